What follows belongs to an exercise in optimizing a design on an open flow for small area and a short achievable clock period; a production flow would make more cautious choices.
At most, simulation tests tie the RTL to the original design; equivalence was not proved.
Runs are listed by start time; runs that overlapped did not see each other's results, and the first one shown may already differ from the original design.
Some runs may be left out. An edit can pass the tests and still lose a function that they never use.
No functional check of the RTL was part of runs 2, 3, 6 to 13, 15, 17 to 20, 22, 23 and 27 to 29.

===== design.v =====
module nn_mac_engine #(
  parameter int unsigned DW      = 8,
  parameter int unsigned N_LANES = 4,
  parameter int unsigned ACC_W   = 24,
  parameter int unsigned LEN_W   = 8,
  parameter int unsigned SH_W    = 5
) (
  input  logic                    clk,
  input  logic                    rst,
  input  logic                    start,
  input  logic [LEN_W-1:0]        len,
  input  logic [SH_W-1:0]         shift,
  input  logic                    relu_en,
  input  logic [N_LANES*DW-1:0]   in_a,
  input  logic [N_LANES*DW-1:0]   in_b,
  input  logic                    in_valid,
  output logic                    in_ready,
  output logic [DW-1:0]           out_data,
  output logic                    out_valid,
  input  logic                    out_ready,
  output logic                    busy,
  output logic                    done
);
  localparam int unsigned LG_LANES = $clog2(N_LANES);
  localparam int unsigned SUM_W    = ACC_W + LG_LANES;
  localparam int unsigned PW       = 2 * DW;
  localparam logic signed [SUM_W-1:0] SAT_MAX = SUM_W'((2 ** (DW - 1)) - 1);
  localparam logic signed [SUM_W-1:0] SAT_MIN = ~SAT_MAX;
  typedef enum logic [1:0] {
    IDLE  = 2'd0,
    ACCUM = 2'd1,
    AGG   = 2'd2,
    OUT   = 2'd3
  } state_t;
  typedef struct packed {
    logic [LEN_W-1:0] vlen;
    logic [SH_W-1:0]  sh;
    logic             relu;
  } cfg_t;
  state_t state, state_nx;
  cfg_t   cfg;
  logic in_ready_nx, out_valid_nx, busy_nx;
  logic cap_cfg, acc_en, res_ld;
  logic beat;
  logic [LEN_W-1:0]        cnt;
  logic [LEN_W-1:0]        last_cnt;
  logic signed [ACC_W-1:0] acc      [N_LANES];
  logic signed [ACC_W-1:0] prod_ext [N_LANES];
  logic signed [SUM_W-1:0] sum;
  logic signed [SUM_W-1:0] res;
  logic [DW-1:0]           res_sat;
  assign beat     = in_valid & in_ready;
  assign last_cnt = cfg.vlen - LEN_W'(1);
  assign done     = out_valid & out_ready;
  for (genvar g = 0; g < N_LANES; g++) begin : g_lane
    logic signed [DW-1:0] a_s;
    logic signed [DW-1:0] b_s;
    logic signed [PW-1:0] p;
    assign a_s         = in_a[g*DW +: DW];
    assign b_s         = in_b[g*DW +: DW];
    assign p           = a_s * b_s;
    assign prod_ext[g] = ACC_W'(p);
  end
  always_ff @(posedge clk or negedge rst) begin
    if (!rst) begin
      state     <= IDLE;
      in_ready  <= 1'b0;
      out_valid <= 1'b0;
      busy      <= 1'b0;
    end else begin
      state     <= state_nx;
      in_ready  <= in_ready_nx;
      out_valid <= out_valid_nx;
      busy      <= busy_nx;
    end
  end
  always_comb begin
    state_nx = state;
    cap_cfg  = 1'b0;
    acc_en   = 1'b0;
    res_ld   = 1'b0;
    case (state)
      IDLE: begin
        if (start) begin
          cap_cfg  = 1'b1;
          state_nx = (len != '0) ? ACCUM : AGG;
        end
      end
      ACCUM: begin
        if (beat) begin
          acc_en = 1'b1;
          if (cnt == last_cnt) state_nx = AGG;
        end
      end
      AGG: begin
        res_ld   = 1'b1;
        state_nx = OUT;
      end
      OUT: begin
        if (out_valid && out_ready) state_nx = IDLE;
      end
      default: state_nx = IDLE;
    endcase
    in_ready_nx  = (state_nx == ACCUM);
    out_valid_nx = (state_nx == OUT);
    busy_nx      = (state_nx != IDLE);
  end
  always_comb begin
    sum = '0;
    for (int unsigned i = 0; i < N_LANES; i++) begin
      sum = sum + SUM_W'(acc[i]);
    end
    res = sum >>> cfg.sh;
    if (cfg.relu && res[SUM_W-1]) res = '0;
    if (res > SAT_MAX)      res_sat = DW'(SAT_MAX);
    else if (res < SAT_MIN) res_sat = DW'(SAT_MIN);
    else                    res_sat = DW'(res);
  end
  always_ff @(posedge clk or negedge rst) begin
    if (!rst) begin
      cfg      <= '0;
      cnt      <= '0;
      out_data <= '0;
      for (int unsigned i = 0; i < N_LANES; i++) acc[i] <= '0;
    end else begin
      if (cap_cfg) begin
        cfg.vlen <= len;
        cfg.sh   <= shift;
        cfg.relu <= relu_en;
        cnt      <= '0;
        for (int unsigned i = 0; i < N_LANES; i++) acc[i] <= '0;
      end else if (acc_en) begin
        cnt <= cnt + LEN_W'(1);
        for (int unsigned i = 0; i < N_LANES; i++) acc[i] <= acc[i] + prod_ext[i];
      end
      if (res_ld) out_data <= res_sat;
    end
  end
endmodule

===== run.sh =====
#!/bin/bash
# synth_recipe.tcl (not shown) runs the flow's synth.tcl, then flattens the netlist and writes it again
# the make line also repeats each setting of config.mk as NAME=value (left out here)
make -C /OpenROAD-flow-scripts/flow DESIGN_CONFIG=/design/flow/config.mk WORK_HOME=/design/flow/orfs CLKGATE_MAP_FILE= SYNTH_SCRIPT=/design/flow/synth_recipe.tcl finish

===== config.mk =====
export PLATFORM = sky130hd
export DESIGN_NAME = nn_mac_engine
export DESIGN_NICKNAME = nn_mac_engine
export VERILOG_FILES = /design/flow/design.v
export SDC_FILE = /design/flow/constraint.sdc
export NUM_CORES = 4
export LEC_CHECK = 0
export CAP_MARGIN = 20
export CORE_MARGIN = 2
export CORE_UTILIZATION = 40
export PLACE_DENSITY = 0.6
export SLEW_MARGIN = 20

===== constraint.sdc =====
create_clock -name core_clock -period 7.5 [get_ports {clk}]
set_input_delay 1.5000 -clock core_clock [delete_from_list [all_inputs] [get_ports {clk}]]
set_output_delay 1.5000 -clock core_clock [all_outputs]
set_load 0.01 [all_outputs]

==> impl_metrics.tcl, run 1 <==
set metrics [dict create \
    status "timing/DRC/antenna clean" \
    yosys-top-cells-area "fa_1 35%, dfrtp_1 12%, ha_1 12%" \
    wl_met1_mm 29.32 \
    totalWireLength_mm 65.45 \
    min_path_type "register to register" \
    netlist_instances 2876 \
    drtIter0Drc 1064 \
    die_w_um 260.2 \
    hold_viol_final 0 \
    holdBufCountCts 0 \
    end_kind "register" \
    synth-edff-count 0 \
    netlist_area_um2 26260 \
    cts_root_buf "clkbuf_16" \
    io_pins 95 \
    yosysTopAreaCell "fa_1" \
    grt_overflow 0 \
    cts_buffer_depth 2 \
    cp_max_fo 4 \
    track_usage_pct 20.51 \
    top_layer "met4" \
    drtPass1Iterations 5 \
    avgRoutedWirePerCell_um 16.63 \
    areaGrowthSynthToFinish_pct 13.33 \
    dr_wl_met3_mm 1.853 \
    dr_wl_met2_mm 32.80 \
    drive_gt1_share_pct 7.407 \
    yosysWarnings 3 \
    cts.sinks 131 \
    grt_start_max_net_pins 74 \
    cts_tree "done" \
    remaining_drc_errors 0 \
    stdcell_count 3935 \
    reg2reg_slack_ns 1.31 \
    setup-tns-final_ns 0 \
    coreArea_um2 64700 \
    place.gp.congestion 0.9178 \
    placed_cells 3902 \
    async_flop_share_pct 100.0 \
    rows 93 \
    antenna_found_initial 0 \
    die_area_um2 67720 \
    cap_violations 0 \
    cp-start-kind "input pin" \
    maxSlewHeadroom_pct 28.13 \
    post_cts_buffers 0 \
    final_antenna_net_count 0 \
    io_buffers 94 \
    grt_pass1_vias 21413 \
    rsz0062_at_grt "no" \
    finalSetupViolations 0 \
    ys_seq_area_share_pct 12.48 \
    vias 19824 \
    tightest_slew_ns 1.078 \
    initial_core_util_pct 40.59 \
    fp.dieH_um 260.2 \
    synth_fp_nets 3667 \
    crit_arrival_ns 7.52 \
    period_share_pct 95.64 \
    crit_required_ns 7.85 \
    finalMaxSlewViolations 0 \
    path_clk_slew_ns 0.06 \
    fin_skew_ns 0.01198 \
    avgViaCountPerCell 5.038 \
    max_freq_mhz 139.4 \
    synth-seq-cells 131 \
    layout.nets 3857 \
    h-tree-depth 4 \
    fin_crit_ns 7.173 \
    synth_cell_types 85 \
    hpwl_mm 56.02 \
    synth_ff_type "dfrtp_1" \
    numCtsBuffers 17 \
    synth_top_area_share_pct 35.45 \
    crit_type "input pin to register" \
    clk_latency_ns 0.46 \
    avgSynthCellArea_um2 9.131 \
    grt_pass1_wl_mm 110.8 \
]
[placed cells by master, fill, tap and decap left out, types with 18 or more instances in the layout]
master           count
inv_1              626
fa_1               465
nand2_1            308
ha_1               243
buf_4              151
o21ai_0            131
dfrtp_1            131
and2_1             122
nor2_1             101
clkdlybuf4s50_1     89
a21oi_1             80
xnor2_1             71
xor2_1              46
nand2b_1            45
nor3_1              34
a21o_1              34
mux2i_1             30
nand3_1             28
a211oi_1            25
and3_1              20
a22o_1              20
a31oi_1             18
[kinds of logic after synthesis]
| group | after synthesis | synth area share, % |
|---|---|---|
| mux | 39 | 1.658 |
| compound gates | 453 | 11.70 |
| buf+inv | 704 | 10.11 |
| simple gates | 724 | 13.13 |
| flops | 131 | 12.48 |
| fa+ha+maj | 708 | 47.02 |
| xor+xnor | 117 | 3.902 |
[worst max-delay path: stages]
cell and delay (ns):
clkdlybuf4s50_1 0.54, buf_4 0.14, and2_1 0.14, inv_1 0.13, buf_4 0.19, fa_1 0.49
inv_1 0.06, fa_1 0.50, inv_1 0.06, fa_1 0.52, inv_1 0.05, fa_1 0.43
ha_1 0.29, ha_1 0.31, nand3_1 0.10, o31ai_2 0.34, or2_2 0.18, or4b_2 0.61
a31oi_1 0.24, a21o_1 0.14, a21oi_1 0.07, xnor2_1 0.20, nor2_1 0.06, o31a_1 0.24
[state kept, by name, indices dropped and copies added, names as in the netlist]
register   count
busy           1
out_data       8
out_valid      1
in_ready       1
cnt            8
state          2
acc           96
cfg           14
[final timing paths]
kind / endpoint / cells past startpoint / startpoint
max in group asynchronous: acc[2][9] / 2 / rst
max reg2reg: out_data[1] / 20 / acc[2][1]
min reg2reg: acc[0][13] / 2 / acc[0][13]
min: acc[0][13] / 2 / acc[0][13]
max: acc[0][23] / 24 / in_b[1]
min in group asynchronous: cnt[5] / 1 / rst
[stage by stage]
| stage | hold WS [ns] | area, µm² | setup slack (ns) | util, % |
|---|---|---|---|---|
| global placement | 0.4592 | 29170 | -0.1741 | 45.08 |
| detailed placement | 0.4595 | 29170 | -0.1853 | 45.08 |
| finish | 0.4671 | 29760 | 0.3273 | 46.00 |
| floorplan | 0.4387 | 26260 | 0.1656 | - |
| global route | 0.4910 | 29760 | 0.005014 | 45.99 |
| CTS | 0.4731 | 29730 | 0.2769 | 45.96 |
[synthesized netlist by cell type (5+ instances only)]
| cell | number |
|---|---|
| clkbuf_1 | 59 |
| inv_1 | 626 |
| mux2i_1 | 30 |
| a22o_1 | 20 |
| a211oi_1 | 25 |
| ha_1 | 243 |
| and3_1 | 20 |
| xnor2_1 | 71 |
| o22ai_1 | 11 |
| a2111oi_0 | 6 |
| nor2_1 | 103 |
| buf_1 | 8 |
| xor2_1 | 46 |
| nand2_1 | 309 |
| nor3_1 | 34 |
| nand3b_1 | 5 |
| a21o_1 | 34 |
| o21ai_0 | 131 |
| a21oi_1 | 80 |
| o31ai_1 | 17 |
| fa_1 | 465 |
| nand2b_1 | 45 |
| nand4_1 | 16 |
| nand3_1 | 28 |
| or2_2 | 10 |
| o21a_1 | 12 |
| or3_1 | 9 |
| buf_2 | 8 |
| o211ai_1 | 13 |
| dfrtp_1 | 131 |
| or4_1 | 6 |
| a31oi_1 | 19 |
| a21boi_0 | 9 |
| mux2_2 | 6 |
| and2_1 | 122 |
| a211o_1 | 7 |
| nor2b_1 | 9 |
[final cells by class]
type | instances | area (µm²)
fillers | 6277 | 34930
multi-input cells | 2041 | 20360
flip-flops and latches | 131 | 3278
inverters | 628 | 2357
repair buffers | 247 | 2126
well taps | 855 | 1070
clock buffers | 19 | 432.9
clock inverters | 12 | 133.9
diodes | 2 | 5.005
[repair_timing]
action	CTS	global route
resized for setup	0	8
endpoints found under the hold margin	0	0
setup endpoints to repair	0	4
[metal layers]
layer	GRT usage, %	vias up
met4	5.333	0
met1	27.13	9949
met5	0	-
met3	1.901	55
met2	36.00	319
li1	-	9501
Power of run 1 is left out: the tool's default activity adds up to more than one toggle a clock period on the data nets, which glitch-free logic cannot reach.
==> run 2: changes to the inputs <==
==> design.v (replaced) <==
module nn_mac_engine #(
  parameter int unsigned DW      = 8,
  parameter int unsigned N_LANES = 4,
  parameter int unsigned ACC_W   = 24,
  parameter int unsigned LEN_W   = 8,
  parameter int unsigned SH_W    = 5
) (
  input  logic                    clk,
  input  logic                    rst,
  input  logic                    start,
  input  logic [LEN_W-1:0]        len,
  input  logic [SH_W-1:0]         shift,
  input  logic                    relu_en,
  input  logic [N_LANES*DW-1:0]   in_a,
  input  logic [N_LANES*DW-1:0]   in_b,
  input  logic                    in_valid,
  output logic                    in_ready,
  output logic [DW-1:0]           out_data,
  output logic                    out_valid,
  input  logic                    out_ready,
  output logic                    busy,
  output logic                    done
);
  localparam int unsigned SUM_W = 26;
  logic             agg;
  logic             beat;
  logic             last;
  logic [LEN_W-1:0] cnt;
  logic [SH_W-1:0]  sh;
  logic             relu;
  logic             v;
  logic signed [SUM_W-1:0] acc;
  logic [SUM_W-1:0] acc_fb;
  logic [SUM_W-1:0] row_a, row_b;
  assign agg  = busy & ~in_ready & ~out_valid;
  assign beat = in_valid & in_ready;
  assign last = (cnt == LEN_W'(1));
  assign done = out_valid & out_ready;
  always_ff @(posedge clk or negedge rst) begin
    if (!rst) begin
      in_ready  <= 1'b0;
      out_valid <= 1'b0;
      busy      <= 1'b0;
    end else begin
      if (!busy) begin
        if (start) begin
          busy     <= 1'b1;
          in_ready <= (len != '0);
        end
      end else if (in_ready) begin
        if (beat && last) in_ready <= 1'b0;
      end else if (agg) begin
        out_valid <= 1'b1;
      end else if (out_ready) begin
        out_valid <= 1'b0;
        busy      <= 1'b0;
      end
    end
  end
  always_ff @(posedge clk) begin
    if (!busy) begin
      cnt  <= len;
      sh   <= shift;
      relu <= relu_en;
    end else if (beat) begin
      cnt <= cnt - LEN_W'(1);
    end
  end
  wire pp_0_0_0 = beat & in_a[0] & in_b[0];
  wire pp_0_0_1 = beat & in_a[0] & in_b[1];
  wire pp_0_0_2 = beat & in_a[0] & in_b[2];
  wire pp_0_0_3 = beat & in_a[0] & in_b[3];
  wire pp_0_0_4 = beat & in_a[0] & in_b[4];
  wire pp_0_0_5 = beat & in_a[0] & in_b[5];
  wire pp_0_0_6 = beat & in_a[0] & in_b[6];
  wire pp_0_0_7 = beat & ~(in_a[0] & in_b[7]);
  wire pp_0_1_0 = beat & in_a[1] & in_b[0];
  wire pp_0_1_1 = beat & in_a[1] & in_b[1];
  wire pp_0_1_2 = beat & in_a[1] & in_b[2];
  wire pp_0_1_3 = beat & in_a[1] & in_b[3];
  wire pp_0_1_4 = beat & in_a[1] & in_b[4];
  wire pp_0_1_5 = beat & in_a[1] & in_b[5];
  wire pp_0_1_6 = beat & in_a[1] & in_b[6];
  wire pp_0_1_7 = beat & ~(in_a[1] & in_b[7]);
  wire pp_0_2_0 = beat & in_a[2] & in_b[0];
  wire pp_0_2_1 = beat & in_a[2] & in_b[1];
  wire pp_0_2_2 = beat & in_a[2] & in_b[2];
  wire pp_0_2_3 = beat & in_a[2] & in_b[3];
  wire pp_0_2_4 = beat & in_a[2] & in_b[4];
  wire pp_0_2_5 = beat & in_a[2] & in_b[5];
  wire pp_0_2_6 = beat & in_a[2] & in_b[6];
  wire pp_0_2_7 = beat & ~(in_a[2] & in_b[7]);
  wire pp_0_3_0 = beat & in_a[3] & in_b[0];
  wire pp_0_3_1 = beat & in_a[3] & in_b[1];
  wire pp_0_3_2 = beat & in_a[3] & in_b[2];
  wire pp_0_3_3 = beat & in_a[3] & in_b[3];
  wire pp_0_3_4 = beat & in_a[3] & in_b[4];
  wire pp_0_3_5 = beat & in_a[3] & in_b[5];
  wire pp_0_3_6 = beat & in_a[3] & in_b[6];
  wire pp_0_3_7 = beat & ~(in_a[3] & in_b[7]);
  wire pp_0_4_0 = beat & in_a[4] & in_b[0];
  wire pp_0_4_1 = beat & in_a[4] & in_b[1];
  wire pp_0_4_2 = beat & in_a[4] & in_b[2];
  wire pp_0_4_3 = beat & in_a[4] & in_b[3];
  wire pp_0_4_4 = beat & in_a[4] & in_b[4];
  wire pp_0_4_5 = beat & in_a[4] & in_b[5];
  wire pp_0_4_6 = beat & in_a[4] & in_b[6];
  wire pp_0_4_7 = beat & ~(in_a[4] & in_b[7]);
  wire pp_0_5_0 = beat & in_a[5] & in_b[0];
  wire pp_0_5_1 = beat & in_a[5] & in_b[1];
  wire pp_0_5_2 = beat & in_a[5] & in_b[2];
  wire pp_0_5_3 = beat & in_a[5] & in_b[3];
  wire pp_0_5_4 = beat & in_a[5] & in_b[4];
  wire pp_0_5_5 = beat & in_a[5] & in_b[5];
  wire pp_0_5_6 = beat & in_a[5] & in_b[6];
  wire pp_0_5_7 = beat & ~(in_a[5] & in_b[7]);
  wire pp_0_6_0 = beat & in_a[6] & in_b[0];
  wire pp_0_6_1 = beat & in_a[6] & in_b[1];
  wire pp_0_6_2 = beat & in_a[6] & in_b[2];
  wire pp_0_6_3 = beat & in_a[6] & in_b[3];
  wire pp_0_6_4 = beat & in_a[6] & in_b[4];
  wire pp_0_6_5 = beat & in_a[6] & in_b[5];
  wire pp_0_6_6 = beat & in_a[6] & in_b[6];
  wire pp_0_6_7 = beat & ~(in_a[6] & in_b[7]);
  wire pp_0_7_0 = beat & ~(in_a[7] & in_b[0]);
  wire pp_0_7_1 = beat & ~(in_a[7] & in_b[1]);
  wire pp_0_7_2 = beat & ~(in_a[7] & in_b[2]);
  wire pp_0_7_3 = beat & ~(in_a[7] & in_b[3]);
  wire pp_0_7_4 = beat & ~(in_a[7] & in_b[4]);
  wire pp_0_7_5 = beat & ~(in_a[7] & in_b[5]);
  wire pp_0_7_6 = beat & ~(in_a[7] & in_b[6]);
  wire pp_0_7_7 = beat & in_a[7] & in_b[7];
  wire pp_1_0_0 = beat & in_a[8] & in_b[8];
  wire pp_1_0_1 = beat & in_a[8] & in_b[9];
  wire pp_1_0_2 = beat & in_a[8] & in_b[10];
  wire pp_1_0_3 = beat & in_a[8] & in_b[11];
  wire pp_1_0_4 = beat & in_a[8] & in_b[12];
  wire pp_1_0_5 = beat & in_a[8] & in_b[13];
  wire pp_1_0_6 = beat & in_a[8] & in_b[14];
  wire pp_1_0_7 = beat & ~(in_a[8] & in_b[15]);
  wire pp_1_1_0 = beat & in_a[9] & in_b[8];
  wire pp_1_1_1 = beat & in_a[9] & in_b[9];
  wire pp_1_1_2 = beat & in_a[9] & in_b[10];
  wire pp_1_1_3 = beat & in_a[9] & in_b[11];
  wire pp_1_1_4 = beat & in_a[9] & in_b[12];
  wire pp_1_1_5 = beat & in_a[9] & in_b[13];
  wire pp_1_1_6 = beat & in_a[9] & in_b[14];
  wire pp_1_1_7 = beat & ~(in_a[9] & in_b[15]);
  wire pp_1_2_0 = beat & in_a[10] & in_b[8];
  wire pp_1_2_1 = beat & in_a[10] & in_b[9];
  wire pp_1_2_2 = beat & in_a[10] & in_b[10];
  wire pp_1_2_3 = beat & in_a[10] & in_b[11];
  wire pp_1_2_4 = beat & in_a[10] & in_b[12];
  wire pp_1_2_5 = beat & in_a[10] & in_b[13];
  wire pp_1_2_6 = beat & in_a[10] & in_b[14];
  wire pp_1_2_7 = beat & ~(in_a[10] & in_b[15]);
  wire pp_1_3_0 = beat & in_a[11] & in_b[8];
  wire pp_1_3_1 = beat & in_a[11] & in_b[9];
  wire pp_1_3_2 = beat & in_a[11] & in_b[10];
  wire pp_1_3_3 = beat & in_a[11] & in_b[11];
  wire pp_1_3_4 = beat & in_a[11] & in_b[12];
  wire pp_1_3_5 = beat & in_a[11] & in_b[13];
  wire pp_1_3_6 = beat & in_a[11] & in_b[14];
  wire pp_1_3_7 = beat & ~(in_a[11] & in_b[15]);
  wire pp_1_4_0 = beat & in_a[12] & in_b[8];
  wire pp_1_4_1 = beat & in_a[12] & in_b[9];
  wire pp_1_4_2 = beat & in_a[12] & in_b[10];
  wire pp_1_4_3 = beat & in_a[12] & in_b[11];
  wire pp_1_4_4 = beat & in_a[12] & in_b[12];
  wire pp_1_4_5 = beat & in_a[12] & in_b[13];
  wire pp_1_4_6 = beat & in_a[12] & in_b[14];
  wire pp_1_4_7 = beat & ~(in_a[12] & in_b[15]);
  wire pp_1_5_0 = beat & in_a[13] & in_b[8];
  wire pp_1_5_1 = beat & in_a[13] & in_b[9];
  wire pp_1_5_2 = beat & in_a[13] & in_b[10];
  wire pp_1_5_3 = beat & in_a[13] & in_b[11];
  wire pp_1_5_4 = beat & in_a[13] & in_b[12];
  wire pp_1_5_5 = beat & in_a[13] & in_b[13];
  wire pp_1_5_6 = beat & in_a[13] & in_b[14];
  wire pp_1_5_7 = beat & ~(in_a[13] & in_b[15]);
  wire pp_1_6_0 = beat & in_a[14] & in_b[8];
  wire pp_1_6_1 = beat & in_a[14] & in_b[9];
  wire pp_1_6_2 = beat & in_a[14] & in_b[10];
  wire pp_1_6_3 = beat & in_a[14] & in_b[11];
  wire pp_1_6_4 = beat & in_a[14] & in_b[12];
  wire pp_1_6_5 = beat & in_a[14] & in_b[13];
  wire pp_1_6_6 = beat & in_a[14] & in_b[14];
  wire pp_1_6_7 = beat & ~(in_a[14] & in_b[15]);
  wire pp_1_7_0 = beat & ~(in_a[15] & in_b[8]);
  wire pp_1_7_1 = beat & ~(in_a[15] & in_b[9]);
  wire pp_1_7_2 = beat & ~(in_a[15] & in_b[10]);
  wire pp_1_7_3 = beat & ~(in_a[15] & in_b[11]);
  wire pp_1_7_4 = beat & ~(in_a[15] & in_b[12]);
  wire pp_1_7_5 = beat & ~(in_a[15] & in_b[13]);
  wire pp_1_7_6 = beat & ~(in_a[15] & in_b[14]);
  wire pp_1_7_7 = beat & in_a[15] & in_b[15];
  wire pp_2_0_0 = beat & in_a[16] & in_b[16];
  wire pp_2_0_1 = beat & in_a[16] & in_b[17];
  wire pp_2_0_2 = beat & in_a[16] & in_b[18];
  wire pp_2_0_3 = beat & in_a[16] & in_b[19];
  wire pp_2_0_4 = beat & in_a[16] & in_b[20];
  wire pp_2_0_5 = beat & in_a[16] & in_b[21];
  wire pp_2_0_6 = beat & in_a[16] & in_b[22];
  wire pp_2_0_7 = beat & ~(in_a[16] & in_b[23]);
  wire pp_2_1_0 = beat & in_a[17] & in_b[16];
  wire pp_2_1_1 = beat & in_a[17] & in_b[17];
  wire pp_2_1_2 = beat & in_a[17] & in_b[18];
  wire pp_2_1_3 = beat & in_a[17] & in_b[19];
  wire pp_2_1_4 = beat & in_a[17] & in_b[20];
  wire pp_2_1_5 = beat & in_a[17] & in_b[21];
  wire pp_2_1_6 = beat & in_a[17] & in_b[22];
  wire pp_2_1_7 = beat & ~(in_a[17] & in_b[23]);
  wire pp_2_2_0 = beat & in_a[18] & in_b[16];
  wire pp_2_2_1 = beat & in_a[18] & in_b[17];
  wire pp_2_2_2 = beat & in_a[18] & in_b[18];
  wire pp_2_2_3 = beat & in_a[18] & in_b[19];
  wire pp_2_2_4 = beat & in_a[18] & in_b[20];
  wire pp_2_2_5 = beat & in_a[18] & in_b[21];
  wire pp_2_2_6 = beat & in_a[18] & in_b[22];
  wire pp_2_2_7 = beat & ~(in_a[18] & in_b[23]);
  wire pp_2_3_0 = beat & in_a[19] & in_b[16];
  wire pp_2_3_1 = beat & in_a[19] & in_b[17];
  wire pp_2_3_2 = beat & in_a[19] & in_b[18];
  wire pp_2_3_3 = beat & in_a[19] & in_b[19];
  wire pp_2_3_4 = beat & in_a[19] & in_b[20];
  wire pp_2_3_5 = beat & in_a[19] & in_b[21];
  wire pp_2_3_6 = beat & in_a[19] & in_b[22];
  wire pp_2_3_7 = beat & ~(in_a[19] & in_b[23]);
  wire pp_2_4_0 = beat & in_a[20] & in_b[16];
  wire pp_2_4_1 = beat & in_a[20] & in_b[17];
  wire pp_2_4_2 = beat & in_a[20] & in_b[18];
  wire pp_2_4_3 = beat & in_a[20] & in_b[19];
  wire pp_2_4_4 = beat & in_a[20] & in_b[20];
  wire pp_2_4_5 = beat & in_a[20] & in_b[21];
  wire pp_2_4_6 = beat & in_a[20] & in_b[22];
  wire pp_2_4_7 = beat & ~(in_a[20] & in_b[23]);
  wire pp_2_5_0 = beat & in_a[21] & in_b[16];
  wire pp_2_5_1 = beat & in_a[21] & in_b[17];
  wire pp_2_5_2 = beat & in_a[21] & in_b[18];
  wire pp_2_5_3 = beat & in_a[21] & in_b[19];
  wire pp_2_5_4 = beat & in_a[21] & in_b[20];
  wire pp_2_5_5 = beat & in_a[21] & in_b[21];
  wire pp_2_5_6 = beat & in_a[21] & in_b[22];
  wire pp_2_5_7 = beat & ~(in_a[21] & in_b[23]);
  wire pp_2_6_0 = beat & in_a[22] & in_b[16];
  wire pp_2_6_1 = beat & in_a[22] & in_b[17];
  wire pp_2_6_2 = beat & in_a[22] & in_b[18];
  wire pp_2_6_3 = beat & in_a[22] & in_b[19];
  wire pp_2_6_4 = beat & in_a[22] & in_b[20];
  wire pp_2_6_5 = beat & in_a[22] & in_b[21];
  wire pp_2_6_6 = beat & in_a[22] & in_b[22];
  wire pp_2_6_7 = beat & ~(in_a[22] & in_b[23]);
  wire pp_2_7_0 = beat & ~(in_a[23] & in_b[16]);
  wire pp_2_7_1 = beat & ~(in_a[23] & in_b[17]);
  wire pp_2_7_2 = beat & ~(in_a[23] & in_b[18]);
  wire pp_2_7_3 = beat & ~(in_a[23] & in_b[19]);
  wire pp_2_7_4 = beat & ~(in_a[23] & in_b[20]);
  wire pp_2_7_5 = beat & ~(in_a[23] & in_b[21]);
  wire pp_2_7_6 = beat & ~(in_a[23] & in_b[22]);
  wire pp_2_7_7 = beat & in_a[23] & in_b[23];
  wire pp_3_0_0 = beat & in_a[24] & in_b[24];
  wire pp_3_0_1 = beat & in_a[24] & in_b[25];
  wire pp_3_0_2 = beat & in_a[24] & in_b[26];
  wire pp_3_0_3 = beat & in_a[24] & in_b[27];
  wire pp_3_0_4 = beat & in_a[24] & in_b[28];
  wire pp_3_0_5 = beat & in_a[24] & in_b[29];
  wire pp_3_0_6 = beat & in_a[24] & in_b[30];
  wire pp_3_0_7 = beat & ~(in_a[24] & in_b[31]);
  wire pp_3_1_0 = beat & in_a[25] & in_b[24];
  wire pp_3_1_1 = beat & in_a[25] & in_b[25];
  wire pp_3_1_2 = beat & in_a[25] & in_b[26];
  wire pp_3_1_3 = beat & in_a[25] & in_b[27];
  wire pp_3_1_4 = beat & in_a[25] & in_b[28];
  wire pp_3_1_5 = beat & in_a[25] & in_b[29];
  wire pp_3_1_6 = beat & in_a[25] & in_b[30];
  wire pp_3_1_7 = beat & ~(in_a[25] & in_b[31]);
  wire pp_3_2_0 = beat & in_a[26] & in_b[24];
  wire pp_3_2_1 = beat & in_a[26] & in_b[25];
  wire pp_3_2_2 = beat & in_a[26] & in_b[26];
  wire pp_3_2_3 = beat & in_a[26] & in_b[27];
  wire pp_3_2_4 = beat & in_a[26] & in_b[28];
  wire pp_3_2_5 = beat & in_a[26] & in_b[29];
  wire pp_3_2_6 = beat & in_a[26] & in_b[30];
  wire pp_3_2_7 = beat & ~(in_a[26] & in_b[31]);
  wire pp_3_3_0 = beat & in_a[27] & in_b[24];
  wire pp_3_3_1 = beat & in_a[27] & in_b[25];
  wire pp_3_3_2 = beat & in_a[27] & in_b[26];
  wire pp_3_3_3 = beat & in_a[27] & in_b[27];
  wire pp_3_3_4 = beat & in_a[27] & in_b[28];
  wire pp_3_3_5 = beat & in_a[27] & in_b[29];
  wire pp_3_3_6 = beat & in_a[27] & in_b[30];
  wire pp_3_3_7 = beat & ~(in_a[27] & in_b[31]);
  wire pp_3_4_0 = beat & in_a[28] & in_b[24];
  wire pp_3_4_1 = beat & in_a[28] & in_b[25];
  wire pp_3_4_2 = beat & in_a[28] & in_b[26];
  wire pp_3_4_3 = beat & in_a[28] & in_b[27];
  wire pp_3_4_4 = beat & in_a[28] & in_b[28];
  wire pp_3_4_5 = beat & in_a[28] & in_b[29];
  wire pp_3_4_6 = beat & in_a[28] & in_b[30];
  wire pp_3_4_7 = beat & ~(in_a[28] & in_b[31]);
  wire pp_3_5_0 = beat & in_a[29] & in_b[24];
  wire pp_3_5_1 = beat & in_a[29] & in_b[25];
  wire pp_3_5_2 = beat & in_a[29] & in_b[26];
  wire pp_3_5_3 = beat & in_a[29] & in_b[27];
  wire pp_3_5_4 = beat & in_a[29] & in_b[28];
  wire pp_3_5_5 = beat & in_a[29] & in_b[29];
  wire pp_3_5_6 = beat & in_a[29] & in_b[30];
  wire pp_3_5_7 = beat & ~(in_a[29] & in_b[31]);
  wire pp_3_6_0 = beat & in_a[30] & in_b[24];
  wire pp_3_6_1 = beat & in_a[30] & in_b[25];
  wire pp_3_6_2 = beat & in_a[30] & in_b[26];
  wire pp_3_6_3 = beat & in_a[30] & in_b[27];
  wire pp_3_6_4 = beat & in_a[30] & in_b[28];
  wire pp_3_6_5 = beat & in_a[30] & in_b[29];
  wire pp_3_6_6 = beat & in_a[30] & in_b[30];
  wire pp_3_6_7 = beat & ~(in_a[30] & in_b[31]);
  wire pp_3_7_0 = beat & ~(in_a[31] & in_b[24]);
  wire pp_3_7_1 = beat & ~(in_a[31] & in_b[25]);
  wire pp_3_7_2 = beat & ~(in_a[31] & in_b[26]);
  wire pp_3_7_3 = beat & ~(in_a[31] & in_b[27]);
  wire pp_3_7_4 = beat & ~(in_a[31] & in_b[28]);
  wire pp_3_7_5 = beat & ~(in_a[31] & in_b[29]);
  wire pp_3_7_6 = beat & ~(in_a[31] & in_b[30]);
  wire pp_3_7_7 = beat & in_a[31] & in_b[31];
  wire xs1, xc2;
  nn_fa u_xs1 (.a(pp_0_0_1), .b(pp_0_1_0), .ci(pp_1_0_1), .s(xs1), .co(xc2));
  wire xs3, xc4;
  nn_fa u_xs3 (.a(pp_0_0_2), .b(pp_0_1_1), .ci(pp_0_2_0), .s(xs3), .co(xc4));
  wire xs5, xc6;
  nn_fa u_xs5 (.a(pp_1_0_2), .b(pp_1_1_1), .ci(pp_1_2_0), .s(xs5), .co(xc6));
  wire xs7, xc8;
  nn_fa u_xs7 (.a(pp_2_0_2), .b(pp_2_1_1), .ci(pp_2_2_0), .s(xs7), .co(xc8));
  wire xs9, xc10;
  nn_ha u_xs9 (.a(pp_3_0_2), .b(pp_3_1_1), .s(xs9), .co(xc10));
  wire xs11, xc12;
  nn_fa u_xs11 (.a(pp_0_0_3), .b(pp_0_1_2), .ci(pp_0_2_1), .s(xs11), .co(xc12));
  wire xs13, xc14;
  nn_fa u_xs13 (.a(pp_0_3_0), .b(pp_1_0_3), .ci(pp_1_1_2), .s(xs13), .co(xc14));
  wire xs15, xc16;
  nn_fa u_xs15 (.a(pp_1_2_1), .b(pp_1_3_0), .ci(pp_2_0_3), .s(xs15), .co(xc16));
  wire xs17, xc18;
  nn_fa u_xs17 (.a(pp_2_1_2), .b(pp_2_2_1), .ci(pp_2_3_0), .s(xs17), .co(xc18));
  wire xs19, xc20;
  nn_fa u_xs19 (.a(pp_3_0_3), .b(pp_3_1_2), .ci(pp_3_2_1), .s(xs19), .co(xc20));
  wire xs21, xc22;
  nn_fa u_xs21 (.a(pp_3_3_0), .b(xc10), .ci(xc4), .s(xs21), .co(xc22));
  wire xs23, xc24;
  nn_fa u_xs23 (.a(xc6), .b(xc8), .ci(xs11), .s(xs23), .co(xc24));
  wire xs25, xc26;
  nn_fa u_xs25 (.a(pp_0_0_4), .b(pp_0_1_3), .ci(pp_0_2_2), .s(xs25), .co(xc26));
  wire xs27, xc28;
  nn_fa u_xs27 (.a(pp_0_3_1), .b(pp_0_4_0), .ci(pp_1_0_4), .s(xs27), .co(xc28));
  wire xs29, xc30;
  nn_fa u_xs29 (.a(pp_1_1_3), .b(pp_1_2_2), .ci(pp_1_3_1), .s(xs29), .co(xc30));
  wire xs31, xc32;
  nn_fa u_xs31 (.a(pp_1_4_0), .b(pp_2_0_4), .ci(pp_2_1_3), .s(xs31), .co(xc32));
  wire xs33, xc34;
  nn_fa u_xs33 (.a(pp_2_2_2), .b(pp_2_3_1), .ci(pp_2_4_0), .s(xs33), .co(xc34));
  wire xs35, xc36;
  nn_fa u_xs35 (.a(pp_3_0_4), .b(pp_3_1_3), .ci(pp_3_2_2), .s(xs35), .co(xc36));
  wire xs37, xc38;
  nn_fa u_xs37 (.a(pp_3_3_1), .b(pp_3_4_0), .ci(xc12), .s(xs37), .co(xc38));
  wire xs39, xc40;
  nn_fa u_xs39 (.a(xc14), .b(xc16), .ci(xc18), .s(xs39), .co(xc40));
  wire xs41, xc42;
  nn_fa u_xs41 (.a(xc20), .b(xs25), .ci(xs27), .s(xs41), .co(xc42));
  wire xs43, xc44;
  nn_fa u_xs43 (.a(xs29), .b(xs31), .ci(xs33), .s(xs43), .co(xc44));
  wire xs45, xc46;
  nn_ha u_xs45 (.a(xs35), .b(xc22), .s(xs45), .co(xc46));
  wire xs47, xc48;
  nn_fa u_xs47 (.a(pp_0_0_5), .b(pp_0_1_4), .ci(pp_0_2_3), .s(xs47), .co(xc48));
  wire xs49, xc50;
  nn_fa u_xs49 (.a(pp_0_3_2), .b(pp_0_4_1), .ci(pp_0_5_0), .s(xs49), .co(xc50));
  wire xs51, xc52;
  nn_fa u_xs51 (.a(pp_1_0_5), .b(pp_1_1_4), .ci(pp_1_2_3), .s(xs51), .co(xc52));
  wire xs53, xc54;
  nn_fa u_xs53 (.a(pp_1_3_2), .b(pp_1_4_1), .ci(pp_1_5_0), .s(xs53), .co(xc54));
  wire xs55, xc56;
  nn_fa u_xs55 (.a(pp_2_0_5), .b(pp_2_1_4), .ci(pp_2_2_3), .s(xs55), .co(xc56));
  wire xs57, xc58;
  nn_fa u_xs57 (.a(pp_2_3_2), .b(pp_2_4_1), .ci(pp_2_5_0), .s(xs57), .co(xc58));
  wire xs59, xc60;
  nn_fa u_xs59 (.a(pp_3_0_5), .b(pp_3_1_4), .ci(pp_3_2_3), .s(xs59), .co(xc60));
  wire xs61, xc62;
  nn_fa u_xs61 (.a(pp_3_3_2), .b(pp_3_4_1), .ci(pp_3_5_0), .s(xs61), .co(xc62));
  wire xs63, xc64;
  nn_fa u_xs63 (.a(xc26), .b(xc28), .ci(xc30), .s(xs63), .co(xc64));
  wire xs65, xc66;
  nn_fa u_xs65 (.a(xc32), .b(xc34), .ci(xc36), .s(xs65), .co(xc66));
  wire xs67, xc68;
  nn_fa u_xs67 (.a(xs47), .b(xs49), .ci(xs51), .s(xs67), .co(xc68));
  wire xs69, xc70;
  nn_fa u_xs69 (.a(xs53), .b(xs55), .ci(xs57), .s(xs69), .co(xc70));
  wire xs71, xc72;
  nn_fa u_xs71 (.a(xs59), .b(xs61), .ci(xc38), .s(xs71), .co(xc72));
  wire xs73, xc74;
  nn_fa u_xs73 (.a(xc40), .b(xc42), .ci(xc44), .s(xs73), .co(xc74));
  wire xs75, xc76;
  nn_ha u_xs75 (.a(xs63), .b(xs65), .s(xs75), .co(xc76));
  wire xs77, xc78;
  nn_fa u_xs77 (.a(pp_0_0_6), .b(pp_0_1_5), .ci(pp_0_2_4), .s(xs77), .co(xc78));
  wire xs79, xc80;
  nn_fa u_xs79 (.a(pp_0_3_3), .b(pp_0_4_2), .ci(pp_0_5_1), .s(xs79), .co(xc80));
  wire xs81, xc82;
  nn_fa u_xs81 (.a(pp_0_6_0), .b(pp_1_0_6), .ci(pp_1_1_5), .s(xs81), .co(xc82));
  wire xs83, xc84;
  nn_fa u_xs83 (.a(pp_1_2_4), .b(pp_1_3_3), .ci(pp_1_4_2), .s(xs83), .co(xc84));
  wire xs85, xc86;
  nn_fa u_xs85 (.a(pp_1_5_1), .b(pp_1_6_0), .ci(pp_2_0_6), .s(xs85), .co(xc86));
  wire xs87, xc88;
  nn_fa u_xs87 (.a(pp_2_1_5), .b(pp_2_2_4), .ci(pp_2_3_3), .s(xs87), .co(xc88));
  wire xs89, xc90;
  nn_fa u_xs89 (.a(pp_2_4_2), .b(pp_2_5_1), .ci(pp_2_6_0), .s(xs89), .co(xc90));
  wire xs91, xc92;
  nn_fa u_xs91 (.a(pp_3_0_6), .b(pp_3_1_5), .ci(pp_3_2_4), .s(xs91), .co(xc92));
  wire xs93, xc94;
  nn_fa u_xs93 (.a(pp_3_3_3), .b(pp_3_4_2), .ci(pp_3_5_1), .s(xs93), .co(xc94));
  wire xs95, xc96;
  nn_fa u_xs95 (.a(pp_3_6_0), .b(xc48), .ci(xc50), .s(xs95), .co(xc96));
  wire xs97, xc98;
  nn_fa u_xs97 (.a(xc52), .b(xc54), .ci(xc56), .s(xs97), .co(xc98));
  wire xs99, xc100;
  nn_fa u_xs99 (.a(xc58), .b(xc60), .ci(xc62), .s(xs99), .co(xc100));
  wire xs101, xc102;
  nn_fa u_xs101 (.a(xs77), .b(xs79), .ci(xs81), .s(xs101), .co(xc102));
  wire xs103, xc104;
  nn_fa u_xs103 (.a(xs83), .b(xs85), .ci(xs87), .s(xs103), .co(xc104));
  wire xs105, xc106;
  nn_fa u_xs105 (.a(xs89), .b(xs91), .ci(xs93), .s(xs105), .co(xc106));
  wire xs107, xc108;
  nn_fa u_xs107 (.a(xc64), .b(xc66), .ci(xc68), .s(xs107), .co(xc108));
  wire xs109, xc110;
  nn_fa u_xs109 (.a(xc70), .b(xs95), .ci(xs97), .s(xs109), .co(xc110));
  wire xs111, xc112;
  nn_fa u_xs111 (.a(xs99), .b(xs101), .ci(xs103), .s(xs111), .co(xc112));
  wire xs113, xc114;
  nn_ha u_xs113 (.a(xs105), .b(xc76), .s(xs113), .co(xc114));
  wire xs115, xc116;
  nn_fa u_xs115 (.a(pp_0_0_7), .b(pp_0_1_6), .ci(pp_0_2_5), .s(xs115), .co(xc116));
  wire xs117, xc118;
  nn_fa u_xs117 (.a(pp_0_3_4), .b(pp_0_4_3), .ci(pp_0_5_2), .s(xs117), .co(xc118));
  wire xs119, xc120;
  nn_fa u_xs119 (.a(pp_0_6_1), .b(pp_0_7_0), .ci(pp_1_0_7), .s(xs119), .co(xc120));
  wire xs121, xc122;
  nn_fa u_xs121 (.a(pp_1_1_6), .b(pp_1_2_5), .ci(pp_1_3_4), .s(xs121), .co(xc122));
  wire xs123, xc124;
  nn_fa u_xs123 (.a(pp_1_4_3), .b(pp_1_5_2), .ci(pp_1_6_1), .s(xs123), .co(xc124));
  wire xs125, xc126;
  nn_fa u_xs125 (.a(pp_1_7_0), .b(pp_2_0_7), .ci(pp_2_1_6), .s(xs125), .co(xc126));
  wire xs127, xc128;
  nn_fa u_xs127 (.a(pp_2_2_5), .b(pp_2_3_4), .ci(pp_2_4_3), .s(xs127), .co(xc128));
  wire xs129, xc130;
  nn_fa u_xs129 (.a(pp_2_5_2), .b(pp_2_6_1), .ci(pp_2_7_0), .s(xs129), .co(xc130));
  wire xs131, xc132;
  nn_fa u_xs131 (.a(pp_3_0_7), .b(pp_3_1_6), .ci(pp_3_2_5), .s(xs131), .co(xc132));
  wire xs133, xc134;
  nn_fa u_xs133 (.a(pp_3_3_4), .b(pp_3_4_3), .ci(pp_3_5_2), .s(xs133), .co(xc134));
  wire xs135, xc136;
  nn_fa u_xs135 (.a(pp_3_6_1), .b(pp_3_7_0), .ci(xc78), .s(xs135), .co(xc136));
  wire xs137, xc138;
  nn_fa u_xs137 (.a(xc80), .b(xc82), .ci(xc84), .s(xs137), .co(xc138));
  wire xs139, xc140;
  nn_fa u_xs139 (.a(xc86), .b(xc88), .ci(xc90), .s(xs139), .co(xc140));
  wire xs141, xc142;
  nn_fa u_xs141 (.a(xc92), .b(xc94), .ci(xs115), .s(xs141), .co(xc142));
  wire xs143, xc144;
  nn_fa u_xs143 (.a(xs117), .b(xs119), .ci(xs121), .s(xs143), .co(xc144));
  wire xs145, xc146;
  nn_fa u_xs145 (.a(xs123), .b(xs125), .ci(xs127), .s(xs145), .co(xc146));
  wire xs147, xc148;
  nn_fa u_xs147 (.a(xs129), .b(xs131), .ci(xs133), .s(xs147), .co(xc148));
  wire xs149, xc150;
  nn_fa u_xs149 (.a(xc96), .b(xc98), .ci(xc100), .s(xs149), .co(xc150));
  wire xs151, xc152;
  nn_fa u_xs151 (.a(xc102), .b(xc104), .ci(xc106), .s(xs151), .co(xc152));
  wire xs153, xc154;
  nn_fa u_xs153 (.a(xs135), .b(xs137), .ci(xs139), .s(xs153), .co(xc154));
  wire xs155, xc156;
  nn_fa u_xs155 (.a(xs141), .b(xs143), .ci(xs145), .s(xs155), .co(xc156));
  wire xs157, xc158;
  nn_fa u_xs157 (.a(xs147), .b(xc108), .ci(xc110), .s(xs157), .co(xc158));
  wire xs159, xc160;
  nn_ha u_xs159 (.a(xs149), .b(xc112), .s(xs159), .co(xc160));
  wire xs161, xc162;
  nn_fa u_xs161 (.a(pp_0_1_7), .b(pp_0_2_6), .ci(pp_0_3_5), .s(xs161), .co(xc162));
  wire xs163, xc164;
  nn_fa u_xs163 (.a(pp_0_4_4), .b(pp_0_5_3), .ci(pp_0_6_2), .s(xs163), .co(xc164));
  wire xs165, xc166;
  nn_fa u_xs165 (.a(pp_0_7_1), .b(pp_1_1_7), .ci(pp_1_2_6), .s(xs165), .co(xc166));
  wire xs167, xc168;
  nn_fa u_xs167 (.a(pp_1_3_5), .b(pp_1_4_4), .ci(pp_1_5_3), .s(xs167), .co(xc168));
  wire xs169, xc170;
  nn_fa u_xs169 (.a(pp_1_6_2), .b(pp_1_7_1), .ci(pp_2_1_7), .s(xs169), .co(xc170));
  wire xs171, xc172;
  nn_fa u_xs171 (.a(pp_2_2_6), .b(pp_2_3_5), .ci(pp_2_4_4), .s(xs171), .co(xc172));
  wire xs173, xc174;
  nn_fa u_xs173 (.a(pp_2_5_3), .b(pp_2_6_2), .ci(pp_2_7_1), .s(xs173), .co(xc174));
  wire xs175, xc176;
  nn_fa u_xs175 (.a(pp_3_1_7), .b(pp_3_2_6), .ci(pp_3_3_5), .s(xs175), .co(xc176));
  wire xs177, xc178;
  nn_fa u_xs177 (.a(pp_3_4_4), .b(pp_3_5_3), .ci(pp_3_6_2), .s(xs177), .co(xc178));
  wire xs179, xc180;
  nn_fa u_xs179 (.a(pp_3_7_1), .b(xc116), .ci(xc118), .s(xs179), .co(xc180));
  wire xs181, xc182;
  nn_fa u_xs181 (.a(xc120), .b(xc122), .ci(xc124), .s(xs181), .co(xc182));
  wire xs183, xc184;
  nn_fa u_xs183 (.a(xc126), .b(xc128), .ci(xc130), .s(xs183), .co(xc184));
  wire xs185, xc186;
  nn_fa u_xs185 (.a(xc132), .b(xc134), .ci(xs161), .s(xs185), .co(xc186));
  wire xs187, xc188;
  nn_fa u_xs187 (.a(xs163), .b(xs165), .ci(xs167), .s(xs187), .co(xc188));
  wire xs189, xc190;
  nn_fa u_xs189 (.a(xs169), .b(xs171), .ci(xs173), .s(xs189), .co(xc190));
  wire xs191, xc192;
  nn_fa u_xs191 (.a(xs175), .b(xs177), .ci(xc136), .s(xs191), .co(xc192));
  wire xs193, xc194;
  nn_fa u_xs193 (.a(xc138), .b(xc140), .ci(xc142), .s(xs193), .co(xc194));
  wire xs195, xc196;
  nn_fa u_xs195 (.a(xc144), .b(xc146), .ci(xc148), .s(xs195), .co(xc196));
  wire xs197, xc198;
  nn_fa u_xs197 (.a(xs179), .b(xs181), .ci(xs183), .s(xs197), .co(xc198));
  wire xs199, xc200;
  nn_fa u_xs199 (.a(xs185), .b(xs187), .ci(xs189), .s(xs199), .co(xc200));
  wire xs201, xc202;
  nn_fa u_xs201 (.a(xc150), .b(xc152), .ci(xc154), .s(xs201), .co(xc202));
  wire xs203, xc204;
  nn_fa u_xs203 (.a(xs191), .b(xc156), .ci(xs193), .s(xs203), .co(xc204));
  wire xs205, xc206;
  nn_ha u_xs205 (.a(xs195), .b(xs197), .s(xs205), .co(xc206));
  wire xs207, xc208;
  nn_fa u_xs207 (.a(pp_0_2_7), .b(pp_0_3_6), .ci(pp_0_4_5), .s(xs207), .co(xc208));
  wire xs209, xc210;
  nn_fa u_xs209 (.a(pp_0_5_4), .b(pp_0_6_3), .ci(pp_0_7_2), .s(xs209), .co(xc210));
  wire xs211, xc212;
  nn_fa u_xs211 (.a(pp_1_2_7), .b(pp_1_3_6), .ci(pp_1_4_5), .s(xs211), .co(xc212));
  wire xs213, xc214;
  nn_fa u_xs213 (.a(pp_1_5_4), .b(pp_1_6_3), .ci(pp_1_7_2), .s(xs213), .co(xc214));
  wire xs215, xc216;
  nn_fa u_xs215 (.a(pp_2_2_7), .b(pp_2_3_6), .ci(pp_2_4_5), .s(xs215), .co(xc216));
  wire xs217, xc218;
  nn_fa u_xs217 (.a(pp_2_5_4), .b(pp_2_6_3), .ci(pp_2_7_2), .s(xs217), .co(xc218));
  wire xs219, xc220;
  nn_fa u_xs219 (.a(pp_3_2_7), .b(pp_3_3_6), .ci(pp_3_4_5), .s(xs219), .co(xc220));
  wire xs221, xc222;
  nn_fa u_xs221 (.a(pp_3_5_4), .b(pp_3_6_3), .ci(pp_3_7_2), .s(xs221), .co(xc222));
  wire xs223, xc224;
  nn_fa u_xs223 (.a(xc162), .b(xc164), .ci(xc166), .s(xs223), .co(xc224));
  wire xs225, xc226;
  nn_fa u_xs225 (.a(xc168), .b(xc170), .ci(xc172), .s(xs225), .co(xc226));
  wire xs227, xc228;
  nn_fa u_xs227 (.a(xc174), .b(xc176), .ci(xc178), .s(xs227), .co(xc228));
  wire xs229, xc230;
  nn_fa u_xs229 (.a(xs207), .b(xs209), .ci(xs211), .s(xs229), .co(xc230));
  wire xs231, xc232;
  nn_fa u_xs231 (.a(xs213), .b(xs215), .ci(xs217), .s(xs231), .co(xc232));
  wire xs233, xc234;
  nn_fa u_xs233 (.a(xs219), .b(xs221), .ci(xc180), .s(xs233), .co(xc234));
  wire xs235, xc236;
  nn_fa u_xs235 (.a(xc182), .b(xc184), .ci(xc186), .s(xs235), .co(xc236));
  wire xs237, xc238;
  nn_fa u_xs237 (.a(xc188), .b(xc190), .ci(xs223), .s(xs237), .co(xc238));
  wire xs239, xc240;
  nn_fa u_xs239 (.a(xs225), .b(xs227), .ci(xs229), .s(xs239), .co(xc240));
  wire xs241, xc242;
  nn_fa u_xs241 (.a(xs231), .b(xc192), .ci(xc194), .s(xs241), .co(xc242));
  wire xs243, xc244;
  nn_fa u_xs243 (.a(xc196), .b(xc198), .ci(xs233), .s(xs243), .co(xc244));
  wire xs245, xc246;
  nn_fa u_xs245 (.a(xc200), .b(xs235), .ci(xs237), .s(xs245), .co(xc246));
  wire xs247, xc248;
  nn_ha u_xs247 (.a(xs239), .b(xc206), .s(xs247), .co(xc248));
  wire xs249, xc250;
  nn_fa u_xs249 (.a(pp_0_3_7), .b(pp_0_4_6), .ci(pp_0_5_5), .s(xs249), .co(xc250));
  wire xs251, xc252;
  nn_fa u_xs251 (.a(pp_0_6_4), .b(pp_0_7_3), .ci(pp_1_3_7), .s(xs251), .co(xc252));
  wire xs253, xc254;
  nn_fa u_xs253 (.a(pp_1_4_6), .b(pp_1_5_5), .ci(pp_1_6_4), .s(xs253), .co(xc254));
  wire xs255, xc256;
  nn_fa u_xs255 (.a(pp_1_7_3), .b(pp_2_3_7), .ci(pp_2_4_6), .s(xs255), .co(xc256));
  wire xs257, xc258;
  nn_fa u_xs257 (.a(pp_2_5_5), .b(pp_2_6_4), .ci(pp_2_7_3), .s(xs257), .co(xc258));
  wire xs259, xc260;
  nn_fa u_xs259 (.a(pp_3_3_7), .b(pp_3_4_6), .ci(pp_3_5_5), .s(xs259), .co(xc260));
  wire xs261, xc262;
  nn_fa u_xs261 (.a(pp_3_6_4), .b(pp_3_7_3), .ci(xc208), .s(xs261), .co(xc262));
  wire xs263, xc264;
  nn_fa u_xs263 (.a(xc210), .b(xc212), .ci(xc214), .s(xs263), .co(xc264));
  wire xs265, xc266;
  nn_fa u_xs265 (.a(xc216), .b(xc218), .ci(xc220), .s(xs265), .co(xc266));
  wire xs267, xc268;
  nn_fa u_xs267 (.a(xc222), .b(xs249), .ci(xs251), .s(xs267), .co(xc268));
  wire xs269, xc270;
  nn_fa u_xs269 (.a(xs253), .b(xs255), .ci(xs257), .s(xs269), .co(xc270));
  wire xs271, xc272;
  nn_fa u_xs271 (.a(xs259), .b(xc224), .ci(xc226), .s(xs271), .co(xc272));
  wire xs273, xc274;
  nn_fa u_xs273 (.a(xc228), .b(xc230), .ci(xc232), .s(xs273), .co(xc274));
  wire xs275, xc276;
  nn_fa u_xs275 (.a(xs261), .b(xs263), .ci(xs265), .s(xs275), .co(xc276));
  wire xs277, xc278;
  nn_fa u_xs277 (.a(xs267), .b(xs269), .ci(xc234), .s(xs277), .co(xc278));
  wire xs279, xc280;
  nn_fa u_xs279 (.a(xc236), .b(xc238), .ci(xs271), .s(xs279), .co(xc280));
  wire xs281, xc282;
  nn_fa u_xs281 (.a(xc240), .b(xs273), .ci(xs275), .s(xs281), .co(xc282));
  wire xs283, xc284;
  nn_ha u_xs283 (.a(xc242), .b(xc244), .s(xs283), .co(xc284));
  wire xs285, xc286;
  nn_fa u_xs285 (.a(pp_0_4_7), .b(pp_0_5_6), .ci(pp_0_6_5), .s(xs285), .co(xc286));
  wire xs287, xc288;
  nn_fa u_xs287 (.a(pp_0_7_4), .b(pp_1_4_7), .ci(pp_1_5_6), .s(xs287), .co(xc288));
  wire xs289, xc290;
  nn_fa u_xs289 (.a(pp_1_6_5), .b(pp_1_7_4), .ci(pp_2_4_7), .s(xs289), .co(xc290));
  wire xs291, xc292;
  nn_fa u_xs291 (.a(pp_2_5_6), .b(pp_2_6_5), .ci(pp_2_7_4), .s(xs291), .co(xc292));
  wire xs293, xc294;
  nn_fa u_xs293 (.a(pp_3_4_7), .b(pp_3_5_6), .ci(pp_3_6_5), .s(xs293), .co(xc294));
  wire xs295, xc296;
  nn_fa u_xs295 (.a(pp_3_7_4), .b(xc250), .ci(xc252), .s(xs295), .co(xc296));
  wire xs297, xc298;
  nn_fa u_xs297 (.a(xc254), .b(xc256), .ci(xc258), .s(xs297), .co(xc298));
  wire xs299, xc300;
  nn_fa u_xs299 (.a(xc260), .b(xs285), .ci(xs287), .s(xs299), .co(xc300));
  wire xs301, xc302;
  nn_fa u_xs301 (.a(xs289), .b(xs291), .ci(xs293), .s(xs301), .co(xc302));
  wire xs303, xc304;
  nn_fa u_xs303 (.a(xc262), .b(xc264), .ci(xc266), .s(xs303), .co(xc304));
  wire xs305, xc306;
  nn_fa u_xs305 (.a(xc268), .b(xc270), .ci(xs295), .s(xs305), .co(xc306));
  wire xs307, xc308;
  nn_fa u_xs307 (.a(xs297), .b(xs299), .ci(xs301), .s(xs307), .co(xc308));
  wire xs309, xc310;
  nn_fa u_xs309 (.a(xc272), .b(xc274), .ci(xc276), .s(xs309), .co(xc310));
  wire xs311, xc312;
  nn_fa u_xs311 (.a(xs303), .b(xs305), .ci(xs307), .s(xs311), .co(xc312));
  wire xs313, xc314;
  nn_fa u_xs313 (.a(pp_0_5_7), .b(pp_0_6_6), .ci(pp_0_7_5), .s(xs313), .co(xc314));
  wire xs315, xc316;
  nn_fa u_xs315 (.a(pp_1_5_7), .b(pp_1_6_6), .ci(pp_1_7_5), .s(xs315), .co(xc316));
  wire xs317, xc318;
  nn_fa u_xs317 (.a(pp_2_5_7), .b(pp_2_6_6), .ci(pp_2_7_5), .s(xs317), .co(xc318));
  wire xs319, xc320;
  nn_fa u_xs319 (.a(pp_3_5_7), .b(pp_3_6_6), .ci(pp_3_7_5), .s(xs319), .co(xc320));
  wire xs321, xc322;
  nn_fa u_xs321 (.a(xc286), .b(xc288), .ci(xc290), .s(xs321), .co(xc322));
  wire xs323, xc324;
  nn_fa u_xs323 (.a(xc292), .b(xc294), .ci(xs313), .s(xs323), .co(xc324));
  wire xs325, xc326;
  nn_fa u_xs325 (.a(xs315), .b(xs317), .ci(xs319), .s(xs325), .co(xc326));
  wire xs327, xc328;
  nn_fa u_xs327 (.a(xc296), .b(xc298), .ci(xc300), .s(xs327), .co(xc328));
  wire xs329, xc330;
  nn_fa u_xs329 (.a(xc302), .b(xs321), .ci(xs323), .s(xs329), .co(xc330));
  wire xs331, xc332;
  nn_fa u_xs331 (.a(xs325), .b(xc304), .ci(xc306), .s(xs331), .co(xc332));
  wire xs333, xc334;
  nn_fa u_xs333 (.a(pp_0_6_7), .b(pp_0_7_6), .ci(pp_1_6_7), .s(xs333), .co(xc334));
  wire xs335, xc336;
  nn_fa u_xs335 (.a(pp_1_7_6), .b(pp_2_6_7), .ci(pp_2_7_6), .s(xs335), .co(xc336));
  wire xs337, xc338;
  nn_fa u_xs337 (.a(pp_3_6_7), .b(pp_3_7_6), .ci(xc314), .s(xs337), .co(xc338));
  wire xs339, xc340;
  nn_fa u_xs339 (.a(xc316), .b(xc318), .ci(xc320), .s(xs339), .co(xc340));
  wire xs341, xc342;
  nn_fa u_xs341 (.a(xs333), .b(xs335), .ci(xc322), .s(xs341), .co(xc342));
  wire xs343, xc344;
  nn_fa u_xs343 (.a(xc324), .b(xc326), .ci(xs337), .s(xs343), .co(xc344));
  wire xs345, xc346;
  nn_fa u_xs345 (.a(pp_0_7_7), .b(pp_1_7_7), .ci(pp_2_7_7), .s(xs345), .co(xc346));
  wire xs347, xc348;
  nn_fa u_xs347 (.a(pp_3_7_7), .b(xc334), .ci(xc336), .s(xs347), .co(xc348));
  wire ys349, yc350;
  nn_fa u_ys349 (.a(q0), .b(q1), .ci(q2), .s(ys349), .co(yc350));
  wire ys351, yc352;
  nn_ha u_ys351 (.a(q3), .b(acc_fb[0]), .s(ys351), .co(yc352));
  wire ys353, yc354;
  nn_fa u_ys353 (.a(q4), .b(q5), .ci(q6), .s(ys353), .co(yc354));
  wire ys355, yc356;
  nn_fa u_ys355 (.a(q7), .b(q8), .ci(q9), .s(ys355), .co(yc356));
  wire ys357, yc358;
  nn_fa u_ys357 (.a(acc_fb[1]), .b(yc352), .ci(yc350), .s(ys357), .co(yc358));
  wire ys359, yc360;
  nn_ha u_ys359 (.a(ys353), .b(ys355), .s(ys359), .co(yc360));
  wire ys361, yc362;
  nn_fa u_ys361 (.a(q10), .b(q11), .ci(q12), .s(ys361), .co(yc362));
  wire ys363, yc364;
  nn_fa u_ys363 (.a(q13), .b(q14), .ci(q15), .s(ys363), .co(yc364));
  wire ys365, yc366;
  nn_fa u_ys365 (.a(acc_fb[2]), .b(yc354), .ci(yc356), .s(ys365), .co(yc366));
  wire ys367, yc368;
  nn_fa u_ys367 (.a(ys361), .b(ys363), .ci(yc358), .s(ys367), .co(yc368));
  wire ys369, yc370;
  nn_ha u_ys369 (.a(yc360), .b(ys365), .s(ys369), .co(yc370));
  wire ys371, yc372;
  nn_fa u_ys371 (.a(q16), .b(q17), .ci(q18), .s(ys371), .co(yc372));
  wire ys373, yc374;
  nn_fa u_ys373 (.a(q19), .b(q20), .ci(q21), .s(ys373), .co(yc374));
  wire ys375, yc376;
  nn_fa u_ys375 (.a(acc_fb[3]), .b(yc362), .ci(yc364), .s(ys375), .co(yc376));
  wire ys377, yc378;
  nn_fa u_ys377 (.a(ys371), .b(ys373), .ci(yc366), .s(ys377), .co(yc378));
  wire ys379, yc380;
  nn_fa u_ys379 (.a(ys375), .b(yc370), .ci(yc368), .s(ys379), .co(yc380));
  wire ys381, yc382;
  nn_fa u_ys381 (.a(q22), .b(q23), .ci(q24), .s(ys381), .co(yc382));
  wire ys383, yc384;
  nn_fa u_ys383 (.a(q25), .b(q26), .ci(q27), .s(ys383), .co(yc384));
  wire ys385, yc386;
  nn_fa u_ys385 (.a(acc_fb[4]), .b(yc372), .ci(yc374), .s(ys385), .co(yc386));
  wire ys387, yc388;
  nn_fa u_ys387 (.a(ys381), .b(ys383), .ci(yc376), .s(ys387), .co(yc388));
  wire ys389, yc390;
  nn_fa u_ys389 (.a(ys385), .b(yc378), .ci(ys387), .s(ys389), .co(yc390));
  wire ys391, yc392;
  nn_fa u_ys391 (.a(q28), .b(q29), .ci(q30), .s(ys391), .co(yc392));
  wire ys393, yc394;
  nn_fa u_ys393 (.a(q31), .b(q32), .ci(q33), .s(ys393), .co(yc394));
  wire ys395, yc396;
  nn_fa u_ys395 (.a(acc_fb[5]), .b(yc382), .ci(yc384), .s(ys395), .co(yc396));
  wire ys397, yc398;
  nn_fa u_ys397 (.a(ys391), .b(ys393), .ci(yc386), .s(ys397), .co(yc398));
  wire ys399, yc400;
  nn_fa u_ys399 (.a(ys395), .b(yc388), .ci(ys397), .s(ys399), .co(yc400));
  wire ys401, yc402;
  nn_fa u_ys401 (.a(q34), .b(q35), .ci(q36), .s(ys401), .co(yc402));
  wire ys403, yc404;
  nn_fa u_ys403 (.a(q37), .b(q38), .ci(q39), .s(ys403), .co(yc404));
  wire ys405, yc406;
  nn_fa u_ys405 (.a(acc_fb[6]), .b(yc392), .ci(yc394), .s(ys405), .co(yc406));
  wire ys407, yc408;
  nn_fa u_ys407 (.a(ys401), .b(ys403), .ci(yc396), .s(ys407), .co(yc408));
  wire ys409, yc410;
  nn_fa u_ys409 (.a(ys405), .b(yc398), .ci(ys407), .s(ys409), .co(yc410));
  wire ys411, yc412;
  nn_fa u_ys411 (.a(q40), .b(q41), .ci(q42), .s(ys411), .co(yc412));
  wire ys413, yc414;
  nn_fa u_ys413 (.a(q43), .b(q44), .ci(q45), .s(ys413), .co(yc414));
  wire ys415, yc416;
  nn_fa u_ys415 (.a(acc_fb[7]), .b(yc402), .ci(yc404), .s(ys415), .co(yc416));
  wire ys417, yc418;
  nn_fa u_ys417 (.a(ys411), .b(ys413), .ci(yc406), .s(ys417), .co(yc418));
  wire ys419, yc420;
  nn_fa u_ys419 (.a(ys415), .b(yc408), .ci(ys417), .s(ys419), .co(yc420));
  wire ys421, yc422;
  nn_fa u_ys421 (.a(q46), .b(q47), .ci(q48), .s(ys421), .co(yc422));
  wire ys423, yc424;
  nn_fa u_ys423 (.a(q49), .b(q50), .ci(q51), .s(ys423), .co(yc424));
  wire ys425, yc426;
  nn_fa u_ys425 (.a(acc_fb[8]), .b(yc412), .ci(yc414), .s(ys425), .co(yc426));
  wire ys427, yc428;
  nn_fa u_ys427 (.a(ys421), .b(ys423), .ci(yc416), .s(ys427), .co(yc428));
  wire ys429, yc430;
  nn_fa u_ys429 (.a(ys425), .b(yc418), .ci(ys427), .s(ys429), .co(yc430));
  wire ys431, yc432;
  nn_fa u_ys431 (.a(q52), .b(q53), .ci(q54), .s(ys431), .co(yc432));
  wire ys433, yc434;
  nn_fa u_ys433 (.a(q55), .b(q56), .ci(q57), .s(ys433), .co(yc434));
  wire ys435, yc436;
  nn_fa u_ys435 (.a(acc_fb[9]), .b(yc422), .ci(yc424), .s(ys435), .co(yc436));
  wire ys437, yc438;
  nn_fa u_ys437 (.a(ys431), .b(ys433), .ci(yc426), .s(ys437), .co(yc438));
  wire ys439, yc440;
  nn_fa u_ys439 (.a(ys435), .b(yc428), .ci(ys437), .s(ys439), .co(yc440));
  wire ys441, yc442;
  nn_fa u_ys441 (.a(q58), .b(q59), .ci(q60), .s(ys441), .co(yc442));
  wire ys443, yc444;
  nn_fa u_ys443 (.a(q61), .b(q62), .ci(q63), .s(ys443), .co(yc444));
  wire ys445, yc446;
  nn_fa u_ys445 (.a(v), .b(acc_fb[10]), .ci(yc432), .s(ys445), .co(yc446));
  wire ys447, yc448;
  nn_fa u_ys447 (.a(yc434), .b(ys441), .ci(ys443), .s(ys447), .co(yc448));
  wire ys449, yc450;
  nn_fa u_ys449 (.a(yc436), .b(ys445), .ci(ys447), .s(ys449), .co(yc450));
  wire ys451, yc452;
  nn_ha u_ys451 (.a(yc438), .b(ys449), .s(ys451), .co(yc452));
  wire ys453, yc454;
  nn_fa u_ys453 (.a(q64), .b(q65), .ci(q66), .s(ys453), .co(yc454));
  wire ys455, yc456;
  nn_fa u_ys455 (.a(q67), .b(q68), .ci(q69), .s(ys455), .co(yc456));
  wire ys457, yc458;
  nn_fa u_ys457 (.a(acc_fb[11]), .b(yc442), .ci(yc444), .s(ys457), .co(yc458));
  wire ys459, yc460;
  nn_fa u_ys459 (.a(ys453), .b(ys455), .ci(yc446), .s(ys459), .co(yc460));
  wire ys461, yc462;
  nn_fa u_ys461 (.a(yc448), .b(ys457), .ci(ys459), .s(ys461), .co(yc462));
  wire ys463, yc464;
  nn_ha u_ys463 (.a(yc450), .b(yc452), .s(ys463), .co(yc464));
  wire ys465, yc466;
  nn_fa u_ys465 (.a(q70), .b(q71), .ci(q72), .s(ys465), .co(yc466));
  wire ys467, yc468;
  nn_fa u_ys467 (.a(q73), .b(q74), .ci(q75), .s(ys467), .co(yc468));
  wire ys469, yc470;
  nn_fa u_ys469 (.a(acc_fb[12]), .b(yc454), .ci(yc456), .s(ys469), .co(yc470));
  wire ys471, yc472;
  nn_fa u_ys471 (.a(ys465), .b(ys467), .ci(yc458), .s(ys471), .co(yc472));
  wire ys473, yc474;
  nn_fa u_ys473 (.a(ys469), .b(yc460), .ci(ys471), .s(ys473), .co(yc474));
  wire ys475, yc476;
  nn_ha u_ys475 (.a(yc462), .b(ys473), .s(ys475), .co(yc476));
  wire ys477, yc478;
  nn_fa u_ys477 (.a(q76), .b(q77), .ci(q78), .s(ys477), .co(yc478));
  wire ys479, yc480;
  nn_fa u_ys479 (.a(q79), .b(q80), .ci(q81), .s(ys479), .co(yc480));
  wire ys481, yc482;
  nn_fa u_ys481 (.a(acc_fb[13]), .b(yc466), .ci(yc468), .s(ys481), .co(yc482));
  wire ys483, yc484;
  nn_fa u_ys483 (.a(ys477), .b(ys479), .ci(yc470), .s(ys483), .co(yc484));
  wire ys485, yc486;
  nn_fa u_ys485 (.a(ys481), .b(yc472), .ci(ys483), .s(ys485), .co(yc486));
  wire ys487, yc488;
  nn_ha u_ys487 (.a(yc474), .b(ys485), .s(ys487), .co(yc488));
  wire ys489, yc490;
  nn_fa u_ys489 (.a(q82), .b(q83), .ci(q84), .s(ys489), .co(yc490));
  wire ys491, yc492;
  nn_fa u_ys491 (.a(q85), .b(q86), .ci(q87), .s(ys491), .co(yc492));
  wire ys493, yc494;
  nn_fa u_ys493 (.a(acc_fb[14]), .b(yc478), .ci(yc480), .s(ys493), .co(yc494));
  wire ys495, yc496;
  nn_fa u_ys495 (.a(ys489), .b(ys491), .ci(yc482), .s(ys495), .co(yc496));
  wire ys497, yc498;
  nn_fa u_ys497 (.a(ys493), .b(yc484), .ci(ys495), .s(ys497), .co(yc498));
  wire ys499, yc500;
  nn_ha u_ys499 (.a(yc486), .b(ys497), .s(ys499), .co(yc500));
  wire ys501, yc502;
  nn_fa u_ys501 (.a(q88), .b(q89), .ci(acc_fb[15]), .s(ys501), .co(yc502));
  wire ys503, yc504;
  nn_fa u_ys503 (.a(yc490), .b(yc492), .ci(ys501), .s(ys503), .co(yc504));
  wire ys505, yc506;
  nn_fa u_ys505 (.a(yc494), .b(ys503), .ci(yc496), .s(ys505), .co(yc506));
  wire ys507, yc508;
  nn_ha u_ys507 (.a(yc498), .b(ys505), .s(ys507), .co(yc508));
  wire ys509, yc510;
  nn_fa u_ys509 (.a(acc_fb[16]), .b(yc502), .ci(yc504), .s(ys509), .co(yc510));
  wire ys511, yc512;
  nn_ha u_ys511 (.a(ys509), .b(yc506), .s(ys511), .co(yc512));
  wire ys513, yc514;
  nn_fa u_ys513 (.a(v), .b(acc_fb[17]), .ci(yc510), .s(ys513), .co(yc514));
  wire ys515, yc516;
  nn_ha u_ys515 (.a(v), .b(acc_fb[18]), .s(ys515), .co(yc516));
  wire ys517, yc518;
  nn_ha u_ys517 (.a(v), .b(acc_fb[19]), .s(ys517), .co(yc518));
  wire ys519, yc520;
  nn_ha u_ys519 (.a(v), .b(acc_fb[20]), .s(ys519), .co(yc520));
  wire ys521, yc522;
  nn_ha u_ys521 (.a(v), .b(acc_fb[21]), .s(ys521), .co(yc522));
  wire ys523, yc524;
  nn_ha u_ys523 (.a(v), .b(acc_fb[22]), .s(ys523), .co(yc524));
  wire ys525, yc526;
  nn_ha u_ys525 (.a(v), .b(acc_fb[23]), .s(ys525), .co(yc526));
  wire ys527, yc528;
  nn_ha u_ys527 (.a(v), .b(acc_fb[24]), .s(ys527), .co(yc528));
  wire ys529, yc530;
  nn_ha u_ys529 (.a(v), .b(acc_fb[25]), .s(ys529), .co(yc530));
  logic q0;
  logic q1;
  logic q2;
  logic q3;
  logic q4;
  logic q5;
  logic q6;
  logic q7;
  logic q8;
  logic q9;
  logic q10;
  logic q11;
  logic q12;
  logic q13;
  logic q14;
  logic q15;
  logic q16;
  logic q17;
  logic q18;
  logic q19;
  logic q20;
  logic q21;
  logic q22;
  logic q23;
  logic q24;
  logic q25;
  logic q26;
  logic q27;
  logic q28;
  logic q29;
  logic q30;
  logic q31;
  logic q32;
  logic q33;
  logic q34;
  logic q35;
  logic q36;
  logic q37;
  logic q38;
  logic q39;
  logic q40;
  logic q41;
  logic q42;
  logic q43;
  logic q44;
  logic q45;
  logic q46;
  logic q47;
  logic q48;
  logic q49;
  logic q50;
  logic q51;
  logic q52;
  logic q53;
  logic q54;
  logic q55;
  logic q56;
  logic q57;
  logic q58;
  logic q59;
  logic q60;
  logic q61;
  logic q62;
  logic q63;
  logic q64;
  logic q65;
  logic q66;
  logic q67;
  logic q68;
  logic q69;
  logic q70;
  logic q71;
  logic q72;
  logic q73;
  logic q74;
  logic q75;
  logic q76;
  logic q77;
  logic q78;
  logic q79;
  logic q80;
  logic q81;
  logic q82;
  logic q83;
  logic q84;
  logic q85;
  logic q86;
  logic q87;
  logic q88;
  logic q89;
  always_ff @(posedge clk) begin
      v <= beat;
      q0 <= pp_0_0_0;
      q1 <= pp_1_0_0;
      q2 <= pp_2_0_0;
      q3 <= pp_3_0_0;
      q4 <= pp_1_1_0;
      q5 <= pp_2_0_1;
      q6 <= pp_2_1_0;
      q7 <= pp_3_0_1;
      q8 <= pp_3_1_0;
      q9 <= xs1;
      q10 <= pp_3_2_0;
      q11 <= xc2;
      q12 <= xs3;
      q13 <= xs5;
      q14 <= xs7;
      q15 <= xs9;
      q16 <= xs13;
      q17 <= xs15;
      q18 <= xs17;
      q19 <= xs19;
      q20 <= xs21;
      q21 <= xs23;
      q22 <= xc24;
      q23 <= xs37;
      q24 <= xs39;
      q25 <= xs41;
      q26 <= xs43;
      q27 <= xs45;
      q28 <= xs67;
      q29 <= xs69;
      q30 <= xc46;
      q31 <= xs71;
      q32 <= xs73;
      q33 <= xs75;
      q34 <= xc72;
      q35 <= xc74;
      q36 <= xs107;
      q37 <= xs109;
      q38 <= xs111;
      q39 <= xs113;
      q40 <= xs151;
      q41 <= xs153;
      q42 <= xc114;
      q43 <= xs155;
      q44 <= xs157;
      q45 <= xs159;
      q46 <= xs199;
      q47 <= xc160;
      q48 <= xc158;
      q49 <= xs201;
      q50 <= xs203;
      q51 <= xs205;
      q52 <= xc202;
      q53 <= xc204;
      q54 <= xs241;
      q55 <= xs243;
      q56 <= xs245;
      q57 <= xs247;
      q58 <= xs277;
      q59 <= xc246;
      q60 <= xs279;
      q61 <= xs281;
      q62 <= xc248;
      q63 <= xs283;
      q64 <= xc278;
      q65 <= xc280;
      q66 <= xc282;
      q67 <= xs309;
      q68 <= xc284;
      q69 <= xs311;
      q70 <= xc308;
      q71 <= xs327;
      q72 <= xs329;
      q73 <= xc310;
      q74 <= xc312;
      q75 <= xs331;
      q76 <= xs339;
      q77 <= xc328;
      q78 <= xs341;
      q79 <= xc330;
      q80 <= xc332;
      q81 <= xs343;
      q82 <= xs345;
      q83 <= xc338;
      q84 <= xc340;
      q85 <= xc342;
      q86 <= xc344;
      q87 <= xs347;
      q88 <= xc346;
      q89 <= xc348;
  end
  assign acc_fb = acc;
  assign row_a = {yc528, yc526, yc524, yc522, yc520, yc518, yc516, yc514, yc512, yc508, yc500, yc488, yc476, yc464, ys461, yc440, yc430, yc420, yc410, yc400, yc390, yc380, ys377, ys367, ys357, ys349};
  assign row_b = {ys529, ys527, ys525, ys523, ys521, ys519, ys517, ys515, ys513, ys511, ys507, ys499, ys487, ys475, ys463, ys451, ys439, ys429, ys419, ys409, ys399, ys389, ys379, ys369, ys359, ys351};
  always_ff @(posedge clk) begin
    acc <= busy ? (row_a + row_b) : '0;
  end
  logic             sgn;
  logic             ovf;
  logic [SUM_W-1:0] dif;
  logic [SUM_W-1:0] sel;
  logic [6:0]       low;
  always_comb begin
    sgn = acc[SUM_W-1];
    dif = acc ^ {SUM_W{sgn}};
    ovf = 1'b0;
    for (int k = 0; k < SUM_W - 8; k++) begin
      if (SH_W'(k) >= sh) ovf = ovf | dif[k + 7];
    end
    sel = acc >>> sh;
    low = sel[6:0];
    out_data[7]   = sgn & ~relu;
    out_data[6:0] = (relu & sgn) ? 7'd0 : ovf ? {7{~sgn}} : low;
  end
endmodule
module nn_fa (
  input  logic a,
  input  logic b,
  input  logic ci,
  output logic s,
  output logic co
);
  assign s  = a ^ b ^ ci;
  assign co = (a & b) | (a & ci) | (b & ci);
endmodule
module nn_ha (
  input  logic a,
  input  logic b,
  output logic s,
  output logic co
);
  assign s  = a ^ b;
  assign co = a & b;
endmodule
--- a/config.mk
+++ b/config.mk
@@ -7,2 +7,3 @@
 export LEC_CHECK = 0
+export ABC_CLOCK_PERIOD_IN_PS = 4000
 export CAP_MARGIN = 20
@@ -11,2 +12,4 @@
 export PLACE_DENSITY = 0.6
+export SETUP_SLACK_MARGIN = 3.5
 export SLEW_MARGIN = 20
+export SYNTH_HIERARCHICAL = 1
==> run 2 against run 1 <==
  * Still clean on timing, DRC and antenna
  * Cell count shrank 58%
  * Die area is 50% lower
  * Non-clock buffer count fell by 94
  * First-iteration DRC count decreased by 17%
  * Sequential share of layout area grew 6.8 points
  * Area after synthesis down 51%
  * Synthesized cell count decreased by 60%
  * Critical path depth fell by 14
  * Critical endpoint is now out_data[3]
==> impl_metrics.tcl, run 2 <==
set metrics [dict create \
    status "timing/DRC/antenna clean" \
    min_path_type "register to register" \
    largest_reg_flops 26 \
    tightest_slew_ns 0.7643 \
    maxSlewHeadroom_pct 48.58 \
    most-common-layout-cells "198 x and3_1, 178 x fa_1, 114 x dfxtp_1, 97 x a21oi_1, 62 x fa_2" \
    synth-seq-cells 134 \
    vias 10075 \
    cap_violations 0 \
    h-tree-depth 4 \
    initial_core_util_pct 40.64 \
    setup-tns-final_ns 0 \
    fp.dieH_um 183.3 \
    layout.nets 1632 \
    ys_seq_area_share_pct 22.07 \
    track_usage_pct 24.58 \
    drtPass1Iterations 6 \
    cts.sinks 134 \
    cts_buffer_depth 2 \
    r2r_cells 11 \
    layout_commonest_cell "and3_1" \
    grt_pass1_wl_mm 62.30 \
    clk_latency_ns 0.44 \
    synth_fp_nets 1516 \
    avgRoutedWirePerCell_um 24.59 \
    crit_type "register to output port" \
    rsz0062_at_grt "yes" \
    cts_root_buf "clkbuf_16" \
    numCtsBuffers 17 \
    min_path_cells 2 \
    rows 65 \
    period_share_pct 54.90 \
    netlist_instances 1140 \
    holdBufCountCts 0 \
    avgViaCountPerCell 6.026 \
    totalWireLength_mm 41.11 \
    cp-start-kind "register" \
    io_buffers 94 \
    max_freq_mhz 242.9 \
    die_w_um 183.3 \
    io_pins 95 \
    grt_pass1_vias 10540 \
    finalMaxSlewViolations 0 \
    placed_cells 1580 \
    synth_ff_type "dfxtp_1" \
    remaining_drc_errors 0 \
    top_regs "acc: 26 flops, cnt: 8 flops, sh: 5 flops" \
    grt_overflow 0 \
    worstSetupStartpoint "sh[1]" \
    crit_arrival_ns 2.62 \
    yosys-top-cells-area "fa_1 37%, dfxtp_1 18%, and3_1 10%" \
    drtIter0Drc 878 \
    synth_top_area_share_pct 37.36 \
    cts_tree "done" \
    synth_commonest_cells "240 x fa_1, 209 x and3_1, 117 x dfxtp_1" \
    async_flop_share_pct 2.239 \
    r2r-start "q58" \
    fin_skew_ns 0.01635 \
    synth_cell_types 65 \
    coreArea_um2 31640 \
    finalSetupViolations 0 \
    synth-edff-count 14 \
    yosysWarnings 7 \
    yosysTopAreaCell "fa_1" \
    die_area_um2 33600 \
    cp_max_fo 5 \
    regMostFlops "acc" \
    areaGrowthSynthToFinish_pct 24.35 \
    path_clk_slew_ns 0.07 \
    crit_required_ns 6.00 \
    synth_most_common_cell "fa_1" \
    hold_viol_final 0 \
    final_antenna_net_count 0 \
    drive_gt1_share_pct 20.65 \
    hpwl_mm 28.69 \
    min-delay-start "out_valid" \
    grt_start_max_net_pins 73 \
    stdcell_count 1672 \
    netlist_area_um2 12860 \
    antenna_found_initial 0 \
    fin_crit_ns 4.117 \
    avgSynthCellArea_um2 11.28 \
    end_kind "output port" \
    place.gp.congestion 0.8822 \
]
## run 2: cell types whose count changed after synthesis, sizes merged, moves of 102 or more
cell   delta
ha      -190
and2    -115
dfrtp   -128
and3    +189
nand2   -263
dfxtp   +117
o21ai   -102
inv     -611
fa      -225
## run 2: path summary, 6_finish.rpt
path,slack [ns],endpoint
hold reg to reg,0.57,out_valid
hold / removal,0.57,out_valid
max in group asynchronous,6.12,in_ready
min in group asynchronous,1.25,busy
setup / recovery,3.38,out_data[3]
setup reg to reg,3.52,acc[21]
## run 2: per-layer routing
layer / vias to the layer above / track usage (%) / part of all wire (%)
met5: - / 0 / 0
met4: 0 / 10.27 / 4.0
met3: 122 / 4.369 / 7.8
met2: 577 / 38.85 / 46
met1: 5037 / 33.51 / 42
li1: 4339 / - / -
## run 2: per-module statistics from Yosys, one instance, submodules excluded
| module | cells | flip-flops and latches | area (µm²) | times used |
|---|---|---|---|---|
| nn_mac_engine | 875 | 134 | 7749 | 1 |
| nn_fa | 1 | 0 | 20.02 | 239 |
| nn_ha | 1 | 0 | 12.51 | 26 |
## run 2: cell type report
class | instances | area, µm²
multi-input combinational | 930 | 10320
sequential | 134 | 2844
tap | 402 | 503.0
timing repair inverter | 5 | 53.80
inverter | 15 | 82.58
antenna | 1 | 2.502
fill | 2735 | 15650
clock buffer | 17 | 425.4
timing repair buffer | 153 | 1574
clock inverter | 15 | 178.9
## run 2: critical path: stages, from the launching register on
cell and delay [ns]:
edfxtp_1 0.34, buf_6 0.14, buf_12 0.12, and3_4 0.18, o211a_1 0.13, o21ai_1 0.07, a311o_1 0.38, a221o_1 0.38
buf_4 0.16, a31oi_2 0.13, buf_2 0.15
## run 2: timing repair
item                       CTS  global route
setup buffers               34            12
resized for setup          142            91
pin swaps                   10            29
setup endpoints to repair   92            29
cloned                       8             5
## run 2: cell families (layout without fill, tap and decap cells)
logic type                 Yosys count  after routing  share of synthesized area [%]
xor gates and xnor gates            17             17                          1.158
buffers and inverters               78            205                          2.637
AOI/OAI and AO/OA                  210            210                          9.857
adders and majority gates          293            293                          42.52
DFF                                134            134                          22.07
muxes                               46             46                          5.673
other                                0              1                              0
and+or+nand+nor                    362            364                          16.08
## run 2: through the flow
| step | util, % | hold slack [ns] | cell area, µm² | worst slack, ns |
|---|---|---|---|---|
| 2_1_floorplan | - | 0.5653 | 13170 | 3.433 |
| 3_3_place_gp | 45.01 | 0.5380 | 14240 | 1.680 |
| 3_5_place_dp | 45.01 | 0.5479 | 14240 | 1.597 |
| 4_1_cts | 48.81 | 0.5643 | 15440 | 3.404 |
| 5_1_grt | 50.53 | 0.5964 | 15990 | 3.318 |
| 6_report | 50.54 | 0.5674 | 15990 | 3.383 |
Power of run 2 is left out for the same reason.
==> run 3: changes to the inputs <==
--- a/design.v
+++ b/design.v
@@ -68,57 +68,59 @@
   end
-  wire pp_0_0_0 = beat & in_a[0] & in_b[0];
-  wire pp_0_0_1 = beat & in_a[0] & in_b[1];
-  wire pp_0_0_2 = beat & in_a[0] & in_b[2];
-  wire pp_0_0_3 = beat & in_a[0] & in_b[3];
-  wire pp_0_0_4 = beat & in_a[0] & in_b[4];
-  wire pp_0_0_5 = beat & in_a[0] & in_b[5];
-  wire pp_0_0_6 = beat & in_a[0] & in_b[6];
+  logic [N_LANES*DW-1:0] a_g;
+  assign a_g = in_a & {(N_LANES*DW){beat}};
+  wire pp_0_0_0 = a_g[0] & in_b[0];
+  wire pp_0_0_1 = a_g[0] & in_b[1];
+  wire pp_0_0_2 = a_g[0] & in_b[2];
+  wire pp_0_0_3 = a_g[0] & in_b[3];
+  wire pp_0_0_4 = a_g[0] & in_b[4];
+  wire pp_0_0_5 = a_g[0] & in_b[5];
+  wire pp_0_0_6 = a_g[0] & in_b[6];
   wire pp_0_0_7 = beat & ~(in_a[0] & in_b[7]);
-  wire pp_0_1_0 = beat & in_a[1] & in_b[0];
-  wire pp_0_1_1 = beat & in_a[1] & in_b[1];
-  wire pp_0_1_2 = beat & in_a[1] & in_b[2];
-  wire pp_0_1_3 = beat & in_a[1] & in_b[3];
-  wire pp_0_1_4 = beat & in_a[1] & in_b[4];
-  wire pp_0_1_5 = beat & in_a[1] & in_b[5];
-  wire pp_0_1_6 = beat & in_a[1] & in_b[6];
+  wire pp_0_1_0 = a_g[1] & in_b[0];
+  wire pp_0_1_1 = a_g[1] & in_b[1];
+  wire pp_0_1_2 = a_g[1] & in_b[2];
+  wire pp_0_1_3 = a_g[1] & in_b[3];
+  wire pp_0_1_4 = a_g[1] & in_b[4];
+  wire pp_0_1_5 = a_g[1] & in_b[5];
+  wire pp_0_1_6 = a_g[1] & in_b[6];
   wire pp_0_1_7 = beat & ~(in_a[1] & in_b[7]);
-  wire pp_0_2_0 = beat & in_a[2] & in_b[0];
-  wire pp_0_2_1 = beat & in_a[2] & in_b[1];
-  wire pp_0_2_2 = beat & in_a[2] & in_b[2];
-  wire pp_0_2_3 = beat & in_a[2] & in_b[3];
-  wire pp_0_2_4 = beat & in_a[2] & in_b[4];
-  wire pp_0_2_5 = beat & in_a[2] & in_b[5];
-  wire pp_0_2_6 = beat & in_a[2] & in_b[6];
+  wire pp_0_2_0 = a_g[2] & in_b[0];
+  wire pp_0_2_1 = a_g[2] & in_b[1];
+  wire pp_0_2_2 = a_g[2] & in_b[2];
+  wire pp_0_2_3 = a_g[2] & in_b[3];
+  wire pp_0_2_4 = a_g[2] & in_b[4];
+  wire pp_0_2_5 = a_g[2] & in_b[5];
+  wire pp_0_2_6 = a_g[2] & in_b[6];
   wire pp_0_2_7 = beat & ~(in_a[2] & in_b[7]);
-  wire pp_0_3_0 = beat & in_a[3] & in_b[0];
-  wire pp_0_3_1 = beat & in_a[3] & in_b[1];
-  wire pp_0_3_2 = beat & in_a[3] & in_b[2];
-  wire pp_0_3_3 = beat & in_a[3] & in_b[3];
-  wire pp_0_3_4 = beat & in_a[3] & in_b[4];
-  wire pp_0_3_5 = beat & in_a[3] & in_b[5];
-  wire pp_0_3_6 = beat & in_a[3] & in_b[6];
+  wire pp_0_3_0 = a_g[3] & in_b[0];
+  wire pp_0_3_1 = a_g[3] & in_b[1];
+  wire pp_0_3_2 = a_g[3] & in_b[2];
+  wire pp_0_3_3 = a_g[3] & in_b[3];
+  wire pp_0_3_4 = a_g[3] & in_b[4];
+  wire pp_0_3_5 = a_g[3] & in_b[5];
+  wire pp_0_3_6 = a_g[3] & in_b[6];
   wire pp_0_3_7 = beat & ~(in_a[3] & in_b[7]);
-  wire pp_0_4_0 = beat & in_a[4] & in_b[0];
-  wire pp_0_4_1 = beat & in_a[4] & in_b[1];
-  wire pp_0_4_2 = beat & in_a[4] & in_b[2];
-  wire pp_0_4_3 = beat & in_a[4] & in_b[3];
-  wire pp_0_4_4 = beat & in_a[4] & in_b[4];
-  wire pp_0_4_5 = beat & in_a[4] & in_b[5];
-  wire pp_0_4_6 = beat & in_a[4] & in_b[6];
+  wire pp_0_4_0 = a_g[4] & in_b[0];
+  wire pp_0_4_1 = a_g[4] & in_b[1];
+  wire pp_0_4_2 = a_g[4] & in_b[2];
+  wire pp_0_4_3 = a_g[4] & in_b[3];
+  wire pp_0_4_4 = a_g[4] & in_b[4];
+  wire pp_0_4_5 = a_g[4] & in_b[5];
+  wire pp_0_4_6 = a_g[4] & in_b[6];
   wire pp_0_4_7 = beat & ~(in_a[4] & in_b[7]);
-  wire pp_0_5_0 = beat & in_a[5] & in_b[0];
-  wire pp_0_5_1 = beat & in_a[5] & in_b[1];
-  wire pp_0_5_2 = beat & in_a[5] & in_b[2];
-  wire pp_0_5_3 = beat & in_a[5] & in_b[3];
-  wire pp_0_5_4 = beat & in_a[5] & in_b[4];
-  wire pp_0_5_5 = beat & in_a[5] & in_b[5];
-  wire pp_0_5_6 = beat & in_a[5] & in_b[6];
+  wire pp_0_5_0 = a_g[5] & in_b[0];
+  wire pp_0_5_1 = a_g[5] & in_b[1];
+  wire pp_0_5_2 = a_g[5] & in_b[2];
+  wire pp_0_5_3 = a_g[5] & in_b[3];
+  wire pp_0_5_4 = a_g[5] & in_b[4];
+  wire pp_0_5_5 = a_g[5] & in_b[5];
+  wire pp_0_5_6 = a_g[5] & in_b[6];
   wire pp_0_5_7 = beat & ~(in_a[5] & in_b[7]);
-  wire pp_0_6_0 = beat & in_a[6] & in_b[0];
-  wire pp_0_6_1 = beat & in_a[6] & in_b[1];
-  wire pp_0_6_2 = beat & in_a[6] & in_b[2];
-  wire pp_0_6_3 = beat & in_a[6] & in_b[3];
-  wire pp_0_6_4 = beat & in_a[6] & in_b[4];
-  wire pp_0_6_5 = beat & in_a[6] & in_b[5];
-  wire pp_0_6_6 = beat & in_a[6] & in_b[6];
+  wire pp_0_6_0 = a_g[6] & in_b[0];
+  wire pp_0_6_1 = a_g[6] & in_b[1];
+  wire pp_0_6_2 = a_g[6] & in_b[2];
+  wire pp_0_6_3 = a_g[6] & in_b[3];
+  wire pp_0_6_4 = a_g[6] & in_b[4];
+  wire pp_0_6_5 = a_g[6] & in_b[5];
+  wire pp_0_6_6 = a_g[6] & in_b[6];
   wire pp_0_6_7 = beat & ~(in_a[6] & in_b[7]);
@@ -131,58 +133,58 @@
   wire pp_0_7_6 = beat & ~(in_a[7] & in_b[6]);
-  wire pp_0_7_7 = beat & in_a[7] & in_b[7];
-  wire pp_1_0_0 = beat & in_a[8] & in_b[8];
-  wire pp_1_0_1 = beat & in_a[8] & in_b[9];
-  wire pp_1_0_2 = beat & in_a[8] & in_b[10];
-  wire pp_1_0_3 = beat & in_a[8] & in_b[11];
-  wire pp_1_0_4 = beat & in_a[8] & in_b[12];
-  wire pp_1_0_5 = beat & in_a[8] & in_b[13];
-  wire pp_1_0_6 = beat & in_a[8] & in_b[14];
+  wire pp_0_7_7 = a_g[7] & in_b[7];
+  wire pp_1_0_0 = a_g[8] & in_b[8];
+  wire pp_1_0_1 = a_g[8] & in_b[9];
+  wire pp_1_0_2 = a_g[8] & in_b[10];
+  wire pp_1_0_3 = a_g[8] & in_b[11];
+  wire pp_1_0_4 = a_g[8] & in_b[12];
+  wire pp_1_0_5 = a_g[8] & in_b[13];
+  wire pp_1_0_6 = a_g[8] & in_b[14];
   wire pp_1_0_7 = beat & ~(in_a[8] & in_b[15]);
-  wire pp_1_1_0 = beat & in_a[9] & in_b[8];
-  wire pp_1_1_1 = beat & in_a[9] & in_b[9];
-  wire pp_1_1_2 = beat & in_a[9] & in_b[10];
-  wire pp_1_1_3 = beat & in_a[9] & in_b[11];
-  wire pp_1_1_4 = beat & in_a[9] & in_b[12];
-  wire pp_1_1_5 = beat & in_a[9] & in_b[13];
-  wire pp_1_1_6 = beat & in_a[9] & in_b[14];
+  wire pp_1_1_0 = a_g[9] & in_b[8];
+  wire pp_1_1_1 = a_g[9] & in_b[9];
+  wire pp_1_1_2 = a_g[9] & in_b[10];
+  wire pp_1_1_3 = a_g[9] & in_b[11];
+  wire pp_1_1_4 = a_g[9] & in_b[12];
+  wire pp_1_1_5 = a_g[9] & in_b[13];
+  wire pp_1_1_6 = a_g[9] & in_b[14];
   wire pp_1_1_7 = beat & ~(in_a[9] & in_b[15]);
-  wire pp_1_2_0 = beat & in_a[10] & in_b[8];
-  wire pp_1_2_1 = beat & in_a[10] & in_b[9];
-  wire pp_1_2_2 = beat & in_a[10] & in_b[10];
-  wire pp_1_2_3 = beat & in_a[10] & in_b[11];
-  wire pp_1_2_4 = beat & in_a[10] & in_b[12];
-  wire pp_1_2_5 = beat & in_a[10] & in_b[13];
-  wire pp_1_2_6 = beat & in_a[10] & in_b[14];
+  wire pp_1_2_0 = a_g[10] & in_b[8];
+  wire pp_1_2_1 = a_g[10] & in_b[9];
+  wire pp_1_2_2 = a_g[10] & in_b[10];
+  wire pp_1_2_3 = a_g[10] & in_b[11];
+  wire pp_1_2_4 = a_g[10] & in_b[12];
+  wire pp_1_2_5 = a_g[10] & in_b[13];
+  wire pp_1_2_6 = a_g[10] & in_b[14];
   wire pp_1_2_7 = beat & ~(in_a[10] & in_b[15]);
-  wire pp_1_3_0 = beat & in_a[11] & in_b[8];
-  wire pp_1_3_1 = beat & in_a[11] & in_b[9];
-  wire pp_1_3_2 = beat & in_a[11] & in_b[10];
-  wire pp_1_3_3 = beat & in_a[11] & in_b[11];
-  wire pp_1_3_4 = beat & in_a[11] & in_b[12];
-  wire pp_1_3_5 = beat & in_a[11] & in_b[13];
-  wire pp_1_3_6 = beat & in_a[11] & in_b[14];
+  wire pp_1_3_0 = a_g[11] & in_b[8];
+  wire pp_1_3_1 = a_g[11] & in_b[9];
+  wire pp_1_3_2 = a_g[11] & in_b[10];
+  wire pp_1_3_3 = a_g[11] & in_b[11];
+  wire pp_1_3_4 = a_g[11] & in_b[12];
+  wire pp_1_3_5 = a_g[11] & in_b[13];
+  wire pp_1_3_6 = a_g[11] & in_b[14];
   wire pp_1_3_7 = beat & ~(in_a[11] & in_b[15]);
-  wire pp_1_4_0 = beat & in_a[12] & in_b[8];
-  wire pp_1_4_1 = beat & in_a[12] & in_b[9];
-  wire pp_1_4_2 = beat & in_a[12] & in_b[10];
-  wire pp_1_4_3 = beat & in_a[12] & in_b[11];
-  wire pp_1_4_4 = beat & in_a[12] & in_b[12];
-  wire pp_1_4_5 = beat & in_a[12] & in_b[13];
-  wire pp_1_4_6 = beat & in_a[12] & in_b[14];
+  wire pp_1_4_0 = a_g[12] & in_b[8];
+  wire pp_1_4_1 = a_g[12] & in_b[9];
+  wire pp_1_4_2 = a_g[12] & in_b[10];
+  wire pp_1_4_3 = a_g[12] & in_b[11];
+  wire pp_1_4_4 = a_g[12] & in_b[12];
+  wire pp_1_4_5 = a_g[12] & in_b[13];
+  wire pp_1_4_6 = a_g[12] & in_b[14];
   wire pp_1_4_7 = beat & ~(in_a[12] & in_b[15]);
-  wire pp_1_5_0 = beat & in_a[13] & in_b[8];
-  wire pp_1_5_1 = beat & in_a[13] & in_b[9];
-  wire pp_1_5_2 = beat & in_a[13] & in_b[10];
-  wire pp_1_5_3 = beat & in_a[13] & in_b[11];
-  wire pp_1_5_4 = beat & in_a[13] & in_b[12];
-  wire pp_1_5_5 = beat & in_a[13] & in_b[13];
-  wire pp_1_5_6 = beat & in_a[13] & in_b[14];
+  wire pp_1_5_0 = a_g[13] & in_b[8];
+  wire pp_1_5_1 = a_g[13] & in_b[9];
+  wire pp_1_5_2 = a_g[13] & in_b[10];
+  wire pp_1_5_3 = a_g[13] & in_b[11];
+  wire pp_1_5_4 = a_g[13] & in_b[12];
+  wire pp_1_5_5 = a_g[13] & in_b[13];
+  wire pp_1_5_6 = a_g[13] & in_b[14];
   wire pp_1_5_7 = beat & ~(in_a[13] & in_b[15]);
-  wire pp_1_6_0 = beat & in_a[14] & in_b[8];
-  wire pp_1_6_1 = beat & in_a[14] & in_b[9];
-  wire pp_1_6_2 = beat & in_a[14] & in_b[10];
-  wire pp_1_6_3 = beat & in_a[14] & in_b[11];
-  wire pp_1_6_4 = beat & in_a[14] & in_b[12];
-  wire pp_1_6_5 = beat & in_a[14] & in_b[13];
-  wire pp_1_6_6 = beat & in_a[14] & in_b[14];
+  wire pp_1_6_0 = a_g[14] & in_b[8];
+  wire pp_1_6_1 = a_g[14] & in_b[9];
+  wire pp_1_6_2 = a_g[14] & in_b[10];
+  wire pp_1_6_3 = a_g[14] & in_b[11];
+  wire pp_1_6_4 = a_g[14] & in_b[12];
+  wire pp_1_6_5 = a_g[14] & in_b[13];
+  wire pp_1_6_6 = a_g[14] & in_b[14];
   wire pp_1_6_7 = beat & ~(in_a[14] & in_b[15]);
@@ -195,58 +197,58 @@
   wire pp_1_7_6 = beat & ~(in_a[15] & in_b[14]);
-  wire pp_1_7_7 = beat & in_a[15] & in_b[15];
-  wire pp_2_0_0 = beat & in_a[16] & in_b[16];
-  wire pp_2_0_1 = beat & in_a[16] & in_b[17];
-  wire pp_2_0_2 = beat & in_a[16] & in_b[18];
-  wire pp_2_0_3 = beat & in_a[16] & in_b[19];
-  wire pp_2_0_4 = beat & in_a[16] & in_b[20];
-  wire pp_2_0_5 = beat & in_a[16] & in_b[21];
-  wire pp_2_0_6 = beat & in_a[16] & in_b[22];
+  wire pp_1_7_7 = a_g[15] & in_b[15];
+  wire pp_2_0_0 = a_g[16] & in_b[16];
+  wire pp_2_0_1 = a_g[16] & in_b[17];
+  wire pp_2_0_2 = a_g[16] & in_b[18];
+  wire pp_2_0_3 = a_g[16] & in_b[19];
+  wire pp_2_0_4 = a_g[16] & in_b[20];
+  wire pp_2_0_5 = a_g[16] & in_b[21];
+  wire pp_2_0_6 = a_g[16] & in_b[22];
   wire pp_2_0_7 = beat & ~(in_a[16] & in_b[23]);
-  wire pp_2_1_0 = beat & in_a[17] & in_b[16];
-  wire pp_2_1_1 = beat & in_a[17] & in_b[17];
-  wire pp_2_1_2 = beat & in_a[17] & in_b[18];
-  wire pp_2_1_3 = beat & in_a[17] & in_b[19];
-  wire pp_2_1_4 = beat & in_a[17] & in_b[20];
-  wire pp_2_1_5 = beat & in_a[17] & in_b[21];
-  wire pp_2_1_6 = beat & in_a[17] & in_b[22];
+  wire pp_2_1_0 = a_g[17] & in_b[16];
+  wire pp_2_1_1 = a_g[17] & in_b[17];
+  wire pp_2_1_2 = a_g[17] & in_b[18];
+  wire pp_2_1_3 = a_g[17] & in_b[19];
+  wire pp_2_1_4 = a_g[17] & in_b[20];
+  wire pp_2_1_5 = a_g[17] & in_b[21];
+  wire pp_2_1_6 = a_g[17] & in_b[22];
   wire pp_2_1_7 = beat & ~(in_a[17] & in_b[23]);
-  wire pp_2_2_0 = beat & in_a[18] & in_b[16];
-  wire pp_2_2_1 = beat & in_a[18] & in_b[17];
-  wire pp_2_2_2 = beat & in_a[18] & in_b[18];
-  wire pp_2_2_3 = beat & in_a[18] & in_b[19];
-  wire pp_2_2_4 = beat & in_a[18] & in_b[20];
-  wire pp_2_2_5 = beat & in_a[18] & in_b[21];
-  wire pp_2_2_6 = beat & in_a[18] & in_b[22];
+  wire pp_2_2_0 = a_g[18] & in_b[16];
+  wire pp_2_2_1 = a_g[18] & in_b[17];
+  wire pp_2_2_2 = a_g[18] & in_b[18];
+  wire pp_2_2_3 = a_g[18] & in_b[19];
+  wire pp_2_2_4 = a_g[18] & in_b[20];
+  wire pp_2_2_5 = a_g[18] & in_b[21];
+  wire pp_2_2_6 = a_g[18] & in_b[22];
   wire pp_2_2_7 = beat & ~(in_a[18] & in_b[23]);
-  wire pp_2_3_0 = beat & in_a[19] & in_b[16];
-  wire pp_2_3_1 = beat & in_a[19] & in_b[17];
-  wire pp_2_3_2 = beat & in_a[19] & in_b[18];
-  wire pp_2_3_3 = beat & in_a[19] & in_b[19];
-  wire pp_2_3_4 = beat & in_a[19] & in_b[20];
-  wire pp_2_3_5 = beat & in_a[19] & in_b[21];
-  wire pp_2_3_6 = beat & in_a[19] & in_b[22];
+  wire pp_2_3_0 = a_g[19] & in_b[16];
+  wire pp_2_3_1 = a_g[19] & in_b[17];
+  wire pp_2_3_2 = a_g[19] & in_b[18];
+  wire pp_2_3_3 = a_g[19] & in_b[19];
+  wire pp_2_3_4 = a_g[19] & in_b[20];
+  wire pp_2_3_5 = a_g[19] & in_b[21];
+  wire pp_2_3_6 = a_g[19] & in_b[22];
   wire pp_2_3_7 = beat & ~(in_a[19] & in_b[23]);
-  wire pp_2_4_0 = beat & in_a[20] & in_b[16];
-  wire pp_2_4_1 = beat & in_a[20] & in_b[17];
-  wire pp_2_4_2 = beat & in_a[20] & in_b[18];
-  wire pp_2_4_3 = beat & in_a[20] & in_b[19];
-  wire pp_2_4_4 = beat & in_a[20] & in_b[20];
-  wire pp_2_4_5 = beat & in_a[20] & in_b[21];
-  wire pp_2_4_6 = beat & in_a[20] & in_b[22];
+  wire pp_2_4_0 = a_g[20] & in_b[16];
+  wire pp_2_4_1 = a_g[20] & in_b[17];
+  wire pp_2_4_2 = a_g[20] & in_b[18];
+  wire pp_2_4_3 = a_g[20] & in_b[19];
+  wire pp_2_4_4 = a_g[20] & in_b[20];
+  wire pp_2_4_5 = a_g[20] & in_b[21];
+  wire pp_2_4_6 = a_g[20] & in_b[22];
   wire pp_2_4_7 = beat & ~(in_a[20] & in_b[23]);
-  wire pp_2_5_0 = beat & in_a[21] & in_b[16];
-  wire pp_2_5_1 = beat & in_a[21] & in_b[17];
-  wire pp_2_5_2 = beat & in_a[21] & in_b[18];
-  wire pp_2_5_3 = beat & in_a[21] & in_b[19];
-  wire pp_2_5_4 = beat & in_a[21] & in_b[20];
-  wire pp_2_5_5 = beat & in_a[21] & in_b[21];
-  wire pp_2_5_6 = beat & in_a[21] & in_b[22];
+  wire pp_2_5_0 = a_g[21] & in_b[16];
+  wire pp_2_5_1 = a_g[21] & in_b[17];
+  wire pp_2_5_2 = a_g[21] & in_b[18];
+  wire pp_2_5_3 = a_g[21] & in_b[19];
+  wire pp_2_5_4 = a_g[21] & in_b[20];
+  wire pp_2_5_5 = a_g[21] & in_b[21];
+  wire pp_2_5_6 = a_g[21] & in_b[22];
   wire pp_2_5_7 = beat & ~(in_a[21] & in_b[23]);
-  wire pp_2_6_0 = beat & in_a[22] & in_b[16];
-  wire pp_2_6_1 = beat & in_a[22] & in_b[17];
-  wire pp_2_6_2 = beat & in_a[22] & in_b[18];
-  wire pp_2_6_3 = beat & in_a[22] & in_b[19];
-  wire pp_2_6_4 = beat & in_a[22] & in_b[20];
-  wire pp_2_6_5 = beat & in_a[22] & in_b[21];
-  wire pp_2_6_6 = beat & in_a[22] & in_b[22];
+  wire pp_2_6_0 = a_g[22] & in_b[16];
+  wire pp_2_6_1 = a_g[22] & in_b[17];
+  wire pp_2_6_2 = a_g[22] & in_b[18];
+  wire pp_2_6_3 = a_g[22] & in_b[19];
+  wire pp_2_6_4 = a_g[22] & in_b[20];
+  wire pp_2_6_5 = a_g[22] & in_b[21];
+  wire pp_2_6_6 = a_g[22] & in_b[22];
   wire pp_2_6_7 = beat & ~(in_a[22] & in_b[23]);
@@ -259,58 +261,58 @@
   wire pp_2_7_6 = beat & ~(in_a[23] & in_b[22]);
-  wire pp_2_7_7 = beat & in_a[23] & in_b[23];
-  wire pp_3_0_0 = beat & in_a[24] & in_b[24];
-  wire pp_3_0_1 = beat & in_a[24] & in_b[25];
-  wire pp_3_0_2 = beat & in_a[24] & in_b[26];
-  wire pp_3_0_3 = beat & in_a[24] & in_b[27];
-  wire pp_3_0_4 = beat & in_a[24] & in_b[28];
-  wire pp_3_0_5 = beat & in_a[24] & in_b[29];
-  wire pp_3_0_6 = beat & in_a[24] & in_b[30];
+  wire pp_2_7_7 = a_g[23] & in_b[23];
+  wire pp_3_0_0 = a_g[24] & in_b[24];
+  wire pp_3_0_1 = a_g[24] & in_b[25];
+  wire pp_3_0_2 = a_g[24] & in_b[26];
+  wire pp_3_0_3 = a_g[24] & in_b[27];
+  wire pp_3_0_4 = a_g[24] & in_b[28];
+  wire pp_3_0_5 = a_g[24] & in_b[29];
+  wire pp_3_0_6 = a_g[24] & in_b[30];
   wire pp_3_0_7 = beat & ~(in_a[24] & in_b[31]);
-  wire pp_3_1_0 = beat & in_a[25] & in_b[24];
-  wire pp_3_1_1 = beat & in_a[25] & in_b[25];
-  wire pp_3_1_2 = beat & in_a[25] & in_b[26];
-  wire pp_3_1_3 = beat & in_a[25] & in_b[27];
-  wire pp_3_1_4 = beat & in_a[25] & in_b[28];
-  wire pp_3_1_5 = beat & in_a[25] & in_b[29];
-  wire pp_3_1_6 = beat & in_a[25] & in_b[30];
+  wire pp_3_1_0 = a_g[25] & in_b[24];
+  wire pp_3_1_1 = a_g[25] & in_b[25];
+  wire pp_3_1_2 = a_g[25] & in_b[26];
+  wire pp_3_1_3 = a_g[25] & in_b[27];
+  wire pp_3_1_4 = a_g[25] & in_b[28];
+  wire pp_3_1_5 = a_g[25] & in_b[29];
+  wire pp_3_1_6 = a_g[25] & in_b[30];
   wire pp_3_1_7 = beat & ~(in_a[25] & in_b[31]);
-  wire pp_3_2_0 = beat & in_a[26] & in_b[24];
-  wire pp_3_2_1 = beat & in_a[26] & in_b[25];
-  wire pp_3_2_2 = beat & in_a[26] & in_b[26];
-  wire pp_3_2_3 = beat & in_a[26] & in_b[27];
-  wire pp_3_2_4 = beat & in_a[26] & in_b[28];
-  wire pp_3_2_5 = beat & in_a[26] & in_b[29];
-  wire pp_3_2_6 = beat & in_a[26] & in_b[30];
+  wire pp_3_2_0 = a_g[26] & in_b[24];
+  wire pp_3_2_1 = a_g[26] & in_b[25];
+  wire pp_3_2_2 = a_g[26] & in_b[26];
+  wire pp_3_2_3 = a_g[26] & in_b[27];
+  wire pp_3_2_4 = a_g[26] & in_b[28];
+  wire pp_3_2_5 = a_g[26] & in_b[29];
+  wire pp_3_2_6 = a_g[26] & in_b[30];
   wire pp_3_2_7 = beat & ~(in_a[26] & in_b[31]);
-  wire pp_3_3_0 = beat & in_a[27] & in_b[24];
-  wire pp_3_3_1 = beat & in_a[27] & in_b[25];
-  wire pp_3_3_2 = beat & in_a[27] & in_b[26];
-  wire pp_3_3_3 = beat & in_a[27] & in_b[27];
-  wire pp_3_3_4 = beat & in_a[27] & in_b[28];
-  wire pp_3_3_5 = beat & in_a[27] & in_b[29];
-  wire pp_3_3_6 = beat & in_a[27] & in_b[30];
+  wire pp_3_3_0 = a_g[27] & in_b[24];
+  wire pp_3_3_1 = a_g[27] & in_b[25];
+  wire pp_3_3_2 = a_g[27] & in_b[26];
+  wire pp_3_3_3 = a_g[27] & in_b[27];
+  wire pp_3_3_4 = a_g[27] & in_b[28];
+  wire pp_3_3_5 = a_g[27] & in_b[29];
+  wire pp_3_3_6 = a_g[27] & in_b[30];
   wire pp_3_3_7 = beat & ~(in_a[27] & in_b[31]);
-  wire pp_3_4_0 = beat & in_a[28] & in_b[24];
-  wire pp_3_4_1 = beat & in_a[28] & in_b[25];
-  wire pp_3_4_2 = beat & in_a[28] & in_b[26];
-  wire pp_3_4_3 = beat & in_a[28] & in_b[27];
-  wire pp_3_4_4 = beat & in_a[28] & in_b[28];
-  wire pp_3_4_5 = beat & in_a[28] & in_b[29];
-  wire pp_3_4_6 = beat & in_a[28] & in_b[30];
+  wire pp_3_4_0 = a_g[28] & in_b[24];
+  wire pp_3_4_1 = a_g[28] & in_b[25];
+  wire pp_3_4_2 = a_g[28] & in_b[26];
+  wire pp_3_4_3 = a_g[28] & in_b[27];
+  wire pp_3_4_4 = a_g[28] & in_b[28];
+  wire pp_3_4_5 = a_g[28] & in_b[29];
+  wire pp_3_4_6 = a_g[28] & in_b[30];
   wire pp_3_4_7 = beat & ~(in_a[28] & in_b[31]);
-  wire pp_3_5_0 = beat & in_a[29] & in_b[24];
-  wire pp_3_5_1 = beat & in_a[29] & in_b[25];
-  wire pp_3_5_2 = beat & in_a[29] & in_b[26];
-  wire pp_3_5_3 = beat & in_a[29] & in_b[27];
-  wire pp_3_5_4 = beat & in_a[29] & in_b[28];
-  wire pp_3_5_5 = beat & in_a[29] & in_b[29];
-  wire pp_3_5_6 = beat & in_a[29] & in_b[30];
+  wire pp_3_5_0 = a_g[29] & in_b[24];
+  wire pp_3_5_1 = a_g[29] & in_b[25];
+  wire pp_3_5_2 = a_g[29] & in_b[26];
+  wire pp_3_5_3 = a_g[29] & in_b[27];
+  wire pp_3_5_4 = a_g[29] & in_b[28];
+  wire pp_3_5_5 = a_g[29] & in_b[29];
+  wire pp_3_5_6 = a_g[29] & in_b[30];
   wire pp_3_5_7 = beat & ~(in_a[29] & in_b[31]);
-  wire pp_3_6_0 = beat & in_a[30] & in_b[24];
-  wire pp_3_6_1 = beat & in_a[30] & in_b[25];
-  wire pp_3_6_2 = beat & in_a[30] & in_b[26];
-  wire pp_3_6_3 = beat & in_a[30] & in_b[27];
-  wire pp_3_6_4 = beat & in_a[30] & in_b[28];
-  wire pp_3_6_5 = beat & in_a[30] & in_b[29];
-  wire pp_3_6_6 = beat & in_a[30] & in_b[30];
+  wire pp_3_6_0 = a_g[30] & in_b[24];
+  wire pp_3_6_1 = a_g[30] & in_b[25];
+  wire pp_3_6_2 = a_g[30] & in_b[26];
+  wire pp_3_6_3 = a_g[30] & in_b[27];
+  wire pp_3_6_4 = a_g[30] & in_b[28];
+  wire pp_3_6_5 = a_g[30] & in_b[29];
+  wire pp_3_6_6 = a_g[30] & in_b[30];
   wire pp_3_6_7 = beat & ~(in_a[30] & in_b[31]);
@@ -323,3 +325,3 @@
   wire pp_3_7_6 = beat & ~(in_a[31] & in_b[30]);
-  wire pp_3_7_7 = beat & in_a[31] & in_b[31];
+  wire pp_3_7_7 = a_g[31] & in_b[31];
   wire xs1, xc2;
@@ -1080 +1082,10 @@
 endmodule
+module nn_hac (
+  input  logic a,
+  input  logic b,
+  output logic s,
+  output logic co
+);
+  assign s  = ~(a ^ b);
+  assign co = a | b;
+endmodule
==> run 3 against run 2 <==
  * Critical path depth unchanged
  * Setup slack got worse by 0.12 ns
  * Sequential cell count is the same
  * Non-clock buffer count increased by 4
  * Global-route usage fell by 0.20 points
  * Final area decreased by 0.37%
  * Area after synthesis down 0.74%
  * Largest cell class unchanged
==> impl_metrics.tcl, run 3 <==
set metrics [dict create \
    synth_mux_area_share_pct 4.960 \
    most-common-layout-cells "193 x and3_1, 187 x fa_1, 110 x dfxtp_1, 90 x a21oi_1, 53 x fa_2" \
    avgSynthCellArea_um2 11.29 \
    vias 9879 \
    num_antenna_cells 0 \
    crit_path_end "out_data[1]" \
    totalWireLength_mm 40.42 \
    grt_start_max_net_pins 77 \
    synth_fa_ha_area_share_pct 42.84 \
    r2r_cells 11 \
    netlist_area_um2 12760 \
    crit_arrival_ns 2.74 \
    synth_comb_area_leader "adder cells" \
    rows 65 \
    drive_gt1_share_pct 20.76 \
    end_kind "output port" \
    yosysWarnings 7 \
    cap_violations 0 \
    use_met3_pct 3.971 \
    hold_viol_final 0 \
    crit_required_ns 6.00 \
    path_cells "buf_12 -> nor2b_1 -> or4_1 -> o22ai_2 -> a21oi_2 -> o41a_1 -> buf_6 -> buf_6 -> a21oi_2 -> buf_2" \
    hpwl_mm 29.04 \
    layout.nets 1630 \
    layout_commonest_cell "and3_1" \
    async_flop_share_pct 2.239 \
    maxSlewHeadroom_pct 40.57 \
    drtPass1Iterations 5 \
    areaGrowthSynthToFinish_pct 24.81 \
    synth_top_area_share_pct 37.64 \
    finalMaxSlewViolations 0 \
    yosysTopAreaCell "fa_1" \
    regMostFlops "acc" \
    rsz0062_at_grt "yes" \
    ys_seq_area_share_pct 22.23 \
    timing.rr.end "acc[25]" \
    netlist_instances 1131 \
    worst_path_largest_cell_delay_ns 0.48 \
    path_clk_slew_ns 0.06 \
    avgRoutedWirePerCell_um 24.22 \
    synth-seq-cells 134 \
    grt_pass1_vias 10288 \
    met1_usage_pct 33.67 \
    status "timing/DRC/antenna clean" \
    synth_ff_type "dfxtp_1" \
    io_pins 95 \
    initial_core_util_pct 40.55 \
    min_path_type "register to register" \
    holdWs_ns 0.5740 \
    synth_most_common_cell "fa_1" \
    cts.sinks 134 \
    period_share_pct 56.47 \
    fin_skew_ns 0.01373 \
    io_buffers 94 \
    fin_crit_ns 4.236 \
    synth_commonest_cells "240 x fa_1, 201 x and3_1, 117 x dfxtp_1" \
    numCtsBuffers 17 \
    cts_buffer_depth 2 \
    antenna_found_initial 0 \
    tightest_slew_ns 0.8834 \
    clk_latency_ns 0.44 \
    h-tree-depth 4 \
    critPathBufInv 4 \
    track_usage_pct 24.37 \
    grt_busiest_layer "met2" \
    cpLargestDelayFamily "compound AO/OA/AOI/OAI gates" \
    synth_cell_types 68 \
    grt_overflow 0 \
    synth-edff-count 14 \
    cp_max_fo 7 \
    drtIter0Drc 848 \
    yosys-top-cells-area "fa_1 38%, dfxtp_1 18%, and3_1 9.9%" \
    synth-compound-area-share_pct 10.03 \
    r2r-start "q82" \
    crit_type "register to output port" \
    worstSetupStartpoint "sh[3]" \
    reg2reg_slack_ns 3.57 \
    max_freq_mhz 236.1 \
    slowest_stage "or4_1" \
    avgViaCountPerCell 5.919 \
    final_antenna_net_count 0 \
    place.gp.congestion 0.8677 \
    holdBufCountCts 0 \
    cts_tree "done" \
    fp.dieH_um 182.6 \
    die_w_um 182.6 \
    cts_root_buf "clkbuf_16" \
    synth_fp_nets 1507 \
    top_regs "acc: 26 flops, cnt: 8 flops, sh: 5 flops" \
    setup-tns-final_ns 0 \
    cp-start-kind "register" \
    die_area_um2 33350 \
    path_depth 10 \
    synth_xor_area_share_pct 1.235 \
    n_fill_cell 2749 \
    yosys.area_share.simple_pct 16.12 \
    remaining_drc_errors 0 \
    use_met2_pct 39.88 \
    coreArea_um2 31470 \
    grt_pass1_wl_mm 60.84 \
    largest_reg_flops 26 \
    finalSetupViolations 0 \
]
[run 3: cell count changes after synthesis, sizes merged, moves of 6 or more]
cell and delta:
a21o +8, a21oi -8, and3 -8, mux2i -7, nand3 -6, nor2 +6
[run 3: per-stage QoR]
step                utilization (%)  cell area, µm²  worst slack, ns  cells
floorplan                         -           13040            3.435   1131
CTS                           49.18           15480            3.321   1653
global placement              44.92           14140            1.589   1574
detailed placement            44.92           14140            1.514   1574
finish                        50.61           15930            3.264   1669
global route                  50.61           15930            3.169   1669
[run 3: worst min path at each step]
stage / slack (ns) / from / cells past startpoint / end
global placement: 0.54 / out_valid / 2 / out_valid
finish: 0.57 / out_valid / 2 / out_valid
detailed placement: 0.55 / out_valid / 2 / out_valid
global route: 0.59 / out_valid / 2 / out_valid
floorplan: 0.57 / out_valid / 2 / out_valid
CTS: 0.56 / out_valid / 2 / out_valid
[run 3: kinds of logic after synthesis]
kind of cell / count (synthesis)
adder cells (fa/ha/maj): 293
buffers and inverters: 78
AO/OA/AOI/OAI: 208
multiplexers: 41
flip-flops: 134
XOR/XNOR: 18
AND/OR/NAND/NOR: 359
[run 3: final cells by class]
class,count,area [µm²],share of cell area [%]
multi-input combinational,922,10230,64.24
sequential,134,2849,17.88
timing repair buffer,157,1610,10.11
tap,402,503.0,3.157
clock buffer,17,425.4,2.670
clock inverter,15,180.2,1.131
inverter,18,83.83,0.5262
timing repair inverter,4,45.04,0.2828
[run 3: timing repair]
action,CTS,global route
resized for setup,155,74
hold endpoints to repair,0,0
setup endpoints to repair,85,40
setup buffers,39,12
cloned,8,4
pin swaps,24,20
[run 3: worst reg2reg max path: stages (launching register included)]
cell	delay, ns
dfxtp_1	0.32
fa_1	0.48
fa_1	0.47
fa_1	0.44
fa_1	0.46
ha_1	0.45
nand3_2	0.19
or3_1	0.44
nor2_1	0.15
o211ai_1	0.11
nand4_1	0.15
mux2i_1	0.19
[run 3: layer usage]
layer	part of all wire, %	vias to the layer above
li1	-	4292
met1	43	5060
met2	48	483
met3	7.3	44
met4	1.8	0
met5	0	-
[run 3: per-module statistics from Yosys, one instance, submodules excluded]
module | cells | flops+latches
nn_fa | 1 | 0
nn_ha | 1 | 0
nn_mac_engine | 866 | 134
Power of run 3 is left out for the same reason.
==> run 4: changes to the inputs <==
--- a/design.v
+++ b/design.v
@@ -1047,16 +1047,36 @@
   logic             ovf;
-  logic [SUM_W-1:0] dif;
-  logic [SUM_W-1:0] sel;
-  logic [6:0]       low;
+  logic [17:0]      dif;           
+  logic [17:0]      thr;           
+  logic [3:0]       sh_hi, sh_md;  
+  logic [37:0]      ext;           
+  logic [13:0]      sel_hi;        
+  logic [7:0]       sel_md;        
+  logic [6:0]       low;           
   always_comb begin
     sgn = acc[SUM_W-1];
-    dif = acc ^ {SUM_W{sgn}};
-    ovf = 1'b0;
-    for (int k = 0; k < SUM_W - 8; k++) begin
-      if (SH_W'(k) >= sh) ovf = ovf | dif[k + 7];
-    end
-    sel = acc >>> sh;
-    low = sel[6:0];
-    out_data[7]   = sgn & ~relu;
-    out_data[6:0] = (relu & sgn) ? 7'd0 : ovf ? {7{~sgn}} : low;
+    for (int k = 0; k < 18; k++) begin
+      dif[k] = acc[k + 7] ^ sgn;
+      thr[k] = (sh <= SH_W'(k));
+    end
+    ovf = |(dif & thr);
+    for (int m = 0; m < 4; m++) begin
+      sh_hi[m] = (sh[4:3] == 2'(m));
+      sh_md[m] = (sh[2:1] == 2'(m));
+    end
+    ext = {{(38 - SUM_W){sgn}}, acc};
+    for (int y = 0; y < 14; y++) begin
+      sel_hi[y] = (sh_hi[0] & ext[y]) | (sh_hi[1] & ext[y + 8]) |
+                  (sh_hi[2] & ext[y + 16]) | (sh_hi[3] & ext[y + 24]);
+    end
+    for (int z = 0; z < 8; z++) begin
+      sel_md[z] = (sh_md[0] & sel_hi[z]) | (sh_md[1] & sel_hi[z + 2]) |
+                  (sh_md[2] & sel_hi[z + 4]) | (sh_md[3] & sel_hi[z + 6]);
+    end
+    for (int i = 0; i < 7; i++) begin
+      low[i] = sh[0] ? sel_md[i + 1] : sel_md[i];
+    end
+    out_data[7] = sgn & ~relu;
+    for (int i = 0; i < 7; i++) begin
+      out_data[i] = ~(relu & sgn) & (ovf ? ~sgn : low[i]);
+    end
   end
==> run 4 against run 3 <==
  * Setup slack improved by 0.20 ns
  * Wire length fell by 6.5%
  * Final area down 4.6%
  * Global-route usage decreased by 1.3 points
  * Area after synthesis decreased by 2.3%
  * Synthesized cell count is 1.2% lower
  * Sequential share of layout area increased by 0.80 points
  * Via count down 4.0%
  * Critical path depth fell by 1
==> impl_metrics.tcl, run 4 <==
set metrics [dict create \
    status "timing/DRC/antenna clean" \
    synth-seq-cells 134 \
    crit_type "register to output port" \
    remaining_drc_errors 0 \
    r2r_cells 12 \
    netlist_instances 1117 \
    yosys-top-cells-area "fa_1 39%, dfxtp_1 19%, and3_1 10%" \
    final_antenna_net_count 0 \
    grt_start_max_net_pins 65 \
    areaGrowthSynthToFinish_pct 21.85 \
    hold_viol_final 0 \
    setup-tns-final_ns 0 \
    synth_top_area_share_pct 38.52 \
    layout_commonest_cell "and3_1" \
    crit_required_ns 6.00 \
    n_fill_cell 2785 \
    hold_end "out_valid" \
    avgViaCountPerCell 5.853 \
    crit_arrival_ns 2.54 \
    layout.nets 1588 \
    rows 64 \
    initial_core_util_pct 40.67 \
    final-seq-area_um2 2839 \
    end_kind "output port" \
    fp.dieH_um 180.6 \
    totalWireLength_mm 37.79 \
    grt_pass1_wl_mm 57.53 \
    rsz0062_at_grt "yes" \
    finalMaxSlewViolations 0 \
    cts_root_buf "clkbuf_16" \
    fin_crit_ns 4.038 \
    io_buffers 94 \
    min_path_type "register to register" \
    cts_buffer_depth 2 \
    h-tree-depth 4 \
    hpwl_mm 28.05 \
    synth_fp_nets 1493 \
    numCtsBuffers 17 \
    cts.sinks 134 \
    yosysWarnings 7 \
    min-delay-start "out_valid" \
    avgRoutedWirePerCell_um 23.31 \
    drtPass1Iterations 5 \
    cap_violations 0 \
    synth_most_common_cell "fa_1" \
    synth_cell_types 68 \
    multi_input_area_um2 9842 \
    io_pins 95 \
    fin_ws_ns 3.462 \
    synth_ff_type "dfxtp_1" \
    grt_overflow 0 \
    top_regs "acc: 26 flops, cnt: 8 flops, sh: 5 flops" \
    largest_reg_flops 26 \
    synth_commonest_cells "240 x fa_1, 200 x and3_1, 117 x dfxtp_1" \
    avgSynthCellArea_um2 11.17 \
    timing.rr.end "acc[21]" \
    path_cells "buf_4 -> a21oi_1 -> nor2_1 -> o32ai_1 -> nand2_1 -> nand4_2 -> or2_4 -> o21a_1 -> buf_2" \
    regMostFlops "acc" \
    reg2reg_slack_ns 3.54 \
    cts_tree "done" \
    drtIter0Drc 826 \
    yosysTopAreaCell "fa_1" \
    track_usage_pct 23.08 \
    maxSlewHeadroom_pct 39.86 \
    place.gp.congestion 0.8880 \
    grt_pass1_vias 9925 \
    clk_latency_ns 0.43 \
    worst_path_largest_cell_delay_ns 0.50 \
    cpLargestDelayFamily "compound AO/OA/AOI/OAI gates" \
    slowest_stage "edfxtp_1" \
    critPathBufInv 2 \
    finalSetupViolations 0 \
    tightest_slew_ns 0.9021 \
    period_share_pct 53.83 \
    synth-edff-count 14 \
    netlist_area_um2 12470 \
    place_ws_ns 1.542 \
    path_clk_slew_ns 0.06 \
    ys_seq_area_share_pct 22.75 \
    max_freq_mhz 247.7 \
    antenna_found_initial 0 \
    num_antenna_cells 0 \
    holdWs_ns 0.5577 \
    async_flop_share_pct 2.239 \
    cp_max_fo 7 \
    min_path_cells 2 \
    cp-start-kind "register" \
    drive_gt1_share_pct 17.63 \
    r2r-start "q69" \
    coreArea_um2 30670 \
    most-common-layout-cells "192 x and3_1, 188 x fa_1, 116 x dfxtp_1, 89 x a21oi_1" \
    fin_skew_ns 0.009688 \
    holdBufCountCts 0 \
    die_w_um 180.6 \
    die_area_um2 32610 \
    vias 9488 \
]
==> run 4: cell count changes after synthesis, moves of 6 or more <==
cell,change
mux4_2,-14
clkbuf_1,+8
a21o_1,-10
nor2_1,+18
nor2b_1,-6
mux2i_1,+6
xor2_1,+7
==> run 4: repair_timing <==
| item | 4_1_cts | 5_1_grt |
|---|---|---|
| cloned | 5 | 4 |
| setup buffers | 19 | 12 |
| hold endpoints to repair | 0 | 0 |
| gates resized for setup | 127 | 69 |
| pin swaps | 15 | 27 |
| setup endpoints to repair | 84 | 26 |
==> run 4: final cells by class <==
type | count | area share (%)
Clock buffer | 17 | 2.799
Timing Repair inverter | 5 | 0.3870
Sequential cell | 134 | 18.68
Clock inverter | 15 | 1.202
Timing Repair Buffer | 131 | 8.340
Multi-Input combinational cell | 907 | 64.76
Inverter | 16 | 0.5681
Tap cell | 396 | 3.260
==> run 4: how the worst max path moves through the flow <==
stage             start          end  slack (ns)  cells after the start
6_report          sh[1]  out_data[0]        3.46                      9
5_1_grt           sh[2]  out_data[0]        3.37                      9
4_1_cts           sh[2]  out_data[0]        3.49                      8
3_5_place_dp   in_valid          q49        1.54                      9
3_3_place_gp   in_valid          q49        1.60                      9
2_1_floorplan  in_valid          q69        3.43                      9
==> run 4: Yosys stat by module, one instance, submodules excluded <==
module | cells | cell area, µm² | times used | flip-flops and latches
nn_mac_engine | 852 | 7362 | 1 | 134
nn_fa | 1 | 20.02 | 239 | 0
nn_ha | 1 | 12.51 | 26 | 0
==> run 4: logic make-up (layout without fill, tap and decap cells) <==
| kind of cell | count (synthesis) | count (layout) | share of synthesized area, % |
|---|---|---|---|
| xor+xnor | 27 | 27 | 1.896 |
| compound gates | 198 | 198 | 9.982 |
| simple gates | 353 | 355 | 15.84 |
| fa+ha+maj | 294 | 294 | 43.92 |
| mux | 33 | 33 | 3.030 |
| buf+inv | 78 | 184 | 2.578 |
| flops | 134 | 134 | 22.75 |
==> run 4: layer usage <==
metal	vias up	wire length (µm)	track usage [%]
met2	472	17900	38.56
met4	0	1152	7.774
li1	4132	-	-
met3	67	2365	2.951
met5	-	0	0
met1	4817	16370	31.15
==> run 4: stage by stage <==
step | area [µm²] | std cells | utilization (%)
global placement | 13820 | 1549 | 45.06
floorplan | 12760 | 1117 | -
CTS | 14790 | 1605 | 48.23
finish | 15200 | 1621 | 49.55
detailed placement | 13820 | 1549 | 45.06
global route | 15200 | 1621 | 49.55
==> run 4: tightest hold or removal path: stages (launching register included) <==
cell	delay, ns
dfrtp_1	0.36
a21oi_1	0.05
a21oi_1	0.11
Power of run 4 is left out for the same reason.
==> run 5: changes to the inputs <==
==> flow/run.sh (new file) <==
#!/bin/bash
# Layout flow: the standard layout (standard.sh, unchanged synthesis), except that the
# buffers ORFS puts on the ports are the smallest plain buffer, buf_1, instead of the default
# delay-style buffer; the resizer may still size them up where timing needs it.
set -euo pipefail
bash standard.sh BUFFER_PORTS_ARGS="-buffer_cell sky130_fd_sc_hd__buf_1" finish > standard.log 2>&1
==> standard.sh (new file) <==
#!/bin/bash
# synth_recipe.tcl (not shown) runs the flow's synth.tcl, then flattens the netlist and writes it again
# the make line also repeats each setting of config.mk as NAME=value (left out here)
make -C /OpenROAD-flow-scripts/flow DESIGN_CONFIG=/design/flow/config.mk WORK_HOME=/design/flow/orfs CLKGATE_MAP_FILE= SYNTH_SCRIPT=/design/flow/synth_recipe.tcl "${@:-finish}"
removed: run.sh
==> run 5 against run 4 <==
  * Setup slack worse by 0.035 ns
  * Sequential share of layout area up 0.86 points
  * Register-to-register slack better by 0.03 ns
  * Critical path type unchanged
  * Still clean
  * Global-route usage up 0.39 points
  * Utilization down 2.1 points
  * Largest cell class unchanged
  * Clock skew up 0.0053 ns
  * Area after synthesis unchanged
  * Critical path depth unchanged
==> impl_metrics.tcl, run 5 <==
set metrics [dict create \
    synth-seq-cells 134 \
    antenna_found_initial 1 \
    final_antenna_net_count 0 \
    numCtsBuffers 17 \
    ys_seq_area_share_pct 22.75 \
    avgSynthCellArea_um2 11.17 \
    num_antenna_cells 0 \
    crit_required_ns 6.00 \
    layout.nets 1578 \
    yosys-top-cells-area "fa_1 39%, dfxtp_1 19%, and3_1 10%" \
    hold_viol_final 0 \
    dr_wl_met3_mm 3.124 \
    most-common-layout-cells "193 x and3_1, 187 x fa_1, 114 x dfxtp_1, 88 x a21oi_1, 86 x buf_1" \
    grt_start_max_net_pins 83 \
    grt_pass1_vias 9987 \
    initial_core_util_pct 40.67 \
    hpwl_mm 27.77 \
    cts_buffer_depth 2 \
    vias 9452 \
    synth_top_area_share_pct 38.52 \
    finalSetupViolations 0 \
    status "timing/DRC/antenna clean" \
    io_pins 95 \
    n_fill_cell 2799 \
    final_area_um2 14540 \
    cp-start-kind "register" \
    coreArea_um2 30670 \
    period_share_pct 54.30 \
    grt_pass1_wl_mm 58.33 \
    synth-edff-count 14 \
    max_freq_mhz 245.6 \
    crit_arrival_ns 2.57 \
    fin_skew_ns 0.01499 \
    h-tree-depth 4 \
    yosysWarnings 7 \
    netlist_area_um2 12470 \
    clk_latency_ns 0.44 \
    final-seq-area_um2 2841 \
    wl_met1_mm 15.93 \
    place.gp.congestion 0.9327 \
    synth_cell_types 68 \
    placedInstanceArea_um2 13230 \
    rsz0062_at_grt "yes" \
    tightest_slew_ns 0.9136 \
    cap_violations 0 \
    rows 64 \
    areaGrowthSynthToFinish_pct 16.61 \
    setup-tns-final_ns 0 \
    cts_root_buf "clkbuf_16" \
    layout_commonest_cell "and3_1" \
    yosysTopAreaCell "fa_1" \
    synth_commonest_cells "240 x fa_1, 200 x and3_1, 117 x dfxtp_1" \
    remaining_drc_errors 0 \
    path_clk_slew_ns 0.07 \
    r2r_cells 12 \
    cts_tree "done" \
    multi_input_area_um2 9883 \
    maxSlewHeadroom_pct 38.53 \
    fp.dieH_um 180.6 \
    top_regs "acc: 26 flops, cnt: 8 flops, sh: 5 flops" \
    async_flop_share_pct 2.239 \
    synth_fp_nets 1493 \
    die_w_um 180.6 \
    drtPass1Iterations 5 \
    io_buffers 94 \
    drtIter0Drc 697 \
    netlist_instances 1117 \
    avgViaCountPerCell 5.867 \
    dr_wl_met2_mm 17.37 \
    synth_most_common_cell "fa_1" \
    largest_reg_flops 26 \
    top_layer "met4" \
    avgRoutedWirePerCell_um 23.34 \
    crit_type "register to output port" \
    drive_gt1_share_pct 17.45 \
    fin_crit_ns 4.072 \
    end_kind "output port" \
    grt_overflow 0 \
    holdWs_ns 0.5493 \
    cts.sinks 134 \
    totalWireLength_mm 37.59 \
    finalMaxSlewViolations 0 \
    die_area_um2 32610 \
    synth_ff_type "dfxtp_1" \
    track_usage_pct 23.46 \
    min_path_type "register to register" \
    regMostFlops "acc" \
    cp_max_fo 7 \
    min_path_cells 2 \
]
## run 5: worst paths after layout
path	startpoint	to	slack (ns)
max in group asynchronous	rst	in_ready	6.47
worst min register to register	out_valid	out_valid	0.55
worst max-delay path	sh[2]	out_data[1]	3.43
worst min-delay path	out_valid	out_valid	0.55
worst max register to register	q70	acc[25]	3.57
min in group asynchronous	rst	out_valid	0.87
## run 5: repair_timing
action,in CTS,in global routing
endpoints found under the setup margin,71,29
resized for setup,56,54
setup buffers,17,7
hold endpoints to repair,0,0
hold buffers,0,0
pin swaps,11,17
cloned,5,1
## run 5: Yosys stat by module, one instance, submodules excluded
module	copies in the design	cell area, µm²
nn_ha	26	12.51
nn_mac_engine	1	7362
nn_fa	239	20.02
## run 5: stage by stage
step           util, %  setup WS (ns)  cells
2_1_floorplan        -          3.433   1117
3_3_place_gp     43.15          2.011   1549
3_5_place_dp     43.15          1.930   1549
4_1_cts          46.46          3.472   1603
5_1_grt          47.42          3.300   1611
6_report         47.42          3.428   1611
## run 5: layout make-up
cell class / count / share of cell area (%)
Sequential cell: 134 / 19.54
Clock buffer: 17 / 2.925
Timing Repair Buffer: 122 / 4.147
Multi-Input combinational cell: 907 / 67.95
Inverter: 16 / 0.5248
Tap cell: 396 / 3.407
Clock inverter: 15 / 1.213
Timing Repair inverter: 4 / 0.2925
## run 5: worst max-delay path, stage by stage, from the launching register on
cell      delay [ns]
edfxtp_1        0.52
buf_4           0.19
nand2_1         0.07
a211oi_2        0.28
o32ai_2         0.16
nand2_1         0.10
nand4_2         0.15
o31ai_4         0.37
o21a_1          0.18
buf_2           0.12
## run 5: kinds of logic (layout without fill, tap and decap cells)
group / Yosys count / after routing / share of synthesized area [%]
XOR/XNOR: 27 / 27 / 1.896
multiplexers: 33 / 33 / 3.030
buffers and inverters: 78 / 174 / 2.578
AND/OR/NAND/NOR: 353 / 355 / 15.84
adder cells (fa/ha/maj): 294 / 294 / 43.92
flip-flops: 134 / 134 / 22.75
AO/OA/AOI/OAI: 198 / 198 / 9.982
## run 5: metal layers
metal	global-route usage (%)	vias to the layer above
met5	0	-
met4	7.839	0
li1	-	4126
met3	4.325	82
met1	32.34	4778
met2	37.45	466
Power of run 5 is left out for the same reason.
==> run 6: changes to the inputs <==
--- a/design.v
+++ b/design.v
@@ -30,3 +30,2 @@
   logic             relu;
-  logic             v;
   logic signed [SUM_W-1:0] acc;
@@ -69,3 +68,3 @@
   logic [N_LANES*DW-1:0] a_g;
-  assign a_g = in_a & {(N_LANES*DW){beat}};
+  nn_gate #(.W(N_LANES*DW)) u_gate (.a(in_a), .en(beat), .y(a_g));
   wire pp_0_0_0 = a_g[0] & in_b[0];
@@ -77,3 +76,3 @@
   wire pp_0_0_6 = a_g[0] & in_b[6];
-  wire pp_0_0_7 = beat & ~(in_a[0] & in_b[7]);
+  wire pp_0_0_7 = ~(a_g[0] & in_b[7]);
   wire pp_0_1_0 = a_g[1] & in_b[0];
@@ -85,3 +84,3 @@
   wire pp_0_1_6 = a_g[1] & in_b[6];
-  wire pp_0_1_7 = beat & ~(in_a[1] & in_b[7]);
+  wire pp_0_1_7 = ~(a_g[1] & in_b[7]);
   wire pp_0_2_0 = a_g[2] & in_b[0];
@@ -93,3 +92,3 @@
   wire pp_0_2_6 = a_g[2] & in_b[6];
-  wire pp_0_2_7 = beat & ~(in_a[2] & in_b[7]);
+  wire pp_0_2_7 = ~(a_g[2] & in_b[7]);
   wire pp_0_3_0 = a_g[3] & in_b[0];
@@ -101,3 +100,3 @@
   wire pp_0_3_6 = a_g[3] & in_b[6];
-  wire pp_0_3_7 = beat & ~(in_a[3] & in_b[7]);
+  wire pp_0_3_7 = ~(a_g[3] & in_b[7]);
   wire pp_0_4_0 = a_g[4] & in_b[0];
@@ -109,3 +108,3 @@
   wire pp_0_4_6 = a_g[4] & in_b[6];
-  wire pp_0_4_7 = beat & ~(in_a[4] & in_b[7]);
+  wire pp_0_4_7 = ~(a_g[4] & in_b[7]);
   wire pp_0_5_0 = a_g[5] & in_b[0];
@@ -117,3 +116,3 @@
   wire pp_0_5_6 = a_g[5] & in_b[6];
-  wire pp_0_5_7 = beat & ~(in_a[5] & in_b[7]);
+  wire pp_0_5_7 = ~(a_g[5] & in_b[7]);
   wire pp_0_6_0 = a_g[6] & in_b[0];
@@ -125,10 +124,10 @@
   wire pp_0_6_6 = a_g[6] & in_b[6];
-  wire pp_0_6_7 = beat & ~(in_a[6] & in_b[7]);
-  wire pp_0_7_0 = beat & ~(in_a[7] & in_b[0]);
-  wire pp_0_7_1 = beat & ~(in_a[7] & in_b[1]);
-  wire pp_0_7_2 = beat & ~(in_a[7] & in_b[2]);
-  wire pp_0_7_3 = beat & ~(in_a[7] & in_b[3]);
-  wire pp_0_7_4 = beat & ~(in_a[7] & in_b[4]);
-  wire pp_0_7_5 = beat & ~(in_a[7] & in_b[5]);
-  wire pp_0_7_6 = beat & ~(in_a[7] & in_b[6]);
+  wire pp_0_6_7 = ~(a_g[6] & in_b[7]);
+  wire pp_0_7_0 = ~(a_g[7] & in_b[0]);
+  wire pp_0_7_1 = ~(a_g[7] & in_b[1]);
+  wire pp_0_7_2 = ~(a_g[7] & in_b[2]);
+  wire pp_0_7_3 = ~(a_g[7] & in_b[3]);
+  wire pp_0_7_4 = ~(a_g[7] & in_b[4]);
+  wire pp_0_7_5 = ~(a_g[7] & in_b[5]);
+  wire pp_0_7_6 = ~(a_g[7] & in_b[6]);
   wire pp_0_7_7 = a_g[7] & in_b[7];
@@ -141,3 +140,3 @@
   wire pp_1_0_6 = a_g[8] & in_b[14];
-  wire pp_1_0_7 = beat & ~(in_a[8] & in_b[15]);
+  wire pp_1_0_7 = ~(a_g[8] & in_b[15]);
   wire pp_1_1_0 = a_g[9] & in_b[8];
@@ -149,3 +148,3 @@
   wire pp_1_1_6 = a_g[9] & in_b[14];
-  wire pp_1_1_7 = beat & ~(in_a[9] & in_b[15]);
+  wire pp_1_1_7 = ~(a_g[9] & in_b[15]);
   wire pp_1_2_0 = a_g[10] & in_b[8];
@@ -157,3 +156,3 @@
   wire pp_1_2_6 = a_g[10] & in_b[14];
-  wire pp_1_2_7 = beat & ~(in_a[10] & in_b[15]);
+  wire pp_1_2_7 = ~(a_g[10] & in_b[15]);
   wire pp_1_3_0 = a_g[11] & in_b[8];
@@ -165,3 +164,3 @@
   wire pp_1_3_6 = a_g[11] & in_b[14];
-  wire pp_1_3_7 = beat & ~(in_a[11] & in_b[15]);
+  wire pp_1_3_7 = ~(a_g[11] & in_b[15]);
   wire pp_1_4_0 = a_g[12] & in_b[8];
@@ -173,3 +172,3 @@
   wire pp_1_4_6 = a_g[12] & in_b[14];
-  wire pp_1_4_7 = beat & ~(in_a[12] & in_b[15]);
+  wire pp_1_4_7 = ~(a_g[12] & in_b[15]);
   wire pp_1_5_0 = a_g[13] & in_b[8];
@@ -181,3 +180,3 @@
   wire pp_1_5_6 = a_g[13] & in_b[14];
-  wire pp_1_5_7 = beat & ~(in_a[13] & in_b[15]);
+  wire pp_1_5_7 = ~(a_g[13] & in_b[15]);
   wire pp_1_6_0 = a_g[14] & in_b[8];
@@ -189,10 +188,10 @@
   wire pp_1_6_6 = a_g[14] & in_b[14];
-  wire pp_1_6_7 = beat & ~(in_a[14] & in_b[15]);
-  wire pp_1_7_0 = beat & ~(in_a[15] & in_b[8]);
-  wire pp_1_7_1 = beat & ~(in_a[15] & in_b[9]);
-  wire pp_1_7_2 = beat & ~(in_a[15] & in_b[10]);
-  wire pp_1_7_3 = beat & ~(in_a[15] & in_b[11]);
-  wire pp_1_7_4 = beat & ~(in_a[15] & in_b[12]);
-  wire pp_1_7_5 = beat & ~(in_a[15] & in_b[13]);
-  wire pp_1_7_6 = beat & ~(in_a[15] & in_b[14]);
+  wire pp_1_6_7 = ~(a_g[14] & in_b[15]);
+  wire pp_1_7_0 = ~(a_g[15] & in_b[8]);
+  wire pp_1_7_1 = ~(a_g[15] & in_b[9]);
+  wire pp_1_7_2 = ~(a_g[15] & in_b[10]);
+  wire pp_1_7_3 = ~(a_g[15] & in_b[11]);
+  wire pp_1_7_4 = ~(a_g[15] & in_b[12]);
+  wire pp_1_7_5 = ~(a_g[15] & in_b[13]);
+  wire pp_1_7_6 = ~(a_g[15] & in_b[14]);
   wire pp_1_7_7 = a_g[15] & in_b[15];
@@ -205,3 +204,3 @@
   wire pp_2_0_6 = a_g[16] & in_b[22];
-  wire pp_2_0_7 = beat & ~(in_a[16] & in_b[23]);
+  wire pp_2_0_7 = ~(a_g[16] & in_b[23]);
   wire pp_2_1_0 = a_g[17] & in_b[16];
@@ -213,3 +212,3 @@
   wire pp_2_1_6 = a_g[17] & in_b[22];
-  wire pp_2_1_7 = beat & ~(in_a[17] & in_b[23]);
+  wire pp_2_1_7 = ~(a_g[17] & in_b[23]);
   wire pp_2_2_0 = a_g[18] & in_b[16];
@@ -221,3 +220,3 @@
   wire pp_2_2_6 = a_g[18] & in_b[22];
-  wire pp_2_2_7 = beat & ~(in_a[18] & in_b[23]);
+  wire pp_2_2_7 = ~(a_g[18] & in_b[23]);
   wire pp_2_3_0 = a_g[19] & in_b[16];
@@ -229,3 +228,3 @@
   wire pp_2_3_6 = a_g[19] & in_b[22];
-  wire pp_2_3_7 = beat & ~(in_a[19] & in_b[23]);
+  wire pp_2_3_7 = ~(a_g[19] & in_b[23]);
   wire pp_2_4_0 = a_g[20] & in_b[16];
@@ -237,3 +236,3 @@
   wire pp_2_4_6 = a_g[20] & in_b[22];
-  wire pp_2_4_7 = beat & ~(in_a[20] & in_b[23]);
+  wire pp_2_4_7 = ~(a_g[20] & in_b[23]);
   wire pp_2_5_0 = a_g[21] & in_b[16];
@@ -245,3 +244,3 @@
   wire pp_2_5_6 = a_g[21] & in_b[22];
-  wire pp_2_5_7 = beat & ~(in_a[21] & in_b[23]);
+  wire pp_2_5_7 = ~(a_g[21] & in_b[23]);
   wire pp_2_6_0 = a_g[22] & in_b[16];
@@ -253,10 +252,10 @@
   wire pp_2_6_6 = a_g[22] & in_b[22];
-  wire pp_2_6_7 = beat & ~(in_a[22] & in_b[23]);
-  wire pp_2_7_0 = beat & ~(in_a[23] & in_b[16]);
-  wire pp_2_7_1 = beat & ~(in_a[23] & in_b[17]);
-  wire pp_2_7_2 = beat & ~(in_a[23] & in_b[18]);
-  wire pp_2_7_3 = beat & ~(in_a[23] & in_b[19]);
-  wire pp_2_7_4 = beat & ~(in_a[23] & in_b[20]);
-  wire pp_2_7_5 = beat & ~(in_a[23] & in_b[21]);
-  wire pp_2_7_6 = beat & ~(in_a[23] & in_b[22]);
+  wire pp_2_6_7 = ~(a_g[22] & in_b[23]);
+  wire pp_2_7_0 = ~(a_g[23] & in_b[16]);
+  wire pp_2_7_1 = ~(a_g[23] & in_b[17]);
+  wire pp_2_7_2 = ~(a_g[23] & in_b[18]);
+  wire pp_2_7_3 = ~(a_g[23] & in_b[19]);
+  wire pp_2_7_4 = ~(a_g[23] & in_b[20]);
+  wire pp_2_7_5 = ~(a_g[23] & in_b[21]);
+  wire pp_2_7_6 = ~(a_g[23] & in_b[22]);
   wire pp_2_7_7 = a_g[23] & in_b[23];
@@ -269,3 +268,3 @@
   wire pp_3_0_6 = a_g[24] & in_b[30];
-  wire pp_3_0_7 = beat & ~(in_a[24] & in_b[31]);
+  wire pp_3_0_7 = ~(a_g[24] & in_b[31]);
   wire pp_3_1_0 = a_g[25] & in_b[24];
@@ -277,3 +276,3 @@
   wire pp_3_1_6 = a_g[25] & in_b[30];
-  wire pp_3_1_7 = beat & ~(in_a[25] & in_b[31]);
+  wire pp_3_1_7 = ~(a_g[25] & in_b[31]);
   wire pp_3_2_0 = a_g[26] & in_b[24];
@@ -285,3 +284,3 @@
   wire pp_3_2_6 = a_g[26] & in_b[30];
-  wire pp_3_2_7 = beat & ~(in_a[26] & in_b[31]);
+  wire pp_3_2_7 = ~(a_g[26] & in_b[31]);
   wire pp_3_3_0 = a_g[27] & in_b[24];
@@ -293,3 +292,3 @@
   wire pp_3_3_6 = a_g[27] & in_b[30];
-  wire pp_3_3_7 = beat & ~(in_a[27] & in_b[31]);
+  wire pp_3_3_7 = ~(a_g[27] & in_b[31]);
   wire pp_3_4_0 = a_g[28] & in_b[24];
@@ -301,3 +300,3 @@
   wire pp_3_4_6 = a_g[28] & in_b[30];
-  wire pp_3_4_7 = beat & ~(in_a[28] & in_b[31]);
+  wire pp_3_4_7 = ~(a_g[28] & in_b[31]);
   wire pp_3_5_0 = a_g[29] & in_b[24];
@@ -309,3 +308,3 @@
   wire pp_3_5_6 = a_g[29] & in_b[30];
-  wire pp_3_5_7 = beat & ~(in_a[29] & in_b[31]);
+  wire pp_3_5_7 = ~(a_g[29] & in_b[31]);
   wire pp_3_6_0 = a_g[30] & in_b[24];
@@ -317,10 +316,10 @@
   wire pp_3_6_6 = a_g[30] & in_b[30];
-  wire pp_3_6_7 = beat & ~(in_a[30] & in_b[31]);
-  wire pp_3_7_0 = beat & ~(in_a[31] & in_b[24]);
-  wire pp_3_7_1 = beat & ~(in_a[31] & in_b[25]);
-  wire pp_3_7_2 = beat & ~(in_a[31] & in_b[26]);
-  wire pp_3_7_3 = beat & ~(in_a[31] & in_b[27]);
-  wire pp_3_7_4 = beat & ~(in_a[31] & in_b[28]);
-  wire pp_3_7_5 = beat & ~(in_a[31] & in_b[29]);
-  wire pp_3_7_6 = beat & ~(in_a[31] & in_b[30]);
+  wire pp_3_6_7 = ~(a_g[30] & in_b[31]);
+  wire pp_3_7_0 = ~(a_g[31] & in_b[24]);
+  wire pp_3_7_1 = ~(a_g[31] & in_b[25]);
+  wire pp_3_7_2 = ~(a_g[31] & in_b[26]);
+  wire pp_3_7_3 = ~(a_g[31] & in_b[27]);
+  wire pp_3_7_4 = ~(a_g[31] & in_b[28]);
+  wire pp_3_7_5 = ~(a_g[31] & in_b[29]);
+  wire pp_3_7_6 = ~(a_g[31] & in_b[30]);
   wire pp_3_7_7 = a_g[31] & in_b[31];
@@ -767,7 +766,7 @@
   wire ys441, yc442;
-  nn_fa u_ys441 (.a(q58), .b(q59), .ci(q60), .s(ys441), .co(yc442));
+  nn_fa1 u_ys441 (.a(q58), .b(q59), .s(ys441), .co(yc442));
   wire ys443, yc444;
-  nn_fa u_ys443 (.a(q61), .b(q62), .ci(q63), .s(ys443), .co(yc444));
+  nn_fa u_ys443 (.a(q60), .b(q61), .ci(q62), .s(ys443), .co(yc444));
   wire ys445, yc446;
-  nn_fa u_ys445 (.a(v), .b(acc_fb[10]), .ci(yc432), .s(ys445), .co(yc446));
+  nn_fa u_ys445 (.a(q63), .b(acc_fb[10]), .ci(yc432), .s(ys445), .co(yc446));
   wire ys447, yc448;
@@ -839,19 +838,27 @@
   wire ys513, yc514;
-  nn_fa u_ys513 (.a(v), .b(acc_fb[17]), .ci(yc510), .s(ys513), .co(yc514));
+  nn_fa1 u_ys513 (.a(acc_fb[17]), .b(yc510), .s(ys513), .co(yc514));
   wire ys515, yc516;
-  nn_ha u_ys515 (.a(v), .b(acc_fb[18]), .s(ys515), .co(yc516));
+  assign ys515 = ~acc_fb[18];
+  assign yc516 = acc_fb[18];
   wire ys517, yc518;
-  nn_ha u_ys517 (.a(v), .b(acc_fb[19]), .s(ys517), .co(yc518));
+  assign ys517 = ~acc_fb[19];
+  assign yc518 = acc_fb[19];
   wire ys519, yc520;
-  nn_ha u_ys519 (.a(v), .b(acc_fb[20]), .s(ys519), .co(yc520));
+  assign ys519 = ~acc_fb[20];
+  assign yc520 = acc_fb[20];
   wire ys521, yc522;
-  nn_ha u_ys521 (.a(v), .b(acc_fb[21]), .s(ys521), .co(yc522));
+  assign ys521 = ~acc_fb[21];
+  assign yc522 = acc_fb[21];
   wire ys523, yc524;
-  nn_ha u_ys523 (.a(v), .b(acc_fb[22]), .s(ys523), .co(yc524));
+  assign ys523 = ~acc_fb[22];
+  assign yc524 = acc_fb[22];
   wire ys525, yc526;
-  nn_ha u_ys525 (.a(v), .b(acc_fb[23]), .s(ys525), .co(yc526));
+  assign ys525 = ~acc_fb[23];
+  assign yc526 = acc_fb[23];
   wire ys527, yc528;
-  nn_ha u_ys527 (.a(v), .b(acc_fb[24]), .s(ys527), .co(yc528));
+  assign ys527 = ~acc_fb[24];
+  assign yc528 = acc_fb[24];
   wire ys529, yc530;
-  nn_ha u_ys529 (.a(v), .b(acc_fb[25]), .s(ys529), .co(yc530));
+  assign ys529 = ~acc_fb[25];
+  assign yc530 = acc_fb[25];
   logic q0;
@@ -947,3 +954,2 @@
   always_ff @(posedge clk) begin
-      v <= beat;
       q0 <= pp_0_0_0;
@@ -1111 +1117,19 @@
 endmodule
+module nn_fa1 (
+  input  logic a,
+  input  logic b,
+  output logic s,
+  output logic co
+);
+  assign s  = ~(a ^ b);
+  assign co = a | b;
+endmodule
+module nn_gate #(
+  parameter int unsigned W = 32
+) (
+  input  logic [W-1:0] a,
+  input  logic         en,
+  output logic [W-1:0] y
+);
+  assign y = a & {W{en}};
+endmodule
==> run 6 against run 5 <==
  * Critical path depth increased by 3
  * First-iteration DRC count fell by 14%
  * Clock skew grew 0.0049 ns
  * Sequential cell count is 1 lower
  * Sequential share of layout area is essentially flat
  * Setup slack gained 0.12 ns
  * Wire length is 11% lower
  * Utilization shrank 0.091 points
  * Global-route usage decreased by 2.5 points
  * Final area is 0.71% lower
  * Cell count grew 0.62%
  * Synthesized cell count decreased by 1.9%
  * Critical endpoint is now acc[18]
==> impl_metrics.tcl, run 6 <==
set metrics [dict create \
    status "timing/DRC/antenna clean" \
    netlist_area_um2 12340 \
    h-tree-depth 4 \
    ys_seq_area_share_pct 22.83 \
    most-common-layout-cells "195 x and2_1, 168 x fa_1, 113 x dfxtp_1, 91 x buf_1, 88 x nand2_1" \
    maxSlewHeadroom_pct 65.30 \
    drtIter0Drc 601 \
    synth-edff-count 14 \
    drive_gt1_share_pct 20.34 \
    synth_cell_types 64 \
    clk_latency_ns 0.44 \
    cp_max_fo 4 \
    track_usage_pct 20.96 \
    holdBufCountCts 0 \
    initial_core_util_pct 40.45 \
    end_kind "register" \
    period_share_pct 52.72 \
    drtPass1Iterations 7 \
    cp-start-kind "register" \
    avgViaCountPerCell 5.256 \
    io_pins 95 \
    die_area_um2 32280 \
    largest_reg_flops 26 \
    synth_top_area_share_pct 38.61 \
    regMostFlops "acc" \
    yosysWarnings 7 \
    areaGrowthSynthToFinish_pct 17.00 \
    cap_violations 0 \
    rows 64 \
    finalMaxSlewViolations 0 \
    io_buffers 94 \
    synth_ff_type "dfxtp_1" \
    crit_arrival_ns 4.32 \
    rsz0062_at_grt "yes" \
    vias 8520 \
    fp.dieH_um 179.7 \
    die_w_um 179.7 \
    min_path_type "register to register" \
    grt_overflow 0 \
    netlist_instances 1096 \
    hpwl_mm 26.27 \
    synth_most_common_cell "fa_1" \
    synth_commonest_cells "238 x fa_1, 207 x and2_1, 116 x dfxtp_1" \
    yosysTopAreaCell "fa_1" \
    place.gp.congestion 0.8863 \
    avgSynthCellArea_um2 11.26 \
    fin_crit_ns 3.954 \
    placedInstanceArea_um2 13240 \
    top_regs "acc: 26 flops, cnt: 8 flops, sh: 5 flops" \
    async_flop_share_pct 2.256 \
    crit_required_ns 7.87 \
    synth_fp_nets 1464 \
    antenna_found_initial 0 \
    cts_buffer_depth 2 \
    hold_viol_final 0 \
    slowest_stage "fa_1" \
    stdcell_count 1621 \
    path_cells "fa_2 -> fa_2 -> fa_1 -> fa_1 -> ha_4 -> a21o_1 -> a21oi_1 -> nand2_1 -> a21oi_4 -> o21ai_1 -> a41oi_1 -> mux2i_1" \
    numCtsBuffers 17 \
    finalSetupViolations 0 \
    cts_root_buf "clkbuf_16" \
    grt_start_max_net_pins 39 \
    fin_skew_ns 0.01990 \
    setup-tns-final_ns 0 \
    path_clk_slew_ns 0.07 \
    final_area_um2 14440 \
    worst_path_largest_cell_delay_ns 0.60 \
    yosys-top-cells-area "fa_1 39%, dfxtp_1 19%, and2_1 10%" \
    final_antenna_net_count 0 \
    avgRoutedWirePerCell_um 20.64 \
    cts.sinks 133 \
    remaining_drc_errors 0 \
    layout_commonest_cell "and2_1" \
    max_freq_mhz 252.9 \
    tightest_slew_ns 0.5205 \
    grt_pass1_wl_mm 51.12 \
    placed_cells 1555 \
    coreArea_um2 30510 \
    final_util_pct 47.33 \
    crit_type "register to register" \
    totalWireLength_mm 33.45 \
    grt_pass1_vias 8777 \
    cts_tree "done" \
    layout.nets 1579 \
    synth-seq-cells 133 \
]
[run 6: kinds of logic after synthesis]
group | Yosys count | share of synthesized area (%)
adders and majority gates | 285 | 43.37
muxes | 34 | 3.660
AOI/OAI and AO/OA | 140 | 7.381
and+or+nand+nor | 422 | 19.03
DFF | 133 | 22.83
xor gates and xnor gates | 25 | 1.774
buffers and inverters | 57 | 1.956
[run 6: timing repair]
item                                    4_1_cts  5_1_grt
gates resized for setup                      33       56
pin swaps                                    10       28
gates cloned                                  2        2
endpoints found under the setup margin       26       26
setup buffers                                17       12
[run 6: final timing paths]
kind / to / slack [ns] / cells past startpoint / from
min in group asynchronous: busy / 0.86 / 1 / rst
max in group asynchronous: in_ready / 6.48 / 1 / rst
setup reg to reg: acc[18] / 3.55 / 12 / q15
hold reg to reg: out_valid / 0.56 / 2 / out_valid
hold / removal: out_valid / 0.56 / 2 / out_valid
setup / recovery: acc[18] / 3.55 / 12 / q15
[run 6: modules after synthesis (local to each module, per instance), a selection]
module         cell area, µm²  flops+latches  cells inside
nn_ha                   12.51              0             1
nn_fa                   20.02              0             1
nn_fa1                  27.53              0             5
nn_mac_engine            7062            133           796
[run 6: cell type report]
type,count,area [µm²]
Tap cell,396,495.5
Sequential cell,133,2824
Clock inverter,15,157.7
Inverter,24,90.09
Antenna cell,1,2.502
Multi-Input combinational cell,910,9834
Fill cell,2784,16070
Clock buffer,17,425.4
Timing Repair Buffer,125,610.6
[run 6: critical path, delay by kind of cell, from the launching register on]
family | cells | cell delay, ns
multiplexers | 1 | 0.20
AO/OA/AOI/OAI | 5 | 1.08
adder cells (fa/ha/maj) | 5 | 2.11
AND/OR/NAND/NOR | 1 | 0.16
flip-flops | 1 | 0.32
[run 6: per-stage QoR]
| stage | hold WS, ns | setup slack [ns] |
|---|---|---|
| after floorplan | 0.5653 | 3.356 |
| after global placement | 0.5263 | 2.975 |
| after detailed placement | 0.5469 | 2.953 |
| after CTS | 0.5647 | 3.506 |
| after global routing | 0.6015 | 3.439 |
| final | 0.5595 | 3.546 |
[run 6: routing by layer]
metal  vias to the layer above  part of all wire [%]  GRT usage, %
li1                       3854                     -             -
met1                      4414                    43         28.03
met2                       223                    52         35.72
met3                        29                   4.1         3.525
met4                         0                   1.4         4.878
met5                         -                     0             0
Power of run 6 is left out for the same reason.
==> run 7: changes to the inputs <==
--- a/config.mk
+++ b/config.mk
@@ -10,4 +10,4 @@
 export CORE_MARGIN = 2
-export CORE_UTILIZATION = 40
-export PLACE_DENSITY = 0.6
+export CORE_UTILIZATION = 60
+export PLACE_DENSITY = 0.75
 export SETUP_SLACK_MARGIN = 3.5
==> run 7 against run 6 <==
  * Die area down 33%
  * Via count up 2.1%
  * Non-clock buffer count decreased by 7
  * Global-route usage up 9.4 points
  * Worst hold slack worse by 0.011 ns
  * Cell count down 8.3%
  * Final area down 1.2%
  * Area after synthesis is the same
  * Register-to-register slack better by 0.05 ns
  * Still clean
  * Critical path depth decreased by 3
  * Critical endpoint is now q57
  * Setup slack lost 0.021 ns
==> impl_metrics.tcl, run 7 <==
set metrics [dict create \
    synth-seq-cells 133 \
    coreArea_um2 20230 \
    cts_root_buf "clkbuf_16" \
    grt_pass1_wl_mm 49.11 \
    fp.dieH_um 147.4 \
    finalSetupViolations 0 \
    numCtsBuffers 17 \
    crit_required_ns 7.80 \
    synth_fp_nets 1464 \
    avgViaCountPerCell 5.855 \
    cts_buffer_depth 2 \
    totalWireLength_mm 32.01 \
    track_usage_pct 30.39 \
    die_area_um2 21730 \
    async_flop_share_pct 2.256 \
    hold_viol_final 0 \
    grt_overflow 0 \
    n_fill_cell 1485 \
    io_pins 95 \
    drive_gt1_share_pct 19.41 \
    synth_most_common_cell "fa_1" \
    path_depth 9 \
    grt_start_max_net_pins 39 \
    hpwl_mm 24.49 \
    h-tree-depth 4 \
    regMostFlops "acc" \
    die_w_um 147.4 \
    worstSetupStartpoint "in_valid" \
    cp_max_fo 8 \
    fin_skew_ns 0.01038 \
    status "timing/DRC/antenna clean" \
    tightest_slew_ns 0.8611 \
    drtIter0Drc 610 \
    crit_path_end "q57" \
    synth_ff_type "dfxtp_1" \
    worst_path_largest_cell_delay_ns 0.58 \
    num_antenna_cells 0 \
    path_clk_slew_ns 0.06 \
    netlist_instances 1096 \
    cts_tree "done" \
    cp-start-kind "input pin" \
    timing.rr.end "acc[19]" \
    r2r_cells 13 \
    top_regs "acc: 26 flops, cnt: 8 flops, sh: 5 flops" \
    max_freq_mhz 251.6 \
    setup-tns-final_ns 0 \
    avgSynthCellArea_um2 11.26 \
    fin_crit_ns 3.975 \
    reg2reg_slack_ns 3.60 \
    rows 52 \
    min-delay-start "out_valid" \
    largest_reg_flops 26 \
    critPathBufInv 1 \
    netlist_area_um2 12340 \
    initial_core_util_pct 60.99 \
    avgRoutedWirePerCell_um 21.54 \
    crit_arrival_ns 4.27 \
    yosysTopAreaCell "fa_1" \
    synth_top_area_share_pct 38.61 \
    r2r-start "q18" \
    slowest_stage "fa_1" \
    ys_seq_area_share_pct 22.83 \
    drtPass1Iterations 5 \
    end_kind "register" \
    cpLargestDelayFamily "adder cells" \
    crit_type "input pin to register" \
    final_antenna_net_count 0 \
    synth_cell_types 64 \
    path_cells "buf_2 -> and2_4 -> and2_4 -> and2_1 -> fa_2 -> fa_1 -> fa_2 -> ha_1 -> ha_1" \
    maxSlewHeadroom_pct 42.24 \
    cts.sinks 133 \
    place.gp.congestion 0.9175 \
    yosys-top-cells-area "fa_1 39%, dfxtp_1 19%, and2_1 10%" \
    layout.nets 1572 \
    min_path_type "register to register" \
    synth_commonest_cells "238 x fa_1, 207 x and2_1, 116 x dfxtp_1" \
    areaGrowthSynthToFinish_pct 15.60 \
    remaining_drc_errors 0 \
    io_buffers 94 \
    layout_commonest_cell "and2_1" \
    vias 8700 \
    synth-edff-count 14 \
    most-common-layout-cells "194 x and2_1, 168 x fa_1, 114 x dfxtp_1, 93 x buf_1, 87 x nand2_1" \
    period_share_pct 53.00 \
    grt_pass1_vias 8967 \
    antenna_found_initial 0 \
    finalMaxSlewViolations 0 \
    clk_latency_ns 0.43 \
    yosysWarnings 7 \
    rsz0062_at_grt "yes" \
    cap_violations 0 \
]
run 7: cells by family (layout without fill, tap and decap cells):
family	count (synthesis)	in the layout	synth area share, %
AND/OR/NAND/NOR	422	426	19.03
adder cells (fa/ha/maj)	285	285	43.37
AO/OA/AOI/OAI	140	140	7.381
flip-flops	133	133	22.83
buffers and inverters	57	173	1.956
multiplexers	34	34	3.660
XOR/XNOR	25	25	1.774
run 7: area by class of cell:
| type | instances | area [µm²] | share of cell area (%) |
|---|---|---|---|
| Inverter | 24 | 90.09 | 0.6314 |
| Timing Repair Buffer | 118 | 560.5 | 3.929 |
| Clock inverter | 14 | 198.9 | 1.394 |
| Tap cell | 270 | 337.8 | 2.368 |
| Sequential cell | 133 | 2823 | 19.78 |
| Multi-Input combinational cell | 910 | 9832 | 68.91 |
| Clock buffer | 17 | 425.4 | 2.982 |
run 7: metrics by stage:
step                std cells  instance area, µm²  hold slack (ns)  worst slack (ns)  utilization, %
CTS                      1474               13960           0.5565             3.480           68.97
global route             1486               14270           0.5948             3.434           70.51
detailed placement       1428               13080           0.5407             2.990           64.62
floorplan                1096               12580           0.5653             3.356               -
global placement         1428               13080           0.5234             3.052           64.62
finish                   1486               14270           0.5485             3.525           70.51
run 7: timing repair:
action                     4_1_cts  5_1_grt
hold buffers                     0        0
gates cloned                     2        2
setup endpoints to repair       22       24
gates resized for setup         25       56
pin swaps                        5       24
setup buffers                   13       10
run 7: tightest hold or removal path, cell delays in order, from the launching register on:
cell and delay (ns):
dfrtp_1 0.36, a21oi_1 0.05, a21oi_1 0.10
run 7: worst min-delay path by stage:
stage                     depth (start not counted)  slack (ns)         to
after floorplan                                   2        0.57  out_valid
after global placement                            2        0.52  out_valid
after detailed placement                          2        0.54  out_valid
after CTS                                         2        0.56  out_valid
after global routing                              2        0.59  out_valid
final                                             2        0.55  out_valid
run 7: per-module statistics from Yosys, one instance, submodules excluded, excerpt:
module,area (µm²),flops+latches
nn_fa,20.02,0
nn_fa1,27.53,0
nn_ha,12.51,0
nn_mac_engine,7062,133
run 7: per-layer routing:
layer	global-route usage [%]	up-vias	part of all wire [%]
li1	-	3851	-
met1	41.81	4418	41
met2	49.25	364	49
met3	5.278	67	6.0
met4	11.11	0	3.1
met5	0	-	0
Power of run 7 is left out for the same reason.
## Run 8: large edit since run 7, in outline
design.v: 1135 -> 1089 lines; modules unchanged: 5
  nn_mac_engine: edited, 1089 -> 1025 lines, shown in part
  nn_hcc: new, 9 lines
  nn_hct: new, 9 lines
==> module nn_mac_engine, changes in run 8, first 32 of 1012 lines <==
@@ -326,231 +326,231 @@
   wire xs1, xc2;
-  nn_fa u_xs1 (.a(pp_0_0_1), .b(pp_0_1_0), .ci(pp_1_0_1), .s(xs1), .co(xc2));
+  nn_fa u_xs1 (.a(pp_0_0_0), .b(pp_1_0_0), .ci(pp_2_0_0), .s(xs1), .co(xc2));
   wire xs3, xc4;
-  nn_fa u_xs3 (.a(pp_0_0_2), .b(pp_0_1_1), .ci(pp_0_2_0), .s(xs3), .co(xc4));
+  nn_fa u_xs3 (.a(pp_0_0_1), .b(pp_0_1_0), .ci(pp_1_0_1), .s(xs3), .co(xc4));
   wire xs5, xc6;
-  nn_fa u_xs5 (.a(pp_1_0_2), .b(pp_1_1_1), .ci(pp_1_2_0), .s(xs5), .co(xc6));
+  nn_ha u_xs5 (.a(pp_1_1_0), .b(pp_2_0_1), .s(xs5), .co(xc6));
   wire xs7, xc8;
-  nn_fa u_xs7 (.a(pp_2_0_2), .b(pp_2_1_1), .ci(pp_2_2_0), .s(xs7), .co(xc8));
+  nn_fa u_xs7 (.a(pp_2_1_0), .b(pp_3_0_1), .ci(pp_3_1_0), .s(xs7), .co(xc8));
   wire xs9, xc10;
-  nn_ha u_xs9 (.a(pp_3_0_2), .b(pp_3_1_1), .s(xs9), .co(xc10));
+  nn_fa u_xs9 (.a(xs5), .b(xc2), .ci(xs3), .s(xs9), .co(xc10));
   wire xs11, xc12;
-  nn_fa u_xs11 (.a(pp_0_0_3), .b(pp_0_1_2), .ci(pp_0_2_1), .s(xs11), .co(xc12));
+  nn_fa u_xs11 (.a(pp_0_0_2), .b(pp_0_1_1), .ci(pp_0_2_0), .s(xs11), .co(xc12));
   wire xs13, xc14;
-  nn_fa u_xs13 (.a(pp_0_3_0), .b(pp_1_0_3), .ci(pp_1_1_2), .s(xs13), .co(xc14));
+  nn_fa u_xs13 (.a(pp_1_0_2), .b(pp_1_1_1), .ci(pp_1_2_0), .s(xs13), .co(xc14));
   wire xs15, xc16;
-  nn_fa u_xs15 (.a(pp_1_2_1), .b(pp_1_3_0), .ci(pp_2_0_3), .s(xs15), .co(xc16));
+  nn_fa u_xs15 (.a(pp_2_0_2), .b(pp_2_1_1), .ci(pp_2_2_0), .s(xs15), .co(xc16));
   wire xs17, xc18;
-  nn_fa u_xs17 (.a(pp_2_1_2), .b(pp_2_2_1), .ci(pp_2_3_0), .s(xs17), .co(xc18));
+  nn_fa u_xs17 (.a(pp_3_0_2), .b(pp_3_1_1), .ci(pp_3_2_0), .s(xs17), .co(xc18));
   wire xs19, xc20;
-  nn_fa u_xs19 (.a(pp_3_0_3), .b(pp_3_1_2), .ci(pp_3_2_1), .s(xs19), .co(xc20));
+  nn_fa u_xs19 (.a(xc6), .b(xc4), .ci(xc8), .s(xs19), .co(xc20));
   wire xs21, xc22;
==> module nn_hcc as of run 8 <==
module nn_hcc (
  input  logic a,
  input  logic b,
  output logic s,
  output logic co
);
  assign s  = a ^ b;
  assign co = ~(a | b);
endmodule
==> module nn_hct as of run 8 <==
module nn_hct (
  input  logic a,
  input  logic b,
  output logic s,
  output logic co
);
  assign s  = ~(a ^ b);
  assign co = ~a & b;
endmodule
--- a/config.mk
+++ b/config.mk
@@ -10,4 +10,4 @@
 export CORE_MARGIN = 2
-export CORE_UTILIZATION = 60
-export PLACE_DENSITY = 0.75
+export CORE_UTILIZATION = 40
+export PLACE_DENSITY = 0.6
 export SETUP_SLACK_MARGIN = 3.5
==> run 8 against run 7 <==
  * Via count down 3.7%
  * Still clean
  * Clock skew up 0.0031 ns
  * Register-to-register slack worse by 0.04 ns
  * First-iteration DRC count down 17%
  * Die area up 42%
  * Synthesized cell count down 2.3%
  * Cell count up 6.7%
  * Non-clock buffer count up 26
  * Worst hold slack better by 0.0015 ns
==> impl_metrics.tcl, run 8 <==
set metrics [dict create \
    status "timing/DRC/antenna clean" \
    coreArea_um2 28940 \
    synth-edff-count 14 \
    synth-seq-cells 110 \
    h-tree-depth 3 \
    maxSlewHeadroom_pct 33.55 \
    grt_pass1_wl_mm 52.74 \
    synth_ff_type "dfxtp_1" \
    vias 8382 \
    holdBufCountCts 0 \
    synth_commonest_cells "238 x fa_1, 209 x and2_1, 93 x dfxtp_1" \
    avgViaCountPerCell 5.285 \
    regMostFlops "acc" \
    remaining_drc_errors 0 \
    cp-start-kind "input pin" \
    most-common-layout-cells "186 x and2_1, 153 x fa_1, 91 x dfxtp_1, 88 x buf_1, 85 x fa_2" \
    final_util_pct 48.14 \
    synth_fp_nets 1438 \
    avgRoutedWirePerCell_um 21.45 \
    antenna_found_initial 0 \
    end_kind "register" \
    track_usage_pct 22.84 \
    initial_core_util_pct 40.86 \
    numCtsBuffers 9 \
    tightest_slew_ns 0.9906 \
    crit_arrival_ns 4.26 \
    cp_max_fo 8 \
    r2r_cells 13 \
    netlist_area_um2 11820 \
    synth_cell_types 61 \
    io_pins 95 \
    fin_crit_ns 4.027 \
    cts.sinks 110 \
    rows 62 \
    synth_top_area_share_pct 40.30 \
    die_w_um 175.9 \
    rsz0062_at_grt "yes" \
    path_clk_slew_ns 0.09 \
    place_ws_ns 2.872 \
    drive_gt1_share_pct 23.29 \
    cap_violations 0 \
    yosys-top-cells-area "fa_1 40%, dfxtp_1 16%, and2_1 11%" \
    setup-tns-final_ns 0 \
    fin_skew_ns 0.01350 \
    async_flop_share_pct 2.727 \
    cts_tree "done" \
    grt_start_max_net_pins 34 \
    largest_reg_flops 26 \
    top_regs "acc: 26 flops, cnt: 8 flops, sh: 5 flops" \
    grt_overflow 0 \
    hold_viol_final 0 \
    max_freq_mhz 248.3 \
    crit_required_ns 7.73 \
    areaGrowthSynthToFinish_pct 17.81 \
    clk_latency_ns 0.36 \
    finalMaxSlewViolations 0 \
    yosysTopAreaCell "fa_1" \
    fin_ws_ns 3.473 \
    num_antenna_cells 0 \
    place.gp.congestion 0.8724 \
    period_share_pct 53.69 \
    grt_pass1_vias 9206 \
    crit_type "input pin to register" \
    ys_seq_area_share_pct 19.94 \
    netlist_instances 1071 \
    fp.dieH_um 175.9 \
    die_area_um2 30950 \
    totalWireLength_mm 34.02 \
    finalSetupViolations 0 \
    layout.nets 1564 \
    layout_commonest_cell "and2_1" \
    final_antenna_net_count 0 \
    avgSynthCellArea_um2 11.04 \
    io_buffers 94 \
    cts_root_buf "clkbuf_16" \
    synth_most_common_cell "fa_1" \
    hpwl_mm 26.28 \
    min_path_type "register to register" \
    cts_buffer_depth 2 \
    drtPass1Iterations 4 \
    min_path_cells 2 \
    yosysWarnings 7 \
    drtIter0Drc 508 \
]
-- run 8: worst paths after layout --
check                          start        end  slack, ns
min                        out_valid  out_valid       0.55
max in group asynchronous        rst  out_valid       6.43
min in group asynchronous        rst   in_ready       0.92
max                         in_valid        q51       3.47
min reg2reg                out_valid  out_valid       0.55
max reg2reg                      q44    acc[22]       3.56
-- run 8: logic make-up after synthesis --
kind of cell               synth area share, %
AOI/OAI and AO/OA                        7.968
adders and majority gates                45.16
buffers and inverters                    1.989
DFF                                      19.94
xor gates and xnor gates                 1.704
muxes                                    3.323
and+or+nand+nor                          19.92
-- run 8: routing by layer --
metal	wire length (µm)	global-route usage (%)	vias up
met2	16930	39.26	246
met1	14450	29.93	4299
met5	0	0	-
li1	-	-	3787
met3	1669	3.510	50
met4	979	6.887	0
-- run 8: area by class of cell --
cell class	count	area (µm²)
Timing Repair Buffer	144	828.3
Multi-Input combinational cell	905	9856
Tap cell	384	480.5
Clock buffer	9	225.2
Clock inverter	7	76.32
Inverter	27	101.3
Fill cell	2658	15010
Sequential cell	110	2362
-- run 8: per-module statistics from Yosys (local to each module, per instance), excerpt --
module | flip-flops and latches | cell area [µm²] | copies in the design | cells
nn_fa1 | 0 | 27.53 | 2 | 5
nn_mac_engine | 110 | 6556 | 1 | 772
nn_fa | 0 | 20.02 | 237 | 1
nn_ha | 0 | 12.51 | 17 | 1
-- run 8: metrics by stage --
stage,hold WS [ns],std cells,instance area (µm²)
3_5_place_dp,0.5369,1518,12780
4_1_cts,0.5569,1563,13500
3_3_place_gp,0.5279,1518,12780
6_report,0.5501,1586,13930
2_1_floorplan,0.5526,1071,12130
5_1_grt,0.5893,1586,13930
-- run 8: what timing repair did --
| action | in CTS | in global routing |
|---|---|---|
| cloned | 3 | 1 |
| setup endpoints to repair | 52 | 21 |
| setup buffers | 26 | 22 |
| pin swaps | 21 | 64 |
| resized for setup | 44 | 63 |
-- run 8: critical path, cell delays in order --
cell and delay (ns):
buf_12 0.12, and2_4 0.18, buf_12 0.13, and2_4 0.18, and2_1 0.18, fa_2 0.53
fa_2 0.44, fa_1 0.56, fa_1 0.43
Power of run 8 is left out for the same reason.
==> run 9: changes to the inputs <==
--- a/config.mk
+++ b/config.mk
@@ -7,3 +7,3 @@
 export LEC_CHECK = 0
-export ABC_CLOCK_PERIOD_IN_PS = 4000
+export ABC_CLOCK_PERIOD_IN_PS = 3500
 export CAP_MARGIN = 20
@@ -12,3 +12,3 @@
 export PLACE_DENSITY = 0.6
-export SETUP_SLACK_MARGIN = 3.5
+export SETUP_SLACK_MARGIN = 3.8
 export SLEW_MARGIN = 20
==> run 9 against run 8 <==
  * Via count increased by 0.66%
  * Clock-buffer cell count is 1 higher
  * Synthesized cell count unchanged
  * First-iteration DRC count up 19%
  * Maximum frequency up 1.1%
  * Wire length shrank 4.3%
  * Still clean
  * Cell count is 0.69% higher
  * Worst hold slack better by 0.010 ns
  * Global-route usage decreased by 0.81 points
  * Clock skew rose by 0.0016 ns
  * Critical path depth is 1 lower
  * Non-clock buffer count up 10
==> impl_metrics.tcl, run 9 <==
set metrics [dict create \
    crit_type "input pin to register" \
    top_regs "acc: 26 flops, cnt: 8 flops, sh: 5 flops" \
    crit_arrival_ns 4.22 \
    setup-tns-final_ns 0 \
    clk_latency_ns 0.36 \
    tightest_slew_ns 0.6434 \
    cts_root_buf "clkbuf_16" \
    largest_reg_flops 26 \
    slowest_stage "fa_2" \
    most-common-layout-cells "162 x fa_2, 142 x and2_1, 103 x and2_4, 91 x dfxtp_1, 87 x buf_1" \
    maxSlewHeadroom_pct 56.72 \
    grt_pass1_wl_mm 51.14 \
    initial_core_util_pct 40.86 \
    holdBufCountCts 0 \
    fin_skew_ns 0.01506 \
    end_kind "register" \
    coreArea_um2 28940 \
    yosys-top-cells-area "fa_1 40%, dfxtp_1 16%, and2_1 11%" \
    areaGrowthSynthToFinish_pct 23.67 \
    status "timing/DRC/antenna clean" \
    fin_crit_ns 3.982 \
    timing.rr.end "acc[22]" \
    layout_commonest_cell "fa_2" \
    num_antenna_cells 0 \
    totalWireLength_mm 32.55 \
    numCtsBuffers 9 \
    hpwl_mm 25.71 \
    worstSetupStartpoint "in_valid" \
    period_share_pct 53.09 \
    stdcell_count 1597 \
    cts_tree "done" \
    synth_ff_type "dfxtp_1" \
    synth-edff-count 14 \
    hold_viol_final 0 \
    async_flop_share_pct 2.727 \
    avgSynthCellArea_um2 11.04 \
    finalMaxSlewViolations 0 \
    final_antenna_net_count 0 \
    drtIter0Drc 605 \
    finalSetupViolations 0 \
    drive_gt1_share_pct 36.60 \
    regMostFlops "acc" \
    placed_cells 1518 \
    r2r_cells 13 \
    worst_path_largest_cell_delay_ns 0.57 \
    avgViaCountPerCell 5.283 \
    yosysWarnings 7 \
    netlist_instances 1071 \
    die_w_um 175.9 \
    synth_most_common_cell "fa_1" \
    grt_pass1_vias 9085 \
    track_usage_pct 22.03 \
    cp_max_fo 8 \
    ys_seq_area_share_pct 19.94 \
    synth_fp_nets 1438 \
    drtPass1Iterations 7 \
    synth_cell_types 61 \
    crit_required_ns 7.74 \
    io_buffers 94 \
    cp-start-kind "input pin" \
    synth-seq-cells 110 \
    grt_start_max_net_pins 34 \
    reg2reg_slack_ns 3.57 \
    cp_common_cell "fa_2" \
    yosysTopAreaCell "fa_1" \
    layout.nets 1575 \
    vias 8437 \
    synth_commonest_cells "238 x fa_1, 209 x and2_1, 93 x dfxtp_1" \
    max_freq_mhz 251.1 \
    cap_violations 0 \
    fp.dieH_um 175.9 \
    r2r-start "q42" \
    synth_top_area_share_pct 40.30 \
    path_clk_slew_ns 0.08 \
    cts.sinks 110 \
    antenna_found_initial 0 \
    min_path_type "register to register" \
    crit_path_end "q51" \
    h-tree-depth 3 \
    path_cells "buf_12 -> and2_4 -> and2_4 -> and2_4 -> fa_2 -> fa_2 -> fa_2 -> fa_2" \
    grt_overflow 0 \
    die_area_um2 30950 \
    place.gp.congestion 0.8910 \
    remaining_drc_errors 0 \
    rsz0062_at_grt "yes" \
    netlist_area_um2 11820 \
    avgRoutedWirePerCell_um 20.38 \
    io_pins 95 \
    cts_buffer_depth 2 \
    rows 62 \
]
## run 9: area by class of cell
cell class              count  area [µm²]
clock buffers              10       250.2
clock inverters             6       66.31
fillers                  2615       14310
inverters                  27       101.3
multi-input cells         906       10400
flip-flops and latches    110        2362
well taps                 384       480.5
repair buffers            154       965.9
## run 9: repair_timing
item	4_1_cts	5_1_grt
hold endpoints to repair	0	0
pin swaps	107	101
resized for setup	115	68
setup buffers	46	11
cloned	4	1
setup endpoints to repair	75	59
## run 9: cell families after synthesis
kind of cell | after synthesis | share of synthesized area, %
compound gates | 147 | 7.968
fa+ha+maj | 284 | 45.16
flops | 110 | 19.94
buf+inv | 59 | 1.989
mux | 27 | 3.323
xor+xnor | 23 | 1.704
simple gates | 421 | 19.92
## run 9: how the worst min path moves through the flow
| stage | startpoint | endpoint | slack [ns] | cells after the start |
|---|---|---|---|---|
| 6_report | out_valid | out_valid | 0.56 | 2 |
| 3_3_place_gp | out_valid | out_valid | 0.53 | 2 |
| 5_1_grt | out_valid | out_valid | 0.60 | 2 |
| 2_1_floorplan | acc[0] | acc[0] | 0.55 | 2 |
| 3_5_place_dp | out_valid | out_valid | 0.55 | 2 |
| 4_1_cts | out_valid | out_valid | 0.57 | 2 |
## run 9: routing by layer
metal  wire length [µm]  vias to the layer above  global-route usage (%)
li1                   -                     3815                       -
met1              13900                     4355                   29.73
met2              16250                      225                   37.57
met3               1713                       42                   3.553
met4                679                        0                   4.855
met5                  0                        -                       0
## run 9: Yosys stat by module (local to each module, per instance), excerpt
| module | cells | copies in the design | flip-flops and latches | area, µm² |
|---|---|---|---|---|
| nn_fa | 1 | 237 | 0 | 20.02 |
| nn_ha | 1 | 17 | 0 | 12.51 |
| nn_fa1 | 5 | 2 | 0 | 27.53 |
| nn_mac_engine | 772 | 1 | 110 | 6556 |
## run 9: metrics by stage
step                      utilization (%)  cell area [µm²]  hold slack, ns  setup WS, ns
after floorplan                         -            12470          0.5526         3.355
after global placement              45.35            13120          0.5277         2.921
after detailed placement            45.35            13120          0.5502         2.857
after CTS                           49.21            14240          0.5678         3.531
after global routing                50.54            14620          0.5971         3.420
final                               50.54            14620          0.5601         3.518
## run 9: critical path, delay by kind of cell
family                     cells  cell delay (ns)
and+or+nand+nor                3             0.59
adders and majority gates      4             1.99
buffers and inverters          1             0.12
Power of run 9 is left out for the same reason.
==> run 10: changes to the inputs <==
--- a/config.mk
+++ b/config.mk
@@ -7,3 +7,3 @@
 export LEC_CHECK = 0
-export ABC_CLOCK_PERIOD_IN_PS = 3500
+export ABC_AREA = 1
 export CAP_MARGIN = 20
@@ -12,3 +12,3 @@
 export PLACE_DENSITY = 0.6
-export SETUP_SLACK_MARGIN = 3.8
+export SETUP_SLACK_MARGIN = 3.5
 export SLEW_MARGIN = 20
==> run 10 against run 9 <==
  * Still clean on timing, DRC and antenna
  * Sequential cell count unchanged
  * Global-route usage increased by 1.1 points
  * Maximum frequency decreased by 0.77%
  * Clock skew decreased by 0.0025 ns
  * Sequential share of layout area increased by 0.48 points
  * Worst hold slack got worse by 0.0017 ns
  * Area after synthesis increased by 8.4%
  * Synthesized cell count increased by 55%
  * Clock-buffer cell count unchanged
  * Via count increased by 23%
  * Utilization decreased by 5.6 points
  * Critical path type unchanged
  * Critical endpoint is now q55
==> impl_metrics.tcl, run 10 <==
set metrics [dict create \
    hpwl_mm 30.96 \
    io_buffers 94 \
    cts_buffer_depth 2 \
    cp-start-kind "input pin" \
    rsz0062_at_grt "yes" \
    fp.dieH_um 183.0 \
    coreArea_um2 31560 \
    synth-seq-cells 110 \
    largest_reg_flops 26 \
    drtIter0Drc 747 \
    hold_viol_final 0 \
    cts_root_buf "clkbuf_16" \
    yosysTopAreaCell "fa_1" \
    setup-tns-final_ns 0 \
    finalSetupViolations 0 \
    synth_top_area_share_pct 37.17 \
    die_w_um 183.0 \
    synth_most_common_cell "nand2_1" \
    grt_overflow 0 \
    crit_arrival_ns 4.26 \
    n_fill_cell 3145 \
    cap_violations 0 \
    grt_start_max_net_pins 36 \
    fin_ws_ns 3.487 \
    most-common-layout-cells "514 x nand2_1, 291 x inv_1, 183 x fa_1, 139 x nor2_1, 93 x buf_1" \
    place_ws_ns 2.603 \
    clk_latency_ns 0.37 \
    die_area_um2 33490 \
    ys_seq_area_share_pct 18.39 \
    worstSetupStartpoint "in_valid" \
    cts_tree "done" \
    holdWs_ns 0.5585 \
    async_flop_share_pct 2.727 \
    regMostFlops "acc" \
    track_usage_pct 23.10 \
    synth-edff-count 14 \
    yosys-top-cells-area "fa_1 37%, nand2_1 15%, dfxtp_1 15%" \
    status "timing/DRC/antenna clean" \
    maxSlewHeadroom_pct 50.06 \
    synth_fp_nets 2025 \
    layout.nets 2078 \
    finalMaxSlewViolations 0 \
    top_regs "acc: 26 flops, cnt: 8 flops, sh: 5 flops" \
    r2r-start "q42" \
    grt_pass1_wl_mm 59.22 \
    cp_max_fo 33 \
    netlist_area_um2 12820 \
    min_path_type "register to register" \
    max_freq_mhz 249.2 \
    h-tree-depth 3 \
    drtPass1Iterations 5 \
    place.gp.congestion 0.9107 \
    totalWireLength_mm 36.77 \
    io_pins 95 \
    avgSynthCellArea_um2 7.731 \
    antenna_found_initial 1 \
    netlist_instances 1658 \
    min-delay-start "out_valid" \
    synth_cell_types 35 \
    num_antenna_cells 0 \
    tightest_slew_ns 0.7413 \
    layout_commonest_cell "nand2_1" \
    avgRoutedWirePerCell_um 17.36 \
    numCtsBuffers 9 \
    final_antenna_net_count 0 \
    crit_required_ns 7.75 \
    initial_core_util_pct 40.62 \
    yosysWarnings 7 \
    vias 10350 \
    drive_gt1_share_pct 9.382 \
    placedInstanceArea_um2 13440 \
    fin_skew_ns 0.01256 \
    holdBufCountCts 0 \
    grt_pass1_vias 10975 \
    final_area_um2 14190 \
    avgViaCountPerCell 4.887 \
    period_share_pct 53.50 \
    cts.sinks 110 \
    fin_crit_ns 4.013 \
    remaining_drc_errors 0 \
    areaGrowthSynthToFinish_pct 10.73 \
    rows 65 \
    crit_type "input pin to register" \
    synth_commonest_cells "522 x nand2_1, 324 x inv_1, 238 x fa_1" \
    path_clk_slew_ns 0.08 \
    synth_ff_type "dfxtp_1" \
    end_kind "register" \
]
run 10: final cells by class:
class	count	area [µm²]	area share, %
flip-flops and latches	110	2361	16.63
clock inverters	6	61.31	0.4319
inverters	326	1294	9.115
well taps	402	503.0	3.544
repair buffers	124	628.1	4.425
multi-input cells	1140	9117	64.24
clock buffers	10	229.0	1.613
run 10: routing by layer:
layer  share of wire, %  vias to the layer above  global-route usage, %
met4                2.7                        2                  6.528
met2                 47                      342                  38.64
li1                   -                     4936                      -
met5              0.035                        -                      0
met3                5.0                       53                  2.998
met1                 45                     5017                  31.64
run 10: critical path: stages:
cell and delay (ns):
buf_2 0.13, nand2_8 0.08, inv_16 0.13, nand2_1 0.11, inv_4 0.12, nand2_1 0.08, fa_1 0.63, fa_2 0.46
fa_2 0.54, fa_2 0.42
run 10: stage by stage:
| step | utilization, % | instances |
|---|---|---|
| CTS | 44.05 | 2105 |
| global placement | 42.61 | 2073 |
| global route | 44.98 | 2118 |
| floorplan | - | 1658 |
| detailed placement | 42.61 | 2073 |
| finish | 44.98 | 2118 |
run 10: worst paths after layout:
| kind | to | slack (ns) | cells after the start |
|---|---|---|---|
| worst max-delay path | q55 | 3.49 | 10 |
| worst max register to register | acc[14] | 3.64 | 15 |
| max in group asynchronous | busy | 6.40 | 1 |
| worst min-delay path | out_valid | 0.56 | 2 |
| min in group asynchronous | out_valid | 0.94 | 1 |
| worst min register to register | out_valid | 0.56 | 2 |
run 10: logic make-up (layout without fill, tap and decap cells):
kind of cell	Yosys count	after routing	synth area share, %
and+or+nand+nor	742	742	22.70
buffers and inverters	408	466	12.27
adders and majority gates	284	284	41.66
DFF	110	110	18.39
AOI/OAI and AO/OA	103	103	4.226
xor gates and xnor gates	11	11	0.7516
run 10: modules after synthesis, one instance, submodules excluded, excerpt:
module | cells inside | flops+latches | copies in the design
nn_fa | 1 | 0 | 237
nn_fa1 | 5 | 0 | 2
nn_ha | 1 | 0 | 17
nn_mac_engine | 1327 | 110 | 1
run 10: repair_timing:
item                                    in CTS  in global routing
pin swaps                                    6                 15
gates resized for setup                     36                 55
endpoints found under the setup margin      55                 39
setup buffers                               16                 13
Power of run 10 is left out for the same reason.
==> run 11: changes to the inputs <==
--- a/design.v
+++ b/design.v
@@ -23,3 +23,4 @@
 );
-  localparam int unsigned SUM_W = 26;
+  localparam int unsigned SUM_W = 25;
+  localparam int unsigned NOV   = SUM_W - 8;
   logic             agg;
@@ -844,3 +845,2 @@
   wire yi519 = ~acc_fb[24];
-  wire yi520 = ~acc_fb[25];
   logic q0;
@@ -982,4 +982,4 @@
   assign acc_fb = acc;
-  assign row_a = {acc_fb[24], acc_fb[23], acc_fb[22], acc_fb[21], acc_fb[20], acc_fb[19], acc_fb[18], yi513, ys511, ys509, ys505, ys499, yc484, yc474, ys471, yc450, yc440, yc430, ys427, yc412, ys409, ys403, yc400, yc398, yc396, acc_fb[0]};
-  assign row_b = {yi520, yi519, yi518, yi517, yi516, yi515, yi514, yc512, yc510, yc506, yc500, yc492, ys491, ys483, ys473, ys461, ys449, ys439, ys429, ys419, ys411, ys405, ys401, ys399, ys397, ys395};
+  assign row_a = {acc_fb[23], acc_fb[22], acc_fb[21], acc_fb[20], acc_fb[19], acc_fb[18], yi513, ys511, ys509, ys505, ys499, yc484, yc474, ys471, yc450, yc440, yc430, ys427, yc412, ys409, ys403, yc400, yc398, yc396, acc_fb[0]};
+  assign row_b = {yi519, yi518, yi517, yi516, yi515, yi514, yc512, yc510, yc506, yc500, yc492, ys491, ys483, ys473, ys461, ys449, ys439, ys429, ys419, ys411, ys405, ys401, ys399, ys397, ys395};
   always_ff @(posedge clk) begin
@@ -989,4 +989,4 @@
   logic             ovf;
-  logic [17:0]      dif;           
-  logic [17:0]      thr;           
+  logic [NOV-1:0]   dif;           
+  logic [NOV-1:0]   thr;           
   logic [3:0]       sh_hi, sh_md;  
@@ -998,3 +998,3 @@
     sgn = acc[SUM_W-1];
-    for (int k = 0; k < 18; k++) begin
+    for (int k = 0; k < NOV; k++) begin
       dif[k] = acc[k + 7] ^ sgn;
--- a/config.mk
+++ b/config.mk
@@ -7,3 +7,3 @@
 export LEC_CHECK = 0
-export ABC_AREA = 1
+export ABC_CLOCK_PERIOD_IN_PS = 4000
 export CAP_MARGIN = 20
==> run 11 against run 10 <==
  * Cell count shrank 24%
  * Non-clock buffer count grew 2
  * Clock-buffer cell count increased by 1
  * Setup slack got worse by 0.074 ns
  * Critical endpoint is now out_data[5]
==> impl_metrics.tcl, run 11 <==
set metrics [dict create \
    status "timing/DRC/antenna clean" \
    timing.rr.end "acc[24]" \
    synth_fp_nets 1469 \
    remaining_drc_errors 0 \
    die_w_um 176.8 \
    cts_tree "done" \
    layout_commonest_cell "and2_1" \
    die_area_um2 31250 \
    path_clk_slew_ns 0.06 \
    rows 63 \
    hold_viol_final 0 \
    avgRoutedWirePerCell_um 20.98 \
    fp.dieH_um 176.8 \
    synth_ff_type "dfxtp_1" \
    synth-edff-count 14 \
    end_kind "output port" \
    vias 8532 \
    synth_cell_types 64 \
    avgSynthCellArea_um2 10.83 \
    most-common-layout-cells "191 x and2_1, 163 x fa_1, 93 x nand2_1, 91 x dfxtp_1, 86 x buf_1" \
    yosys-top-cells-area "fa_1 40%, dfxtp_1 15%, and2_1 11%" \
    areaGrowthSynthToFinish_pct 14.96 \
    critPathBufInv 2 \
    finalSetupViolations 0 \
    path_cells "buf_12 -> or2_4 -> o221a_4 -> a311o_1 -> o41a_1 -> a21oi_1 -> buf_2" \
    initial_core_util_pct 40.50 \
    h-tree-depth 3 \
    io_pins 95 \
    synth_commonest_cells "238 x fa_1, 206 x and2_1, 96 x nand2_1" \
    track_usage_pct 22.23 \
    layout.nets 1573 \
    min_path_type "register to register" \
    place.gp.congestion 0.9243 \
    grt_pass1_vias 9081 \
    drtIter0Drc 720 \
    netlist_area_um2 11940 \
    drtPass1Iterations 5 \
    r2r-start "q42" \
    crit_arrival_ns 2.59 \
    cp_max_fo 7 \
    avgViaCountPerCell 5.323 \
    holdWs_ns 0.5621 \
    final_antenna_net_count 0 \
    tightest_slew_ns 0.9103 \
    fin_ws_ns 3.413 \
    io_buffers 94 \
    crit_path_end "out_data[5]" \
    coreArea_um2 29480 \
    cts.sinks 109 \
    regMostFlops "acc" \
    r2r_cells 12 \
    stdcell_count 1603 \
    crit_type "register to output port" \
    top_regs "acc: 25 flops, cnt: 8 flops, sh: 5 flops" \
    antenna_found_initial 1 \
    yosysWarnings 7 \
    setup-tns-final_ns 0 \
    placed_cells 1552 \
    ys_seq_area_share_pct 19.57 \
    path_depth 7 \
    cp-start-kind "register" \
    synth_top_area_share_pct 39.90 \
    reg2reg_slack_ns 3.58 \
    finalMaxSlewViolations 0 \
    n_fill_cell 2786 \
    netlist_instances 1103 \
    grt_start_max_net_pins 37 \
    maxSlewHeadroom_pct 39.24 \
    place_ws_ns 2.912 \
    yosysTopAreaCell "fa_1" \
    drive_gt1_share_pct 19.47 \
    fin_skew_ns 0.01297 \
    totalWireLength_mm 33.63 \
    cpLargestDelayFamily "compound AO/OA/AOI/OAI gates" \
    cts_buffer_depth 2 \
    period_share_pct 54.49 \
    hpwl_mm 27.21 \
    async_flop_share_pct 2.752 \
    cts_root_buf "clkbuf_16" \
    clk_latency_ns 0.35 \
    numCtsBuffers 9 \
    grt_pass1_wl_mm 52.18 \
    fin_crit_ns 4.087 \
    cap_violations 0 \
    grt_overflow 0 \
    crit_required_ns 6.00 \
    synth-seq-cells 109 \
    slowest_stage "o41a_1" \
    worst_path_largest_cell_delay_ns 0.52 \
    worstSetupStartpoint "acc[24]" \
    synth_most_common_cell "fa_1" \
    rsz0062_at_grt "yes" \
    max_freq_mhz 244.7 \
    largest_reg_flops 25 \
]
==> run 11: tightest hold or removal path: cells and delay by family, from the launching register on <==
family	cells	cell delay, ns
AOI/OAI and AO/OA	2	0.16
DFF	1	0.36
==> run 11: metal layers <==
metal	vias to the layer above	GRT usage, %	share of wire (%)
met4	0	5.131	1.7
met5	-	0	0
met2	306	36.78	47
li1	3867	-	-
met1	4327	30.48	45
met3	32	3.973	6.6
==> run 11: cell type report <==
class	count	area [µm²]	area share (%)
clock inverters	5	61.31	0.4466
well taps	390	488.0	3.555
multi-input cells	932	9803	71.42
flip-flops and latches	109	2341	17.05
clock buffers	11	264.0	1.923
diodes	1	2.502	0.01823
inverters	29	108.9	0.7930
repair buffers	126	658.1	4.794
==> run 11: kinds of logic (layout without fill, tap and decap cells) <==
group | count (synthesis) | after routing | share of synthesized area, %
buffers and inverters | 66 | 171 | 2.389
AOI/OAI and AO/OA | 147 | 147 | 7.964
other | 0 | 1 | 0
muxes | 33 | 33 | 3.385
DFF | 109 | 109 | 19.57
xor gates and xnor gates | 20 | 20 | 1.467
adders and majority gates | 283 | 283 | 44.62
and+or+nand+nor | 445 | 449 | 20.60
==> run 11: modules after synthesis, one instance, submodules excluded, excerpt <==
module / flops+latches / cell area, µm² / cells
nn_fa: 0 / 20.02 / 1
nn_fa1: 0 / 27.53 / 5
nn_ha: 0 / 12.51 / 1
nn_mac_engine: 109 / 6673 / 804
==> run 11: how the worst min path moves through the flow <==
| stage | slack [ns] | startpoint | depth (start not counted) | to |
|---|---|---|---|---|
| after global routing | 0.62 | out_valid | 2 | out_valid |
| after floorplan | 0.55 | acc[0] | 2 | acc[0] |
| after CTS | 0.58 | out_valid | 2 | out_valid |
| final | 0.56 | out_valid | 2 | out_valid |
| after global placement | 0.53 | out_valid | 2 | out_valid |
| after detailed placement | 0.56 | out_valid | 2 | out_valid |
==> run 11: repair_timing <==
action,CTS,global route
pin swaps,8,20
setup buffers,24,5
gates resized for setup,37,40
endpoints found under the setup margin,52,23
hold buffers,0,0
gates cloned,5,0
==> run 11: through the flow <==
stage | utilization [%] | cell area [µm²]
2_1_floorplan | - | 12240
3_3_place_gp | 43.62 | 12860
3_5_place_dp | 43.62 | 12860
4_1_cts | 45.87 | 13520
5_1_grt | 46.55 | 13720
6_report | 46.56 | 13730
Power of run 11 is left out for the same reason.
==> run 12: changes to the inputs <==
--- a/config.mk
+++ b/config.mk
@@ -7,3 +7,3 @@
 export LEC_CHECK = 0
-export ABC_CLOCK_PERIOD_IN_PS = 4000
+export ABC_CLOCK_PERIOD_IN_PS = 4500
 export CAP_MARGIN = 20
@@ -12,3 +12,3 @@
 export PLACE_DENSITY = 0.6
-export SETUP_SLACK_MARGIN = 3.5
+export SETUP_SLACK_MARGIN = 3.0
 export SLEW_MARGIN = 20
==> run 12 against run 11 <==
  * Critical endpoint is now q45
  * Maximum frequency shrank 5.5%
  * Cell count fell by 1.2%
  * Register-to-register slack worse by 0.33 ns
  * Synthesized cell count did not move
  * Highest routed layer unchanged
  * Global-route usage down 0.76 points
  * Still clean
  * Clock-buffer cell count shrank 2
==> impl_metrics.tcl, run 12 <==
set metrics [dict create \
    fp.dieH_um 176.8 \
    cts.sinks 109 \
    largest_reg_flops 25 \
    synth_top_area_share_pct 39.90 \
    setup-tns-final_ns 0 \
    tightest_slew_ns 0.9704 \
    h-tree-depth 3 \
    netlist_area_um2 11940 \
    place.gp.congestion 0.9916 \
    cts_buffer_depth 2 \
    finalSetupViolations 0 \
    layout.nets 1555 \
    path_cells "buf_1 -> and2_4 -> and2_2 -> and2_1 -> fa_1 -> fa_1 -> fa_1 -> fa_1 -> ha_1" \
    final_antenna_net_count 0 \
    fin_skew_ns 0.01141 \
    stdcell_count 1584 \
    n_fill_cell 2851 \
    grt_overflow 0 \
    period_share_pct 57.69 \
    finalMaxSlewViolations 0 \
    final-seq-area_um2 2337 \
    status "timing/DRC/antenna clean" \
    synth-seq-cells 109 \
    placedInstanceArea_um2 12620 \
    remaining_drc_errors 0 \
    max_freq_mhz 231.1 \
    grt_pass1_wl_mm 50.60 \
    hold_viol_final 0 \
    num_antenna_cells 0 \
    ys_seq_area_share_pct 19.57 \
    clk_latency_ns 0.36 \
    placed_cells 1552 \
    crit_required_ns 7.75 \
    async_flop_share_pct 2.752 \
    drtPass1Iterations 7 \
    end_kind "register" \
    drive_gt1_share_pct 7.370 \
    avgSynthCellArea_um2 10.83 \
    layout_commonest_cell "fa_1" \
    netlist_instances 1103 \
    cp_common_cell "fa_1" \
    crit_arrival_ns 4.57 \
    top_regs "acc: 25 flops, cnt: 8 flops, sh: 5 flops" \
    io_buffers 94 \
    path_clk_slew_ns 0.07 \
    grt_pass1_vias 8906 \
    die_w_um 176.8 \
    grt_start_max_net_pins 37 \
    cts_root_buf "clkbuf_16" \
    drtIter0Drc 570 \
    hpwl_mm 27.56 \
    slowest_stage "fa_1" \
    yosysWarnings 7 \
    die_area_um2 31250 \
    numCtsBuffers 9 \
    cp-start-kind "input pin" \
    cts_tree "done" \
    yosys-top-cells-area "fa_1 40%, dfxtp_1 15%, and2_1 11%" \
    synth_commonest_cells "238 x fa_1, 206 x and2_1, 96 x nand2_1" \
    rows 63 \
    maxSlewHeadroom_pct 35.23 \
    synth_fp_nets 1469 \
    min_path_type "register to register" \
    avgRoutedWirePerCell_um 20.55 \
    io_pins 95 \
    regMostFlops "acc" \
    avgViaCountPerCell 5.336 \
    rsz0062_at_grt "no" \
    totalWireLength_mm 32.55 \
    synth_most_common_cell "fa_1" \
    initial_core_util_pct 40.50 \
    synth_ff_type "dfxtp_1" \
    yosysTopAreaCell "fa_1" \
    antenna_found_initial 0 \
    coreArea_um2 29480 \
    vias 8452 \
    cap_violations 0 \
    synth_cell_types 64 \
    track_usage_pct 21.47 \
    crit_type "input pin to register" \
    areaGrowthSynthToFinish_pct 9.483 \
    synth-edff-count 14 \
    final_area_um2 13070 \
    cp_max_fo 33 \
    worst_path_largest_cell_delay_ns 0.50 \
    fin_crit_ns 4.326 \
    most-common-layout-cells "238 x fa_1, 205 x and2_1, 96 x nand2_1, 94 x buf_1, 92 x dfxtp_1" \
    multi_input_area_um2 9320 \
]
-- run 12: logic make-up (layout without fill, tap and decap cells) --
logic type      count (synthesis)  in the layout  synth area share, %
compound gates                147            147                7.964
buf+inv                        66            157                2.389
mux                            33             33                3.385
flops                         109            109                19.57
xor+xnor                       20             20                1.467
simple gates                  445            445                20.60
fa+ha+maj                     283            283                44.62
-- run 12: layout make-up --
type | instances | area share [%]
inverter | 29 | 0.8327
multi-input combinational | 928 | 71.30
sequential | 109 | 17.88
clock inverter | 7 | 0.7083
clock buffer | 9 | 1.723
tap | 390 | 3.733
timing repair buffer | 112 | 3.828
-- run 12: critical path: cells and delay by family --
| kind | cells | cell delay (ns) |
|---|---|---|
| adder cells (fa/ha/maj) | 5 | 2.15 |
| AND/OR/NAND/NOR | 3 | 0.78 |
| buffers and inverters | 1 | 0.10 |
-- run 12: final timing paths --
| path | start | to | slack (ns) | cells past startpoint |
|---|---|---|---|---|
| max | in_valid | q45 | 3.17 | 9 |
| min | out_valid | out_valid | 0.56 | 2 |
| max reg2reg | q42 | acc[24] | 3.25 | 12 |
| min reg2reg | out_valid | out_valid | 0.56 | 2 |
| max in group asynchronous | rst | out_valid | 6.41 | 1 |
| min in group asynchronous | rst | in_ready | 0.93 | 1 |
-- run 12: what timing repair did --
action	CTS	global route
pin swaps	0	0
setup buffers	1	15
hold buffers	0	0
resized for setup	1	1
endpoints found under the setup margin	49	12
-- run 12: routing by layer --
| layer | GRT usage [%] | share of wire (%) | up-vias |
|---|---|---|---|
| met4 | 7.300 | 3.1 | 0 |
| met5 | 0 | 0 | - |
| li1 | - | - | 3818 |
| met3 | 2.814 | 5.0 | 47 |
| met1 | 29.66 | 45 | 4302 |
| met2 | 34.93 | 46 | 285 |
-- run 12: Yosys stat by module, one instance, submodules excluded, excerpt --
module         area [µm²]  cells inside  flops+latches
nn_ha               12.51             1              0
nn_fa1              27.53             5              0
nn_fa               20.02             1              0
nn_mac_engine        6673           804            109
-- run 12: metrics by stage --
step	hold WS [ns]	utilization [%]	setup WS, ns
4_1_cts	0.5815	43.91	3.011
2_1_floorplan	0.5526	-	3.066
5_1_grt	0.6072	44.34	3.016
3_5_place_dp	0.5637	42.81	2.255
3_3_place_gp	0.5226	42.81	2.337
6_report	0.5610	44.34	3.174
Power of run 12 is left out for the same reason.
==> run 13: changes to the inputs <==
--- a/design.v
+++ b/design.v
@@ -988,4 +988,4 @@
   logic             sgn;
-  logic             ovf;
-  logic [NOV-1:0]   dif;           
+  logic             ovf_p;         
+  logic             ovf_n;         
   logic [NOV-1:0]   thr;           
@@ -999,6 +999,6 @@
     for (int k = 0; k < NOV; k++) begin
-      dif[k] = acc[k + 7] ^ sgn;
       thr[k] = (sh <= SH_W'(k));
     end
-    ovf = |(dif & thr);
+    ovf_p = |(acc[SUM_W-2:7] & thr);
+    ovf_n = |(~acc[SUM_W-2:7] & thr);
     for (int m = 0; m < 4; m++) begin
@@ -1021,3 +1021,3 @@
     for (int i = 0; i < 7; i++) begin
-      out_data[i] = ~(relu & sgn) & (ovf ? ~sgn : low[i]);
+      out_data[i] = sgn ? (~relu & ~ovf_n & low[i]) : (ovf_p | low[i]);
     end
--- a/config.mk
+++ b/config.mk
@@ -7,3 +7,3 @@
 export LEC_CHECK = 0
-export ABC_CLOCK_PERIOD_IN_PS = 4500
+export ABC_CLOCK_PERIOD_IN_PS = 4000
 export CAP_MARGIN = 20
@@ -12,3 +12,3 @@
 export PLACE_DENSITY = 0.6
-export SETUP_SLACK_MARGIN = 3.0
+export SETUP_SLACK_MARGIN = 3.5
 export SLEW_MARGIN = 20
==> run 13 against run 12 <==
  * Clock skew shrank 0.0022 ns
  * Still clean on timing, DRC and antenna
  * Sequential cell count is the same
  * Register-to-register slack gained 0.35 ns
  * Global-route usage grew 0.92 points
  * Highest routed layer unchanged
==> impl_metrics.tcl, run 13 <==
set metrics [dict create \
    yosysTopAreaCell "fa_1" \
    rows 63 \
    cts_root_buf "clkbuf_16" \
    end_kind "register" \
    fin_ws_ns 3.535 \
    numCtsBuffers 9 \
    rsz0062_at_grt "yes" \
    areaGrowthSynthToFinish_pct 15.14 \
    fp.dieH_um 177.0 \
    top_regs "acc: 25 flops, cnt: 8 flops, sh: 5 flops" \
    hold_end "out_valid" \
    finalSetupViolations 0 \
    cts_tree "done" \
    async_flop_share_pct 2.752 \
    crit_required_ns 7.74 \
    critPathBufInv 1 \
    avgRoutedWirePerCell_um 20.53 \
    synth-edff-count 14 \
    n_fill_cell 2768 \
    crit_type "input pin to register" \
    io_buffers 94 \
    yosys-top-cells-area "fa_1 40%, dfxtp_1 15%, and2_1 11%" \
    clk_latency_ns 0.37 \
    cpLargestDelayFamily "adder cells" \
    synth_commonest_cells "238 x fa_1, 207 x and2_1, 92 x dfxtp_1" \
    coreArea_um2 29560 \
    synth_fp_nets 1469 \
    synth_ff_type "dfxtp_1" \
    reg2reg_slack_ns 3.60 \
    largest_reg_flops 25 \
    tightest_slew_ns 0.5116 \
    cp-start-kind "input pin" \
    min-delay-start "out_valid" \
    crit_arrival_ns 4.20 \
    totalWireLength_mm 32.92 \
    worst_path_largest_cell_delay_ns 0.58 \
    final_antenna_net_count 0 \
    drtIter0Drc 614 \
    worstSetupStartpoint "in_valid" \
    num_antenna_cells 0 \
    hpwl_mm 26.30 \
    die_area_um2 31330 \
    synth-seq-cells 109 \
    cp_max_fo 8 \
    initial_core_util_pct 40.51 \
    netlist_instances 1103 \
    cap_violations 0 \
    synth_most_common_cell "fa_1" \
    avgViaCountPerCell 5.360 \
    max_freq_mhz 252.2 \
    timing.rr.end "acc[24]" \
    min_path_type "register to register" \
    r2r-start "q44" \
    die_w_um 177.0 \
    synth_top_area_share_pct 39.79 \
    path_cells "buf_12 -> and2_4 -> and2_4 -> and2_1 -> fa_1 -> fa_2 -> fa_1 -> fa_1" \
    layout.nets 1574 \
    holdBufCountCts 0 \
    yosysWarnings 7 \
    path_clk_slew_ns 0.07 \
    layout_commonest_cell "and2_1" \
    r2r_cells 13 \
    stdcell_count 1603 \
    io_pins 95 \
    fin_skew_ns 0.009193 \
    final_util_pct 46.64 \
    placed_cells 1549 \
    ys_seq_area_share_pct 19.52 \
    slowest_stage "fa_2" \
    min_path_cells 2 \
    hold_viol_final 0 \
    vias 8592 \
    track_usage_pct 22.39 \
    grt_pass1_wl_mm 52.29 \
    h-tree-depth 3 \
    period_share_pct 52.87 \
    cts.sinks 109 \
    cp_common_cell "fa_1" \
    finalMaxSlewViolations 0 \
    antenna_found_initial 0 \
    setup-tns-final_ns 0 \
    place.gp.congestion 0.9351 \
    remaining_drc_errors 0 \
    grt_overflow 0 \
    regMostFlops "acc" \
    maxSlewHeadroom_pct 65.89 \
    drive_gt1_share_pct 20.53 \
    synth_cell_types 68 \
    drtPass1Iterations 5 \
    grt_pass1_vias 9273 \
    cts_buffer_depth 2 \
    status "timing/DRC/antenna clean" \
    grt_start_max_net_pins 33 \
    fin_crit_ns 3.965 \
    most-common-layout-cells "193 x and2_1, 163 x fa_1, 91 x dfxtp_1, 87 x nand2_1, 86 x buf_1" \
    place_ws_ns 2.951 \
    netlist_area_um2 11970 \
    avgSynthCellArea_um2 10.86 \
]
run 13: cell types whose count changed in the layout (fill, tap and decap cells not counted), moves of 7 or more:
cell	change
fa_1	-75
buf_1	-8
and2_2	-27
and2_4	+44
clkbuf_2	+7
a21oi_1	-11
nand3_1	+10
o21ai_1	-7
nand2_1	-9
fa_2	+75
and2_1	-12
nor2_1	-13
buf_4	+12
run 13: how the worst max path moves through the flow:
stage	endpoint	cells after the start
after floorplan	q51	8
after global placement	q45	9
after CTS	out_data[0]	8
final	q51	8
after global routing	out_data[2]	9
after detailed placement	q51	8
run 13: worst register-to-register path, delay by kind of cell (launching register included):
kind,cells,cell delay (ns)
adder cells (fa/ha/maj),6,2.47
flip-flops,1,0.33
buffers and inverters,1,0.17
AND/OR/NAND/NOR,3,0.53
AO/OA/AOI/OAI,3,0.27
run 13: per-module statistics from Yosys (local to each module, per instance), excerpt:
module | cells inside | area [µm²] | copies in the design
nn_mac_engine | 804 | 6706 | 1
nn_ha | 1 | 12.51 | 17
nn_fa | 1 | 20.02 | 237
nn_fa1 | 5 | 27.53 | 2
run 13: stage by stage:
step                      area [µm²]  hold WS (ns)
after floorplan                12260        0.5526
after global placement         12870        0.5328
after detailed placement       12870        0.5406
after CTS                      13460        0.5611
after global routing           13790        0.6068
final                          13790        0.5634
run 13: cell type report:
class / count / area [µm²] / share of cell area, %
multi-input combinational: 929 / 9867 / 71.57
timing repair buffer: 130 / 691.9 / 5.019
inverter: 29 / 108.9 / 0.7895
clock inverter: 7 / 67.56 / 0.4901
clock buffer: 9 / 225.2 / 1.634
sequential: 109 / 2338 / 16.96
tap: 390 / 488.0 / 3.539
run 13: routing by layer:
layer	up-vias	GRT usage, %	part of all wire (%)
met5	-	0	0
met4	0	5.647	2.1
met3	38	2.599	4.1
met1	4417	30.38	44
met2	240	38.21	50
li1	3897	-	-
run 13: what timing repair did:
action | in CTS | in global routing
setup endpoints to repair | 36 | 28
hold endpoints to repair | 0 | 0
setup buffers | 23 | 11
cloned | 4 | 0
gates resized for setup | 27 | 66
pin swaps | 2 | 37
run 13: cells by family (layout without fill, tap and decap cells):
kind of cell	count (synthesis)	count (layout)	synth area share [%]
AOI/OAI and AO/OA	152	152	8.485
DFF	109	109	19.52
xor gates and xnor gates	15	15	1.097
and+or+nand+nor	445	449	20.94
buffers and inverters	69	175	2.435
adders and majority gates	283	283	44.49
muxes	30	30	3.030
Power of run 13 is left out for the same reason.
--- run 14: outline of the changes from run 13 ---
design.v: 1089 -> 1378 lines; modules unchanged: 7
  nn_mac_engine: edited, 1025 -> 1283 lines, shown in part
  nn_gaten: new, 9 lines
  nn_invw: new, 8 lines
  nn_ppa: new, 7 lines
  nn_ppo: new, 7 lines
==> module nn_mac_engine, changes in run 14, first 48 of 777 lines <==
@@ -68,260 +68,518 @@
   end
-  logic [N_LANES*DW-1:0] a_g;
-  nn_gate #(.W(N_LANES*DW)) u_gate (.a(in_a), .en(beat), .y(a_g));
-  wire pp_0_0_0 = a_g[0] & in_b[0];
-  wire pp_0_0_1 = a_g[0] & in_b[1];
-  wire pp_0_0_2 = a_g[0] & in_b[2];
-  wire pp_0_0_3 = a_g[0] & in_b[3];
-  wire pp_0_0_4 = a_g[0] & in_b[4];
-  wire pp_0_0_5 = a_g[0] & in_b[5];
-  wire pp_0_0_6 = a_g[0] & in_b[6];
-  wire pp_0_0_7 = ~(a_g[0] & in_b[7]);
-  wire pp_0_1_0 = a_g[1] & in_b[0];
-  wire pp_0_1_1 = a_g[1] & in_b[1];
-  wire pp_0_1_2 = a_g[1] & in_b[2];
-  wire pp_0_1_3 = a_g[1] & in_b[3];
-  wire pp_0_1_4 = a_g[1] & in_b[4];
-  wire pp_0_1_5 = a_g[1] & in_b[5];
-  wire pp_0_1_6 = a_g[1] & in_b[6];
-  wire pp_0_1_7 = ~(a_g[1] & in_b[7]);
-  wire pp_0_2_0 = a_g[2] & in_b[0];
-  wire pp_0_2_1 = a_g[2] & in_b[1];
-  wire pp_0_2_2 = a_g[2] & in_b[2];
-  wire pp_0_2_3 = a_g[2] & in_b[3];
-  wire pp_0_2_4 = a_g[2] & in_b[4];
-  wire pp_0_2_5 = a_g[2] & in_b[5];
-  wire pp_0_2_6 = a_g[2] & in_b[6];
-  wire pp_0_2_7 = ~(a_g[2] & in_b[7]);
-  wire pp_0_3_0 = a_g[3] & in_b[0];
-  wire pp_0_3_1 = a_g[3] & in_b[1];
-  wire pp_0_3_2 = a_g[3] & in_b[2];
-  wire pp_0_3_3 = a_g[3] & in_b[3];
-  wire pp_0_3_4 = a_g[3] & in_b[4];
-  wire pp_0_3_5 = a_g[3] & in_b[5];
-  wire pp_0_3_6 = a_g[3] & in_b[6];
-  wire pp_0_3_7 = ~(a_g[3] & in_b[7]);
-  wire pp_0_4_0 = a_g[4] & in_b[0];
-  wire pp_0_4_1 = a_g[4] & in_b[1];
-  wire pp_0_4_2 = a_g[4] & in_b[2];
-  wire pp_0_4_3 = a_g[4] & in_b[3];
-  wire pp_0_4_4 = a_g[4] & in_b[4];
-  wire pp_0_4_5 = a_g[4] & in_b[5];
-  wire pp_0_4_6 = a_g[4] & in_b[6];
-  wire pp_0_4_7 = ~(a_g[4] & in_b[7]);
-  wire pp_0_5_0 = a_g[5] & in_b[0];
-  wire pp_0_5_1 = a_g[5] & in_b[1];
-  wire pp_0_5_2 = a_g[5] & in_b[2];
-  wire pp_0_5_3 = a_g[5] & in_b[3];
==> module nn_gaten as of run 14 <==
module nn_gaten #(
  parameter int unsigned W = 32
) (
  input  logic [W-1:0] a,
  input  logic         en,
  output logic [W-1:0] yn
);
  assign yn = ~(a & {W{en}});
endmodule
==> module nn_invw as of run 14 <==
module nn_invw #(
  parameter int unsigned W = 32
) (
  input  logic [W-1:0] a,
  output logic [W-1:0] yn
);
  assign yn = ~a;
endmodule
==> module nn_ppa as of run 14 <==
module nn_ppa (
  input  logic an,
  input  logic bn,
  output logic y
);
  assign y = ~(an | bn);
endmodule
==> module nn_ppo as of run 14 <==
module nn_ppo (
  input  logic an,
  input  logic bn,
  output logic y
);
  assign y = an | bn;
endmodule
==> run 14 against run 13 <==
  * Still clean
  * Sequential share of layout area is 0.27 points higher
  * Global-route usage is 0.58 points lower
  * Worst hold slack worse by 0.017 ns
  * Critical path type unchanged
  * Largest cell class unchanged
==> impl_metrics.tcl, run 14 <==
set metrics [dict create \
    use_met2_pct 38.13 \
    remaining_drc_errors 0 \
    drive_gt1_share_pct 15.15 \
    avgRoutedWirePerCell_um 20.21 \
    finalMaxSlewViolations 0 \
    top_regs "acc: 25 flops, cnt: 8 flops, sh: 5 flops" \
    layout_commonest_cell "nor2_1" \
    h-tree-depth 3 \
    netlist_area_um2 11600 \
    period_share_pct 53.47 \
    use_met3_pct 2.253 \
    synth-seq-cells 109 \
    synth_commonest_cells "238 x fa_1, 238 x nor2_1, 92 x dfxtp_1" \
    largest_reg_flops 25 \
    finalSetupViolations 0 \
    rows 62 \
    maxSlewHeadroom_pct 45.82 \
    max_freq_mhz 249.4 \
    antenna_found_initial 0 \
    drtPass1Iterations 5 \
    yosysTopAreaCell "fa_1" \
    cts_tree "done" \
    final_antenna_net_count 0 \
    track_usage_pct 21.81 \
    crit_arrival_ns 4.26 \
    avgSynthCellArea_um2 10.34 \
    layout.nets 1595 \
    avgViaCountPerCell 5.313 \
    ys_seq_area_share_pct 20.14 \
    grt_busiest_layer "met2" \
    fin_skew_ns 0.01031 \
    path_cells "buf_8 -> nand2_8 -> inv_16 -> nand2_4 -> or2_1 -> fa_1 -> fa_2 -> fa_2 -> fa_2 -> ha_1" \
    final-seq-area_um2 2338 \
    most-common-layout-cells "232 x nor2_1, 201 x fa_1, 91 x dfxtp_1, 87 x buf_1, 54 x inv_1" \
    cp_common_cell "fa_2" \
    n_fill_cell 2675 \
    end_kind "register" \
    coreArea_um2 28630 \
    yosys-top-cells-area "fa_1 41%, dfxtp_1 16%, nor2_1 7.7%" \
    initial_core_util_pct 40.53 \
    rsz0062_at_grt "yes" \
    cts_buffer_depth 2 \
    die_area_um2 30380 \
    path_clk_slew_ns 0.08 \
    holdBufCountCts 0 \
    yosysWarnings 7 \
    synth_fp_nets 1488 \
    num_antenna_cells 0 \
    setup-tns-final_ns 0 \
    cap_violations 0 \
    regMostFlops "acc" \
    cp_max_fo 8 \
    fp.dieH_um 174.3 \
    multi_input_area_um2 9463 \
    totalWireLength_mm 32.70 \
    synth-edff-count 14 \
    reg2reg_slack_ns 3.64 \
    critPathBufInv 2 \
    place.gp.congestion 0.9624 \
    hold_viol_final 0 \
    hpwl_mm 26.55 \
    drtIter0Drc 600 \
    tightest_slew_ns 0.8118 \
    cts.sinks 109 \
    fin_crit_ns 4.010 \
    synth_top_area_share_pct 41.07 \
    slowest_stage "fa_1" \
    cp-start-kind "input pin" \
    crit_type "input pin to register" \
    worst_path_largest_cell_delay_ns 0.48 \
    synth_cell_types 65 \
    cts_root_buf "clkbuf_16" \
    numCtsBuffers 9 \
    die_w_um 174.3 \
    status "timing/DRC/antenna clean" \
    crit_required_ns 7.75 \
    clk_latency_ns 0.36 \
    areaGrowthSynthToFinish_pct 17.00 \
    met1_usage_pct 29.55 \
    grt_overflow 0 \
    io_buffers 94 \
    synth_ff_type "dfxtp_1" \
    grt_start_max_net_pins 38 \
    netlist_instances 1122 \
    async_flop_share_pct 2.752 \
    min_path_type "register to register" \
    grt_pass1_vias 9084 \
    cpLargestDelayFamily "adder cells" \
    io_pins 95 \
    vias 8597 \
    grt_pass1_wl_mm 50.93 \
]
-- run 14: cells by family after synthesis --
group,share of synthesized area [%]
multiplexers,3.354
buffers and inverters,3.332
XOR/XNOR,1.434
AO/OA/AOI/OAI,8.951
adder cells (fa/ha/maj),45.92
flip-flops,20.14
AND/OR/NAND/NOR,16.87
-- run 14: path summary, 6_finish.rpt --
| path | endpoint | from | cells after the start |
|---|---|---|---|
| worst max-delay path | q45 | in_valid | 10 |
| worst min-delay path | out_valid | out_valid | 2 |
| worst max register to register | acc[17] | q19 | 11 |
| worst min register to register | out_valid | out_valid | 2 |
| max in group asynchronous | busy | rst | 1 |
| min in group asynchronous | out_valid | rst | 1 |
-- run 14: area by class of cell --
class	count	share of cell area, %
Multi-Input combinational cell	926	69.71
Tap cell	384	3.539
Clock buffer	9	1.659
Inverter	57	1.724
Timing Repair Buffer	123	5.051
Timing Repair inverter	3	0.4885
Sequential cell	109	17.23
Clock inverter	7	0.5991
-- run 14: Yosys stat by module, one instance, submodules excluded, excerpt --
module | cells | times used | area, µm² | flip-flops and latches
nn_ppa | 1 | 200 | 3.754 | 0
nn_ha | 1 | 17 | 12.51 | 0
nn_mac_engine | 535 | 1 | 5215 | 109
nn_fa1 | 5 | 2 | 27.53 | 0
nn_fa | 1 | 237 | 20.02 | 0
nn_ppo | 1 | 56 | 6.256 | 0
-- run 14: stage by stage --
stage                     area [µm²]  worst slack (ns)  instances  utilization [%]  hold WS [ns]
after floorplan                11810             3.384       1122                -        0.5526
after global placement         12470             2.873       1572            43.56        0.5239
after detailed placement       12470             2.819       1572            43.56        0.5341
after CTS                      13130             3.502       1610            45.88        0.5527
after global routing           13570             3.445       1618            47.42        0.5762
final                          13570             3.490       1618            47.42        0.5464
-- run 14: tightest hold or removal path, cell delays in order (launching register included) --
cell	delay (ns)
dfrtp_1	0.36
a21oi_1	0.04
a21oi_1	0.10
-- run 14: routing by layer --
layer | vias up | wire length, µm
li1 | 3910 | -
met1 | 4333 | 14300
met2 | 314 | 16110
met3 | 40 | 1780
met4 | 0 | 510
met5 | - | 0
-- run 14: repair_timing --
action / in CTS / in global routing
pin swaps: 9 / 29
gates cloned: 4 / 0
setup buffers: 18 / 8
endpoints found under the setup margin: 59 / 33
resized for setup: 44 / 96
Power of run 14 is left out for the same reason.
## Run 15: large edit since run 14, in outline
design.v: 1378 -> 1349 lines; modules unchanged: 11
  nn_mac_engine: edited, 1283 -> 1254 lines, shown in part
==> module nn_mac_engine, changes in run 15, first 40 of 1604 lines <==
@@ -31,2 +31,3 @@
   logic             relu;
+  logic             v;
   logic signed [SUM_W-1:0] acc;
@@ -68,518 +69,518 @@
   end
-  logic [N_LANES*DW-1:0] a_gn;   
+  logic [N_LANES*DW-1:0] a_n;    
   logic [N_LANES*DW-1:0] b_n;    
-  nn_gaten #(.W(N_LANES*DW)) u_gate (.a(in_a), .en(beat), .yn(a_gn));
+  nn_invw #(.W(N_LANES*DW)) u_ainv (.a(in_a), .yn(a_n));
   nn_invw #(.W(N_LANES*DW)) u_binv (.a(in_b), .yn(b_n));
   wire pp_0_0_0;
-  nn_ppa u_pp_0_0_0 (.an(a_gn[0]), .bn(b_n[0]), .y(pp_0_0_0));
+  nn_ppa u_pp_0_0_0 (.an(a_n[0]), .bn(b_n[0]), .y(pp_0_0_0));
   wire pp_0_0_1;
-  nn_ppa u_pp_0_0_1 (.an(a_gn[0]), .bn(b_n[1]), .y(pp_0_0_1));
+  nn_ppa u_pp_0_0_1 (.an(a_n[0]), .bn(b_n[1]), .y(pp_0_0_1));
   wire pp_0_0_2;
-  nn_ppa u_pp_0_0_2 (.an(a_gn[0]), .bn(b_n[2]), .y(pp_0_0_2));
+  nn_ppa u_pp_0_0_2 (.an(a_n[0]), .bn(b_n[2]), .y(pp_0_0_2));
   wire pp_0_0_3;
-  nn_ppa u_pp_0_0_3 (.an(a_gn[0]), .bn(b_n[3]), .y(pp_0_0_3));
+  nn_ppa u_pp_0_0_3 (.an(a_n[0]), .bn(b_n[3]), .y(pp_0_0_3));
   wire pp_0_0_4;
-  nn_ppa u_pp_0_0_4 (.an(a_gn[0]), .bn(b_n[4]), .y(pp_0_0_4));
+  nn_ppa u_pp_0_0_4 (.an(a_n[0]), .bn(b_n[4]), .y(pp_0_0_4));
   wire pp_0_0_5;
-  nn_ppa u_pp_0_0_5 (.an(a_gn[0]), .bn(b_n[5]), .y(pp_0_0_5));
+  nn_ppa u_pp_0_0_5 (.an(a_n[0]), .bn(b_n[5]), .y(pp_0_0_5));
   wire pp_0_0_6;
-  nn_ppa u_pp_0_0_6 (.an(a_gn[0]), .bn(b_n[6]), .y(pp_0_0_6));
+  nn_ppa u_pp_0_0_6 (.an(a_n[0]), .bn(b_n[6]), .y(pp_0_0_6));
   wire pp_0_0_7;
-  nn_ppo u_pp_0_0_7 (.an(a_gn[0]), .bn(b_n[7]), .y(pp_0_0_7));
+  nn_ppo u_pp_0_0_7 (.an(a_n[0]), .bn(b_n[7]), .y(pp_0_0_7));
   wire pp_0_1_0;
-  nn_ppa u_pp_0_1_0 (.an(a_gn[1]), .bn(b_n[0]), .y(pp_0_1_0));
+  nn_ppa u_pp_0_1_0 (.an(a_n[1]), .bn(b_n[0]), .y(pp_0_1_0));
   wire pp_0_1_1;
==> run 15 against run 14 <==
  * Area after synthesis is 2.1% lower
  * Critical path depth is 1 lower
  * Maximum frequency is 4.5% lower
  * Setup slack worse by 0.19 ns
  * Critical path type unchanged
  * Critical endpoint is now q23
==> impl_metrics.tcl, run 15 <==
set metrics [dict create \
    most-common-layout-cells "218 x nor2_1, 163 x fa_1, 82 x buf_1, 78 x dfxtp_1, 75 x fa_2" \
    crit_type "input pin to register" \
    fp.dieH_um 172.5 \
    top_regs "acc: 25 flops, cnt: 8 flops, sh: 5 flops" \
    yosysWarnings 7 \
    cp_max_fo 7 \
    grt_pass1_wl_mm 47.64 \
    place.gp.congestion 0.8846 \
    synth_top_area_share_pct 41.96 \
    layout_commonest_cell "nor2_1" \
    cts_root_buf "clkbuf_16" \
    synth_cell_types 74 \
    fin_crit_ns 4.200 \
    rows 61 \
    cts_buffer_depth 2 \
    status "timing/DRC/antenna clean" \
    grt_busiest_layer "met2" \
    grt_overflow 0 \
    synth_ff_type "dfxtp_1" \
    end_kind "register" \
    die_w_um 172.5 \
    cts.sinks 95 \
    num_antenna_cells 0 \
    ys_seq_area_share_pct 18.11 \
    antenna_found_initial 0 \
    synth-seq-cells 95 \
    fin_ws_ns 3.300 \
    use_met2_pct 36.35 \
    met1_usage_pct 27.31 \
    final_antenna_net_count 0 \
    numCtsBuffers 9 \
    areaGrowthSynthToFinish_pct 16.19 \
    setup-tns-final_ns 0 \
    io_pins 95 \
    vias 8594 \
    netlist_area_um2 11360 \
    min_path_type "register to register" \
    n_fill_cell 2592 \
    holdWs_ns 0.5493 \
    yosysTopAreaCell "fa_1" \
    synth_commonest_cells "247 x nor2_1, 238 x fa_1, 90 x inv_1" \
    finalMaxSlewViolations 0 \
    tightest_slew_ns 0.8764 \
    layout.nets 1608 \
    use_met3_pct 3.708 \
    clk_latency_ns 0.35 \
    grt_pass1_vias 8869 \
    path_clk_slew_ns 0.07 \
    finalSetupViolations 0 \
    largest_reg_flops 25 \
    rsz0062_at_grt "yes" \
    crit_arrival_ns 4.43 \
    fin_skew_ns 0.01167 \
    hpwl_mm 25.13 \
    crit_required_ns 7.73 \
    netlist_instances 1113 \
    async_flop_share_pct 3.158 \
    synth_most_common_cell "nor2_1" \
    cp-start-kind "input pin" \
    cts_tree "done" \
    yosys-top-cells-area "fa_1 42%, dfxtp_1 14%, nor2_1 8.2%" \
    drtPass1Iterations 5 \
    cap_violations 0 \
    avgViaCountPerCell 5.285 \
    place_ws_ns 2.842 \
    grt_start_max_net_pins 30 \
    drtIter0Drc 556 \
    avgRoutedWirePerCell_um 18.74 \
    period_share_pct 56.00 \
    maxSlewHeadroom_pct 41.57 \
    final_area_um2 13190 \
    drive_gt1_share_pct 22.76 \
    placedInstanceArea_um2 12180 \
    track_usage_pct 21.23 \
    avgSynthCellArea_um2 10.20 \
    totalWireLength_mm 30.47 \
    hold_viol_final 0 \
    regMostFlops "acc" \
    h-tree-depth 3 \
    synth-edff-count 14 \
    coreArea_um2 27860 \
    io_buffers 94 \
    remaining_drc_errors 0 \
    max_freq_mhz 238.1 \
    synth_fp_nets 1478 \
    die_area_um2 29750 \
    holdBufCountCts 0 \
    initial_core_util_pct 40.76 \
]
==> run 15: final cells by class <==
cell class	instances	area (µm²)	area share (%)
Clock buffer	11	242.7	1.840
Clock inverter	5	65.06	0.4931
Inverter	93	391.6	2.968
Sequential cell	95	2057	15.59
Tap cell	378	473.0	3.585
Timing Repair Buffer	142	804.5	6.098
Multi-Input combinational cell	902	9160	69.43
==> run 15: cell families (layout without fill, tap and decap cells) <==
| family | count (synthesis) | after routing | synth area share (%) |
|---|---|---|---|
| and+or+nand+nor | 406 | 406 | 15.81 |
| adders and majority gates | 283 | 283 | 46.89 |
| AOI/OAI and AO/OA | 156 | 156 | 8.991 |
| buffers and inverters | 116 | 251 | 4.253 |
| DFF | 95 | 95 | 18.11 |
| muxes | 36 | 36 | 4.319 |
| xor gates and xnor gates | 21 | 21 | 1.620 |
==> run 15: layer usage <==
metal	share of wire (%)	vias to the layer above
met3	6.1	71
met1	43	4278
met5	0	-
met4	2.7	0
li1	-	3894
met2	48	351
==> run 15: timing repair <==
action	CTS	global route
cloned	0	0
gates resized for setup	141	31
pin swaps	59	19
setup buffers	39	6
endpoints found under the setup margin	27	30
==> run 15: modules after synthesis (local to each module, per instance), a selection <==
module	copies in the design	cell area, µm²	flops+latches
nn_ppo	56	6.256	0
nn_mac_engine	1	5015	95
nn_fa	237	20.02	0
nn_fa1	2	27.53	0
nn_ppa	200	3.754	0
nn_ha	16	12.51	0
==> run 15: worst paths after layout <==
path                           start   endpoint  slack, ns  depth (start not counted)
min in group asynchronous        rst  out_valid       0.94                          1
hold reg to reg            out_valid  out_valid       0.55                          2
max in group asynchronous        rst   in_ready       6.40                          1
hold / removal             out_valid  out_valid       0.55                          2
setup / recovery            in_a[11]        q23       3.30                          9
setup reg to reg                 q38    acc[22]       3.70                         12
==> run 15: critical path, stage by stage <==
cell and delay [ns]:
buf_6 0.08, clkinvlp_4 0.20, buf_4 0.20, nor2_1 0.11, fa_1 0.46, fa_2 0.37
fa_2 0.48, fa_1 0.59, fa_2 0.43
==> run 15: stage by stage <==
| step | util, % | instances |
|---|---|---|
| floorplan | - | 1113 |
| global placement | 43.72 | 1565 |
| detailed placement | 43.72 | 1565 |
| CTS | 46.83 | 1620 |
| global route | 47.36 | 1626 |
| finish | 47.36 | 1626 |
Power of run 15 is not shown: the default activity estimate is doubtful for this run.
## Run 16: large edit since run 15, in outline
design.v: 1349 -> 1373 lines; modules unchanged: 11
  nn_mac_engine: edited, 1254 -> 1278 lines, shown in part
==> module nn_mac_engine, changes in run 16, first 29 of 673 lines <==
@@ -740,364 +740,366 @@
   wire xs155, xc156;
-  nn_fa u_xs155 (.a(xs149), .b(xs151), .ci(xc112), .s(xs155), .co(xc156));
+  nn_fa u_xs155 (.a(pp_0_0_7), .b(pp_0_1_6), .ci(pp_0_2_5), .s(xs155), .co(xc156));
   wire xs157, xc158;
-  nn_fa u_xs157 (.a(pp_0_0_7), .b(pp_0_1_6), .ci(pp_0_2_5), .s(xs157), .co(xc158));
+  nn_fa u_xs157 (.a(pp_0_3_4), .b(pp_0_4_3), .ci(pp_0_5_2), .s(xs157), .co(xc158));
   wire xs159, xc160;
-  nn_fa u_xs159 (.a(pp_0_3_4), .b(pp_0_4_3), .ci(pp_0_5_2), .s(xs159), .co(xc160));
+  nn_fa u_xs159 (.a(pp_0_6_1), .b(pp_0_7_0), .ci(pp_1_0_7), .s(xs159), .co(xc160));
   wire xs161, xc162;
-  nn_fa u_xs161 (.a(pp_0_6_1), .b(pp_0_7_0), .ci(pp_1_0_7), .s(xs161), .co(xc162));
+  nn_fa u_xs161 (.a(pp_1_1_6), .b(pp_1_2_5), .ci(pp_1_3_4), .s(xs161), .co(xc162));
   wire xs163, xc164;
-  nn_fa u_xs163 (.a(pp_1_1_6), .b(pp_1_2_5), .ci(pp_1_3_4), .s(xs163), .co(xc164));
+  nn_fa u_xs163 (.a(pp_1_4_3), .b(pp_1_5_2), .ci(pp_1_6_1), .s(xs163), .co(xc164));
   wire xs165, xc166;
-  nn_fa u_xs165 (.a(pp_1_4_3), .b(pp_1_5_2), .ci(pp_1_6_1), .s(xs165), .co(xc166));
+  nn_fa u_xs165 (.a(pp_1_7_0), .b(pp_2_0_7), .ci(pp_2_1_6), .s(xs165), .co(xc166));
   wire xs167, xc168;
-  nn_fa u_xs167 (.a(pp_1_7_0), .b(pp_2_0_7), .ci(pp_2_1_6), .s(xs167), .co(xc168));
+  nn_fa u_xs167 (.a(pp_2_2_5), .b(pp_2_3_4), .ci(pp_2_4_3), .s(xs167), .co(xc168));
   wire xs169, xc170;
-  nn_fa u_xs169 (.a(pp_2_2_5), .b(pp_2_3_4), .ci(pp_2_4_3), .s(xs169), .co(xc170));
+  nn_fa u_xs169 (.a(pp_2_5_2), .b(pp_2_6_1), .ci(pp_2_7_0), .s(xs169), .co(xc170));
   wire xs171, xc172;
-  nn_fa u_xs171 (.a(pp_2_5_2), .b(pp_2_6_1), .ci(pp_2_7_0), .s(xs171), .co(xc172));
+  nn_fa u_xs171 (.a(pp_3_0_7), .b(pp_3_1_6), .ci(pp_3_2_5), .s(xs171), .co(xc172));
   wire xs173, xc174;
==> run 16 against run 15 <==
  * Still clean on timing, DRC and antenna
  * Final area fell by 1.9%
  * Maximum frequency grew 6.1%
  * Die area rose by 2.0%
  * Non-clock buffer count shrank 30
  * Sequential cell count grew 11
  * Sequential share of layout area is 2.0 points higher
  * Critical endpoint is now q41
  * Largest cell class unchanged
  * Highest routed layer unchanged
==> impl_metrics.tcl, run 16 <==
set metrics [dict create \
    h-tree-depth 3 \
    grt_overflow 0 \
    min_path_type "register to register" \
    r2r_cells 13 \
    antenna_found_initial 0 \
    avgRoutedWirePerCell_um 19.17 \
    final_antenna_net_count 0 \
    yosys-top-cells-area "fa_1 41%, dfxtp_1 15%, nor2_1 8.0%" \
    hpwl_mm 25.25 \
    synth-edff-count 14 \
    drtPass1Iterations 5 \
    drive_gt1_share_pct 8.293 \
    max_freq_mhz 252.7 \
    yosysTopAreaCell "fa_1" \
    netlist_instances 1125 \
    finalSetupViolations 0 \
    cts_buffer_depth 2 \
    layout.nets 1591 \
    grt_pass1_wl_mm 49.65 \
    tightest_slew_ns 0.8905 \
    most-common-layout-cells "245 x nor2_1, 228 x fa_1, 93 x buf_1, 89 x dfxtp_1, 85 x inv_1" \
    totalWireLength_mm 30.93 \
    fin_crit_ns 3.958 \
    place.gp.congestion 0.9580 \
    cp_max_fo 8 \
    clk_latency_ns 0.36 \
    synth_ff_type "dfxtp_1" \
    min_path_cells 2 \
    end_kind "register" \
    cp-start-kind "input pin" \
    fp.dieH_um 174.2 \
    vias 8503 \
    stdcell_count 1614 \
    layout_commonest_cell "nor2_1" \
    drtIter0Drc 489 \
    maxSlewHeadroom_pct 40.63 \
    num_antenna_cells 0 \
    remaining_drc_errors 0 \
    async_flop_share_pct 2.830 \
    status "timing/DRC/antenna clean" \
    finalMaxSlewViolations 0 \
    cap_violations 0 \
    grt_start_max_net_pins 30 \
    path_clk_slew_ns 0.07 \
    initial_core_util_pct 40.48 \
    hold_viol_final 0 \
    coreArea_um2 28630 \
    top_regs "acc: 25 flops, cnt: 8 flops, sh: 5 flops" \
    rsz0062_at_grt "yes" \
    largest_reg_flops 25 \
    crit_arrival_ns 4.20 \
    synth_top_area_share_pct 41.11 \
    cts_root_buf "clkbuf_16" \
    synth-seq-cells 106 \
    synth_commonest_cells "247 x nor2_1, 238 x fa_1, 90 x inv_1" \
    avgSynthCellArea_um2 10.30 \
    rows 62 \
    areaGrowthSynthToFinish_pct 11.65 \
    regMostFlops "acc" \
    ys_seq_area_share_pct 19.65 \
    yosysWarnings 7 \
    cts_tree "done" \
    period_share_pct 52.77 \
    crit_type "input pin to register" \
    netlist_area_um2 11590 \
    grt_pass1_vias 9058 \
    die_w_um 174.2 \
    setup-tns-final_ns 0 \
    synth_fp_nets 1491 \
    synth_cell_types 74 \
    io_buffers 94 \
    numCtsBuffers 9 \
    crit_required_ns 7.74 \
    fin_skew_ns 0.01042 \
    track_usage_pct 20.96 \
    placed_cells 1583 \
    io_pins 95 \
    die_area_um2 30350 \
    avgViaCountPerCell 5.268 \
    synth_most_common_cell "nor2_1" \
    cts.sinks 106 \
]
## run 16: cell types whose count changed in the layout (fill, tap and decap cells not counted), sizes merged
| cell | before | now |
|---|---|---|
| buf | 141 | 111 |
| bufinv | 1 | 0 |
| clkbuf | 12 | 11 |
| clkinv | 4 | 5 |
| clkinvlp | 11 | 2 |
| dfxtp | 78 | 89 |
| ha | 44 | 45 |
| inv | 82 | 92 |
## run 16: what timing repair did
item                       4_1_cts  5_1_grt
setup buffers                   10        5
pin swaps                        5       14
setup endpoints to repair       16       17
resized for setup               20       29
hold buffers                     0        0
gates cloned                     0        0
## run 16: final cells by class
| class | instances | area, µm² |
|---|---|---|
| fill | 2730 | 15690 |
| multi-input combinational | 903 | 9032 |
| sequential | 106 | 2277 |
| timing repair buffer | 112 | 501.7 |
| tap | 384 | 480.5 |
| inverter | 93 | 357.8 |
| clock buffer | 10 | 229.0 |
| clock inverter | 6 | 60.06 |
## run 16: cells by family after synthesis
| group | synth area share, % |
|---|---|
| compound gates | 8.810 |
| xor+xnor | 1.587 |
| simple gates | 15.49 |
| fa+ha+maj | 46.06 |
| mux | 4.232 |
| flops | 19.65 |
| buf+inv | 4.168 |
## run 16: final timing paths
| check | start | endpoint | slack [ns] |
|---|---|---|---|
| setup / recovery | in_b[0] | q41 | 3.54 |
| min in group asynchronous | rst | out_valid | 0.94 |
| max in group asynchronous | rst | in_ready | 6.41 |
| hold reg to reg | acc[2] | acc[2] | 0.55 |
| hold / removal | acc[2] | acc[2] | 0.55 |
| setup reg to reg | q40 | acc[24] | 3.57 |
## run 16: worst max-delay path: stages
cell        delay [ns]
buf_1             0.12
clkinvlp_4        0.22
or2_1             0.29
fa_1              0.41
fa_1              0.49
fa_1              0.44
fa_1              0.43
ha_1              0.30
## run 16: through the flow
stage          hold WS (ns)  cell area [µm²]  util, %  setup slack [ns]
5_1_grt              0.5968            12940    45.20             3.444
3_3_place_gp         0.5344            12320    43.04             3.143
4_1_cts              0.5718            12790    44.67             3.502
2_1_floorplan        0.4754            11600        -             3.488
6_report             0.5528            12940    45.20             3.542
3_5_place_dp         0.5575            12320    43.04             3.111
## run 16: per-module statistics from Yosys, one instance, submodules excluded, excerpt
module | flip-flops and latches | cells inside | times used | area [µm²]
nn_fa1 | 0 | 5 | 2 | 27.53
nn_ppa | 0 | 1 | 200 | 3.754
nn_ha | 0 | 1 | 17 | 12.51
nn_fa | 0 | 1 | 237 | 20.02
nn_mac_engine | 106 | 541 | 1 | 5235
nn_ppo | 0 | 1 | 56 | 6.256
## run 16: per-layer routing
metal | GRT usage [%] | wire [µm]
met3 | 2.297 | 1431
met5 | 0 | 0
met2 | 35.19 | 14730
met4 | 6.478 | 598
met1 | 28.66 | 14180
Power of run 16 is not shown: default switching activity piles up to over one toggle a cycle in this logic, so the estimate is an artifact.
==> run 17: changes to the inputs <==
--- a/design.v
+++ b/design.v
@@ -788,309 +788,309 @@
   wire xs203, xc204;
-  nn_fa u_xs203 (.a(pp_0_1_7), .b(pp_0_2_6), .ci(pp_0_3_5), .s(xs203), .co(xc204));
+  nn_fa u_xs203 (.a(xc150), .b(xc152), .ci(xs197), .s(xs203), .co(xc204));
   wire xs205, xc206;
-  nn_fa u_xs205 (.a(pp_0_4_4), .b(pp_0_5_3), .ci(pp_0_6_2), .s(xs205), .co(xc206));
+  nn_fa u_xs205 (.a(pp_0_1_7), .b(pp_0_2_6), .ci(pp_0_3_5), .s(xs205), .co(xc206));
   wire xs207, xc208;
-  nn_fa u_xs207 (.a(pp_0_7_1), .b(pp_1_1_7), .ci(pp_1_2_6), .s(xs207), .co(xc208));
+  nn_fa u_xs207 (.a(pp_0_4_4), .b(pp_0_5_3), .ci(pp_0_6_2), .s(xs207), .co(xc208));
   wire xs209, xc210;
-  nn_fa u_xs209 (.a(pp_1_3_5), .b(pp_1_4_4), .ci(pp_1_5_3), .s(xs209), .co(xc210));
+  nn_fa u_xs209 (.a(pp_0_7_1), .b(pp_1_1_7), .ci(pp_1_2_6), .s(xs209), .co(xc210));
   wire xs211, xc212;
-  nn_fa u_xs211 (.a(pp_1_6_2), .b(pp_1_7_1), .ci(pp_2_1_7), .s(xs211), .co(xc212));
+  nn_fa u_xs211 (.a(pp_1_3_5), .b(pp_1_4_4), .ci(pp_1_5_3), .s(xs211), .co(xc212));
   wire xs213, xc214;
-  nn_fa u_xs213 (.a(pp_2_2_6), .b(pp_2_3_5), .ci(pp_2_4_4), .s(xs213), .co(xc214));
+  nn_fa u_xs213 (.a(pp_1_6_2), .b(pp_1_7_1), .ci(pp_2_1_7), .s(xs213), .co(xc214));
   wire xs215, xc216;
-  nn_fa u_xs215 (.a(pp_2_5_3), .b(pp_2_6_2), .ci(pp_2_7_1), .s(xs215), .co(xc216));
+  nn_fa u_xs215 (.a(pp_2_2_6), .b(pp_2_3_5), .ci(pp_2_4_4), .s(xs215), .co(xc216));
   wire xs217, xc218;
-  nn_fa u_xs217 (.a(pp_3_1_7), .b(pp_3_2_6), .ci(pp_3_3_5), .s(xs217), .co(xc218));
+  nn_fa u_xs217 (.a(pp_2_5_3), .b(pp_2_6_2), .ci(pp_2_7_1), .s(xs217), .co(xc218));
   wire xs219, xc220;
-  nn_fa u_xs219 (.a(pp_3_4_4), .b(pp_3_5_3), .ci(pp_3_6_2), .s(xs219), .co(xc220));
+  nn_fa u_xs219 (.a(pp_3_1_7), .b(pp_3_2_6), .ci(pp_3_3_5), .s(xs219), .co(xc220));
   wire xs221, xc222;
-  nn_fa u_xs221 (.a(pp_3_7_1), .b(xc156), .ci(xc158), .s(xs221), .co(xc222));
+  nn_fa u_xs221 (.a(pp_3_4_4), .b(pp_3_5_3), .ci(pp_3_6_2), .s(xs221), .co(xc222));
   wire xs223, xc224;
-  nn_fa u_xs223 (.a(xc160), .b(xc162), .ci(xc164), .s(xs223), .co(xc224));
+  nn_fa u_xs223 (.a(pp_3_7_1), .b(xc156), .ci(xc158), .s(xs223), .co(xc224));
   wire xs225, xc226;
-  nn_fa u_xs225 (.a(xc166), .b(xc168), .ci(xc170), .s(xs225), .co(xc226));
+  nn_fa u_xs225 (.a(xc160), .b(xc162), .ci(xc164), .s(xs225), .co(xc226));
   wire xs227, xc228;
-  nn_fa u_xs227 (.a(xc172), .b(xc174), .ci(xs203), .s(xs227), .co(xc228));
+  nn_fa u_xs227 (.a(xc166), .b(xc168), .ci(xc170), .s(xs227), .co(xc228));
   wire xs229, xc230;
-  nn_fa u_xs229 (.a(xs205), .b(xs207), .ci(xs209), .s(xs229), .co(xc230));
+  nn_fa u_xs229 (.a(xc172), .b(xc174), .ci(xs205), .s(xs229), .co(xc230));
   wire xs231, xc232;
-  nn_fa u_xs231 (.a(xs211), .b(xs213), .ci(xs215), .s(xs231), .co(xc232));
+  nn_fa u_xs231 (.a(xs207), .b(xs209), .ci(xs211), .s(xs231), .co(xc232));
   wire xs233, xc234;
-  nn_fa u_xs233 (.a(xs217), .b(xs219), .ci(xc176), .s(xs233), .co(xc234));
+  nn_fa u_xs233 (.a(xs213), .b(xs215), .ci(xs217), .s(xs233), .co(xc234));
   wire xs235, xc236;
-  nn_fa u_xs235 (.a(xc178), .b(xc180), .ci(xc182), .s(xs235), .co(xc236));
+  nn_fa u_xs235 (.a(xs219), .b(xs221), .ci(xc176), .s(xs235), .co(xc236));
   wire xs237, xc238;
-  nn_fa u_xs237 (.a(xc184), .b(xc186), .ci(xc188), .s(xs237), .co(xc238));
+  nn_fa u_xs237 (.a(xc178), .b(xc180), .ci(xc182), .s(xs237), .co(xc238));
   wire xs239, xc240;
-  nn_fa u_xs239 (.a(xs221), .b(xs223), .ci(xs225), .s(xs239), .co(xc240));
+  nn_fa u_xs239 (.a(xc184), .b(xc186), .ci(xc188), .s(xs239), .co(xc240));
   wire xs241, xc242;
-  nn_fa u_xs241 (.a(xs227), .b(xs229), .ci(xs231), .s(xs241), .co(xc242));
+  nn_fa u_xs241 (.a(xs223), .b(xs225), .ci(xs227), .s(xs241), .co(xc242));
   wire xs243, xc244;
-  nn_fa u_xs243 (.a(xc190), .b(xc192), .ci(xc194), .s(xs243), .co(xc244));
+  nn_fa u_xs243 (.a(xs229), .b(xs231), .ci(xs233), .s(xs243), .co(xc244));
   wire xs245, xc246;
-  nn_fa u_xs245 (.a(xs233), .b(xc196), .ci(xs235), .s(xs245), .co(xc246));
+  nn_fa u_xs245 (.a(xc190), .b(xc192), .ci(xc194), .s(xs245), .co(xc246));
   wire xs247, xc248;
-  nn_fa u_xs247 (.a(xs237), .b(xs239), .ci(xs241), .s(xs247), .co(xc248));
+  nn_fa u_xs247 (.a(xs235), .b(xc196), .ci(xs237), .s(xs247), .co(xc248));
   wire xs249, xc250;
-  nn_fa u_xs249 (.a(pp_0_2_7), .b(pp_0_3_6), .ci(pp_0_4_5), .s(xs249), .co(xc250));
+  nn_fa u_xs249 (.a(xs239), .b(xs241), .ci(xs243), .s(xs249), .co(xc250));
   wire xs251, xc252;
-  nn_fa u_xs251 (.a(pp_0_5_4), .b(pp_0_6_3), .ci(pp_0_7_2), .s(xs251), .co(xc252));
+  nn_ha u_xs251 (.a(xc198), .b(xc200), .s(xs251), .co(xc252));
   wire xs253, xc254;
-  nn_fa u_xs253 (.a(pp_1_2_7), .b(pp_1_3_6), .ci(pp_1_4_5), .s(xs253), .co(xc254));
+  nn_fa u_xs253 (.a(pp_0_2_7), .b(pp_0_3_6), .ci(pp_0_4_5), .s(xs253), .co(xc254));
   wire xs255, xc256;
-  nn_fa u_xs255 (.a(pp_1_5_4), .b(pp_1_6_3), .ci(pp_1_7_2), .s(xs255), .co(xc256));
+  nn_fa u_xs255 (.a(pp_0_5_4), .b(pp_0_6_3), .ci(pp_0_7_2), .s(xs255), .co(xc256));
   wire xs257, xc258;
-  nn_fa u_xs257 (.a(pp_2_2_7), .b(pp_2_3_6), .ci(pp_2_4_5), .s(xs257), .co(xc258));
+  nn_fa u_xs257 (.a(pp_1_2_7), .b(pp_1_3_6), .ci(pp_1_4_5), .s(xs257), .co(xc258));
   wire xs259, xc260;
-  nn_fa u_xs259 (.a(pp_2_5_4), .b(pp_2_6_3), .ci(pp_2_7_2), .s(xs259), .co(xc260));
+  nn_fa u_xs259 (.a(pp_1_5_4), .b(pp_1_6_3), .ci(pp_1_7_2), .s(xs259), .co(xc260));
   wire xs261, xc262;
-  nn_fa u_xs261 (.a(pp_3_2_7), .b(pp_3_3_6), .ci(pp_3_4_5), .s(xs261), .co(xc262));
+  nn_fa u_xs261 (.a(pp_2_2_7), .b(pp_2_3_6), .ci(pp_2_4_5), .s(xs261), .co(xc262));
   wire xs263, xc264;
-  nn_fa u_xs263 (.a(pp_3_5_4), .b(pp_3_6_3), .ci(pp_3_7_2), .s(xs263), .co(xc264));
+  nn_fa u_xs263 (.a(pp_2_5_4), .b(pp_2_6_3), .ci(pp_2_7_2), .s(xs263), .co(xc264));
   wire xs265, xc266;
-  nn_fa u_xs265 (.a(xc204), .b(xc206), .ci(xc208), .s(xs265), .co(xc266));
+  nn_fa u_xs265 (.a(pp_3_2_7), .b(pp_3_3_6), .ci(pp_3_4_5), .s(xs265), .co(xc266));
   wire xs267, xc268;
-  nn_fa u_xs267 (.a(xc210), .b(xc212), .ci(xc214), .s(xs267), .co(xc268));
+  nn_fa u_xs267 (.a(pp_3_5_4), .b(pp_3_6_3), .ci(pp_3_7_2), .s(xs267), .co(xc268));
   wire xs269, xc270;
-  nn_fa u_xs269 (.a(xc216), .b(xc218), .ci(xc220), .s(xs269), .co(xc270));
+  nn_fa u_xs269 (.a(xc206), .b(xc208), .ci(xc210), .s(xs269), .co(xc270));
   wire xs271, xc272;
-  nn_fa u_xs271 (.a(xs249), .b(xs251), .ci(xs253), .s(xs271), .co(xc272));
+  nn_fa u_xs271 (.a(xc212), .b(xc214), .ci(xc216), .s(xs271), .co(xc272));
   wire xs273, xc274;
-  nn_fa u_xs273 (.a(xs255), .b(xs257), .ci(xs259), .s(xs273), .co(xc274));
+  nn_fa u_xs273 (.a(xc218), .b(xc220), .ci(xc222), .s(xs273), .co(xc274));
   wire xs275, xc276;
-  nn_fa u_xs275 (.a(xs261), .b(xs263), .ci(xc222), .s(xs275), .co(xc276));
+  nn_fa u_xs275 (.a(xs253), .b(xs255), .ci(xs257), .s(xs275), .co(xc276));
   wire xs277, xc278;
-  nn_fa u_xs277 (.a(xc224), .b(xc226), .ci(xc228), .s(xs277), .co(xc278));
+  nn_fa u_xs277 (.a(xs259), .b(xs261), .ci(xs263), .s(xs277), .co(xc278));
   wire xs279, xc280;
-  nn_fa u_xs279 (.a(xc230), .b(xc232), .ci(xs265), .s(xs279), .co(xc280));
+  nn_fa u_xs279 (.a(xs265), .b(xs267), .ci(xc224), .s(xs279), .co(xc280));
   wire xs281, xc282;
-  nn_fa u_xs281 (.a(xs267), .b(xs269), .ci(xs271), .s(xs281), .co(xc282));
+  nn_fa u_xs281 (.a(xc226), .b(xc228), .ci(xc230), .s(xs281), .co(xc282));
   wire xs283, xc284;
-  nn_fa u_xs283 (.a(xs273), .b(xc234), .ci(xc236), .s(xs283), .co(xc284));
+  nn_fa u_xs283 (.a(xc232), .b(xc234), .ci(xs269), .s(xs283), .co(xc284));
   wire xs285, xc286;
-  nn_fa u_xs285 (.a(xc238), .b(xc240), .ci(xs275), .s(xs285), .co(xc286));
+  nn_fa u_xs285 (.a(xs271), .b(xs273), .ci(xs275), .s(xs285), .co(xc286));
   wire xs287, xc288;
-  nn_fa u_xs287 (.a(xc242), .b(xs277), .ci(xs279), .s(xs287), .co(xc288));
+  nn_fa u_xs287 (.a(xs277), .b(xc236), .ci(xc238), .s(xs287), .co(xc288));
   wire xs289, xc290;
-  nn_ha u_xs289 (.a(xs281), .b(xc244), .s(xs289), .co(xc290));
+  nn_fa u_xs289 (.a(xc240), .b(xc242), .ci(xs279), .s(xs289), .co(xc290));
   wire xs291, xc292;
-  nn_fa u_xs291 (.a(pp_0_3_7), .b(pp_0_4_6), .ci(pp_0_5_5), .s(xs291), .co(xc292));
+  nn_fa u_xs291 (.a(xc244), .b(xs281), .ci(xs283), .s(xs291), .co(xc292));
   wire xs293, xc294;
-  nn_fa u_xs293 (.a(pp_0_6_4), .b(pp_0_7_3), .ci(pp_1_3_7), .s(xs293), .co(xc294));
+  nn_fa u_xs293 (.a(xs285), .b(xc246), .ci(xc248), .s(xs293), .co(xc294));
   wire xs295, xc296;
-  nn_fa u_xs295 (.a(pp_1_4_6), .b(pp_1_5_5), .ci(pp_1_6_4), .s(xs295), .co(xc296));
+  nn_fa u_xs295 (.a(pp_0_3_7), .b(pp_0_4_6), .ci(pp_0_5_5), .s(xs295), .co(xc296));
   wire xs297, xc298;
-  nn_fa u_xs297 (.a(pp_1_7_3), .b(pp_2_3_7), .ci(pp_2_4_6), .s(xs297), .co(xc298));
+  nn_fa u_xs297 (.a(pp_0_6_4), .b(pp_0_7_3), .ci(pp_1_3_7), .s(xs297), .co(xc298));
   wire xs299, xc300;
-  nn_fa u_xs299 (.a(pp_2_5_5), .b(pp_2_6_4), .ci(pp_2_7_3), .s(xs299), .co(xc300));
+  nn_fa u_xs299 (.a(pp_1_4_6), .b(pp_1_5_5), .ci(pp_1_6_4), .s(xs299), .co(xc300));
   wire xs301, xc302;
-  nn_fa u_xs301 (.a(pp_3_3_7), .b(pp_3_4_6), .ci(pp_3_5_5), .s(xs301), .co(xc302));
+  nn_fa u_xs301 (.a(pp_1_7_3), .b(pp_2_3_7), .ci(pp_2_4_6), .s(xs301), .co(xc302));
   wire xs303, xc304;
-  nn_fa u_xs303 (.a(pp_3_6_4), .b(pp_3_7_3), .ci(xc250), .s(xs303), .co(xc304));
+  nn_fa u_xs303 (.a(pp_2_5_5), .b(pp_2_6_4), .ci(pp_2_7_3), .s(xs303), .co(xc304));
   wire xs305, xc306;
-  nn_fa u_xs305 (.a(xc252), .b(xc254), .ci(xc256), .s(xs305), .co(xc306));
+  nn_fa u_xs305 (.a(pp_3_3_7), .b(pp_3_4_6), .ci(pp_3_5_5), .s(xs305), .co(xc306));
   wire xs307, xc308;
-  nn_fa u_xs307 (.a(xc258), .b(xc260), .ci(xc262), .s(xs307), .co(xc308));
+  nn_fa u_xs307 (.a(pp_3_6_4), .b(pp_3_7_3), .ci(xc254), .s(xs307), .co(xc308));
   wire xs309, xc310;
-  nn_fa u_xs309 (.a(xc264), .b(xs291), .ci(xs293), .s(xs309), .co(xc310));
+  nn_fa u_xs309 (.a(xc256), .b(xc258), .ci(xc260), .s(xs309), .co(xc310));
   wire xs311, xc312;
-  nn_fa u_xs311 (.a(xs295), .b(xs297), .ci(xs299), .s(xs311), .co(xc312));
+  nn_fa u_xs311 (.a(xc262), .b(xc264), .ci(xc266), .s(xs311), .co(xc312));
   wire xs313, xc314;
-  nn_fa u_xs313 (.a(xs301), .b(xc266), .ci(xc268), .s(xs313), .co(xc314));
+  nn_fa u_xs313 (.a(xc268), .b(xs295), .ci(xs297), .s(xs313), .co(xc314));
   wire xs315, xc316;
-  nn_fa u_xs315 (.a(xc270), .b(xc272), .ci(xc274), .s(xs315), .co(xc316));
+  nn_fa u_xs315 (.a(xs299), .b(xs301), .ci(xs303), .s(xs315), .co(xc316));
   wire xs317, xc318;
-  nn_fa u_xs317 (.a(xs303), .b(xs305), .ci(xs307), .s(xs317), .co(xc318));
+  nn_fa u_xs317 (.a(xs305), .b(xc270), .ci(xc272), .s(xs317), .co(xc318));
   wire xs319, xc320;
-  nn_fa u_xs319 (.a(xs309), .b(xs311), .ci(xc276), .s(xs319), .co(xc320));
+  nn_fa u_xs319 (.a(xc274), .b(xc276), .ci(xc278), .s(xs319), .co(xc320));
   wire xs321, xc322;
-  nn_fa u_xs321 (.a(xc278), .b(xc280), .ci(xs313), .s(xs321), .co(xc322));
+  nn_fa u_xs321 (.a(xs307), .b(xs309), .ci(xs311), .s(xs321), .co(xc322));
   wire xs323, xc324;
-  nn_fa u_xs323 (.a(xc282), .b(xs315), .ci(xs317), .s(xs323), .co(xc324));
+  nn_fa u_xs323 (.a(xs313), .b(xs315), .ci(xc280), .s(xs323), .co(xc324));
   wire xs325, xc326;
-  nn_ha u_xs325 (.a(xc284), .b(xc286), .s(xs325), .co(xc326));
+  nn_fa u_xs325 (.a(xc282), .b(xc284), .ci(xs317), .s(xs325), .co(xc326));
   wire xs327, xc328;
-  nn_fa u_xs327 (.a(pp_0_4_7), .b(pp_0_5_6), .ci(pp_0_6_5), .s(xs327), .co(xc328));
+  nn_fa u_xs327 (.a(xc286), .b(xs319), .ci(xs321), .s(xs327), .co(xc328));
   wire xs329, xc330;
-  nn_fa u_xs329 (.a(pp_0_7_4), .b(pp_1_4_7), .ci(pp_1_5_6), .s(xs329), .co(xc330));
+  nn_ha u_xs329 (.a(xc288), .b(xc290), .s(xs329), .co(xc330));
   wire xs331, xc332;
-  nn_fa u_xs331 (.a(pp_1_6_5), .b(pp_1_7_4), .ci(pp_2_4_7), .s(xs331), .co(xc332));
+  nn_fa u_xs331 (.a(xs323), .b(xc292), .ci(xs325), .s(xs331), .co(xc332));
   wire xs333, xc334;
-  nn_fa u_xs333 (.a(pp_2_5_6), .b(pp_2_6_5), .ci(pp_2_7_4), .s(xs333), .co(xc334));
+  nn_fa u_xs333 (.a(pp_0_4_7), .b(pp_0_5_6), .ci(pp_0_6_5), .s(xs333), .co(xc334));
   wire xs335, xc336;
-  nn_fa u_xs335 (.a(pp_3_4_7), .b(pp_3_5_6), .ci(pp_3_6_5), .s(xs335), .co(xc336));
+  nn_fa u_xs335 (.a(pp_0_7_4), .b(pp_1_4_7), .ci(pp_1_5_6), .s(xs335), .co(xc336));
   wire xs337, xc338;
-  nn_fa u_xs337 (.a(pp_3_7_4), .b(xc292), .ci(xc294), .s(xs337), .co(xc338));
+  nn_fa u_xs337 (.a(pp_1_6_5), .b(pp_1_7_4), .ci(pp_2_4_7), .s(xs337), .co(xc338));
   wire xs339, xc340;
-  nn_fa u_xs339 (.a(xc296), .b(xc298), .ci(xc300), .s(xs339), .co(xc340));
+  nn_fa u_xs339 (.a(pp_2_5_6), .b(pp_2_6_5), .ci(pp_2_7_4), .s(xs339), .co(xc340));
   wire xs341, xc342;
-  nn_fa u_xs341 (.a(xc302), .b(xs327), .ci(xs329), .s(xs341), .co(xc342));
+  nn_fa u_xs341 (.a(pp_3_4_7), .b(pp_3_5_6), .ci(pp_3_6_5), .s(xs341), .co(xc342));
   wire xs343, xc344;
-  nn_fa u_xs343 (.a(xs331), .b(xs333), .ci(xs335), .s(xs343), .co(xc344));
+  nn_fa u_xs343 (.a(pp_3_7_4), .b(xc296), .ci(xc298), .s(xs343), .co(xc344));
   wire xs345, xc346;
-  nn_fa u_xs345 (.a(xc304), .b(xc306), .ci(xc308), .s(xs345), .co(xc346));
+  nn_fa u_xs345 (.a(xc300), .b(xc302), .ci(xc304), .s(xs345), .co(xc346));
   wire xs347, xc348;
-  nn_fa u_xs347 (.a(xc310), .b(xc312), .ci(xs337), .s(xs347), .co(xc348));
+  nn_fa u_xs347 (.a(xc306), .b(xs333), .ci(xs335), .s(xs347), .co(xc348));
   wire xs349, xc350;
-  nn_fa u_xs349 (.a(xs339), .b(xs341), .ci(xs343), .s(xs349), .co(xc350));
+  nn_fa u_xs349 (.a(xs337), .b(xs339), .ci(xs341), .s(xs349), .co(xc350));
   wire xs351, xc352;
-  nn_fa u_xs351 (.a(xc314), .b(xc316), .ci(xc318), .s(xs351), .co(xc352));
+  nn_fa u_xs351 (.a(xc308), .b(xc310), .ci(xc312), .s(xs351), .co(xc352));
   wire xs353, xc354;
-  nn_fa u_xs353 (.a(xs345), .b(xs347), .ci(xs349), .s(xs353), .co(xc354));
+  nn_fa u_xs353 (.a(xc314), .b(xc316), .ci(xs343), .s(xs353), .co(xc354));
   wire xs355, xc356;
-  nn_fa u_xs355 (.a(pp_0_5_7), .b(pp_0_6_6), .ci(pp_0_7_5), .s(xs355), .co(xc356));
+  nn_fa u_xs355 (.a(xs345), .b(xs347), .ci(xs349), .s(xs355), .co(xc356));
   wire xs357, xc358;
-  nn_fa u_xs357 (.a(pp_1_5_7), .b(pp_1_6_6), .ci(pp_1_7_5), .s(xs357), .co(xc358));
+  nn_fa u_xs357 (.a(xc318), .b(xc320), .ci(xc322), .s(xs357), .co(xc358));
   wire xs359, xc360;
-  nn_fa u_xs359 (.a(pp_2_5_7), .b(pp_2_6_6), .ci(pp_2_7_5), .s(xs359), .co(xc360));
+  nn_fa u_xs359 (.a(xs351), .b(xs353), .ci(xs355), .s(xs359), .co(xc360));
   wire xs361, xc362;
-  nn_fa u_xs361 (.a(pp_3_5_7), .b(pp_3_6_6), .ci(pp_3_7_5), .s(xs361), .co(xc362));
+  nn_ha u_xs361 (.a(xc324), .b(xc326), .s(xs361), .co(xc362));
   wire xs363, xc364;
-  nn_fa u_xs363 (.a(xc328), .b(xc330), .ci(xc332), .s(xs363), .co(xc364));
+  nn_fa u_xs363 (.a(pp_0_5_7), .b(pp_0_6_6), .ci(pp_0_7_5), .s(xs363), .co(xc364));
   wire xs365, xc366;
-  nn_fa u_xs365 (.a(xc334), .b(xc336), .ci(xs355), .s(xs365), .co(xc366));
+  nn_fa u_xs365 (.a(pp_1_5_7), .b(pp_1_6_6), .ci(pp_1_7_5), .s(xs365), .co(xc366));
   wire xs367, xc368;
-  nn_fa u_xs367 (.a(xs357), .b(xs359), .ci(xs361), .s(xs367), .co(xc368));
+  nn_fa u_xs367 (.a(pp_2_5_7), .b(pp_2_6_6), .ci(pp_2_7_5), .s(xs367), .co(xc368));
   wire xs369, xc370;
-  nn_fa u_xs369 (.a(xc338), .b(xc340), .ci(xc342), .s(xs369), .co(xc370));
+  nn_fa u_xs369 (.a(pp_3_5_7), .b(pp_3_6_6), .ci(pp_3_7_5), .s(xs369), .co(xc370));
   wire xs371, xc372;
-  nn_fa u_xs371 (.a(xc344), .b(xs363), .ci(xs365), .s(xs371), .co(xc372));
+  nn_fa u_xs371 (.a(xc334), .b(xc336), .ci(xc338), .s(xs371), .co(xc372));
   wire xs373, xc374;
-  nn_fa u_xs373 (.a(xs367), .b(xc346), .ci(xc348), .s(xs373), .co(xc374));
+  nn_fa u_xs373 (.a(xc340), .b(xc342), .ci(xs363), .s(xs373), .co(xc374));
   wire xs375, xc376;
-  nn_fa u_xs375 (.a(xc350), .b(xs369), .ci(xs371), .s(xs375), .co(xc376));
+  nn_fa u_xs375 (.a(xs365), .b(xs367), .ci(xs369), .s(xs375), .co(xc376));
   wire xs377, xc378;
-  nn_fa u_xs377 (.a(pp_0_6_7), .b(pp_0_7_6), .ci(pp_1_6_7), .s(xs377), .co(xc378));
+  nn_fa u_xs377 (.a(xc344), .b(xc346), .ci(xc348), .s(xs377), .co(xc378));
   wire xs379, xc380;
-  nn_fa u_xs379 (.a(pp_1_7_6), .b(pp_2_6_7), .ci(pp_2_7_6), .s(xs379), .co(xc380));
+  nn_fa u_xs379 (.a(xc350), .b(xs371), .ci(xs373), .s(xs379), .co(xc380));
   wire xs381, xc382;
-  nn_fa u_xs381 (.a(pp_3_6_7), .b(pp_3_7_6), .ci(xc356), .s(xs381), .co(xc382));
+  nn_fa u_xs381 (.a(xs375), .b(xc352), .ci(xc354), .s(xs381), .co(xc382));
   wire xs383, xc384;
-  nn_fa u_xs383 (.a(xc358), .b(xc360), .ci(xc362), .s(xs383), .co(xc384));
+  nn_ha u_xs383 (.a(xc356), .b(xs377), .s(xs383), .co(xc384));
   wire xs385, xc386;
-  nn_fa u_xs385 (.a(xs377), .b(xs379), .ci(xc364), .s(xs385), .co(xc386));
+  nn_fa u_xs385 (.a(xs379), .b(xs383), .ci(xc358), .s(xs385), .co(xc386));
   wire xs387, xc388;
-  nn_fa u_xs387 (.a(xc366), .b(xc368), .ci(xs381), .s(xs387), .co(xc388));
+  nn_fa u_xs387 (.a(pp_0_6_7), .b(pp_0_7_6), .ci(pp_1_6_7), .s(xs387), .co(xc388));
   wire xs389, xc390;
-  nn_ha u_xs389 (.a(xs383), .b(xc370), .s(xs389), .co(xc390));
+  nn_fa u_xs389 (.a(pp_1_7_6), .b(pp_2_6_7), .ci(pp_2_7_6), .s(xs389), .co(xc390));
   wire xs391, xc392;
-  nn_fa u_xs391 (.a(xs385), .b(xc372), .ci(xs387), .s(xs391), .co(xc392));
+  nn_fa u_xs391 (.a(pp_3_6_7), .b(pp_3_7_6), .ci(xc364), .s(xs391), .co(xc392));
   wire xs393, xc394;
-  nn_fa u_xs393 (.a(pp_0_7_7), .b(pp_1_7_7), .ci(pp_2_7_7), .s(xs393), .co(xc394));
+  nn_fa u_xs393 (.a(xc366), .b(xc368), .ci(xc370), .s(xs393), .co(xc394));
   wire xs395, xc396;
-  nn_fa u_xs395 (.a(pp_3_7_7), .b(xc378), .ci(xc380), .s(xs395), .co(xc396));
+  nn_fa u_xs395 (.a(xs387), .b(xs389), .ci(xc372), .s(xs395), .co(xc396));
   wire xs397, xc398;
-  nn_fa u_xs397 (.a(xs393), .b(xc382), .ci(xc384), .s(xs397), .co(xc398));
+  nn_fa u_xs397 (.a(xc374), .b(xc376), .ci(xs391), .s(xs397), .co(xc398));
   wire xs399, xc400;
-  nn_fa u_xs399 (.a(xs395), .b(xc386), .ci(xc388), .s(xs399), .co(xc400));
+  nn_fa u_xs399 (.a(xs393), .b(xc378), .ci(xs395), .s(xs399), .co(xc400));
   wire xs401, xc402;
-  nn_fa u_xs401 (.a(xc394), .b(xc396), .ci(xc398), .s(xs401), .co(xc402));
-  wire ys403, yc404;
-  nn_ha u_ys403 (.a(q0), .b(q1), .s(ys403), .co(yc404));
-  wire ys405, yc406;
-  nn_fa u_ys405 (.a(q2), .b(q3), .ci(acc_fb[1]), .s(ys405), .co(yc406));
-  wire ys407, yc408;
-  nn_fa u_ys407 (.a(q4), .b(q5), .ci(acc_fb[2]), .s(ys407), .co(yc408));
-  wire ys409, yc410;
-  nn_fa u_ys409 (.a(q6), .b(q7), .ci(acc_fb[3]), .s(ys409), .co(yc410));
-  wire ys411, yc412;
-  nn_fa u_ys411 (.a(q8), .b(q9), .ci(acc_fb[4]), .s(ys411), .co(yc412));
-  wire ys413, yc414;
-  nn_fa u_ys413 (.a(q10), .b(q11), .ci(q12), .s(ys413), .co(yc414));
-  wire ys415, yc416;
-  nn_fa u_ys415 (.a(q13), .b(acc_fb[5]), .ci(yc412), .s(ys415), .co(yc416));
+  nn_fa u_xs401 (.a(xc380), .b(xs397), .ci(xc384), .s(xs401), .co(xc402));
+  wire xs403, xc404;
+  nn_fa u_xs403 (.a(pp_0_7_7), .b(pp_1_7_7), .ci(pp_2_7_7), .s(xs403), .co(xc404));
+  wire xs405, xc406;
+  nn_fa u_xs405 (.a(pp_3_7_7), .b(xc388), .ci(xc390), .s(xs405), .co(xc406));
+  wire xs407, xc408;
+  nn_fa u_xs407 (.a(xs403), .b(xc392), .ci(xc394), .s(xs407), .co(xc408));
+  wire xs409, xc410;
+  nn_fa u_xs409 (.a(xs405), .b(xc396), .ci(xc398), .s(xs409), .co(xc410));
+  wire xs411, xc412;
+  nn_fa u_xs411 (.a(xs407), .b(xc400), .ci(xs409), .s(xs411), .co(xc412));
+  wire xs413, xc414;
+  nn_fa u_xs413 (.a(xc404), .b(xc406), .ci(xc408), .s(xs413), .co(xc414));
+  wire xs415, xc416;
+  nn_ha u_xs415 (.a(xc410), .b(xs413), .s(xs415), .co(xc416));
   wire ys417, yc418;
-  nn_fa u_ys417 (.a(q14), .b(q15), .ci(q16), .s(ys417), .co(yc418));
+  nn_ha u_ys417 (.a(q0), .b(q1), .s(ys417), .co(yc418));
   wire ys419, yc420;
-  nn_fa u_ys419 (.a(q17), .b(acc_fb[6]), .ci(yc414), .s(ys419), .co(yc420));
+  nn_fa u_ys419 (.a(q2), .b(q3), .ci(acc_fb[1]), .s(ys419), .co(yc420));
   wire ys421, yc422;
-  nn_ha u_ys421 (.a(ys417), .b(yc416), .s(ys421), .co(yc422));
+  nn_fa u_ys421 (.a(q4), .b(q5), .ci(acc_fb[2]), .s(ys421), .co(yc422));
   wire ys423, yc424;
-  nn_fa u_ys423 (.a(q18), .b(q19), .ci(q20), .s(ys423), .co(yc424));
+  nn_fa u_ys423 (.a(q6), .b(q7), .ci(acc_fb[3]), .s(ys423), .co(yc424));
   wire ys425, yc426;
-  nn_fa u_ys425 (.a(q21), .b(q22), .ci(q23), .s(ys425), .co(yc426));
+  nn_fa u_ys425 (.a(q8), .b(q9), .ci(acc_fb[4]), .s(ys425), .co(yc426));
   wire ys427, yc428;
-  nn_fa u_ys427 (.a(acc_fb[7]), .b(yc418), .ci(ys423), .s(ys427), .co(yc428));
+  nn_fa u_ys427 (.a(q10), .b(q11), .ci(q12), .s(ys427), .co(yc428));
   wire ys429, yc430;
-  nn_fa u_ys429 (.a(ys425), .b(yc420), .ci(ys427), .s(ys429), .co(yc430));
+  nn_fa u_ys429 (.a(q13), .b(acc_fb[5]), .ci(yc426), .s(ys429), .co(yc430));
   wire ys431, yc432;
-  nn_fa u_ys431 (.a(q24), .b(q25), .ci(q26), .s(ys431), .co(yc432));
+  nn_fa u_ys431 (.a(q14), .b(q15), .ci(q16), .s(ys431), .co(yc432));
   wire ys433, yc434;
-  nn_fa u_ys433 (.a(q27), .b(q28), .ci(q29), .s(ys433), .co(yc434));
+  nn_fa u_ys433 (.a(q17), .b(acc_fb[6]), .ci(yc428), .s(ys433), .co(yc434));
   wire ys435, yc436;
-  nn_fa u_ys435 (.a(acc_fb[8]), .b(yc424), .ci(yc426), .s(ys435), .co(yc436));
+  nn_ha u_ys435 (.a(ys431), .b(yc430), .s(ys435), .co(yc436));
   wire ys437, yc438;
-  nn_fa u_ys437 (.a(ys431), .b(ys433), .ci(yc428), .s(ys437), .co(yc438));
+  nn_fa u_ys437 (.a(q18), .b(q19), .ci(q20), .s(ys437), .co(yc438));
   wire ys439, yc440;
-  nn_ha u_ys439 (.a(ys435), .b(yc430), .s(ys439), .co(yc440));
+  nn_fa u_ys439 (.a(q21), .b(acc_fb[7]), .ci(yc432), .s(ys439), .co(yc440));
   wire ys441, yc442;
-  nn_fa u_ys441 (.a(q30), .b(q31), .ci(q32), .s(ys441), .co(yc442));
+  nn_fa u_ys441 (.a(ys437), .b(yc434), .ci(ys439), .s(ys441), .co(yc442));
   wire ys443, yc444;
-  nn_fa u_ys443 (.a(q33), .b(q34), .ci(q35), .s(ys443), .co(yc444));
+  nn_fa u_ys443 (.a(q22), .b(q23), .ci(q24), .s(ys443), .co(yc444));
   wire ys445, yc446;
-  nn_fa u_ys445 (.a(acc_fb[9]), .b(yc432), .ci(yc434), .s(ys445), .co(yc446));
+  nn_fa u_ys445 (.a(q25), .b(q26), .ci(q27), .s(ys445), .co(yc446));
   wire ys447, yc448;
-  nn_fa u_ys447 (.a(ys441), .b(ys443), .ci(yc436), .s(ys447), .co(yc448));
+  nn_fa u_ys447 (.a(acc_fb[8]), .b(yc438), .ci(ys443), .s(ys447), .co(yc448));
   wire ys449, yc450;
-  nn_fa u_ys449 (.a(ys445), .b(yc438), .ci(ys447), .s(ys449), .co(yc450));
+  nn_fa u_ys449 (.a(ys445), .b(yc440), .ci(ys447), .s(ys449), .co(yc450));
   wire ys451, yc452;
-  nn_fa1 u_ys451 (.a(q36), .b(q37), .s(ys451), .co(yc452));
+  nn_fa u_ys451 (.a(q28), .b(q29), .ci(q30), .s(ys451), .co(yc452));
   wire ys453, yc454;
-  nn_fa u_ys453 (.a(q38), .b(q39), .ci(q40), .s(ys453), .co(yc454));
+  nn_fa u_ys453 (.a(q31), .b(q32), .ci(q33), .s(ys453), .co(yc454));
   wire ys455, yc456;
-  nn_fa u_ys455 (.a(q41), .b(acc_fb[10]), .ci(yc442), .s(ys455), .co(yc456));
+  nn_fa u_ys455 (.a(acc_fb[9]), .b(yc444), .ci(yc446), .s(ys455), .co(yc456));
   wire ys457, yc458;
-  nn_fa u_ys457 (.a(yc444), .b(ys451), .ci(ys453), .s(ys457), .co(yc458));
+  nn_fa u_ys457 (.a(ys451), .b(ys453), .ci(yc448), .s(ys457), .co(yc458));
   wire ys459, yc460;
-  nn_fa u_ys459 (.a(yc446), .b(ys455), .ci(ys457), .s(ys459), .co(yc460));
+  nn_ha u_ys459 (.a(ys455), .b(yc450), .s(ys459), .co(yc460));
   wire ys461, yc462;
-  nn_ha u_ys461 (.a(yc448), .b(ys459), .s(ys461), .co(yc462));
+  nn_fa1 u_ys461 (.a(q34), .b(q35), .s(ys461), .co(yc462));
   wire ys463, yc464;
-  nn_fa u_ys463 (.a(q42), .b(q43), .ci(q44), .s(ys463), .co(yc464));
+  nn_fa u_ys463 (.a(q36), .b(q37), .ci(acc_fb[10]), .s(ys463), .co(yc464));
   wire ys465, yc466;
-  nn_fa u_ys465 (.a(q45), .b(q46), .ci(q47), .s(ys465), .co(yc466));
+  nn_fa u_ys465 (.a(yc452), .b(yc454), .ci(ys461), .s(ys465), .co(yc466));
   wire ys467, yc468;
-  nn_fa u_ys467 (.a(acc_fb[11]), .b(yc452), .ci(yc454), .s(ys467), .co(yc468));
+  nn_fa u_ys467 (.a(ys463), .b(yc456), .ci(ys465), .s(ys467), .co(yc468));
   wire ys469, yc470;
-  nn_fa u_ys469 (.a(ys463), .b(ys465), .ci(yc456), .s(ys469), .co(yc470));
+  nn_ha u_ys469 (.a(yc458), .b(ys467), .s(ys469), .co(yc470));
   wire ys471, yc472;
-  nn_fa u_ys471 (.a(yc458), .b(ys467), .ci(ys469), .s(ys471), .co(yc472));
+  nn_fa u_ys471 (.a(q38), .b(q39), .ci(q40), .s(ys471), .co(yc472));
   wire ys473, yc474;
-  nn_ha u_ys473 (.a(yc460), .b(yc462), .s(ys473), .co(yc474));
+  nn_fa u_ys473 (.a(q41), .b(q42), .ci(q43), .s(ys473), .co(yc474));
   wire ys475, yc476;
-  nn_fa u_ys475 (.a(q48), .b(q49), .ci(q50), .s(ys475), .co(yc476));
+  nn_fa u_ys475 (.a(acc_fb[11]), .b(yc462), .ci(yc464), .s(ys475), .co(yc476));
   wire ys477, yc478;
-  nn_fa u_ys477 (.a(q51), .b(acc_fb[12]), .ci(yc464), .s(ys477), .co(yc478));
+  nn_fa u_ys477 (.a(ys471), .b(ys473), .ci(yc466), .s(ys477), .co(yc478));
   wire ys479, yc480;
-  nn_fa u_ys479 (.a(yc466), .b(ys475), .ci(yc468), .s(ys479), .co(yc480));
+  nn_fa u_ys479 (.a(ys475), .b(yc468), .ci(ys477), .s(ys479), .co(yc480));
   wire ys481, yc482;
-  nn_fa u_ys481 (.a(ys477), .b(yc470), .ci(ys479), .s(ys481), .co(yc482));
+  nn_fa u_ys481 (.a(q44), .b(q45), .ci(q46), .s(ys481), .co(yc482));
   wire ys483, yc484;
-  nn_ha u_ys483 (.a(yc472), .b(ys481), .s(ys483), .co(yc484));
+  nn_fa u_ys483 (.a(q47), .b(acc_fb[12]), .ci(yc472), .s(ys483), .co(yc484));
   wire ys485, yc486;
-  nn_fa u_ys485 (.a(q52), .b(q53), .ci(q54), .s(ys485), .co(yc486));
+  nn_fa u_ys485 (.a(yc474), .b(ys481), .ci(yc476), .s(ys485), .co(yc486));
   wire ys487, yc488;
-  nn_fa u_ys487 (.a(q55), .b(acc_fb[13]), .ci(yc476), .s(ys487), .co(yc488));
+  nn_fa u_ys487 (.a(ys483), .b(yc478), .ci(ys485), .s(ys487), .co(yc488));
   wire ys489, yc490;
-  nn_fa u_ys489 (.a(ys485), .b(yc478), .ci(ys487), .s(ys489), .co(yc490));
+  nn_fa u_ys489 (.a(q48), .b(q49), .ci(q50), .s(ys489), .co(yc490));
   wire ys491, yc492;
-  nn_fa u_ys491 (.a(yc480), .b(ys489), .ci(yc482), .s(ys491), .co(yc492));
+  nn_fa u_ys491 (.a(q51), .b(acc_fb[13]), .ci(yc482), .s(ys491), .co(yc492));
   wire ys493, yc494;
-  nn_fa u_ys493 (.a(q56), .b(q57), .ci(q58), .s(ys493), .co(yc494));
+  nn_fa u_ys493 (.a(ys489), .b(yc484), .ci(ys491), .s(ys493), .co(yc494));
   wire ys495, yc496;
-  nn_fa u_ys495 (.a(q59), .b(acc_fb[14]), .ci(yc486), .s(ys495), .co(yc496));
+  nn_ha u_ys495 (.a(yc486), .b(ys493), .s(ys495), .co(yc496));
   wire ys497, yc498;
-  nn_fa u_ys497 (.a(ys493), .b(yc488), .ci(ys495), .s(ys497), .co(yc498));
+  nn_fa u_ys497 (.a(q52), .b(q53), .ci(acc_fb[14]), .s(ys497), .co(yc498));
   wire ys499, yc500;
-  nn_ha u_ys499 (.a(yc490), .b(ys497), .s(ys499), .co(yc500));
+  nn_fa u_ys499 (.a(yc490), .b(ys497), .ci(yc492), .s(ys499), .co(yc500));
   wire ys501, yc502;
-  nn_fa u_ys501 (.a(q60), .b(q61), .ci(acc_fb[15]), .s(ys501), .co(yc502));
+  nn_ha u_ys501 (.a(yc494), .b(ys499), .s(ys501), .co(yc502));
   wire ys503, yc504;
-  nn_fa u_ys503 (.a(yc494), .b(ys501), .ci(yc496), .s(ys503), .co(yc504));
+  nn_fa u_ys503 (.a(q54), .b(q55), .ci(acc_fb[15]), .s(ys503), .co(yc504));
   wire ys505, yc506;
-  nn_ha u_ys505 (.a(yc498), .b(ys503), .s(ys505), .co(yc506));
+  nn_fa u_ys505 (.a(yc498), .b(ys503), .ci(yc500), .s(ys505), .co(yc506));
   wire ys507, yc508;
-  nn_fa u_ys507 (.a(q62), .b(acc_fb[16]), .ci(yc502), .s(ys507), .co(yc508));
+  nn_fa u_ys507 (.a(q56), .b(q57), .ci(acc_fb[16]), .s(ys507), .co(yc508));
   wire ys509, yc510;
-  nn_ha u_ys509 (.a(ys507), .b(yc504), .s(ys509), .co(yc510));
+  nn_ha u_ys509 (.a(yc504), .b(ys507), .s(ys509), .co(yc510));
   wire ys511, yc512;
@@ -1162,7 +1162,2 @@
   logic q57;
-  logic q58;
-  logic q59;
-  logic q60;
-  logic q61;
-  logic q62;
   always_ff @(posedge clk) begin
@@ -1187,51 +1182,46 @@
       q17 <= xs153;
-      q18 <= xc150;
-      q19 <= xc152;
-      q20 <= xs197;
-      q21 <= xs201;
-      q22 <= xs199;
-      q23 <= xc154;
-      q24 <= xc198;
-      q25 <= xc200;
-      q26 <= xc202;
-      q27 <= xs243;
-      q28 <= xs245;
-      q29 <= xs247;
-      q30 <= xc246;
-      q31 <= xs283;
-      q32 <= xs285;
-      q33 <= xc248;
-      q34 <= xs287;
-      q35 <= xs289;
-      q36 <= xs319;
-      q37 <= xc288;
-      q38 <= xs321;
-      q39 <= xs323;
-      q40 <= xc290;
-      q41 <= xs325;
-      q42 <= xc320;
-      q43 <= xc322;
-      q44 <= xc324;
-      q45 <= xs351;
-      q46 <= xc326;
-      q47 <= xs353;
-      q48 <= xc352;
-      q49 <= xs373;
-      q50 <= xc354;
-      q51 <= xs375;
-      q52 <= xs389;
-      q53 <= xc374;
-      q54 <= xc376;
-      q55 <= xs391;
-      q56 <= xs397;
-      q57 <= xc390;
-      q58 <= xc392;
-      q59 <= xs399;
-      q60 <= xc400;
-      q61 <= xs401;
-      q62 <= xc402;
+      q18 <= xs201;
+      q19 <= xs199;
+      q20 <= xc154;
+      q21 <= xs203;
+      q22 <= xc202;
+      q23 <= xs245;
+      q24 <= xs247;
+      q25 <= xs249;
+      q26 <= xs251;
+      q27 <= xc204;
+      q28 <= xs287;
+      q29 <= xs289;
+      q30 <= xc250;
+      q31 <= xs291;
+      q32 <= xc252;
+      q33 <= xs293;
+      q34 <= xs327;
+      q35 <= xs329;
+      q36 <= xc294;
+      q37 <= xs331;
+      q38 <= xc328;
+      q39 <= xs357;
+      q40 <= xc330;
+      q41 <= xs359;
+      q42 <= xs361;
+      q43 <= xc332;
+      q44 <= xs381;
+      q45 <= xc360;
+      q46 <= xc362;
+      q47 <= xs385;
+      q48 <= xc382;
+      q49 <= xs399;
+      q50 <= xc386;
+      q51 <= xs401;
+      q52 <= xc402;
+      q53 <= xs411;
+      q54 <= xs415;
+      q55 <= xc412;
+      q56 <= xc414;
+      q57 <= xc416;
   end
   assign acc_fb = acc;
-  assign row_a = {acc_fb[23], acc_fb[22], acc_fb[21], acc_fb[20], acc_fb[19], acc_fb[18], yi513, ys511, ys509, ys505, ys499, yc484, yc474, ys471, yc450, yc440, ys437, yc422, ys419, ys413, yc410, yc408, yc406, yc404, acc_fb[0]};
-  assign row_b = {yi519, yi518, yi517, yi516, yi515, yi514, yc512, yc510, yc506, yc500, yc492, ys491, ys483, ys473, ys461, ys449, ys439, ys429, ys421, ys415, ys411, ys409, ys407, ys405, ys403};
+  assign row_a = {acc_fb[23], acc_fb[22], acc_fb[21], acc_fb[20], acc_fb[19], acc_fb[18], yi513, yc510, ys509, yc502, ys501, ys495, yc480, yc470, yc460, ys457, yc442, yc436, ys433, ys427, yc424, yc422, yc420, yc418, acc_fb[0]};
+  assign row_b = {yi519, yi518, yi517, yi516, yi515, yi514, yc512, ys511, yc506, ys505, yc496, yc488, ys487, ys479, ys469, ys459, ys449, ys441, ys435, ys429, ys425, ys423, ys421, ys419, ys417};
   always_ff @(posedge clk) begin
==> run 17 against run 16 <==
  * Global-route usage shrank 0.19 points
  * Area after synthesis shrank 0.86%
  * Largest cell class unchanged
  * Sequential cell count shrank 5
  * Non-clock buffer count is 5 higher
  * Setup slack worse by 0.079 ns
  * Wire length fell by 0.81%
==> impl_metrics.tcl, run 17 <==
set metrics [dict create \
    avgRoutedWirePerCell_um 19.01 \
    cp_max_fo 8 \
    synth_commonest_cells "247 x nor2_1, 238 x fa_1, 90 x inv_1" \
    numCtsBuffers 9 \
    cap_violations 0 \
    yosysWarnings 7 \
    final_area_um2 13050 \
    hold_viol_final 0 \
    most-common-layout-cells "222 x nor2_1, 180 x fa_1, 87 x buf_1, 83 x dfxtp_1, 58 x fa_2" \
    r2r_cells 12 \
    cts_tree "done" \
    place.gp.congestion 0.9375 \
    cp-start-kind "input pin" \
    areaGrowthSynthToFinish_pct 13.57 \
    setup-tns-final_ns 0 \
    ys_seq_area_share_pct 18.95 \
    crit_type "input pin to register" \
    worstSetupStartpoint "in_a[3]" \
    fp.dieH_um 173.5 \
    num_antenna_cells 0 \
    netlist_area_um2 11490 \
    timing.rr.end "acc[23]" \
    layout.nets 1591 \
    h-tree-depth 3 \
    status "timing/DRC/antenna clean" \
    synth_xor_area_share_pct 1.601 \
    grt_start_max_net_pins 30 \
    placedInstanceArea_um2 12320 \
    crit_arrival_ns 4.27 \
    totalWireLength_mm 30.68 \
    async_flop_share_pct 2.970 \
    drtIter0Drc 468 \
    yosysTopAreaCell "fa_1" \
    final_util_pct 45.83 \
    regMostFlops "acc" \
    synth_ff_type "dfxtp_1" \
    grt_pass1_wl_mm 48.67 \
    avgViaCountPerCell 5.305 \
    synth-compound-area-share_pct 8.887 \
    min_path_type "register to register" \
    synth_most_common_cell "nor2_1" \
    final_antenna_net_count 0 \
    max_freq_mhz 247.8 \
    drive_gt1_share_pct 17.56 \
    yosys-top-cells-area "fa_1 41%, dfxtp_1 15%, nor2_1 8.1%" \
    avgSynthCellArea_um2 10.26 \
    r2r-start "q28" \
    die_area_um2 30090 \
    cts_buffer_depth 2 \
    synth-seq-cells 101 \
    track_usage_pct 20.77 \
    io_buffers 94 \
    initial_core_util_pct 40.35 \
    worst_path_largest_cell_delay_ns 0.46 \
    finalSetupViolations 0 \
    synth_top_area_share_pct 41.47 \
    fin_skew_ns 0.007682 \
    synth-edff-count 14 \
    top_regs "acc: 25 flops, cnt: 8 flops, sh: 5 flops" \
    reg2reg_slack_ns 3.64 \
    drtPass1Iterations 7 \
    crit_required_ns 7.73 \
    path_clk_slew_ns 0.07 \
    grt_pass1_vias 8975 \
    cts_root_buf "clkbuf_16" \
    tightest_slew_ns 0.8643 \
    hold_end "acc[2]" \
    synth_mux_area_share_pct 4.269 \
    period_share_pct 53.82 \
    yosys.area_share.simple_pct 15.63 \
    slowest_stage "fa_1" \
    largest_reg_flops 25 \
    remaining_drc_errors 0 \
    cp_common_cell "fa_1" \
    cts.sinks 101 \
    min_path_cells 2 \
    grt_overflow 0 \
    clk_latency_ns 0.36 \
    synth_cell_types 74 \
    io_pins 95 \
    vias 8563 \
    synth_fa_ha_area_share_pct 46.46 \
    rsz0062_at_grt "yes" \
    finalMaxSlewViolations 0 \
    holdWs_ns 0.5566 \
    path_cells "buf_1 -> clkinvlp_4 -> nor2_1 -> fa_1 -> fa_2 -> fa_1 -> fa_2 -> fa_1" \
    synth_fp_nets 1486 \
    synth_comb_area_leader "adder cells" \
    min-delay-start "acc[2]" \
    maxSlewHeadroom_pct 42.38 \
    layout_commonest_cell "nor2_1" \
    end_kind "register" \
    netlist_instances 1120 \
    fin_crit_ns 4.036 \
    holdBufCountCts 0 \
    coreArea_um2 28470 \
    die_w_um 173.5 \
    hpwl_mm 25.36 \
    rows 62 \
    antenna_found_initial 0 \
]
[run 17: cell count changes after synthesis]
cell | previous run | this run
dfxtp_1 | 89 | 84
[run 17: worst max-delay path by stage]
stage	endpoint	slack, ns	depth (start not counted)
3_3_place_gp	q43	3.02	8
3_5_place_dp	q37	3.00	8
6_report	q33	3.46	8
5_1_grt	q37	3.43	8
4_1_cts	q37	3.48	8
2_1_floorplan	q37	3.34	7
[run 17: logic make-up (layout without fill, tap and decap cells)]
logic type | count (synthesis) | in the layout
DFF | 101 | 101
and+or+nand+nor | 406 | 406
xor gates and xnor gates | 21 | 21
buffers and inverters | 116 | 226
adders and majority gates | 284 | 284
muxes | 36 | 36
AOI/OAI and AO/OA | 156 | 156
[run 17: metrics by stage]
stage                     setup WS (ns)  std cells
after floorplan                   3.344       1120
after global placement            3.017       1577
after detailed placement          2.996       1577
after CTS                         3.483       1610
after global routing              3.430       1614
final                             3.464       1614
[run 17: routing by layer]
layer,track usage (%),wire (µm),share of wire [%],vias to the layer above
met2,35.95,14940,49,329
met3,3.136,1831,6.0,53
met4,6.356,660,2.2,0
li1,-,-,-,3875
met1,26.96,13250,43,4306
met5,0,0,0,-
[run 17: repair_timing]
| item | in CTS | in global routing |
|---|---|---|
| pin swaps | 14 | 28 |
| resized for setup | 47 | 74 |
| setup buffers | 17 | 4 |
| endpoints found under the setup margin | 21 | 27 |
[run 17: modules after synthesis (local to each module, per instance), excerpt]
module | cells | cell area (µm²) | flops+latches | copies in the design
nn_fa | 1 | 20.02 | 0 | 237
nn_fa1 | 5 | 27.53 | 0 | 2
nn_ha | 1 | 12.51 | 0 | 17
nn_mac_engine | 536 | 5135 | 101 | 1
nn_ppa | 1 | 3.754 | 0 | 200
nn_ppo | 1 | 6.256 | 0 | 56
[run 17: critical path: cells and delay by family]
family / cells / cell delay (ns)
fa+ha+maj: 5 / 2.17
buf+inv: 2 / 0.35
simple gates: 1 / 0.24
[run 17: final cells by class]
type	count	area (µm²)
inverters	93	380.4
multi-input cells	903	9161
fillers	2748	15420
repair buffers	117	566.8
clock buffers	9	225.2
flip-flops and latches	101	2178
well taps	384	480.5
clock inverters	7	55.05
Power of run 17 is left out for the same reason.
--- run 18: outline of the changes from run 17 ---
design.v: 1363 -> 1374 lines; modules unchanged: 11
  nn_mac_engine: edited, 1268 -> 1279 lines, shown in part
==> module nn_mac_engine, changes in run 18, first 29 of 579 lines <==
@@ -788,309 +788,309 @@
   wire xs203, xc204;
-  nn_fa u_xs203 (.a(xc150), .b(xc152), .ci(xs197), .s(xs203), .co(xc204));
+  nn_fa u_xs203 (.a(pp_0_1_7), .b(pp_0_2_6), .ci(pp_0_3_5), .s(xs203), .co(xc204));
   wire xs205, xc206;
-  nn_fa u_xs205 (.a(pp_0_1_7), .b(pp_0_2_6), .ci(pp_0_3_5), .s(xs205), .co(xc206));
+  nn_fa u_xs205 (.a(pp_0_4_4), .b(pp_0_5_3), .ci(pp_0_6_2), .s(xs205), .co(xc206));
   wire xs207, xc208;
-  nn_fa u_xs207 (.a(pp_0_4_4), .b(pp_0_5_3), .ci(pp_0_6_2), .s(xs207), .co(xc208));
+  nn_fa u_xs207 (.a(pp_0_7_1), .b(pp_1_1_7), .ci(pp_1_2_6), .s(xs207), .co(xc208));
   wire xs209, xc210;
-  nn_fa u_xs209 (.a(pp_0_7_1), .b(pp_1_1_7), .ci(pp_1_2_6), .s(xs209), .co(xc210));
+  nn_fa u_xs209 (.a(pp_1_3_5), .b(pp_1_4_4), .ci(pp_1_5_3), .s(xs209), .co(xc210));
   wire xs211, xc212;
-  nn_fa u_xs211 (.a(pp_1_3_5), .b(pp_1_4_4), .ci(pp_1_5_3), .s(xs211), .co(xc212));
+  nn_fa u_xs211 (.a(pp_1_6_2), .b(pp_1_7_1), .ci(pp_2_1_7), .s(xs211), .co(xc212));
   wire xs213, xc214;
-  nn_fa u_xs213 (.a(pp_1_6_2), .b(pp_1_7_1), .ci(pp_2_1_7), .s(xs213), .co(xc214));
+  nn_fa u_xs213 (.a(pp_2_2_6), .b(pp_2_3_5), .ci(pp_2_4_4), .s(xs213), .co(xc214));
   wire xs215, xc216;
-  nn_fa u_xs215 (.a(pp_2_2_6), .b(pp_2_3_5), .ci(pp_2_4_4), .s(xs215), .co(xc216));
+  nn_fa u_xs215 (.a(pp_2_5_3), .b(pp_2_6_2), .ci(pp_2_7_1), .s(xs215), .co(xc216));
   wire xs217, xc218;
-  nn_fa u_xs217 (.a(pp_2_5_3), .b(pp_2_6_2), .ci(pp_2_7_1), .s(xs217), .co(xc218));
+  nn_fa u_xs217 (.a(pp_3_1_7), .b(pp_3_2_6), .ci(pp_3_3_5), .s(xs217), .co(xc218));
   wire xs219, xc220;
-  nn_fa u_xs219 (.a(pp_3_1_7), .b(pp_3_2_6), .ci(pp_3_3_5), .s(xs219), .co(xc220));
+  nn_fa u_xs219 (.a(pp_3_4_4), .b(pp_3_5_3), .ci(pp_3_6_2), .s(xs219), .co(xc220));
   wire xs221, xc222;
==> run 18 against run 17 <==
  * Area after synthesis up 1.1%
  * Still clean on timing, DRC and antenna
  * Utilization down 0.10 points
  * First-iteration DRC count up 1.3%
  * Clock skew up 0.0039 ns
==> impl_metrics.tcl, run 18 <==
set metrics [dict create \
    num_antenna_cells 0 \
    finalMaxSlewViolations 0 \
    vias 8484 \
    hpwl_mm 25.24 \
    coreArea_um2 28630 \
    synth_top_area_share_pct 41.03 \
    max_freq_mhz 253.6 \
    track_usage_pct 21.04 \
    crit_required_ns 7.72 \
    cts_tree "done" \
    synth_fa_ha_area_share_pct 45.97 \
    synth-compound-area-share_pct 9.235 \
    die_w_um 174.4 \
    place.gp.congestion 0.9367 \
    fin_skew_ns 0.01155 \
    synth_comb_area_leader "adder cells" \
    most-common-layout-cells "242 x nor2_1, 224 x fa_1, 94 x buf_1, 86 x dfxtp_1, 84 x inv_1" \
    grt_pass1_vias 9130 \
    avgRoutedWirePerCell_um 18.93 \
    status "timing/DRC/antenna clean" \
    placed_cells 1580 \
    yosys.area_share.simple_pct 15.01 \
    cts_buffer_depth 2 \
    cts_root_buf "clkbuf_16" \
    final_antenna_net_count 0 \
    synth_xor_area_share_pct 1.735 \
    synth_fp_nets 1495 \
    netlist_instances 1129 \
    clk_latency_ns 0.36 \
    totalWireLength_mm 30.65 \
    grt_start_max_net_pins 29 \
    avgSynthCellArea_um2 10.28 \
    yosysWarnings 7 \
    grt_pass1_wl_mm 50.07 \
    yosys-top-cells-area "fa_1 41%, dfxtp_1 15%, nor2_1 8.0%" \
    min_path_type "register to register" \
    crit_arrival_ns 4.17 \
    cap_violations 0 \
    synth_mux_area_share_pct 4.149 \
    drtIter0Drc 474 \
    cp_max_fo 8 \
    layout.nets 1596 \
    netlist_area_um2 11610 \
    drtPass1Iterations 5 \
    synth_cell_types 64 \
    die_area_um2 30410 \
    synth_ff_type "dfxtp_1" \
    top_regs "acc: 25 flops, cnt: 8 flops, sh: 5 flops" \
    stdcell_count 1619 \
    reg2reg_slack_ns 3.59 \
    finalSetupViolations 0 \
    setup-tns-final_ns 0 \
    async_flop_share_pct 2.830 \
    synth-edff-count 14 \
    path_clk_slew_ns 0.08 \
    rsz0062_at_grt "yes" \
    maxSlewHeadroom_pct 41.35 \
    initial_core_util_pct 40.56 \
    place_ws_ns 3.162 \
    fin_ws_ns 3.557 \
    tightest_slew_ns 0.8786 \
    antenna_found_initial 0 \
    holdWs_ns 0.5429 \
    largest_reg_flops 25 \
    fin_crit_ns 3.943 \
    grt_overflow 0 \
    synth_commonest_cells "248 x nor2_1, 238 x fa_1, 90 x inv_1" \
    drive_gt1_share_pct 9.636 \
    fp.dieH_um 174.4 \
    synth-seq-cells 106 \
    synth_most_common_cell "nor2_1" \
    remaining_drc_errors 0 \
    regMostFlops "acc" \
    ys_seq_area_share_pct 19.61 \
    cp-start-kind "input pin" \
    end_kind "register" \
    areaGrowthSynthToFinish_pct 12.73 \
    numCtsBuffers 9 \
    io_pins 95 \
    rows 62 \
    h-tree-depth 3 \
    avgViaCountPerCell 5.240 \
    period_share_pct 52.57 \
    layout_commonest_cell "nor2_1" \
    yosysTopAreaCell "fa_1" \
    io_buffers 94 \
    hold_viol_final 0 \
    cts.sinks 106 \
    crit_type "input pin to register" \
]
run 18: through the flow:
step	util [%]	instance area, µm²
after global placement	43.05	12320
after global routing	45.73	13090
after detailed placement	43.05	12320
after CTS	44.78	12820
final	45.73	13090
after floorplan	-	11640
run 18: modules after synthesis, one instance, submodules excluded, excerpt:
module	flops+latches	cell area (µm²)	cells	copies in the design
nn_fa1	0	27.53	5	2
nn_ppo	0	6.256	1	56
nn_ha	0	12.51	1	17
nn_mac_engine	106	5258	545	1
nn_fa	0	20.02	1	237
nn_ppa	0	3.754	1	200
run 18: critical path, stage by stage:
cell        delay (ns)
buf_1             0.13
clkinvlp_4        0.23
buf_4             0.20
nor2_1            0.12
fa_1              0.46
fa_1              0.57
fa_1              0.45
fa_1              0.49
run 18: repair_timing:
action	CTS	global route
resized for setup	21	49
setup buffers	12	10
hold endpoints to repair	0	0
endpoints found under the setup margin	15	23
pin swaps	3	11
hold buffers	0	0
gates cloned	0	1
run 18: layout make-up:
cell class,count,area [µm²]
clock buffers,11,242.7
clock inverters,5,62.56
fillers,2711,15540
inverters,92,359.1
multi-input cells,903,9075
flip-flops and latches,106,2281
well taps,384,480.5
repair buffers,118,588.1
run 18: layer usage:
metal	global-route usage [%]	vias up	part of all wire [%]
li1	-	3879	-
met1	28.47	4290	44
met2	36.52	278	49
met3	2.165	37	4.9
met4	4.902	0	1.6
met5	0	-	0
run 18: cell families (layout without fill, tap and decap cells):
family	after synthesis	after routing
AND/OR/NAND/NOR	395	395
multiplexers	37	37
adder cells (fa/ha/maj)	284	284
XOR/XNOR	23	23
AO/OA/AOI/OAI	164	164
buffers and inverters	120	226
flip-flops	106	106
run 18: final timing paths:
kind	from	endpoint	depth (start not counted)
setup / recovery	in_b[0]	q13	8
hold / removal	acc[23]	acc[23]	2
setup reg to reg	q38	acc[22]	13
hold reg to reg	acc[23]	acc[23]	2
max in group asynchronous	rst	out_valid	1
min in group asynchronous	rst	in_ready	1
Power of run 18 is left out for the same reason.
==> run 19: changes to the inputs <==
--- a/config.mk
+++ b/config.mk
@@ -7,3 +7,3 @@
 export LEC_CHECK = 0
-export ABC_CLOCK_PERIOD_IN_PS = 4000
+export ABC_CLOCK_PERIOD_IN_PS = 3500
 export CAP_MARGIN = 20
==> run 19 against run 18 <==
  * Still clean on timing, DRC and antenna
  * Die area is the same
  * Sequential share of layout area unchanged
  * Wire length stayed put
  * Via count unchanged
  * Clock-buffer cell count stayed put
  * Critical path depth unchanged
  * Synthesized cell count stayed put
  * Utilization did not move
  * Critical path type unchanged
==> impl_metrics.tcl, run 19 <==
set metrics [dict create \
    ys_seq_area_share_pct 19.61 \
    synth_commonest_cells "248 x nor2_1, 238 x fa_1, 90 x inv_1" \
    numCtsBuffers 9 \
    async_flop_share_pct 2.830 \
    yosysTopAreaCell "fa_1" \
    tightest_slew_ns 0.8786 \
    grt_pass1_wl_mm 50.07 \
    slowest_stage "fa_1" \
    cts_root_buf "clkbuf_16" \
    synth-edff-count 14 \
    areaGrowthSynthToFinish_pct 12.73 \
    drtIter0Drc 474 \
    vias 8484 \
    cp_max_fo 8 \
    drive_gt1_share_pct 9.636 \
    cts_tree "done" \
    initial_core_util_pct 40.56 \
    cts_buffer_depth 2 \
    avgRoutedWirePerCell_um 18.93 \
    final_antenna_net_count 0 \
    place.gp.congestion 0.9367 \
    fp.dieH_um 174.4 \
    antenna_found_initial 0 \
    synth-seq-cells 106 \
    rows 62 \
    cpLargestDelayFamily "adder cells" \
    synth_top_area_share_pct 41.03 \
    coreArea_um2 28630 \
    finalSetupViolations 0 \
    die_area_um2 30410 \
    crit_arrival_ns 4.17 \
    finalMaxSlewViolations 0 \
    most-common-layout-cells "242 x nor2_1, 224 x fa_1, 94 x buf_1, 86 x dfxtp_1, 84 x inv_1" \
    io_buffers 94 \
    hold_viol_final 0 \
    max_freq_mhz 253.6 \
    holdBufCountCts 0 \
    critPathBufInv 3 \
    netlist_area_um2 11610 \
    cap_violations 0 \
    crit_required_ns 7.72 \
    worst_path_largest_cell_delay_ns 0.57 \
    path_cells "buf_1 -> clkinvlp_4 -> buf_4 -> nor2_1 -> fa_1 -> fa_1 -> fa_1 -> fa_1" \
    h-tree-depth 3 \
    synth_most_common_cell "nor2_1" \
    min_path_type "register to register" \
    fin_crit_ns 3.943 \
    grt_pass1_vias 9130 \
    grt_overflow 0 \
    drtPass1Iterations 5 \
    yosys-top-cells-area "fa_1 41%, dfxtp_1 15%, nor2_1 8.0%" \
    layout.nets 1596 \
    n_fill_cell 2711 \
    maxSlewHeadroom_pct 41.35 \
    period_share_pct 52.57 \
    clk_latency_ns 0.36 \
    synth_ff_type "dfxtp_1" \
    io_pins 95 \
    cp_common_cell "fa_1" \
    remaining_drc_errors 0 \
    totalWireLength_mm 30.65 \
    crit_type "input pin to register" \
    cp-start-kind "input pin" \
    avgSynthCellArea_um2 10.28 \
    yosysWarnings 7 \
    regMostFlops "acc" \
    netlist_instances 1129 \
    end_kind "register" \
    fin_skew_ns 0.01155 \
    largest_reg_flops 25 \
    layout_commonest_cell "nor2_1" \
    synth_fp_nets 1495 \
    rsz0062_at_grt "yes" \
    status "timing/DRC/antenna clean" \
    track_usage_pct 21.04 \
    setup-tns-final_ns 0 \
    grt_start_max_net_pins 29 \
    avgViaCountPerCell 5.240 \
    num_antenna_cells 0 \
    die_w_um 174.4 \
    path_clk_slew_ns 0.08 \
    hpwl_mm 25.24 \
    top_regs "acc: 25 flops, cnt: 8 flops, sh: 5 flops" \
    cts.sinks 106 \
    synth_cell_types 64 \
]
-- run 19: cell counts after synthesis --
No cell type changed its count.
-- run 19: through the flow --
stage | cells | area, µm² | utilization [%] | hold slack (ns) | setup WS, ns
after global routing | 1619 | 13090 | 45.73 | 0.5875 | 3.416
after CTS | 1608 | 12820 | 44.78 | 0.5371 | 3.493
after floorplan | 1129 | 11640 | - | 0.4713 | 3.499
final | 1619 | 13090 | 45.73 | 0.5429 | 3.557
after global placement | 1580 | 12320 | 43.05 | 0.5205 | 3.189
after detailed placement | 1580 | 12320 | 43.05 | 0.5266 | 3.162
-- run 19: timing repair --
| action | 4_1_cts | 5_1_grt |
|---|---|---|
| resized for setup | 21 | 49 |
| setup buffers | 12 | 10 |
| setup endpoints to repair | 15 | 23 |
| pin swaps | 3 | 11 |
| gates cloned | 0 | 1 |
-- run 19: worst paths after layout --
path	start	endpoint	slack [ns]	cells past startpoint
worst max-delay path	in_b[0]	q13	3.56	8
worst min-delay path	acc[23]	acc[23]	0.54	2
worst max register to register	q38	acc[22]	3.59	13
worst min register to register	acc[23]	acc[23]	0.54	2
max in group asynchronous	rst	out_valid	6.41	1
min in group asynchronous	rst	in_ready	0.94	1
-- run 19: kinds of logic after synthesis --
family	Yosys count	share of synthesized area (%)
flip-flops	106	19.61
XOR/XNOR	23	1.735
AO/OA/AOI/OAI	164	9.235
multiplexers	37	4.149
AND/OR/NAND/NOR	395	15.01
adder cells (fa/ha/maj)	284	45.97
buffers and inverters	120	4.289
-- run 19: layer usage --
layer / up-vias / wire [µm] / GRT usage, %
met5: - / 0 / 0
met4: 0 / 496 / 4.902
met3: 37 / 1517 / 2.165
met2: 278 / 15000 / 36.52
met1: 4290 / 13630 / 28.47
li1: 3879 / - / -
-- run 19: area by class of cell --
| type | instances | area (µm²) | share of cell area (%) |
|---|---|---|---|
| Clock buffer | 11 | 242.7 | 1.855 |
| Tap cell | 384 | 480.5 | 3.671 |
| Sequential cell | 106 | 2281 | 17.43 |
| Timing Repair Buffer | 118 | 588.1 | 4.493 |
| Multi-Input combinational cell | 903 | 9075 | 69.33 |
| Inverter | 92 | 359.1 | 2.744 |
| Clock inverter | 5 | 62.56 | 0.4780 |
-- run 19: per-module statistics from Yosys (local to each module, per instance), a selection --
module	area [µm²]	flip-flops and latches
nn_fa1	27.53	0
nn_ppo	6.256	0
nn_fa	20.02	0
nn_ppa	3.754	0
nn_mac_engine	5258	106
nn_ha	12.51	0
-- run 19: worst reg2reg max path: stages, from the launching register on --
cell	delay [ns]
dfxtp_2	0.33
fa_2	0.38
fa_2	0.34
fa_1	0.47
fa_2	0.36
fa_1	0.43
ha_4	0.29
o21ai_0	0.15
a21oi_1	0.08
or2_2	0.29
and3_1	0.18
o22ai_1	0.17
xor2_1	0.21
o21ai_0	0.09
Power of run 19 is left out for the same reason.
--- run 20: outline of the changes from run 19 ---
design.v: 1374 -> 1381 lines; modules unchanged: 11
  nn_mac_engine: edited, 1279 -> 1286 lines, shown in part
==> module nn_mac_engine, changes in run 20, first 30 of 748 lines <==
@@ -660,113 +660,113 @@
   wire xs75, xc76;
-  nn_fa u_xs75 (.a(xs67), .b(xs69), .ci(xc46), .s(xs75), .co(xc76));
+  nn_fa u_xs75 (.a(pp_0_0_5), .b(pp_0_1_4), .ci(pp_0_2_3), .s(xs75), .co(xc76));
   wire xs77, xc78;
-  nn_fa u_xs77 (.a(pp_0_0_5), .b(pp_0_1_4), .ci(pp_0_2_3), .s(xs77), .co(xc78));
+  nn_fa u_xs77 (.a(pp_0_3_2), .b(pp_0_4_1), .ci(pp_0_5_0), .s(xs77), .co(xc78));
   wire xs79, xc80;
-  nn_fa u_xs79 (.a(pp_0_3_2), .b(pp_0_4_1), .ci(pp_0_5_0), .s(xs79), .co(xc80));
+  nn_fa u_xs79 (.a(pp_1_0_5), .b(pp_1_1_4), .ci(pp_1_2_3), .s(xs79), .co(xc80));
   wire xs81, xc82;
-  nn_fa u_xs81 (.a(pp_1_0_5), .b(pp_1_1_4), .ci(pp_1_2_3), .s(xs81), .co(xc82));
+  nn_fa u_xs81 (.a(pp_1_3_2), .b(pp_1_4_1), .ci(pp_1_5_0), .s(xs81), .co(xc82));
   wire xs83, xc84;
-  nn_fa u_xs83 (.a(pp_1_3_2), .b(pp_1_4_1), .ci(pp_1_5_0), .s(xs83), .co(xc84));
+  nn_fa u_xs83 (.a(pp_2_0_5), .b(pp_2_1_4), .ci(pp_2_2_3), .s(xs83), .co(xc84));
   wire xs85, xc86;
-  nn_fa u_xs85 (.a(pp_2_0_5), .b(pp_2_1_4), .ci(pp_2_2_3), .s(xs85), .co(xc86));
+  nn_fa u_xs85 (.a(pp_2_3_2), .b(pp_2_4_1), .ci(pp_2_5_0), .s(xs85), .co(xc86));
   wire xs87, xc88;
-  nn_fa u_xs87 (.a(pp_2_3_2), .b(pp_2_4_1), .ci(pp_2_5_0), .s(xs87), .co(xc88));
+  nn_fa u_xs87 (.a(pp_3_0_5), .b(pp_3_1_4), .ci(pp_3_2_3), .s(xs87), .co(xc88));
   wire xs89, xc90;
-  nn_fa u_xs89 (.a(pp_3_0_5), .b(pp_3_1_4), .ci(pp_3_2_3), .s(xs89), .co(xc90));
+  nn_fa u_xs89 (.a(pp_3_3_2), .b(pp_3_4_1), .ci(pp_3_5_0), .s(xs89), .co(xc90));
   wire xs91, xc92;
-  nn_fa u_xs91 (.a(pp_3_3_2), .b(pp_3_4_1), .ci(pp_3_5_0), .s(xs91), .co(xc92));
+  nn_fa u_xs91 (.a(xc48), .b(xc50), .ci(xc52), .s(xs91), .co(xc92));
   wire xs93, xc94;
-  nn_fa u_xs93 (.a(xc48), .b(xc50), .ci(xc52), .s(xs93), .co(xc94));
--- a/config.mk
+++ b/config.mk
@@ -7,3 +7,3 @@
 export LEC_CHECK = 0
-export ABC_CLOCK_PERIOD_IN_PS = 3500
+export ABC_CLOCK_PERIOD_IN_PS = 4000
 export CAP_MARGIN = 20
==> run 20 against run 19 <==
  * Sequential cell count is 4 higher
  * Synthesized cell count is 1.6% higher
  * Setup slack worse by 0.13 ns
  * Highest routed layer unchanged
==> impl_metrics.tcl, run 20 <==
set metrics [dict create \
    netlist_area_um2 11780 \
    status "timing/DRC/antenna clean" \
    cts.sinks 110 \
    synth_mux_area_share_pct 3.581 \
    holdBufCountCts 0 \
    fp.dieH_um 175.6 \
    coreArea_um2 28860 \
    synth-edff-count 14 \
    tightest_slew_ns 0.9478 \
    drive_gt1_share_pct 9.350 \
    initial_core_util_pct 40.80 \
    synth_fa_ha_area_share_pct 45.24 \
    cp_max_fo 6 \
    yosysWarnings 7 \
    grt_pass1_wl_mm 49.50 \
    max_freq_mhz 245.7 \
    die_area_um2 30830 \
    top_regs "acc: 25 flops, cnt: 8 flops, sh: 5 flops" \
    totalWireLength_mm 31.58 \
    n_fill_cell 2768 \
    yosysTopAreaCell "fa_1" \
    die_w_um 175.6 \
    numCtsBuffers 9 \
    fin_crit_ns 4.071 \
    crit_arrival_ns 2.57 \
    num_antenna_cells 0 \
    period_share_pct 54.28 \
    multi_input_area_um2 9144 \
    maxSlewHeadroom_pct 36.74 \
    track_usage_pct 20.84 \
    synth_cell_types 71 \
    end_kind "output port" \
    path_clk_slew_ns 0.08 \
    reg2reg_slack_ns 3.62 \
    crit_required_ns 6.00 \
    place.gp.congestion 0.9219 \
    cap_violations 0 \
    synth_fp_nets 1513 \
    rows 62 \
    most-common-layout-cells "240 x nor2_1, 231 x fa_1, 91 x buf_1, 90 x inv_1, 90 x dfxtp_1" \
    finalSetupViolations 0 \
    min_path_type "register to register" \
    io_pins 95 \
    regMostFlops "acc" \
    synth_xor_area_share_pct 1.562 \
    grt_pass1_vias 9089 \
    async_flop_share_pct 2.727 \
    layout_commonest_cell "nor2_1" \
    antenna_found_initial 0 \
    remaining_drc_errors 0 \
    grt_overflow 0 \
    final-seq-area_um2 2361 \
    synth_top_area_share_pct 40.46 \
    synth_commonest_cells "244 x nor2_1, 238 x fa_1, 93 x dfxtp_1" \
    finalMaxSlewViolations 0 \
    final_antenna_net_count 0 \
    grt_start_max_net_pins 43 \
    yosys.area_share.simple_pct 15.98 \
    io_buffers 94 \
    yosys-top-cells-area "fa_1 40%, dfxtp_1 16%, nor2_1 7.8%" \
    synth_most_common_cell "nor2_1" \
    synth_comb_area_leader "adder cells" \
    setup-tns-final_ns 0 \
    cp-start-kind "register" \
    rsz0062_at_grt "yes" \
    fin_skew_ns 0.005911 \
    avgViaCountPerCell 5.293 \
    layout.nets 1623 \
    cts_root_buf "clkbuf_16" \
    ys_seq_area_share_pct 20.02 \
    crit_type "register to output port" \
    synth-seq-cells 110 \
    areaGrowthSynthToFinish_pct 13.27 \
    drtPass1Iterations 5 \
    avgRoutedWirePerCell_um 19.18 \
    h-tree-depth 3 \
    hold_viol_final 0 \
    hpwl_mm 26.09 \
    clk_latency_ns 0.36 \
    drtIter0Drc 461 \
    synth-compound-area-share_pct 9.404 \
    largest_reg_flops 25 \
    netlist_instances 1147 \
    vias 8713 \
    avgSynthCellArea_um2 10.27 \
    synth_ff_type "dfxtp_1" \
    cts_buffer_depth 2 \
    cts_tree "done" \
]
[run 20: cell types whose count changed after synthesis, sizes merged, moves of 5 or more]
cell,delta
nor2b,+8
o21ai,-8
a221oi,-5
clkbuf,+6
o211ai,+10
a21oi,-10
nand3,+11
o31ai,-5
[run 20: modules after synthesis, one instance, submodules excluded, a selection]
module / cells / area, µm²
nn_fa: 1 / 20.02
nn_fa1: 5 / 27.53
nn_ppa: 1 / 3.754
nn_ppo: 1 / 6.256
nn_mac_engine: 563 / 5421
nn_ha: 1 / 12.51
[run 20: cells by family (layout without fill, tap and decap cells)]
group                      after synthesis  after routing
adders and majority gates              283            283
buffers and inverters                  121            236
muxes                                   32             32
and+or+nand+nor                        415            415
AOI/OAI and AO/OA                      165            165
DFF                                    110            110
xor gates and xnor gates                21             21
[run 20: critical path, stage by stage (launching register included)]
cell and delay [ns]:
edfxtp_1 0.45, buf_12 0.16, buf_4 0.14, mux4_2 0.50, nand2_1 0.08, o21ai_0 0.16
o21ai_1 0.28, mux2i_2 0.11, o21a_1 0.18, buf_2 0.14
[run 20: layout make-up]
type	count	area share [%]
Tap cell	384	3.602
Sequential cell	110	17.70
Clock inverter	7	0.5722
Inverter	91	2.589
Multi-Input combinational cell	916	68.56
Timing Repair Buffer	129	5.291
Clock buffer	9	1.689
[run 20: stage by stage]
step | area, µm² | std cells | setup WS (ns) | hold WS [ns] | util, %
global route | 13340 | 1646 | 3.362 | 0.6058 | 46.22
detailed placement | 12480 | 1598 | 3.285 | 0.5464 | 43.24
floorplan | 11780 | 1147 | 3.515 | 0.4822 | -
finish | 13340 | 1646 | 3.429 | 0.5579 | 46.22
global placement | 12480 | 1598 | 3.287 | 0.5404 | 43.24
CTS | 13110 | 1637 | 3.496 | 0.5645 | 45.44
[run 20: final timing paths]
kind                       startpoint           to  cells after the start
hold reg to reg              in_ready     in_ready                      2
hold / removal               in_ready     in_ready                      2
max in group asynchronous         rst     in_ready                      1
min in group asynchronous         rst    out_valid                      1
setup reg to reg                  q34      acc[22]                     13
setup / recovery                sh[3]  out_data[1]                      9
[run 20: repair_timing]
item	4_1_cts	5_1_grt
pin swaps	14	20
setup endpoints to repair	16	17
gates resized for setup	21	40
cloned	2	0
setup buffers	21	9
[run 20: routing by layer]
layer / routed length, µm / vias to the layer above / GRT usage (%)
li1: - / 4009 / -
met1: 13630 / 4338 / 27.24
met2: 15760 / 309 / 36.55
met3: 1475 / 57 / 1.970
met4: 713 / 0 / 6.784
met5: 0 / - / 0
Power of run 20 is left out for the same reason.
==> run 21: changes to the inputs <==
==> design.v: back to that of run 16 <==
--- a/config.mk
+++ b/config.mk
@@ -11,2 +11,3 @@
 export CORE_UTILIZATION = 40
+export CTS_BUF_LIST = sky130_fd_sc_hd__clkbuf_8 sky130_fd_sc_hd__clkbuf_16
 export PLACE_DENSITY = 0.6
==> run 21 against run 20 <==
  * Clock-buffer cell count unchanged
  * Non-clock buffer count is 17 lower
  * Final area fell by 3.0%
  * Die area is 1.5% lower
  * Critical path depth fell by 1
  * Clock skew is 0.0045 ns higher
  * Setup slack improved by 0.11 ns
  * Highest routed layer unchanged
  * Worst hold slack lost 0.0051 ns
  * Synthesized cell count down 1.9%
  * First-iteration DRC count rose by 6.1%
==> impl_metrics.tcl, run 21 <==
set metrics [dict create \
    status "timing/DRC/antenna clean" \
    path_clk_slew_ns 0.07 \
    io_buffers 94 \
    rows 62 \
    r2r-start "q40" \
    tightest_slew_ns 0.8905 \
    crit_required_ns 7.74 \
    initial_core_util_pct 40.48 \
    largest_reg_flops 25 \
    reg2reg_slack_ns 3.57 \
    crit_path_end "q41" \
    drtIter0Drc 489 \
    crit_arrival_ns 4.20 \
    hold_viol_final 0 \
    h-tree-depth 3 \
    cts_tree "done" \
    grt_pass1_wl_mm 49.65 \
    holdBufCountCts 0 \
    drive_gt1_share_pct 8.293 \
    netlist_area_um2 11590 \
    final-seq-area_um2 2277 \
    timing.rr.end "acc[24]" \
    multi_input_area_um2 9032 \
    io_pins 95 \
    avgViaCountPerCell 5.268 \
    layout.nets 1591 \
    cts_root_buf "clkbuf_16" \
    netlist_instances 1125 \
    synth_ff_type "dfxtp_1" \
    numCtsBuffers 9 \
    max_freq_mhz 252.7 \
    setup-tns-final_ns 0 \
    avgRoutedWirePerCell_um 19.17 \
    coreArea_um2 28630 \
    r2r_cells 13 \
    hpwl_mm 25.25 \
    yosysWarnings 7 \
    cp-start-kind "input pin" \
    areaGrowthSynthToFinish_pct 11.65 \
    avgSynthCellArea_um2 10.30 \
    ys_seq_area_share_pct 19.65 \
    die_area_um2 30350 \
    totalWireLength_mm 30.93 \
    synth_top_area_share_pct 41.11 \
    vias 8503 \
    yosysTopAreaCell "fa_1" \
    cts.sinks 106 \
    place_ws_ns 3.111 \
    async_flop_share_pct 2.830 \
    cap_violations 0 \
    final_antenna_net_count 0 \
    synth-edff-count 14 \
    fp.dieH_um 174.2 \
    antenna_found_initial 0 \
    cts_buffer_depth 2 \
    remaining_drc_errors 0 \
    grt_start_max_net_pins 30 \
    num_antenna_cells 0 \
    layout_commonest_cell "nor2_1" \
    cp_max_fo 8 \
    drtPass1Iterations 5 \
    most-common-layout-cells "245 x nor2_1, 228 x fa_1, 93 x buf_1, 89 x dfxtp_1, 86 x inv_1" \
    rsz0062_at_grt "yes" \
    crit_type "input pin to register" \
    finalSetupViolations 0 \
    grt_pass1_vias 9058 \
    min_path_cells 2 \
    end_kind "register" \
    grt_overflow 0 \
    maxSlewHeadroom_pct 40.63 \
    place.gp.congestion 0.9580 \
    n_fill_cell 2730 \
    synth_cell_types 74 \
    final_util_pct 45.20 \
    fin_crit_ns 3.958 \
    regMostFlops "acc" \
    min_path_type "register to register" \
    synth_commonest_cells "247 x nor2_1, 238 x fa_1, 90 x inv_1" \
    top_regs "acc: 25 flops, cnt: 8 flops, sh: 5 flops" \
    synth_fp_nets 1491 \
    yosys-top-cells-area "fa_1 41%, dfxtp_1 15%, nor2_1 8.0%" \
    clk_latency_ns 0.36 \
    period_share_pct 52.77 \
    synth_most_common_cell "nor2_1" \
    fin_skew_ns 0.01042 \
    track_usage_pct 20.96 \
    synth-seq-cells 106 \
    finalMaxSlewViolations 0 \
    fin_ws_ns 3.542 \
    worstSetupStartpoint "in_b[0]" \
    die_w_um 174.2 \
]
-- run 21: layout make-up --
cell class | count | share of cell area, %
Multi-Input combinational cell | 903 | 69.81
Sequential cell | 106 | 17.60
Timing Repair Buffer | 112 | 3.878
Tap cell | 384 | 3.713
Inverter | 93 | 2.766
Clock buffer | 9 | 1.741
Clock inverter | 7 | 0.4932
-- run 21: worst min path at each step --
stage	from	to
CTS	acc[2]	acc[2]
global route	acc[2]	acc[2]
finish	acc[2]	acc[2]
floorplan	acc[17]	acc[17]
detailed placement	out_valid	out_valid
global placement	out_valid	out_valid
-- run 21: Yosys stat by module, one instance, submodules excluded, a selection --
module         times used  area (µm²)  cells inside
nn_mac_engine           1        5235           541
nn_fa1                  2       27.53             5
nn_fa                 237       20.02             1
nn_ha                  17       12.51             1
nn_ppo                 56       6.256             1
nn_ppa                200       3.754             1
-- run 21: timing repair --
action,4_1_cts,5_1_grt
resized for setup,20,29
pin swaps,5,14
setup buffers,10,5
setup endpoints to repair,16,17
-- run 21: metrics by stage --
step	area, µm²	instances	hold WS, ns
after floorplan	11600	1125	0.4754
after global placement	12320	1583	0.5344
after detailed placement	12320	1583	0.5575
after CTS	12790	1609	0.5718
after global routing	12940	1614	0.5968
final	12940	1614	0.5528
-- run 21: layer usage --
layer,up-vias,share of wire [%],global-route usage (%)
li1,3872,-,-
met1,4288,46,28.66
met2,298,48,35.19
met3,45,4.6,2.297
met4,0,1.9,6.478
met5,-,0,0
-- run 21: kinds of logic after synthesis --
logic type	after synthesis	synth area share, %
xor gates and xnor gates	21	1.587
DFF	106	19.65
adders and majority gates	284	46.06
buffers and inverters	116	4.168
muxes	36	4.232
AOI/OAI and AO/OA	156	8.810
and+or+nand+nor	406	15.49
-- run 21: critical path: stages --
cell	delay [ns]
buf_1	0.12
clkinvlp_4	0.22
or2_1	0.29
fa_1	0.41
fa_1	0.49
fa_1	0.44
fa_1	0.43
ha_1	0.30
Power of run 21 is left out for the same reason.
## Run 22: large edit since run 21, in outline
design.v: 1373 -> 1384 lines; modules unchanged: 11
  nn_mac_engine: edited, 1278 -> 1282 lines, shown in part
  nn_ppn: new, 7 lines
==> module nn_mac_engine, changes in run 22, first 45 of 1142 lines <==
@@ -88,3 +88,3 @@
   wire pp_0_0_7;
-  nn_ppo u_pp_0_0_7 (.an(a_n[0]), .bn(b_n[7]), .y(pp_0_0_7));
+  nn_ppn u_pp_0_0_7 (.a(in_a[0]), .b(in_b[7]), .y(pp_0_0_7));
   wire pp_0_1_0;
@@ -104,3 +104,3 @@
   wire pp_0_1_7;
-  nn_ppo u_pp_0_1_7 (.an(a_n[1]), .bn(b_n[7]), .y(pp_0_1_7));
+  nn_ppn u_pp_0_1_7 (.a(in_a[1]), .b(in_b[7]), .y(pp_0_1_7));
   wire pp_0_2_0;
@@ -120,3 +120,3 @@
   wire pp_0_2_7;
-  nn_ppo u_pp_0_2_7 (.an(a_n[2]), .bn(b_n[7]), .y(pp_0_2_7));
+  nn_ppn u_pp_0_2_7 (.a(in_a[2]), .b(in_b[7]), .y(pp_0_2_7));
   wire pp_0_3_0;
@@ -136,3 +136,3 @@
   wire pp_0_3_7;
-  nn_ppo u_pp_0_3_7 (.an(a_n[3]), .bn(b_n[7]), .y(pp_0_3_7));
+  nn_ppn u_pp_0_3_7 (.a(in_a[3]), .b(in_b[7]), .y(pp_0_3_7));
   wire pp_0_4_0;
@@ -152,3 +152,3 @@
   wire pp_0_4_7;
-  nn_ppo u_pp_0_4_7 (.an(a_n[4]), .bn(b_n[7]), .y(pp_0_4_7));
+  nn_ppn u_pp_0_4_7 (.a(in_a[4]), .b(in_b[7]), .y(pp_0_4_7));
   wire pp_0_5_0;
@@ -168,3 +168,3 @@
   wire pp_0_5_7;
-  nn_ppo u_pp_0_5_7 (.an(a_n[5]), .bn(b_n[7]), .y(pp_0_5_7));
+  nn_ppn u_pp_0_5_7 (.a(in_a[5]), .b(in_b[7]), .y(pp_0_5_7));
   wire pp_0_6_0;
@@ -184,17 +184,17 @@
   wire pp_0_6_7;
-  nn_ppo u_pp_0_6_7 (.an(a_n[6]), .bn(b_n[7]), .y(pp_0_6_7));
+  nn_ppn u_pp_0_6_7 (.a(in_a[6]), .b(in_b[7]), .y(pp_0_6_7));
   wire pp_0_7_0;
-  nn_ppo u_pp_0_7_0 (.an(a_n[7]), .bn(b_n[0]), .y(pp_0_7_0));
+  nn_ppn u_pp_0_7_0 (.a(in_a[7]), .b(in_b[0]), .y(pp_0_7_0));
   wire pp_0_7_1;
-  nn_ppo u_pp_0_7_1 (.an(a_n[7]), .bn(b_n[1]), .y(pp_0_7_1));
+  nn_ppn u_pp_0_7_1 (.a(in_a[7]), .b(in_b[1]), .y(pp_0_7_1));
   wire pp_0_7_2;
-  nn_ppo u_pp_0_7_2 (.an(a_n[7]), .bn(b_n[2]), .y(pp_0_7_2));
+  nn_ppn u_pp_0_7_2 (.a(in_a[7]), .b(in_b[2]), .y(pp_0_7_2));
   wire pp_0_7_3;
-  nn_ppo u_pp_0_7_3 (.an(a_n[7]), .bn(b_n[3]), .y(pp_0_7_3));
==> module nn_ppn as of run 22 <==
module nn_ppn (
  input  logic a,
  input  logic b,
  output logic y
);
  assign y = ~(a & b);
endmodule
--- a/config.mk
+++ b/config.mk
@@ -11,3 +11,2 @@
 export CORE_UTILIZATION = 40
-export CTS_BUF_LIST = sky130_fd_sc_hd__clkbuf_8 sky130_fd_sc_hd__clkbuf_16
 export PLACE_DENSITY = 0.6
==> run 22 against run 21 <==
  * Still clean
  * Final area is 3.0% higher
  * Sequential share of layout area is 0.94 points lower
  * Non-clock buffer count is 22 higher
  * Global-route usage is 0.26 points lower
  * Worst hold slack worse by 0.0022 ns
  * Maximum frequency is 0.40% lower
  * Wire length is 1.8% lower
  * Critical endpoint is now q28
  * Largest cell class unchanged
==> impl_metrics.tcl, run 22 <==
set metrics [dict create \
    status "timing/DRC/antenna clean" \
    antenna_found_initial 0 \
    fp.dieH_um 173.2 \
    avgRoutedWirePerCell_um 18.62 \
    min_path_type "register to register" \
    place_ws_ns 3.032 \
    netlist_area_um2 11450 \
    final_antenna_net_count 0 \
    setup-tns-final_ns 0 \
    coreArea_um2 28010 \
    numCtsBuffers 9 \
    h-tree-depth 3 \
    path_clk_slew_ns 0.07 \
    reg2reg_slack_ns 3.66 \
    die_w_um 173.2 \
    maxSlewHeadroom_pct 47.42 \
    synth_commonest_cells "247 x nor2_1, 238 x fa_1, 104 x nand2_1" \
    end_kind "register" \
    die_area_um2 30000 \
    fin_skew_ns 0.009142 \
    place.gp.congestion 0.9150 \
    drtPass1Iterations 5 \
    holdWs_ns 0.5506 \
    layout_commonest_cell "fa_1" \
    fin_ws_ns 3.526 \
    largest_reg_flops 25 \
    fin_crit_ns 3.974 \
    synth_most_common_cell "nor2_1" \
    synth_ff_type "dfxtp_1" \
    crit_type "input pin to register" \
    cp_max_fo 7 \
    holdBufCountCts 0 \
    crit_required_ns 7.74 \
    drive_gt1_share_pct 20.65 \
    rows 61 \
    avgSynthCellArea_um2 10.16 \
    regMostFlops "acc" \
    grt_start_max_net_pins 30 \
    yosysTopAreaCell "fa_1" \
    vias 8518 \
    layout.nets 1620 \
    remaining_drc_errors 0 \
    yosysWarnings 7 \
    top_regs "acc: 25 flops, cnt: 8 flops, sh: 5 flops" \
    areaGrowthSynthToFinish_pct 16.38 \
    tightest_slew_ns 0.7888 \
    hold_viol_final 0 \
    cap_violations 0 \
    io_buffers 94 \
    cp-start-kind "input pin" \
    yosys-top-cells-area "fa_1 42%, dfxtp_1 15%, nor2_1 8.1%" \
    drtIter0Drc 671 \
    cts_root_buf "clkbuf_16" \
    grt_pass1_wl_mm 48.41 \
    netlist_instances 1127 \
    finalMaxSlewViolations 0 \
    ys_seq_area_share_pct 19.36 \
    synth-edff-count 14 \
    synth_fp_nets 1498 \
    rsz0062_at_grt "yes" \
    crit_arrival_ns 4.22 \
    max_freq_mhz 251.7 \
    num_antenna_cells 0 \
    totalWireLength_mm 30.38 \
    grt_overflow 0 \
    synth_cell_types 73 \
    cts_buffer_depth 2 \
    track_usage_pct 20.70 \
    hpwl_mm 25.62 \
    async_flop_share_pct 2.913 \
    synth_top_area_share_pct 41.61 \
    most-common-layout-cells "209 x fa_1, 185 x nor2_1, 104 x nand2_1, 84 x dfxtp_1, 61 x buf_1" \
    synth-seq-cells 103 \
    avgViaCountPerCell 5.219 \
    grt_pass1_vias 8868 \
    io_pins 95 \
    cts_tree "done" \
    period_share_pct 52.98 \
    initial_core_util_pct 40.88 \
    clk_latency_ns 0.36 \
    finalSetupViolations 0 \
    cts.sinks 103 \
]
-- run 22: cell types whose count changed in the layout (fill, tap and decap cells not counted), sizes merged --
cell | before | now
ha | 45 | 50
nand2 | 49 | 105
buf | 111 | 119
clkbuf | 10 | 25
clkinvlp | 2 | 28
clkinv | 5 | 3
or2 | 56 | 0
dfxtp | 89 | 86
inv | 93 | 68
-- run 22: per-module statistics from Yosys, one instance, submodules excluded, a selection --
module | area (µm²) | flip-flops and latches | cells inside
nn_ppa | 3.754 | 0 | 1
nn_ppn | 3.754 | 0 | 1
nn_fa | 20.02 | 0 | 1
nn_mac_engine | 5175 | 103 | 538
nn_ha | 12.51 | 0 | 1
nn_fa1 | 27.53 | 0 | 5
-- run 22: metrics by stage --
stage	std cells	instance area, µm²	utilization [%]
floorplan	1127	11640	-
global route	1632	13330	47.58
finish	1632	13330	47.58
detailed placement	1577	12340	44.07
CTS	1615	12890	46.04
global placement	1577	12340	44.07
-- run 22: path summary, 6_finish.rpt --
path	cells after the start	endpoint	start
worst max-delay path	9	q28	in_b[5]
worst min-delay path	2	acc[2]	acc[2]
worst max register to register	12	acc[22]	q40
max in group asynchronous	1	busy	rst
min in group asynchronous	1	in_ready	rst
worst min register to register	2	acc[2]	acc[2]
-- run 22: cell families (layout without fill, tap and decap cells) --
kind of cell	count (synthesis)	after routing	share of synthesized area (%)
DFF	103	103	19.36
adders and majority gates	289	289	47.16
xor gates and xnor gates	21	21	1.606
AOI/OAI and AO/OA	156	156	8.916
and+or+nand+nor	406	406	14.46
buffers and inverters	116	243	4.218
muxes	36	36	4.283
-- run 22: area by class of cell --
cell class	instances	area (µm²)
fillers	2672	14680
multi-input cells	908	9119
flip-flops and latches	103	2220
repair buffers	134	773.2
well taps	378	473.0
inverters	93	455.4
clock buffers	10	229.0
clock inverters	6	57.56
-- run 22: routing by layer --
metal | track usage (%) | routed length, µm | vias up
met5 | 0 | 0 | -
met4 | 3.143 | 270 | 0
met3 | 2.726 | 1745 | 17
met2 | 32.70 | 14580 | 272
met1 | 31.08 | 13790 | 4290
li1 | - | - | 3939
-- run 22: what timing repair did --
| item | 4_1_cts | 5_1_grt |
|---|---|---|
| gates resized for setup | 36 | 97 |
| pin swaps | 10 | 25 |
| setup buffers | 22 | 17 |
| endpoints found under the setup margin | 20 | 22 |
-- run 22: worst max-delay path, stage by stage --
cell and delay, ns:
buf_2 0.12, clkinvlp_4 0.24, buf_4 0.22, nor2_2 0.13, fa_2 0.45, fa_1 0.48, fa_2 0.36, fa_1 0.41
ha_1 0.31
Power of run 22 is left out for the same reason.
==> run 23: changes to the inputs <==
--- a/design.v
+++ b/design.v
@@ -604,9 +604,9 @@
   wire xs19, xc20;
-  nn_fa u_xs19 (.a(xc4), .b(xc6), .ci(xs11), .s(xs19), .co(xc20));
+  nn_ha u_xs19 (.a(xc4), .b(xc6), .s(xs19), .co(xc20));
   wire xs21, xc22;
-  nn_ha u_xs21 (.a(xs13), .b(xs15), .s(xs21), .co(xc22));
+  nn_fa u_xs21 (.a(xs11), .b(xs13), .ci(xs15), .s(xs21), .co(xc22));
   wire xs23, xc24;
-  nn_fa u_xs23 (.a(xs17), .b(xc8), .ci(xc10), .s(xs23), .co(xc24));
+  nn_fa u_xs23 (.a(xs17), .b(xs19), .ci(xc8), .s(xs23), .co(xc24));
   wire xs25, xc26;
-  nn_ha u_xs25 (.a(xs21), .b(xs19), .s(xs25), .co(xc26));
+  nn_ha u_xs25 (.a(xc10), .b(xs21), .s(xs25), .co(xc26));
   wire xs27, xc28;
@@ -628,9 +628,9 @@
   wire xs43, xc44;
-  nn_fa u_xs43 (.a(xs35), .b(xc22), .ci(xc20), .s(xs43), .co(xc44));
+  nn_ha u_xs43 (.a(xs35), .b(xc20), .s(xs43), .co(xc44));
   wire xs45, xc46;
-  nn_ha u_xs45 (.a(xs37), .b(xs39), .s(xs45), .co(xc46));
+  nn_fa u_xs45 (.a(xc22), .b(xs37), .ci(xs39), .s(xs45), .co(xc46));
   wire xs47, xc48;
-  nn_fa u_xs47 (.a(xs41), .b(xc24), .ci(xc26), .s(xs47), .co(xc48));
+  nn_fa u_xs47 (.a(xs41), .b(xs43), .ci(xc24), .s(xs47), .co(xc48));
   wire xs49, xc50;
-  nn_ha u_xs49 (.a(xs45), .b(xs43), .s(xs49), .co(xc50));
+  nn_ha u_xs49 (.a(xc26), .b(xs45), .s(xs49), .co(xc50));
   wire xs51, xc52;
@@ -660,9 +660,9 @@
   wire xs75, xc76;
-  nn_fa u_xs75 (.a(xs67), .b(xs69), .ci(xc44), .s(xs75), .co(xc76));
+  nn_ha u_xs75 (.a(xc44), .b(xs67), .s(xs75), .co(xc76));
   wire xs77, xc78;
-  nn_ha u_xs77 (.a(xc46), .b(xs71), .s(xs77), .co(xc78));
+  nn_fa u_xs77 (.a(xs69), .b(xs75), .ci(xc46), .s(xs77), .co(xc78));
   wire xs79, xc80;
-  nn_fa u_xs79 (.a(xs73), .b(xc50), .ci(xs77), .s(xs79), .co(xc80));
+  nn_fa u_xs79 (.a(xs71), .b(xs73), .ci(xc48), .s(xs79), .co(xc80));
   wire xs81, xc82;
-  nn_ha u_xs81 (.a(xc48), .b(xs75), .s(xs81), .co(xc82));
+  nn_ha u_xs81 (.a(xc50), .b(xs77), .s(xs81), .co(xc82));
   wire xs83, xc84;
@@ -700,5 +700,5 @@
   wire xs115, xc116;
-  nn_fa u_xs115 (.a(xs107), .b(xs109), .ci(xs111), .s(xs115), .co(xc116));
+  nn_ha u_xs115 (.a(xc76), .b(xs107), .s(xs115), .co(xc116));
   wire xs117, xc118;
-  nn_ha u_xs117 (.a(xc78), .b(xc76), .s(xs117), .co(xc118));
+  nn_fa u_xs117 (.a(xs109), .b(xs111), .ci(xs115), .s(xs117), .co(xc118));
   wire xs119, xc120;
@@ -742,5 +742,5 @@
   wire xs157, xc158;
-  nn_fa u_xs157 (.a(xc112), .b(xs149), .ci(xs151), .s(xs157), .co(xc158));
+  nn_ha u_xs157 (.a(xc112), .b(xs149), .s(xs157), .co(xc158));
   wire xs159, xc160;
-  nn_ha u_xs159 (.a(xs153), .b(xc114), .s(xs159), .co(xc160));
+  nn_fa u_xs159 (.a(xs151), .b(xs153), .ci(xc116), .s(xs159), .co(xc160));
   wire xs161, xc162;
@@ -792,3 +792,3 @@
   wire xs207, xc208;
-  nn_fa u_xs207 (.a(xs199), .b(xs201), .ci(xc156), .s(xs207), .co(xc208));
+  nn_fa u_xs207 (.a(xs199), .b(xs201), .ci(xc158), .s(xs207), .co(xc208));
   wire xs209, xc210;
@@ -838,5 +838,5 @@
   wire xs253, xc254;
-  nn_fa u_xs253 (.a(xs243), .b(xs245), .ci(xs247), .s(xs253), .co(xc254));
+  nn_ha u_xs253 (.a(xs243), .b(xs245), .s(xs253), .co(xc254));
   wire xs255, xc256;
-  nn_ha u_xs255 (.a(xc204), .b(xc206), .s(xs255), .co(xc256));
+  nn_fa u_xs255 (.a(xs247), .b(xs253), .ci(xc204), .s(xs255), .co(xc256));
   wire xs257, xc258;
@@ -882,234 +882,232 @@
   wire xs297, xc298;
-  nn_fa u_xs297 (.a(xs289), .b(xc250), .ci(xc252), .s(xs297), .co(xc298));
+  nn_ha u_xs297 (.a(xs289), .b(xc254), .s(xs297), .co(xc298));
   wire xs299, xc300;
-  nn_ha u_xs299 (.a(xs291), .b(xs293), .s(xs299), .co(xc300));
+  nn_fa u_xs299 (.a(pp_0_3_7), .b(pp_0_4_6), .ci(pp_0_5_5), .s(xs299), .co(xc300));
   wire xs301, xc302;
-  nn_fa u_xs301 (.a(pp_0_3_7), .b(pp_0_4_6), .ci(pp_0_5_5), .s(xs301), .co(xc302));
+  nn_fa u_xs301 (.a(pp_0_6_4), .b(pp_0_7_3), .ci(pp_1_3_7), .s(xs301), .co(xc302));
   wire xs303, xc304;
-  nn_fa u_xs303 (.a(pp_0_6_4), .b(pp_0_7_3), .ci(pp_1_3_7), .s(xs303), .co(xc304));
+  nn_fa u_xs303 (.a(pp_1_4_6), .b(pp_1_5_5), .ci(pp_1_6_4), .s(xs303), .co(xc304));
   wire xs305, xc306;
-  nn_fa u_xs305 (.a(pp_1_4_6), .b(pp_1_5_5), .ci(pp_1_6_4), .s(xs305), .co(xc306));
+  nn_fa u_xs305 (.a(pp_1_7_3), .b(pp_2_3_7), .ci(pp_2_4_6), .s(xs305), .co(xc306));
   wire xs307, xc308;
-  nn_fa u_xs307 (.a(pp_1_7_3), .b(pp_2_3_7), .ci(pp_2_4_6), .s(xs307), .co(xc308));
+  nn_fa u_xs307 (.a(pp_2_5_5), .b(pp_2_6_4), .ci(pp_2_7_3), .s(xs307), .co(xc308));
   wire xs309, xc310;
-  nn_fa u_xs309 (.a(pp_2_5_5), .b(pp_2_6_4), .ci(pp_2_7_3), .s(xs309), .co(xc310));
+  nn_fa u_xs309 (.a(pp_3_3_7), .b(pp_3_4_6), .ci(pp_3_5_5), .s(xs309), .co(xc310));
   wire xs311, xc312;
-  nn_fa u_xs311 (.a(pp_3_3_7), .b(pp_3_4_6), .ci(pp_3_5_5), .s(xs311), .co(xc312));
+  nn_fa u_xs311 (.a(pp_3_6_4), .b(pp_3_7_3), .ci(xc258), .s(xs311), .co(xc312));
   wire xs313, xc314;
-  nn_fa u_xs313 (.a(pp_3_6_4), .b(pp_3_7_3), .ci(xc258), .s(xs313), .co(xc314));
+  nn_fa u_xs313 (.a(xc260), .b(xc262), .ci(xc264), .s(xs313), .co(xc314));
   wire xs315, xc316;
-  nn_fa u_xs315 (.a(xc260), .b(xc262), .ci(xc264), .s(xs315), .co(xc316));
+  nn_fa u_xs315 (.a(xc266), .b(xc268), .ci(xc270), .s(xs315), .co(xc316));
   wire xs317, xc318;
-  nn_fa u_xs317 (.a(xc266), .b(xc268), .ci(xc270), .s(xs317), .co(xc318));
+  nn_fa u_xs317 (.a(xc272), .b(xs299), .ci(xs301), .s(xs317), .co(xc318));
   wire xs319, xc320;
-  nn_fa u_xs319 (.a(xc272), .b(xs301), .ci(xs303), .s(xs319), .co(xc320));
+  nn_fa u_xs319 (.a(xs303), .b(xs305), .ci(xs307), .s(xs319), .co(xc320));
   wire xs321, xc322;
-  nn_fa u_xs321 (.a(xs305), .b(xs307), .ci(xs309), .s(xs321), .co(xc322));
+  nn_fa u_xs321 (.a(xs309), .b(xc274), .ci(xc276), .s(xs321), .co(xc322));
   wire xs323, xc324;
-  nn_fa u_xs323 (.a(xs311), .b(xc274), .ci(xc276), .s(xs323), .co(xc324));
+  nn_fa u_xs323 (.a(xc278), .b(xc280), .ci(xc282), .s(xs323), .co(xc324));
   wire xs325, xc326;
-  nn_fa u_xs325 (.a(xc278), .b(xc280), .ci(xc282), .s(xs325), .co(xc326));
+  nn_fa u_xs325 (.a(xs311), .b(xs313), .ci(xs315), .s(xs325), .co(xc326));
   wire xs327, xc328;
-  nn_fa u_xs327 (.a(xs313), .b(xs315), .ci(xs317), .s(xs327), .co(xc328));
+  nn_fa u_xs327 (.a(xs317), .b(xs319), .ci(xc284), .s(xs327), .co(xc328));
   wire xs329, xc330;
-  nn_fa u_xs329 (.a(xs319), .b(xs321), .ci(xc284), .s(xs329), .co(xc330));
+  nn_fa u_xs329 (.a(xc286), .b(xc288), .ci(xs321), .s(xs329), .co(xc330));
   wire xs331, xc332;
-  nn_fa u_xs331 (.a(xc286), .b(xc288), .ci(xs323), .s(xs331), .co(xc332));
+  nn_fa u_xs331 (.a(xc290), .b(xs323), .ci(xs325), .s(xs331), .co(xc332));
   wire xs333, xc334;
-  nn_fa u_xs333 (.a(xc290), .b(xs325), .ci(xs327), .s(xs333), .co(xc334));
+  nn_fa u_xs333 (.a(xc292), .b(xc294), .ci(xs327), .s(xs333), .co(xc334));
   wire xs335, xc336;
-  nn_fa u_xs335 (.a(xc292), .b(xc294), .ci(xs329), .s(xs335), .co(xc336));
+  nn_fa u_xs335 (.a(pp_0_4_7), .b(pp_0_5_6), .ci(pp_0_6_5), .s(xs335), .co(xc336));
   wire xs337, xc338;
-  nn_ha u_xs337 (.a(xc296), .b(xs331), .s(xs337), .co(xc338));
+  nn_fa u_xs337 (.a(pp_0_7_4), .b(pp_1_4_7), .ci(pp_1_5_6), .s(xs337), .co(xc338));
   wire xs339, xc340;
-  nn_fa u_xs339 (.a(pp_0_4_7), .b(pp_0_5_6), .ci(pp_0_6_5), .s(xs339), .co(xc340));
+  nn_fa u_xs339 (.a(pp_1_6_5), .b(pp_1_7_4), .ci(pp_2_4_7), .s(xs339), .co(xc340));
   wire xs341, xc342;
-  nn_fa u_xs341 (.a(pp_0_7_4), .b(pp_1_4_7), .ci(pp_1_5_6), .s(xs341), .co(xc342));
+  nn_fa u_xs341 (.a(pp_2_5_6), .b(pp_2_6_5), .ci(pp_2_7_4), .s(xs341), .co(xc342));
   wire xs343, xc344;
-  nn_fa u_xs343 (.a(pp_1_6_5), .b(pp_1_7_4), .ci(pp_2_4_7), .s(xs343), .co(xc344));
+  nn_fa u_xs343 (.a(pp_3_4_7), .b(pp_3_5_6), .ci(pp_3_6_5), .s(xs343), .co(xc344));
   wire xs345, xc346;
-  nn_fa u_xs345 (.a(pp_2_5_6), .b(pp_2_6_5), .ci(pp_2_7_4), .s(xs345), .co(xc346));
+  nn_fa u_xs345 (.a(pp_3_7_4), .b(xc300), .ci(xc302), .s(xs345), .co(xc346));
   wire xs347, xc348;
-  nn_fa u_xs347 (.a(pp_3_4_7), .b(pp_3_5_6), .ci(pp_3_6_5), .s(xs347), .co(xc348));
+  nn_fa u_xs347 (.a(xc304), .b(xc306), .ci(xc308), .s(xs347), .co(xc348));
   wire xs349, xc350;
-  nn_fa u_xs349 (.a(pp_3_7_4), .b(xc302), .ci(xc304), .s(xs349), .co(xc350));
+  nn_fa u_xs349 (.a(xc310), .b(xs335), .ci(xs337), .s(xs349), .co(xc350));
   wire xs351, xc352;
-  nn_fa u_xs351 (.a(xc306), .b(xc308), .ci(xc310), .s(xs351), .co(xc352));
+  nn_fa u_xs351 (.a(xs339), .b(xs341), .ci(xs343), .s(xs351), .co(xc352));
   wire xs353, xc354;
-  nn_fa u_xs353 (.a(xc312), .b(xs339), .ci(xs341), .s(xs353), .co(xc354));
+  nn_fa u_xs353 (.a(xc312), .b(xc314), .ci(xc316), .s(xs353), .co(xc354));
   wire xs355, xc356;
-  nn_fa u_xs355 (.a(xs343), .b(xs345), .ci(xs347), .s(xs355), .co(xc356));
+  nn_fa u_xs355 (.a(xc318), .b(xc320), .ci(xs345), .s(xs355), .co(xc356));
   wire xs357, xc358;
-  nn_fa u_xs357 (.a(xc314), .b(xc316), .ci(xc318), .s(xs357), .co(xc358));
+  nn_fa u_xs357 (.a(xs347), .b(xs349), .ci(xs351), .s(xs357), .co(xc358));
   wire xs359, xc360;
-  nn_fa u_xs359 (.a(xc320), .b(xc322), .ci(xs349), .s(xs359), .co(xc360));
+  nn_fa u_xs359 (.a(xc322), .b(xc324), .ci(xc326), .s(xs359), .co(xc360));
   wire xs361, xc362;
-  nn_fa u_xs361 (.a(xs351), .b(xs353), .ci(xs355), .s(xs361), .co(xc362));
+  nn_ha u_xs361 (.a(xs353), .b(xs355), .s(xs361), .co(xc362));
   wire xs363, xc364;
-  nn_fa u_xs363 (.a(xc324), .b(xc326), .ci(xc328), .s(xs363), .co(xc364));
+  nn_fa u_xs363 (.a(xs357), .b(xc328), .ci(xs361), .s(xs363), .co(xc364));
   wire xs365, xc366;
-  nn_fa u_xs365 (.a(xs357), .b(xs359), .ci(xs361), .s(xs365), .co(xc366));
+  nn_fa u_xs365 (.a(pp_0_5_7), .b(pp_0_6_6), .ci(pp_0_7_5), .s(xs365), .co(xc366));
   wire xs367, xc368;
-  nn_fa u_xs367 (.a(xc330), .b(xc332), .ci(xc334), .s(xs367), .co(xc368));
+  nn_fa u_xs367 (.a(pp_1_5_7), .b(pp_1_6_6), .ci(pp_1_7_5), .s(xs367), .co(xc368));
   wire xs369, xc370;
-  nn_fa u_xs369 (.a(pp_0_5_7), .b(pp_0_6_6), .ci(pp_0_7_5), .s(xs369), .co(xc370));
+  nn_fa u_xs369 (.a(pp_2_5_7), .b(pp_2_6_6), .ci(pp_2_7_5), .s(xs369), .co(xc370));
   wire xs371, xc372;
-  nn_fa u_xs371 (.a(pp_1_5_7), .b(pp_1_6_6), .ci(pp_1_7_5), .s(xs371), .co(xc372));
+  nn_fa u_xs371 (.a(pp_3_5_7), .b(pp_3_6_6), .ci(pp_3_7_5), .s(xs371), .co(xc372));
   wire xs373, xc374;
-  nn_fa u_xs373 (.a(pp_2_5_7), .b(pp_2_6_6), .ci(pp_2_7_5), .s(xs373), .co(xc374));
+  nn_fa u_xs373 (.a(xc336), .b(xc338), .ci(xc340), .s(xs373), .co(xc374));
   wire xs375, xc376;
-  nn_fa u_xs375 (.a(pp_3_5_7), .b(pp_3_6_6), .ci(pp_3_7_5), .s(xs375), .co(xc376));
+  nn_fa u_xs375 (.a(xc342), .b(xc344), .ci(xs365), .s(xs375), .co(xc376));
   wire xs377, xc378;
-  nn_fa u_xs377 (.a(xc340), .b(xc342), .ci(xc344), .s(xs377), .co(xc378));
+  nn_fa u_xs377 (.a(xs367), .b(xs369), .ci(xs371), .s(xs377), .co(xc378));
   wire xs379, xc380;
-  nn_fa u_xs379 (.a(xc346), .b(xc348), .ci(xs369), .s(xs379), .co(xc380));
+  nn_fa u_xs379 (.a(xc346), .b(xc348), .ci(xc350), .s(xs379), .co(xc380));
   wire xs381, xc382;
-  nn_fa u_xs381 (.a(xs371), .b(xs373), .ci(xs375), .s(xs381), .co(xc382));
+  nn_fa u_xs381 (.a(xc352), .b(xs373), .ci(xs375), .s(xs381), .co(xc382));
   wire xs383, xc384;
-  nn_fa u_xs383 (.a(xc350), .b(xc352), .ci(xc354), .s(xs383), .co(xc384));
+  nn_fa u_xs383 (.a(xs377), .b(xc354), .ci(xc356), .s(xs383), .co(xc384));
   wire xs385, xc386;
-  nn_fa u_xs385 (.a(xc356), .b(xs377), .ci(xs379), .s(xs385), .co(xc386));
+  nn_fa u_xs385 (.a(xc358), .b(xs379), .ci(xs381), .s(xs385), .co(xc386));
   wire xs387, xc388;
-  nn_fa u_xs387 (.a(xs381), .b(xc358), .ci(xc360), .s(xs387), .co(xc388));
+  nn_fa u_xs387 (.a(pp_0_6_7), .b(pp_0_7_6), .ci(pp_1_6_7), .s(xs387), .co(xc388));
   wire xs389, xc390;
-  nn_fa u_xs389 (.a(xc362), .b(xs383), .ci(xs385), .s(xs389), .co(xc390));
+  nn_fa u_xs389 (.a(pp_1_7_6), .b(pp_2_6_7), .ci(pp_2_7_6), .s(xs389), .co(xc390));
   wire xs391, xc392;
-  nn_fa u_xs391 (.a(pp_0_6_7), .b(pp_0_7_6), .ci(pp_1_6_7), .s(xs391), .co(xc392));
+  nn_fa u_xs391 (.a(pp_3_6_7), .b(pp_3_7_6), .ci(xc366), .s(xs391), .co(xc392));
   wire xs393, xc394;
-  nn_fa u_xs393 (.a(pp_1_7_6), .b(pp_2_6_7), .ci(pp_2_7_6), .s(xs393), .co(xc394));
+  nn_fa u_xs393 (.a(xc368), .b(xc370), .ci(xc372), .s(xs393), .co(xc394));
   wire xs395, xc396;
-  nn_fa u_xs395 (.a(pp_3_6_7), .b(pp_3_7_6), .ci(xc370), .s(xs395), .co(xc396));
+  nn_fa u_xs395 (.a(xs387), .b(xs389), .ci(xc374), .s(xs395), .co(xc396));
   wire xs397, xc398;
-  nn_fa u_xs397 (.a(xc372), .b(xc374), .ci(xc376), .s(xs397), .co(xc398));
+  nn_fa u_xs397 (.a(xc376), .b(xc378), .ci(xs391), .s(xs397), .co(xc398));
   wire xs399, xc400;
-  nn_fa u_xs399 (.a(xs391), .b(xs393), .ci(xc378), .s(xs399), .co(xc400));
+  nn_fa u_xs399 (.a(xs393), .b(xc380), .ci(xs395), .s(xs399), .co(xc400));
   wire xs401, xc402;
-  nn_fa u_xs401 (.a(xc380), .b(xc382), .ci(xs395), .s(xs401), .co(xc402));
+  nn_fa u_xs401 (.a(xc382), .b(xs397), .ci(xc384), .s(xs401), .co(xc402));
   wire xs403, xc404;
-  nn_fa u_xs403 (.a(xs397), .b(xc384), .ci(xs399), .s(xs403), .co(xc404));
+  nn_ha u_xs403 (.a(xs399), .b(xc386), .s(xs403), .co(xc404));
   wire xs405, xc406;
-  nn_fa u_xs405 (.a(xc386), .b(xs401), .ci(xc388), .s(xs405), .co(xc406));
+  nn_fa u_xs405 (.a(pp_0_7_7), .b(pp_1_7_7), .ci(pp_2_7_7), .s(xs405), .co(xc406));
   wire xs407, xc408;
-  nn_ha u_xs407 (.a(xs403), .b(xc390), .s(xs407), .co(xc408));
+  nn_fa u_xs407 (.a(pp_3_7_7), .b(xc388), .ci(xc390), .s(xs407), .co(xc408));
   wire xs409, xc410;
-  nn_fa u_xs409 (.a(pp_0_7_7), .b(pp_1_7_7), .ci(pp_2_7_7), .s(xs409), .co(xc410));
+  nn_fa u_xs409 (.a(xs405), .b(xc392), .ci(xc394), .s(xs409), .co(xc410));
   wire xs411, xc412;
-  nn_fa u_xs411 (.a(pp_3_7_7), .b(xc392), .ci(xc394), .s(xs411), .co(xc412));
+  nn_fa u_xs411 (.a(xs407), .b(xc396), .ci(xc398), .s(xs411), .co(xc412));
   wire xs413, xc414;
-  nn_fa u_xs413 (.a(xs409), .b(xc396), .ci(xc398), .s(xs413), .co(xc414));
-  wire xs415, xc416;
-  nn_fa u_xs415 (.a(xs411), .b(xc400), .ci(xc402), .s(xs415), .co(xc416));
-  wire xs417, xc418;
-  nn_fa u_xs417 (.a(xc410), .b(xc412), .ci(xc414), .s(xs417), .co(xc418));
+  nn_fa u_xs413 (.a(xc406), .b(xc408), .ci(xc410), .s(xs413), .co(xc414));
+  wire ys415, yc416;
+  nn_ha u_ys415 (.a(q0), .b(q1), .s(ys415), .co(yc416));
+  wire ys417, yc418;
+  nn_fa u_ys417 (.a(q2), .b(q3), .ci(acc_fb[1]), .s(ys417), .co(yc418));
   wire ys419, yc420;
-  nn_ha u_ys419 (.a(q0), .b(q1), .s(ys419), .co(yc420));
+  nn_fa u_ys419 (.a(q4), .b(q5), .ci(acc_fb[2]), .s(ys419), .co(yc420));
   wire ys421, yc422;
-  nn_fa u_ys421 (.a(q2), .b(q3), .ci(acc_fb[1]), .s(ys421), .co(yc422));
+  nn_fa u_ys421 (.a(q6), .b(q7), .ci(acc_fb[3]), .s(ys421), .co(yc422));
   wire ys423, yc424;
-  nn_fa u_ys423 (.a(q4), .b(q5), .ci(acc_fb[2]), .s(ys423), .co(yc424));
+  nn_fa u_ys423 (.a(q8), .b(q9), .ci(acc_fb[4]), .s(ys423), .co(yc424));
   wire ys425, yc426;
-  nn_fa u_ys425 (.a(q6), .b(q7), .ci(acc_fb[3]), .s(ys425), .co(yc426));
+  nn_fa u_ys425 (.a(q10), .b(q11), .ci(q12), .s(ys425), .co(yc426));
   wire ys427, yc428;
-  nn_fa u_ys427 (.a(q8), .b(q9), .ci(acc_fb[4]), .s(ys427), .co(yc428));
+  nn_fa u_ys427 (.a(q13), .b(q14), .ci(acc_fb[5]), .s(ys427), .co(yc428));
   wire ys429, yc430;
-  nn_fa u_ys429 (.a(q10), .b(q11), .ci(q12), .s(ys429), .co(yc430));
+  nn_ha u_ys429 (.a(yc424), .b(ys425), .s(ys429), .co(yc430));
   wire ys431, yc432;
-  nn_fa u_ys431 (.a(q13), .b(q14), .ci(acc_fb[5]), .s(ys431), .co(yc432));
+  nn_fa u_ys431 (.a(q15), .b(q16), .ci(q17), .s(ys431), .co(yc432));
   wire ys433, yc434;
-  nn_ha u_ys433 (.a(yc428), .b(ys429), .s(ys433), .co(yc434));
+  nn_fa u_ys433 (.a(q18), .b(q19), .ci(acc_fb[6]), .s(ys433), .co(yc434));
   wire ys435, yc436;
-  nn_fa u_ys435 (.a(q15), .b(q16), .ci(q17), .s(ys435), .co(yc436));
+  nn_fa u_ys435 (.a(yc426), .b(yc428), .ci(ys431), .s(ys435), .co(yc436));
   wire ys437, yc438;
-  nn_fa u_ys437 (.a(q18), .b(q19), .ci(acc_fb[6]), .s(ys437), .co(yc438));
+  nn_ha u_ys437 (.a(ys433), .b(yc430), .s(ys437), .co(yc438));
   wire ys439, yc440;
-  nn_fa u_ys439 (.a(yc430), .b(yc432), .ci(ys435), .s(ys439), .co(yc440));
+  nn_fa u_ys439 (.a(q20), .b(q21), .ci(q22), .s(ys439), .co(yc440));
   wire ys441, yc442;
-  nn_ha u_ys441 (.a(ys437), .b(yc434), .s(ys441), .co(yc442));
+  nn_fa u_ys441 (.a(q23), .b(q24), .ci(acc_fb[7]), .s(ys441), .co(yc442));
   wire ys443, yc444;
-  nn_fa u_ys443 (.a(q20), .b(q21), .ci(q22), .s(ys443), .co(yc444));
+  nn_fa u_ys443 (.a(yc432), .b(yc434), .ci(ys439), .s(ys443), .co(yc444));
   wire ys445, yc446;
-  nn_fa u_ys445 (.a(q23), .b(q24), .ci(acc_fb[7]), .s(ys445), .co(yc446));
+  nn_fa u_ys445 (.a(ys441), .b(yc436), .ci(ys443), .s(ys445), .co(yc446));
   wire ys447, yc448;
-  nn_fa u_ys447 (.a(yc436), .b(yc438), .ci(ys443), .s(ys447), .co(yc448));
+  nn_fa u_ys447 (.a(q25), .b(q26), .ci(q27), .s(ys447), .co(yc448));
   wire ys449, yc450;
-  nn_fa u_ys449 (.a(ys445), .b(yc440), .ci(ys447), .s(ys449), .co(yc450));
+  nn_fa u_ys449 (.a(q28), .b(q29), .ci(acc_fb[8]), .s(ys449), .co(yc450));
   wire ys451, yc452;
-  nn_fa u_ys451 (.a(q25), .b(q26), .ci(q27), .s(ys451), .co(yc452));
+  nn_fa u_ys451 (.a(yc440), .b(yc442), .ci(ys447), .s(ys451), .co(yc452));
   wire ys453, yc454;
-  nn_fa u_ys453 (.a(q28), .b(q29), .ci(acc_fb[8]), .s(ys453), .co(yc454));
+  nn_fa u_ys453 (.a(ys449), .b(yc444), .ci(ys451), .s(ys453), .co(yc454));
   wire ys455, yc456;
-  nn_fa u_ys455 (.a(yc444), .b(yc446), .ci(ys451), .s(ys455), .co(yc456));
+  nn_fa u_ys455 (.a(q30), .b(q31), .ci(q32), .s(ys455), .co(yc456));
   wire ys457, yc458;
-  nn_fa u_ys457 (.a(ys453), .b(yc448), .ci(ys455), .s(ys457), .co(yc458));
+  nn_fa u_ys457 (.a(q33), .b(q34), .ci(q35), .s(ys457), .co(yc458));
   wire ys459, yc460;
-  nn_fa u_ys459 (.a(q30), .b(q31), .ci(q32), .s(ys459), .co(yc460));
+  nn_fa u_ys459 (.a(q36), .b(acc_fb[9]), .ci(yc448), .s(ys459), .co(yc460));
   wire ys461, yc462;
-  nn_fa u_ys461 (.a(q33), .b(q34), .ci(acc_fb[9]), .s(ys461), .co(yc462));
+  nn_fa u_ys461 (.a(yc450), .b(ys455), .ci(ys457), .s(ys461), .co(yc462));
   wire ys463, yc464;
-  nn_fa u_ys463 (.a(yc452), .b(yc454), .ci(ys459), .s(ys463), .co(yc464));
+  nn_fa u_ys463 (.a(yc452), .b(ys459), .ci(ys461), .s(ys463), .co(yc464));
   wire ys465, yc466;
-  nn_fa u_ys465 (.a(ys461), .b(yc456), .ci(ys463), .s(ys465), .co(yc466));
+  nn_fa1 u_ys465 (.a(q37), .b(q38), .s(ys465), .co(yc466));
   wire ys467, yc468;
-  nn_fa1 u_ys467 (.a(q35), .b(q36), .s(ys467), .co(yc468));
+  nn_fa u_ys467 (.a(q39), .b(q40), .ci(q41), .s(ys467), .co(yc468));
   wire ys469, yc470;
-  nn_fa u_ys469 (.a(q37), .b(q38), .ci(q39), .s(ys469), .co(yc470));
+  nn_fa u_ys469 (.a(acc_fb[10]), .b(yc456), .ci(yc458), .s(ys469), .co(yc470));
   wire ys471, yc472;
-  nn_fa u_ys471 (.a(acc_fb[10]), .b(yc460), .ci(yc462), .s(ys471), .co(yc472));
+  nn_fa u_ys471 (.a(ys465), .b(ys467), .ci(yc460), .s(ys471), .co(yc472));
   wire ys473, yc474;
-  nn_fa u_ys473 (.a(ys467), .b(ys469), .ci(yc464), .s(ys473), .co(yc474));
+  nn_fa u_ys473 (.a(yc462), .b(ys469), .ci(ys471), .s(ys473), .co(yc474));
   wire ys475, yc476;
-  nn_ha u_ys475 (.a(ys471), .b(yc466), .s(ys475), .co(yc476));
+  nn_fa u_ys475 (.a(q42), .b(q43), .ci(q44), .s(ys475), .co(yc476));
   wire ys477, yc478;
-  nn_fa u_ys477 (.a(q40), .b(q41), .ci(q42), .s(ys477), .co(yc478));
+  nn_fa u_ys477 (.a(q45), .b(q46), .ci(acc_fb[11]), .s(ys477), .co(yc478));
   wire ys479, yc480;
-  nn_fa u_ys479 (.a(q43), .b(q44), .ci(acc_fb[11]), .s(ys479), .co(yc480));
+  nn_fa u_ys479 (.a(yc466), .b(yc468), .ci(ys475), .s(ys479), .co(yc480));
   wire ys481, yc482;
-  nn_fa u_ys481 (.a(yc468), .b(yc470), .ci(ys477), .s(ys481), .co(yc482));
+  nn_fa u_ys481 (.a(ys477), .b(yc470), .ci(ys479), .s(ys481), .co(yc482));
   wire ys483, yc484;
-  nn_fa u_ys483 (.a(ys479), .b(yc472), .ci(ys481), .s(ys483), .co(yc484));
+  nn_ha u_ys483 (.a(yc472), .b(ys481), .s(ys483), .co(yc484));
   wire ys485, yc486;
-  nn_ha u_ys485 (.a(yc474), .b(ys483), .s(ys485), .co(yc486));
+  nn_fa u_ys485 (.a(q47), .b(q48), .ci(q49), .s(ys485), .co(yc486));
   wire ys487, yc488;
-  nn_fa u_ys487 (.a(q45), .b(q46), .ci(q47), .s(ys487), .co(yc488));
+  nn_fa u_ys487 (.a(q50), .b(q51), .ci(acc_fb[12]), .s(ys487), .co(yc488));
   wire ys489, yc490;
-  nn_fa u_ys489 (.a(q48), .b(q49), .ci(acc_fb[12]), .s(ys489), .co(yc490));
+  nn_fa u_ys489 (.a(yc476), .b(yc478), .ci(ys485), .s(ys489), .co(yc490));
   wire ys491, yc492;
-  nn_fa u_ys491 (.a(yc478), .b(yc480), .ci(ys487), .s(ys491), .co(yc492));
+  nn_fa u_ys491 (.a(ys487), .b(yc480), .ci(ys489), .s(ys491), .co(yc492));
   wire ys493, yc494;
-  nn_fa u_ys493 (.a(ys489), .b(yc482), .ci(ys491), .s(ys493), .co(yc494));
+  nn_ha u_ys493 (.a(yc482), .b(ys491), .s(ys493), .co(yc494));
   wire ys495, yc496;
-  nn_ha u_ys495 (.a(yc484), .b(ys493), .s(ys495), .co(yc496));
+  nn_fa u_ys495 (.a(q52), .b(q53), .ci(acc_fb[13]), .s(ys495), .co(yc496));
   wire ys497, yc498;
-  nn_fa u_ys497 (.a(q50), .b(q51), .ci(acc_fb[13]), .s(ys497), .co(yc498));
+  nn_fa u_ys497 (.a(yc486), .b(yc488), .ci(ys495), .s(ys497), .co(yc498));
   wire ys499, yc500;
-  nn_fa u_ys499 (.a(yc488), .b(yc490), .ci(ys497), .s(ys499), .co(yc500));
+  nn_fa u_ys499 (.a(yc490), .b(ys497), .ci(yc492), .s(ys499), .co(yc500));
   wire ys501, yc502;
-  nn_fa u_ys501 (.a(yc492), .b(ys499), .ci(yc494), .s(ys501), .co(yc502));
+  nn_fa u_ys501 (.a(q54), .b(q55), .ci(q56), .s(ys501), .co(yc502));
   wire ys503, yc504;
-  nn_fa u_ys503 (.a(q52), .b(q53), .ci(q54), .s(ys503), .co(yc504));
+  nn_fa u_ys503 (.a(q57), .b(q58), .ci(acc_fb[14]), .s(ys503), .co(yc504));
   wire ys505, yc506;
-  nn_fa u_ys505 (.a(q55), .b(q56), .ci(acc_fb[14]), .s(ys505), .co(yc506));
+  nn_fa u_ys505 (.a(yc496), .b(ys501), .ci(ys503), .s(ys505), .co(yc506));
   wire ys507, yc508;
-  nn_fa u_ys507 (.a(yc498), .b(ys503), .ci(ys505), .s(ys507), .co(yc508));
+  nn_ha u_ys507 (.a(yc498), .b(ys505), .s(ys507), .co(yc508));
   wire ys509, yc510;
-  nn_ha u_ys509 (.a(yc500), .b(ys507), .s(ys509), .co(yc510));
+  nn_fa u_ys509 (.a(q59), .b(q60), .ci(acc_fb[15]), .s(ys509), .co(yc510));
   wire ys511, yc512;
-  nn_fa u_ys511 (.a(q57), .b(q58), .ci(acc_fb[15]), .s(ys511), .co(yc512));
+  nn_fa u_ys511 (.a(yc502), .b(yc504), .ci(ys509), .s(ys511), .co(yc512));
   wire ys513, yc514;
-  nn_fa u_ys513 (.a(yc504), .b(yc506), .ci(ys511), .s(ys513), .co(yc514));
+  nn_ha u_ys513 (.a(yc506), .b(ys511), .s(ys513), .co(yc514));
   wire ys515, yc516;
-  nn_ha u_ys515 (.a(yc508), .b(ys513), .s(ys515), .co(yc516));
+  nn_fa u_ys515 (.a(q61), .b(acc_fb[16]), .ci(yc510), .s(ys515), .co(yc516));
   wire ys517, yc518;
-  nn_fa u_ys517 (.a(q59), .b(acc_fb[16]), .ci(yc512), .s(ys517), .co(yc518));
+  nn_ha u_ys517 (.a(yc512), .b(ys515), .s(ys517), .co(yc518));
   wire ys519, yc520;
-  nn_ha u_ys519 (.a(yc514), .b(ys517), .s(ys519), .co(yc520));
-  wire ys521, yc522;
-  nn_fa1 u_ys521 (.a(acc_fb[17]), .b(yc518), .s(ys521), .co(yc522));
-  wire yi523 = ~acc_fb[18];
-  wire yi524 = ~acc_fb[19];
-  wire yi525 = ~acc_fb[20];
-  wire yi526 = ~acc_fb[21];
-  wire yi527 = ~acc_fb[22];
-  wire yi528 = ~acc_fb[23];
-  wire yi529 = ~acc_fb[24];
+  nn_fa1 u_ys519 (.a(acc_fb[17]), .b(yc516), .s(ys519), .co(yc520));
+  wire yi521 = ~acc_fb[18];
+  wire yi522 = ~acc_fb[19];
+  wire yi523 = ~acc_fb[20];
+  wire yi524 = ~acc_fb[21];
+  wire yi525 = ~acc_fb[22];
+  wire yi526 = ~acc_fb[23];
+  wire yi527 = ~acc_fb[24];
   logic q0;
@@ -1174,2 +1172,4 @@
   logic q59;
+  logic q60;
+  logic q61;
   always_ff @(posedge clk) begin
@@ -1182,17 +1182,17 @@
       q5 <= xs25;
-      q6 <= xs49;
-      q7 <= xs47;
-      q8 <= xs81;
-      q9 <= xs79;
-      q10 <= xs113;
-      q11 <= xs115;
-      q12 <= xs117;
-      q13 <= xc80;
+      q6 <= xs47;
+      q7 <= xs49;
+      q8 <= xs79;
+      q9 <= xs81;
+      q10 <= xc78;
+      q11 <= xs113;
+      q12 <= xc80;
+      q13 <= xs117;
       q14 <= xc82;
-      q15 <= xs155;
-      q16 <= xc116;
-      q17 <= xs157;
+      q15 <= xs157;
+      q16 <= xc114;
+      q17 <= xs155;
       q18 <= xc118;
       q19 <= xs159;
-      q20 <= xc158;
+      q20 <= xc156;
       q21 <= xs203;
@@ -1201,41 +1201,43 @@
       q24 <= xs207;
-      q25 <= xs249;
-      q26 <= xs251;
-      q27 <= xs253;
-      q28 <= xs255;
-      q29 <= xc208;
-      q30 <= xc254;
-      q31 <= xs295;
-      q32 <= xc256;
-      q33 <= xs299;
-      q34 <= xs297;
-      q35 <= xs333;
-      q36 <= xc300;
-      q37 <= xs337;
-      q38 <= xc298;
-      q39 <= xs335;
-      q40 <= xs363;
-      q41 <= xs365;
-      q42 <= xc336;
-      q43 <= xc338;
-      q44 <= xs367;
-      q45 <= xc364;
-      q46 <= xs387;
-      q47 <= xc366;
-      q48 <= xs389;
-      q49 <= xc368;
-      q50 <= xs407;
-      q51 <= xs405;
-      q52 <= xs413;
-      q53 <= xc404;
-      q54 <= xs415;
-      q55 <= xc406;
-      q56 <= xc408;
-      q57 <= xc416;
-      q58 <= xs417;
-      q59 <= xc418;
+      q25 <= xc206;
+      q26 <= xs249;
+      q27 <= xs251;
+      q28 <= xc208;
+      q29 <= xs255;
+      q30 <= xc250;
+      q31 <= xc252;
+      q32 <= xs291;
+      q33 <= xs293;
+      q34 <= xs295;
+      q35 <= xs297;
+      q36 <= xc256;
+      q37 <= xc296;
+      q38 <= xs329;
+      q39 <= xs331;
+      q40 <= xc298;
+      q41 <= xs333;
+      q42 <= xc330;
+      q43 <= xc332;
+      q44 <= xs359;
+      q45 <= xc334;
+      q46 <= xs363;
+      q47 <= xc362;
+      q48 <= xc360;
+      q49 <= xs383;
+      q50 <= xs385;
+      q51 <= xc364;
+      q52 <= xs403;
+      q53 <= xs401;
+      q54 <= xs409;
+      q55 <= xc400;
+      q56 <= xs411;
+      q57 <= xc402;
+      q58 <= xc404;
+      q59 <= xc412;
+      q60 <= xs413;
+      q61 <= xc414;
   end
   assign acc_fb = acc;
-  assign row_a = {acc_fb[23], acc_fb[22], acc_fb[21], acc_fb[20], acc_fb[19], acc_fb[18], yi523, yc520, ys519, yc510, ys509, yc496, yc486, yc476, ys473, yc458, yc450, yc442, ys439, ys431, yc426, yc424, yc422, yc420, acc_fb[0]};
-  assign row_b = {yi529, yi528, yi527, yi526, yi525, yi524, yc522, ys521, yc516, ys515, yc502, ys501, ys495, ys485, ys475, ys465, ys457, ys449, ys441, ys433, ys427, ys425, ys423, ys421, ys419};
+  assign row_a = {acc_fb[23], acc_fb[22], acc_fb[21], acc_fb[20], acc_fb[19], acc_fb[18], yi521, yc518, ys517, yc508, ys507, yc494, yc484, yc474, yc464, yc454, yc446, yc438, ys435, ys427, yc422, yc420, yc418, yc416, acc_fb[0]};
+  assign row_b = {yi527, yi526, yi525, yi524, yi523, yi522, yc520, ys519, yc514, ys513, yc500, ys499, ys493, ys483, ys473, ys463, ys453, ys445, ys437, ys429, ys423, ys421, ys419, ys417, ys415};
   always_ff @(posedge clk) begin
==> run 23 against run 22 <==
  * Sequential share of layout area up 0.53 points
  * Utilization down 1.4 points
  * Still clean
  * Global-route usage up 0.54 points
  * Critical path depth down 1
  * Critical endpoint is now q29
  * Highest routed layer unchanged
==> impl_metrics.tcl, run 23 <==
set metrics [dict create \
    largest_reg_flops 25 \
    r2r_cells 12 \
    synth_most_common_cell "nor2_1" \
    cap_violations 0 \
    numCtsBuffers 9 \
    crit_required_ns 7.74 \
    grt_pass1_vias 9084 \
    fin_skew_ns 0.007077 \
    final_antenna_net_count 0 \
    netlist_area_um2 11480 \
    antenna_found_initial 0 \
    cts.sinks 105 \
    crit_arrival_ns 4.19 \
    remaining_drc_errors 0 \
    die_area_um2 30070 \
    io_pins 95 \
    layout.nets 1620 \
    synth_ff_type "dfxtp_1" \
    coreArea_um2 28470 \
    rsz0062_at_grt "yes" \
    cts_tree "done" \
    ys_seq_area_share_pct 19.66 \
    min_path_type "register to register" \
    hold_end "acc[2]" \
    fin_crit_ns 3.951 \
    drtIter0Drc 688 \
    cp-start-kind "input pin" \
    drtPass1Iterations 7 \
    synth_top_area_share_pct 41.51 \
    synth_cell_types 73 \
    avgRoutedWirePerCell_um 19.21 \
    status "timing/DRC/antenna clean" \
    path_clk_slew_ns 0.07 \
    rows 62 \
    top_regs "acc: 25 flops, cnt: 8 flops, sh: 5 flops" \
    netlist_instances 1128 \
    totalWireLength_mm 31.49 \
    clk_latency_ns 0.35 \
    grt_overflow 0 \
    hold_viol_final 0 \
    synth-edff-count 14 \
    drive_gt1_share_pct 16.41 \
    areaGrowthSynthToFinish_pct 14.47 \
    cts_buffer_depth 2 \
    grt_pass1_wl_mm 49.63 \
    h-tree-depth 3 \
    synth-seq-cells 105 \
    yosysTopAreaCell "fa_1" \
    vias 8613 \
    io_buffers 94 \
    yosys-top-cells-area "fa_1 42%, dfxtp_1 15%, nor2_1 8.1%" \
    cts_root_buf "clkbuf_16" \
    period_share_pct 52.68 \
    avgSynthCellArea_um2 10.18 \
    reg2reg_slack_ns 3.63 \
    worstSetupStartpoint "in_b[5]" \
    maxSlewHeadroom_pct 28.40 \
    end_kind "register" \
    grt_start_max_net_pins 30 \
    setup-tns-final_ns 0 \
    cp_max_fo 6 \
    min-delay-start "acc[2]" \
    hpwl_mm 26.43 \
    place.gp.congestion 0.9723 \
    track_usage_pct 21.24 \
    tightest_slew_ns 1.073 \
    finalSetupViolations 0 \
    synth_fp_nets 1498 \
    async_flop_share_pct 2.857 \
    most-common-layout-cells "220 x nor2_1, 220 x fa_1, 104 x nand2_1, 87 x dfxtp_1, 66 x buf_1" \
    max_freq_mhz 253.1 \
    r2r-start "q42" \
    timing.rr.end "acc[22]" \
    regMostFlops "acc" \
    synth_commonest_cells "247 x nor2_1, 238 x fa_1, 104 x nand2_1" \
    avgViaCountPerCell 5.255 \
    initial_core_util_pct 40.32 \
    num_antenna_cells 0 \
    die_w_um 173.4 \
    min_path_cells 2 \
    yosysWarnings 7 \
    fp.dieH_um 173.4 \
    crit_type "input pin to register" \
    finalMaxSlewViolations 0 \
]
## run 23: area by class of cell
class                      instances  area, µm²
fill                            2717      15330
multi-input combinational        907       8975
sequential                       105       2258
timing repair buffer             134      700.7
tap                              384      480.5
inverter                          93      429.2
clock buffer                      11      252.7
clock inverter                     5      42.54
## run 23: stage by stage
step           hold WS [ns]  setup WS, ns  cell area, µm²  util (%)  cells
4_1_cts              0.5490         3.492           12920     45.39   1634
3_5_place_dp         0.5328         3.046           12290     43.17   1584
3_3_place_gp         0.5302         3.062           12290     43.17   1584
6_report             0.5372         3.549           13140     46.15   1639
2_1_floorplan        0.4754         3.500           11580         -   1128
5_1_grt              0.5792         3.458           13140     46.15   1639
## run 23: timing repair
item / in CTS / in global routing
setup endpoints to repair: 14 / 28
setup buffers: 34 / 5
pin swaps: 1 / 15
gates resized for setup: 29 / 71
hold buffers: 0 / 0
endpoints found under the hold margin: 0 / 0
## run 23: worst max-delay path by stage
| stage | to | slack, ns | cells after the start |
|---|---|---|---|
| after global routing | acc[24] | 3.46 | 12 |
| after CTS | q41 | 3.49 | 8 |
| after detailed placement | q41 | 3.05 | 8 |
| after floorplan | q41 | 3.50 | 7 |
| final | q29 | 3.55 | 8 |
| after global placement | q41 | 3.06 | 8 |
## run 23: worst max-delay path, stage by stage
cell and delay [ns]:
buf_1 0.15, clkinvlp_4 0.20, buf_4 0.19, nor2_1 0.12, fa_1 0.49, fa_1 0.50, fa_1 0.56, fa_1 0.48
## run 23: cells by family after synthesis
logic type                 count (synthesis)  share of synthesized area (%)
and+or+nand+nor                          406                          14.42
adders and majority gates                288                          46.94
AOI/OAI and AO/OA                        156                          8.895
buffers and inverters                    116                          4.208
DFF                                      105                          19.66
muxes                                     36                          4.273
xor gates and xnor gates                  21                          1.602
## run 23: Yosys stat by module, one instance, submodules excluded, excerpt
module,copies in the design,flops+latches
nn_ha,21,0
nn_ppa,200,0
nn_fa1,2,0
nn_mac_engine,1,105
nn_fa,237,0
nn_ppn,56,0
## run 23: layer usage
| layer | up-vias | global-route usage [%] | share of wire (%) |
|---|---|---|---|
| li1 | 3932 | - | - |
| met5 | - | 0 | 0 |
| met1 | 4303 | 29.73 | 45 |
| met4 | 0 | 4.167 | 1.4 |
| met2 | 341 | 35.37 | 47 |
| met3 | 37 | 3.224 | 6.0 |
Power of run 23 is left out for the same reason.
## Run 24: large edit since run 23, in outline
design.v: 1386 -> 1380 lines; modules unchanged: 12
  nn_mac_engine: edited, 1284 -> 1278 lines, shown in part
==> module nn_mac_engine, changes in run 24, first 36 of 909 lines <==
@@ -590,7 +590,7 @@
   wire xs5, xc6;
-  nn_fa u_xs5 (.a(pp_1_1_0), .b(pp_2_0_1), .ci(pp_2_1_0), .s(xs5), .co(xc6));
+  nn_ha u_xs5 (.a(pp_1_1_0), .b(pp_2_0_1), .s(xs5), .co(xc6));
   wire xs7, xc8;
-  nn_fa u_xs7 (.a(pp_3_0_1), .b(pp_3_1_0), .ci(xc2), .s(xs7), .co(xc8));
+  nn_fa u_xs7 (.a(pp_2_1_0), .b(pp_3_0_1), .ci(pp_3_1_0), .s(xs7), .co(xc8));
   wire xs9, xc10;
-  nn_ha u_xs9 (.a(xs3), .b(xs5), .s(xs9), .co(xc10));
+  nn_fa u_xs9 (.a(xs5), .b(xc2), .ci(xs3), .s(xs9), .co(xc10));
   wire xs11, xc12;
@@ -604,3 +604,3 @@
   wire xs19, xc20;
-  nn_ha u_xs19 (.a(xc4), .b(xc6), .s(xs19), .co(xc20));
+  nn_fa u_xs19 (.a(xc6), .b(xc4), .ci(xc8), .s(xs19), .co(xc20));
   wire xs21, xc22;
@@ -608,171 +608,171 @@
   wire xs23, xc24;
-  nn_fa u_xs23 (.a(xs17), .b(xs19), .ci(xc8), .s(xs23), .co(xc24));
+  nn_fa u_xs23 (.a(xs17), .b(xc10), .ci(xs19), .s(xs23), .co(xc24));
   wire xs25, xc26;
-  nn_ha u_xs25 (.a(xc10), .b(xs21), .s(xs25), .co(xc26));
+  nn_fa u_xs25 (.a(pp_0_0_3), .b(pp_0_1_2), .ci(pp_0_2_1), .s(xs25), .co(xc26));
   wire xs27, xc28;
-  nn_fa u_xs27 (.a(pp_0_0_3), .b(pp_0_1_2), .ci(pp_0_2_1), .s(xs27), .co(xc28));
+  nn_fa u_xs27 (.a(pp_0_3_0), .b(pp_1_0_3), .ci(pp_1_1_2), .s(xs27), .co(xc28));
   wire xs29, xc30;
-  nn_fa u_xs29 (.a(pp_0_3_0), .b(pp_1_0_3), .ci(pp_1_1_2), .s(xs29), .co(xc30));
+  nn_fa u_xs29 (.a(pp_1_2_1), .b(pp_1_3_0), .ci(pp_2_0_3), .s(xs29), .co(xc30));
   wire xs31, xc32;
-  nn_fa u_xs31 (.a(pp_1_2_1), .b(pp_1_3_0), .ci(pp_2_0_3), .s(xs31), .co(xc32));
+  nn_fa u_xs31 (.a(pp_2_1_2), .b(pp_2_2_1), .ci(pp_2_3_0), .s(xs31), .co(xc32));
   wire xs33, xc34;
-  nn_fa u_xs33 (.a(pp_2_1_2), .b(pp_2_2_1), .ci(pp_2_3_0), .s(xs33), .co(xc34));
+  nn_fa u_xs33 (.a(pp_3_0_3), .b(pp_3_1_2), .ci(pp_3_2_1), .s(xs33), .co(xc34));
   wire xs35, xc36;
--- a/config.mk
+++ b/config.mk
@@ -12,3 +12,3 @@
 export PLACE_DENSITY = 0.6
-export SETUP_SLACK_MARGIN = 3.5
+export SETUP_SLACK_MARGIN = 3.6
 export SLEW_MARGIN = 20
==> run 24 against run 23 <==
  * Still clean on timing, DRC and antenna
  * Die area is 0.25% lower
  * Wire length is 7.1% lower
  * First-iteration DRC count is 3.6% lower
  * Non-clock buffer count is 11 lower
  * Sequential cell count is 1 higher
  * Setup slack better by 0.033 ns
  * Via count is 1.0% lower
  * Cell count is 1.2% lower
  * Critical path type is now register to register
==> impl_metrics.tcl, run 24 <==
set metrics [dict create \
    r2r-start "q38" \
    cts_buffer_depth 2 \
    finalSetupViolations 0 \
    crit_required_ns 7.77 \
    drtIter0Drc 663 \
    yosysTopAreaCell "fa_1" \
    path_clk_slew_ns 0.07 \
    grt_pass1_vias 8827 \
    r2r_cells 13 \
    layout_commonest_cell "nor2_1" \
    timing.rr.end "acc[22]" \
    top_layer "met4" \
    grt_pass1_wl_mm 46.94 \
    synth_fp_nets 1491 \
    avgSynthCellArea_um2 10.18 \
    remaining_drc_errors 0 \
    status "timing/DRC/antenna clean" \
    most-common-layout-cells "230 x nor2_1, 222 x fa_1, 102 x nand2_1, 88 x dfxtp_1, 80 x buf_1" \
    cp-start-kind "register" \
    min-delay-start "acc[2]" \
    fin_crit_ns 3.918 \
    netlist_instances 1125 \
    coreArea_um2 28010 \
    tightest_slew_ns 0.8380 \
    end_kind "register" \
    avgViaCountPerCell 5.266 \
    grt_start_max_net_pins 30 \
    async_flop_share_pct 2.830 \
    crit_type "register to register" \
    totalWireLength_mm 29.26 \
    hpwl_mm 24.66 \
    period_share_pct 52.24 \
    die_area_um2 29990 \
    dr_wl_met2_mm 14.18 \
    holdWs_ns 0.5389 \
    min_path_type "register to register" \
    hold_end "acc[2]" \
    io_pins 95 \
    min_path_cells 2 \
    avgRoutedWirePerCell_um 18.07 \
    regMostFlops "acc" \
    synth_commonest_cells "247 x nor2_1, 238 x fa_1, 104 x nand2_1" \
    drtPass1Iterations 7 \
    antenna_found_initial 0 \
    setup-tns-final_ns 0 \
    wl_met1_mm 13.01 \
    synth_top_area_share_pct 41.62 \
    numCtsBuffers 9 \
    maxSlewHeadroom_pct 44.13 \
    rsz0062_at_grt "yes" \
    cts_tree "done" \
    synth_cell_types 73 \
    num_antenna_cells 0 \
    dr_wl_met3_mm 1.602 \
    ys_seq_area_share_pct 19.89 \
    vias 8526 \
    layout.nets 1602 \
    yosys-top-cells-area "fa_1 42%, dfxtp_1 16%, nor2_1 8.1%" \
    grt_overflow 0 \
    areaGrowthSynthToFinish_pct 13.98 \
    fin_skew_ns 0.01247 \
    initial_core_util_pct 40.87 \
    finalMaxSlewViolations 0 \
    reg2reg_slack_ns 3.58 \
    crit_arrival_ns 4.19 \
    track_usage_pct 19.98 \
    clk_latency_ns 0.35 \
    cap_violations 0 \
    io_buffers 94 \
    cp_max_fo 8 \
    drive_gt1_share_pct 14.42 \
    die_w_um 173.2 \
    synth-seq-cells 106 \
    fp.dieH_um 173.2 \
    place.gp.congestion 0.9085 \
    synth_most_common_cell "nor2_1" \
    cts_root_buf "clkbuf_16" \
    hold_viol_final 0 \
    yosysWarnings 7 \
    synth_ff_type "dfxtp_1" \
    synth-edff-count 14 \
    final_area_um2 13050 \
    final_antenna_net_count 0 \
    largest_reg_flops 25 \
    max_freq_mhz 255.2 \
    cts.sinks 106 \
    rows 61 \
    h-tree-depth 3 \
    netlist_area_um2 11450 \
    placedInstanceArea_um2 12210 \
    top_regs "acc: 25 flops, cnt: 8 flops, sh: 5 flops" \
    holdBufCountCts 0 \
]
-- run 24: cell types whose count changed in the layout (fill, tap and decap cells not counted), sizes merged --
cell,delta
bufinv,+1
clkbuf,-2
clkinvlp,-14
buf,-8
ha,-4
dfxtp,+1
inv,+12
-- run 24: through the flow --
stage | setup slack [ns] | utilization (%) | std cells
floorplan | 3.549 | - | 1125
global placement | 3.204 | 43.58 | 1576
detailed placement | 3.144 | 43.58 | 1576
CTS | 3.596 | 45.69 | 1612
global route | 3.467 | 46.59 | 1619
finish | 3.582 | 46.59 | 1619
-- run 24: final cells by class --
class / instances / area, µm²
fill: 2673 / 14960
multi-input combinational: 903 / 8987
sequential: 106 / 2278
timing repair buffer: 123 / 636.9
tap: 378 / 473.0
inverter: 93 / 376.6
clock buffer: 12 / 247.7
clock inverter: 4 / 48.80
-- run 24: modules after synthesis (local to each module, per instance), excerpt --
module	times used	flops+latches	cell area, µm²	cells inside
nn_mac_engine	1	106	5235	541
nn_ppa	200	0	3.754	1
nn_ha	17	0	12.51	1
nn_fa	237	0	20.02	1
nn_fa1	2	0	27.53	5
nn_ppn	56	0	3.754	1
-- run 24: logic make-up (layout without fill, tap and decap cells) --
| logic type | after synthesis | after routing | synth area share, % |
|---|---|---|---|
| xor gates and xnor gates | 21 | 21 | 1.607 |
| DFF | 106 | 106 | 19.89 |
| and+or+nand+nor | 406 | 406 | 14.46 |
| AOI/OAI and AO/OA | 156 | 156 | 8.918 |
| buffers and inverters | 116 | 232 | 4.219 |
| muxes | 36 | 36 | 4.284 |
| adders and majority gates | 284 | 284 | 46.62 |
-- run 24: worst max-delay path, stage by stage, from the launching register on --
cell and delay, ns:
dfxtp_2 0.32, fa_2 0.39, fa_2 0.34, fa_1 0.50, fa_2 0.46, ha_4 0.30
ha_4 0.22, a21oi_2 0.15, nand2_2 0.08, a21o_1 0.21, a41o_1 0.22, a211oi_2 0.26
mux2_4 0.33, o31ai_2 0.05
-- run 24: timing repair --
| item | CTS | global route |
|---|---|---|
| hold endpoints to repair | 0 | 0 |
| pin swaps | 7 | 22 |
| resized for setup | 26 | 90 |
| setup buffers | 20 | 7 |
| setup endpoints to repair | 20 | 30 |
-- run 24: worst max path at each step --
stage	slack, ns	endpoint	start
floorplan	3.55	q17	in_b[11]
global placement	3.20	q17	in_b[11]
detailed placement	3.14	q17	in_b[11]
CTS	3.60	q17	in_a[3]
global route	3.47	acc[24]	q18
finish	3.58	acc[22]	q38
-- run 24: per-layer routing --
metal  track usage, %  up-vias
met2            32.32      298
met1            28.38     4296
met3            3.364       33
met4            4.237        0
met5                0        -
li1                 -     3899
Power of run 24 is left out for the same reason.
==> run 25: changes to the inputs <==
--- a/config.mk
+++ b/config.mk
@@ -12,3 +12,3 @@
 export PLACE_DENSITY = 0.6
-export SETUP_SLACK_MARGIN = 3.6
+export SETUP_SLACK_MARGIN = 3.4
 export SLEW_MARGIN = 20
==> run 25 against run 24 <==
  * Sequential cell count did not move
  * Synthesized cell count did not move
  * Cell count fell by 0.99%
  * Area after synthesis did not move
  * Non-clock buffer count fell by 16
  * Sequential share of layout area rose by 0.52 points
  * Register-to-register slack got worse by 0.09 ns
  * Final area fell by 2.9%
  * Wire length rose by 1.5%
  * Highest routed layer unchanged
==> impl_metrics.tcl, run 25 <==
set metrics [dict create \
    grt_pass1_wl_mm 47.60 \
    grt_overflow 0 \
    antenna_found_initial 0 \
    cp-start-kind "register" \
    synth_cell_types 73 \
    drive_gt1_share_pct 6.204 \
    crit_arrival_ns 4.31 \
    finalMaxSlewViolations 0 \
    most-common-layout-cells "247 x nor2_1, 236 x fa_1, 104 x nand2_1, 94 x buf_1, 90 x inv_1" \
    path_clk_slew_ns 0.09 \
    initial_core_util_pct 40.87 \
    maxSlewHeadroom_pct 38.25 \
    hold_viol_final 0 \
    drtPass1Iterations 8 \
    setup-tns-final_ns 0 \
    largest_reg_flops 25 \
    crit_type "register to register" \
    max_freq_mhz 249.4 \
    coreArea_um2 28010 \
    min_path_type "register to register" \
    h-tree-depth 3 \
    r2r-start "q38" \
    cts_buffer_depth 2 \
    reg2reg_slack_ns 3.49 \
    netlist_area_um2 11450 \
    avgRoutedWirePerCell_um 18.53 \
    hold_end "acc[2]" \
    place_ws_ns 3.164 \
    cap_violations 0 \
    cts.sinks 106 \
    tightest_slew_ns 0.9252 \
    avgSynthCellArea_um2 10.18 \
    avgViaCountPerCell 5.309 \
    fin_skew_ns 0.02192 \
    period_share_pct 53.46 \
    numCtsBuffers 9 \
    rows 61 \
    regMostFlops "acc" \
    fp.dieH_um 173.2 \
    crit_required_ns 7.80 \
    synth_top_area_share_pct 41.62 \
    areaGrowthSynthToFinish_pct 10.62 \
    grt_pass1_vias 8909 \
    cp_max_fo 7 \
    status "timing/DRC/antenna clean" \
    ys_seq_area_share_pct 19.89 \
    fin_crit_ns 4.010 \
    netlist_instances 1125 \
    synth_ff_type "dfxtp_1" \
    cts_tree "done" \
    rsz0062_at_grt "yes" \
    fin_ws_ns 3.490 \
    io_pins 95 \
    num_antenna_cells 0 \
    drtIter0Drc 613 \
    totalWireLength_mm 29.71 \
    r2r_cells 12 \
    synth_most_common_cell "nor2_1" \
    hpwl_mm 25.04 \
    min_path_cells 2 \
    die_w_um 173.2 \
    end_kind "register" \
    die_area_um2 29990 \
    synth_fp_nets 1491 \
    io_buffers 94 \
    cts_root_buf "clkbuf_16" \
    timing.rr.end "acc[24]" \
    finalSetupViolations 0 \
    top_regs "acc: 25 flops, cnt: 8 flops, sh: 5 flops" \
    final_antenna_net_count 0 \
    yosys-top-cells-area "fa_1 42%, dfxtp_1 16%, nor2_1 8.1%" \
    async_flop_share_pct 2.830 \
    layout_commonest_cell "nor2_1" \
    clk_latency_ns 0.37 \
    remaining_drc_errors 0 \
    min-delay-start "acc[2]" \
    layout.nets 1586 \
    track_usage_pct 20.29 \
    vias 8510 \
    yosysTopAreaCell "fa_1" \
    place.gp.congestion 0.9487 \
    grt_start_max_net_pins 30 \
    synth_commonest_cells "247 x nor2_1, 238 x fa_1, 104 x nand2_1" \
    yosysWarnings 7 \
    synth-edff-count 14 \
    synth-seq-cells 106 \
]
[run 25: cell types whose count changed in the layout (fill, tap and decap cells not counted), sizes merged]
cell,change
clkbuf,-15
bufinv,-1
inv,+8
clkinvlp,-6
clkinv,+2
buf,-4
[run 25: how the worst max path moves through the flow]
stage / from / end / slack (ns) / cells after the start
after floorplan: in_b[0] / q17 / 3.48 / 7
after global placement: in_b[0] / q17 / 3.20 / 8
after detailed placement: in_b[0] / q17 / 3.16 / 8
after CTS: q38 / acc[24] / 3.40 / 12
after global routing: q38 / acc[24] / 3.32 / 12
final: q38 / acc[24] / 3.49 / 12
[run 25: layer usage]
layer  vias to the layer above  wire length (µm)  GRT usage [%]
li1                       3865                 -              -
met1                      4291             13240          28.62
met2                       314             14210          32.97
met3                        40              1593          3.012
met4                         0               663          5.085
met5                         -                 0              0
[run 25: per-module statistics from Yosys (local to each module, per instance), a selection]
module         flops+latches  times used  area, µm²
nn_ha                      0          17      12.51
nn_fa1                     0           2      27.53
nn_mac_engine            106           1       5235
nn_fa                      0         237      20.02
nn_ppn                     0          56      3.754
nn_ppa                     0         200      3.754
[run 25: cells by family (layout without fill, tap and decap cells)]
group	count (synthesis)	in the layout	share of synthesized area, %
simple gates	406	406	14.46
fa+ha+maj	284	284	46.62
compound gates	156	156	8.918
buf+inv	116	216	4.219
flops	106	106	19.89
mux	36	36	4.284
xor+xnor	21	21	1.607
[run 25: critical path, stage by stage (launching register included)]
cell,delay (ns)
dfxtp_1,0.33
fa_2,0.57
fa_1,0.43
fa_1,0.44
ha_1,0.19
ha_1,0.28
ha_2,0.40
and3_2,0.22
nand4_1,0.19
o22ai_4,0.28
o21a_1,0.19
mux2i_1,0.23
mux2i_1,0.21
[run 25: layout make-up]
cell class	count	area [µm²]
Multi-Input combinational cell	903	8792
Fill cell	2716	15350
Sequential cell	106	2277
Inverter	93	350.3
Clock buffer	9	225.2
Clock inverter	7	71.32
Timing Repair Buffer	107	475.5
Tap cell	378	473.0
[run 25: repair_timing]
item                       4_1_cts  5_1_grt
gates cloned                     0        0
hold buffers                     0        0
setup buffers                   10        2
pin swaps                        0       10
resized for setup                6       15
setup endpoints to repair       11       12
[run 25: per-stage QoR]
| stage | area [µm²] | hold WS (ns) | std cells | utilization (%) |
|---|---|---|---|---|
| 2_1_floorplan | 11450 | 0.4754 | 1125 | - |
| 3_3_place_gp | 12150 | 0.5247 | 1575 | 43.37 |
| 3_5_place_dp | 12150 | 0.5413 | 1575 | 43.37 |
| 4_1_cts | 12550 | 0.5557 | 1601 | 44.82 |
| 5_1_grt | 12660 | 0.5895 | 1603 | 45.21 |
| 6_report | 12660 | 0.5455 | 1603 | 45.21 |
Power of run 25 is left out for the same reason.
==> run 26: changes to the inputs <==
--- a/config.mk
+++ b/config.mk
@@ -12,3 +12,3 @@
 export PLACE_DENSITY = 0.6
-export SETUP_SLACK_MARGIN = 3.4
+export SETUP_SLACK_MARGIN = 3.5
 export SLEW_MARGIN = 20
==> run 26 against run 25 <==
  * Utilization is 0.60 points higher
  * Highest routed layer unchanged
  * Global-route usage is 0.38 points higher
  * Still clean on timing, DRC and antenna
  * Via count is 0.42% higher
  * Non-clock buffer count is 11 higher
==> impl_metrics.tcl, run 26 <==
set metrics [dict create \
    status "timing/DRC/antenna clean" \
    totalWireLength_mm 30.15 \
    crit_required_ns 7.80 \
    path_clk_slew_ns 0.08 \
    netlist_area_um2 11450 \
    io_pins 95 \
    grt_pass1_wl_mm 48.39 \
    finalSetupViolations 0 \
    synth_commonest_cells "247 x nor2_1, 238 x fa_1, 104 x nand2_1" \
    fin_skew_ns 0.01148 \
    drive_gt1_share_pct 9.628 \
    end_kind "register" \
    crit_type "register to register" \
    netlist_instances 1125 \
    initial_core_util_pct 40.87 \
    cts.sinks 106 \
    synth_cell_types 73 \
    avgSynthCellArea_um2 10.18 \
    hpwl_mm 25.33 \
    num_antenna_cells 0 \
    grt_busiest_layer "met2" \
    cp_max_fo 7 \
    rows 61 \
    numCtsBuffers 9 \
    grt_start_max_net_pins 30 \
    remaining_drc_errors 0 \
    finalMaxSlewViolations 0 \
    ys_seq_area_share_pct 19.89 \
    drtPass1Iterations 5 \
    die_w_um 173.2 \
    cts_root_buf "clkbuf_16" \
    tightest_slew_ns 0.9043 \
    synth_most_common_cell "nor2_1" \
    yosysWarnings 7 \
    async_flop_share_pct 2.830 \
    track_usage_pct 20.67 \
    h-tree-depth 3 \
    place.gp.congestion 0.9469 \
    antenna_found_initial 0 \
    n_fill_cell 2733 \
    synth_top_area_share_pct 41.62 \
    worstSetupStartpoint "q38" \
    largest_reg_flops 25 \
    final_antenna_net_count 0 \
    use_met2_pct 33.13 \
    cts_tree "done" \
    crit_arrival_ns 4.23 \
    die_area_um2 29990 \
    regMostFlops "acc" \
    setup-tns-final_ns 0 \
    most-common-layout-cells "244 x nor2_1, 229 x fa_1, 103 x nand2_1, 92 x buf_1, 88 x dfxtp_1" \
    period_share_pct 52.45 \
    synth-seq-cells 106 \
    layout_commonest_cell "nor2_1" \
    synth-edff-count 14 \
    avgRoutedWirePerCell_um 18.68 \
    min-delay-start "acc[2]" \
    min_path_cells 2 \
    rsz0062_at_grt "yes" \
    use_met3_pct 3.122 \
    areaGrowthSynthToFinish_pct 12.10 \
    top_regs "acc: 25 flops, cnt: 8 flops, sh: 5 flops" \
    synth_ff_type "dfxtp_1" \
    grt_pass1_vias 9106 \
    avgViaCountPerCell 5.295 \
    r2r_cells 12 \
    grt_overflow 0 \
    min_path_type "register to register" \
    holdWs_ns 0.5370 \
    cap_violations 0 \
    coreArea_um2 28010 \
    layout.nets 1597 \
    yosysTopAreaCell "fa_1" \
    r2r-start "q38" \
    cp-start-kind "register" \
    maxSlewHeadroom_pct 39.65 \
    fin_crit_ns 3.934 \
    drtIter0Drc 736 \
    hold_viol_final 0 \
    synth_fp_nets 1491 \
    yosys-top-cells-area "fa_1 42%, dfxtp_1 16%, nor2_1 8.1%" \
    clk_latency_ns 0.36 \
    met1_usage_pct 29.74 \
    cts_buffer_depth 2 \
    fp.dieH_um 173.2 \
    vias 8546 \
    holdBufCountCts 0 \
    max_freq_mhz 254.2 \
    io_buffers 94 \
]
==> run 26: changes by cell type in the layout (fill, tap and decap cells not counted), moves of 3 or more <==
cell	change
fa_2	+7
clkinvlp_4	+4
ha_4	+3
inv_2	+10
fa_1	-7
nor2_1	-3
buf_4	+10
inv_1	-12
==> run 26: kinds of logic (layout without fill, tap and decap cells) <==
family	count (synthesis)	after routing	synth area share (%)
AND/OR/NAND/NOR	406	406	14.46
adder cells (fa/ha/maj)	284	284	46.62
AO/OA/AOI/OAI	156	156	8.918
buffers and inverters	116	227	4.219
XOR/XNOR	21	21	1.607
multiplexers	36	36	4.284
flip-flops	106	106	19.89
==> run 26: path summary, 6_finish.rpt <==
check,end,slack (ns)
setup / recovery,acc[24],3.57
hold / removal,acc[2],0.54
setup reg to reg,acc[24],3.57
hold reg to reg,acc[2],0.54
max in group asynchronous,in_ready,6.43
min in group asynchronous,out_valid,0.92
==> run 26: modules after synthesis, one instance, submodules excluded, a selection <==
module | flip-flops and latches | copies in the design
nn_mac_engine | 106 | 1
nn_ha | 0 | 17
nn_ppn | 0 | 56
nn_fa | 0 | 237
nn_fa1 | 0 | 2
nn_ppa | 0 | 200
==> run 26: metrics by stage <==
| step | worst slack (ns) | cell area [µm²] | std cells | utilization [%] |
|---|---|---|---|---|
| final | 3.566 | 12830 | 1614 | 45.82 |
| after global routing | 3.424 | 12830 | 1614 | 45.82 |
| after CTS | 3.502 | 12680 | 1607 | 45.26 |
| after detailed placement | 3.115 | 12160 | 1575 | 43.40 |
| after global placement | 3.172 | 12160 | 1575 | 43.40 |
| after floorplan | 3.504 | 11460 | 1125 | - |
==> run 26: cell type report <==
class / instances / area (µm²) / area share [%]
clock buffer: 9 / 225.2 / 1.755
inverter: 93 / 361.6 / 2.818
sequential: 106 / 2278 / 17.75
clock inverter: 7 / 53.80 / 0.4192
timing repair buffer: 118 / 564.3 / 4.397
tap: 378 / 473.0 / 3.685
multi-input combinational: 903 / 8877 / 69.17
==> run 26: timing repair <==
| item | CTS | global route |
|---|---|---|
| setup endpoints to repair | 16 | 22 |
| gates resized for setup | 18 | 36 |
| setup buffers | 16 | 7 |
| pin swaps | 4 | 14 |
==> run 26: critical path, cell delays in order, from the launching register on <==
cell,delay [ns]
dfxtp_2,0.32
fa_2,0.38
fa_2,0.34
fa_1,0.47
fa_2,0.58
ha_4,0.21
ha_4,0.30
and3_2,0.21
nand4_1,0.16
o22ai_2,0.28
o21a_1,0.20
mux2i_1,0.24
mux2i_1,0.19
==> run 26: metal layers <==
| metal | up-vias | share of wire [%] |
|---|---|---|
| li1 | 3878 | - |
| met1 | 4304 | 43 |
| met2 | 327 | 48 |
| met3 | 37 | 6.6 |
| met5 | - | 0 |
| met4 | 0 | 1.8 |
Power of run 26 is left out for the same reason.
==> run 27: changes to the inputs <==
--- a/design.v
+++ b/design.v
@@ -1244,6 +1244,7 @@
   logic [NOV-1:0]   thr;           
-  logic [3:0]       sh_hi, sh_md;  
   logic [37:0]      ext;           
-  logic [13:0]      sel_hi;        
-  logic [7:0]       sel_md;        
+  logic [21:0]      s16;           
+  logic [13:0]      s8;            
+  logic [9:0]       s4;            
+  logic [7:0]       s2;            
   logic [6:0]       low;           
@@ -1256,18 +1257,8 @@
     ovf_n = |(~acc[SUM_W-2:7] & thr);
-    for (int m = 0; m < 4; m++) begin
-      sh_hi[m] = (sh[4:3] == 2'(m));
-      sh_md[m] = (sh[2:1] == 2'(m));
-    end
     ext = {{(38 - SUM_W){sgn}}, acc};
-    for (int y = 0; y < 14; y++) begin
-      sel_hi[y] = (sh_hi[0] & ext[y]) | (sh_hi[1] & ext[y + 8]) |
-                  (sh_hi[2] & ext[y + 16]) | (sh_hi[3] & ext[y + 24]);
-    end
-    for (int z = 0; z < 8; z++) begin
-      sel_md[z] = (sh_md[0] & sel_hi[z]) | (sh_md[1] & sel_hi[z + 2]) |
-                  (sh_md[2] & sel_hi[z + 4]) | (sh_md[3] & sel_hi[z + 6]);
-    end
-    for (int i = 0; i < 7; i++) begin
-      low[i] = sh[0] ? sel_md[i + 1] : sel_md[i];
-    end
+    for (int x = 0; x < 22; x++) s16[x] = sh[4] ? ext[x + 16] : ext[x];
+    for (int x = 0; x < 14; x++) s8[x]  = sh[3] ? s16[x + 8] : s16[x];
+    for (int x = 0; x < 10; x++) s4[x]  = sh[2] ? s8[x + 4]  : s8[x];
+    for (int x = 0; x < 8; x++)  s2[x]  = sh[1] ? s4[x + 2]  : s4[x];
+    for (int x = 0; x < 7; x++)  low[x] = sh[0] ? s2[x + 1]  : s2[x];
     out_data[7] = sgn & ~relu;
==> run 27 against run 26 <==
  * Still clean
  * Clock-buffer cell count did not move
  * Maximum frequency down 6.1%
  * Register-to-register slack lost 0.25 ns
  * Final area is 0.20% lower
  * Global-route usage increased by 1.1 points
  * Critical path type unchanged
  * Largest cell class unchanged
  * Highest routed layer unchanged
==> impl_metrics.tcl, run 27 <==
set metrics [dict create \
    status "timing/DRC/antenna clean" \
    netlist_instances 1124 \
    die_area_um2 29570 \
    rows 61 \
    grt_pass1_wl_mm 48.69 \
    fin_crit_ns 4.189 \
    grt_overflow 0 \
    final_util_pct 46.10 \
    tightest_slew_ns 0.7492 \
    worstSetupStartpoint "q38" \
    async_flop_share_pct 2.830 \
    track_usage_pct 21.75 \
    yosysWarnings 7 \
    cp_max_fo 2 \
    top_regs "acc: 25 flops, cnt: 8 flops, sh: 5 flops" \
    maxSlewHeadroom_pct 49.98 \
    yosysTopAreaCell "fa_1" \
    avgSynthCellArea_um2 10.04 \
    final_area_um2 12810 \
    dr_wl_met3_mm 1.813 \
    path_cells "fa_2 -> fa_2 -> fa_1 -> fa_2 -> fa_1 -> ha_4 -> nand4_1 -> nor4_2 -> o21ai_2 -> a211o_1 -> a211o_1 -> o211ai_1 -> nand3_2" \
    timing.rr.end "acc[24]" \
    num_antenna_cells 0 \
    crit_path_end "acc[24]" \
    finalMaxSlewViolations 0 \
    synth_top_area_share_pct 42.23 \
    end_kind "register" \
    wl_met1_mm 13.82 \
    multi_input_area_um2 8756 \
    avgViaCountPerCell 5.245 \
    period_share_pct 55.85 \
    antenna_found_initial 0 \
    place_ws_ns 3.070 \
    slowest_stage "fa_1" \
    synth_most_common_cell "nor2_1" \
    reg2reg_slack_ns 3.31 \
    clk_latency_ns 0.36 \
    setup-tns-final_ns 0 \
    crit_required_ns 7.75 \
    synth-edff-count 14 \
    synth_ff_type "dfxtp_1" \
    synth_commonest_cells "248 x nor2_1, 238 x fa_1, 109 x nand2_1" \
    crit_arrival_ns 4.44 \
    finalSetupViolations 0 \
    final-seq-area_um2 2278 \
    place.gp.congestion 0.9450 \
    drtPass1Iterations 5 \
    grt_pass1_vias 9277 \
    final_antenna_net_count 0 \
    crit_type "register to register" \
    cts.sinks 106 \
    rsz0062_at_grt "yes" \
    avgRoutedWirePerCell_um 19.07 \
    cts_root_buf "clkbuf_16" \
    r2r-start "q38" \
    synth-seq-cells 106 \
    h-tree-depth 3 \
    r2r_cells 13 \
    cap_violations 0 \
    fp.dieH_um 171.9 \
    min-delay-start "out_valid" \
    netlist_area_um2 11280 \
    drtIter0Drc 593 \
    totalWireLength_mm 30.95 \
    placedInstanceArea_um2 12040 \
    remaining_drc_errors 0 \
    grt_start_max_net_pins 31 \
    numCtsBuffers 9 \
    initial_core_util_pct 40.61 \
    fin_ws_ns 3.311 \
    io_buffers 94 \
    holdBufCountCts 0 \
    n_fill_cell 2708 \
    cts_tree "done" \
    yosys-top-cells-area "fa_1 42%, dfxtp_1 16%, nor2_1 8.3%" \
    largest_reg_flops 25 \
    areaGrowthSynthToFinish_pct 13.53 \
    die_w_um 171.9 \
    most-common-layout-cells "241 x nor2_1, 230 x fa_1, 108 x nand2_1, 88 x dfxtp_1, 88 x buf_1" \
    worst_path_largest_cell_delay_ns 0.49 \
    synth_fp_nets 1490 \
    cp_common_cell "fa_2" \
    layout_commonest_cell "nor2_1" \
    vias 8513 \
    max_freq_mhz 238.7 \
    layout.nets 1606 \
    io_pins 95 \
    coreArea_um2 27780 \
    path_clk_slew_ns 0.08 \
    cp-start-kind "register" \
    ys_seq_area_share_pct 20.18 \
    regMostFlops "acc" \
    drive_gt1_share_pct 10.52 \
    min_path_type "register to register" \
    dr_wl_met2_mm 14.54 \
    hpwl_mm 25.81 \
    synth_cell_types 53 \
    cts_buffer_depth 2 \
    fin_skew_ns 0.01174 \
    top_layer "met4" \
    hold_viol_final 0 \
]
==> run 27: changes by cell type after synthesis, moves of 5 or more <==
cell,delta
a31oi_1,+11
clkbuf_1,+5
mux2i_1,-7
nand2_1,+5
xor2_1,+5
==> run 27: cell type report <==
cell class                      instances  share of cell area (%)
Multi-Input combinational cell        901                   68.36
Sequential cell                       106                   17.79
Clock buffer                            9                   1.758
Clock inverter                          7                  0.5959
Inverter                               93                   2.784
Timing Repair Buffer                  129                   5.021
Tap cell                              378                   3.693
==> run 27: metrics by stage <==
stage / hold slack [ns] / instances
floorplan: 0.4780 / 1124
global placement: 0.5282 / 1574
detailed placement: 0.5336 / 1574
CTS: 0.5536 / 1619
global route: 0.5877 / 1623
finish: 0.5479 / 1623
==> run 27: worst min path at each step <==
| stage | to | slack [ns] | depth (start not counted) |
|---|---|---|---|
| 2_1_floorplan | acc[1] | 0.48 | 2 |
| 3_3_place_gp | out_valid | 0.53 | 2 |
| 3_5_place_dp | out_valid | 0.53 | 2 |
| 4_1_cts | out_valid | 0.55 | 2 |
| 5_1_grt | acc[0] | 0.59 | 2 |
| 6_report | out_valid | 0.55 | 2 |
==> run 27: logic make-up after synthesis <==
kind of cell | share of synthesized area, %
muxes | 3.227
buffers and inverters | 4.103
adders and majority gates | 47.22
AOI/OAI and AO/OA | 8.418
and+or+nand+nor | 15.14
DFF | 20.18
xor gates and xnor gates | 1.708
==> run 27: per-layer routing <==
layer / global-route usage (%) / up-vias
met5: 0 / -
met3: 2.930 / 56
met2: 36.67 / 349
met4: 6.467 / 0
met1: 29.42 / 4217
li1: - / 3891
==> run 27: what timing repair did <==
action | CTS | global route
pin swaps | 10 | 11
setup buffers | 29 | 4
resized for setup | 21 | 50
setup endpoints to repair | 17 | 23
==> run 27: Yosys stat by module, one instance, submodules excluded, a selection <==
| module | cell area (µm²) | cells inside | copies in the design |
|---|---|---|---|
| nn_mac_engine | 5069 | 540 | 1 |
| nn_fa1 | 27.53 | 5 | 2 |
| nn_fa | 20.02 | 1 | 237 |
| nn_ha | 12.51 | 1 | 17 |
| nn_ppa | 3.754 | 1 | 200 |
| nn_ppn | 3.754 | 1 | 56 |
==> run 27: worst max-delay path: cells and delay by family (launching register included) <==
kind | cells | cell delay, ns
AO/OA/AOI/OAI | 4 | 0.90
flip-flops | 1 | 0.33
adder cells (fa/ha/maj) | 6 | 2.33
AND/OR/NAND/NOR | 3 | 0.52
Power of run 27 is left out for the same reason.
==> run 28: changes to the inputs <==
--- a/design.v
+++ b/design.v
@@ -1236,5 +1236,6 @@
   assign row_b = {yi519, yi518, yi517, yi516, yi515, yi514, yc512, yc510, yc506, yc500, yc492, ys491, ys483, ys473, ys461, ys449, ys439, ys429, ys421, ys415, ys411, ys409, ys407, ys405, ys403};
+  logic add;
+  assign add = v & busy;
   always_ff @(posedge clk) begin
-    if (!busy)  acc <= '0;
-    else if (v) acc <= row_a + row_b;
+    acc <= add ? (row_a + row_b) : (acc & {SUM_W{busy}});
   end
@@ -1244,7 +1245,6 @@
   logic [NOV-1:0]   thr;           
+  logic [3:0]       sh_hi, sh_md;  
   logic [37:0]      ext;           
-  logic [21:0]      s16;           
-  logic [13:0]      s8;            
-  logic [9:0]       s4;            
-  logic [7:0]       s2;            
+  logic [13:0]      sel_hi;        
+  logic [7:0]       sel_md;        
   logic [6:0]       low;           
@@ -1257,8 +1257,18 @@
     ovf_n = |(~acc[SUM_W-2:7] & thr);
+    for (int m = 0; m < 4; m++) begin
+      sh_hi[m] = (sh[4:3] == 2'(m));
+      sh_md[m] = (sh[2:1] == 2'(m));
+    end
     ext = {{(38 - SUM_W){sgn}}, acc};
-    for (int x = 0; x < 22; x++) s16[x] = sh[4] ? ext[x + 16] : ext[x];
-    for (int x = 0; x < 14; x++) s8[x]  = sh[3] ? s16[x + 8] : s16[x];
-    for (int x = 0; x < 10; x++) s4[x]  = sh[2] ? s8[x + 4]  : s8[x];
-    for (int x = 0; x < 8; x++)  s2[x]  = sh[1] ? s4[x + 2]  : s4[x];
-    for (int x = 0; x < 7; x++)  low[x] = sh[0] ? s2[x + 1]  : s2[x];
+    for (int y = 0; y < 14; y++) begin
+      sel_hi[y] = (sh_hi[0] & ext[y]) | (sh_hi[1] & ext[y + 8]) |
+                  (sh_hi[2] & ext[y + 16]) | (sh_hi[3] & ext[y + 24]);
+    end
+    for (int z = 0; z < 8; z++) begin
+      sel_md[z] = (sh_md[0] & sel_hi[z]) | (sh_md[1] & sel_hi[z + 2]) |
+                  (sh_md[2] & sel_hi[z + 4]) | (sh_md[3] & sel_hi[z + 6]);
+    end
+    for (int i = 0; i < 7; i++) begin
+      low[i] = sh[0] ? sel_md[i + 1] : sel_md[i];
+    end
     out_data[7] = sgn & ~relu;
==> run 28 against run 27 <==
  * Via count up 0.95%
  * Wire length decreased by 1.1%
  * Sequential cell count did not move
  * Utilization is 0.15 points higher
  * Maximum frequency increased by 5.4%
==> impl_metrics.tcl, run 28 <==
set metrics [dict create \
    rows 61 \
    grt_overflow 0 \
    top_regs "acc: 25 flops, cnt: 8 flops, sh: 5 flops" \
    place.gp.congestion 0.9028 \
    path_clk_slew_ns 0.07 \
    synth_top_area_share_pct 41.54 \
    end_kind "register" \
    hpwl_mm 25.22 \
    synth_cell_types 63 \
    numCtsBuffers 9 \
    grt_pass1_wl_mm 49.17 \
    fin_ws_ns 3.524 \
    period_share_pct 53.01 \
    tightest_slew_ns 0.8310 \
    remaining_drc_errors 0 \
    holdBufCountCts 0 \
    io_pins 95 \
    hold_viol_final 0 \
    vias 8594 \
    rsz0062_at_grt "yes" \
    largest_reg_flops 25 \
    clk_latency_ns 0.36 \
    drtIter0Drc 595 \
    grt_pass1_vias 9154 \
    h-tree-depth 3 \
    finalMaxSlewViolations 0 \
    met1_usage_pct 29.02 \
    setup-tns-final_ns 0 \
    use_met2_pct 35.13 \
    cts_tree "done" \
    cts_buffer_depth 2 \
    antenna_found_initial 0 \
    totalWireLength_mm 30.63 \
    die_area_um2 30050 \
    cp-start-kind "input pin" \
    drtPass1Iterations 5 \
    min-delay-start "acc[23]" \
    synth-seq-cells 106 \
    layout.nets 1604 \
    regMostFlops "acc" \
    areaGrowthSynthToFinish_pct 12.96 \
    grt_busiest_layer "met2" \
    async_flop_share_pct 2.830 \
    avgSynthCellArea_um2 10.16 \
    yosysWarnings 7 \
    synth_ff_type "dfxtp_1" \
    place_ws_ns 3.130 \
    cap_violations 0 \
    finalSetupViolations 0 \
    cts.sinks 106 \
    synth_fp_nets 1495 \
    netlist_instances 1129 \
    track_usage_pct 21.16 \
    r2r-start "q38" \
    avgRoutedWirePerCell_um 18.89 \
    yosys-top-cells-area "fa_1 42%, dfxtp_1 16%, nor2_1 8.1%" \
    num_antenna_cells 0 \
    drive_gt1_share_pct 10.30 \
    netlist_area_um2 11470 \
    ys_seq_area_share_pct 19.85 \
    coreArea_um2 28010 \
    die_w_um 173.3 \
    worstSetupStartpoint "in_a[3]" \
    fp.dieH_um 173.3 \
    avgViaCountPerCell 5.302 \
    cp_max_fo 7 \
    stdcell_count 1621 \
    initial_core_util_pct 40.95 \
    fin_crit_ns 3.976 \
    grt_start_max_net_pins 25 \
    crit_required_ns 7.74 \
    synth_commonest_cells "248 x nor2_1, 238 x fa_1, 94 x nand2_1" \
    crit_type "input pin to register" \
    use_met3_pct 3.706 \
    final_antenna_net_count 0 \
    maxSlewHeadroom_pct 44.40 \
    status "timing/DRC/antenna clean" \
    layout_commonest_cell "nor2_1" \
    placed_cells 1575 \
    synth-edff-count 14 \
    synth_most_common_cell "nor2_1" \
    max_freq_mhz 251.5 \
    fin_skew_ns 0.009224 \
    yosysTopAreaCell "fa_1" \
    most-common-layout-cells "246 x nor2_1, 225 x fa_1, 93 x nand2_1, 87 x inv_1, 87 x dfxtp_1" \
    io_buffers 94 \
    min_path_type "register to register" \
    crit_arrival_ns 4.21 \
    cts_root_buf "clkbuf_16" \
]
-- run 28: changes by cell type after synthesis, sizes merged, moves of 4 or more --
cell / previous run / this run
a31oi: 15 / 7
o211ai: 6 / 2
a21oi: 46 / 53
nand2: 109 / 94
mux2: 3 / 9
a221oi: 2 / 6
a221o: 5 / 1
buf: 12 / 16
mux2i: 15 / 20
nor2b: 7 / 3
a21o: 8 / 12
-- run 28: worst paths after layout --
kind,depth (start not counted),slack (ns),endpoint
max,8,3.52,q35
min,2,0.53,acc[23]
max reg2reg,13,3.57,acc[24]
min reg2reg,2,0.53,acc[23]
max in group asynchronous,1,6.41,in_ready
min in group asynchronous,1,0.93,busy
-- run 28: routing by layer --
layer  up-vias  share of wire [%]
li1       3914                  -
met1      4341                 43
met2       309                 48
met3        30                6.4
met4         0                1.9
met5         -                  0
-- run 28: kinds of logic after synthesis --
group | synth area share (%)
and+or+nand+nor | 13.97
adders and majority gates | 46.53
AOI/OAI and AO/OA | 9.348
buffers and inverters | 4.341
DFF | 19.85
muxes | 4.199
xor gates and xnor gates | 1.756
-- run 28: modules after synthesis (local to each module, per instance), a selection --
module         flops+latches  times used  cells  cell area, µm²
nn_mac_engine            106           1    545            5258
nn_fa1                     0           2      5           27.53
nn_fa                      0         237      1           20.02
nn_ha                      0          17      1           12.51
nn_ppa                     0         200      1           3.754
nn_ppn                     0          56      1           3.754
-- run 28: worst max-delay path, cell delays in order --
cell,delay (ns)
buf_1,0.14
clkinvlp_4,0.25
nor2_1,0.21
fa_1,0.44
fa_1,0.45
fa_1,0.47
fa_1,0.44
ha_1,0.29
-- run 28: final cells by class --
cell class / instances / area, µm²
tap: 378 / 473.0
inverter: 92 / 352.8
multi-input combinational: 903 / 8930
timing repair buffer: 126 / 619.3
clock buffer: 10 / 229.0
sequential: 106 / 2280
clock inverter: 6 / 73.82
fill: 2699 / 15050
-- run 28: repair_timing --
action                     in CTS  in global routing
hold endpoints to repair        0                  0
pin swaps                       5                 37
setup buffers                  17                 13
resized for setup              18                 58
setup endpoints to repair      15                 23
-- run 28: stage by stage --
| stage | util [%] | area (µm²) | hold WS, ns |
|---|---|---|---|
| after floorplan | - | 11480 | 0.4713 |
| after global placement | 43.46 | 12170 | 0.5169 |
| after detailed placement | 43.46 | 12170 | 0.5283 |
| after CTS | 45.28 | 12680 | 0.5389 |
| after global routing | 46.26 | 12960 | 0.5879 |
| final | 46.26 | 12960 | 0.5328 |
Power of run 28 is left out for the same reason.
--- run 29: outline of the changes from run 28 ---
design.v: 1381 -> 1370 lines; modules unchanged: 12
  nn_mac_engine: edited, 1279 -> 1268 lines, shown in part
==> module nn_mac_engine, changes in run 29, first 29 of 579 lines <==
@@ -788,309 +788,309 @@
   wire xs203, xc204;
-  nn_fa u_xs203 (.a(pp_0_1_7), .b(pp_0_2_6), .ci(pp_0_3_5), .s(xs203), .co(xc204));
+  nn_fa u_xs203 (.a(xc150), .b(xc152), .ci(xs197), .s(xs203), .co(xc204));
   wire xs205, xc206;
-  nn_fa u_xs205 (.a(pp_0_4_4), .b(pp_0_5_3), .ci(pp_0_6_2), .s(xs205), .co(xc206));
+  nn_fa u_xs205 (.a(pp_0_1_7), .b(pp_0_2_6), .ci(pp_0_3_5), .s(xs205), .co(xc206));
   wire xs207, xc208;
-  nn_fa u_xs207 (.a(pp_0_7_1), .b(pp_1_1_7), .ci(pp_1_2_6), .s(xs207), .co(xc208));
+  nn_fa u_xs207 (.a(pp_0_4_4), .b(pp_0_5_3), .ci(pp_0_6_2), .s(xs207), .co(xc208));
   wire xs209, xc210;
-  nn_fa u_xs209 (.a(pp_1_3_5), .b(pp_1_4_4), .ci(pp_1_5_3), .s(xs209), .co(xc210));
+  nn_fa u_xs209 (.a(pp_0_7_1), .b(pp_1_1_7), .ci(pp_1_2_6), .s(xs209), .co(xc210));
   wire xs211, xc212;
-  nn_fa u_xs211 (.a(pp_1_6_2), .b(pp_1_7_1), .ci(pp_2_1_7), .s(xs211), .co(xc212));
+  nn_fa u_xs211 (.a(pp_1_3_5), .b(pp_1_4_4), .ci(pp_1_5_3), .s(xs211), .co(xc212));
   wire xs213, xc214;
-  nn_fa u_xs213 (.a(pp_2_2_6), .b(pp_2_3_5), .ci(pp_2_4_4), .s(xs213), .co(xc214));
+  nn_fa u_xs213 (.a(pp_1_6_2), .b(pp_1_7_1), .ci(pp_2_1_7), .s(xs213), .co(xc214));
   wire xs215, xc216;
-  nn_fa u_xs215 (.a(pp_2_5_3), .b(pp_2_6_2), .ci(pp_2_7_1), .s(xs215), .co(xc216));
+  nn_fa u_xs215 (.a(pp_2_2_6), .b(pp_2_3_5), .ci(pp_2_4_4), .s(xs215), .co(xc216));
   wire xs217, xc218;
-  nn_fa u_xs217 (.a(pp_3_1_7), .b(pp_3_2_6), .ci(pp_3_3_5), .s(xs217), .co(xc218));
+  nn_fa u_xs217 (.a(pp_2_5_3), .b(pp_2_6_2), .ci(pp_2_7_1), .s(xs217), .co(xc218));
   wire xs219, xc220;
-  nn_fa u_xs219 (.a(pp_3_4_4), .b(pp_3_5_3), .ci(pp_3_6_2), .s(xs219), .co(xc220));
+  nn_fa u_xs219 (.a(pp_3_1_7), .b(pp_3_2_6), .ci(pp_3_3_5), .s(xs219), .co(xc220));
   wire xs221, xc222;
==> run 29 against run 28 <==
  * Still clean
  * Largest cell class unchanged
  * Maximum frequency is 0.84% lower
  * Critical path depth is 1 higher
  * Die area is 1.0% lower
  * Critical path type unchanged
  * Sequential cell count is 5 lower
  * Non-clock buffer count is 53 higher
  * Sequential share of layout area is 2.0 points lower
  * Area after synthesis is 1.1% lower
==> impl_metrics.tcl, run 29 <==
set metrics [dict create \
    grt_busiest_layer "met2" \
    drtIter0Drc 664 \
    min-delay-start "acc[2]" \
    coreArea_um2 27860 \
    setup-tns-final_ns 0 \
    grt_overflow 0 \
    fin_skew_ns 0.009250 \
    layout.nets 1653 \
    synth_top_area_share_pct 41.98 \
    initial_core_util_pct 40.74 \
    hpwl_mm 25.84 \
    rsz0062_at_grt "yes" \
    most-common-layout-cells "183 x fa_1, 156 x nor2_1, 104 x nand2_1, 82 x dfxtp_1, 73 x buf_4" \
    min_path_type "register to register" \
    reg2reg_slack_ns 3.62 \
    cts_root_buf "clkbuf_16" \
    regMostFlops "acc" \
    met1_usage_pct 31.61 \
    io_pins 95 \
    use_met2_pct 33.20 \
    avgViaCountPerCell 5.295 \
    status "timing/DRC/antenna clean" \
    avgRoutedWirePerCell_um 18.92 \
    remaining_drc_errors 0 \
    fp.dieH_um 172.4 \
    synth_fp_nets 1486 \
    cts_buffer_depth 2 \
    crit_required_ns 7.74 \
    place.gp.congestion 0.9282 \
    grt_pass1_wl_mm 48.46 \
    layout_commonest_cell "fa_1" \
    worstSetupStartpoint "in_a[18]" \
    final-seq-area_um2 2182 \
    multi_input_area_um2 9303 \
    track_usage_pct 21.55 \
    use_met3_pct 3.662 \
    areaGrowthSynthToFinish_pct 23.30 \
    rows 61 \
    cts.sinks 101 \
    placedInstanceArea_um2 12410 \
    largest_reg_flops 25 \
    final_antenna_net_count 0 \
    cts_tree "done" \
    netlist_area_um2 11350 \
    max_freq_mhz 249.4 \
    yosys-top-cells-area "fa_1 42%, dfxtp_1 15%, nor2_1 8.2%" \
    numCtsBuffers 9 \
    netlist_instances 1120 \
    tightest_slew_ns 1.037 \
    yosysTopAreaCell "fa_1" \
    totalWireLength_mm 31.60 \
    finalSetupViolations 0 \
    synth-edff-count 14 \
    synth_cell_types 73 \
    maxSlewHeadroom_pct 30.81 \
    top_regs "acc: 25 flops, cnt: 8 flops, sh: 5 flops" \
    drive_gt1_share_pct 29.80 \
    hold_viol_final 0 \
    antenna_found_initial 0 \
    holdBufCountCts 0 \
    grt_start_max_net_pins 30 \
    io_buffers 94 \
    crit_arrival_ns 4.25 \
    cp-start-kind "input pin" \
    holdWs_ns 0.5449 \
    synth_commonest_cells "247 x nor2_1, 238 x fa_1, 104 x nand2_1" \
    cp_max_fo 7 \
    clk_latency_ns 0.36 \
    path_clk_slew_ns 0.07 \
    cap_violations 0 \
    vias 8843 \
    ys_seq_area_share_pct 19.18 \
    avgSynthCellArea_um2 10.13 \
    final_area_um2 13990 \
    synth_most_common_cell "nor2_1" \
    grt_pass1_vias 9019 \
    drtPass1Iterations 5 \
    finalMaxSlewViolations 0 \
    crit_type "input pin to register" \
    h-tree-depth 3 \
    yosysWarnings 7 \
    async_flop_share_pct 2.970 \
    n_fill_cell 2535 \
    synth-seq-cells 101 \
    num_antenna_cells 0 \
    fin_crit_ns 4.010 \
    r2r-start "acc[10]" \
    synth_ff_type "dfxtp_1" \
    period_share_pct 53.46 \
    end_kind "register" \
    die_w_um 172.4 \
    die_area_um2 29730 \
]
run 29: cell types whose count changed in the layout (fill, tap and decap cells not counted), moves of 9 or more:
cell        previous run  this run
nor2_1               246       156
inv_1                 87        43
buf_12                 1        10
fa_1                 225       183
buf_6                  1        11
buf_1                 86        48
clkinvlp_4             4        42
buf_4                 30        73
nor2_4                 1        25
nand2_1               93       104
fa_2                  13        55
buf_2                  6        27
nor2_2                 1        67
run 29: stage by stage:
stage | worst slack (ns) | util (%) | cells
finish | 3.490 | 50.23 | 1670
global route | 3.415 | 50.23 | 1670
CTS | 3.503 | 47.22 | 1621
detailed placement | 2.934 | 44.54 | 1570
global placement | 2.949 | 44.54 | 1570
floorplan | 3.477 | - | 1120
run 29: what timing repair did:
action | in CTS | in global routing
pin swaps | 21 | 76
resized for setup | 62 | 125
endpoints found under the setup margin | 21 | 23
setup buffers | 35 | 49
run 29: worst paths after layout:
| check | endpoint | cells past startpoint |
|---|---|---|
| worst max-delay path | q33 | 9 |
| worst min-delay path | acc[2] | 2 |
| worst max register to register | acc[22] | 12 |
| worst min register to register | acc[2] | 2 |
| max in group asynchronous | in_ready | 1 |
| min in group asynchronous | busy | 1 |
run 29: cells by family (layout without fill, tap and decap cells):
kind of cell / count (synthesis) / after routing / share of synthesized area, %
AOI/OAI and AO/OA: 156 / 156 / 8.997
and+or+nand+nor: 406 / 406 / 14.59
adders and majority gates: 284 / 284 / 47.03
buffers and inverters: 116 / 288 / 4.256
muxes: 36 / 36 / 4.322
xor gates and xnor gates: 21 / 21 / 1.621
DFF: 101 / 101 / 19.18
run 29: cell type report:
| type | instances | area share [%] |
|---|---|---|
| Inverter | 93 | 3.604 |
| Timing Repair Buffer | 179 | 8.915 |
| Tap cell | 378 | 3.380 |
| Clock inverter | 6 | 0.3845 |
| Multi-Input combinational cell | 903 | 66.48 |
| Sequential cell | 101 | 15.60 |
| Clock buffer | 10 | 1.636 |
run 29: modules after synthesis, one instance, submodules excluded, excerpt:
module         cells inside  flip-flops and latches
nn_fa                     1                       0
nn_ha                     1                       0
nn_fa1                    5                       0
nn_ppa                    1                       0
nn_ppn                    1                       0
nn_mac_engine           536                     101
run 29: critical path: stages:
cell        delay, ns
buf_2            0.14
clkinvlp_4       0.22
buf_4            0.21
nor2_4           0.10
fa_1             0.45
fa_1             0.50
fa_2             0.37
fa_2             0.34
fa_1             0.42
run 29: metal layers:
| layer | up-vias | share of wire (%) |
|---|---|---|
| li1 | 3990 | - |
| met1 | 4513 | 44 |
| met2 | 297 | 48 |
| met3 | 43 | 5.8 |
| met4 | 0 | 2.2 |
| met5 | - | 0 |
Power of run 29 is left out for the same reason.
==> run 30: changes to the inputs <==
==> design.v: back to that of run 24 <==
--- a/config.mk
+++ b/config.mk
@@ -8,3 +8,3 @@
 export ABC_CLOCK_PERIOD_IN_PS = 4000
-export CAP_MARGIN = 20
+export CAP_MARGIN = 5
 export CORE_MARGIN = 2
@@ -13,3 +13,3 @@
 export SETUP_SLACK_MARGIN = 3.5
-export SLEW_MARGIN = 20
+export SLEW_MARGIN = 5
 export SYNTH_HIERARCHICAL = 1
==> run 30 against run 29 <==
  * Still clean on timing, DRC and antenna
  * Critical path depth increased by 3
  * Clock skew rose by 0.0022 ns
  * Area after synthesis increased by 0.88%
  * Via count shrank 3.4%
  * Cell count shrank 3.4%
  * Utilization shrank 4.4 points
  * Maximum frequency rose by 1.9%
  * Clock-buffer cell count down 1
  * Final area shrank 8.3%
  * Sequential share of layout area is 2.2 points higher
  * Critical path type is now register to register
  * Largest cell class unchanged
==> impl_metrics.tcl, run 30 <==
set metrics [dict create \
    hold_end "acc[2]" \
    synth_cell_types 73 \
    setup-tns-final_ns 0 \
    grt_start_max_net_pins 30 \
    stdcell_count 1614 \
    synth_most_common_cell "nor2_1" \
    io_buffers 94 \
    maxSlewHeadroom_pct 39.65 \
    yosys-top-cells-area "fa_1 42%, dfxtp_1 16%, nor2_1 8.1%" \
    vias 8546 \
    cp-start-kind "register" \
    min-delay-start "acc[2]" \
    final-seq-area_um2 2278 \
    layout_commonest_cell "nor2_1" \
    place.gp.congestion 0.9469 \
    synth_fp_nets 1491 \
    yosysWarnings 7 \
    drive_gt1_share_pct 9.628 \
    crit_arrival_ns 4.23 \
    clk_latency_ns 0.36 \
    reg2reg_slack_ns 3.57 \
    finalSetupViolations 0 \
    largest_reg_flops 25 \
    synth-compound-area-share_pct 8.918 \
    rsz0062_at_grt "yes" \
    synth_ff_type "dfxtp_1" \
    h-tree-depth 3 \
    async_flop_share_pct 2.830 \
    synth-seq-cells 106 \
    holdBufCountCts 0 \
    end_kind "register" \
    areaGrowthSynthToFinish_pct 12.10 \
    r2r-start "q38" \
    coreArea_um2 28010 \
    synth_comb_area_leader "adder cells" \
    rows 61 \
    remaining_drc_errors 0 \
    regMostFlops "acc" \
    finalMaxSlewViolations 0 \
    fin_crit_ns 3.934 \
    tightest_slew_ns 0.9043 \
    crit_type "register to register" \
    antenna_found_initial 0 \
    netlist_area_um2 11450 \
    synth_top_area_share_pct 41.62 \
    grt_pass1_wl_mm 48.39 \
    io_pins 95 \
    ys_seq_area_share_pct 19.89 \
    die_w_um 173.2 \
    r2r_cells 12 \
    cts_buffer_depth 2 \
    avgViaCountPerCell 5.295 \
    crit_required_ns 7.80 \
    placed_cells 1575 \
    cts_tree "done" \
    synth-edff-count 14 \
    yosysTopAreaCell "fa_1" \
    totalWireLength_mm 30.15 \
    min_path_type "register to register" \
    cp_max_fo 7 \
    fp.dieH_um 173.2 \
    initial_core_util_pct 40.87 \
    yosys.area_share.simple_pct 14.46 \
    grt_overflow 0 \
    drtIter0Drc 736 \
    avgRoutedWirePerCell_um 18.68 \
    avgSynthCellArea_um2 10.18 \
    die_area_um2 29990 \
    hold_viol_final 0 \
    netlist_instances 1125 \
    fin_skew_ns 0.01148 \
    path_clk_slew_ns 0.08 \
    synth_fa_ha_area_share_pct 46.62 \
    hpwl_mm 25.33 \
    synth_commonest_cells "247 x nor2_1, 238 x fa_1, 104 x nand2_1" \
    top_regs "acc: 25 flops, cnt: 8 flops, sh: 5 flops" \
    drtPass1Iterations 5 \
    max_freq_mhz 254.2 \
    multi_input_area_um2 8877 \
    synth_xor_area_share_pct 1.607 \
    final_antenna_net_count 0 \
    min_path_cells 2 \
    layout.nets 1597 \
    most-common-layout-cells "244 x nor2_1, 229 x fa_1, 103 x nand2_1, 92 x buf_1, 88 x dfxtp_1" \
    n_fill_cell 2733 \
    numCtsBuffers 9 \
    num_antenna_cells 0 \
    cts.sinks 106 \
    cts_root_buf "clkbuf_16" \
    timing.rr.end "acc[24]" \
    track_usage_pct 20.67 \
    period_share_pct 52.45 \
    grt_pass1_vias 9106 \
    synth_mux_area_share_pct 4.284 \
    cap_violations 0 \
    status "timing/DRC/antenna clean" \
]
[run 30: cell types whose count changed in the layout (fill, tap and decap cells not counted), sizes merged]
cell	before	now
buf	170	116
clkinvlp	42	5
inv	53	90
clkbuf	19	11
dfxtp	84	89
clkinv	4	5
[run 30: Yosys stat by module (local to each module, per instance), excerpt]
module / area [µm²] / copies in the design
nn_mac_engine: 5235 / 1
nn_fa: 20.02 / 237
nn_ppa: 3.754 / 200
nn_fa1: 27.53 / 2
nn_ppn: 3.754 / 56
nn_ha: 12.51 / 17
[run 30: worst max-delay path by stage]
stage | start | endpoint | slack, ns | depth (start not counted)
5_1_grt | q38 | acc[24] | 3.42 | 12
4_1_cts | q18 | acc[24] | 3.50 | 12
6_report | q38 | acc[24] | 3.57 | 12
3_3_place_gp | in_a[3] | q17 | 3.17 | 8
2_1_floorplan | in_b[11] | q17 | 3.50 | 7
3_5_place_dp | in_a[3] | q17 | 3.12 | 8
[run 30: worst max-delay path: stages (launching register included)]
cell and delay (ns):
dfxtp_2 0.32, fa_2 0.38, fa_2 0.34, fa_1 0.47, fa_2 0.58, ha_4 0.21
ha_4 0.30, and3_2 0.21, nand4_1 0.16, o22ai_2 0.28, o21a_1 0.20, mux2i_1 0.24
mux2i_1 0.19
[run 30: layout make-up]
type                    instances  share of cell area, %
well taps                     378                  3.685
clock inverters                 7                 0.4192
flip-flops and latches        106                  17.75
inverters                      93                  2.818
multi-input cells             903                  69.17
repair buffers                118                  4.397
clock buffers                   9                  1.755
[run 30: layer usage]
layer / global-route usage (%) / up-vias / part of all wire [%] / routed length (µm)
met5: 0 / - / 0 / 0
met2: 33.13 / 327 / 48 / 14510
li1: - / 3878 / - / -
met4: 4.661 / 0 / 1.8 / 536
met1: 29.74 / 4304 / 43 / 13110
met3: 3.122 / 37 / 6.6 / 1988
[run 30: stage by stage]
stage / util, % / hold slack, ns / instance area (µm²) / setup WS (ns)
floorplan: - / 0.4754 / 11460 / 3.504
global placement: 43.40 / 0.5245 / 12160 / 3.172
detailed placement: 43.40 / 0.5295 / 12160 / 3.115
CTS: 45.26 / 0.5444 / 12680 / 3.502
global route: 45.82 / 0.5508 / 12830 / 3.424
finish: 45.82 / 0.5370 / 12830 / 3.566
[run 30: repair_timing]
item,CTS,global route
setup endpoints to repair,16,22
setup buffers,16,7
pin swaps,4,14
gates resized for setup,18,36
[run 30: cell families after synthesis]
group	after synthesis
AND/OR/NAND/NOR	406
XOR/XNOR	21
flip-flops	106
AO/OA/AOI/OAI	156
buffers and inverters	116
multiplexers	36
adder cells (fa/ha/maj)	284
Power of run 30 is left out for the same reason.
==> run 31: changes to the inputs <==
--- a/config.mk
+++ b/config.mk
@@ -8,3 +8,3 @@
 export ABC_CLOCK_PERIOD_IN_PS = 4000
-export CAP_MARGIN = 5
+export CAP_MARGIN = 10
 export CORE_MARGIN = 2
@@ -13,3 +13,3 @@
 export SETUP_SLACK_MARGIN = 3.5
-export SLEW_MARGIN = 5
+export SLEW_MARGIN = 10
 export SYNTH_HIERARCHICAL = 1
==> run 31 against run 30 <==
  * Global-route usage unchanged
  * Critical endpoint unchanged
  * Setup slack unchanged
  * Via count unchanged
  * Clock skew unchanged
  * Utilization stayed put
  * Cell count is the same
==> impl_metrics.tcl, run 31 <==
set metrics [dict create \
    maxSlewHeadroom_pct 39.65 \
    clk_latency_ns 0.36 \
    yosys.area_share.simple_pct 14.46 \
    grt_pass1_wl_mm 48.39 \
    cts.sinks 106 \
    cts_buffer_depth 2 \
    io_buffers 94 \
    io_pins 95 \
    place.gp.congestion 0.9469 \
    path_clk_slew_ns 0.08 \
    coreArea_um2 28010 \
    drtPass1Iterations 5 \
    tightest_slew_ns 0.9043 \
    yosysWarnings 7 \
    vias 8546 \
    holdBufCountCts 0 \
    die_w_um 173.2 \
    hold_viol_final 0 \
    cts_root_buf "clkbuf_16" \
    fin_skew_ns 0.01148 \
    crit_required_ns 7.80 \
    n_fill_cell 2733 \
    totalWireLength_mm 30.15 \
    netlist_area_um2 11450 \
    grt_start_max_net_pins 30 \
    num_antenna_cells 0 \
    synth-seq-cells 106 \
    synth_most_common_cell "nor2_1" \
    synth_comb_area_leader "adder cells" \
    synth-edff-count 14 \
    max_freq_mhz 254.2 \
    most-common-layout-cells "244 x nor2_1, 229 x fa_1, 103 x nand2_1, 92 x buf_1, 88 x dfxtp_1" \
    fp.dieH_um 173.2 \
    grt_pass1_vias 9106 \
    synth_xor_area_share_pct 1.607 \
    layout_commonest_cell "nor2_1" \
    track_usage_pct 20.67 \
    ys_seq_area_share_pct 19.89 \
    final-seq-area_um2 2278 \
    largest_reg_flops 25 \
    synth_fp_nets 1491 \
    period_share_pct 52.45 \
    avgRoutedWirePerCell_um 18.68 \
    cp-start-kind "register" \
    drtIter0Drc 736 \
    yosys-top-cells-area "fa_1 42%, dfxtp_1 16%, nor2_1 8.1%" \
    synth_ff_type "dfxtp_1" \
    synth_cell_types 73 \
    antenna_found_initial 0 \
    multi_input_area_um2 8877 \
    remaining_drc_errors 0 \
    status "timing/DRC/antenna clean" \
    initial_core_util_pct 40.87 \
    setup-tns-final_ns 0 \
    min_path_type "register to register" \
    crit_arrival_ns 4.23 \
    rows 61 \
    rsz0062_at_grt "yes" \
    netlist_instances 1125 \
    fin_crit_ns 3.934 \
    synth-compound-area-share_pct 8.918 \
    avgViaCountPerCell 5.295 \
    regMostFlops "acc" \
    synth_commonest_cells "247 x nor2_1, 238 x fa_1, 104 x nand2_1" \
    top_regs "acc: 25 flops, cnt: 8 flops, sh: 5 flops" \
    synth_fa_ha_area_share_pct 46.62 \
    drive_gt1_share_pct 9.628 \
    finalSetupViolations 0 \
    areaGrowthSynthToFinish_pct 12.10 \
    reg2reg_slack_ns 3.57 \
    yosysTopAreaCell "fa_1" \
    final_antenna_net_count 0 \
    synth_mux_area_share_pct 4.284 \
    holdWs_ns 0.5370 \
    cp_max_fo 7 \
    avgSynthCellArea_um2 10.18 \
    hpwl_mm 25.33 \
    cts_tree "done" \
    grt_overflow 0 \
    layout.nets 1597 \
    end_kind "register" \
    crit_type "register to register" \
    finalMaxSlewViolations 0 \
    async_flop_share_pct 2.830 \
    h-tree-depth 3 \
    numCtsBuffers 9 \
    cap_violations 0 \
    synth_top_area_share_pct 41.62 \
    die_area_um2 29990 \
]
run 31: cell counts after synthesis:
No cell type changed its count.
run 31: path summary, 6_finish.rpt:
kind                        start   endpoint  cells after the start
setup / recovery              q38    acc[24]                     12
hold / removal             acc[2]     acc[2]                      2
setup reg to reg              q38    acc[24]                     12
hold reg to reg            acc[2]     acc[2]                      2
max in group asynchronous     rst   in_ready                      1
min in group asynchronous     rst  out_valid                      1
run 31: what timing repair did:
item,4_1_cts,5_1_grt
resized for setup,18,36
setup buffers,16,7
pin swaps,4,14
setup endpoints to repair,16,22
hold endpoints to repair,0,0
run 31: modules after synthesis (local to each module, per instance), a selection:
module | cell area, µm² | cells inside | times used
nn_ppa | 3.754 | 1 | 200
nn_fa1 | 27.53 | 5 | 2
nn_mac_engine | 5235 | 541 | 1
nn_fa | 20.02 | 1 | 237
nn_ha | 12.51 | 1 | 17
nn_ppn | 3.754 | 1 | 56
run 31: metal layers:
metal / track usage, % / vias up / part of all wire (%)
met1: 29.74 / 4304 / 43
met5: 0 / - / 0
li1: - / 3878 / -
met4: 4.661 / 0 / 1.8
met2: 33.13 / 327 / 48
met3: 3.122 / 37 / 6.6
run 31: logic make-up (layout without fill, tap and decap cells):
kind of cell             Yosys count  after routing
AO/OA/AOI/OAI                    156            156
XOR/XNOR                          21             21
adder cells (fa/ha/maj)          284            284
buffers and inverters            116            227
flip-flops                       106            106
multiplexers                      36             36
AND/OR/NAND/NOR                  406            406
run 31: critical path: stages (launching register included):
cell	delay (ns)
dfxtp_2	0.32
fa_2	0.38
fa_2	0.34
fa_1	0.47
fa_2	0.58
ha_4	0.21
ha_4	0.30
and3_2	0.21
nand4_1	0.16
o22ai_2	0.28
o21a_1	0.20
mux2i_1	0.24
mux2i_1	0.19
run 31: stage by stage:
stage	util (%)	instance area [µm²]	setup slack (ns)	instances
floorplan	-	11460	3.504	1125
global placement	43.40	12160	3.172	1575
detailed placement	43.40	12160	3.115	1575
CTS	45.26	12680	3.502	1607
global route	45.82	12830	3.424	1614
finish	45.82	12830	3.566	1614
run 31: layout make-up:
cell class | instances | share of cell area, %
Multi-Input combinational cell | 903 | 69.17
Sequential cell | 106 | 17.75
Timing Repair Buffer | 118 | 4.397
Tap cell | 378 | 3.685
Inverter | 93 | 2.818
Clock buffer | 9 | 1.755
Clock inverter | 7 | 0.4192
Power of run 31 is left out for the same reason.

afterwards: timing with drivers on the ports:
No port has a modelled driver above. Below, the same layouts with a new extraction and two added sets of constraints.
Step 1 (the two cells are an assumption about what drives the block):
set clk [get_ports {clk}]
set_driving_cell -lib_cell sky130_fd_sc_hd__clkbuf_16 $clk
set_driving_cell -lib_cell sky130_fd_sc_hd__buf_2 [delete_from_list [all_inputs] $clk]
Step 2 also shifts input and output timing later by t, the mid clock arrival at the registers, as if the neighbouring blocks saw the same clock.
Three values: no drivers, after step 1, after step 2; two values: the first two.
run | t (ns) | setup WS [ns] | worst setup path at the end | slew at the worst register clock pin (ns) | worst slew at a driven data input, ns
run 1 | 0.509 | 0.327 / 0.353 / -0.156 | input to register | 0.07 / 0.07 | 0.08
run 2 | 0.480 | 3.383 / 3.330 / 3.067 | input to register | 0.08 / 0.08 | 0.04
run 3 | 0.478 | 3.264 / 3.215 / 3.067 | input to register | 0.08 / 0.08 | 0.06
run 4 | 0.466 | 3.462 / 3.416 / 3.063 | input to register | 0.07 / 0.07 | 0.04
run 5 | 0.477 | 3.428 / 3.380 / 3.079 | input to register | 0.07 / 0.07 | 0.04
run 6 | 0.475 | 3.546 / 3.530 / 3.108 | input to register | 0.07 / 0.07 | 0.05
run 7 | 0.468 | 3.525 / 3.535 / 3.084 | input to register | 0.06 / 0.06 | 0.04
run 8 | 0.404 | 3.473 / 3.471 / 3.066 | input to register | 0.09 / 0.09 | 0.07
run 9 | 0.400 | 3.518 / 3.472 / 3.112 | input to register | 0.09 / 0.09 | 0.06
run 10 | 0.406 | 3.487 / 3.509 / 3.103 | input to register | 0.08 / 0.08 | 0.08
run 11 | 0.395 | 3.413 / 3.367 / 3.147 | input to register | 0.08 / 0.08 | 0.04
run 12 | 0.403 | 3.174 / 3.196 / 2.792 | input to register | 0.08 / 0.08 | 0.05
run 13 | 0.404 | 3.535 / 3.503 / 3.126 | input to register | 0.08 / 0.08 | 0.06
run 14 | 0.405 | 3.490 / 3.480 / 3.075 | input to register | 0.08 / 0.08 | 0.05
run 15 | 0.390 | 3.300 / 3.303 / 2.913 | input to register | 0.07 / 0.07 | 0.04
run 16 | 0.400 | 3.542 / 3.564 / 3.164 | input to register | 0.08 / 0.08 | 0.05
run 17 | 0.396 | 3.464 / 3.487 / 3.091 | input to register | 0.08 / 0.08 | 0.05
run 18 | 0.392 | 3.557 / 3.575 / 3.183 | input to register | 0.08 / 0.08 | 0.04
run 19 | 0.392 | 3.557 / 3.575 / 3.183 | input to register | 0.08 / 0.08 | 0.04
run 20 | 0.403 | 3.429 / 3.383 / 3.269 | input to register | 0.08 / 0.08 | 0.04
run 21 | 0.400 | 3.542 / 3.564 / 3.164 | input to register | 0.08 / 0.08 | 0.05
run 22 | 0.391 | 3.526 / 3.539 / 3.148 | input to register | 0.08 / 0.08 | 0.04
run 23 | 0.391 | 3.549 / 3.566 / 3.175 | input to register | 0.07 / 0.07 | 0.04
run 24 | 0.388 | 3.582 / 3.580 / 3.254 | input to register | 0.07 / 0.07 | 0.04
run 25 | 0.402 | 3.490 / 3.490 / 3.155 | input to register | 0.09 / 0.09 | 0.04
run 26 | 0.396 | 3.566 / 3.566 / 3.199 | input to register | 0.08 / 0.08 | 0.04
run 27 | 0.397 | 3.311 / 3.311 / 3.199 | input to register | 0.08 / 0.08 | 0.05
run 28 | 0.399 | 3.524 / 3.548 / 3.149 | input to register | 0.08 / 0.08 | 0.03
run 29 | 0.394 | 3.490 / 3.503 / 3.109 | input to register | 0.08 / 0.08 | 0.05
run 30 | 0.396 | 3.566 / 3.566 / 3.199 | input to register | 0.08 / 0.08 | 0.04
run 31 | 0.396 | 3.566 / 3.566 / 3.199 | input to register | 0.08 / 0.08 | 0.04
Met with ideal ports but missed after step 2: setup timing in run 1. For run 1, which loses most, drivers alone change the setup slack by +0.026 ns; drivers and shift together by -0.483 ns.
